This is an optimization exercise on Yosys and OpenROAD, whose aim is small area and a short achievable clock period, not a production implementation. Where RTL was checked, it was by simulation tests only, not by an equivalence proof against the original. Order is by start time. A run may have started before the one above it ended, and the first run may already hold edits. The series may have gaps, and a smaller design here may also do less where the tests do not look. No functional check of the RTL was part of runs 1, 7, 8, 15, 18, 19, 21 and 22.

==> design/flow/design.v <==
module mode_switch_pipe #(
    parameter int WIDTH    = 12,
    parameter int LANES    = 4,
    parameter int Q        = 3329,
    parameter int MULT_LAT = 3
) (
    input  logic                   clk,
    input  logic                   rst_n,
    input  logic                   in_valid,
    output logic                   in_ready,
    input  logic [LANES*WIDTH-1:0] in_data,
    input  logic [LANES*WIDTH-1:0] in_tw,
    input  logic                   bf_valid,
    input  logic [LANES*WIDTH-1:0] bf_data,
    input  logic [LANES*WIDTH-1:0] bf_tw,
    output logic                   fwd_valid,
    output logic [LANES*WIDTH-1:0] fwd_data,
    output logic                   ret_valid,
    output logic [LANES*WIDTH-1:0] ret_data,
    input  logic                   mode_req,
    input  logic                   mode_in,
    output logic                   mode,
    output logic                   mode_ack
);
    localparam int DW = LANES * WIDTH;
    localparam logic [2*WIDTH-1:0] QW = (2*WIDTH)'(Q);
    function automatic logic [WIDTH-1:0] mod_q(input logic [2*WIDTH-1:0] p);
        logic [2*WIDTH-1:0] r;
        r = p % QW;
        mod_q = r[WIDTH-1:0];
    endfunction
    function automatic logic [DW-1:0] lane_modmul(input logic [DW-1:0] a, input logic [DW-1:0] b);
        logic [DW-1:0]      res;
        logic [2*WIDTH-1:0] prod;
        res = '0;
        for (int i = 0; i < LANES; i++) begin
            prod = {{WIDTH{1'b0}}, a[i*WIDTH +: WIDTH]} * {{WIDTH{1'b0}}, b[i*WIDTH +: WIDTH]};
            res[i*WIDTH +: WIDTH] = mod_q(prod);
        end
        lane_modmul = res;
    endfunction
    logic [MULT_LAT-1:0]         fwd_vld;
    logic [MULT_LAT-1:0]         ret_vld;
    logic [MULT_LAT-1:0][DW-1:0] mul_p;
    logic [MULT_LAT-1:0][DW-1:0] byp_p;
    logic                        mode_r;
    logic                        pending;
    logic                        pending_mode;
    logic                        ack_r;
    logic          accept;
    logic          drained;
    logic [DW-1:0] mul_a;
    logic [DW-1:0] mul_b;
    logic          mul_in_v;
    logic [DW-1:0] byp_in;
    logic          byp_in_v;
    assign accept   = in_valid && !pending;
    assign drained  = !(|fwd_vld) && !(|ret_vld) && !bf_valid;
    assign mul_a    = mode_r ? bf_data  : in_data;
    assign mul_b    = mode_r ? bf_tw    : in_tw;
    assign mul_in_v = mode_r ? bf_valid : accept;
    assign byp_in   = mode_r ? in_data  : bf_data;
    assign byp_in_v = mode_r ? accept   : bf_valid;
    always_ff @(posedge clk or negedge rst_n) begin
        if (!rst_n) begin
            fwd_vld <= '0;
            ret_vld <= '0;
            mul_p   <= '0;
            byp_p   <= '0;
        end else begin
            fwd_vld[0] <= accept;
            ret_vld[0] <= bf_valid;
            if (mul_in_v) mul_p[0] <= lane_modmul(mul_a, mul_b);
            if (byp_in_v) byp_p[0] <= byp_in;
            for (int k = 1; k < MULT_LAT; k++) begin
                fwd_vld[k] <= fwd_vld[k-1];
                ret_vld[k] <= ret_vld[k-1];
                if (mode_r ? ret_vld[k-1] : fwd_vld[k-1]) mul_p[k] <= mul_p[k-1];
                if (mode_r ? fwd_vld[k-1] : ret_vld[k-1]) byp_p[k] <= byp_p[k-1];
            end
        end
    end
    always_ff @(posedge clk or negedge rst_n) begin
        if (!rst_n) begin
            mode_r       <= 1'b0;
            pending      <= 1'b0;
            pending_mode <= 1'b0;
            ack_r        <= 1'b0;
        end else begin
            ack_r <= 1'b0;
            if (mode_req) begin
                pending      <= 1'b1;
                pending_mode <= mode_in;
            end else if (pending && drained) begin
                mode_r  <= pending_mode;
                pending <= 1'b0;
                ack_r   <= 1'b1;
            end
        end
    end
    assign in_ready  = !pending;
    assign fwd_valid = fwd_vld[MULT_LAT-1];
    assign ret_valid = ret_vld[MULT_LAT-1];
    assign fwd_data  = mode_r ? byp_p[MULT_LAT-1] : mul_p[MULT_LAT-1];
    assign ret_data  = mode_r ? mul_p[MULT_LAT-1] : byp_p[MULT_LAT-1];
    assign mode      = mode_r;
    assign mode_ack  = ack_r;
endmodule
==> design/flow/run.sh <==
#!/bin/bash
# synth_recipe.tcl (not shown) runs the flow's synth.tcl, then flattens the netlist and writes it again
# the make line also repeats each setting of config.mk as NAME=value (left out here)
make -C /OpenROAD-flow-scripts/flow DESIGN_CONFIG=/design/flow/config.mk WORK_HOME=/design/flow/orfs CLKGATE_MAP_FILE= SYNTH_SCRIPT=/design/flow/synth_recipe.tcl finish
==> design/flow/config.mk <==
export PLATFORM = sky130hd
export DESIGN_NAME = mode_switch_pipe
export DESIGN_NICKNAME = mode_switch_pipe
export VERILOG_FILES = /design/flow/design.v
export SDC_FILE = /design/flow/constraint.sdc
export NUM_CORES = 4
export LEC_CHECK = 0
export CAP_MARGIN = 20
export CORE_MARGIN = 2
export CORE_UTILIZATION = 40
export SLEW_MARGIN = 20
==> design/flow/constraint.sdc <==
create_clock -name core_clock -period 25.0 [get_ports {clk}]
set_input_delay 5.0000 -clock core_clock [delete_from_list [all_inputs] [get_ports {clk}]]
set_output_delay 5.0000 -clock core_clock [all_outputs]
set_load 0.01 [all_outputs]
==> metrics.md, run 1 <==
| Metric | Value |
|---|---|
| Max-slew violation count | `0` |
| Vias | `56161` |
| Minimum clock period | `23.91 ns` |
| P&R area growth vs syn | `17.1%` |
| WP data arrival | `24.39 ns` |
| Post-Synthesis Net Count | `7956` |
| Chip Width | `381 um` |
| Final setup violation count | `0` |
| Slowest stage delay, CP | `0.69 ns` |
| Slowest cell on the critical path | `or4b_1` |
| Post-synth cell types | `143` |
| Max transition margin | `30.8%` |
| Later-pin clock latency in the skew report | `0.57 ns` |
| Top layer used by detailed routing | `met5` |
| DRT iter0 DRCs | `4357` |
| GPL Wtd Cong | `0.939` |
| Row cnt | `138` |
| Routed wl met2 | `81700 um` |
| Placed Area | `0.0652 mm^2` |
| Status | `no timing/DRC/antenna violations` |
| Cell with the most instances after synthesis | `nand2_1` |
| Upper clock frequency limit | `41.8 MHz` |
| Most common library cells after synthesis | `nand2_1 (830), inv_1 (587), nor2_1 (583)` |
| Post-Synthesis Cells | `7094` |
| IO Pins | `299` |
| H-tree level count | `2` |
| Top Family by Delay on Critical Path | `compound AO/OA/AOI/OAI gates` |
| CP Max Fanout | `13` |
| Initial antenna violation count | `11` |
| Synth area leaders | `fa_1 (14%), dfrtp_1 (13%), mux2_2 (8.1%)` |
| Leading area contributor after synthesis | `fa_1` |
| Global Route Usage Sum | `25.0%` |
| Final HPWL DP | `155000 um` |
| Post-Layout Cell Count | `9618` |
| Setup crit start kind | `primary input` |
| Routed Antenna Nets | `0` |
| GRT overflow | `0` |
| Detailed Routing Iterations Pass 1 | `8` |
| CTS tree | `built` |
| Drt drc | `0` |
| Seq cells post-synth | `298` |
| Max cap viols | `0` |
| Vias in the first global route | `53870` |
| Post-route cell area | `0.0667 mm^2` |
| Die area | `0.145 mm^2` |
| CP required | `25.48 ns` |
| Clk pin slew, worst setup/hold paths | `0.06 ns` |
| Endpoint class of the critical path | `flop` |
| Top-area cell type share of the netlist area | `14.1%` |
| Worst hold path class | `flop to flop` |
| Root buffer cell | `clkbuf_16` |
| Async set-or-reset flop fraction in the synthesized netlist | `100%` |
| Post-synth EDFFs | `0` |
| Core box area | `0.141 mm^2` |
| Port Buf Inserts | `298` |
| Ys flop type | `dfrtp_1` |
| Post-Syn Area | `0.0570 mm^2` |
| Clock sinks | `298` |
| First-pass GRT wire length | `299000 um` |
| Largest net degree at the start of global routing | `134` |
| Final net count | `8561` |
| Worst slew pin tran | `1.03 ns` |
| WS Path Type | `primary input to flop` |
| Sequential-to-total area share from yosys stat | `13.1%` |
| CP Buf/Inv Count | `9` |
| WL met3 | `11400 um` |
| Met1 Wirelength | `90200 um` |
| Per-cell routed wire length | `19.5 um` |
| CTS buffer count | `35` |
| Die Y | `381 um` |
| Share of cells above drive strength 1 | `16.3%` |
| Crit share post-route | `95.6%` |
| Vias/cell | `5.84` |
| Final hold slack | `0.475 ns` |
| Longest Clk Path Bufs | `3` |
| Mean Syn Cell Area | `8.03 um^2` |
| Final Hold Vio Count | `0` |
| Clock skew | `0.0217 ns` |
| Initial core utilization | `40.3%` |
| Yosys warns | `1` |
| Placed cells | `9540` |
| Final wirelength | `188000 um` |
## metal layers
| metal | up-vias | track usage (%) |
|---|---|---|
| li1 | 26889 | - |
| met1 | 27259 | 36.7 |
| met2 | 1756 | 38.8 |
| met3 | 249 | 3.38 |
| met4 | 8 | 5.29 |
| met5 | - | 0 |
## cells by family after synthesis
kind of cell	share of synthesized area (%)
multiplexers	11.2
buffers and inverters	5.75
AO/OA/AOI/OAI	22.7
adder cells (fa/ha/maj)	20.0
XOR/XNOR	5.99
flip-flops	13.1
AND/OR/NAND/NOR	21.3
## final timing paths
check / end / cells after the start / from / slack (ns)
worst max-delay path: mul_p[1] / 67 / in_data[0] / 1.09
worst max register to register: mul_p[1] / 70 / mode_r / 4.45
max in group asynchronous: byp_p[45] / 2 / rst_n / 18.98
worst min register to register: byp_p[0] / 2 / byp_p[0] / 0.47
worst min-delay path: byp_p[0] / 2 / byp_p[0] / 0.47
min in group asynchronous: mul_p[127] / 1 / rst_n / 4.41
## area by class of cell
| cell class | count | area, um^2 |
|---|---|---|
| Antenna cell | 5 | 12.5 |
| Clock buffer | 48 | 975 |
| Clock inverter | 13 | 184 |
| Fill cell | 13897 | 74700 |
| Inverter | 590 | 2210 |
| Multi-Input combinational cell | 5953 | 46500 |
| Sequential cell | 298 | 7460 |
| Tap cell | 1890 | 2360 |
| Timing Repair Buffer | 821 | 6940 |
## through the flow
stage	setup slack (ns)	setup TNS, ns	util, %
after floorplan	2.26	0	-
after global placement	0.170	0	46.1
after detailed placement	0.167	0	46.1
after CTS	0.723	0	46.9
after global routing	-0.00203	-0.00203	47.2
final	1.09	0	47.2
## sequential cells by signal, indices dropped and copies added, names as in the netlist
| register | flops |
|---|---|
| byp_p | 144 |
| fwd_vld | 3 |
| mode_r | 1 |
| pending | 1 |
| ret_vld | 3 |
| ack_r | 1 |
| mul_p | 144 |
| pending_mode | 1 |
## worst reg2reg max path: cells and delay by family, from the launching register on
family	cells	cell delay, ns
AOI/OAI and AO/OA	30	8.27
xor gates and xnor gates	1	0.16
adders and majority gates	7	3.12
buffers and inverters	13	1.83
DFF	1	0.63
muxes	3	1.63
and+or+nand+nor	16	4.86
## what timing repair did
item                                    CTS  global route
endpoints found under the setup margin    0            37
setup buffers                             0            12
hold buffers                              0             0
gates resized for setup                   0            49
## layout by cell type (no fill, tap or decap), types with 32 or more instances in the layout
cell type,instances
nand2_1,830
inv_1,587
nor2_1,583
buf_4,521
mux2_2,408
fa_1,400
a21oi_1,323
o21ai_0,305
dfrtp_1,297
clkdlybuf4s50_1,297
xnor2_1,269
ha_1,264
nor3_1,193
nand3_1,189
mux2i_1,160
and2_1,126
xor2_1,114
a21o_1,88
a211oi_1,84
nor4_1,82
a31oi_1,74
o21a_1,71
or3_1,69
o211ai_1,67
and3_1,62
or2_2,57
nand4_1,56
o21ai_1,49
o22ai_1,48
o31ai_1,47
nand2b_1,43
a211o_1,40
clkbuf_16,35
or4_1,32
o2111ai_1,32
Power of run 1 is left out: the tool's default activity adds up to more than one toggle a clock period on the data nets, which glitch-free logic cannot reach.
==> run 2: changes to the inputs <==
==> design/flow/design.v (replaced) <==
module mode_switch_pipe #(
    parameter int WIDTH    = 12,
    parameter int LANES    = 4,
    parameter int Q        = 3329,
    parameter int MULT_LAT = 3
) (
    input  logic                   clk,
    input  logic                   rst_n,
    input  logic                   in_valid,
    output logic                   in_ready,
    input  logic [LANES*WIDTH-1:0] in_data,
    input  logic [LANES*WIDTH-1:0] in_tw,
    input  logic                   bf_valid,
    input  logic [LANES*WIDTH-1:0] bf_data,
    input  logic [LANES*WIDTH-1:0] bf_tw,
    output logic                   fwd_valid,
    output logic [LANES*WIDTH-1:0] fwd_data,
    output logic                   ret_valid,
    output logic [LANES*WIDTH-1:0] ret_data,
    input  logic                   mode_req,
    input  logic                   mode_in,
    output logic                   mode,
    output logic                   mode_ack
);
    localparam int DW = LANES * WIDTH;
    logic [2:0] fwd_vld;
    logic [2:0] ret_vld;
    logic       mode_r;
    logic       pending;
    logic       pending_mode;
    logic       ack_r;
    logic [DW-1:0]       mul_a0, mul_b0, byp0, byp1, fwd2, ret2, res;
    logic [LANES*24-1:0] prod, prod1;
    wire accept  = in_valid && !pending;
    wire drained = !(|fwd_vld) && !(|ret_vld) && !bf_valid;
    always_ff @(posedge clk or negedge rst_n) begin
        if (!rst_n) begin
            fwd_vld <= '0;
            ret_vld <= '0;
        end else begin
            fwd_vld <= {fwd_vld[1:0], accept};
            ret_vld <= {ret_vld[1:0], bf_valid};
        end
    end
    for (genvar i = 0; i < LANES; i++) begin : g_lane
        msp_mul12 u_mul (.a(mul_a0[i*WIDTH +: WIDTH]), .b(mul_b0[i*WIDTH +: WIDTH]), .p(prod[i*24 +: 24]));
        msp_red   u_red (.p(prod1[i*24 +: 24]), .r(res[i*WIDTH +: WIDTH]));
    end
    always_ff @(posedge clk) begin
        mul_a0 <= mode_r ? bf_data : in_data;
        mul_b0 <= mode_r ? bf_tw   : in_tw;
        byp0   <= mode_r ? in_data : bf_data;
        prod1  <= prod;
        byp1   <= byp0;
        fwd2   <= mode_r ? byp1 : res;
        ret2   <= mode_r ? res  : byp1;
    end
    always_ff @(posedge clk or negedge rst_n) begin
        if (!rst_n) begin
            mode_r       <= 1'b0;
            pending      <= 1'b0;
            pending_mode <= 1'b0;
            ack_r        <= 1'b0;
        end else begin
            ack_r <= 1'b0;
            if (mode_req) begin
                pending      <= 1'b1;
                pending_mode <= mode_in;
            end else if (pending && drained) begin
                mode_r  <= pending_mode;
                pending <= 1'b0;
                ack_r   <= 1'b1;
            end
        end
    end
    assign in_ready  = !pending;
    assign fwd_valid = fwd_vld[2];
    assign ret_valid = ret_vld[2];
    assign fwd_data  = fwd2;
    assign ret_data  = ret2;
    assign mode      = mode_r;
    assign mode_ack  = ack_r;
endmodule
module msp_mul12 (input logic [11:0] a, input logic [11:0] b, output logic [23:0] p);
    logic mc_1;
    logic mc_2;
    logic mc_3;
    logic mc_4;
    logic mc_5;
    logic mc_6;
    logic mc_7;
    logic mc_8;
    logic mc_9;
    logic mc_10;
    logic mc_11;
    logic mc_12;
    logic mc_13;
    logic mc_14;
    logic mc_15;
    logic mc_16;
    logic mc_17;
    logic mc_18;
    logic mc_19;
    logic mc_20;
    logic mc_21;
    logic mc_22;
    logic mc_23;
    logic mc_24;
    logic mc_25;
    logic mc_26;
    logic mc_27;
    logic mc_28;
    logic mc_29;
    logic mc_30;
    logic mc_31;
    logic mc_32;
    logic mc_33;
    logic mc_34;
    logic mc_35;
    logic mc_36;
    logic mc_37;
    logic mc_38;
    logic mc_39;
    logic mc_40;
    logic mc_41;
    logic mc_42;
    logic mc_43;
    logic mc_44;
    logic mc_45;
    logic mc_46;
    logic mc_47;
    logic mc_48;
    logic mc_49;
    logic mc_50;
    logic mc_51;
    logic mc_52;
    logic mc_53;
    logic mc_54;
    logic mc_55;
    logic mc_56;
    logic mc_57;
    logic mc_58;
    logic mc_59;
    logic mc_60;
    logic mc_61;
    logic mc_62;
    logic mc_63;
    logic mc_64;
    logic mc_65;
    logic mc_66;
    logic mc_67;
    logic mc_68;
    logic mc_69;
    logic mc_70;
    logic mc_71;
    logic mc_72;
    logic mc_73;
    logic mc_74;
    logic mc_75;
    logic mc_76;
    logic mc_77;
    logic mc_78;
    logic mc_79;
    logic mc_80;
    logic mc_81;
    logic mc_82;
    logic mc_83;
    logic mc_84;
    logic mc_85;
    logic mc_86;
    logic mc_87;
    logic mc_88;
    logic mc_89;
    logic mc_90;
    logic mc_91;
    logic mc_92;
    logic mc_93;
    logic mc_94;
    logic mc_95;
    logic mc_96;
    logic mc_97;
    logic mc_98;
    logic mc_99;
    logic mc_100;
    logic mc_101;
    logic mc_102;
    logic mc_103;
    logic mc_104;
    logic mc_105;
    logic mc_106;
    logic mc_107;
    logic mc_108;
    logic mc_109;
    logic mc_110;
    logic mc_111;
    logic mc_112;
    logic mc_113;
    logic mc_114;
    logic mc_115;
    logic mc_116;
    logic mc_117;
    logic mc_118;
    logic mc_119;
    logic mc_120;
    logic mc_121;
    logic mc_122;
    logic mc_123;
    logic mc_124;
    logic mc_125;
    logic mc_126;
    logic mc_127;
    logic mc_128;
    logic mc_129;
    logic mc_130;
    logic mc_131;
    logic mc_132;
    logic mc_133;
    logic mc_134;
    logic mc_135;
    logic mc_136;
    logic mc_137;
    logic mc_138;
    logic mc_139;
    logic mc_140;
    logic mc_141;
    logic mc_142;
    logic mc_143;
    logic mc_144;
    logic mc_145;
    logic mc_146;
    logic mc_147;
    logic mc_148;
    logic mc_149;
    logic mc_150;
    logic mc_151;
    logic mc_152;
    logic mc_153;
    logic mc_154;
    logic mc_155;
    logic mc_156;
    logic mc_157;
    logic mc_158;
    logic mc_159;
    logic mc_160;
    logic mc_161;
    logic mc_162;
    logic mc_163;
    logic mc_164;
    logic mc_165;
    logic mc_166;
    logic mc_167;
    logic mc_168;
    logic mc_169;
    logic mc_170;
    logic mc_171;
    logic mc_172;
    logic mc_173;
    logic mc_174;
    logic mc_175;
    logic mc_176;
    logic mc_177;
    logic mc_178;
    logic mc_179;
    logic mc_180;
    logic mc_181;
    logic mc_182;
    logic mc_183;
    logic mc_184;
    logic mc_185;
    logic mc_186;
    logic mc_187;
    logic mc_188;
    logic mc_189;
    logic mc_190;
    logic mc_191;
    logic mc_192;
    logic mc_193;
    logic mc_194;
    logic mc_195;
    logic mc_196;
    logic mc_197;
    logic mc_198;
    logic mc_199;
    logic mc_200;
    logic mc_201;
    logic mc_202;
    logic mc_203;
    logic mc_204;
    logic mc_205;
    logic mc_206;
    logic mc_207;
    logic mc_208;
    logic mc_209;
    logic mc_210;
    logic mc_211;
    logic mc_212;
    logic mc_213;
    logic mc_214;
    logic mc_215;
    logic mc_216;
    logic mc_217;
    logic mc_218;
    logic mc_219;
    logic mc_220;
    assign {mc_2, mc_1} = {(a[0] & b[9])} + {(a[1] & b[8])};
    assign {mc_4, mc_3} = {(a[0] & b[10])} + {(a[1] & b[9])} + {(a[2] & b[8])};
    assign {mc_6, mc_5} = {(a[3] & b[7])} + {(a[4] & b[6])};
    assign {mc_8, mc_7} = {(a[0] & b[11])} + {(a[1] & b[10])} + {(a[2] & b[9])};
    assign {mc_10, mc_9} = {(a[3] & b[8])} + {(a[4] & b[7])} + {(a[5] & b[6])};
    assign {mc_12, mc_11} = {(a[6] & b[5])} + {(a[7] & b[4])};
    assign {mc_14, mc_13} = {(a[1] & b[11])} + {(a[2] & b[10])} + {(a[3] & b[9])};
    assign {mc_16, mc_15} = {(a[4] & b[8])} + {(a[5] & b[7])} + {(a[6] & b[6])};
    assign {mc_18, mc_17} = {(a[7] & b[5])} + {(a[8] & b[4])};
    assign {mc_20, mc_19} = {(a[2] & b[11])} + {(a[3] & b[10])} + {(a[4] & b[9])};
    assign {mc_22, mc_21} = {(a[5] & b[8])} + {(a[6] & b[7])} + {(a[7] & b[6])};
    assign {mc_24, mc_23} = {(a[3] & b[11])} + {(a[4] & b[10])} + {(a[5] & b[9])};
    assign {mc_26, mc_25} = {(a[0] & b[6])} + {(a[1] & b[5])};
    assign {mc_28, mc_27} = {(a[0] & b[7])} + {(a[1] & b[6])} + {(a[2] & b[5])};
    assign {mc_30, mc_29} = {(a[3] & b[4])} + {(a[4] & b[3])};
    assign {mc_32, mc_31} = {(a[0] & b[8])} + {(a[1] & b[7])} + {(a[2] & b[6])};
    assign {mc_34, mc_33} = {(a[3] & b[5])} + {(a[4] & b[4])} + {(a[5] & b[3])};
    assign {mc_36, mc_35} = {(a[6] & b[2])} + {(a[7] & b[1])};
    assign {mc_38, mc_37} = {mc_1} + {(a[2] & b[7])} + {(a[3] & b[6])};
    assign {mc_40, mc_39} = {(a[4] & b[5])} + {(a[5] & b[4])} + {(a[6] & b[3])};
    assign {mc_42, mc_41} = {(a[7] & b[2])} + {(a[8] & b[1])} + {(a[9] & b[0])};
    assign {mc_44, mc_43} = {mc_2} + {mc_3} + {mc_5};
    assign {mc_46, mc_45} = {(a[5] & b[5])} + {(a[6] & b[4])} + {(a[7] & b[3])};
    assign {mc_48, mc_47} = {(a[8] & b[2])} + {(a[9] & b[1])} + {(a[10] & b[0])};
    assign {mc_50, mc_49} = {mc_4} + {mc_6} + {mc_7};
    assign {mc_52, mc_51} = {mc_9} + {mc_11} + {(a[8] & b[3])};
    assign {mc_54, mc_53} = {(a[9] & b[2])} + {(a[10] & b[1])} + {(a[11] & b[0])};
    assign {mc_56, mc_55} = {mc_8} + {mc_10} + {mc_12};
    assign {mc_58, mc_57} = {mc_13} + {mc_15} + {mc_17};
    assign {mc_60, mc_59} = {(a[9] & b[3])} + {(a[10] & b[2])} + {(a[11] & b[1])};
    assign {mc_62, mc_61} = {mc_14} + {mc_16} + {mc_18};
    assign {mc_64, mc_63} = {mc_19} + {mc_21} + {(a[8] & b[5])};
    assign {mc_66, mc_65} = {(a[9] & b[4])} + {(a[10] & b[3])} + {(a[11] & b[2])};
    assign {mc_68, mc_67} = {mc_20} + {mc_22} + {mc_23};
    assign {mc_70, mc_69} = {(a[6] & b[8])} + {(a[7] & b[7])} + {(a[8] & b[6])};
    assign {mc_72, mc_71} = {(a[9] & b[5])} + {(a[10] & b[4])} + {(a[11] & b[3])};
    assign {mc_74, mc_73} = {mc_24} + {(a[4] & b[11])} + {(a[5] & b[10])};
    assign {mc_76, mc_75} = {(a[6] & b[9])} + {(a[7] & b[8])} + {(a[8] & b[7])};
    assign {mc_78, mc_77} = {(a[9] & b[6])} + {(a[10] & b[5])} + {(a[11] & b[4])};
    assign {mc_80, mc_79} = {(a[5] & b[11])} + {(a[6] & b[10])} + {(a[7] & b[9])};
    assign {mc_82, mc_81} = {(a[8] & b[8])} + {(a[9] & b[7])} + {(a[10] & b[6])};
    assign {mc_84, mc_83} = {(a[6] & b[11])} + {(a[7] & b[10])} + {(a[8] & b[9])};
    assign {mc_86, mc_85} = {(a[0] & b[4])} + {(a[1] & b[3])};
    assign {mc_88, mc_87} = {(a[0] & b[5])} + {(a[1] & b[4])} + {(a[2] & b[3])};
    assign {mc_90, mc_89} = {(a[3] & b[2])} + {(a[4] & b[1])};
    assign {mc_92, mc_91} = {mc_25} + {(a[2] & b[4])} + {(a[3] & b[3])};
    assign {mc_94, mc_93} = {(a[4] & b[2])} + {(a[5] & b[1])} + {(a[6] & b[0])};
    assign {mc_96, mc_95} = {mc_26} + {mc_27} + {mc_29};
    assign {mc_98, mc_97} = {(a[5] & b[2])} + {(a[6] & b[1])} + {(a[7] & b[0])};
    assign {mc_100, mc_99} = {mc_28} + {mc_30} + {mc_31};
    assign {mc_102, mc_101} = {mc_33} + {mc_35} + {(a[8] & b[0])};
    assign {mc_104, mc_103} = {mc_32} + {mc_34} + {mc_36};
    assign {mc_106, mc_105} = {mc_37} + {mc_39} + {mc_41};
    assign {mc_108, mc_107} = {mc_38} + {mc_40} + {mc_42};
    assign {mc_110, mc_109} = {mc_43} + {mc_45} + {mc_47};
    assign {mc_112, mc_111} = {mc_44} + {mc_46} + {mc_48};
    assign {mc_114, mc_113} = {mc_49} + {mc_51} + {mc_53};
    assign {mc_116, mc_115} = {mc_50} + {mc_52} + {mc_54};
    assign {mc_118, mc_117} = {mc_55} + {mc_57} + {mc_59};
    assign {mc_120, mc_119} = {mc_56} + {mc_58} + {mc_60};
    assign {mc_122, mc_121} = {mc_61} + {mc_63} + {mc_65};
    assign {mc_124, mc_123} = {mc_62} + {mc_64} + {mc_66};
    assign {mc_126, mc_125} = {mc_67} + {mc_69} + {mc_71};
    assign {mc_128, mc_127} = {mc_68} + {mc_70} + {mc_72};
    assign {mc_130, mc_129} = {mc_73} + {mc_75} + {mc_77};
    assign {mc_132, mc_131} = {mc_74} + {mc_76} + {mc_78};
    assign {mc_134, mc_133} = {mc_79} + {mc_81} + {(a[11] & b[5])};
    assign {mc_136, mc_135} = {mc_80} + {mc_82} + {mc_83};
    assign {mc_138, mc_137} = {(a[9] & b[8])} + {(a[10] & b[7])} + {(a[11] & b[6])};
    assign {mc_140, mc_139} = {mc_84} + {(a[7] & b[11])} + {(a[8] & b[10])};
    assign {mc_142, mc_141} = {(a[9] & b[9])} + {(a[10] & b[8])} + {(a[11] & b[7])};
    assign {mc_144, mc_143} = {(a[8] & b[11])} + {(a[9] & b[10])} + {(a[10] & b[9])};
    assign {mc_146, mc_145} = {(a[0] & b[3])} + {(a[1] & b[2])};
    assign {mc_148, mc_147} = {mc_85} + {(a[2] & b[2])} + {(a[3] & b[1])};
    assign {mc_150, mc_149} = {mc_86} + {mc_87} + {mc_89};
    assign {mc_152, mc_151} = {mc_88} + {mc_90} + {mc_91};
    assign {mc_154, mc_153} = {mc_92} + {mc_94} + {mc_95};
    assign {mc_156, mc_155} = {mc_96} + {mc_98} + {mc_99};
    assign {mc_158, mc_157} = {mc_100} + {mc_102} + {mc_103};
    assign {mc_160, mc_159} = {mc_104} + {mc_106} + {mc_107};
    assign {mc_162, mc_161} = {mc_108} + {mc_110} + {mc_111};
    assign {mc_164, mc_163} = {mc_112} + {mc_114} + {mc_115};
    assign {mc_166, mc_165} = {mc_116} + {mc_118} + {mc_119};
    assign {mc_168, mc_167} = {mc_120} + {mc_122} + {mc_123};
    assign {mc_170, mc_169} = {mc_124} + {mc_126} + {mc_127};
    assign {mc_172, mc_171} = {mc_128} + {mc_130} + {mc_131};
    assign {mc_174, mc_173} = {mc_132} + {mc_134} + {mc_135};
    assign {mc_176, mc_175} = {mc_136} + {mc_138} + {mc_139};
    assign {mc_178, mc_177} = {mc_140} + {mc_142} + {mc_143};
    assign {mc_180, mc_179} = {mc_144} + {(a[9] & b[11])} + {(a[10] & b[10])};
    assign {mc_182, mc_181} = {(a[0] & b[2])} + {(a[1] & b[1])};
    assign {mc_184, mc_183} = {mc_145} + {(a[2] & b[1])} + {(a[3] & b[0])};
    assign {mc_186, mc_185} = {mc_146} + {mc_147} + {(a[4] & b[0])};
    assign {mc_188, mc_187} = {mc_148} + {mc_149} + {(a[5] & b[0])};
    assign {mc_190, mc_189} = {mc_150} + {mc_151} + {mc_93};
    assign {mc_192, mc_191} = {mc_152} + {mc_153} + {mc_97};
    assign {mc_194, mc_193} = {mc_154} + {mc_155} + {mc_101};
    assign {mc_196, mc_195} = {mc_156} + {mc_157} + {mc_105};
    assign {mc_198, mc_197} = {mc_158} + {mc_159} + {mc_109};
    assign {mc_200, mc_199} = {mc_160} + {mc_161} + {mc_113};
    assign {mc_202, mc_201} = {mc_162} + {mc_163} + {mc_117};
    assign {mc_204, mc_203} = {mc_164} + {mc_165} + {mc_121};
    assign {mc_206, mc_205} = {mc_166} + {mc_167} + {mc_125};
    assign {mc_208, mc_207} = {mc_168} + {mc_169} + {mc_129};
    assign {mc_210, mc_209} = {mc_170} + {mc_171} + {mc_133};
    assign {mc_212, mc_211} = {mc_172} + {mc_173} + {mc_137};
    assign {mc_214, mc_213} = {mc_174} + {mc_175} + {mc_141};
    assign {mc_216, mc_215} = {mc_176} + {mc_177} + {(a[11] & b[8])};
    assign {mc_218, mc_217} = {mc_178} + {mc_179} + {(a[11] & b[9])};
    assign {mc_220, mc_219} = {mc_180} + {(a[10] & b[11])} + {(a[11] & b[10])};
    assign p = {1'b0, mc_220, mc_218, mc_216, mc_214, mc_212, mc_210, mc_208, mc_206, mc_204, mc_202, mc_200, mc_198, mc_196, mc_194, mc_192, mc_190, mc_188, mc_186, mc_184, mc_182, mc_181, (a[0] & b[1]), (a[0] & b[0])} + {1'b0, (a[11] & b[11]), mc_219, mc_217, mc_215, mc_213, mc_211, mc_209, mc_207, mc_205, mc_203, mc_201, mc_199, mc_197, mc_195, mc_193, mc_191, mc_189, mc_187, mc_185, mc_183, (a[2] & b[0]), (a[1] & b[0]), 1'b0};
endmodule
module msp_red (input logic [23:0] p, output logic [11:0] r);
    logic rc_1;
    logic rc_2;
    logic rc_3;
    logic rc_4;
    logic rc_5;
    logic rc_6;
    logic rc_7;
    logic rc_8;
    logic rc_9;
    logic rc_10;
    logic rc_11;
    logic rc_12;
    logic rc_13;
    logic rc_14;
    logic rc_15;
    logic rc_16;
    logic rc_17;
    logic rc_18;
    logic rc_19;
    logic rc_20;
    logic rc_21;
    logic rc_22;
    logic rc_23;
    logic rc_24;
    logic rc_25;
    logic rc_26;
    logic rc_27;
    logic rc_28;
    logic rc_29;
    logic rc_30;
    logic rc_31;
    logic rc_32;
    logic rc_33;
    logic rc_34;
    logic rc_35;
    logic rc_36;
    logic rc_37;
    logic rc_38;
    logic rc_39;
    logic rc_40;
    logic rc_41;
    logic rc_42;
    logic rc_43;
    logic rc_44;
    logic rc_45;
    logic rc_46;
    logic rc_47;
    logic rc_48;
    logic rc_49;
    logic rc_50;
    logic rc_51;
    logic rc_52;
    logic rc_53;
    logic rc_54;
    logic rc_55;
    logic rc_56;
    logic rc_57;
    logic rc_58;
    logic rc_59;
    logic rc_60;
    logic rc_61;
    logic rc_62;
    logic rc_63;
    logic rc_64;
    logic rc_65;
    logic rc_66;
    logic rc_67;
    logic rc_68;
    logic rc_69;
    logic rc_70;
    logic rc_71;
    logic rc_72;
    logic rc_73;
    logic rc_74;
    assign {rc_2, rc_1} = {p[0]} + {~p[12]} + {~p[14]};
    assign {rc_4, rc_3} = {p[1]} + {~p[13]} + {~p[15]};
    assign {rc_6, rc_5} = {p[2]} + {~p[14]} + {~p[16]};
    assign {rc_8, rc_7} = {p[20]} + {p[22]};
    assign {rc_10, rc_9} = {p[3]} + {~p[15]} + {~p[17]};
    assign {rc_12, rc_11} = {p[21]} + {p[23]};
    assign {rc_14, rc_13} = {p[4]} + {~p[16]} + {~p[18]};
    assign {rc_16, rc_15} = {p[5]} + {~p[17]};
    assign {rc_18, rc_17} = {p[8]} + {~p[12]};
    assign {rc_20, rc_19} = {p[9]} + {~p[13]} + {~p[15]};
    assign {rc_22, rc_21} = {p[10]} + {p[12]} + {~p[16]};
    assign {rc_24, rc_23} = {p[11]} + {p[13]};
    assign {rc_26, rc_25} = {rc_1} + {p[18]};
    assign {rc_28, rc_27} = {rc_2} + {rc_3} + {p[19]};
    assign {rc_30, rc_29} = {rc_4} + {rc_5} + {rc_7};
    assign {rc_32, rc_31} = {rc_6} + {rc_8} + {rc_9};
    assign {rc_34, rc_33} = {rc_10} + {rc_12} + {rc_13};
    assign {rc_36, rc_35} = {rc_14} + {rc_15} + {~p[19]};
    assign {rc_38, rc_37} = {rc_16} + {p[6]} + {~p[18]};
    assign {rc_40, rc_39} = {p[7]} + {~p[19]};
    assign {rc_42, rc_41} = {rc_17} + {~p[14]} + {p[18]};
    assign {rc_44, rc_43} = {rc_18} + {rc_19} + {p[19]};
    assign {rc_46, rc_45} = {rc_20} + {rc_21} + {~p[18]};
    assign {rc_48, rc_47} = {rc_22} + {rc_23} + {~p[17]};
    assign {rc_50, rc_49} = {rc_25} + {p[20]};
    assign {rc_52, rc_51} = {rc_26} + {rc_27} + {p[21]};
    assign {rc_54, rc_53} = {rc_28} + {rc_29} + {1'b1};
    assign {rc_56, rc_55} = {rc_30} + {rc_31} + {rc_11};
    assign {rc_58, rc_57} = {rc_32} + {rc_33} + {p[22]};
    assign {rc_60, rc_59} = {rc_34} + {rc_35} + {p[23]};
    assign {rc_62, rc_61} = {rc_36} + {rc_37} + {~p[20]};
    assign {rc_64, rc_63} = {rc_38} + {rc_39} + {~p[21]};
    assign {rc_66, rc_65} = {rc_40} + {rc_41} + {~p[22]};
    assign {rc_68, rc_67} = {rc_42} + {rc_43} + {~p[23]};
    assign {rc_70, rc_69} = {rc_44} + {rc_45} + {1'b1};
    assign {rc_72, rc_71} = {rc_46} + {rc_47} + {~p[19]};
    assign {rc_74, rc_73} = {rc_48} + {rc_24};
    logic [13:0] s;
    logic [12:0] c0, r0;
    logic [13:0] c1, r1;
    assign s = {rc_74, rc_72, rc_70, rc_68, rc_66, rc_64, rc_62, rc_60, rc_58, rc_56, rc_54, rc_52, rc_50, rc_49} + {1'b0, rc_73, rc_71, rc_69, rc_67, rc_65, rc_63, rc_61, rc_59, rc_57, rc_55, rc_53, rc_51, 1'b1};
    always_comb begin
        case (s[13:11])
            3'd0: begin c0 = 13'd0; c1 = 14'd13055; end
            3'd1: begin c0 = 13'd0; c1 = 14'd13055; end
            3'd2: begin c0 = 13'd4863; c1 = 14'd9726; end
            3'd3: begin c0 = 13'd4863; c1 = 14'd9726; end
            3'd4: begin c0 = 13'd1534; c1 = 14'd6397; end
            3'd5: begin c0 = 13'd6397; c1 = 14'd3068; end
            3'd6: begin c0 = 13'd6397; c1 = 14'd3068; end
            3'd7: begin c0 = 13'd3068; c1 = 14'd16123; end
            default: begin c0 = 13'd0; c1 = 14'd0; end
        endcase
    end
    assign r0 = s[12:0] + c0;
    assign r1 = s + c1;
    assign r  = r1[13] ? r0[11:0] : r1[11:0];
endmodule
==> run 2 against run 1 <==
First-iteration DRC count decreased by 75%. Clock skew increased by 0.0013 ns. Die area decreased by 33%. Non-clock buffer count decreased by 520. Synthesized cell count decreased by 44%. Global-route usage decreased by 5.6 points. Largest cell class unchanged.
==> metrics.md, run 2 <==
| Metric | Value |
|---|---|
| Upper clock frequency limit | `124 MHz (was 41.8 MHz)` |
| Detailed Routing Iterations Pass 1 | `5 (was 8)` |
| GRT overflow | `0 (unchanged)` |
| Max-slew violation count | `0 (unchanged)` |
| GPL Wtd Cong | `0.856 (was 0.939)` |
| CP required | `25.54 ns (was 25.48 ns)` |
| First-pass GRT wire length | `151000 um (was 299000 um)` |
| Cells resized by post-CTS repair | `0 (unchanged)` |
| Per-cell routed wire length | `16.7 um (was 19.5 um)` |
| Slowest stage delay, CP | `0.59 ns (was 0.69 ns)` |
| Most common library cells after synthesis | `inv_1 (742), fa_1 (516), and2_1 (505) (was nand2_1 (830), inv_1 (587), nor2_1 (583))` |
| Mean Syn Cell Area | `9.51 um^2 (was 8.03 um^2)` |
| Clock skew | `0.0230 ns (was 0.0217 ns)` |
| Largest net degree at the start of global routing | `176 (was 134)` |
| Later-pin clock latency in the skew report | `0.61 ns (was 0.57 ns)` |
| Final net count | `5207 (was 8561)` |
| Status | `no timing/DRC/antenna violations (unchanged)` |
| Post-synth EDFFs | `0 (unchanged)` |
| Endpoint class of the critical path | `flop (unchanged)` |
| Drt drc | `0 (unchanged)` |
| Setup crit start kind | `flop (was primary input)` |
| Core box area | `0.0935 mm^2 (was 0.141 mm^2)` |
| Max cap viols | `0 (unchanged)` |
| Crit share post-route | `32.1% (was 95.6%)` |
| Leading area contributor after synthesis | `fa_1 (unchanged)` |
| Die area | `0.0971 mm^2 (was 0.145 mm^2)` |
| Final wirelength | `91300 um (was 188000 um)` |
| Post-Synthesis Net Count | `4997 (was 7956)` |
| Initial antenna violation count | `4 (was 11)` |
| Row cnt | `112 (was 138)` |
| DRT iter0 DRCs | `1106 (was 4357)` |
| WS Path Type | `flop to flop (was primary input to flop)` |
| Die Y | `312 um (was 381 um)` |
| Async set-or-reset flop fraction in the synthesized netlist | `2.54% (was 100%)` |
| Vias | `26329 (was 56161)` |
| H-tree level count | `2 (unchanged)` |
| Final HPWL DP | `73600 um (was 155000 um)` |
| Top-area cell type share of the netlist area | `27.3% (was 14.1%)` |
| Largest register FFs | `96` |
| Seq cells post-synth | `394 (was 298)` |
| Worst hold path class | `flop to flop (unchanged)` |
| P&R area growth vs syn | `15.0% (was 17.1%)` |
| Cell with the most instances after synthesis | `inv_1 (was nand2_1)` |
| CTS tree | `built (unchanged)` |
| Worst slew pin tran | `0.906 ns (was 1.03 ns)` |
| Minimum clock period | `8.04 ns (was 23.91 ns)` |
| Multi-input logic area | `0.0266 mm^2 (was 0.0465 mm^2)` |
| # fillers | `9041 (was 13897)` |
| Post-synth cell types | `80 (was 143)` |
| Vias in the first global route | `28072 (was 53870)` |
| Post-Syn Area | `0.0378 mm^2 (was 0.0570 mm^2)` |
| Port Buf Inserts | `298 (unchanged)` |
| Most numerous cell on the critical path | `fa_1` |
| WP data arrival | `8.58 ns (was 24.39 ns)` |
| CTS buffer count | `47 (was 35)` |
| Chip Width | `312 um (was 381 um)` |
| Final TNS setup | `0 ns (unchanged)` |
| Clock sinks | `394 (was 298)` |
| Max transition margin | `39.6% (was 30.8%)` |
| Clk pin slew, worst setup/hold paths | `0.06 ns (about the same)` |
| Most common cell after layout, fill and taps aside | `inv_1 (was nand2_1)` |
| Reg area | `0.00794 mm^2 (was 0.00746 mm^2)` |
| CP Max Fanout | `11 (was 13)` |
| Hold buffers post-CTS | `0 (unchanged)` |
| Vias/cell | `4.81 (was 5.84)` |
| Sequential-to-total area share from yosys stat | `21.0% (was 13.1%)` |
| Post-Synthesis Cells | `3979 (was 7094)` |
| RSZ-0062 raised after global routing | `no` |
| Longest Clk Path Bufs | `3 (unchanged)` |
| Most frequent cells in the layout | `inv_1 (742), fa_1 (516), and2_1 (505) (was nand2_1 (830), inv_1 (587), nor2_1 (583))` |
| Reg with most FFs | `prod1` |
| Synth area leaders | `fa_1 (27%), dfxtp_1 (20%), ha_1 (10%) (was fa_1 (14%), dfrtp_1 (13%), mux2_2 (8.1%))` |
| Yosys warns | `2 (was 1)` |
| Root buffer cell | `clkbuf_16 (unchanged)` |
| Final setup violation count | `0 (unchanged)` |
| Initial core utilization | `40.5% (was 40.3%)` |
| IO Pins | `299 (unchanged)` |
| Global Route Usage Sum | `19.4% (was 25.0%)` |
| Share of cells above drive strength 1 | `6.65% (was 16.3%)` |
| Routed Antenna Nets | `0 (unchanged)` |
| Final Hold Vio Count | `0 (unchanged)` |
| Slowest cell on the critical path | `xnor2_1 (was or4b_1)` |
| Setup Buffers After CTS | `0 (unchanged)` |
| Ys flop type | `dfxtp_1 (was dfrtp_1)` |
-- run 2: cell types whose count changed after synthesis, moves of 239 or more --
cell / change
and2_1: +379
dfrtp_1: -288
nand2_1: -663
mux2_2: -239
nor2_1: -416
dfxtp_1: +384
o21ai_0: -243
-- run 2: layout make-up --
type / instances / share of cell area, %
Antenna cell: 2 / 0.0115
Clock buffer: 53 / 2.87
Clock inverter: 30 / 0.837
Inverter: 744 / 6.43
Multi-Input combinational cell: 2701 / 61.1
Sequential cell: 394 / 18.3
Tap cell: 1254 / 3.61
Timing Repair Buffer: 301 / 6.94
-- run 2: per-layer routing --
layer | track usage (%) | part of all wire, % | vias up
met4 | 4.71 | 2.1 | 0
met2 | 31.1 | 45 | 521
met5 | 0 | 0 | -
li1 | - | - | 12894
met3 | 2.93 | 4.5 | 98
met1 | 27.3 | 48 | 12816
-- run 2: worst max-delay path: cells and delay by family (launching register included) --
kind	cells	cell delay, ns
AND/OR/NAND/NOR	4	0.84
buffers and inverters	2	0.12
AO/OA/AOI/OAI	14	2.78
XOR/XNOR	1	0.59
adder cells (fa/ha/maj)	6	2.54
flip-flops	1	0.43
multiplexers	2	0.67
-- run 2: worst paths after layout --
| check | from | to | slack (ns) | depth (start not counted) |
|---|---|---|---|---|
| hold / removal | byp0[45] | byp1[45] | 0.31 | 0 |
| max in group asynchronous | rst_n | mode_r | 19.99 | 1 |
| setup reg to reg | prod1[87] | fwd2[44] | 16.96 | 29 |
| setup / recovery | prod1[87] | fwd2[44] | 16.96 | 29 |
| hold reg to reg | byp0[45] | byp1[45] | 0.31 | 0 |
| min in group asynchronous | rst_n | ret_vld[0] | 4.68 | 1 |
-- run 2: cell families (layout without fill, tap and decap cells) --
family                   after synthesis  in the layout  synth area share [%]
flip-flops                           394            394                  21.0
buffers and inverters                884           1128                  8.82
adder cells (fa/ha/maj)              820            820                  37.4
AND/OR/NAND/NOR                     1013           1013                  14.4
AO/OA/AOI/OAI                        496            496                  8.50
multiplexers                         204            204                  5.96
other                                  0              2                     0
XOR/XNOR                             168            168                  3.96
-- run 2: metrics by stage --
| stage | setup slack [ns] | instance area [um^2] | std cells | utilization, % | hold slack, ns |
|---|---|---|---|---|---|
| after detailed placement | 16.84 | 41900 | 5394 | 44.8 | 0.312 |
| after CTS | 16.79 | 43500 | 5477 | 46.5 | 0.297 |
| after floorplan | 17.93 | 37800 | 3979 | - | 0.310 |
| after global placement | 17.10 | 41900 | 5394 | 44.8 | 0.310 |
| after global routing | 16.27 | 43500 | 5477 | 46.5 | 0.309 |
| final | 16.96 | 43500 | 5479 | 46.6 | 0.305 |
Power of run 2 is left out for the same reason.
==> run 3: changes to the inputs <==
--- a/design/flow/design.v
+++ b/design/flow/design.v
@@ -528,16 +528,27 @@
     assign {rc_74, rc_73} = {rc_48} + {rc_24};
-    logic [13:0] s;
+    logic [13:0] ra, rb;
+    logic [3:0]  t;
     logic [12:0] c0, r0;
     logic [13:0] c1, r1;
-    assign s = {rc_74, rc_72, rc_70, rc_68, rc_66, rc_64, rc_62, rc_60, rc_58, rc_56, rc_54, rc_52, rc_50, rc_49} + {1'b0, rc_73, rc_71, rc_69, rc_67, rc_65, rc_63, rc_61, rc_59, rc_57, rc_55, rc_53, rc_51, 1'b1};
+    assign ra = {rc_74, rc_72, rc_70, rc_68, rc_66, rc_64, rc_62, rc_60, rc_58, rc_56, rc_54, rc_52, rc_50, rc_49};
+    assign rb = {1'b0, rc_73, rc_71, rc_69, rc_67, rc_65, rc_63, rc_61, rc_59, rc_57, rc_55, rc_53, rc_51, 1'b1};
+    assign t  = ra[13:10] + rb[13:10];
     always_comb begin
-        case (s[13:11])
-            3'd0: begin c0 = 13'd0; c1 = 14'd13055; end
-            3'd1: begin c0 = 13'd0; c1 = 14'd13055; end
-            3'd2: begin c0 = 13'd4863; c1 = 14'd9726; end
-            3'd3: begin c0 = 13'd4863; c1 = 14'd9726; end
-            3'd4: begin c0 = 13'd1534; c1 = 14'd6397; end
-            3'd5: begin c0 = 13'd6397; c1 = 14'd3068; end
-            3'd6: begin c0 = 13'd6397; c1 = 14'd3068; end
-            3'd7: begin c0 = 13'd3068; c1 = 14'd16123; end
+        case (t)
+            4'd0: begin c0 = 13'd0; c1 = 14'd13055; end
+            4'd1: begin c0 = 13'd0; c1 = 14'd13055; end
+            4'd2: begin c0 = 13'd0; c1 = 14'd13055; end
+            4'd3: begin c0 = 13'd0; c1 = 14'd13055; end
+            4'd4: begin c0 = 13'd0; c1 = 14'd13055; end
+            4'd5: begin c0 = 13'd4863; c1 = 14'd9726; end
+            4'd6: begin c0 = 13'd4863; c1 = 14'd9726; end
+            4'd7: begin c0 = 13'd4863; c1 = 14'd9726; end
+            4'd8: begin c0 = 13'd1534; c1 = 14'd6397; end
+            4'd9: begin c0 = 13'd1534; c1 = 14'd6397; end
+            4'd10: begin c0 = 13'd1534; c1 = 14'd6397; end
+            4'd11: begin c0 = 13'd1534; c1 = 14'd6397; end
+            4'd12: begin c0 = 13'd6397; c1 = 14'd3068; end
+            4'd13: begin c0 = 13'd6397; c1 = 14'd3068; end
+            4'd14: begin c0 = 13'd6397; c1 = 14'd3068; end
+            4'd15: begin c0 = 13'd6397; c1 = 14'd3068; end
             default: begin c0 = 13'd0; c1 = 14'd0; end
@@ -545,4 +556,4 @@
     end
-    assign r0 = s[12:0] + c0;
-    assign r1 = s + c1;
+    assign r0 = ra[12:0] + rb[12:0] + c0;
+    assign r1 = ra + rb + c1;
     assign r  = r1[13] ? r0[11:0] : r1[11:0];
==> run 3 against run 2 <==
Still clean on timing, DRC and antenna. Die area is 3.0% higher. Via count is 0.19% lower. Area after synthesis is 3.0% higher. Setup slack better by 0.84 ns. Global-route usage is 0.32 points lower. Sequential share of layout area is 0.45 points lower. Hold slack better by 0.016 ns. Core utilization is 0.35 points lower. Non-clock buffer count is 1 higher. Critical path type unchanged. Largest cell class unchanged.
==> metrics.md, run 3 <==
| Metric | Value |
|---|---|
| Async set-or-reset flop fraction in the synthesized netlist | `2.54% (unchanged)` |
| Worst hold path class | `flop to flop (unchanged)` |
| Endpoint class of the critical path | `flop (unchanged)` |
| Root buffer cell | `clkbuf_16 (unchanged)` |
| Final wirelength | `91500 um (was 91300 um)` |
| Cells resized by post-CTS repair | `0 (unchanged)` |
| Clk pin slew, worst setup/hold paths | `0.06 ns (about the same)` |
| Die area | `0.0999 mm^2 (was 0.0971 mm^2)` |
| Sequential-to-total area share from yosys stat | `20.4% (was 21.0%)` |
| Final Hold Vio Count | `0 (unchanged)` |
| Post-Synthesis Cells | `4022 (was 3979)` |
| Cell with the most instances after synthesis | `inv_1 (unchanged)` |
| Final setup violation count | `0 (unchanged)` |
| CTS tree | `built (unchanged)` |
| Seq cells post-synth | `394 (unchanged)` |
| CP Max Fanout | `12 (was 11)` |
| Routed Antenna Nets | `0 (unchanged)` |
| Most frequent cells in the layout | `inv_1 (899), fa_1 (563), and2_1 (480) (was inv_1 (742), fa_1 (516), and2_1 (505))` |
| CP Buf/Inv Count | `3 (was 2)` |
| WP data arrival | `7.69 ns (was 8.58 ns)` |
| Setup crit start kind | `flop (unchanged)` |
| Global Route Usage Sum | `19.0% (was 19.4%)` |
| Per-cell routed wire length | `16.5 um (was 16.7 um)` |
| Hold buffers post-CTS | `0 (unchanged)` |
| P&R area growth vs syn | `14.5% (was 15.0%)` |
| Max-slew violation count | `0 (unchanged)` |
| H-tree level count | `2 (unchanged)` |
| Slowest cell on the critical path | `xnor2_2 (was xnor2_1)` |
| Slowest stage delay, CP | `0.81 ns (was 0.59 ns)` |
| DRT iter0 DRCs | `1015 (was 1106)` |
| WS Path Type | `flop to flop (unchanged)` |
| Minimum clock period | `7.20 ns (was 8.04 ns)` |
| Final HPWL DP | `75200 um (was 73600 um)` |
| Largest register FFs | `96 (unchanged)` |
| Later-pin clock latency in the skew report | `0.62 ns (was 0.61 ns)` |
| Post-route cell area | `0.0446 mm^2 (was 0.0435 mm^2)` |
| Max cap viols | `0 (unchanged)` |
| Die Y | `316 um (was 312 um)` |
| Core box area | `0.0966 mm^2 (was 0.0935 mm^2)` |
| Vias in the first global route | `28487 (was 28072)` |
| Mean Syn Cell Area | `9.69 um^2 (was 9.51 um^2)` |
| Share of cells above drive strength 1 | `6.83% (was 6.65%)` |
| Placed Area | `0.0431 mm^2 (was 0.0419 mm^2)` |
| CTS buffer count | `47 (unchanged)` |
| Post-synth cell types | `67 (was 80)` |
| Vias | `26278 (was 26329)` |
| Chip Width | `316 um (was 312 um)` |
| Most numerous cell on the critical path | `fa_1 (unchanged)` |
| Final TNS setup | `0 ns (unchanged)` |
| Setup Buffers After CTS | `0 (unchanged)` |
| Port Buf Inserts | `298 (unchanged)` |
| Top-area cell type share of the netlist area | `28.9% (was 27.3%)` |
| Post-Synthesis Net Count | `5107 (was 4997)` |
| GRT overflow | `0 (unchanged)` |
| IO Pins | `299 (unchanged)` |
| Crit share post-route | `28.8% (was 32.1%)` |
| Detailed Routing Iterations Pass 1 | `4 (was 5)` |
| Clock skew | `0.0181 ns (was 0.0230 ns)` |
| Post-Syn Area | `0.0390 mm^2 (was 0.0378 mm^2)` |
| Final net count | `5325 (was 5207)` |
| Row cnt | `114 (was 112)` |
| Largest net degree at the start of global routing | `72 (was 176)` |
| Max transition margin | `30.6% (was 39.6%)` |
| Most common cell after layout, fill and taps aside | `inv_1 (unchanged)` |
| GPL Wtd Cong | `0.869 (was 0.856)` |
| # fillers | `9285 (was 9041)` |
| Drt drc | `0 (unchanged)` |
| Reg with most FFs | `prod1 (unchanged)` |
| Top Family by Delay on Critical Path | `adder cells (was compound AO/OA/AOI/OAI gates)` |
| Crit path cell chain | `inv_1 -> fa_1 -> fa_1 -> fa_1 -> inv_1 -> ha_1 -> a21o_1 -> a21oi_1 -> xnor2_1 -> nor2_2 -> a21oi_1 -> ha_1 -> inv_1 -> ha_1 -> fa_1 -> a21o_1 -> a21oi_2 -> o21ai_1 -> a221oi_2 -> a21oi_1 -> xnor2_2 -> mux2i_1 -> mux2_2` |
| CP required | `25.49 ns (was 25.54 ns)` |
| Synth area leaders | `fa_1 (29%), dfxtp_1 (20%), ha_1 (10%) (was fa_1 (27%), dfxtp_1 (20%), ha_1 (10%))` |
| Vias/cell | `4.73 (was 4.81)` |
| Clock sinks | `394 (unchanged)` |
| Most common library cells after synthesis | `inv_1 (899), fa_1 (563), and2_1 (480) (was inv_1 (742), fa_1 (516), and2_1 (505))` |
| Upper clock frequency limit | `139 MHz (was 124 MHz)` |
| Initial core utilization | `40.4% (was 40.5%)` |
| First-pass GRT wire length | `150000 um (was 151000 um)` |
| Leading area contributor after synthesis | `fa_1 (unchanged)` |
| Status | `no timing/DRC/antenna violations (unchanged)` |
| Ys flop type | `dfxtp_1 (unchanged)` |
| Yosys warns | `2 (unchanged)` |
| Initial antenna violation count | `1 (was 4)` |
| Worst slew pin tran | `1.04 ns (was 0.906 ns)` |
| Post-synth EDFFs | `0 (unchanged)` |
| RSZ-0062 raised after global routing | `no (unchanged)` |
| Longest Clk Path Bufs | `3 (unchanged)` |
-- run 3: cell families (layout without fill, tap and decap cells) --
logic type               Yosys count  count (layout)  synth area share, %
other                              0               1                    0
AND/OR/NAND/NOR                  877             877                 12.3
multiplexers                     256             256                 7.13
adder cells (fa/ha/maj)          887             887                 39.3
XOR/XNOR                         191             191                 4.37
AO/OA/AOI/OAI                    385             385                 6.49
flip-flops                       394             394                 20.4
buffers and inverters           1032            1287                 10.0
-- run 3: cell type report --
class | count | area (um^2) | area share (%)
Antenna cell | 1 | 2.50 | 0.00561
Clock buffer | 62 | 1340 | 2.99
Clock inverter | 24 | 220 | 0.494
Inverter | 899 | 3370 | 7.56
Multi-Input combinational cell | 2596 | 27100 | 60.8
Sequential cell | 394 | 7940 | 17.8
Tap cell | 1276 | 1600 | 3.58
Timing Repair Buffer | 302 | 3010 | 6.75
-- run 3: through the flow --
| step | hold slack [ns] | util [%] | worst slack, ns | cells |
|---|---|---|---|---|
| 6_report | 0.321 | 46.2 | 17.80 | 5554 |
| 5_1_grt | 0.330 | 46.2 | 17.18 | 5553 |
| 4_1_cts | 0.326 | 46.2 | 17.66 | 5553 |
| 3_5_place_dp | 0.312 | 44.6 | 17.70 | 5467 |
| 3_3_place_gp | 0.310 | 44.6 | 17.91 | 5467 |
| 2_1_floorplan | 0.310 | - | 18.96 | 4022 |
-- run 3: path summary, 6_finish.rpt --
kind	start	end	slack, ns	cells after the start
max in group asynchronous	rst_n	mode_r	19.94	1
min in group asynchronous	rst_n	pending	4.70	1
hold reg to reg	byp0[43]	byp1[43]	0.32	0
hold / removal	byp0[43]	byp1[43]	0.32	0
setup / recovery	prod1[60]	ret2[24]	17.80	23
setup reg to reg	prod1[60]	ret2[24]	17.80	23
-- run 3: metal layers --
metal  global-route usage (%)  vias up  share of wire (%)
met5                        0        -                  0
met4                     3.46        0                1.5
met3                     3.71       89                5.2
met2                     31.6      443                 46
met1                     26.0    12947                 47
li1                         -    12799                  -
-- run 3: worst register-to-register path, delay by kind of cell (launching register included) --
kind	cells	cell delay [ns]
simple gates	1	0.34
xor+xnor	2	1.56
flops	1	0.35
mux	2	0.57
fa+ha+maj	7	2.57
buf+inv	3	0.24
compound gates	8	1.45
Power of run 3 is left out for the same reason.
==> run 4: changes to the inputs <==
--- a/design/flow/config.mk
+++ b/design/flow/config.mk
@@ -9,3 +9,4 @@
 export CORE_MARGIN = 2
-export CORE_UTILIZATION = 40
+export CORE_UTILIZATION = 65
+export CTS_BUF_LIST = sky130_fd_sc_hd__clkbuf_4
 export SLEW_MARGIN = 20
==> run 4 against run 3 <==
Still clean on timing, DRC and antenna. Hold slack worse by 0.0061 ns. Register-to-register slack improved by 0.07 ns. Count of clock-buffer cells in the layout rose by 82. Flip-flop and latch count stayed put.
==> metrics.md, run 4 <==
| Metric | Value |
|---|---|
| Status | `no timing/DRC/antenna violations (unchanged)` |
| Max transition margin | `28.9% (was 30.6%)` |
| CP Buf/Inv Count | `3 (unchanged)` |
| Final wirelength | `87000 um (was 91500 um)` |
| Most frequent cells in the layout | `inv_1 (899), fa_1 (563), and2_1 (480) (unchanged)` |
| CP Max Fanout | `12 (unchanged)` |
| Seq cells post-synth | `394 (unchanged)` |
| Share of cells above drive strength 1 | `8.58% (was 6.83%)` |
| CTS tree | `built (unchanged)` |
| Final net count | `5382 (was 5325)` |
| Crit share post-route | `28.5% (was 28.8%)` |
| Post-Synthesis Cells | `4022 (unchanged)` |
| Leading area contributor after synthesis | `fa_1 (unchanged)` |
| Placed Area | `0.0424 mm^2 (was 0.0431 mm^2)` |
| Upper clock frequency limit | `140 MHz (was 139 MHz)` |
| Worst r2r path cells | `23 (unchanged)` |
| WHS Path Cells | `0 (unchanged)` |
| Clock sinks | `394 (unchanged)` |
| Mean Syn Cell Area | `9.69 um^2 (unchanged)` |
| Setup WS pre-CTS | `17.88 ns (was 17.70 ns)` |
| Hold buffers post-CTS | `0 (unchanged)` |
| DRT iter0 DRCs | `1367 (was 1015)` |
| Met1 Usage GRT | `39.2% (was 26.0%)` |
| Post-synth cell types | `67 (unchanged)` |
| Drt drc | `0 (unchanged)` |
| Routed Antenna Nets | `0 (unchanged)` |
| Detailed Routing Iterations Pass 1 | `5 (was 4)` |
| Final TNS setup | `0 ns (unchanged)` |
| Async set-or-reset flop fraction in the synthesized netlist | `2.54% (unchanged)` |
| Cells resized by post-CTS repair | `0 (unchanged)` |
| CP required | `25.76 ns (was 25.49 ns)` |
| CP startpoint | `prod1[36] (was prod1[60])` |
| Minimum clock period | `7.12 ns (was 7.20 ns)` |
| IO Pins | `299 (unchanged)` |
| Global Route Usage Sum | `29.5% (was 19.0%)` |
| Sequential-to-total area share from yosys stat | `20.4% (unchanged)` |
| Top-area cell type share of the netlist area | `28.9% (unchanged)` |
| Clk pin slew, worst setup/hold paths | `0.08 ns (was 0.06 ns)` |
| Root buffer cell | `clkbuf_4 (was clkbuf_16)` |
| GR Layer Usage met3 | `4.62% (was 3.71%)` |
| Initial core utilization | `65.9% (was 40.4%)` |
| Busiest layer in global routing | `met2 (unchanged)` |
| Slowest cell on the critical path | `nor2_1 (was xnor2_2)` |
| Most numerous cell on the critical path | `fa_1 (unchanged)` |
| Yosys warns | `2 (unchanged)` |
| Crit path cell chain | `inv_1 -> fa_1 -> fa_1 -> fa_1 -> inv_1 -> ha_1 -> a21o_1 -> a21oi_1 -> xnor2_1 -> nor2_1 -> a21oi_1 -> ha_1 -> inv_1 -> ha_1 -> fa_1 -> a21oi_1 -> o21bai_1 -> a21oi_2 -> o21ai_1 -> o41ai_4 -> xnor2_2 -> mux2i_1 -> mux2_2 (was inv_1 -> fa_1 -> fa_1 -> fa_1 -> inv_1 -> ha_1 -> a21o_1 -> a21oi_1 -> xnor2_1 -> nor2_2 -> a21oi_1 -> ha_1 -> inv_1 -> ha_1 -> fa_1 -> a21o_1 -> a21oi_2 -> o21ai_1 -> a221oi_2 -> a21oi_1 -> xnor2_2 -> mux2i_1 -> mux2_2)` |
| Clock skew | `0.0810 ns (was 0.0181 ns)` |
| Flop2flop setup slack | `17.88 ns (was 17.80 ns)` |
| Longest Clk Path Bufs | `3 (unchanged)` |
| Largest net degree at the start of global routing | `76 (was 72)` |
| Port Buf Inserts | `298 (unchanged)` |
| Synth area leaders | `fa_1 (29%), dfxtp_1 (20%), ha_1 (10%) (unchanged)` |
| Die area | `0.0619 mm^2 (was 0.0999 mm^2)` |
| WS Path Type | `flop to flop (unchanged)` |
| Max cap viols | `0 (unchanged)` |
| Worst hold path class | `flop to flop (unchanged)` |
| Slowest stage delay, CP | `0.86 ns (was 0.81 ns)` |
| GRT overflow | `0 (unchanged)` |
| Reg with most FFs | `prod1 (unchanged)` |
| Most common cell after layout, fill and taps aside | `inv_1 (unchanged)` |
| WP depth | `23 (unchanged)` |
| Post-Syn Area | `0.0390 mm^2 (unchanged)` |
| Vias in the first global route | `28772 (was 28487)` |
| P&R area growth vs syn | `12.4% (was 14.5%)` |
| Vias | `27011 (was 26278)` |
| Setup Buffers After CTS | `0 (unchanged)` |
| Largest register FFs | `96 (unchanged)` |
| CTS buffer count | `103 (was 47)` |
| # fillers | `4518 (was 9285)` |
| CP endpoint | `fwd2[20] (was ret2[24])` |
| Ys flop type | `dfxtp_1 (unchanged)` |
| Final Hold Vio Count | `0 (unchanged)` |
| Post-Synthesis Net Count | `5107 (unchanged)` |
| Cell with the most instances after synthesis | `inv_1 (unchanged)` |
| WP data arrival | `7.89 ns (was 7.69 ns)` |
| Later-pin clock latency in the skew report | `0.89 ns (was 0.62 ns)` |
| First-pass GRT wire length | `146000 um (was 150000 um)` |
| Core box area | `0.0591 mm^2 (was 0.0966 mm^2)` |
| GR Layer Usage met2 | `50.6% (was 31.6%)` |
| Setup crit start kind | `flop (unchanged)` |
| Max-slew violation count | `0 (unchanged)` |
| Post-route cell area | `0.0438 mm^2 (was 0.0446 mm^2)` |
| Row cnt | `89 (was 114)` |
| Reg-to-Reg End | `fwd2[20] (was ret2[24])` |
| Endpoint class of the critical path | `flop (unchanged)` |
| RSZ-0062 raised after global routing | `no (unchanged)` |
| GPL Wtd Cong | `0.896 (was 0.869)` |
| Most common library cells after synthesis | `inv_1 (899), fa_1 (563), and2_1 (480) (unchanged)` |
| Top Family by Delay on Critical Path | `adder cells (unchanged)` |
| Per-cell routed wire length | `16.9 um (was 16.5 um)` |
| Chip Width | `249 um (was 316 um)` |
| Post-route worst setup slack | `17.88 ns (was 17.80 ns)` |
| Final hold slack | `0.315 ns (was 0.321 ns)` |
| Worst slew pin tran | `1.06 ns (was 1.04 ns)` |
| Die Y | `249 um (was 316 um)` |
| Final setup violation count | `0 (unchanged)` |
| Reg-to-reg startpoint | `prod1[36] (was prod1[60])` |
| Final HPWL DP | `71200 um (was 75200 um)` |
| H-tree level count | `3 (was 2)` |
| Initial antenna violation count | `4 (was 1)` |
| Vias/cell | `5.24 (was 4.73)` |
| Post-synth EDFFs | `0 (unchanged)` |
[run 4: cell counts after synthesis]
Identical to the previous run, type by type.
[run 4: final cells by class]
| type | count | area, um^2 | area share, % |
|---|---|---|---|
| Clock inverter | 46 | 287 | 0.654 |
| Antenna cell | 2 | 5.00 | 0.0114 |
| Clock buffer | 144 | 1080 | 2.47 |
| Multi-Input combinational cell | 2596 | 27100 | 61.9 |
| Tap cell | 773 | 967 | 2.21 |
| Inverter | 899 | 3370 | 7.70 |
| Timing Repair Buffer | 303 | 3020 | 6.89 |
| Sequential cell | 394 | 7940 | 18.1 |
[run 4: layer usage]
layer	vias up	routed length [um]
li1	12987	-
met1	13299	38800
met2	609	42200
met3	116	4380
met4	0	1610
met5	-	0
[run 4: metrics by stage]
stage          cells  util (%)
2_1_floorplan   4022         -
3_3_place_gp    4965      71.8
3_5_place_dp    4965      71.8
4_1_cts         5155      74.1
5_1_grt         5157      74.1
6_report        5157      74.1
[run 4: worst min path at each step]
stage	startpoint	endpoint	slack, ns
finish	byp0[36]	byp1[36]	0.31
floorplan	byp0[0]	byp1[0]	0.31
global route	byp0[28]	byp1[28]	0.31
CTS	byp0[28]	byp1[28]	0.31
detailed placement	byp0[0]	byp1[0]	0.31
global placement	byp0[31]	byp1[31]	0.31
[run 4: logic make-up after synthesis]
kind of cell / count (synthesis) / synth area share [%]
AO/OA/AOI/OAI: 385 / 6.49
XOR/XNOR: 191 / 4.37
adder cells (fa/ha/maj): 887 / 39.3
buffers and inverters: 1032 / 10.0
flip-flops: 394 / 20.4
multiplexers: 256 / 7.13
AND/OR/NAND/NOR: 877 / 12.3
Power of run 4 is left out for the same reason.
==> run 5: changes to the inputs <==
==> design/flow/flow/run.sh (new file) <==
#!/bin/bash
# Standard ORFS layout (standard.sh, standard synthesis), with small port buffers.
set -euo pipefail
export BUFFER_PORTS_ARGS="-buffer_cell sky130_fd_sc_hd__buf_1"
# optimise setup timing well beyond the 25 ns clock (target about 6.5 ns)
export SETUP_SLACK_MARGIN=18.5
bash standard.sh > flow_standard.log 2>&1
==> design/flow/standard.sh (new file) <==
#!/bin/bash
# synth_recipe.tcl (not shown) runs the flow's synth.tcl, then flattens the netlist and writes it again
# the make line also repeats each setting of config.mk as NAME=value (left out here)
make -C /OpenROAD-flow-scripts/flow DESIGN_CONFIG=/design/flow/config.mk WORK_HOME=/design/flow/orfs CLKGATE_MAP_FILE= SYNTH_SCRIPT=/design/flow/synth_recipe.tcl "${@:-finish}"
removed: design/flow/run.sh
==> run 5 against run 4 <==
Largest cell class unchanged. Area after synthesis unchanged. Cell area decreased by 3.2%. Critical endpoint is now mode. Die area unchanged. Via count increased by 0.18%. Synthesized cell count unchanged. Hold slack about the same. Count of clock-buffer cells in the layout decreased by 5. Critical path depth decreased by 22. Fmax increased by 8.3%. Core utilization decreased by 2.4 points. Clock skew increased by 0.0013 ns.
==> metrics.md, run 5 <==
| Metric | Value |
|---|---|
| WP data arrival | `1.58 ns (was 7.89 ns)` |
| Seq cells post-synth | `394 (unchanged)` |
| Core box area | `0.0591 mm^2 (unchanged)` |
| Drt drc | `0 (unchanged)` |
| P&R area growth vs syn | `8.81% (was 12.4%)` |
| Crit path cell chain | `buf_6 (was inv_1 -> fa_1 -> fa_1 -> fa_1 -> inv_1 -> ha_1 -> a21o_1 -> a21oi_1 -> xnor2_1 -> nor2_1 -> a21oi_1 -> ha_1 -> inv_1 -> ha_1 -> fa_1 -> a21oi_1 -> o21bai_1 -> a21oi_2 -> o21ai_1 -> o41ai_4 -> xnor2_2 -> mux2i_1 -> mux2_2)` |
| Largest register FFs | `96 (unchanged)` |
| Worst hold path class | `flop to flop (unchanged)` |
| Clk pin slew, worst setup/hold paths | `0.07 ns (was 0.08 ns)` |
| CP Buf/Inv Count | `1 (was 3)` |
| Post-synthesis simple-gate area fraction | `12.3% (unchanged)` |
| Post-Synthesis Net Count | `5107 (unchanged)` |
| First-pass GRT wire length | `144000 um (was 146000 um)` |
| Most common cell after layout, fill and taps aside | `inv_1 (unchanged)` |
| Upper clock frequency limit | `152 MHz (was 140 MHz)` |
| Chip Width | `249 um (unchanged)` |
| RSZ-0062 raised after global routing | `yes (was no)` |
| Root buffer cell | `clkbuf_4 (unchanged)` |
| Mean Syn Cell Area | `9.69 um^2 (unchanged)` |
| Async set-or-reset flop fraction in the synthesized netlist | `2.54% (unchanged)` |
| Row cnt | `89 (unchanged)` |
| Clock skew | `0.0823 ns (was 0.0810 ns)` |
| Post-synth cell types | `67 (unchanged)` |
| Yosys warns | `2 (unchanged)` |
| Mux share of post-synthesis cell area | `7.13% (unchanged)` |
| CTS tree | `built (unchanged)` |
| Ys flop type | `dfxtp_1 (unchanged)` |
| Final net count | `5387 (was 5382)` |
| Slowest stage delay, CP | `0.55 ns (was 0.86 ns)` |
| Synth area leaders | `fa_1 (29%), dfxtp_1 (20%), ha_1 (10%) (unchanged)` |
| Detailed Routing Iterations Pass 1 | `7 (was 5)` |
| Per-cell routed wire length | `16.8 um (was 16.9 um)` |
| Cell with the most instances after synthesis | `inv_1 (unchanged)` |
| Max transition margin | `31.7% (was 28.9%)` |
| Vias/cell | `5.25 (was 5.24)` |
| Max-slew violation count | `0 (unchanged)` |
| Initial core utilization | `65.9% (unchanged)` |
| Later-pin clock latency in the skew report | `0.86 ns (was 0.89 ns)` |
| Port Buf Inserts | `298 (unchanged)` |
| GRT overflow | `0 (unchanged)` |
| Final Hold Vio Count | `0 (unchanged)` |
| Final setup violation count | `0 (unchanged)` |
| Most common library cells after synthesis | `inv_1 (899), fa_1 (563), and2_1 (480) (unchanged)` |
| Longest Clk Path Bufs | `3 (unchanged)` |
| GPL Wtd Cong | `0.887 (was 0.896)` |
| Routed Antenna Nets | `0 (unchanged)` |
| Initial antenna violation count | `4 (unchanged)` |
| Slowest cell on the critical path | `dfrtp_4 (was nor2_1)` |
| Vias | `27059 (was 27011)` |
| Crit share post-route | `26.3% (was 28.5%)` |
| Post-synthesis xor/xnor area fraction | `4.37% (unchanged)` |
| Global Route Usage Sum | `29.2% (was 29.5%)` |
| IO Pins | `299 (unchanged)` |
| Post-route worst setup slack | `18.42 ns (was 17.88 ns)` |
| Most frequent cells in the layout | `inv_1 (898), fa_1 (563), and2_1 (479) (was inv_1 (899), fa_1 (563), and2_1 (480))` |
| Status | `no timing/DRC/antenna violations (unchanged)` |
| Final TNS setup | `0 ns (unchanged)` |
| Post-Syn Area | `0.0390 mm^2 (unchanged)` |
| WS Path Type | `flop to output pin (was flop to flop)` |
| Minimum clock period | `6.58 ns (was 7.12 ns)` |
| Endpoint class of the critical path | `output pin (was flop)` |
| H-tree level count | `3 (unchanged)` |
| Reg with most FFs | `prod1 (unchanged)` |
| Top-area cell type share of the netlist area | `28.9% (unchanged)` |
| Top Family by Delay on Critical Path | `flip-flops (was adder cells)` |
| DRT iter0 DRCs | `1204 (was 1367)` |
| Post-Synthesis Cells | `4022 (unchanged)` |
| Die Y | `249 um (unchanged)` |
| Hold buffers post-CTS | `0 (unchanged)` |
| Adder-Cell Fraction of Synth Area | `39.3% (unchanged)` |
| CP Max Fanout | `2 (was 12)` |
| Final wirelength | `86600 um (was 87000 um)` |
| Die area | `0.0619 mm^2 (unchanged)` |
| Share of cells above drive strength 1 | `10.4% (was 8.58%)` |
| Vias in the first global route | `28617 (was 28772)` |
| Setup WS pre-CTS | `17.91 ns (was 17.88 ns)` |
| Clock sinks | `394 (unchanged)` |
| Post-synth EDFFs | `0 (unchanged)` |
| Final HPWL DP | `70000 um (was 71200 um)` |
| Largest net degree at the start of global routing | `166 (was 76)` |
| Leading area contributor after synthesis | `fa_1 (unchanged)` |
| CTS buffer count | `99 (was 103)` |
| Max cap viols | `0 (unchanged)` |
| Fin util | `71.7% (was 74.1%)` |
| Compound-cell area share of the yosys netlist | `6.49% (unchanged)` |
| Largest family of logic cells by synthesized area | `adder cells (unchanged)` |
| CP required | `20.00 ns (was 25.76 ns)` |
| Sequential-to-total area share from yosys stat | `20.4% (unchanged)` |
| Setup crit start kind | `flop (unchanged)` |
| Worst slew pin tran | `1.02 ns (was 1.06 ns)` |
run 5: cell counts after synthesis:
No cell type changed its count.
run 5: per-layer routing:
metal  track usage, %  part of all wire [%]  up-vias
li1                 -                     -    12965
met1             38.7                    44    13300
met2             48.6                    48      648
met3             5.06                   5.2      142
met4             9.61                   2.8        4
met5                0                 0.018        -
run 5: cells by family after synthesis:
group | Yosys count
compound gates | 385
xor+xnor | 191
mux | 256
buf+inv | 1032
flops | 394
simple gates | 877
fa+ha+maj | 887
run 5: metrics by stage:
stage,hold slack [ns],cell area (um^2),instances
2_1_floorplan,0.310,39000,4022
3_5_place_dp,0.312,40600,4962
3_3_place_gp,0.310,40600,4962
5_1_grt,0.325,42400,5153
4_1_cts,0.320,42100,5147
6_report,0.315,42400,5153
run 5: final timing paths:
check | end | cells past startpoint | slack (ns) | startpoint
worst max-delay path | mode | 1 | 18.42 | mode_r
worst min-delay path | byp1[8] | 0 | 0.31 | byp0[8]
worst max register to register | ret2[47] | 28 | 18.82 | prod1[84]
worst min register to register | byp1[8] | 0 | 0.31 | byp0[8]
max in group asynchronous | fwd_vld[2] | 1 | 20.51 | rst_n
min in group asynchronous | ret_vld[1] | 1 | 4.08 | rst_n
run 5: repair_timing:
action	in CTS	in global routing
resized for setup	73	36
setup buffers	7	4
endpoints found under the setup margin	117	100
gates cloned	0	1
pin swaps	1	5
run 5: cell type report:
type                    instances  area (um^2)
multi-input cells            2596        27400
fillers                      4688        16700
flip-flops and latches        394         7970
inverters                     899         3370
repair buffers                312         1390
clock buffers                 139         1040
well taps                     773          967
clock inverters                39          254
diodes                          1         2.50
Power of run 5 is left out for the same reason.
==> run 6: changes to the inputs <==
==> design/flow/flow/run.sh (replaced) <==
#!/bin/bash
# Standard ORFS layout (standard.sh, standard synthesis), with small port buffers.
set -euo pipefail
export BUFFER_PORTS_ARGS="-buffer_cell sky130_fd_sc_hd__buf_1"
bash standard.sh > flow_standard.log 2>&1
==> run 6 against run 5 <==
Flip-flop and latch count did not move. First-iteration DRC count rose by 5.9%. Sequential share of layout area rose by 0.17 points. Die area did not move. Count of clock-buffer cells in the layout did not move. Critical path depth rose by 21. Via count fell by 0.95%. Fmax fell by 8.7%. Cell area fell by 1.3%. Core utilization fell by 0.92 points.
==> metrics.md, run 6 <==
| Metric | Value |
|---|---|
| Core box area | `0.0591 mm^2 (unchanged)` |
| Clock sinks | `394 (unchanged)` |
| Die Y | `249 um (unchanged)` |
| Post-synth cell types | `67 (unchanged)` |
| Final net count | `5375 (was 5387)` |
| Slowest cell on the critical path | `nor2_1 (was dfrtp_4)` |
| Synth area leaders | `fa_1 (29%), dfxtp_1 (20%), ha_1 (10%) (unchanged)` |
| Setup Buffers After CTS | `0 (was 7)` |
| Post-Syn Area | `0.0390 mm^2 (unchanged)` |
| P&R area growth vs syn | `7.41% (was 8.81%)` |
| Longest Clk Path Bufs | `3 (unchanged)` |
| Most numerous cell on the critical path | `fa_1` |
| Crit share post-route | `28.8% (was 26.3%)` |
| CTS buffer count | `99 (unchanged)` |
| Chip Width | `249 um (unchanged)` |
| Cells resized by post-CTS repair | `0 (was 73)` |
| Final Hold Vio Count | `0 (unchanged)` |
| Later-pin clock latency in the skew report | `0.87 ns (was 0.86 ns)` |
| Worst slew pin tran | `1.06 ns (was 1.02 ns)` |
| GR Layer Usage met3 | `5.01% (was 5.06%)` |
| Post-Synthesis Cells | `4022 (unchanged)` |
| Max cap viols | `0 (unchanged)` |
| CTS tree | `built (unchanged)` |
| Vias/cell | `5.21 (was 5.25)` |
| # fillers | `4774 (was 4688)` |
| Per-cell routed wire length | `16.6 um (was 16.8 um)` |
| Minimum clock period | `7.20 ns (was 6.58 ns)` |
| Global Route Usage Sum | `28.9% (was 29.2%)` |
| Clock skew | `0.0865 ns (was 0.0823 ns)` |
| Flop2flop setup slack | `17.80 ns (was 18.82 ns)` |
| CP Max Fanout | `12 (was 2)` |
| Yosys warns | `2 (unchanged)` |
| Final HPWL DP | `70000 um (unchanged)` |
| Largest net degree at the start of global routing | `166 (unchanged)` |
| Met1 Usage GRT | `38.4% (was 38.7%)` |
| IO Pins | `299 (unchanged)` |
| Upper clock frequency limit | `139 MHz (was 152 MHz)` |
| Most frequent cells in the layout | `inv_1 (899), fa_1 (563), and2_1 (480) (was inv_1 (898), fa_1 (563), and2_1 (479))` |
| First-pass GRT wire length | `143000 um (was 144000 um)` |
| DRT iter0 DRCs | `1275 (was 1204)` |
| Reg with most FFs | `prod1 (unchanged)` |
| GR Layer Usage met2 | `48.7% (was 48.6%)` |
| Largest register FFs | `96 (unchanged)` |
| GPL Wtd Cong | `0.887 (unchanged)` |
| Post-Synthesis Net Count | `5107 (unchanged)` |
| Root buffer cell | `clkbuf_4 (unchanged)` |
| Seq cells post-synth | `394 (unchanged)` |
| Top-area cell type share of the netlist area | `28.9% (unchanged)` |
| Routed Antenna Nets | `0 (unchanged)` |
| WS Path Type | `flop to flop (was flop to output pin)` |
| Clk pin slew, worst setup/hold paths | `0.08 ns (was 0.07 ns)` |
| Port Buf Inserts | `298 (unchanged)` |
| Vias in the first global route | `28497 (was 28617)` |
| WP data arrival | `7.89 ns (was 1.58 ns)` |
| RSZ-0062 raised after global routing | `no (was yes)` |
| Vias | `26802 (was 27059)` |
| Initial antenna violation count | `3 (was 4)` |
| Mean Syn Cell Area | `9.69 um^2 (unchanged)` |
| Busiest layer in global routing | `met2 (unchanged)` |
| Crit path cell chain | `fa_1 -> fa_1 -> fa_1 -> inv_1 -> ha_1 -> a21o_1 -> a21oi_1 -> xnor2_1 -> nor2_1 -> a21oi_1 -> ha_1 -> inv_1 -> ha_1 -> fa_1 -> a21oi_1 -> o21bai_1 -> a21oi_2 -> o21ai_1 -> o41ai_4 -> xnor2_2 -> mux2i_1 -> mux2_2 (was buf_6)` |
| Most common cell after layout, fill and taps aside | `inv_1 (unchanged)` |
| Hold buffers post-CTS | `0 (unchanged)` |
| CP required | `25.68 ns (was 20.00 ns)` |
| Row cnt | `89 (unchanged)` |
| GRT overflow | `0 (unchanged)` |
| Slowest stage delay, CP | `0.89 ns (was 0.55 ns)` |
| Die area | `0.0619 mm^2 (unchanged)` |
| H-tree level count | `3 (unchanged)` |
| Max-slew violation count | `0 (unchanged)` |
| Async set-or-reset flop fraction in the synthesized netlist | `2.54% (unchanged)` |
| Final setup violation count | `0 (unchanged)` |
| Cell with the most instances after synthesis | `inv_1 (unchanged)` |
| Sequential-to-total area share from yosys stat | `20.4% (unchanged)` |
| Final wirelength | `85400 um (was 86600 um)` |
| Endpoint class of the critical path | `flop (was output pin)` |
| Detailed Routing Iterations Pass 1 | `5 (was 7)` |
| Initial core utilization | `65.9% (unchanged)` |
| Share of cells above drive strength 1 | `8.38% (was 10.4%)` |
| Max transition margin | `29.0% (was 31.7%)` |
| Most common library cells after synthesis | `inv_1 (899), fa_1 (563), and2_1 (480) (unchanged)` |
| Status | `no timing/DRC/antenna violations (unchanged)` |
| Worst hold path class | `flop to flop (unchanged)` |
| Drt drc | `0 (unchanged)` |
| Ys flop type | `dfxtp_1 (unchanged)` |
| Post-synth EDFFs | `0 (unchanged)` |
| Final TNS setup | `0 ns (unchanged)` |
| Setup crit start kind | `flop (unchanged)` |
| Leading area contributor after synthesis | `fa_1 (unchanged)` |
==> run 6: area by class of cell <==
cell class	count	area (um^2)	share of cell area, %
multi-input combinational	2596	27100	64.8
sequential	394	7940	19.0
inverter	899	3370	8.06
timing repair buffer	300	1150	2.74
clock buffer	139	1040	2.49
tap	773	967	2.31
clock inverter	39	254	0.607
antenna	1	2.50	0.00598
==> run 6: final timing paths <==
kind                           start    endpoint  cells past startpoint
max in group asynchronous      rst_n      mode_r                      1
min                          byp0[8]     byp1[8]                      0
min in group asynchronous      rst_n  ret_vld[1]                      1
max                        prod1[40]    ret2[20]                     22
max reg2reg                prod1[40]    ret2[20]                     22
min reg2reg                  byp0[8]     byp1[8]                      0
==> run 6: kinds of logic (layout without fill, tap and decap cells) <==
logic type	after synthesis	count (layout)	share of synthesized area [%]
AND/OR/NAND/NOR	877	877	12.3
buffers and inverters	1032	1377	10.0
AO/OA/AOI/OAI	385	385	6.49
flip-flops	394	394	20.4
multiplexers	256	256	7.13
XOR/XNOR	191	191	4.37
adder cells (fa/ha/maj)	887	887	39.3
other	0	1	0
==> run 6: metrics by stage <==
step	hold WS, ns	cell area, um^2	cells	worst slack, ns	util (%)
finish	0.314	41900	5141	17.80	70.8
global route	0.325	41900	5141	17.37	70.8
global placement	0.310	40600	4962	18.07	68.6
CTS	0.320	41900	5140	17.82	70.8
floorplan	0.310	39000	4022	18.96	-
detailed placement	0.312	40600	4962	17.91	68.6
==> run 6: per-layer routing <==
metal / wire, um / part of all wire, %
met5: 17 / 0.020
met4: 2020 / 2.4
met3: 4450 / 5.2
met2: 40900 / 48
met1: 38100 / 45
==> run 6: worst max-delay path, delay by kind of cell, from the launching register on <==
family / cells / cell delay (ns)
flops: 1 / 0.42
compound gates: 8 / 1.47
mux: 2 / 0.55
buf+inv: 2 / 0.16
fa+ha+maj: 7 / 2.44
xor+xnor: 2 / 1.05
simple gates: 1 / 0.89
Power of run 6 is left out for the same reason.
==> run 7: changes to the inputs <==
--- a/design/flow/design.v
+++ b/design/flow/design.v
@@ -28,2 +28,4 @@
     logic       mode_r;
+    logic       mode_c;     
+    logic       mode_2;     
     logic       pending;
@@ -49,9 +51,9 @@
     always_ff @(posedge clk) begin
-        mul_a0 <= mode_r ? bf_data : in_data;
-        mul_b0 <= mode_r ? bf_tw   : in_tw;
-        byp0   <= mode_r ? in_data : bf_data;
+        mul_a0 <= mode_c ? bf_data : in_data;
+        mul_b0 <= mode_c ? bf_tw   : in_tw;
+        byp0   <= mode_c ? in_data : bf_data;
         prod1  <= prod;
         byp1   <= byp0;
-        fwd2   <= mode_r ? byp1 : res;
-        ret2   <= mode_r ? res  : byp1;
+        fwd2   <= mode_2 ? byp1 : res;
+        ret2   <= mode_2 ? res  : byp1;
     end
@@ -60,2 +62,4 @@
             mode_r       <= 1'b0;
+            mode_c       <= 1'b0;
+            mode_2       <= 1'b0;
             pending      <= 1'b0;
@@ -64,3 +68,6 @@
         end else begin
-            ack_r <= 1'b0;
+            ack_r  <= 1'b0;
+            mode_2 <= mode_c;
+            if (!mode_req && pending && drained && (pending_mode != mode_c))
+                mode_c <= pending_mode;
             if (mode_req) begin
@@ -304,53 +311,62 @@
     logic mc_220;
-    assign {mc_2, mc_1} = {(a[0] & b[9])} + {(a[1] & b[8])};
-    assign {mc_4, mc_3} = {(a[0] & b[10])} + {(a[1] & b[9])} + {(a[2] & b[8])};
-    assign {mc_6, mc_5} = {(a[3] & b[7])} + {(a[4] & b[6])};
-    assign {mc_8, mc_7} = {(a[0] & b[11])} + {(a[1] & b[10])} + {(a[2] & b[9])};
-    assign {mc_10, mc_9} = {(a[3] & b[8])} + {(a[4] & b[7])} + {(a[5] & b[6])};
-    assign {mc_12, mc_11} = {(a[6] & b[5])} + {(a[7] & b[4])};
-    assign {mc_14, mc_13} = {(a[1] & b[11])} + {(a[2] & b[10])} + {(a[3] & b[9])};
-    assign {mc_16, mc_15} = {(a[4] & b[8])} + {(a[5] & b[7])} + {(a[6] & b[6])};
-    assign {mc_18, mc_17} = {(a[7] & b[5])} + {(a[8] & b[4])};
-    assign {mc_20, mc_19} = {(a[2] & b[11])} + {(a[3] & b[10])} + {(a[4] & b[9])};
-    assign {mc_22, mc_21} = {(a[5] & b[8])} + {(a[6] & b[7])} + {(a[7] & b[6])};
-    assign {mc_24, mc_23} = {(a[3] & b[11])} + {(a[4] & b[10])} + {(a[5] & b[9])};
-    assign {mc_26, mc_25} = {(a[0] & b[6])} + {(a[1] & b[5])};
-    assign {mc_28, mc_27} = {(a[0] & b[7])} + {(a[1] & b[6])} + {(a[2] & b[5])};
-    assign {mc_30, mc_29} = {(a[3] & b[4])} + {(a[4] & b[3])};
-    assign {mc_32, mc_31} = {(a[0] & b[8])} + {(a[1] & b[7])} + {(a[2] & b[6])};
-    assign {mc_34, mc_33} = {(a[3] & b[5])} + {(a[4] & b[4])} + {(a[5] & b[3])};
-    assign {mc_36, mc_35} = {(a[6] & b[2])} + {(a[7] & b[1])};
-    assign {mc_38, mc_37} = {mc_1} + {(a[2] & b[7])} + {(a[3] & b[6])};
-    assign {mc_40, mc_39} = {(a[4] & b[5])} + {(a[5] & b[4])} + {(a[6] & b[3])};
-    assign {mc_42, mc_41} = {(a[7] & b[2])} + {(a[8] & b[1])} + {(a[9] & b[0])};
+    assign mc_1 = ~(~(a[0] & b[9]) ^ ~(a[1] & b[8]));
+    assign mc_2 = ~(a[0] & b[9]) | ~(a[1] & b[8]);
+    assign {mc_4, mc_3} = {~(a[0] & b[10])} + {~(a[1] & b[9])} + {~(a[2] & b[8])};
+    assign mc_5 = ~(~(a[3] & b[7]) ^ ~(a[4] & b[6]));
+    assign mc_6 = ~(a[3] & b[7]) | ~(a[4] & b[6]);
+    assign {mc_8, mc_7} = {~(a[0] & b[11])} + {~(a[1] & b[10])} + {~(a[2] & b[9])};
+    assign {mc_10, mc_9} = {~(a[3] & b[8])} + {~(a[4] & b[7])} + {~(a[5] & b[6])};
+    assign mc_11 = ~(~(a[6] & b[5]) ^ ~(a[7] & b[4]));
+    assign mc_12 = ~(a[6] & b[5]) | ~(a[7] & b[4]);
+    assign {mc_14, mc_13} = {~(a[1] & b[11])} + {~(a[2] & b[10])} + {~(a[3] & b[9])};
+    assign {mc_16, mc_15} = {~(a[4] & b[8])} + {~(a[5] & b[7])} + {~(a[6] & b[6])};
+    assign mc_17 = ~(~(a[7] & b[5]) ^ ~(a[8] & b[4]));
+    assign mc_18 = ~(a[7] & b[5]) | ~(a[8] & b[4]);
+    assign {mc_20, mc_19} = {~(a[2] & b[11])} + {~(a[3] & b[10])} + {~(a[4] & b[9])};
+    assign {mc_22, mc_21} = {~(a[5] & b[8])} + {~(a[6] & b[7])} + {~(a[7] & b[6])};
+    assign {mc_24, mc_23} = {~(a[3] & b[11])} + {~(a[4] & b[10])} + {~(a[5] & b[9])};
+    assign mc_25 = ~(~(a[0] & b[6]) ^ ~(a[1] & b[5]));
+    assign mc_26 = ~(a[0] & b[6]) | ~(a[1] & b[5]);
+    assign {mc_28, mc_27} = {~(a[0] & b[7])} + {~(a[1] & b[6])} + {~(a[2] & b[5])};
+    assign mc_29 = ~(~(a[3] & b[4]) ^ ~(a[4] & b[3]));
+    assign mc_30 = ~(a[3] & b[4]) | ~(a[4] & b[3]);
+    assign {mc_32, mc_31} = {~(a[0] & b[8])} + {~(a[1] & b[7])} + {~(a[2] & b[6])};
+    assign {mc_34, mc_33} = {~(a[3] & b[5])} + {~(a[4] & b[4])} + {~(a[5] & b[3])};
+    assign mc_35 = ~(~(a[6] & b[2]) ^ ~(a[7] & b[1]));
+    assign mc_36 = ~(a[6] & b[2]) | ~(a[7] & b[1]);
+    assign {mc_38, mc_37} = {mc_1} + {~(a[2] & b[7])} + {~(a[3] & b[6])};
+    assign {mc_40, mc_39} = {~(a[4] & b[5])} + {~(a[5] & b[4])} + {~(a[6] & b[3])};
+    assign {mc_42, mc_41} = {~(a[7] & b[2])} + {~(a[8] & b[1])} + {~(a[9] & b[0])};
     assign {mc_44, mc_43} = {mc_2} + {mc_3} + {mc_5};
-    assign {mc_46, mc_45} = {(a[5] & b[5])} + {(a[6] & b[4])} + {(a[7] & b[3])};
-    assign {mc_48, mc_47} = {(a[8] & b[2])} + {(a[9] & b[1])} + {(a[10] & b[0])};
+    assign {mc_46, mc_45} = {~(a[5] & b[5])} + {~(a[6] & b[4])} + {~(a[7] & b[3])};
+    assign {mc_48, mc_47} = {~(a[8] & b[2])} + {~(a[9] & b[1])} + {~(a[10] & b[0])};
     assign {mc_50, mc_49} = {mc_4} + {mc_6} + {mc_7};
-    assign {mc_52, mc_51} = {mc_9} + {mc_11} + {(a[8] & b[3])};
-    assign {mc_54, mc_53} = {(a[9] & b[2])} + {(a[10] & b[1])} + {(a[11] & b[0])};
+    assign {mc_52, mc_51} = {mc_9} + {mc_11} + {~(a[8] & b[3])};
+    assign {mc_54, mc_53} = {~(a[9] & b[2])} + {~(a[10] & b[1])} + {~(a[11] & b[0])};
     assign {mc_56, mc_55} = {mc_8} + {mc_10} + {mc_12};
     assign {mc_58, mc_57} = {mc_13} + {mc_15} + {mc_17};
-    assign {mc_60, mc_59} = {(a[9] & b[3])} + {(a[10] & b[2])} + {(a[11] & b[1])};
+    assign {mc_60, mc_59} = {~(a[9] & b[3])} + {~(a[10] & b[2])} + {~(a[11] & b[1])};
     assign {mc_62, mc_61} = {mc_14} + {mc_16} + {mc_18};
-    assign {mc_64, mc_63} = {mc_19} + {mc_21} + {(a[8] & b[5])};
-    assign {mc_66, mc_65} = {(a[9] & b[4])} + {(a[10] & b[3])} + {(a[11] & b[2])};
+    assign {mc_64, mc_63} = {mc_19} + {mc_21} + {~(a[8] & b[5])};
+    assign {mc_66, mc_65} = {~(a[9] & b[4])} + {~(a[10] & b[3])} + {~(a[11] & b[2])};
     assign {mc_68, mc_67} = {mc_20} + {mc_22} + {mc_23};
-    assign {mc_70, mc_69} = {(a[6] & b[8])} + {(a[7] & b[7])} + {(a[8] & b[6])};
-    assign {mc_72, mc_71} = {(a[9] & b[5])} + {(a[10] & b[4])} + {(a[11] & b[3])};
-    assign {mc_74, mc_73} = {mc_24} + {(a[4] & b[11])} + {(a[5] & b[10])};
-    assign {mc_76, mc_75} = {(a[6] & b[9])} + {(a[7] & b[8])} + {(a[8] & b[7])};
-    assign {mc_78, mc_77} = {(a[9] & b[6])} + {(a[10] & b[5])} + {(a[11] & b[4])};
-    assign {mc_80, mc_79} = {(a[5] & b[11])} + {(a[6] & b[10])} + {(a[7] & b[9])};
-    assign {mc_82, mc_81} = {(a[8] & b[8])} + {(a[9] & b[7])} + {(a[10] & b[6])};
-    assign {mc_84, mc_83} = {(a[6] & b[11])} + {(a[7] & b[10])} + {(a[8] & b[9])};
-    assign {mc_86, mc_85} = {(a[0] & b[4])} + {(a[1] & b[3])};
-    assign {mc_88, mc_87} = {(a[0] & b[5])} + {(a[1] & b[4])} + {(a[2] & b[3])};
-    assign {mc_90, mc_89} = {(a[3] & b[2])} + {(a[4] & b[1])};
-    assign {mc_92, mc_91} = {mc_25} + {(a[2] & b[4])} + {(a[3] & b[3])};
-    assign {mc_94, mc_93} = {(a[4] & b[2])} + {(a[5] & b[1])} + {(a[6] & b[0])};
+    assign {mc_70, mc_69} = {~(a[6] & b[8])} + {~(a[7] & b[7])} + {~(a[8] & b[6])};
+    assign {mc_72, mc_71} = {~(a[9] & b[5])} + {~(a[10] & b[4])} + {~(a[11] & b[3])};
+    assign {mc_74, mc_73} = {mc_24} + {~(a[4] & b[11])} + {~(a[5] & b[10])};
+    assign {mc_76, mc_75} = {~(a[6] & b[9])} + {~(a[7] & b[8])} + {~(a[8] & b[7])};
+    assign {mc_78, mc_77} = {~(a[9] & b[6])} + {~(a[10] & b[5])} + {~(a[11] & b[4])};
+    assign {mc_80, mc_79} = {~(a[5] & b[11])} + {~(a[6] & b[10])} + {~(a[7] & b[9])};
+    assign {mc_82, mc_81} = {~(a[8] & b[8])} + {~(a[9] & b[7])} + {~(a[10] & b[6])};
+    assign {mc_84, mc_83} = {~(a[6] & b[11])} + {~(a[7] & b[10])} + {~(a[8] & b[9])};
+    assign mc_85 = ~(~(a[0] & b[4]) ^ ~(a[1] & b[3]));
+    assign mc_86 = ~(a[0] & b[4]) | ~(a[1] & b[3]);
+    assign {mc_88, mc_87} = {~(a[0] & b[5])} + {~(a[1] & b[4])} + {~(a[2] & b[3])};
+    assign mc_89 = ~(~(a[3] & b[2]) ^ ~(a[4] & b[1]));
+    assign mc_90 = ~(a[3] & b[2]) | ~(a[4] & b[1]);
+    assign {mc_92, mc_91} = {mc_25} + {~(a[2] & b[4])} + {~(a[3] & b[3])};
+    assign {mc_94, mc_93} = {~(a[4] & b[2])} + {~(a[5] & b[1])} + {~(a[6] & b[0])};
     assign {mc_96, mc_95} = {mc_26} + {mc_27} + {mc_29};
-    assign {mc_98, mc_97} = {(a[5] & b[2])} + {(a[6] & b[1])} + {(a[7] & b[0])};
+    assign {mc_98, mc_97} = {~(a[5] & b[2])} + {~(a[6] & b[1])} + {~(a[7] & b[0])};
     assign {mc_100, mc_99} = {mc_28} + {mc_30} + {mc_31};
-    assign {mc_102, mc_101} = {mc_33} + {mc_35} + {(a[8] & b[0])};
+    assign {mc_102, mc_101} = {mc_33} + {mc_35} + {~(a[8] & b[0])};
     assign {mc_104, mc_103} = {mc_32} + {mc_34} + {mc_36};
@@ -370,10 +386,11 @@
     assign {mc_132, mc_131} = {mc_74} + {mc_76} + {mc_78};
-    assign {mc_134, mc_133} = {mc_79} + {mc_81} + {(a[11] & b[5])};
+    assign {mc_134, mc_133} = {mc_79} + {mc_81} + {~(a[11] & b[5])};
     assign {mc_136, mc_135} = {mc_80} + {mc_82} + {mc_83};
-    assign {mc_138, mc_137} = {(a[9] & b[8])} + {(a[10] & b[7])} + {(a[11] & b[6])};
-    assign {mc_140, mc_139} = {mc_84} + {(a[7] & b[11])} + {(a[8] & b[10])};
-    assign {mc_142, mc_141} = {(a[9] & b[9])} + {(a[10] & b[8])} + {(a[11] & b[7])};
-    assign {mc_144, mc_143} = {(a[8] & b[11])} + {(a[9] & b[10])} + {(a[10] & b[9])};
-    assign {mc_146, mc_145} = {(a[0] & b[3])} + {(a[1] & b[2])};
-    assign {mc_148, mc_147} = {mc_85} + {(a[2] & b[2])} + {(a[3] & b[1])};
+    assign {mc_138, mc_137} = {~(a[9] & b[8])} + {~(a[10] & b[7])} + {~(a[11] & b[6])};
+    assign {mc_140, mc_139} = {mc_84} + {~(a[7] & b[11])} + {~(a[8] & b[10])};
+    assign {mc_142, mc_141} = {~(a[9] & b[9])} + {~(a[10] & b[8])} + {~(a[11] & b[7])};
+    assign {mc_144, mc_143} = {~(a[8] & b[11])} + {~(a[9] & b[10])} + {~(a[10] & b[9])};
+    assign mc_145 = ~(~(a[0] & b[3]) ^ ~(a[1] & b[2]));
+    assign mc_146 = ~(a[0] & b[3]) | ~(a[1] & b[2]);
+    assign {mc_148, mc_147} = {mc_85} + {~(a[2] & b[2])} + {~(a[3] & b[1])};
     assign {mc_150, mc_149} = {mc_86} + {mc_87} + {mc_89};
@@ -393,7 +410,8 @@
     assign {mc_178, mc_177} = {mc_140} + {mc_142} + {mc_143};
-    assign {mc_180, mc_179} = {mc_144} + {(a[9] & b[11])} + {(a[10] & b[10])};
-    assign {mc_182, mc_181} = {(a[0] & b[2])} + {(a[1] & b[1])};
-    assign {mc_184, mc_183} = {mc_145} + {(a[2] & b[1])} + {(a[3] & b[0])};
-    assign {mc_186, mc_185} = {mc_146} + {mc_147} + {(a[4] & b[0])};
-    assign {mc_188, mc_187} = {mc_148} + {mc_149} + {(a[5] & b[0])};
+    assign {mc_180, mc_179} = {mc_144} + {~(a[9] & b[11])} + {~(a[10] & b[10])};
+    assign mc_181 = ~(~(a[0] & b[2]) ^ ~(a[1] & b[1]));
+    assign mc_182 = ~(a[0] & b[2]) | ~(a[1] & b[1]);
+    assign {mc_184, mc_183} = {mc_145} + {~(a[2] & b[1])} + {~(a[3] & b[0])};
+    assign {mc_186, mc_185} = {mc_146} + {mc_147} + {~(a[4] & b[0])};
+    assign {mc_188, mc_187} = {mc_148} + {mc_149} + {~(a[5] & b[0])};
     assign {mc_190, mc_189} = {mc_150} + {mc_151} + {mc_93};
@@ -411,6 +429,9 @@
     assign {mc_214, mc_213} = {mc_174} + {mc_175} + {mc_141};
-    assign {mc_216, mc_215} = {mc_176} + {mc_177} + {(a[11] & b[8])};
-    assign {mc_218, mc_217} = {mc_178} + {mc_179} + {(a[11] & b[9])};
-    assign {mc_220, mc_219} = {mc_180} + {(a[10] & b[11])} + {(a[11] & b[10])};
-    assign p = {1'b0, mc_220, mc_218, mc_216, mc_214, mc_212, mc_210, mc_208, mc_206, mc_204, mc_202, mc_200, mc_198, mc_196, mc_194, mc_192, mc_190, mc_188, mc_186, mc_184, mc_182, mc_181, (a[0] & b[1]), (a[0] & b[0])} + {1'b0, (a[11] & b[11]), mc_219, mc_217, mc_215, mc_213, mc_211, mc_209, mc_207, mc_205, mc_203, mc_201, mc_199, mc_197, mc_195, mc_193, mc_191, mc_189, mc_187, mc_185, mc_183, (a[2] & b[0]), (a[1] & b[0]), 1'b0};
+    assign {mc_216, mc_215} = {mc_176} + {mc_177} + {~(a[11] & b[8])};
+    assign {mc_218, mc_217} = {mc_178} + {mc_179} + {~(a[11] & b[9])};
+    assign {mc_220, mc_219} = {mc_180} + {~(a[10] & b[11])} + {~(a[11] & b[10])};
+    logic [23:0] na, nb;
+    assign na = {1'b1, mc_220, mc_218, mc_216, mc_214, mc_212, mc_210, mc_208, mc_206, mc_204, mc_202, mc_200, mc_198, mc_196, mc_194, mc_192, mc_190, mc_188, mc_186, mc_184, mc_182, mc_181, ~(a[0] & b[1]), ~(a[0] & b[0])};
+    assign nb = {1'b1, ~(a[11] & b[11]), mc_219, mc_217, mc_215, mc_213, mc_211, mc_209, mc_207, mc_205, mc_203, mc_201, mc_199, mc_197, mc_195, mc_193, mc_191, mc_189, mc_187, mc_185, mc_183, ~(a[2] & b[0]), ~(a[1] & b[0]), 1'b1};
+    assign p = ~(na + nb + 24'd1);
 endmodule
==> design/flow/flow/run.sh (replaced) <==
#!/bin/bash
# Standard ORFS layout (standard.sh, standard synthesis) with small port buffers, and
# setup repair aimed well below the 25 ns clock so the resizer works on the real critical paths.
set -euo pipefail
export BUFFER_PORTS_ARGS="-buffer_cell sky130_fd_sc_hd__buf_1"
export SETUP_SLACK_MARGIN=19.5
bash standard.sh > flow_standard.log 2>&1
--- a/design/flow/config.mk
+++ b/design/flow/config.mk
@@ -10,3 +10,2 @@
 export CORE_UTILIZATION = 65
-export CTS_BUF_LIST = sky130_fd_sc_hd__clkbuf_4
 export SLEW_MARGIN = 20
==> run 7 against run 6 <==
Core utilization rose by 5.7 points. Via count rose by 3.8%. Cell area rose by 7.8%. Critical path depth fell by 20. Register-to-register slack improved by 1.5 ns. Final cell count fell by 2.0%. Non-clock buffer count rose by 105. First-iteration DRC count rose by 1.5%. Fmax rose by 15%. Global-route usage rose by 1.9 points. Hold slack improved by 0.0093 ns. Clock skew fell by 0.069 ns.
==> metrics.md, run 7 <==
| Metric | Value |
|---|---|
| Mean Syn Cell Area | `9.90 um^2 (was 9.69 um^2)` |
| Cell with the most instances after synthesis | `inv_1 (unchanged)` |
| Max transition margin | `43.6% (was 29.0%)` |
| H-tree level count | `2 (was 3)` |
| Routed Antenna Nets | `0 (unchanged)` |
| Max cap viols | `0 (unchanged)` |
| Largest register FFs | `96 (unchanged)` |
| Port Buf Inserts | `298 (unchanged)` |
| Mux share of post-synthesis cell area | `7.04% (was 7.13%)` |
| Post-Synthesis Net Count | `5004 (was 5107)` |
| Diode count | `0 (was 1)` |
| Post-synthesis simple-gate area fraction | `13.9% (was 12.3%)` |
| Clk pin slew, worst setup/hold paths | `0.07 ns (was 0.08 ns)` |
| CTS buffer count | `45 (was 99)` |
| Post-synth cell types | `71 (was 67)` |
| Later-pin clock latency in the skew report | `0.59 ns (was 0.87 ns)` |
| Vias | `27816 (was 26802)` |
| Final wirelength | `94800 um (was 85400 um)` |
| Final hold slack | `0.323 ns (was 0.314 ns)` |
| Worst hold path class | `flop to flop (unchanged)` |
| Final setup violation count | `0 (unchanged)` |
| Final Hold Vio Count | `0 (unchanged)` |
| WHS Path Cells | `0 (unchanged)` |
| Flop2flop setup slack | `19.28 ns (was 17.80 ns)` |
| CP required | `20.00 ns (was 25.68 ns)` |
| Detailed Routing Iterations Pass 1 | `6 (was 5)` |
| Reg-to-Reg End | `ret2[46] (was ret2[20])` |
| Largest net degree at the start of global routing | `61 (was 166)` |
| Post-synthesis xor/xnor area fraction | `3.77% (was 4.37%)` |
| Async set-or-reset flop fraction in the synthesized netlist | `3.03% (was 2.54%)` |
| RSZ-0062 raised after global routing | `yes (was no)` |
| DRT iter0 DRCs | `1294 (was 1275)` |
| Post-Layout Cell Count | `5040 (was 5141)` |
| Setup crit start kind | `flop (unchanged)` |
| Most frequent cells in the layout | `inv_1 (635), fa_1 (539), and2_1 (536) (was inv_1 (899), fa_1 (563), and2_1 (480))` |
| Ys flop type | `dfxtp_1 (unchanged)` |
| CP startpoint | `pending (was prod1[40])` |
| Upper clock frequency limit | `160 MHz (was 139 MHz)` |
| Endpoint class of the critical path | `output pin (was flop)` |
| Adder-Cell Fraction of Synth Area | `39.5% (was 39.3%)` |
| GRT overflow | `0 (unchanged)` |
| Core box area | `0.0590 mm^2 (was 0.0591 mm^2)` |
| Clock skew | `0.0180 ns (was 0.0865 ns)` |
| Slowest stage delay, CP | `0.41 ns (was 0.89 ns)` |
| Final net count | `5317 (was 5375)` |
| Compound-cell area share of the yosys netlist | `7.45% (was 6.49%)` |
| Seq cells post-synth | `396 (was 394)` |
| Post-synth EDFFs | `0 (unchanged)` |
| Longest Clk Path Bufs | `3 (unchanged)` |
| Drt drc | `0 (unchanged)` |
| Minimum clock period | `6.24 ns (was 7.20 ns)` |
| Root buffer cell | `clkbuf_16 (was clkbuf_4)` |
| WS Path Type | `flop to output pin (was flop to flop)` |
| Share of cells above drive strength 1 | `19.3% (was 8.38%)` |
| Yosys warns | `2 (unchanged)` |
| Most common library cells after synthesis | `inv_1 (661), fa_1 (563), and2_1 (536) (was inv_1 (899), fa_1 (563), and2_1 (480))` |
| Slowest cell on the critical path | `dfrtp_1 (was nor2_1)` |
| Status | `no timing/DRC/antenna violations (unchanged)` |
| GPL Wtd Cong | `0.920 (was 0.887)` |
| Largest family of logic cells by synthesized area | `adder cells (unchanged)` |
| Worst r2r path cells | `22 (unchanged)` |
| Crit path cell chain | `inv_4 -> buf_6 (was fa_1 -> fa_1 -> fa_1 -> inv_1 -> ha_1 -> a21o_1 -> a21oi_1 -> xnor2_1 -> nor2_1 -> a21oi_1 -> ha_1 -> inv_1 -> ha_1 -> fa_1 -> a21oi_1 -> o21bai_1 -> a21oi_2 -> o21ai_1 -> o41ai_4 -> xnor2_2 -> mux2i_1 -> mux2_2)` |
| Per-cell routed wire length | `18.8 um (was 16.6 um)` |
| Sequential-to-total area share from yosys stat | `20.6% (was 20.4%)` |
| Vias/cell | `5.52 (was 5.21)` |
| Die Y | `248 um (was 249 um)` |
| Reg-to-reg startpoint | `prod1[84] (was prod1[40])` |
| IO Pins | `299 (unchanged)` |
| Leading area contributor after synthesis | `fa_1 (unchanged)` |
| P&R area growth vs syn | `16.3% (was 7.41%)` |
| Initial core utilization | `65.7% (was 65.9%)` |
| Final TNS setup | `0 ns (unchanged)` |
| Chip Width | `248 um (was 249 um)` |
| CTS tree | `built (unchanged)` |
| Row cnt | `89 (unchanged)` |
| Worst hold endpoint | `byp1[19] (was byp1[8])` |
| Global Route Usage Sum | `30.8% (was 28.9%)` |
| WP data arrival | `1.24 ns (was 7.89 ns)` |
| Final HPWL DP | `72100 um (was 70000 um)` |
| Crit share post-route | `25.0% (was 28.8%)` |
| CP Max Fanout | `2 (was 12)` |
| Top-area cell type share of the netlist area | `29.1% (was 28.9%)` |
| Hold wc startpoint | `byp0[19] (was byp0[8])` |
| Post-Synthesis Cells | `3919 (was 4022)` |
| Synth area leaders | `fa_1 (29%), dfxtp_1 (20%), ha_1 (10%) (unchanged)` |
| Worst slew pin tran | `0.846 ns (was 1.06 ns)` |
| First-pass GRT wire length | `149000 um (was 143000 um)` |
| Max-slew violation count | `0 (unchanged)` |
| Die area | `0.0617 mm^2 (was 0.0619 mm^2)` |
| Reg with most FFs | `prod1 (unchanged)` |
| Placed cells | `4856 (was 4962)` |
| Vias in the first global route | `28801 (was 28497)` |
| Most common cell after layout, fill and taps aside | `inv_1 (unchanged)` |
| Initial antenna violation count | `2 (was 3)` |
| Clock sinks | `396 (was 394)` |
| Post-Syn Area | `0.0388 mm^2 (was 0.0390 mm^2)` |
[run 7: final cells by class]
type | count | area [um^2]
clock inverter | 26 | 283
fill | 4094 | 13900
multi-input combinational | 2723 | 29300
clock buffer | 56 | 1240
inverter | 661 | 2480
tap | 773 | 967
timing repair buffer | 405 | 2680
sequential | 396 | 8170
[run 7: cells by family after synthesis]
family	after synthesis
compound gates	449
xor+xnor	167
fa+ha+maj	887
buf+inv	800
flops	396
mux	252
simple gates	968
[run 7: what timing repair did]
| action | CTS | global route |
|---|---|---|
| setup buffers | 65 | 37 |
| gates resized for setup | 387 | 240 |
| endpoints found under the setup margin | 198 | 212 |
| gates cloned | 0 | 0 |
| hold buffers | 0 | 0 |
| pin swaps | 71 | 102 |
[run 7: per-layer routing]
metal  vias up  global-route usage [%]  wire (um)
li1      13024                       -          -
met1     13844                    42.2      41000
met2       792                    50.0      44600
met3       154                    5.94       6470
met4         2                    8.26       2480
met5         -                    2.15        184
[run 7: how the worst max path moves through the flow]
stage,end,slack [ns],depth (start not counted)
global route,in_ready,18.69,2
detailed placement,fwd2[27],18.59,20
floorplan,mode_c,19.20,5
finish,in_ready,18.76,2
CTS,mode,18.72,1
global placement,ret2[31],18.82,21
[run 7: per-stage QoR]
step / instance area, um^2 / utilization (%) / setup WS, ns
6_report: 45100 / 76.5 / 18.76
5_1_grt: 45100 / 76.5 / 18.69
4_1_cts: 43800 / 74.3 / 18.72
3_5_place_dp: 40600 / 68.8 / 18.59
3_3_place_gp: 40600 / 68.8 / 18.82
2_1_floorplan: 39000 / - / 19.20
[run 7: critical path: cells and delay by family, from the launching register on]
| family | cells | cell delay (ns) |
|---|---|---|
| flip-flops | 1 | 0.41 |
| buffers and inverters | 2 | 0.25 |
Power of run 7 is left out for the same reason.
==> run 8: changes to the inputs <==
--- a/design/flow/config.mk
+++ b/design/flow/config.mk
@@ -10,2 +10,3 @@
 export CORE_UTILIZATION = 65
+export CTS_BUF_LIST = sky130_fd_sc_hd__clkbuf_8
 export SLEW_MARGIN = 20
==> run 8 against run 7 <==
Sequential share of layout area is 0.068 points lower. Hold slack worse by 0.0015 ns. Count of clock-buffer cells in the layout is 29 higher. Largest cell class unchanged.
==> metrics.md, run 8 <==
| Metric | Value |
|---|---|
| WP data arrival | `1.33 ns (was 1.24 ns)` |
| Post-Synthesis Cells | `3919 (unchanged)` |
| RSZ-0062 raised after global routing | `yes (unchanged)` |
| Worst hold path class | `flop to flop (unchanged)` |
| Placed cells | `4856 (unchanged)` |
| Largest family of logic cells by synthesized area | `adder cells (unchanged)` |
| Largest register FFs | `96 (unchanged)` |
| Crit path cell chain | `buf_6 (was inv_4 -> buf_6)` |
| Met1 Wirelength | `41200 um (was 41000 um)` |
| Worst slew pin tran | `0.847 ns (was 0.846 ns)` |
| Post-synth EDFFs | `0 (unchanged)` |
| WL met3 | `6180 um (was 6470 um)` |
| Clock sinks | `396 (unchanged)` |
| Detailed Routing Iterations Pass 1 | `5 (was 6)` |
| Mux share of post-synthesis cell area | `7.04% (unchanged)` |
| Status | `no timing/DRC/antenna violations (unchanged)` |
| Port Buf Inserts | `298 (unchanged)` |
| Clk pin slew, worst setup/hold paths | `0.06 ns (was 0.07 ns)` |
| CP Max Fanout | `2 (unchanged)` |
| Most common cell after layout, fill and taps aside | `inv_1 (unchanged)` |
| Sequential-to-total area share from yosys stat | `20.6% (unchanged)` |
| Final TNS setup | `0 ns (unchanged)` |
| Post-synthesis simple-gate area fraction | `13.9% (unchanged)` |
| GRT overflow | `0 (unchanged)` |
| Async set-or-reset flop fraction in the synthesized netlist | `3.03% (unchanged)` |
| Final setup violation count | `0 (unchanged)` |
| Cell with the most instances after synthesis | `inv_1 (unchanged)` |
| Crit share post-route | `25.3% (was 25.0%)` |
| Synth area leaders | `fa_1 (29%), dfxtp_1 (20%), ha_1 (10%) (unchanged)` |
| Adder-Cell Fraction of Synth Area | `39.5% (unchanged)` |
| Die area | `0.0617 mm^2 (unchanged)` |
| DRT iter0 DRCs | `1266 (was 1294)` |
| Fin util | `76.7% (was 76.5%)` |
| Vias in the first global route | `29074 (was 28801)` |
| Placed Area | `0.0406 mm^2 (unchanged)` |
| Yosys warns | `2 (unchanged)` |
| Final HPWL DP | `72100 um (unchanged)` |
| CP required | `20.00 ns (about the same)` |
| Vias/cell | `5.49 (was 5.52)` |
| H-tree level count | `3 (was 2)` |
| Compound-cell area share of the yosys netlist | `7.45% (unchanged)` |
| # fillers | `4080 (was 4094)` |
| Routed Antenna Nets | `0 (unchanged)` |
| P&R area growth vs syn | `16.7% (was 16.3%)` |
| Global Route Usage Sum | `31.0% (was 30.8%)` |
| Most frequent cells in the layout | `inv_1 (652), fa_1 (537), and2_1 (535) (was inv_1 (635), fa_1 (539), and2_1 (536))` |
| Ys flop type | `dfxtp_1 (unchanged)` |
| Root buffer cell | `clkbuf_8 (was clkbuf_16)` |
| Reg with most FFs | `prod1 (unchanged)` |
| Final Hold Vio Count | `0 (unchanged)` |
| CP Buf/Inv Count | `1 (was 2)` |
| Seq cells post-synth | `396 (unchanged)` |
| Initial core utilization | `65.7% (unchanged)` |
| WS Path Type | `flop to output pin (unchanged)` |
| Post-Layout Cell Count | `5090 (was 5040)` |
| Top Family by Delay on Critical Path | `flip-flops (unchanged)` |
| Post-Syn Area | `0.0388 mm^2 (unchanged)` |
| Later-pin clock latency in the skew report | `0.68 ns (was 0.59 ns)` |
| Upper clock frequency limit | `158 MHz (was 160 MHz)` |
| Endpoint class of the critical path | `output pin (unchanged)` |
| Top-area cell type share of the netlist area | `29.1% (unchanged)` |
| Max cap viols | `0 (unchanged)` |
| Core box area | `0.0590 mm^2 (unchanged)` |
| Setup crit start kind | `flop (unchanged)` |
| First-pass GRT wire length | `150000 um (was 149000 um)` |
| CTS tree | `built (unchanged)` |
| Row cnt | `89 (unchanged)` |
| Hold buffers post-CTS | `0 (unchanged)` |
| Die Y | `248 um (unchanged)` |
| Post-Synthesis Net Count | `5004 (unchanged)` |
| Most common library cells after synthesis | `inv_1 (661), fa_1 (563), and2_1 (536) (unchanged)` |
| Post-route cell area | `0.0453 mm^2 (was 0.0451 mm^2)` |
| Initial antenna violation count | `4 (was 2)` |
| Final wirelength | `94300 um (was 94800 um)` |
| Vias | `27921 (was 27816)` |
| IO Pins | `299 (unchanged)` |
| CTS buffer count | `72 (was 45)` |
| Minimum clock period | `6.33 ns (was 6.24 ns)` |
| Longest Clk Path Bufs | `3 (unchanged)` |
| Slowest stage delay, CP | `0.50 ns (was 0.41 ns)` |
| Clock skew | `0.0327 ns (was 0.0180 ns)` |
| Diode count | `0 (unchanged)` |
| Final net count | `5347 (was 5317)` |
| GPL Wtd Cong | `0.920 (unchanged)` |
| Routed wl met2 | `44800 um (was 44600 um)` |
| Mean Syn Cell Area | `9.90 um^2 (unchanged)` |
| Max transition margin | `43.5% (was 43.6%)` |
| Leading area contributor after synthesis | `fa_1 (unchanged)` |
| Drt drc | `0 (unchanged)` |
| Per-cell routed wire length | `18.5 um (was 18.8 um)` |
| Slowest cell on the critical path | `dfrtp_2 (was dfrtp_1)` |
| Post-synthesis xor/xnor area fraction | `3.77% (unchanged)` |
| Share of cells above drive strength 1 | `20.2% (was 19.3%)` |
| Chip Width | `248 um (unchanged)` |
| Largest net degree at the start of global routing | `61 (unchanged)` |
| Post-synth cell types | `71 (unchanged)` |
| Top layer used by detailed routing | `met5 (unchanged)` |
| Max-slew violation count | `0 (unchanged)` |
## run 8: cell types whose count changed in the layout (fill, tap and decap cells not counted), sizes merged
cell,before,now
buf,403,407
clkbuf,58,86
clkinvlp,4,8
clkinv,10,8
bufinv,4,7
inv,669,682
## run 8: worst paths after layout
| path | start | end | slack (ns) | cells past startpoint |
|---|---|---|---|---|
| setup / recovery | mode_r | mode | 18.67 | 1 |
| hold / removal | byp0[24] | byp1[24] | 0.32 | 0 |
| setup reg to reg | prod1[82] | fwd2[39] | 19.26 | 22 |
| hold reg to reg | byp0[24] | byp1[24] | 0.32 | 0 |
| max in group asynchronous | rst_n | mode_c | 20.07 | 1 |
| min in group asynchronous | rst_n | pending_mode | 4.37 | 1 |
## run 8: kinds of logic (layout without fill, tap and decap cells)
family,count (synthesis),count (layout)
xor gates and xnor gates,167,167
AOI/OAI and AO/OA,449,449
buffers and inverters,800,1198
DFF,396,396
and+or+nand+nor,968,968
muxes,252,252
adders and majority gates,887,887
## run 8: per-layer routing
| layer | global-route usage, % | vias to the layer above |
|---|---|---|
| li1 | - | 13088 |
| met1 | 42.8 | 13867 |
| met2 | 50.8 | 820 |
| met3 | 5.46 | 144 |
| met4 | 7.88 | 2 |
| met5 | 0 | - |
## run 8: layout make-up
cell class | instances | area (um^2) | share of cell area (%)
clock buffer | 85 | 1170 | 2.58
sequential | 396 | 8160 | 18.0
tap | 773 | 967 | 2.14
multi-input combinational | 2723 | 29400 | 64.9
timing repair buffer | 408 | 2680 | 5.91
clock inverter | 44 | 420 | 0.929
inverter | 661 | 2480 | 5.49
## run 8: stage by stage
step           setup slack [ns]  hold slack [ns]
2_1_floorplan             19.20            0.310
3_3_place_gp              18.82            0.310
3_5_place_dp              18.59            0.312
4_1_cts                   18.59            0.325
5_1_grt                   18.62            0.328
6_report                  18.67            0.322
## run 8: timing repair
| action | CTS | global route |
|---|---|---|
| setup endpoints to repair | 199 | 208 |
| setup buffers | 68 | 37 |
| resized for setup | 397 | 241 |
| pin swaps | 74 | 110 |
Power of run 8 is left out for the same reason.
==> run 9: changes to the inputs <==
--- a/design/flow/design.v
+++ b/design/flow/design.v
@@ -32,2 +32,3 @@
     logic       pending_mode;
+    logic       ready_r;    
     logic       ack_r;
@@ -65,2 +66,3 @@
             pending      <= 1'b0;
+            ready_r      <= 1'b1;
             pending_mode <= 1'b0;
@@ -74,2 +76,3 @@
                 pending      <= 1'b1;
+                ready_r      <= 1'b0;
                 pending_mode <= mode_in;
@@ -78,2 +81,3 @@
                 pending <= 1'b0;
+                ready_r <= 1'b1;
                 ack_r   <= 1'b1;
@@ -82,3 +86,3 @@
     end
-    assign in_ready  = !pending;
+    assign in_ready  = ready_r;
     assign fwd_valid = fwd_vld[2];
--- a/design/flow/flow/run.sh
+++ b/design/flow/flow/run.sh
@@ -5,3 +5,3 @@
 export BUFFER_PORTS_ARGS="-buffer_cell sky130_fd_sc_hd__buf_1"
-export SETUP_SLACK_MARGIN=19.5
+export SETUP_SLACK_MARGIN=18.3
 bash standard.sh > flow_standard.log 2>&1
--- a/design/flow/config.mk
+++ b/design/flow/config.mk
@@ -10,3 +10,2 @@
 export CORE_UTILIZATION = 65
-export CTS_BUF_LIST = sky130_fd_sc_hd__clkbuf_8
 export SLEW_MARGIN = 20
==> run 9 against run 8 <==
Still clean on timing, DRC and antenna. Flip-flop and latch count is 1 higher. Critical path depth increased by 22. Die area is 1.7% lower. Core utilization decreased by 5.1 points. Non-clock buffer count shrank 103. Count of clock-buffer cells in the layout decreased by 25. Area after synthesis shrank 1.7%. Hold slack better by 0.0037 ns. Final cell count shrank 4.8%. Global-route usage fell by 0.45 points.
==> metrics.md, run 9 <==
| Metric | Value |
|---|---|
| Status | `no timing/DRC/antenna violations (unchanged)` |
| Setup crit start kind | `flop (unchanged)` |
| Initial antenna violation count | `1 (was 4)` |
| GRT overflow | `0 (unchanged)` |
| Final wirelength | `87600 um (was 94300 um)` |
| Flop2flop setup slack | `18.56 ns (was 19.26 ns)` |
| Most frequent cells in the layout | `inv_1 (622), fa_1 (563), and2_1 (541) (was inv_1 (652), fa_1 (537), and2_1 (535))` |
| Post-synth EDFFs | `0 (unchanged)` |
| Synth area leaders | `fa_1 (30%), dfxtp_1 (20%), ha_1 (11%) (was fa_1 (29%), dfxtp_1 (20%), ha_1 (10%))` |
| Post-Syn Area | `0.0381 mm^2 (was 0.0388 mm^2)` |
| RSZ-0062 raised after global routing | `no (was yes)` |
| Core box area | `0.0578 mm^2 (was 0.0590 mm^2)` |
| Hold wc startpoint | `byp0[32] (was byp0[24])` |
| Clk pin slew, worst setup/hold paths | `0.06 ns (about the same)` |
| WHS Path Cells | `0 (unchanged)` |
| Top-area cell type share of the netlist area | `29.6% (was 29.1%)` |
| Later-pin clock latency in the skew report | `0.59 ns (was 0.68 ns)` |
| Reg-to-reg startpoint | `prod1[36] (was prod1[82])` |
| Max cap viols | `0 (unchanged)` |
| Die Y | `246 um (was 248 um)` |
| Final Hold Vio Count | `0 (unchanged)` |
| Max transition margin | `44.4% (was 43.5%)` |
| Sequential-to-total area share from yosys stat | `21.0% (was 20.6%)` |
| Global Route Usage Sum | `30.5% (was 31.0%)` |
| Worst slew pin tran | `0.833 ns (was 0.847 ns)` |
| Cell with the most instances after synthesis | `inv_1 (unchanged)` |
| Clock skew | `0.0141 ns (was 0.0327 ns)` |
| Vias in the first global route | `27931 (was 29074)` |
| DRT iter0 DRCs | `1366 (was 1266)` |
| Drt drc | `0 (unchanged)` |
| CP Max Fanout | `12 (was 2)` |
| Detailed Routing Iterations Pass 1 | `7 (was 5)` |
| Final HPWL DP | `70800 um (was 72100 um)` |
| Upper clock frequency limit | `155 MHz (was 158 MHz)` |
| Post-Synthesis Net Count | `4914 (was 5004)` |
| Vias/cell | `5.38 (was 5.49)` |
| Chip Width | `246 um (was 248 um)` |
| Slowest stage delay, CP | `0.64 ns (was 0.50 ns)` |
| Mean Syn Cell Area | `9.96 um^2 (was 9.90 um^2)` |
| Slowest cell on the critical path | `fa_1 (was dfrtp_2)` |
| Reg with most FFs | `prod1 (unchanged)` |
| CP required | `25.42 ns (was 20.00 ns)` |
| Most common cell after layout, fill and taps aside | `inv_1 (unchanged)` |
| Routed Antenna Nets | `0 (unchanged)` |
| WP data arrival | `6.86 ns (was 1.33 ns)` |
| Row cnt | `88 (was 89)` |
| Root buffer cell | `clkbuf_16 (was clkbuf_8)` |
| Most common library cells after synthesis | `inv_1 (622), fa_1 (563), and2_1 (541) (was inv_1 (661), fa_1 (563), and2_1 (536))` |
| First-pass GRT wire length | `145000 um (was 150000 um)` |
| Max-slew violation count | `0 (unchanged)` |
| Die area | `0.0606 mm^2 (was 0.0617 mm^2)` |
| Vias | `26065 (was 27921)` |
| Port Buf Inserts | `298 (unchanged)` |
| GPL Wtd Cong | `0.933 (was 0.920)` |
| Clock sinks | `397 (was 396)` |
| Diode count | `0 (unchanged)` |
| Endpoint class of the critical path | `flop (was output pin)` |
| Worst hold path class | `flop to flop (unchanged)` |
| P&R area growth vs syn | `8.60% (was 16.7%)` |
| Seq cells post-synth | `397 (was 396)` |
| Post-synth cell types | `74 (was 71)` |
| Longest Clk Path Bufs | `3 (unchanged)` |
| Yosys warns | `2 (unchanged)` |
| WS Path Type | `flop to flop (was flop to output pin)` |
| Minimum clock period | `6.44 ns (was 6.33 ns)` |
| Largest register FFs | `96 (unchanged)` |
| Final TNS setup | `0 ns (unchanged)` |
| Worst hold endpoint | `byp1[32] (was byp1[24])` |
| Final setup violation count | `0 (unchanged)` |
| Leading area contributor after synthesis | `fa_1 (unchanged)` |
| Most numerous cell on the critical path | `a21oi_1` |
| Worst r2r path cells | `23 (was 22)` |
| Crit share post-route | `25.8% (was 25.3%)` |
| CTS tree | `built (unchanged)` |
| Share of cells above drive strength 1 | `6.99% (was 20.2%)` |
| CTS buffer count | `46 (was 72)` |
| IO Pins | `299 (unchanged)` |
| Final net count | `5128 (was 5347)` |
| Initial core utilization | `66.0% (was 65.7%)` |
| H-tree level count | `2 (was 3)` |
| Ys flop type | `dfxtp_1 (unchanged)` |
| Per-cell routed wire length | `18.1 um (was 18.5 um)` |
| Setup Buffers After CTS | `0 (was 68)` |
| Post-Synthesis Cells | `3829 (was 3919)` |
| Async set-or-reset flop fraction in the synthesized netlist | `3.27% (was 3.03%)` |
| Reg-to-Reg End | `ret2[17] (was fwd2[39])` |
| Largest net degree at the start of global routing | `76 (was 61)` |
| Crit path cell chain | `inv_1 -> fa_1 -> fa_1 -> fa_1 -> inv_1 -> ha_1 -> a21o_1 -> a21oi_1 -> xnor2_2 -> nor2_4 -> a21oi_1 -> ha_1 -> inv_1 -> ha_1 -> fa_1 -> a21oi_1 -> o21bai_1 -> a21oi_1 -> o21ai_1 -> o41ai_2 -> xnor2_4 -> mux2i_1 -> a21oi_1 (was buf_6)` |
## run 9: cell types whose count changed in the layout (fill, tap and decap cells not counted), sizes merged, moves of 16 or more
cell | previous run | this run
buf | 407 | 305
inv | 682 | 631
mux2i | 86 | 43
nor2 | 116 | 156
clkbuf | 86 | 60
a21oi | 158 | 182
nand2 | 138 | 119
a211oi | 22 | 6
o21a | 37 | 21
## run 9: worst max-delay path by stage
stage / startpoint / end / slack, ns / cells after the start
floorplan: prod1[36] / fwd2[20] / 19.03 / 24
global placement: prod1[36] / ret2[21] / 18.36 / 23
detailed placement: prod1[36] / ret2[21] / 18.15 / 23
CTS: prod1[36] / ret2[17] / 18.36 / 23
global route: prod1[36] / ret2[17] / 18.21 / 23
finish: prod1[36] / ret2[17] / 18.56 / 23
## run 9: cell families (layout without fill, tap and decap cells)
| group | count (synthesis) | count (layout) | share of synthesized area (%) |
|---|---|---|---|
| buf+inv | 767 | 1017 | 7.59 |
| fa+ha+maj | 888 | 888 | 40.2 |
| mux | 207 | 207 | 5.97 |
| xor+xnor | 183 | 183 | 4.24 |
| flops | 397 | 397 | 21.0 |
| compound gates | 424 | 424 | 7.02 |
| simple gates | 963 | 963 | 13.9 |
## run 9: metal layers
metal | vias up | share of wire, % | track usage [%]
met5 | - | 0 | 0
met4 | 0 | 2.1 | 7.66
met3 | 112 | 5.9 | 4.92
met2 | 596 | 47 | 50.6
met1 | 12880 | 45 | 41.9
li1 | 12477 | - | -
## run 9: stage by stage
step | setup WS [ns] | std cells | cell area (um^2) | util (%) | hold slack (ns)
floorplan | 19.03 | 3829 | 38100 | - | 0.310
global placement | 18.36 | 4760 | 39700 | 68.7 | 0.311
detailed placement | 18.15 | 4760 | 39700 | 68.7 | 0.312
CTS | 18.36 | 4844 | 41300 | 71.5 | 0.326
global route | 18.21 | 4844 | 41400 | 71.6 | 0.326
finish | 18.56 | 4844 | 41400 | 71.6 | 0.325
## run 9: cell type report
cell class                      instances  area, um^2
Tap cell                              765         957
Clock buffer                           60        1330
Multi-Input combinational cell       2665       27300
Timing Repair Buffer                  305        1170
Fill cell                            4540       16400
Inverter                              628        2360
Clock inverter                         24         255
Sequential cell                       397        8020
## run 9: worst max-delay path: cells and delay by family (launching register included)
kind | cells | cell delay, ns
adder cells (fa/ha/maj) | 7 | 2.60
AO/OA/AOI/OAI | 9 | 1.92
XOR/XNOR | 2 | 0.63
multiplexers | 1 | 0.37
flip-flops | 1 | 0.34
buffers and inverters | 3 | 0.21
AND/OR/NAND/NOR | 1 | 0.19
## run 9: timing repair
action                                  4_1_cts  5_1_grt
hold endpoints to repair                      0        0
hold buffers                                  0        0
endpoints found under the setup margin       39       72
resized for setup                             2       13
Power of run 9 is left out for the same reason.
==> run 10: changes to the inputs <==
--- a/design/flow/flow/run.sh
+++ b/design/flow/flow/run.sh
@@ -5,3 +5,3 @@
 export BUFFER_PORTS_ARGS="-buffer_cell sky130_fd_sc_hd__buf_1"
-export SETUP_SLACK_MARGIN=18.3
+export SETUP_SLACK_MARGIN=18.8
 bash standard.sh > flow_standard.log 2>&1
--- a/design/flow/config.mk
+++ b/design/flow/config.mk
@@ -10,2 +10,4 @@
 export CORE_UTILIZATION = 65
+export CTS_CLUSTER_DIAMETER = 200
+export CTS_CLUSTER_SIZE = 30
 export SLEW_MARGIN = 20
==> run 10 against run 9 <==
First-iteration DRC count fell by 17%. Hold slack got worse by 0.0061 ns. Core utilization is 0.73 points lower. Still clean. Final cell count shrank 0.52%. Setup slack gained 0.26 ns. Non-clock buffer count increased by 36. Critical path type is now flop to output pin. Cell area down 1.0%. Register-to-register slack improved by 0.42 ns. Largest cell class unchanged. Critical endpoint is now in_ready.
==> metrics.md, run 10 <==
| Metric | Value |
|---|---|
| Most frequent cells in the layout | `inv_1 (618), fa_1 (554), and2_1 (541) (was inv_1 (622), fa_1 (563), and2_1 (541))` |
| Synth area leaders | `fa_1 (30%), dfxtp_1 (20%), ha_1 (11%) (unchanged)` |
| Reg area | `0.00803 mm^2 (was 0.00802 mm^2)` |
| GR Layer Usage met3 | `4.62% (was 4.92%)` |
| Longest Clk Path Bufs | `3 (unchanged)` |
| Final TNS setup | `0 ns (unchanged)` |
| Initial core utilization | `66.0% (unchanged)` |
| Endpoint class of the critical path | `output pin (was flop)` |
| Reg-to-Reg End | `ret2[21] (was ret2[17])` |
| Die area | `0.0606 mm^2 (unchanged)` |
| Reg-to-reg startpoint | `prod1[36] (unchanged)` |
| Final wirelength | `87000 um (was 87600 um)` |
| WHS Path Cells | `0 (unchanged)` |
| Clock skew | `0.0452 ns (was 0.0141 ns)` |
| GR Layer Usage met2 | `49.7% (was 50.6%)` |
| Leading area contributor after synthesis | `fa_1 (unchanged)` |
| Diode count | `0 (unchanged)` |
| Final HPWL DP | `70800 um (unchanged)` |
| Share of cells above drive strength 1 | `8.21% (was 6.99%)` |
| RSZ-0062 raised after global routing | `yes (was no)` |
| Vias/cell | `5.42 (was 5.38)` |
| Largest register FFs | `96 (unchanged)` |
| Per-cell routed wire length | `18.1 um (about the same)` |
| Busiest layer in global routing | `met2 (unchanged)` |
| Die Y | `246 um (unchanged)` |
| Most common cell after layout, fill and taps aside | `inv_1 (unchanged)` |
| Placed Area | `0.0397 mm^2 (unchanged)` |
| Drt drc | `0 (unchanged)` |
| Minimum clock period | `6.19 ns (was 6.44 ns)` |
| IO Pins | `299 (unchanged)` |
| Crit path cell chain | `buf_6 (was inv_1 -> fa_1 -> fa_1 -> fa_1 -> inv_1 -> ha_1 -> a21o_1 -> a21oi_1 -> xnor2_2 -> nor2_4 -> a21oi_1 -> ha_1 -> inv_1 -> ha_1 -> fa_1 -> a21oi_1 -> o21bai_1 -> a21oi_1 -> o21ai_1 -> o41ai_2 -> xnor2_4 -> mux2i_1 -> a21oi_1)` |
| Post-Syn Area | `0.0381 mm^2 (unchanged)` |
| First-pass GRT wire length | `143000 um (was 145000 um)` |
| Yosys warns | `2 (unchanged)` |
| Seq cells post-synth | `397 (unchanged)` |
| Mean Syn Cell Area | `9.96 um^2 (unchanged)` |
| Flop2flop setup slack | `18.98 ns (was 18.56 ns)` |
| Later-pin clock latency in the skew report | `0.56 ns (was 0.59 ns)` |
| Post-Synthesis Net Count | `4914 (unchanged)` |
| Most common library cells after synthesis | `inv_1 (622), fa_1 (563), and2_1 (541) (unchanged)` |
| Core box area | `0.0578 mm^2 (unchanged)` |
| Port Buf Inserts | `298 (unchanged)` |
| Max cap viols | `0 (unchanged)` |
| Worst slew pin tran | `0.837 ns (was 0.833 ns)` |
| CTS buffer count | `17 (was 46)` |
| Max-slew violation count | `0 (unchanged)` |
| WS Path Type | `flop to output pin (was flop to flop)` |
| Top-area cell type share of the netlist area | `29.6% (unchanged)` |
| Top Family by Delay on Critical Path | `flip-flops (was adder cells)` |
| Met1 Usage GRT | `41.3% (was 41.9%)` |
| Routed Antenna Nets | `0 (unchanged)` |
| CTS tree | `built (unchanged)` |
| Post-Synthesis Cells | `3829 (unchanged)` |
| Post-synth EDFFs | `0 (unchanged)` |
| Async set-or-reset flop fraction in the synthesized netlist | `3.27% (unchanged)` |
| Setup WS pre-CTS | `18.15 ns (unchanged)` |
| Multi-input logic area | `0.0277 mm^2 (was 0.0273 mm^2)` |
| Global Route Usage Sum | `29.8% (was 30.5%)` |
| DRT iter0 DRCs | `1132 (was 1366)` |
| Upper clock frequency limit | `162 MHz (was 155 MHz)` |
| H-tree level count | `1 (was 2)` |
| Slowest cell on the critical path | `dfstp_2 (was fa_1)` |
| Max transition margin | `44.2% (was 44.4%)` |
| GRT overflow | `0 (unchanged)` |
| Worst hold endpoint | `byp1[9] (was byp1[32])` |
| Sequential-to-total area share from yosys stat | `21.0% (unchanged)` |
| Vias in the first global route | `27606 (was 27931)` |
| Hold wc startpoint | `byp0[9] (was byp0[32])` |
| Post-route cell area | `0.0410 mm^2 (was 0.0414 mm^2)` |
| Initial antenna violation count | `1 (unchanged)` |
| Final Hold Vio Count | `0 (unchanged)` |
| Post-synth cell types | `74 (unchanged)` |
| Worst r2r path cells | `23 (unchanged)` |
| Chip Width | `246 um (unchanged)` |
| Vias | `26117 (was 26065)` |
| GPL Wtd Cong | `0.933 (unchanged)` |
| Root buffer cell | `clkbuf_16 (unchanged)` |
| Slowest stage delay, CP | `0.56 ns (was 0.64 ns)` |
| Reg with most FFs | `prod1 (unchanged)` |
| Ys flop type | `dfxtp_1 (unchanged)` |
| Clock sinks | `397 (unchanged)` |
| Detailed Routing Iterations Pass 1 | `7 (unchanged)` |
| Largest net degree at the start of global routing | `76 (unchanged)` |
| CP Max Fanout | `2 (was 12)` |
| Post-route worst setup slack | `18.81 ns (was 18.56 ns)` |
| Clk pin slew, worst setup/hold paths | `0.12 ns (was 0.06 ns)` |
| Worst hold path class | `flop to flop (unchanged)` |
| Setup crit start kind | `flop (unchanged)` |
| Final net count | `5137 (was 5128)` |
| P&R area growth vs syn | `7.48% (was 8.60%)` |
| CP Buf/Inv Count | `1 (was 3)` |
| Crit share post-route | `24.8% (was 25.8%)` |
| Status | `no timing/DRC/antenna violations (unchanged)` |
| Cell with the most instances after synthesis | `inv_1 (unchanged)` |
| Row cnt | `88 (unchanged)` |
| # fillers | `4567 (was 4540)` |
| CP required | `20.00 ns (was 25.42 ns)` |
| WP data arrival | `1.19 ns (was 6.86 ns)` |
| Final setup violation count | `0 (unchanged)` |
| Final hold slack | `0.319 ns (was 0.325 ns)` |
[run 10: cell types whose count changed in the layout (fill, tap and decap cells not counted), moves of 10 or more]
cell | previous run | this run
buf_1 | 298 | 285
clkinv_2 | 11 | 1
clkbuf_16 | 49 | 18
buf_4 | 7 | 37
a21oi_1 | 177 | 166
[run 10: routing by layer]
layer	up-vias	share of wire, %
li1	12457	-
met1	12970	45
met2	579	47
met3	111	5.7
met4	0	2.0
met5	-	0
[run 10: repair_timing]
action / CTS / global route
pin swaps: 1 / 25
endpoints found under the hold margin: 0 / 0
setup endpoints to repair: 102 / 105
setup buffers: 2 / 31
hold buffers: 0 / 0
gates cloned: 0 / 5
gates resized for setup: 25 / 86
[run 10: worst max-delay path by stage]
| stage | start | endpoint | slack (ns) | depth (start not counted) |
|---|---|---|---|---|
| 6_report | ready_r | in_ready | 18.81 | 1 |
| 5_1_grt | prod1[60] | fwd2[33] | 18.73 | 23 |
| 4_1_cts | ready_r | in_ready | 18.79 | 1 |
| 3_5_place_dp | prod1[36] | ret2[21] | 18.15 | 23 |
| 3_3_place_gp | prod1[36] | ret2[21] | 18.36 | 23 |
| 2_1_floorplan | prod1[36] | fwd2[20] | 19.03 | 24 |
[run 10: cell families after synthesis]
| kind of cell | count (synthesis) | synth area share, % |
|---|---|---|
| AOI/OAI and AO/OA | 424 | 7.02 |
| xor gates and xnor gates | 183 | 4.24 |
| adders and majority gates | 888 | 40.2 |
| buffers and inverters | 767 | 7.59 |
| DFF | 397 | 21.0 |
| muxes | 207 | 5.97 |
| and+or+nand+nor | 963 | 13.9 |
[run 10: stage by stage]
| stage | util, % | std cells |
|---|---|---|
| after CTS | 69.8 | 4783 |
| after floorplan | - | 3829 |
| after global routing | 70.9 | 4819 |
| final | 70.9 | 4819 |
| after detailed placement | 68.7 | 4760 |
| after global placement | 68.7 | 4760 |
[run 10: final cells by class]
cell class	count	share of cell area, %
Clock buffer	20	1.07
Clock inverter	1	0.0733
Inverter	628	5.75
Multi-Input combinational cell	2667	67.5
Sequential cell	397	19.6
Tap cell	765	2.34
Timing Repair Buffer	341	3.68
Power of run 10 is left out for the same reason.
==> run 11: changes to the inputs <==
--- a/design/flow/flow/run.sh
+++ b/design/flow/flow/run.sh
@@ -6,2 +6,3 @@
 export SETUP_SLACK_MARGIN=18.8
+export CTS_ARGS="-sink_clustering_enable -repair_clock_nets -sink_clustering_size 30 -sink_clustering_max_diameter 200 -dont_use_dummy_load"
 bash standard.sh > flow_standard.log 2>&1
==> run 11 against run 10 <==
Still clean on timing, DRC and antenna. Global-route usage barely moved. First-iteration DRC count did not move. Fmax barely moved. Via count fell by 0.40%. Critical path depth did not move. Non-clock buffer count rose by 1. Routed wire length fell by 0.15%. Count of clock-buffer cells in the layout fell by 3. Register-to-register slack barely moved.
==> metrics.md, run 11 <==
| Metric | Value |
|---|---|
| Worst r2r path cells | `23 (unchanged)` |
| Vias/cell | `5.40 (was 5.42)` |
| Final wirelength | `86900 um (was 87000 um)` |
| Sequential-to-total area share from yosys stat | `21.0% (unchanged)` |
| Final net count | `5137 (unchanged)` |
| Final setup violation count | `0 (unchanged)` |
| Minimum clock period | `6.19 ns (about the same)` |
| GPL Wtd Cong | `0.933 (unchanged)` |
| Final HPWL DP | `70800 um (unchanged)` |
| CTS buffer count | `17 (unchanged)` |
| Endpoint class of the critical path | `output pin (unchanged)` |
| Post-route worst setup slack | `18.81 ns (about the same)` |
| Later-pin clock latency in the skew report | `0.56 ns (about the same)` |
| Max-slew violation count | `0 (unchanged)` |
| IO Pins | `299 (unchanged)` |
| Setup crit start kind | `flop (unchanged)` |
| Ys flop type | `dfxtp_1 (unchanged)` |
| Synth area leaders | `fa_1 (30%), dfxtp_1 (20%), ha_1 (11%) (unchanged)` |
| Status | `no timing/DRC/antenna violations (unchanged)` |
| First-pass GRT wire length | `143000 um (about the same)` |
| Clock sinks | `397 (unchanged)` |
| Global Route Usage Sum | `29.8% (about the same)` |
| Leading area contributor after synthesis | `fa_1 (unchanged)` |
| Port Buf Inserts | `298 (unchanged)` |
| DRT iter0 DRCs | `1132 (unchanged)` |
| Routed Antenna Nets | `0 (unchanged)` |
| Reg with most FFs | `prod1 (unchanged)` |
| WS Path Type | `flop to output pin (unchanged)` |
| RSZ-0062 raised after global routing | `yes (unchanged)` |
| Reg-to-reg startpoint | `prod1[36] (unchanged)` |
| CP required | `20.00 ns (about the same)` |
| Reg area | `0.00803 mm^2 (about the same)` |
| CP endpoint | `in_ready (unchanged)` |
| Slowest cell on the critical path | `dfstp_2 (unchanged)` |
| Final TNS setup | `0 ns (unchanged)` |
| Per-cell routed wire length | `18.0 um (was 18.1 um)` |
| Final Hold Vio Count | `0 (unchanged)` |
| # fillers | `4582 (was 4567)` |
| Root buffer cell | `clkbuf_16 (unchanged)` |
| Most common cell after layout, fill and taps aside | `inv_1 (unchanged)` |
| Share of cells above drive strength 1 | `8.20% (was 8.21%)` |
| Mean Syn Cell Area | `9.96 um^2 (unchanged)` |
| Async set-or-reset flop fraction in the synthesized netlist | `3.27% (unchanged)` |
| Initial antenna violation count | `1 (unchanged)` |
| Post-Syn Area | `0.0381 mm^2 (unchanged)` |
| Vias | `26013 (was 26117)` |
| Seq cells post-synth | `397 (unchanged)` |
| Clock skew | `0.0723 ns (was 0.0452 ns)` |
| Row cnt | `88 (unchanged)` |
| Initial core utilization | `66.0% (unchanged)` |
| Post-synth cell types | `74 (unchanged)` |
| Chip Width | `246 um (unchanged)` |
| Post-Synthesis Net Count | `4914 (unchanged)` |
| Post-synth EDFFs | `0 (unchanged)` |
| Die area | `0.0606 mm^2 (unchanged)` |
| WP depth | `1 (unchanged)` |
| CP startpoint | `ready_r (unchanged)` |
| Die Y | `246 um (unchanged)` |
| Hold buffers post-CTS | `0 (unchanged)` |
| Top-area cell type share of the netlist area | `29.6% (unchanged)` |
| Worst hold path class | `flop to flop (unchanged)` |
| Longest Clk Path Bufs | `3 (unchanged)` |
| Diode count | `0 (unchanged)` |
| CP Buf/Inv Count | `1 (unchanged)` |
| GRT overflow | `0 (unchanged)` |
| CTS tree | `built (unchanged)` |
| Max transition margin | `44.6% (was 44.2%)` |
| WP data arrival | `1.19 ns (about the same)` |
| Most common library cells after synthesis | `inv_1 (622), fa_1 (563), and2_1 (541) (unchanged)` |
| Drt drc | `0 (unchanged)` |
| Slowest stage delay, CP | `0.56 ns (about the same)` |
| Most frequent cells in the layout | `inv_1 (618), fa_1 (554), and2_1 (541) (unchanged)` |
| Reg-to-Reg End | `ret2[21] (unchanged)` |
| Core box area | `0.0578 mm^2 (unchanged)` |
| H-tree level count | `1 (unchanged)` |
| Largest net degree at the start of global routing | `76 (unchanged)` |
| Top Family by Delay on Critical Path | `flip-flops (unchanged)` |
| Worst slew pin tran | `0.832 ns (was 0.837 ns)` |
| Max cap viols | `0 (unchanged)` |
| Setup WS pre-CTS | `18.15 ns (unchanged)` |
| Crit share post-route | `24.7% (was 24.8%)` |
| Multi-input logic area | `0.0276 mm^2 (was 0.0277 mm^2)` |
| Yosys warns | `2 (unchanged)` |
| Vias in the first global route | `27565 (was 27606)` |
| Flop2flop setup slack | `18.98 ns (about the same)` |
| Upper clock frequency limit | `162 MHz (about the same)` |
| Post-Synthesis Cells | `3829 (unchanged)` |
| Detailed Routing Iterations Pass 1 | `8 (was 7)` |
| Clk pin slew, worst setup/hold paths | `0.12 ns (about the same)` |
| CP Max Fanout | `2 (unchanged)` |
| Largest register FFs | `96 (unchanged)` |
| Crit path cell chain | `buf_6 (unchanged)` |
| Cell with the most instances after synthesis | `inv_1 (unchanged)` |
| P&R area growth vs syn | `7.33% (was 7.48%)` |
==> run 11: cell count changes in the layout (fill, tap and decap cells not counted) <==
| cell | previous run | this run |
|---|---|---|
| clkbuf_1 | 3 | 0 |
| mux2i_4 | 1 | 0 |
| clkbuf_2 | 8 | 7 |
| mux2i_2 | 8 | 9 |
| buf_4 | 37 | 38 |
| xnor2_2 | 4 | 3 |
| dfxtp_2 | 7 | 8 |
| buf_1 | 285 | 286 |
| clkinv_16 | 1 | 0 |
| dfxtp_1 | 377 | 376 |
==> run 11: cells by family (layout without fill, tap and decap cells) <==
kind of cell    after synthesis  count (layout)  share of synthesized area, %
xor+xnor                    183             184                          4.24
mux                         207             207                          5.97
fa+ha+maj                   888             888                          40.2
simple gates                963             963                          13.9
buf+inv                     767             987                          7.59
flops                       397             397                          21.0
compound gates              424             424                          7.02
==> run 11: cell type report <==
cell class | instances | area share (%)
multi-input combinational | 2666 | 67.5
sequential | 397 | 19.6
inverter | 628 | 5.76
timing repair buffer | 342 | 3.70
tap | 765 | 2.34
clock buffer | 17 | 1.04
==> run 11: worst reg2reg max path, stage by stage (launching register included) <==
cell	delay (ns)
dfxtp_1	0.36
inv_1	0.08
fa_1	0.41
fa_1	0.50
fa_2	0.61
inv_1	0.07
ha_1	0.27
a21o_1	0.20
a21oi_4	0.21
xnor2_4	0.23
nand2b_4	0.22
nand2_1	0.07
fa_1	0.52
ha_1	0.19
inv_1	0.06
fa_1	0.42
nor2b_2	0.17
o21ai_1	0.07
nand2b_1	0.15
a311oi_1	0.16
or3_1	0.41
xor2_1	0.15
mux2_2	0.28
a21oi_1	0.15
==> run 11: per-layer routing <==
layer | wire, um | global-route usage [%]
met2 | 41100 | 49.6
met3 | 4870 | 4.51
met5 | 0 | 0
met1 | 39200 | 41.4
met4 | 1820 | 6.63
==> run 11: how the worst min path moves through the flow <==
stage                  start       end  slack, ns  depth (start not counted)
global route         byp0[9]   byp1[9]       0.33                          0
finish               byp0[9]   byp1[9]       0.32                          0
floorplan            byp0[0]   byp1[0]       0.31                          0
global placement    byp0[46]  byp1[46]       0.31                          0
CTS                  byp0[9]   byp1[9]       0.32                          0
detailed placement  byp0[13]  byp1[13]       0.31                          0
==> run 11: per-stage QoR <==
| stage | hold WS, ns | utilization (%) | std cells | cell area [um^2] |
|---|---|---|---|---|
| 2_1_floorplan | 0.310 | - | 3829 | 38100 |
| 3_3_place_gp | 0.311 | 68.7 | 4760 | 39700 |
| 3_5_place_dp | 0.312 | 68.7 | 4760 | 39700 |
| 4_1_cts | 0.318 | 69.7 | 4779 | 40300 |
| 5_1_grt | 0.326 | 70.8 | 4815 | 40900 |
| 6_report | 0.320 | 70.8 | 4815 | 40900 |
==> run 11: repair_timing <==
item | in CTS | in global routing
setup buffers | 2 | 32
resized for setup | 25 | 85
pin swaps | 1 | 25
endpoints found under the setup margin | 102 | 105
hold endpoints to repair | 0 | 0
cloned | 0 | 4
Power of run 11 is left out for the same reason.
==> run 12: changes to the inputs <==
--- a/design/flow/flow/run.sh
+++ b/design/flow/flow/run.sh
@@ -6,3 +6,2 @@
 export SETUP_SLACK_MARGIN=18.8
-export CTS_ARGS="-sink_clustering_enable -repair_clock_nets -sink_clustering_size 30 -sink_clustering_max_diameter 200 -dont_use_dummy_load"
 bash standard.sh > flow_standard.log 2>&1
--- a/design/flow/config.mk
+++ b/design/flow/config.mk
@@ -10,4 +10,2 @@
 export CORE_UTILIZATION = 65
-export CTS_CLUSTER_DIAMETER = 200
-export CTS_CLUSTER_SIZE = 30
 export SLEW_MARGIN = 20
==> run 12 against run 11 <==
Still clean on timing, DRC and antenna. Non-clock buffer count decreased by 2. Setup slack lost 0.034 ns. Fmax fell by 0.54%. Area after synthesis stayed put. Critical endpoint unchanged.
==> metrics.md, run 12 <==
| Metric | Value |
|---|---|
| Status | `no timing/DRC/antenna violations (unchanged)` |
| Row cnt | `88 (unchanged)` |
| Worst hold path class | `flop to flop (unchanged)` |
| Drt drc | `0 (unchanged)` |
| Synth area leaders | `fa_1 (30%), dfxtp_1 (20%), ha_1 (11%) (unchanged)` |
| Chip Width | `246 um (unchanged)` |
| Root buffer cell | `clkbuf_16 (unchanged)` |
| Core box area | `0.0578 mm^2 (unchanged)` |
| Multi-input logic area | `0.0277 mm^2 (was 0.0276 mm^2)` |
| Most common library cells after synthesis | `inv_1 (622), fa_1 (563), and2_1 (541) (unchanged)` |
| First-pass GRT wire length | `146000 um (was 143000 um)` |
| Worst slew pin tran | `0.865 ns (was 0.832 ns)` |
| CP startpoint | `ready_r (unchanged)` |
| Clock sinks | `397 (unchanged)` |
| Post-Syn Area | `0.0381 mm^2 (unchanged)` |
| Share of cells above drive strength 1 | `9.50% (was 8.20%)` |
| Largest net degree at the start of global routing | `76 (unchanged)` |
| Top-area cell type share of the netlist area | `29.6% (unchanged)` |
| CP Buf/Inv Count | `1 (unchanged)` |
| Clock skew | `0.0165 ns (was 0.0723 ns)` |
| CTS buffer count | `46 (was 17)` |
| Final wirelength | `89200 um (was 86900 um)` |
| Worst r2r path cells | `24 (was 23)` |
| Final Hold Vio Count | `0 (unchanged)` |
| Clk pin slew, worst setup/hold paths | `0.06 ns (was 0.12 ns)` |
| Ys flop type | `dfxtp_1 (unchanged)` |
| Post-Layout Cell Count | `4880 (was 4815)` |
| Leading area contributor after synthesis | `fa_1 (unchanged)` |
| Cell with the most instances after synthesis | `inv_1 (unchanged)` |
| Seq cells post-synth | `397 (unchanged)` |
| Yosys warns | `2 (unchanged)` |
| Final TNS setup | `0 ns (unchanged)` |
| WP data arrival | `1.22 ns (was 1.19 ns)` |
| Diode count | `0 (unchanged)` |
| Detailed Routing Iterations Pass 1 | `5 (was 8)` |
| Initial antenna violation count | `1 (unchanged)` |
| Vias/cell | `5.40 (about the same)` |
| Crit path cell chain | `buf_6 (unchanged)` |
| CP Max Fanout | `2 (unchanged)` |
| Final HPWL DP | `70800 um (unchanged)` |
| GRT overflow | `0 (unchanged)` |
| Max-slew violation count | `0 (unchanged)` |
| RSZ-0062 raised after global routing | `yes (unchanged)` |
| CP required | `20.00 ns (about the same)` |
| Upper clock frequency limit | `161 MHz (was 162 MHz)` |
| Placed cells | `4760 (unchanged)` |
| DRT iter0 DRCs | `1237 (was 1132)` |
| Longest Clk Path Bufs | `3 (unchanged)` |
| Final net count | `5164 (was 5137)` |
| Reg-to-reg startpoint | `prod1[36] (unchanged)` |
| Global Route Usage Sum | `30.6% (was 29.8%)` |
| Initial core utilization | `66.0% (unchanged)` |
| Port Buf Inserts | `298 (unchanged)` |
| Post-synth cell types | `74 (unchanged)` |
| WHS Path Cells | `0 (unchanged)` |
| Minimum clock period | `6.22 ns (was 6.19 ns)` |
| P&R area growth vs syn | `10.4% (was 7.33%)` |
| Max transition margin | `42.3% (was 44.6%)` |
| Most frequent cells in the layout | `inv_1 (618), fa_1 (554), and2_1 (541) (unchanged)` |
| Slowest stage delay, CP | `0.54 ns (was 0.56 ns)` |
| Top Family by Delay on Critical Path | `flip-flops (unchanged)` |
| Vias | `26349 (was 26013)` |
| Post-route cell area | `0.0421 mm^2 (was 0.0409 mm^2)` |
| # fillers | `4422 (was 4582)` |
| Routed Antenna Nets | `0 (unchanged)` |
| Slowest cell on the critical path | `dfstp_2 (unchanged)` |
| Final setup violation count | `0 (unchanged)` |
| Async set-or-reset flop fraction in the synthesized netlist | `3.27% (unchanged)` |
| Endpoint class of the critical path | `output pin (unchanged)` |
| Reg with most FFs | `prod1 (unchanged)` |
| Post-Synthesis Net Count | `4914 (unchanged)` |
| Max cap viols | `0 (unchanged)` |
| Mean Syn Cell Area | `9.96 um^2 (unchanged)` |
| Per-cell routed wire length | `18.3 um (was 18.0 um)` |
| Die Y | `246 um (unchanged)` |
| Setup crit start kind | `flop (unchanged)` |
| Largest register FFs | `96 (unchanged)` |
| WS Path Type | `flop to output pin (unchanged)` |
| Post-synth EDFFs | `0 (unchanged)` |
| Placed Area | `0.0397 mm^2 (unchanged)` |
| WP depth | `1 (unchanged)` |
| Most common cell after layout, fill and taps aside | `inv_1 (unchanged)` |
| Hold wc startpoint | `byp0[32] (was byp0[9])` |
| H-tree level count | `2 (was 1)` |
| Later-pin clock latency in the skew report | `0.59 ns (was 0.56 ns)` |
| CTS tree | `built (unchanged)` |
| Die area | `0.0606 mm^2 (unchanged)` |
| Sequential-to-total area share from yosys stat | `21.0% (unchanged)` |
| Vias in the first global route | `28012 (was 27565)` |
| IO Pins | `299 (unchanged)` |
| Crit share post-route | `24.9% (was 24.7%)` |
| Post-Synthesis Cells | `3829 (unchanged)` |
| Reg area | `0.00803 mm^2 (about the same)` |
| GPL Wtd Cong | `0.933 (unchanged)` |
[run 12: cell count changes in the layout (fill, tap and decap cells not counted), moves of 3 or more]
cell | before | now
inv_6 | 0 | 4
dfxtp_2 | 8 | 5
clkbuf_8 | 0 | 6
mux2i_2 | 9 | 5
bufinv_16 | 0 | 4
clkinv_2 | 1 | 11
dfxtp_1 | 376 | 379
clkinv_4 | 0 | 4
clkbuf_1 | 0 | 5
clkbuf_16 | 18 | 50
buf_2 | 4 | 8
buf_1 | 286 | 283
[run 12: per-layer routing]
layer  global-route usage (%)  share of wire (%)  vias to the layer above
met5                        0                  0                        -
met1                     41.9                 44                    13031
met2                     50.8                 48                      640
met3                     4.96                6.0                      128
met4                     7.90                2.4                        0
li1                         -                  -                    12550
[run 12: logic make-up (layout without fill, tap and decap cells)]
group           after synthesis  after routing  synth area share, %
buf+inv                     767           1052                 7.59
simple gates                963            963                 13.9
xor+xnor                    183            184                 4.24
fa+ha+maj                   888            888                 40.2
compound gates              424            424                 7.02
mux                         207            207                 5.97
flops                       397            397                 21.0
[run 12: final cells by class]
cell class | instances | area share [%]
multi-input combinational | 2666 | 65.7
sequential | 397 | 19.1
inverter | 628 | 5.60
timing repair buffer | 340 | 3.58
clock buffer | 60 | 3.15
tap | 765 | 2.27
clock inverter | 24 | 0.606
[run 12: stage by stage]
stage | utilization [%] | setup WS, ns | hold WS [ns]
after floorplan | - | 19.03 | 0.310
after global placement | 68.7 | 18.36 | 0.311
after detailed placement | 68.7 | 18.15 | 0.312
after CTS | 71.7 | 18.75 | 0.326
after global routing | 72.8 | 18.75 | 0.326
final | 72.8 | 18.78 | 0.325
[run 12: repair_timing]
| item | CTS | global route |
|---|---|---|
| gates resized for setup | 28 | 81 |
| pin swaps | 1 | 25 |
| setup buffers | 2 | 30 |
| setup endpoints to repair | 105 | 103 |
| hold buffers | 0 | 0 |
| gates cloned | 0 | 4 |
[run 12: path summary, 6_finish.rpt]
check                      slack, ns           end
min in group asynchronous       4.43  pending_mode
setup / recovery               18.78      in_ready
hold / removal                  0.33      byp1[32]
hold reg to reg                 0.33      byp1[32]
setup reg to reg               18.94      ret2[21]
max in group asynchronous      20.07        mode_2
Power of run 12 is left out for the same reason.
==> run 13: changes to the inputs <==
--- a/design/flow/flow/run.sh
+++ b/design/flow/flow/run.sh
@@ -6,2 +6,3 @@
 export SETUP_SLACK_MARGIN=18.8
+export CTS_ARGS="-sink_clustering_enable -repair_clock_nets -sink_clustering_size 20 -sink_clustering_max_diameter 150 -dont_use_dummy_load"
 bash standard.sh > flow_standard.log 2>&1
--- a/design/flow/config.mk
+++ b/design/flow/config.mk
@@ -10,2 +10,4 @@
 export CORE_UTILIZATION = 65
+export CTS_CLUSTER_DIAMETER = 150
+export CTS_CLUSTER_SIZE = 20
 export SLEW_MARGIN = 20
==> run 13 against run 12 <==
Hold slack worse by 0.0068 ns. Flip-flop and latch count is the same. Global-route usage is 0.56 points lower. Fmax hardly changed. First-iteration DRC count is 6.0% higher. Critical path depth unchanged. Sequential share of layout area rose by 0.48 points.
==> metrics.md, run 13 <==
| Metric | Value |
|---|---|
| Routed Antenna Nets | `0 (unchanged)` |
| Vias/cell | `5.44 (was 5.40)` |
| Vias | `26224 (was 26349)` |
| First-pass GRT wire length | `144000 um (was 146000 um)` |
| Post-Synthesis Net Count | `4914 (unchanged)` |
| Longest Clk Path Bufs | `3 (unchanged)` |
| CP required | `20.00 ns (about the same)` |
| Initial core utilization | `66.0% (unchanged)` |
| Initial antenna violation count | `1 (unchanged)` |
| Core box area | `0.0578 mm^2 (unchanged)` |
| Post-synth EDFFs | `0 (unchanged)` |
| Top Family by Delay on Critical Path | `flip-flops (unchanged)` |
| IO Pins | `299 (unchanged)` |
| GRT overflow | `0 (unchanged)` |
| Hold buffers post-CTS | `0 (unchanged)` |
| Drt drc | `0 (unchanged)` |
| Top-area cell type share of the netlist area | `29.6% (unchanged)` |
| Post-Synthesis Cells | `3829 (unchanged)` |
| Reg area | `0.00804 mm^2 (was 0.00803 mm^2)` |
| Minimum clock period | `6.22 ns (about the same)` |
| Ys flop type | `dfxtp_1 (unchanged)` |
| WP data arrival | `1.22 ns (about the same)` |
| Slowest stage delay, CP | `0.54 ns (about the same)` |
| Yosys warns | `2 (unchanged)` |
| Diode count | `0 (unchanged)` |
| Post-Syn Area | `0.0381 mm^2 (unchanged)` |
| Leading area contributor after synthesis | `fa_1 (unchanged)` |
| Crit share post-route | `24.9% (about the same)` |
| RSZ-0062 raised after global routing | `yes (unchanged)` |
| # fillers | `4567 (was 4422)` |
| Max-slew violation count | `0 (unchanged)` |
| Final TNS setup | `0 ns (unchanged)` |
| Worst r2r path cells | `23 (was 24)` |
| Most common library cells after synthesis | `inv_1 (622), fa_1 (563), and2_1 (541) (unchanged)` |
| Die area | `0.0606 mm^2 (unchanged)` |
| Vias in the first global route | `27716 (was 28012)` |
| Largest register FFs | `96 (unchanged)` |
| Post-synth cell types | `74 (unchanged)` |
| Async set-or-reset flop fraction in the synthesized netlist | `3.27% (unchanged)` |
| Final setup violation count | `0 (unchanged)` |
| Final net count | `5144 (was 5164)` |
| CP Buf/Inv Count | `1 (unchanged)` |
| CP Max Fanout | `2 (unchanged)` |
| Final wirelength | `87800 um (was 89200 um)` |
| CTS buffer count | `23 (was 46)` |
| Slowest cell on the critical path | `dfstp_2 (unchanged)` |
| Most common cell after layout, fill and taps aside | `inv_1 (unchanged)` |
| Worst hold path class | `flop to flop (unchanged)` |
| Worst slew pin tran | `0.845 ns (was 0.865 ns)` |
| Final HPWL DP | `70800 um (unchanged)` |
| WP depth | `1 (unchanged)` |
| Port Buf Inserts | `298 (unchanged)` |
| Sequential-to-total area share from yosys stat | `21.0% (unchanged)` |
| Crit path cell chain | `buf_6 (unchanged)` |
| Row cnt | `88 (unchanged)` |
| Per-cell routed wire length | `18.2 um (was 18.3 um)` |
| Clock sinks | `397 (unchanged)` |
| Mean Syn Cell Area | `9.96 um^2 (unchanged)` |
| CTS tree | `built (unchanged)` |
| Root buffer cell | `clkbuf_16 (unchanged)` |
| Clock skew | `0.0417 ns (was 0.0165 ns)` |
| Global Route Usage Sum | `30.0% (was 30.6%)` |
| Max transition margin | `43.7% (was 42.3%)` |
| WS Path Type | `flop to output pin (unchanged)` |
| Detailed Routing Iterations Pass 1 | `8 (was 5)` |
| Upper clock frequency limit | `161 MHz (about the same)` |
| Die Y | `246 um (unchanged)` |
| H-tree level count | `1 (was 2)` |
| WHS Path Cells | `0 (unchanged)` |
| Most frequent cells in the layout | `inv_1 (619), fa_1 (554), and2_1 (541) (was inv_1 (618), fa_1 (554), and2_1 (541))` |
| GPL Wtd Cong | `0.933 (unchanged)` |
| Multi-input logic area | `0.0277 mm^2 (about the same)` |
| Reg with most FFs | `prod1 (unchanged)` |
| Largest net degree at the start of global routing | `76 (unchanged)` |
| Later-pin clock latency in the skew report | `0.59 ns (about the same)` |
| Clk pin slew, worst setup/hold paths | `0.08 ns (was 0.06 ns)` |
| Share of cells above drive strength 1 | `8.48% (was 9.50%)` |
| DRT iter0 DRCs | `1311 (was 1237)` |
| Endpoint class of the critical path | `output pin (unchanged)` |
| Setup crit start kind | `flop (unchanged)` |
| Synth area leaders | `fa_1 (30%), dfxtp_1 (20%), ha_1 (11%) (unchanged)` |
| Seq cells post-synth | `397 (unchanged)` |
| Chip Width | `246 um (unchanged)` |
| Status | `no timing/DRC/antenna violations (unchanged)` |
| Max cap viols | `0 (unchanged)` |
| P&R area growth vs syn | `7.79% (was 10.4%)` |
| Final Hold Vio Count | `0 (unchanged)` |
| Cell with the most instances after synthesis | `inv_1 (unchanged)` |
run 13: cell counts after synthesis:
No cell type changed its count.
run 13: through the flow:
stage               cells  cell area [um^2]  utilization [%]  setup slack (ns)  hold WS (ns)
global route         4822             41100             71.1             18.72         0.334
floorplan            3829             38100                -             19.03         0.310
global placement     4760             39700             68.7             18.36         0.311
CTS                  4785             40500             70.0             18.75         0.324
finish               4822             41100             71.1             18.78         0.318
detailed placement   4760             39700             68.7             18.15         0.312
run 13: layer usage:
layer	global-route usage [%]	vias up	wire (um)	share of wire, %
met5	0	-	0	0
met1	41.6	12992	38800	44
met2	50.0	612	41600	47
met4	6.72	0	2200	2.5
li1	-	12488	-	-
met3	4.55	132	5210	5.9
run 13: kinds of logic (layout without fill, tap and decap cells):
logic type	Yosys count	after routing	synth area share, %
simple gates	963	963	13.9
mux	207	207	5.97
buf+inv	767	993	7.59
xor+xnor	183	185	4.24
flops	397	397	21.0
compound gates	424	424	7.02
fa+ha+maj	888	888	40.2
run 13: final timing paths:
path                                start            to  slack, ns
worst max-delay path              ready_r      in_ready      18.78
min in group asynchronous           rst_n  pending_mode       4.42
worst min register to register   byp0[35]      byp1[35]       0.32
worst max register to register  prod1[36]      ret2[21]      18.98
worst min-delay path             byp0[35]      byp1[35]       0.32
max in group asynchronous           rst_n        mode_2      20.09
run 13: cell type report:
| cell class | instances | area share [%] |
|---|---|---|
| multi-input combinational | 2667 | 67.3 |
| sequential | 397 | 19.5 |
| inverter | 628 | 5.74 |
| timing repair buffer | 342 | 3.68 |
| tap | 765 | 2.33 |
| clock buffer | 23 | 1.40 |
run 13: repair_timing:
| item | CTS | global route |
|---|---|---|
| pin swaps | 1 | 26 |
| gates resized for setup | 34 | 80 |
| setup endpoints to repair | 109 | 102 |
| cloned | 0 | 5 |
| setup buffers | 2 | 32 |
Power of run 13 is left out for the same reason.
==> run 14: changes to the inputs <==
--- a/design/flow/design.v
+++ b/design/flow/design.v
@@ -34,3 +34,3 @@
     logic       ack_r;
-    logic [DW-1:0]       mul_a0, mul_b0, byp0, byp1, fwd2, ret2, res;
+    logic [DW-1:0]       mul_na0, mul_nb0, byp0, byp1, fwd2, ret2, res;
     logic [LANES*24-1:0] prod, prod1;
@@ -48,3 +48,3 @@
     for (genvar i = 0; i < LANES; i++) begin : g_lane
-        msp_mul12 u_mul (.a(mul_a0[i*WIDTH +: WIDTH]), .b(mul_b0[i*WIDTH +: WIDTH]), .p(prod[i*24 +: 24]));
+        msp_mul12 u_mul (.na(mul_na0[i*WIDTH +: WIDTH]), .nb(mul_nb0[i*WIDTH +: WIDTH]), .p(prod[i*24 +: 24]));
         msp_red   u_red (.p(prod1[i*24 +: 24]), .r(res[i*WIDTH +: WIDTH]));
@@ -52,4 +52,4 @@
     always_ff @(posedge clk) begin
-        mul_a0 <= mode_c ? bf_data : in_data;
-        mul_b0 <= mode_c ? bf_tw   : in_tw;
+        mul_na0 <= ~(mode_c ? bf_data : in_data);    
+        mul_nb0 <= ~(mode_c ? bf_tw   : in_tw);
         byp0   <= mode_c ? in_data : bf_data;
@@ -94,3 +94,3 @@
 endmodule
-module msp_mul12 (input logic [11:0] a, input logic [11:0] b, output logic [23:0] p);
+module msp_mul12 (input logic [11:0] na, input logic [11:0] nb, output logic [23:0] p);
     logic mc_1;
@@ -315,62 +315,62 @@
     logic mc_220;
-    assign mc_1 = ~(~(a[0] & b[9]) ^ ~(a[1] & b[8]));
-    assign mc_2 = ~(a[0] & b[9]) | ~(a[1] & b[8]);
-    assign {mc_4, mc_3} = {~(a[0] & b[10])} + {~(a[1] & b[9])} + {~(a[2] & b[8])};
-    assign mc_5 = ~(~(a[3] & b[7]) ^ ~(a[4] & b[6]));
-    assign mc_6 = ~(a[3] & b[7]) | ~(a[4] & b[6]);
-    assign {mc_8, mc_7} = {~(a[0] & b[11])} + {~(a[1] & b[10])} + {~(a[2] & b[9])};
-    assign {mc_10, mc_9} = {~(a[3] & b[8])} + {~(a[4] & b[7])} + {~(a[5] & b[6])};
-    assign mc_11 = ~(~(a[6] & b[5]) ^ ~(a[7] & b[4]));
-    assign mc_12 = ~(a[6] & b[5]) | ~(a[7] & b[4]);
-    assign {mc_14, mc_13} = {~(a[1] & b[11])} + {~(a[2] & b[10])} + {~(a[3] & b[9])};
-    assign {mc_16, mc_15} = {~(a[4] & b[8])} + {~(a[5] & b[7])} + {~(a[6] & b[6])};
-    assign mc_17 = ~(~(a[7] & b[5]) ^ ~(a[8] & b[4]));
-    assign mc_18 = ~(a[7] & b[5]) | ~(a[8] & b[4]);
-    assign {mc_20, mc_19} = {~(a[2] & b[11])} + {~(a[3] & b[10])} + {~(a[4] & b[9])};
-    assign {mc_22, mc_21} = {~(a[5] & b[8])} + {~(a[6] & b[7])} + {~(a[7] & b[6])};
-    assign {mc_24, mc_23} = {~(a[3] & b[11])} + {~(a[4] & b[10])} + {~(a[5] & b[9])};
-    assign mc_25 = ~(~(a[0] & b[6]) ^ ~(a[1] & b[5]));
-    assign mc_26 = ~(a[0] & b[6]) | ~(a[1] & b[5]);
-    assign {mc_28, mc_27} = {~(a[0] & b[7])} + {~(a[1] & b[6])} + {~(a[2] & b[5])};
-    assign mc_29 = ~(~(a[3] & b[4]) ^ ~(a[4] & b[3]));
-    assign mc_30 = ~(a[3] & b[4]) | ~(a[4] & b[3]);
-    assign {mc_32, mc_31} = {~(a[0] & b[8])} + {~(a[1] & b[7])} + {~(a[2] & b[6])};
-    assign {mc_34, mc_33} = {~(a[3] & b[5])} + {~(a[4] & b[4])} + {~(a[5] & b[3])};
-    assign mc_35 = ~(~(a[6] & b[2]) ^ ~(a[7] & b[1]));
-    assign mc_36 = ~(a[6] & b[2]) | ~(a[7] & b[1]);
-    assign {mc_38, mc_37} = {mc_1} + {~(a[2] & b[7])} + {~(a[3] & b[6])};
-    assign {mc_40, mc_39} = {~(a[4] & b[5])} + {~(a[5] & b[4])} + {~(a[6] & b[3])};
-    assign {mc_42, mc_41} = {~(a[7] & b[2])} + {~(a[8] & b[1])} + {~(a[9] & b[0])};
+    assign mc_1 = ~((na[0] | nb[9]) ^ (na[1] | nb[8]));
+    assign mc_2 = (na[0] | nb[9]) | (na[1] | nb[8]);
+    assign {mc_4, mc_3} = {(na[0] | nb[10])} + {(na[1] | nb[9])} + {(na[2] | nb[8])};
+    assign mc_5 = ~((na[3] | nb[7]) ^ (na[4] | nb[6]));
+    assign mc_6 = (na[3] | nb[7]) | (na[4] | nb[6]);
+    assign {mc_8, mc_7} = {(na[0] | nb[11])} + {(na[1] | nb[10])} + {(na[2] | nb[9])};
+    assign {mc_10, mc_9} = {(na[3] | nb[8])} + {(na[4] | nb[7])} + {(na[5] | nb[6])};
+    assign mc_11 = ~((na[6] | nb[5]) ^ (na[7] | nb[4]));
+    assign mc_12 = (na[6] | nb[5]) | (na[7] | nb[4]);
+    assign {mc_14, mc_13} = {(na[1] | nb[11])} + {(na[2] | nb[10])} + {(na[3] | nb[9])};
+    assign {mc_16, mc_15} = {(na[4] | nb[8])} + {(na[5] | nb[7])} + {(na[6] | nb[6])};
+    assign mc_17 = ~((na[7] | nb[5]) ^ (na[8] | nb[4]));
+    assign mc_18 = (na[7] | nb[5]) | (na[8] | nb[4]);
+    assign {mc_20, mc_19} = {(na[2] | nb[11])} + {(na[3] | nb[10])} + {(na[4] | nb[9])};
+    assign {mc_22, mc_21} = {(na[5] | nb[8])} + {(na[6] | nb[7])} + {(na[7] | nb[6])};
+    assign {mc_24, mc_23} = {(na[3] | nb[11])} + {(na[4] | nb[10])} + {(na[5] | nb[9])};
+    assign mc_25 = ~((na[0] | nb[6]) ^ (na[1] | nb[5]));
+    assign mc_26 = (na[0] | nb[6]) | (na[1] | nb[5]);
+    assign {mc_28, mc_27} = {(na[0] | nb[7])} + {(na[1] | nb[6])} + {(na[2] | nb[5])};
+    assign mc_29 = ~((na[3] | nb[4]) ^ (na[4] | nb[3]));
+    assign mc_30 = (na[3] | nb[4]) | (na[4] | nb[3]);
+    assign {mc_32, mc_31} = {(na[0] | nb[8])} + {(na[1] | nb[7])} + {(na[2] | nb[6])};
+    assign {mc_34, mc_33} = {(na[3] | nb[5])} + {(na[4] | nb[4])} + {(na[5] | nb[3])};
+    assign mc_35 = ~((na[6] | nb[2]) ^ (na[7] | nb[1]));
+    assign mc_36 = (na[6] | nb[2]) | (na[7] | nb[1]);
+    assign {mc_38, mc_37} = {mc_1} + {(na[2] | nb[7])} + {(na[3] | nb[6])};
+    assign {mc_40, mc_39} = {(na[4] | nb[5])} + {(na[5] | nb[4])} + {(na[6] | nb[3])};
+    assign {mc_42, mc_41} = {(na[7] | nb[2])} + {(na[8] | nb[1])} + {(na[9] | nb[0])};
     assign {mc_44, mc_43} = {mc_2} + {mc_3} + {mc_5};
-    assign {mc_46, mc_45} = {~(a[5] & b[5])} + {~(a[6] & b[4])} + {~(a[7] & b[3])};
-    assign {mc_48, mc_47} = {~(a[8] & b[2])} + {~(a[9] & b[1])} + {~(a[10] & b[0])};
+    assign {mc_46, mc_45} = {(na[5] | nb[5])} + {(na[6] | nb[4])} + {(na[7] | nb[3])};
+    assign {mc_48, mc_47} = {(na[8] | nb[2])} + {(na[9] | nb[1])} + {(na[10] | nb[0])};
     assign {mc_50, mc_49} = {mc_4} + {mc_6} + {mc_7};
-    assign {mc_52, mc_51} = {mc_9} + {mc_11} + {~(a[8] & b[3])};
-    assign {mc_54, mc_53} = {~(a[9] & b[2])} + {~(a[10] & b[1])} + {~(a[11] & b[0])};
+    assign {mc_52, mc_51} = {mc_9} + {mc_11} + {(na[8] | nb[3])};
+    assign {mc_54, mc_53} = {(na[9] | nb[2])} + {(na[10] | nb[1])} + {(na[11] | nb[0])};
     assign {mc_56, mc_55} = {mc_8} + {mc_10} + {mc_12};
     assign {mc_58, mc_57} = {mc_13} + {mc_15} + {mc_17};
-    assign {mc_60, mc_59} = {~(a[9] & b[3])} + {~(a[10] & b[2])} + {~(a[11] & b[1])};
+    assign {mc_60, mc_59} = {(na[9] | nb[3])} + {(na[10] | nb[2])} + {(na[11] | nb[1])};
     assign {mc_62, mc_61} = {mc_14} + {mc_16} + {mc_18};
-    assign {mc_64, mc_63} = {mc_19} + {mc_21} + {~(a[8] & b[5])};
-    assign {mc_66, mc_65} = {~(a[9] & b[4])} + {~(a[10] & b[3])} + {~(a[11] & b[2])};
+    assign {mc_64, mc_63} = {mc_19} + {mc_21} + {(na[8] | nb[5])};
+    assign {mc_66, mc_65} = {(na[9] | nb[4])} + {(na[10] | nb[3])} + {(na[11] | nb[2])};
     assign {mc_68, mc_67} = {mc_20} + {mc_22} + {mc_23};
-    assign {mc_70, mc_69} = {~(a[6] & b[8])} + {~(a[7] & b[7])} + {~(a[8] & b[6])};
-    assign {mc_72, mc_71} = {~(a[9] & b[5])} + {~(a[10] & b[4])} + {~(a[11] & b[3])};
-    assign {mc_74, mc_73} = {mc_24} + {~(a[4] & b[11])} + {~(a[5] & b[10])};
-    assign {mc_76, mc_75} = {~(a[6] & b[9])} + {~(a[7] & b[8])} + {~(a[8] & b[7])};
-    assign {mc_78, mc_77} = {~(a[9] & b[6])} + {~(a[10] & b[5])} + {~(a[11] & b[4])};
-    assign {mc_80, mc_79} = {~(a[5] & b[11])} + {~(a[6] & b[10])} + {~(a[7] & b[9])};
-    assign {mc_82, mc_81} = {~(a[8] & b[8])} + {~(a[9] & b[7])} + {~(a[10] & b[6])};
-    assign {mc_84, mc_83} = {~(a[6] & b[11])} + {~(a[7] & b[10])} + {~(a[8] & b[9])};
-    assign mc_85 = ~(~(a[0] & b[4]) ^ ~(a[1] & b[3]));
-    assign mc_86 = ~(a[0] & b[4]) | ~(a[1] & b[3]);
-    assign {mc_88, mc_87} = {~(a[0] & b[5])} + {~(a[1] & b[4])} + {~(a[2] & b[3])};
-    assign mc_89 = ~(~(a[3] & b[2]) ^ ~(a[4] & b[1]));
-    assign mc_90 = ~(a[3] & b[2]) | ~(a[4] & b[1]);
-    assign {mc_92, mc_91} = {mc_25} + {~(a[2] & b[4])} + {~(a[3] & b[3])};
-    assign {mc_94, mc_93} = {~(a[4] & b[2])} + {~(a[5] & b[1])} + {~(a[6] & b[0])};
+    assign {mc_70, mc_69} = {(na[6] | nb[8])} + {(na[7] | nb[7])} + {(na[8] | nb[6])};
+    assign {mc_72, mc_71} = {(na[9] | nb[5])} + {(na[10] | nb[4])} + {(na[11] | nb[3])};
+    assign {mc_74, mc_73} = {mc_24} + {(na[4] | nb[11])} + {(na[5] | nb[10])};
+    assign {mc_76, mc_75} = {(na[6] | nb[9])} + {(na[7] | nb[8])} + {(na[8] | nb[7])};
+    assign {mc_78, mc_77} = {(na[9] | nb[6])} + {(na[10] | nb[5])} + {(na[11] | nb[4])};
+    assign {mc_80, mc_79} = {(na[5] | nb[11])} + {(na[6] | nb[10])} + {(na[7] | nb[9])};
+    assign {mc_82, mc_81} = {(na[8] | nb[8])} + {(na[9] | nb[7])} + {(na[10] | nb[6])};
+    assign {mc_84, mc_83} = {(na[6] | nb[11])} + {(na[7] | nb[10])} + {(na[8] | nb[9])};
+    assign mc_85 = ~((na[0] | nb[4]) ^ (na[1] | nb[3]));
+    assign mc_86 = (na[0] | nb[4]) | (na[1] | nb[3]);
+    assign {mc_88, mc_87} = {(na[0] | nb[5])} + {(na[1] | nb[4])} + {(na[2] | nb[3])};
+    assign mc_89 = ~((na[3] | nb[2]) ^ (na[4] | nb[1]));
+    assign mc_90 = (na[3] | nb[2]) | (na[4] | nb[1]);
+    assign {mc_92, mc_91} = {mc_25} + {(na[2] | nb[4])} + {(na[3] | nb[3])};
+    assign {mc_94, mc_93} = {(na[4] | nb[2])} + {(na[5] | nb[1])} + {(na[6] | nb[0])};
     assign {mc_96, mc_95} = {mc_26} + {mc_27} + {mc_29};
-    assign {mc_98, mc_97} = {~(a[5] & b[2])} + {~(a[6] & b[1])} + {~(a[7] & b[0])};
+    assign {mc_98, mc_97} = {(na[5] | nb[2])} + {(na[6] | nb[1])} + {(na[7] | nb[0])};
     assign {mc_100, mc_99} = {mc_28} + {mc_30} + {mc_31};
-    assign {mc_102, mc_101} = {mc_33} + {mc_35} + {~(a[8] & b[0])};
+    assign {mc_102, mc_101} = {mc_33} + {mc_35} + {(na[8] | nb[0])};
     assign {mc_104, mc_103} = {mc_32} + {mc_34} + {mc_36};
@@ -390,11 +390,11 @@
     assign {mc_132, mc_131} = {mc_74} + {mc_76} + {mc_78};
-    assign {mc_134, mc_133} = {mc_79} + {mc_81} + {~(a[11] & b[5])};
+    assign {mc_134, mc_133} = {mc_79} + {mc_81} + {(na[11] | nb[5])};
     assign {mc_136, mc_135} = {mc_80} + {mc_82} + {mc_83};
-    assign {mc_138, mc_137} = {~(a[9] & b[8])} + {~(a[10] & b[7])} + {~(a[11] & b[6])};
-    assign {mc_140, mc_139} = {mc_84} + {~(a[7] & b[11])} + {~(a[8] & b[10])};
-    assign {mc_142, mc_141} = {~(a[9] & b[9])} + {~(a[10] & b[8])} + {~(a[11] & b[7])};
-    assign {mc_144, mc_143} = {~(a[8] & b[11])} + {~(a[9] & b[10])} + {~(a[10] & b[9])};
-    assign mc_145 = ~(~(a[0] & b[3]) ^ ~(a[1] & b[2]));
-    assign mc_146 = ~(a[0] & b[3]) | ~(a[1] & b[2]);
-    assign {mc_148, mc_147} = {mc_85} + {~(a[2] & b[2])} + {~(a[3] & b[1])};
+    assign {mc_138, mc_137} = {(na[9] | nb[8])} + {(na[10] | nb[7])} + {(na[11] | nb[6])};
+    assign {mc_140, mc_139} = {mc_84} + {(na[7] | nb[11])} + {(na[8] | nb[10])};
+    assign {mc_142, mc_141} = {(na[9] | nb[9])} + {(na[10] | nb[8])} + {(na[11] | nb[7])};
+    assign {mc_144, mc_143} = {(na[8] | nb[11])} + {(na[9] | nb[10])} + {(na[10] | nb[9])};
+    assign mc_145 = ~((na[0] | nb[3]) ^ (na[1] | nb[2]));
+    assign mc_146 = (na[0] | nb[3]) | (na[1] | nb[2]);
+    assign {mc_148, mc_147} = {mc_85} + {(na[2] | nb[2])} + {(na[3] | nb[1])};
     assign {mc_150, mc_149} = {mc_86} + {mc_87} + {mc_89};
@@ -414,8 +414,8 @@
     assign {mc_178, mc_177} = {mc_140} + {mc_142} + {mc_143};
-    assign {mc_180, mc_179} = {mc_144} + {~(a[9] & b[11])} + {~(a[10] & b[10])};
-    assign mc_181 = ~(~(a[0] & b[2]) ^ ~(a[1] & b[1]));
-    assign mc_182 = ~(a[0] & b[2]) | ~(a[1] & b[1]);
-    assign {mc_184, mc_183} = {mc_145} + {~(a[2] & b[1])} + {~(a[3] & b[0])};
-    assign {mc_186, mc_185} = {mc_146} + {mc_147} + {~(a[4] & b[0])};
-    assign {mc_188, mc_187} = {mc_148} + {mc_149} + {~(a[5] & b[0])};
+    assign {mc_180, mc_179} = {mc_144} + {(na[9] | nb[11])} + {(na[10] | nb[10])};
+    assign mc_181 = ~((na[0] | nb[2]) ^ (na[1] | nb[1]));
+    assign mc_182 = (na[0] | nb[2]) | (na[1] | nb[1]);
+    assign {mc_184, mc_183} = {mc_145} + {(na[2] | nb[1])} + {(na[3] | nb[0])};
+    assign {mc_186, mc_185} = {mc_146} + {mc_147} + {(na[4] | nb[0])};
+    assign {mc_188, mc_187} = {mc_148} + {mc_149} + {(na[5] | nb[0])};
     assign {mc_190, mc_189} = {mc_150} + {mc_151} + {mc_93};
@@ -433,9 +433,9 @@
     assign {mc_214, mc_213} = {mc_174} + {mc_175} + {mc_141};
-    assign {mc_216, mc_215} = {mc_176} + {mc_177} + {~(a[11] & b[8])};
-    assign {mc_218, mc_217} = {mc_178} + {mc_179} + {~(a[11] & b[9])};
-    assign {mc_220, mc_219} = {mc_180} + {~(a[10] & b[11])} + {~(a[11] & b[10])};
-    logic [23:0] na, nb;
-    assign na = {1'b1, mc_220, mc_218, mc_216, mc_214, mc_212, mc_210, mc_208, mc_206, mc_204, mc_202, mc_200, mc_198, mc_196, mc_194, mc_192, mc_190, mc_188, mc_186, mc_184, mc_182, mc_181, ~(a[0] & b[1]), ~(a[0] & b[0])};
-    assign nb = {1'b1, ~(a[11] & b[11]), mc_219, mc_217, mc_215, mc_213, mc_211, mc_209, mc_207, mc_205, mc_203, mc_201, mc_199, mc_197, mc_195, mc_193, mc_191, mc_189, mc_187, mc_185, mc_183, ~(a[2] & b[0]), ~(a[1] & b[0]), 1'b1};
-    assign p = ~(na + nb + 24'd1);
+    assign {mc_216, mc_215} = {mc_176} + {mc_177} + {(na[11] | nb[8])};
+    assign {mc_218, mc_217} = {mc_178} + {mc_179} + {(na[11] | nb[9])};
+    assign {mc_220, mc_219} = {mc_180} + {(na[10] | nb[11])} + {(na[11] | nb[10])};
+    logic [23:0] ra, rb;
+    assign ra = {1'b1, mc_220, mc_218, mc_216, mc_214, mc_212, mc_210, mc_208, mc_206, mc_204, mc_202, mc_200, mc_198, mc_196, mc_194, mc_192, mc_190, mc_188, mc_186, mc_184, mc_182, mc_181, (na[0] | nb[1]), (na[0] | nb[0])};
+    assign rb = {1'b1, (na[11] | nb[11]), mc_219, mc_217, mc_215, mc_213, mc_211, mc_209, mc_207, mc_205, mc_203, mc_201, mc_199, mc_197, mc_195, mc_193, mc_191, mc_189, mc_187, mc_185, mc_183, (na[2] | nb[0]), (na[1] | nb[0]), 1'b1};
+    assign p = ~(ra + rb + 24'd1);
 endmodule
==> run 14 against run 13 <==
Still clean on timing, DRC and antenna. Via count rose by 1.4%. Hold slack improved by 0.00092 ns. Die area fell by 3.5%. Critical path type unchanged. Largest cell class unchanged.
==> metrics.md, run 14 <==
| Metric | Value |
|---|---|
| Crit share post-route | `24.9% (about the same)` |
| Post-Synthesis Cells | `3833 (was 3829)` |
| Most frequent cells in the layout | `nor2_1 (680), inv_1 (615), fa_1 (554) (was inv_1 (619), fa_1 (554), and2_1 (541))` |
| Share of cells above drive strength 1 | `7.32% (was 8.48%)` |
| RSZ-0062 raised after global routing | `yes (unchanged)` |
| Later-pin clock latency in the skew report | `0.58 ns (was 0.59 ns)` |
| Initial antenna violation count | `0 (was 1)` |
| Max transition margin | `33.2% (was 43.7%)` |
| Reg with most FFs | `prod1 (unchanged)` |
| Minimum clock period | `6.22 ns (about the same)` |
| Most common library cells after synthesis | `nor2_1 (685), inv_1 (616), fa_1 (563) (was inv_1 (622), fa_1 (563), and2_1 (541))` |
| Post-Synthesis Net Count | `4918 (was 4914)` |
| P&R area growth vs syn | `8.20% (was 7.79%)` |
| CTS tree | `built (unchanged)` |
| Vias | `26595 (was 26224)` |
| Placed cells | `4755 (was 4760)` |
| Worst slew pin tran | `1.00 ns (was 0.845 ns)` |
| CP startpoint | `ready_r (unchanged)` |
| CP Max Fanout | `2 (unchanged)` |
| Seq cells post-synth | `397 (unchanged)` |
| WP data arrival | `1.22 ns (about the same)` |
| Final net count | `5147 (was 5144)` |
| Routed Antenna Nets | `0 (unchanged)` |
| Clock sinks | `397 (unchanged)` |
| Final TNS setup | `0 ns (unchanged)` |
| Crit path cell chain | `buf_6 (unchanged)` |
| Sequential-to-total area share from yosys stat | `21.8% (was 21.0%)` |
| DRT iter0 DRCs | `1298 (was 1311)` |
| Row cnt | `87 (was 88)` |
| Synth area leaders | `fa_1 (31%), dfxtp_1 (21%), ha_1 (11%) (was fa_1 (30%), dfxtp_1 (20%), ha_1 (11%))` |
| Hold wc startpoint | `byp0[1] (was byp0[35])` |
| Yosys warns | `2 (unchanged)` |
| First-pass GRT wire length | `146000 um (was 144000 um)` |
| Worst hold path class | `flop to flop (unchanged)` |
| Vias/cell | `5.52 (was 5.44)` |
| Max cap viols | `0 (unchanged)` |
| Slowest cell on the critical path | `dfstp_2 (unchanged)` |
| Endpoint class of the critical path | `output pin (unchanged)` |
| Post-route cell area | `0.0398 mm^2 (was 0.0411 mm^2)` |
| Chip Width | `242 um (was 246 um)` |
| Setup crit start kind | `flop (unchanged)` |
| Top Family by Delay on Critical Path | `flip-flops (unchanged)` |
| Per-cell routed wire length | `18.4 um (was 18.2 um)` |
| Final Hold Vio Count | `0 (unchanged)` |
| Status | `no timing/DRC/antenna violations (unchanged)` |
| CP Buf/Inv Count | `1 (unchanged)` |
| Async set-or-reset flop fraction in the synthesized netlist | `3.27% (unchanged)` |
| Largest register FFs | `96 (unchanged)` |
| Slowest stage delay, CP | `0.55 ns (was 0.54 ns)` |
| Clock skew | `0.0358 ns (was 0.0417 ns)` |
| Longest Clk Path Bufs | `3 (unchanged)` |
| Core box area | `0.0562 mm^2 (was 0.0578 mm^2)` |
| Diode count | `0 (unchanged)` |
| Largest net degree at the start of global routing | `87 (was 76)` |
| Post-synth cell types | `70 (was 74)` |
| # fillers | `4384 (was 4567)` |
| Reg area | `0.00802 mm^2 (was 0.00804 mm^2)` |
| Ys flop type | `dfxtp_1 (unchanged)` |
| Most common cell after layout, fill and taps aside | `nor2_1 (was inv_1)` |
| Final setup violation count | `0 (unchanged)` |
| Cell with the most instances after synthesis | `nor2_1 (was inv_1)` |
| Reg-to-reg startpoint | `prod1[36] (unchanged)` |
| Global Route Usage Sum | `30.8% (was 30.0%)` |
| Root buffer cell | `clkbuf_16 (unchanged)` |
| Clk pin slew, worst setup/hold paths | `0.09 ns (was 0.08 ns)` |
| Post-synth EDFFs | `0 (unchanged)` |
| Mean Syn Cell Area | `9.60 um^2 (was 9.96 um^2)` |
| Drt drc | `0 (unchanged)` |
| Post-Syn Area | `0.0368 mm^2 (was 0.0381 mm^2)` |
| Max-slew violation count | `0 (unchanged)` |
| Leading area contributor after synthesis | `fa_1 (unchanged)` |
| GPL Wtd Cong | `0.917 (was 0.933)` |
| Placed Area | `0.0384 mm^2 (was 0.0397 mm^2)` |
| H-tree level count | `1 (unchanged)` |
| Die area | `0.0585 mm^2 (was 0.0606 mm^2)` |
| Final wirelength | `88500 um (was 87800 um)` |
| IO Pins | `299 (unchanged)` |
| Hold buffers post-CTS | `0 (unchanged)` |
| Detailed Routing Iterations Pass 1 | `5 (was 8)` |
| WS Path Type | `flop to output pin (unchanged)` |
| Final HPWL DP | `71500 um (was 70800 um)` |
| Upper clock frequency limit | `161 MHz (about the same)` |
| Post-Layout Cell Count | `4816 (was 4822)` |
| Vias in the first global route | `29200 (was 27716)` |
| CP required | `20.00 ns (about the same)` |
| Initial core utilization | `65.5% (was 66.0%)` |
| GRT overflow | `0 (unchanged)` |
| Top-area cell type share of the netlist area | `30.6% (was 29.6%)` |
| Multi-input logic area | `0.0265 mm^2 (was 0.0277 mm^2)` |
| Port Buf Inserts | `298 (unchanged)` |
| Die Y | `242 um (was 246 um)` |
| CTS buffer count | `23 (unchanged)` |
==> run 14: layout make-up <==
class	count	share of cell area [%]
Timing Repair Buffer	337	3.63
Multi-Input combinational cell	2684	66.6
Clock buffer	23	1.45
Sequential cell	397	20.2
Tap cell	756	2.38
Inverter	619	5.84
==> run 14: final timing paths <==
kind,end,slack [ns],depth (start not counted)
hold / removal,byp1[1],0.32,0
min in group asynchronous,ret_vld[2],4.45,1
max in group asynchronous,mode_c,20.01,1
setup / recovery,in_ready,18.78,1
setup reg to reg,ret2[18],18.96,22
hold reg to reg,byp1[1],0.32,0
==> run 14: routing by layer <==
metal  vias to the layer above  track usage (%)  routed length (um)
met1                     13150             38.5               35900
met3                       176             4.04                4780
li1                      12427                -                   -
met2                       842             56.2               45300
met5                         -                0                   0
met4                         0             8.21                2590
==> run 14: cell families after synthesis <==
family | after synthesis | synth area share [%]
AO/OA/AOI/OAI | 431 | 7.40
flip-flops | 397 | 21.8
XOR/XNOR | 191 | 4.63
buffers and inverters | 755 | 7.74
multiplexers | 202 | 5.72
adder cells (fa/ha/maj) | 888 | 41.7
AND/OR/NAND/NOR | 969 | 11.1
==> run 14: what timing repair did <==
| action | CTS | global route |
|---|---|---|
| setup endpoints to repair | 95 | 97 |
| gates resized for setup | 30 | 75 |
| setup buffers | 8 | 27 |
| cloned | 2 | 1 |
| pin swaps | 6 | 26 |
==> run 14: per-stage QoR <==
stage / utilization (%) / setup slack [ns] / hold slack [ns]
after floorplan: - / 18.91 / 0.310
after global placement: 68.3 / 18.14 / 0.312
after detailed placement: 68.3 / 17.89 / 0.312
after CTS: 69.9 / 18.75 / 0.322
after global routing: 70.9 / 18.66 / 0.323
final: 70.9 / 18.78 / 0.319
Power of run 14 is left out for the same reason.
==> run 15: changes to the inputs <==
--- a/design/flow/design.v
+++ b/design/flow/design.v
@@ -439,3 +439,251 @@
     assign rb = {1'b1, (na[11] | nb[11]), mc_219, mc_217, mc_215, mc_213, mc_211, mc_209, mc_207, mc_205, mc_203, mc_201, mc_199, mc_197, mc_195, mc_193, mc_191, mc_189, mc_187, mc_185, mc_183, (na[2] | nb[0]), (na[1] | nb[0]), 1'b1};
-    assign p = ~(ra + rb + 24'd1);
+    logic [23:0] kp0, kg0;
+    assign kp0 = ra ^ rb;           
+    assign kg0 = ~(ra | rb);        
+    logic [23:0] kp1, kg1;
+    assign kg1[0] = kg0[0];
+    assign kp1[0] = kp0[0];
+    assign kg1[1] = kg0[1] | (kp0[1] & kg0[0]);
+    assign kp1[1] = kp0[1] & kp0[0];
+    assign kg1[2] = kg0[2] | (kp0[2] & kg0[1]);
+    assign kp1[2] = kp0[2] & kp0[1];
+    assign kg1[3] = kg0[3] | (kp0[3] & kg0[2]);
+    assign kp1[3] = kp0[3] & kp0[2];
+    assign kg1[4] = kg0[4] | (kp0[4] & kg0[3]);
+    assign kp1[4] = kp0[4] & kp0[3];
+    assign kg1[5] = kg0[5] | (kp0[5] & kg0[4]);
+    assign kp1[5] = kp0[5] & kp0[4];
+    assign kg1[6] = kg0[6] | (kp0[6] & kg0[5]);
+    assign kp1[6] = kp0[6] & kp0[5];
+    assign kg1[7] = kg0[7] | (kp0[7] & kg0[6]);
+    assign kp1[7] = kp0[7] & kp0[6];
+    assign kg1[8] = kg0[8] | (kp0[8] & kg0[7]);
+    assign kp1[8] = kp0[8] & kp0[7];
+    assign kg1[9] = kg0[9] | (kp0[9] & kg0[8]);
+    assign kp1[9] = kp0[9] & kp0[8];
+    assign kg1[10] = kg0[10] | (kp0[10] & kg0[9]);
+    assign kp1[10] = kp0[10] & kp0[9];
+    assign kg1[11] = kg0[11] | (kp0[11] & kg0[10]);
+    assign kp1[11] = kp0[11] & kp0[10];
+    assign kg1[12] = kg0[12] | (kp0[12] & kg0[11]);
+    assign kp1[12] = kp0[12] & kp0[11];
+    assign kg1[13] = kg0[13] | (kp0[13] & kg0[12]);
+    assign kp1[13] = kp0[13] & kp0[12];
+    assign kg1[14] = kg0[14] | (kp0[14] & kg0[13]);
+    assign kp1[14] = kp0[14] & kp0[13];
+    assign kg1[15] = kg0[15] | (kp0[15] & kg0[14]);
+    assign kp1[15] = kp0[15] & kp0[14];
+    assign kg1[16] = kg0[16] | (kp0[16] & kg0[15]);
+    assign kp1[16] = kp0[16] & kp0[15];
+    assign kg1[17] = kg0[17] | (kp0[17] & kg0[16]);
+    assign kp1[17] = kp0[17] & kp0[16];
+    assign kg1[18] = kg0[18] | (kp0[18] & kg0[17]);
+    assign kp1[18] = kp0[18] & kp0[17];
+    assign kg1[19] = kg0[19] | (kp0[19] & kg0[18]);
+    assign kp1[19] = kp0[19] & kp0[18];
+    assign kg1[20] = kg0[20] | (kp0[20] & kg0[19]);
+    assign kp1[20] = kp0[20] & kp0[19];
+    assign kg1[21] = kg0[21] | (kp0[21] & kg0[20]);
+    assign kp1[21] = kp0[21] & kp0[20];
+    assign kg1[22] = kg0[22] | (kp0[22] & kg0[21]);
+    assign kp1[22] = kp0[22] & kp0[21];
+    assign kg1[23] = kg0[23] | (kp0[23] & kg0[22]);
+    assign kp1[23] = kp0[23] & kp0[22];
+    logic [23:0] kp2, kg2;
+    assign kg2[0] = kg1[0];
+    assign kp2[0] = kp1[0];
+    assign kg2[1] = kg1[1];
+    assign kp2[1] = kp1[1];
+    assign kg2[2] = kg1[2] | (kp1[2] & kg1[0]);
+    assign kp2[2] = kp1[2] & kp1[0];
+    assign kg2[3] = kg1[3] | (kp1[3] & kg1[1]);
+    assign kp2[3] = kp1[3] & kp1[1];
+    assign kg2[4] = kg1[4] | (kp1[4] & kg1[2]);
+    assign kp2[4] = kp1[4] & kp1[2];
+    assign kg2[5] = kg1[5] | (kp1[5] & kg1[3]);
+    assign kp2[5] = kp1[5] & kp1[3];
+    assign kg2[6] = kg1[6] | (kp1[6] & kg1[4]);
+    assign kp2[6] = kp1[6] & kp1[4];
+    assign kg2[7] = kg1[7] | (kp1[7] & kg1[5]);
+    assign kp2[7] = kp1[7] & kp1[5];
+    assign kg2[8] = kg1[8] | (kp1[8] & kg1[6]);
+    assign kp2[8] = kp1[8] & kp1[6];
+    assign kg2[9] = kg1[9] | (kp1[9] & kg1[7]);
+    assign kp2[9] = kp1[9] & kp1[7];
+    assign kg2[10] = kg1[10] | (kp1[10] & kg1[8]);
+    assign kp2[10] = kp1[10] & kp1[8];
+    assign kg2[11] = kg1[11] | (kp1[11] & kg1[9]);
+    assign kp2[11] = kp1[11] & kp1[9];
+    assign kg2[12] = kg1[12] | (kp1[12] & kg1[10]);
+    assign kp2[12] = kp1[12] & kp1[10];
+    assign kg2[13] = kg1[13] | (kp1[13] & kg1[11]);
+    assign kp2[13] = kp1[13] & kp1[11];
+    assign kg2[14] = kg1[14] | (kp1[14] & kg1[12]);
+    assign kp2[14] = kp1[14] & kp1[12];
+    assign kg2[15] = kg1[15] | (kp1[15] & kg1[13]);
+    assign kp2[15] = kp1[15] & kp1[13];
+    assign kg2[16] = kg1[16] | (kp1[16] & kg1[14]);
+    assign kp2[16] = kp1[16] & kp1[14];
+    assign kg2[17] = kg1[17] | (kp1[17] & kg1[15]);
+    assign kp2[17] = kp1[17] & kp1[15];
+    assign kg2[18] = kg1[18] | (kp1[18] & kg1[16]);
+    assign kp2[18] = kp1[18] & kp1[16];
+    assign kg2[19] = kg1[19] | (kp1[19] & kg1[17]);
+    assign kp2[19] = kp1[19] & kp1[17];
+    assign kg2[20] = kg1[20] | (kp1[20] & kg1[18]);
+    assign kp2[20] = kp1[20] & kp1[18];
+    assign kg2[21] = kg1[21] | (kp1[21] & kg1[19]);
+    assign kp2[21] = kp1[21] & kp1[19];
+    assign kg2[22] = kg1[22] | (kp1[22] & kg1[20]);
+    assign kp2[22] = kp1[22] & kp1[20];
+    assign kg2[23] = kg1[23] | (kp1[23] & kg1[21]);
+    assign kp2[23] = kp1[23] & kp1[21];
+    logic [23:0] kp3, kg3;
+    assign kg3[0] = kg2[0];
+    assign kp3[0] = kp2[0];
+    assign kg3[1] = kg2[1];
+    assign kp3[1] = kp2[1];
+    assign kg3[2] = kg2[2];
+    assign kp3[2] = kp2[2];
+    assign kg3[3] = kg2[3];
+    assign kp3[3] = kp2[3];
+    assign kg3[4] = kg2[4] | (kp2[4] & kg2[0]);
+    assign kp3[4] = kp2[4] & kp2[0];
+    assign kg3[5] = kg2[5] | (kp2[5] & kg2[1]);
+    assign kp3[5] = kp2[5] & kp2[1];
+    assign kg3[6] = kg2[6] | (kp2[6] & kg2[2]);
+    assign kp3[6] = kp2[6] & kp2[2];
+    assign kg3[7] = kg2[7] | (kp2[7] & kg2[3]);
+    assign kp3[7] = kp2[7] & kp2[3];
+    assign kg3[8] = kg2[8] | (kp2[8] & kg2[4]);
+    assign kp3[8] = kp2[8] & kp2[4];
+    assign kg3[9] = kg2[9] | (kp2[9] & kg2[5]);
+    assign kp3[9] = kp2[9] & kp2[5];
+    assign kg3[10] = kg2[10] | (kp2[10] & kg2[6]);
+    assign kp3[10] = kp2[10] & kp2[6];
+    assign kg3[11] = kg2[11] | (kp2[11] & kg2[7]);
+    assign kp3[11] = kp2[11] & kp2[7];
+    assign kg3[12] = kg2[12] | (kp2[12] & kg2[8]);
+    assign kp3[12] = kp2[12] & kp2[8];
+    assign kg3[13] = kg2[13] | (kp2[13] & kg2[9]);
+    assign kp3[13] = kp2[13] & kp2[9];
+    assign kg3[14] = kg2[14] | (kp2[14] & kg2[10]);
+    assign kp3[14] = kp2[14] & kp2[10];
+    assign kg3[15] = kg2[15] | (kp2[15] & kg2[11]);
+    assign kp3[15] = kp2[15] & kp2[11];
+    assign kg3[16] = kg2[16] | (kp2[16] & kg2[12]);
+    assign kp3[16] = kp2[16] & kp2[12];
+    assign kg3[17] = kg2[17] | (kp2[17] & kg2[13]);
+    assign kp3[17] = kp2[17] & kp2[13];
+    assign kg3[18] = kg2[18] | (kp2[18] & kg2[14]);
+    assign kp3[18] = kp2[18] & kp2[14];
+    assign kg3[19] = kg2[19] | (kp2[19] & kg2[15]);
+    assign kp3[19] = kp2[19] & kp2[15];
+    assign kg3[20] = kg2[20] | (kp2[20] & kg2[16]);
+    assign kp3[20] = kp2[20] & kp2[16];
+    assign kg3[21] = kg2[21] | (kp2[21] & kg2[17]);
+    assign kp3[21] = kp2[21] & kp2[17];
+    assign kg3[22] = kg2[22] | (kp2[22] & kg2[18]);
+    assign kp3[22] = kp2[22] & kp2[18];
+    assign kg3[23] = kg2[23] | (kp2[23] & kg2[19]);
+    assign kp3[23] = kp2[23] & kp2[19];
+    logic [23:0] kp4, kg4;
+    assign kg4[0] = kg3[0];
+    assign kp4[0] = kp3[0];
+    assign kg4[1] = kg3[1];
+    assign kp4[1] = kp3[1];
+    assign kg4[2] = kg3[2];
+    assign kp4[2] = kp3[2];
+    assign kg4[3] = kg3[3];
+    assign kp4[3] = kp3[3];
+    assign kg4[4] = kg3[4];
+    assign kp4[4] = kp3[4];
+    assign kg4[5] = kg3[5];
+    assign kp4[5] = kp3[5];
+    assign kg4[6] = kg3[6];
+    assign kp4[6] = kp3[6];
+    assign kg4[7] = kg3[7];
+    assign kp4[7] = kp3[7];
+    assign kg4[8] = kg3[8] | (kp3[8] & kg3[0]);
+    assign kp4[8] = kp3[8] & kp3[0];
+    assign kg4[9] = kg3[9] | (kp3[9] & kg3[1]);
+    assign kp4[9] = kp3[9] & kp3[1];
+    assign kg4[10] = kg3[10] | (kp3[10] & kg3[2]);
+    assign kp4[10] = kp3[10] & kp3[2];
+    assign kg4[11] = kg3[11] | (kp3[11] & kg3[3]);
+    assign kp4[11] = kp3[11] & kp3[3];
+    assign kg4[12] = kg3[12] | (kp3[12] & kg3[4]);
+    assign kp4[12] = kp3[12] & kp3[4];
+    assign kg4[13] = kg3[13] | (kp3[13] & kg3[5]);
+    assign kp4[13] = kp3[13] & kp3[5];
+    assign kg4[14] = kg3[14] | (kp3[14] & kg3[6]);
+    assign kp4[14] = kp3[14] & kp3[6];
+    assign kg4[15] = kg3[15] | (kp3[15] & kg3[7]);
+    assign kp4[15] = kp3[15] & kp3[7];
+    assign kg4[16] = kg3[16] | (kp3[16] & kg3[8]);
+    assign kp4[16] = kp3[16] & kp3[8];
+    assign kg4[17] = kg3[17] | (kp3[17] & kg3[9]);
+    assign kp4[17] = kp3[17] & kp3[9];
+    assign kg4[18] = kg3[18] | (kp3[18] & kg3[10]);
+    assign kp4[18] = kp3[18] & kp3[10];
+    assign kg4[19] = kg3[19] | (kp3[19] & kg3[11]);
+    assign kp4[19] = kp3[19] & kp3[11];
+    assign kg4[20] = kg3[20] | (kp3[20] & kg3[12]);
+    assign kp4[20] = kp3[20] & kp3[12];
+    assign kg4[21] = kg3[21] | (kp3[21] & kg3[13]);
+    assign kp4[21] = kp3[21] & kp3[13];
+    assign kg4[22] = kg3[22] | (kp3[22] & kg3[14]);
+    assign kp4[22] = kp3[22] & kp3[14];
+    assign kg4[23] = kg3[23] | (kp3[23] & kg3[15]);
+    assign kp4[23] = kp3[23] & kp3[15];
+    logic [23:0] kp5, kg5;
+    assign kg5[0] = kg4[0];
+    assign kp5[0] = kp4[0];
+    assign kg5[1] = kg4[1];
+    assign kp5[1] = kp4[1];
+    assign kg5[2] = kg4[2];
+    assign kp5[2] = kp4[2];
+    assign kg5[3] = kg4[3];
+    assign kp5[3] = kp4[3];
+    assign kg5[4] = kg4[4];
+    assign kp5[4] = kp4[4];
+    assign kg5[5] = kg4[5];
+    assign kp5[5] = kp4[5];
+    assign kg5[6] = kg4[6];
+    assign kp5[6] = kp4[6];
+    assign kg5[7] = kg4[7];
+    assign kp5[7] = kp4[7];
+    assign kg5[8] = kg4[8];
+    assign kp5[8] = kp4[8];
+    assign kg5[9] = kg4[9];
+    assign kp5[9] = kp4[9];
+    assign kg5[10] = kg4[10];
+    assign kp5[10] = kp4[10];
+    assign kg5[11] = kg4[11];
+    assign kp5[11] = kp4[11];
+    assign kg5[12] = kg4[12];
+    assign kp5[12] = kp4[12];
+    assign kg5[13] = kg4[13];
+    assign kp5[13] = kp4[13];
+    assign kg5[14] = kg4[14];
+    assign kp5[14] = kp4[14];
+    assign kg5[15] = kg4[15];
+    assign kp5[15] = kp4[15];
+    assign kg5[16] = kg4[16] | (kp4[16] & kg4[0]);
+    assign kp5[16] = kp4[16] & kp4[0];
+    assign kg5[17] = kg4[17] | (kp4[17] & kg4[1]);
+    assign kp5[17] = kp4[17] & kp4[1];
+    assign kg5[18] = kg4[18] | (kp4[18] & kg4[2]);
+    assign kp5[18] = kp4[18] & kp4[2];
+    assign kg5[19] = kg4[19] | (kp4[19] & kg4[3]);
+    assign kp5[19] = kp4[19] & kp4[3];
+    assign kg5[20] = kg4[20] | (kp4[20] & kg4[4]);
+    assign kp5[20] = kp4[20] & kp4[4];
+    assign kg5[21] = kg4[21] | (kp4[21] & kg4[5]);
+    assign kp5[21] = kp4[21] & kp4[5];
+    assign kg5[22] = kg4[22] | (kp4[22] & kg4[6]);
+    assign kp5[22] = kp4[22] & kp4[6];
+    assign kg5[23] = kg4[23] | (kp4[23] & kg4[7]);
+    assign kp5[23] = kp4[23] & kp4[7];
+    assign p = kp0 ^ {kg5[22:0], 1'b0};
 endmodule
@@ -582,3 +830,3 @@
     assign r0 = ra[12:0] + rb[12:0] + c0;
-    assign r1 = ra + rb + c1;
+    assign r1 = {1'b0, r0} - 14'd3329;
     assign r  = r1[13] ? r0[11:0] : r1[11:0];
==> run 15 against run 14 <==
Core utilization grew 3.4 points. Clock skew grew 0.00056 ns. Cell area is essentially flat. Routed wire length grew 2.4%. Setup slack lost 0.12 ns. Global-route usage grew 1.1 points. Die area shrank 4.4%. Critical path type is now flop to flop.
==> metrics.md, run 15 <==
| Metric | Value |
|---|---|
| Status | `no timing/DRC/antenna violations (unchanged)` |
| H-tree level count | `1 (unchanged)` |
| CP Buf/Inv Count | `5 (was 1)` |
| Reg with most FFs | `prod1 (unchanged)` |
| Seq cells post-synth | `397 (unchanged)` |
| GRT overflow | `0 (unchanged)` |
| Most common library cells after synthesis | `nor2_1 (683), fa_1 (556), inv_1 (434) (was nor2_1 (685), inv_1 (616), fa_1 (563))` |
| Core box area | `0.0536 mm^2 (was 0.0562 mm^2)` |
| Routed Antenna Nets | `0 (unchanged)` |
| Final setup violation count | `0 (unchanged)` |
| Sequential-to-total area share from yosys stat | `22.8% (was 21.8%)` |
| Drt drc | `0 (unchanged)` |
| Post-Synthesis Cells | `3624 (was 3833)` |
| Diode count | `0 (unchanged)` |
| Per-cell routed wire length | `19.7 um (was 18.4 um)` |
| Largest register FFs | `96 (unchanged)` |
| Port Buf Inserts | `298 (unchanged)` |
| Die area | `0.0560 mm^2 (was 0.0585 mm^2)` |
| Clock skew | `0.0364 ns (was 0.0358 ns)` |
| Ys flop type | `dfxtp_1 (unchanged)` |
| Later-pin clock latency in the skew report | `0.57 ns (was 0.58 ns)` |
| WS Path Type | `flop to flop (was flop to output pin)` |
| Initial core utilization | `65.6% (was 65.5%)` |
| P&R area growth vs syn | `13.2% (was 8.20%)` |
| DRT iter0 DRCs | `1636 (was 1298)` |
| CP Max Fanout | `6 (was 2)` |
| Longest Clk Path Bufs | `3 (unchanged)` |
| Worst r2r path cells | `23 (was 22)` |
| RSZ-0062 raised after global routing | `yes (unchanged)` |
| Final TNS setup | `0 ns (unchanged)` |
| Slowest stage delay, CP | `0.54 ns (was 0.55 ns)` |
| Most frequent cells in the layout | `nor2_1 (675), fa_1 (535), inv_1 (406) (was nor2_1 (680), inv_1 (615), fa_1 (554))` |
| Global Route Usage Sum | `31.9% (was 30.8%)` |
| Post-Syn Area | `0.0351 mm^2 (was 0.0368 mm^2)` |
| Clock sinks | `397 (unchanged)` |
| WP data arrival | `6.85 ns (was 1.22 ns)` |
| Fin util | `74.2% (was 70.9%)` |
| # fillers | `3745 (was 4384)` |
| Crit path cell chain | `inv_2 -> fa_2 -> fa_1 -> fa_1 -> inv_2 -> ha_4 -> a21o_1 -> a21oi_2 -> xor2_2 -> buf_4 -> nand2_4 -> fa_1 -> ha_1 -> a211oi_2 -> o21ai_0 -> xor2_1 -> nor4_4 -> nand4_1 -> buf_4 -> a41oi_4 -> buf_4 -> mux2i_2 -> mux2_2 (was buf_6)` |
| CTS tree | `built (unchanged)` |
| Vias in the first global route | `28756 (was 29200)` |
| Post-Synthesis Net Count | `4618 (was 4918)` |
| Final Hold Vio Count | `0 (unchanged)` |
| Initial antenna violation count | `2 (was 0)` |
| Detailed Routing Iterations Pass 1 | `5 (unchanged)` |
| Synth area leaders | `fa_1 (32%), dfxtp_1 (22%), ha_1 (8.5%) (was fa_1 (31%), dfxtp_1 (21%), ha_1 (11%))` |
| Cell with the most instances after synthesis | `nor2_1 (unchanged)` |
| Post-synth cell types | `82 (was 70)` |
| Async set-or-reset flop fraction in the synthesized netlist | `3.27% (unchanged)` |
| Max cap viols | `0 (unchanged)` |
| WP depth | `23 (was 1)` |
| Placed cells | `4472 (was 4755)` |
| Hold buffers post-CTS | `0 (unchanged)` |
| Top Family by Delay on Critical Path | `adder cells (was flip-flops)` |
| Final net count | `4904 (was 5147)` |
| Die Y | `237 um (was 242 um)` |
| Yosys warns | `2 (unchanged)` |
| Mean Syn Cell Area | `9.70 um^2 (was 9.60 um^2)` |
| Row cnt | `85 (was 87)` |
| Largest net degree at the start of global routing | `62 (was 87)` |
| Flop2flop setup slack | `18.66 ns (was 18.96 ns)` |
| Vias | `27168 (was 26595)` |
| Root buffer cell | `clkbuf_16 (unchanged)` |
| Setup crit start kind | `flop (unchanged)` |
| Crit share post-route | `25.3% (was 24.9%)` |
| Max-slew violation count | `0 (unchanged)` |
| Final wirelength | `90700 um (was 88500 um)` |
| WHS Path Cells | `0 (unchanged)` |
| Post-synth EDFFs | `0 (unchanged)` |
| IO Pins | `299 (unchanged)` |
| Upper clock frequency limit | `158 MHz (was 161 MHz)` |
| CTS buffer count | `23 (unchanged)` |
| First-pass GRT wire length | `143000 um (was 146000 um)` |
| Share of cells above drive strength 1 | `13.6% (was 7.32%)` |
| Post-Layout Cell Count | `4604 (was 4816)` |
| Most common cell after layout, fill and taps aside | `nor2_1 (unchanged)` |
| CP required | `25.51 ns (was 20.00 ns)` |
| GPL Wtd Cong | `0.942 (was 0.917)` |
| Chip Width | `237 um (was 242 um)` |
| Worst slew pin tran | `1.01 ns (was 1.00 ns)` |
| Max transition margin | `32.1% (was 33.2%)` |
| Top-area cell type share of the netlist area | `31.7% (was 30.6%)` |
| Slowest cell on the critical path | `fa_1 (was dfstp_2)` |
| Clk pin slew, worst setup/hold paths | `0.09 ns (about the same)` |
| Minimum clock period | `6.34 ns (was 6.22 ns)` |
| Vias/cell | `5.90 (was 5.52)` |
| Final HPWL DP | `69300 um (was 71500 um)` |
| Worst hold path class | `flop to flop (unchanged)` |
| Leading area contributor after synthesis | `fa_1 (unchanged)` |
| Endpoint class of the critical path | `flop (was output pin)` |
-- run 15: cell types whose count changed after synthesis, sizes merged, moves of 15 or more --
cell / previous run / this run
a21o: 54 / 32
o311ai: 1 / 19
o31ai: 5 / 29
xor2: 76 / 43
inv: 618 / 434
a21oi: 179 / 118
a31oi: 21 / 48
clkbuf: 123 / 138
o21ai: 67 / 95
nor3: 29 / 46
xnor2: 115 / 84
nand3: 13 / 35
ha: 324 / 240
mux2i: 136 / 104
-- run 15: worst register-to-register path, stage by stage (launching register included) --
cell and delay, ns:
dfxtp_2 0.35, inv_2 0.05, fa_2 0.38, fa_1 0.47, fa_1 0.54, inv_2 0.07, ha_4 0.23, a21o_1 0.19
a21oi_2 0.23, xor2_2 0.18, buf_4 0.17, nand2_4 0.11, fa_1 0.54, ha_1 0.33, a211oi_2 0.36, o21ai_0 0.18
xor2_1 0.23, nor4_4 0.39, nand4_1 0.19, buf_4 0.20, a41oi_4 0.27, buf_4 0.18, mux2i_2 0.24, mux2_2 0.19
-- run 15: kinds of logic after synthesis --
logic type                 after synthesis  synth area share [%]
and+or+nand+nor                       1064                  13.2
muxes                                  170                  5.08
xor gates and xnor gates               128                  3.23
adders and majority gates              796                  40.2
AOI/OAI and AO/OA                      483                  9.09
buffers and inverters                  586                  6.35
DFF                                    397                  22.8
-- run 15: per-stage QoR --
stage | worst slack [ns] | hold WS, ns | cell area (um^2)
2_1_floorplan | 18.85 | 0.310 | 35200
3_3_place_gp | 18.09 | 0.312 | 36600
3_5_place_dp | 17.90 | 0.312 | 36600
4_1_cts | 18.78 | 0.325 | 38200
5_1_grt | 18.49 | 0.332 | 39800
6_report | 18.66 | 0.323 | 39800
-- run 15: path summary, 6_finish.rpt --
kind,start,to
max reg2reg,prod1[12],fwd2[1]
max,prod1[12],fwd2[1]
min reg2reg,byp0[28],byp1[28]
min in group asynchronous,rst_n,ret_vld[0]
max in group asynchronous,rst_n,mode_2
min,byp0[28],byp1[28]
-- run 15: per-layer routing --
layer	wire (um)	up-vias	part of all wire [%]	global-route usage [%]
met5	21	-	0.023	0
met4	2990	4	3.3	9.07
met3	5940	218	6.6	5.18
met2	45200	1039	50	56.6
met1	36500	13571	40	40.5
li1	-	12336	-	-
-- run 15: repair_timing --
action | CTS | global route
setup buffers | 46 | 58
pin swaps | 50 | 126
setup endpoints to repair | 102 | 102
resized for setup | 132 | 251
cloned | 4 | 1
-- run 15: final cells by class --
class / count / area (um^2) / area share (%)
multi-input combinational: 2645 / 26600 / 66.7
sequential: 397 / 8050 / 20.2
timing repair buffer: 409 / 2100 / 5.27
inverter: 434 / 1640 / 4.11
tap: 696 / 871 / 2.19
clock buffer: 23 / 576 / 1.45
Power of run 15 is left out for the same reason.
==> run 16: changes to the inputs <==
--- a/design/flow/design.v
+++ b/design/flow/design.v
@@ -830,3 +830,3 @@
     assign r0 = ra[12:0] + rb[12:0] + c0;
-    assign r1 = {1'b0, r0} - 14'd3329;
+    assign r1 = ra + rb + c1;
     assign r  = r1[13] ? r0[11:0] : r1[11:0];
--- a/design/flow/flow/run.sh
+++ b/design/flow/flow/run.sh
@@ -5,3 +5,3 @@
 export BUFFER_PORTS_ARGS="-buffer_cell sky130_fd_sc_hd__buf_1"
-export SETUP_SLACK_MARGIN=18.8
+export SETUP_SLACK_MARGIN=18.95
 export CTS_ARGS="-sink_clustering_enable -repair_clock_nets -sink_clustering_size 20 -sink_clustering_max_diameter 150 -dont_use_dummy_load"
==> run 16 against run 15 <==
Critical path type is now flop to output pin. Global-route usage down 1.1 points. Routed wire length down 0.70%. Core utilization fell by 1.8 points.
==> metrics.md, run 16 <==
| Metric | Value |
|---|---|
| Status | `no timing/DRC/antenna violations (unchanged)` |
| Crit share post-route | `25.0% (was 25.3%)` |
| Top-area cell type share of the netlist area | `30.7% (was 31.7%)` |
| Upper clock frequency limit | `160 MHz (was 158 MHz)` |
| Reg with most FFs | `prod1 (unchanged)` |
| Share of cells above drive strength 1 | `13.0% (was 13.6%)` |
| Post-synth EDFFs | `0 (unchanged)` |
| Core box area | `0.0562 mm^2 (was 0.0536 mm^2)` |
| RSZ-0062 raised after global routing | `yes (unchanged)` |
| First-pass GRT wire length | `144000 um (was 143000 um)` |
| Max cap viols | `0 (unchanged)` |
| Worst slew pin tran | `1.09 ns (was 1.01 ns)` |
| GRT overflow | `0 (unchanged)` |
| Final TNS setup | `0 ns (unchanged)` |
| Largest register FFs | `96 (unchanged)` |
| Later-pin clock latency in the skew report | `0.58 ns (was 0.57 ns)` |
| Multi-input logic area | `0.0265 mm^2 (was 0.0266 mm^2)` |
| Synth area leaders | `fa_1 (31%), dfxtp_1 (21%), ha_1 (11%) (was fa_1 (32%), dfxtp_1 (22%), ha_1 (8.5%))` |
| Mean Syn Cell Area | `9.76 um^2 (was 9.70 um^2)` |
| Sequential-to-total area share from yosys stat | `21.8% (was 22.8%)` |
| IO Pins | `299 (unchanged)` |
| Port Buf Inserts | `298 (unchanged)` |
| Most frequent cells in the layout | `nor2_1 (629), inv_1 (594), fa_1 (547) (was nor2_1 (675), fa_1 (535), inv_1 (406))` |
| Post-Synthesis Net Count | `4849 (was 4618)` |
| Die area | `0.0584 mm^2 (was 0.0560 mm^2)` |
| Diode count | `0 (unchanged)` |
| Largest net degree at the start of global routing | `71 (was 62)` |
| Global Route Usage Sum | `30.8% (was 31.9%)` |
| WP data arrival | `1.24 ns (was 6.85 ns)` |
| Seq cells post-synth | `397 (unchanged)` |
| # fillers | `4309 (was 3745)` |
| CTS tree | `built (unchanged)` |
| Worst hold path class | `flop to flop (unchanged)` |
| Longest Clk Path Bufs | `3 (unchanged)` |
| P&R area growth vs syn | `10.7% (was 13.2%)` |
| Root buffer cell | `clkbuf_16 (unchanged)` |
| CP required | `20.00 ns (was 25.51 ns)` |
| Drt drc | `0 (unchanged)` |
| Vias | `26822 (was 27168)` |
| Ys flop type | `dfxtp_1 (unchanged)` |
| Cell with the most instances after synthesis | `nor2_1 (unchanged)` |
| Final net count | `5119 (was 4904)` |
| DRT iter0 DRCs | `1472 (was 1636)` |
| Max-slew violation count | `0 (unchanged)` |
| Initial antenna violation count | `0 (was 2)` |
| Top Family by Delay on Critical Path | `flip-flops (was adder cells)` |
| CP Max Fanout | `2 (was 6)` |
| CTS buffer count | `23 (unchanged)` |
| Vias in the first global route | `28398 (was 28756)` |
| Per-cell routed wire length | `18.8 um (was 19.7 um)` |
| Max transition margin | `27.6% (was 32.1%)` |
| Reg area | `0.00814 mm^2 (was 0.00805 mm^2)` |
| Most common cell after layout, fill and taps aside | `nor2_1 (unchanged)` |
| Slowest stage delay, CP | `0.56 ns (was 0.54 ns)` |
| Final wirelength | `90000 um (was 90700 um)` |
| Initial core utilization | `65.4% (was 65.6%)` |
| Routed Antenna Nets | `0 (unchanged)` |
| Detailed Routing Iterations Pass 1 | `5 (unchanged)` |
| Row cnt | `87 (was 85)` |
| Clk pin slew, worst setup/hold paths | `0.09 ns (about the same)` |
| Minimum clock period | `6.24 ns (was 6.34 ns)` |
| Final Hold Vio Count | `0 (unchanged)` |
| Post-Syn Area | `0.0367 mm^2 (was 0.0351 mm^2)` |
| Leading area contributor after synthesis | `fa_1 (unchanged)` |
| WS Path Type | `flop to output pin (was flop to flop)` |
| Final HPWL DP | `71900 um (was 69300 um)` |
| Final hold slack | `0.330 ns (was 0.323 ns)` |
| Post-synth cell types | `67 (was 82)` |
| Most common library cells after synthesis | `nor2_1 (634), inv_1 (604), fa_1 (563) (was nor2_1 (683), fa_1 (556), inv_1 (434))` |
| CP Buf/Inv Count | `1 (was 5)` |
| GPL Wtd Cong | `0.919 (was 0.942)` |
| Yosys warns | `2 (unchanged)` |
| Setup crit start kind | `flop (unchanged)` |
| Chip Width | `242 um (was 237 um)` |
| Vias/cell | `5.60 (was 5.90)` |
| Clock sinks | `397 (unchanged)` |
| Die Y | `242 um (was 237 um)` |
| Post-Synthesis Cells | `3764 (was 3624)` |
| Async set-or-reset flop fraction in the synthesized netlist | `3.27% (unchanged)` |
| H-tree level count | `1 (unchanged)` |
| Slowest cell on the critical path | `dfstp_2 (was fa_1)` |
| Final setup violation count | `0 (unchanged)` |
| Endpoint class of the critical path | `output pin (was flop)` |
| Crit path cell chain | `buf_6 (was inv_2 -> fa_2 -> fa_1 -> fa_1 -> inv_2 -> ha_4 -> a21o_1 -> a21oi_2 -> xor2_2 -> buf_4 -> nand2_4 -> fa_1 -> ha_1 -> a211oi_2 -> o21ai_0 -> xor2_1 -> nor4_4 -> nand4_1 -> buf_4 -> a41oi_4 -> buf_4 -> mux2i_2 -> mux2_2)` |
| Clock skew | `0.0444 ns (was 0.0364 ns)` |
==> run 16: cell types whose count changed after synthesis, moves of 22 or more <==
cell,before,now
nand3_1,35,13
nand2_1,107,84
a31oi_1,48,10
a21oi_1,117,153
inv_1,434,604
mux2i_1,104,130
nor2_1,683,634
ha_1,240,324
o21bai_1,12,39
nor3_1,46,12
xnor2_1,84,133
mux2_2,66,109
==> run 16: through the flow <==
step	std cells	utilization [%]	setup WS (ns)	instance area (um^2)
finish	4788	72.4	18.76	40700
global route	4788	72.4	18.72	40700
CTS	4746	71.1	18.75	39900
detailed placement	4694	68.3	18.28	38400
global placement	4694	68.3	18.51	38400
floorplan	3764	-	19.02	36700
==> run 16: final cells by class <==
cell class / count / area share, %
multi-input combinational: 2631 / 65.3
sequential: 397 / 20.0
inverter: 605 / 5.58
timing repair buffer: 376 / 5.37
tap: 756 / 2.33
clock buffer: 23 / 1.42
==> run 16: kinds of logic (layout without fill, tap and decap cells) <==
group / count (synthesis) / after routing / synth area share (%)
AOI/OAI and AO/OA: 450 / 450 / 7.61
buffers and inverters: 737 / 1004 / 7.57
xor gates and xnor gates: 187 / 187 / 4.46
DFF: 397 / 397 / 21.8
muxes: 242 / 242 / 7.01
and+or+nand+nor: 864 / 865 / 9.79
adders and majority gates: 887 / 887 / 41.7
==> run 16: path summary, 6_finish.rpt <==
| check | startpoint | endpoint | slack [ns] | cells past startpoint |
|---|---|---|---|---|
| hold / removal | byp0[20] | byp1[20] | 0.33 | 0 |
| max in group asynchronous | rst_n | mode_c | 20.06 | 1 |
| min in group asynchronous | rst_n | pending_mode | 4.43 | 1 |
| setup / recovery | ready_r | in_ready | 18.76 | 1 |
| setup reg to reg | prod1[84] | ret2[43] | 19.00 | 27 |
| hold reg to reg | byp0[20] | byp1[20] | 0.33 | 0 |
==> run 16: what timing repair did <==
| item | 4_1_cts | 5_1_grt |
|---|---|---|
| setup endpoints to repair | 180 | 159 |
| setup buffers | 27 | 41 |
| pin swaps | 10 | 49 |
| cloned | 2 | 1 |
| resized for setup | 252 | 123 |
| hold buffers | 0 | 0 |
| endpoints found under the hold margin | 0 | 0 |
==> run 16: per-layer routing <==
layer	GRT usage (%)	wire length (um)
met1	40.2	37000
met2	52.6	44000
met3	4.26	5460
met4	11.0	3520
met5	0	0
Power of run 16 is left out for the same reason.
==> run 17: changes to the inputs <==
--- a/design/flow/flow/run.sh
+++ b/design/flow/flow/run.sh
@@ -5,3 +5,3 @@
 export BUFFER_PORTS_ARGS="-buffer_cell sky130_fd_sc_hd__buf_1"
-export SETUP_SLACK_MARGIN=18.95
+export SETUP_SLACK_MARGIN=18.8
 export CTS_ARGS="-sink_clustering_enable -repair_clock_nets -sink_clustering_size 20 -sink_clustering_max_diameter 150 -dont_use_dummy_load"
--- a/design/flow/config.mk
+++ b/design/flow/config.mk
@@ -9,5 +9,3 @@
 export CORE_MARGIN = 2
-export CORE_UTILIZATION = 65
-export CTS_CLUSTER_DIAMETER = 150
-export CTS_CLUSTER_SIZE = 20
+export CORE_UTILIZATION = 72
 export SLEW_MARGIN = 20
==> run 17 against run 16 <==
Still clean. Area after synthesis unchanged. Setup slack gained 0.024 ns. Clock skew is 0.0043 ns higher.
==> metrics.md, run 17 <==
| Metric | Value |
|---|---|
| Initial core utilization | `73.0% (was 65.4%)` |
| Largest net degree at the start of global routing | `74 (was 71)` |
| Top-area cell type share of the netlist area | `30.7% (unchanged)` |
| P&R area growth vs syn | `8.53% (was 10.7%)` |
| Final TNS setup | `0 ns (unchanged)` |
| Post-Layout Cell Count | `4689 (was 4788)` |
| Crit path cell chain | `buf_6 (unchanged)` |
| Flop2flop setup slack | `18.94 ns (was 19.00 ns)` |
| WS Path Type | `flop to output pin (unchanged)` |
| Clk pin slew, worst setup/hold paths | `0.09 ns (about the same)` |
| CP required | `20.00 ns (about the same)` |
| Vias in the first global route | `28965 (was 28398)` |
| Slowest stage delay, CP | `0.55 ns (was 0.56 ns)` |
| Routed Antenna Nets | `0 (unchanged)` |
| Setup WS pre-CTS | `17.91 ns (was 18.28 ns)` |
| Max transition margin | `36.7% (was 27.6%)` |
| Clock sinks | `397 (unchanged)` |
| Placed cells | `4610 (was 4694)` |
| Final Hold Vio Count | `0 (unchanged)` |
| Chip Width | `230 um (was 242 um)` |
| Post-Synthesis Cells | `3764 (unchanged)` |
| Mean Syn Cell Area | `9.76 um^2 (unchanged)` |
| Minimum clock period | `6.22 ns (was 6.24 ns)` |
| Endpoint class of the critical path | `output pin (unchanged)` |
| Crit share post-route | `24.9% (was 25.0%)` |
| Post-Synthesis Net Count | `4849 (unchanged)` |
| Final setup violation count | `0 (unchanged)` |
| Seq cells post-synth | `397 (unchanged)` |
| Post-synth cell types | `67 (unchanged)` |
| Initial antenna violation count | `2 (was 0)` |
| Vias | `27126 (was 26822)` |
| Top Family by Delay on Critical Path | `flip-flops (unchanged)` |
| # fillers | `3263 (was 4309)` |
| Post-synth EDFFs | `0 (unchanged)` |
| Port Buf Inserts | `298 (unchanged)` |
| Status | `no timing/DRC/antenna violations (unchanged)` |
| Later-pin clock latency in the skew report | `0.58 ns (about the same)` |
| RSZ-0062 raised after global routing | `yes (unchanged)` |
| CTS tree | `built (unchanged)` |
| H-tree level count | `1 (unchanged)` |
| IO Pins | `299 (unchanged)` |
| Final wirelength | `89300 um (was 90000 um)` |
| Core box area | `0.0503 mm^2 (was 0.0562 mm^2)` |
| CP Buf/Inv Count | `1 (unchanged)` |
| Max cap viols | `0 (unchanged)` |
| Hold buffers post-CTS | `0 (unchanged)` |
| Most common library cells after synthesis | `nor2_1 (634), inv_1 (604), fa_1 (563) (unchanged)` |
| Post-Syn Area | `0.0367 mm^2 (unchanged)` |
| GRT overflow | `0 (unchanged)` |
| Worst hold path class | `flop to flop (unchanged)` |
| Slowest cell on the critical path | `dfstp_2 (unchanged)` |
| Final HPWL DP | `70700 um (was 71900 um)` |
| Share of cells above drive strength 1 | `8.89% (was 13.0%)` |
| DRT iter0 DRCs | `1748 (was 1472)` |
| Reg with most FFs | `prod1 (unchanged)` |
| Longest Clk Path Bufs | `3 (unchanged)` |
| WP data arrival | `1.22 ns (was 1.24 ns)` |
| Async set-or-reset flop fraction in the synthesized netlist | `3.27% (unchanged)` |
| GPL Wtd Cong | `0.947 (was 0.919)` |
| Post-route worst setup slack | `18.78 ns (was 18.76 ns)` |
| Final hold slack | `0.323 ns (was 0.330 ns)` |
| Most frequent cells in the layout | `nor2_1 (629), inv_1 (599), fa_1 (553) (was nor2_1 (629), inv_1 (594), fa_1 (547))` |
| Global Route Usage Sum | `34.0% (was 30.8%)` |
| Per-cell routed wire length | `19.0 um (was 18.8 um)` |
| Cell with the most instances after synthesis | `nor2_1 (unchanged)` |
| Drt drc | `0 (unchanged)` |
| CP Max Fanout | `2 (unchanged)` |
| Worst slew pin tran | `0.950 ns (was 1.09 ns)` |
| Synth area leaders | `fa_1 (31%), dfxtp_1 (21%), ha_1 (11%) (unchanged)` |
| Clock skew | `0.0487 ns (was 0.0444 ns)` |
| Leading area contributor after synthesis | `fa_1 (unchanged)` |
| First-pass GRT wire length | `144000 um (about the same)` |
| Setup crit start kind | `flop (unchanged)` |
| Ys flop type | `dfxtp_1 (unchanged)` |
| Sequential-to-total area share from yosys stat | `21.8% (unchanged)` |
| Yosys warns | `2 (unchanged)` |
| Final net count | `5104 (was 5119)` |
| Root buffer cell | `clkbuf_16 (unchanged)` |
| Upper clock frequency limit | `161 MHz (was 160 MHz)` |
| Detailed Routing Iterations Pass 1 | `5 (unchanged)` |
| Most common cell after layout, fill and taps aside | `nor2_1 (unchanged)` |
| Largest register FFs | `96 (unchanged)` |
| Row cnt | `82 (was 87)` |
| CTS buffer count | `23 (unchanged)` |
| Diode count | `0 (unchanged)` |
| Die area | `0.0528 mm^2 (was 0.0584 mm^2)` |
| Max-slew violation count | `0 (unchanged)` |
| Vias/cell | `5.79 (was 5.60)` |
| Die Y | `230 um (was 242 um)` |
run 17: changes by cell type in the layout (fill, tap and decap cells not counted), moves of 11 or more:
cell	delta
buf_4	-13
dfxtp_2	-34
clkbuf_2	-11
dfxtp_4	-16
buf_6	-55
buf_2	-26
dfxtp_1	+50
buf_1	+90
run 17: timing repair:
| action | 4_1_cts | 5_1_grt |
|---|---|---|
| endpoints found under the setup margin | 108 | 98 |
| resized for setup | 64 | 85 |
| setup buffers | 13 | 41 |
| gates cloned | 2 | 0 |
| pin swaps | 12 | 38 |
run 17: per-layer routing:
| metal | vias up | part of all wire, % | global-route usage [%] |
|---|---|---|---|
| met4 | 2 | 3.5 | 11.1 |
| met3 | 198 | 7.3 | 5.22 |
| li1 | 12348 | - | - |
| met5 | - | 0.013 | 0 |
| met1 | 13460 | 40 | 43.9 |
| met2 | 1118 | 49 | 59.0 |
run 17: worst paths after layout:
check                           startpoint    endpoint  cells after the start
worst min-delay path              byp0[14]    byp1[14]                      0
worst max register to register   prod1[84]    fwd2[43]                     27
worst max-delay path               ready_r    in_ready                      1
max in group asynchronous            rst_n      mode_c                      1
worst min register to register    byp0[14]    byp1[14]                      0
min in group asynchronous            rst_n  ret_vld[0]                      1
run 17: cell type report:
class	count	area, um^2	share of cell area [%]
Clock buffer	23	576	1.44
Multi-Input combinational cell	2630	26500	66.5
Timing Repair Buffer	362	1640	4.11
Sequential cell	397	8040	20.2
Tap cell	672	841	2.11
Inverter	605	2270	5.70
run 17: stage by stage:
step | utilization, % | instance area (um^2)
final | 79.3 | 39900
after floorplan | - | 36700
after detailed placement | 76.1 | 38200
after global routing | 79.3 | 39900
after global placement | 76.1 | 38200
after CTS | 78.0 | 39200
run 17: cells by family (layout without fill, tap and decap cells):
logic type	count (synthesis)	after routing	share of synthesized area, %
AOI/OAI and AO/OA	450	450	7.61
xor gates and xnor gates	187	187	4.46
adders and majority gates	887	887	41.7
buffers and inverters	737	990	7.57
DFF	397	397	21.8
muxes	242	242	7.01
and+or+nand+nor	864	864	9.79
Power of run 17 is left out for the same reason.
==> run 18: changes to the inputs <==
--- a/design/flow/design.v
+++ b/design/flow/design.v
@@ -439,251 +439,129 @@
     assign rb = {1'b1, (na[11] | nb[11]), mc_219, mc_217, mc_215, mc_213, mc_211, mc_209, mc_207, mc_205, mc_203, mc_201, mc_199, mc_197, mc_195, mc_193, mc_191, mc_189, mc_187, mc_185, mc_183, (na[2] | nb[0]), (na[1] | nb[0]), 1'b1};
-    logic [23:0] kp0, kg0;
-    assign kp0 = ra ^ rb;           
-    assign kg0 = ~(ra | rb);        
-    logic [23:0] kp1, kg1;
-    assign kg1[0] = kg0[0];
-    assign kp1[0] = kp0[0];
-    assign kg1[1] = kg0[1] | (kp0[1] & kg0[0]);
-    assign kp1[1] = kp0[1] & kp0[0];
-    assign kg1[2] = kg0[2] | (kp0[2] & kg0[1]);
-    assign kp1[2] = kp0[2] & kp0[1];
-    assign kg1[3] = kg0[3] | (kp0[3] & kg0[2]);
-    assign kp1[3] = kp0[3] & kp0[2];
-    assign kg1[4] = kg0[4] | (kp0[4] & kg0[3]);
-    assign kp1[4] = kp0[4] & kp0[3];
-    assign kg1[5] = kg0[5] | (kp0[5] & kg0[4]);
-    assign kp1[5] = kp0[5] & kp0[4];
-    assign kg1[6] = kg0[6] | (kp0[6] & kg0[5]);
-    assign kp1[6] = kp0[6] & kp0[5];
-    assign kg1[7] = kg0[7] | (kp0[7] & kg0[6]);
-    assign kp1[7] = kp0[7] & kp0[6];
-    assign kg1[8] = kg0[8] | (kp0[8] & kg0[7]);
-    assign kp1[8] = kp0[8] & kp0[7];
-    assign kg1[9] = kg0[9] | (kp0[9] & kg0[8]);
-    assign kp1[9] = kp0[9] & kp0[8];
-    assign kg1[10] = kg0[10] | (kp0[10] & kg0[9]);
-    assign kp1[10] = kp0[10] & kp0[9];
-    assign kg1[11] = kg0[11] | (kp0[11] & kg0[10]);
-    assign kp1[11] = kp0[11] & kp0[10];
-    assign kg1[12] = kg0[12] | (kp0[12] & kg0[11]);
-    assign kp1[12] = kp0[12] & kp0[11];
-    assign kg1[13] = kg0[13] | (kp0[13] & kg0[12]);
-    assign kp1[13] = kp0[13] & kp0[12];
-    assign kg1[14] = kg0[14] | (kp0[14] & kg0[13]);
-    assign kp1[14] = kp0[14] & kp0[13];
-    assign kg1[15] = kg0[15] | (kp0[15] & kg0[14]);
-    assign kp1[15] = kp0[15] & kp0[14];
-    assign kg1[16] = kg0[16] | (kp0[16] & kg0[15]);
-    assign kp1[16] = kp0[16] & kp0[15];
-    assign kg1[17] = kg0[17] | (kp0[17] & kg0[16]);
-    assign kp1[17] = kp0[17] & kp0[16];
-    assign kg1[18] = kg0[18] | (kp0[18] & kg0[17]);
-    assign kp1[18] = kp0[18] & kp0[17];
-    assign kg1[19] = kg0[19] | (kp0[19] & kg0[18]);
-    assign kp1[19] = kp0[19] & kp0[18];
-    assign kg1[20] = kg0[20] | (kp0[20] & kg0[19]);
-    assign kp1[20] = kp0[20] & kp0[19];
-    assign kg1[21] = kg0[21] | (kp0[21] & kg0[20]);
-    assign kp1[21] = kp0[21] & kp0[20];
-    assign kg1[22] = kg0[22] | (kp0[22] & kg0[21]);
-    assign kp1[22] = kp0[22] & kp0[21];
-    assign kg1[23] = kg0[23] | (kp0[23] & kg0[22]);
-    assign kp1[23] = kp0[23] & kp0[22];
-    logic [23:0] kp2, kg2;
-    assign kg2[0] = kg1[0];
-    assign kp2[0] = kp1[0];
-    assign kg2[1] = kg1[1];
-    assign kp2[1] = kp1[1];
-    assign kg2[2] = kg1[2] | (kp1[2] & kg1[0]);
-    assign kp2[2] = kp1[2] & kp1[0];
-    assign kg2[3] = kg1[3] | (kp1[3] & kg1[1]);
-    assign kp2[3] = kp1[3] & kp1[1];
-    assign kg2[4] = kg1[4] | (kp1[4] & kg1[2]);
-    assign kp2[4] = kp1[4] & kp1[2];
-    assign kg2[5] = kg1[5] | (kp1[5] & kg1[3]);
-    assign kp2[5] = kp1[5] & kp1[3];
-    assign kg2[6] = kg1[6] | (kp1[6] & kg1[4]);
-    assign kp2[6] = kp1[6] & kp1[4];
-    assign kg2[7] = kg1[7] | (kp1[7] & kg1[5]);
-    assign kp2[7] = kp1[7] & kp1[5];
-    assign kg2[8] = kg1[8] | (kp1[8] & kg1[6]);
-    assign kp2[8] = kp1[8] & kp1[6];
-    assign kg2[9] = kg1[9] | (kp1[9] & kg1[7]);
-    assign kp2[9] = kp1[9] & kp1[7];
-    assign kg2[10] = kg1[10] | (kp1[10] & kg1[8]);
-    assign kp2[10] = kp1[10] & kp1[8];
-    assign kg2[11] = kg1[11] | (kp1[11] & kg1[9]);
-    assign kp2[11] = kp1[11] & kp1[9];
-    assign kg2[12] = kg1[12] | (kp1[12] & kg1[10]);
-    assign kp2[12] = kp1[12] & kp1[10];
-    assign kg2[13] = kg1[13] | (kp1[13] & kg1[11]);
-    assign kp2[13] = kp1[13] & kp1[11];
-    assign kg2[14] = kg1[14] | (kp1[14] & kg1[12]);
-    assign kp2[14] = kp1[14] & kp1[12];
-    assign kg2[15] = kg1[15] | (kp1[15] & kg1[13]);
-    assign kp2[15] = kp1[15] & kp1[13];
-    assign kg2[16] = kg1[16] | (kp1[16] & kg1[14]);
-    assign kp2[16] = kp1[16] & kp1[14];
-    assign kg2[17] = kg1[17] | (kp1[17] & kg1[15]);
-    assign kp2[17] = kp1[17] & kp1[15];
-    assign kg2[18] = kg1[18] | (kp1[18] & kg1[16]);
-    assign kp2[18] = kp1[18] & kp1[16];
-    assign kg2[19] = kg1[19] | (kp1[19] & kg1[17]);
-    assign kp2[19] = kp1[19] & kp1[17];
-    assign kg2[20] = kg1[20] | (kp1[20] & kg1[18]);
-    assign kp2[20] = kp1[20] & kp1[18];
-    assign kg2[21] = kg1[21] | (kp1[21] & kg1[19]);
-    assign kp2[21] = kp1[21] & kp1[19];
-    assign kg2[22] = kg1[22] | (kp1[22] & kg1[20]);
-    assign kp2[22] = kp1[22] & kp1[20];
-    assign kg2[23] = kg1[23] | (kp1[23] & kg1[21]);
-    assign kp2[23] = kp1[23] & kp1[21];
-    logic [23:0] kp3, kg3;
-    assign kg3[0] = kg2[0];
-    assign kp3[0] = kp2[0];
-    assign kg3[1] = kg2[1];
-    assign kp3[1] = kp2[1];
-    assign kg3[2] = kg2[2];
-    assign kp3[2] = kp2[2];
-    assign kg3[3] = kg2[3];
-    assign kp3[3] = kp2[3];
-    assign kg3[4] = kg2[4] | (kp2[4] & kg2[0]);
-    assign kp3[4] = kp2[4] & kp2[0];
-    assign kg3[5] = kg2[5] | (kp2[5] & kg2[1]);
-    assign kp3[5] = kp2[5] & kp2[1];
-    assign kg3[6] = kg2[6] | (kp2[6] & kg2[2]);
-    assign kp3[6] = kp2[6] & kp2[2];
-    assign kg3[7] = kg2[7] | (kp2[7] & kg2[3]);
-    assign kp3[7] = kp2[7] & kp2[3];
-    assign kg3[8] = kg2[8] | (kp2[8] & kg2[4]);
-    assign kp3[8] = kp2[8] & kp2[4];
-    assign kg3[9] = kg2[9] | (kp2[9] & kg2[5]);
-    assign kp3[9] = kp2[9] & kp2[5];
-    assign kg3[10] = kg2[10] | (kp2[10] & kg2[6]);
-    assign kp3[10] = kp2[10] & kp2[6];
-    assign kg3[11] = kg2[11] | (kp2[11] & kg2[7]);
-    assign kp3[11] = kp2[11] & kp2[7];
-    assign kg3[12] = kg2[12] | (kp2[12] & kg2[8]);
-    assign kp3[12] = kp2[12] & kp2[8];
-    assign kg3[13] = kg2[13] | (kp2[13] & kg2[9]);
-    assign kp3[13] = kp2[13] & kp2[9];
-    assign kg3[14] = kg2[14] | (kp2[14] & kg2[10]);
-    assign kp3[14] = kp2[14] & kp2[10];
-    assign kg3[15] = kg2[15] | (kp2[15] & kg2[11]);
-    assign kp3[15] = kp2[15] & kp2[11];
-    assign kg3[16] = kg2[16] | (kp2[16] & kg2[12]);
-    assign kp3[16] = kp2[16] & kp2[12];
-    assign kg3[17] = kg2[17] | (kp2[17] & kg2[13]);
-    assign kp3[17] = kp2[17] & kp2[13];
-    assign kg3[18] = kg2[18] | (kp2[18] & kg2[14]);
-    assign kp3[18] = kp2[18] & kp2[14];
-    assign kg3[19] = kg2[19] | (kp2[19] & kg2[15]);
-    assign kp3[19] = kp2[19] & kp2[15];
-    assign kg3[20] = kg2[20] | (kp2[20] & kg2[16]);
-    assign kp3[20] = kp2[20] & kp2[16];
-    assign kg3[21] = kg2[21] | (kp2[21] & kg2[17]);
-    assign kp3[21] = kp2[21] & kp2[17];
-    assign kg3[22] = kg2[22] | (kp2[22] & kg2[18]);
-    assign kp3[22] = kp2[22] & kp2[18];
-    assign kg3[23] = kg2[23] | (kp2[23] & kg2[19]);
-    assign kp3[23] = kp2[23] & kp2[19];
-    logic [23:0] kp4, kg4;
-    assign kg4[0] = kg3[0];
-    assign kp4[0] = kp3[0];
-    assign kg4[1] = kg3[1];
-    assign kp4[1] = kp3[1];
-    assign kg4[2] = kg3[2];
-    assign kp4[2] = kp3[2];
-    assign kg4[3] = kg3[3];
-    assign kp4[3] = kp3[3];
-    assign kg4[4] = kg3[4];
-    assign kp4[4] = kp3[4];
-    assign kg4[5] = kg3[5];
-    assign kp4[5] = kp3[5];
-    assign kg4[6] = kg3[6];
-    assign kp4[6] = kp3[6];
-    assign kg4[7] = kg3[7];
-    assign kp4[7] = kp3[7];
-    assign kg4[8] = kg3[8] | (kp3[8] & kg3[0]);
-    assign kp4[8] = kp3[8] & kp3[0];
-    assign kg4[9] = kg3[9] | (kp3[9] & kg3[1]);
-    assign kp4[9] = kp3[9] & kp3[1];
-    assign kg4[10] = kg3[10] | (kp3[10] & kg3[2]);
-    assign kp4[10] = kp3[10] & kp3[2];
-    assign kg4[11] = kg3[11] | (kp3[11] & kg3[3]);
-    assign kp4[11] = kp3[11] & kp3[3];
-    assign kg4[12] = kg3[12] | (kp3[12] & kg3[4]);
-    assign kp4[12] = kp3[12] & kp3[4];
-    assign kg4[13] = kg3[13] | (kp3[13] & kg3[5]);
-    assign kp4[13] = kp3[13] & kp3[5];
-    assign kg4[14] = kg3[14] | (kp3[14] & kg3[6]);
-    assign kp4[14] = kp3[14] & kp3[6];
-    assign kg4[15] = kg3[15] | (kp3[15] & kg3[7]);
-    assign kp4[15] = kp3[15] & kp3[7];
-    assign kg4[16] = kg3[16] | (kp3[16] & kg3[8]);
-    assign kp4[16] = kp3[16] & kp3[8];
-    assign kg4[17] = kg3[17] | (kp3[17] & kg3[9]);
-    assign kp4[17] = kp3[17] & kp3[9];
-    assign kg4[18] = kg3[18] | (kp3[18] & kg3[10]);
-    assign kp4[18] = kp3[18] & kp3[10];
-    assign kg4[19] = kg3[19] | (kp3[19] & kg3[11]);
-    assign kp4[19] = kp3[19] & kp3[11];
-    assign kg4[20] = kg3[20] | (kp3[20] & kg3[12]);
-    assign kp4[20] = kp3[20] & kp3[12];
-    assign kg4[21] = kg3[21] | (kp3[21] & kg3[13]);
-    assign kp4[21] = kp3[21] & kp3[13];
-    assign kg4[22] = kg3[22] | (kp3[22] & kg3[14]);
-    assign kp4[22] = kp3[22] & kp3[14];
-    assign kg4[23] = kg3[23] | (kp3[23] & kg3[15]);
-    assign kp4[23] = kp3[23] & kp3[15];
-    logic [23:0] kp5, kg5;
-    assign kg5[0] = kg4[0];
-    assign kp5[0] = kp4[0];
-    assign kg5[1] = kg4[1];
-    assign kp5[1] = kp4[1];
-    assign kg5[2] = kg4[2];
-    assign kp5[2] = kp4[2];
-    assign kg5[3] = kg4[3];
-    assign kp5[3] = kp4[3];
-    assign kg5[4] = kg4[4];
-    assign kp5[4] = kp4[4];
-    assign kg5[5] = kg4[5];
-    assign kp5[5] = kp4[5];
-    assign kg5[6] = kg4[6];
-    assign kp5[6] = kp4[6];
-    assign kg5[7] = kg4[7];
-    assign kp5[7] = kp4[7];
-    assign kg5[8] = kg4[8];
-    assign kp5[8] = kp4[8];
-    assign kg5[9] = kg4[9];
-    assign kp5[9] = kp4[9];
-    assign kg5[10] = kg4[10];
-    assign kp5[10] = kp4[10];
-    assign kg5[11] = kg4[11];
-    assign kp5[11] = kp4[11];
-    assign kg5[12] = kg4[12];
-    assign kp5[12] = kp4[12];
-    assign kg5[13] = kg4[13];
-    assign kp5[13] = kp4[13];
-    assign kg5[14] = kg4[14];
-    assign kp5[14] = kp4[14];
-    assign kg5[15] = kg4[15];
-    assign kp5[15] = kp4[15];
-    assign kg5[16] = kg4[16] | (kp4[16] & kg4[0]);
-    assign kp5[16] = kp4[16] & kp4[0];
-    assign kg5[17] = kg4[17] | (kp4[17] & kg4[1]);
-    assign kp5[17] = kp4[17] & kp4[1];
-    assign kg5[18] = kg4[18] | (kp4[18] & kg4[2]);
-    assign kp5[18] = kp4[18] & kp4[2];
-    assign kg5[19] = kg4[19] | (kp4[19] & kg4[3]);
-    assign kp5[19] = kp4[19] & kp4[3];
-    assign kg5[20] = kg4[20] | (kp4[20] & kg4[4]);
-    assign kp5[20] = kp4[20] & kp4[4];
-    assign kg5[21] = kg4[21] | (kp4[21] & kg4[5]);
-    assign kp5[21] = kp4[21] & kp4[5];
-    assign kg5[22] = kg4[22] | (kp4[22] & kg4[6]);
-    assign kp5[22] = kp4[22] & kp4[6];
-    assign kg5[23] = kg4[23] | (kp4[23] & kg4[7]);
-    assign kp5[23] = kp4[23] & kp4[7];
-    assign p = kp0 ^ {kg5[22:0], 1'b0};
+    logic [23:0] bp, bg;
+    assign bp = ra ^ rb;
+    assign bg = ~(ra | rb);
+    logic bkg1, bkp1;
+    assign bkg1 = bg[1] | (bp[1] & bg[0]);
+    assign bkp1 = bp[1] & bp[0];
+    logic bkg2, bkp2;
+    assign bkg2 = bg[3] | (bp[3] & bg[2]);
+    assign bkp2 = bp[3] & bp[2];
+    logic bkg3, bkp3;
+    assign bkg3 = bg[5] | (bp[5] & bg[4]);
+    assign bkp3 = bp[5] & bp[4];
+    logic bkg4, bkp4;
+    assign bkg4 = bg[7] | (bp[7] & bg[6]);
+    assign bkp4 = bp[7] & bp[6];
+    logic bkg5, bkp5;
+    assign bkg5 = bg[9] | (bp[9] & bg[8]);
+    assign bkp5 = bp[9] & bp[8];
+    logic bkg6, bkp6;
+    assign bkg6 = bg[11] | (bp[11] & bg[10]);
+    assign bkp6 = bp[11] & bp[10];
+    logic bkg7, bkp7;
+    assign bkg7 = bg[13] | (bp[13] & bg[12]);
+    assign bkp7 = bp[13] & bp[12];
+    logic bkg8, bkp8;
+    assign bkg8 = bg[15] | (bp[15] & bg[14]);
+    assign bkp8 = bp[15] & bp[14];
+    logic bkg9, bkp9;
+    assign bkg9 = bg[17] | (bp[17] & bg[16]);
+    assign bkp9 = bp[17] & bp[16];
+    logic bkg10, bkp10;
+    assign bkg10 = bg[19] | (bp[19] & bg[18]);
+    assign bkp10 = bp[19] & bp[18];
+    logic bkg11, bkp11;
+    assign bkg11 = bg[21] | (bp[21] & bg[20]);
+    assign bkp11 = bp[21] & bp[20];
+    logic bkg12, bkp12;
+    assign bkg12 = bg[23] | (bp[23] & bg[22]);
+    assign bkp12 = bp[23] & bp[22];
+    logic bkg13, bkp13;
+    assign bkg13 = bkg2 | (bkp2 & bkg1);
+    assign bkp13 = bkp2 & bkp1;
+    logic bkg14, bkp14;
+    assign bkg14 = bkg4 | (bkp4 & bkg3);
+    assign bkp14 = bkp4 & bkp3;
+    logic bkg15, bkp15;
+    assign bkg15 = bkg6 | (bkp6 & bkg5);
+    assign bkp15 = bkp6 & bkp5;
+    logic bkg16, bkp16;
+    assign bkg16 = bkg8 | (bkp8 & bkg7);
+    assign bkp16 = bkp8 & bkp7;
+    logic bkg17, bkp17;
+    assign bkg17 = bkg10 | (bkp10 & bkg9);
+    assign bkp17 = bkp10 & bkp9;
+    logic bkg18, bkp18;
+    assign bkg18 = bkg12 | (bkp12 & bkg11);
+    assign bkp18 = bkp12 & bkp11;
+    logic bkg19, bkp19;
+    assign bkg19 = bkg14 | (bkp14 & bkg13);
+    assign bkp19 = bkp14 & bkp13;
+    logic bkg20, bkp20;
+    assign bkg20 = bkg16 | (bkp16 & bkg15);
+    assign bkp20 = bkp16 & bkp15;
+    logic bkg21, bkp21;
+    assign bkg21 = bkg18 | (bkp18 & bkg17);
+    assign bkp21 = bkp18 & bkp17;
+    logic bkg22, bkp22;
+    assign bkg22 = bkg20 | (bkp20 & bkg19);
+    assign bkp22 = bkp20 & bkp19;
+    logic bkg23, bkp23;
+    assign bkg23 = bkg21 | (bkp21 & bkg22);
+    assign bkp23 = bkp21 & bkp22;
+    logic bkg24, bkp24;
+    assign bkg24 = bkg15 | (bkp15 & bkg19);
+    assign bkp24 = bkp15 & bkp19;
+    logic bkg25, bkp25;
+    assign bkg25 = bkg17 | (bkp17 & bkg22);
+    assign bkp25 = bkp17 & bkp22;
+    logic bkg26, bkp26;
+    assign bkg26 = bkg3 | (bkp3 & bkg13);
+    assign bkp26 = bkp3 & bkp13;
+    logic bkg27, bkp27;
+    assign bkg27 = bkg5 | (bkp5 & bkg19);
+    assign bkp27 = bkp5 & bkp19;
+    logic bkg28, bkp28;
+    assign bkg28 = bkg7 | (bkp7 & bkg24);
+    assign bkp28 = bkp7 & bkp24;
+    logic bkg29, bkp29;
+    assign bkg29 = bkg9 | (bkp9 & bkg22);
+    assign bkp29 = bkp9 & bkp22;
+    logic bkg30, bkp30;
+    assign bkg30 = bkg11 | (bkp11 & bkg25);
+    assign bkp30 = bkp11 & bkp25;
+    logic bkg31, bkp31;
+    assign bkg31 = bg[2] | (bp[2] & bkg1);
+    assign bkp31 = bp[2] & bkp1;
+    logic bkg32, bkp32;
+    assign bkg32 = bg[4] | (bp[4] & bkg13);
+    assign bkp32 = bp[4] & bkp13;
+    logic bkg33, bkp33;
+    assign bkg33 = bg[6] | (bp[6] & bkg26);
+    assign bkp33 = bp[6] & bkp26;
+    logic bkg34, bkp34;
+    assign bkg34 = bg[8] | (bp[8] & bkg19);
+    assign bkp34 = bp[8] & bkp19;
+    logic bkg35, bkp35;
+    assign bkg35 = bg[10] | (bp[10] & bkg27);
+    assign bkp35 = bp[10] & bkp27;
+    logic bkg36, bkp36;
+    assign bkg36 = bg[12] | (bp[12] & bkg24);
+    assign bkp36 = bp[12] & bkp24;
+    logic bkg37, bkp37;
+    assign bkg37 = bg[14] | (bp[14] & bkg28);
+    assign bkp37 = bp[14] & bkp28;
+    logic bkg38, bkp38;
+    assign bkg38 = bg[16] | (bp[16] & bkg22);
+    assign bkp38 = bp[16] & bkp22;
+    logic bkg39, bkp39;
+    assign bkg39 = bg[18] | (bp[18] & bkg29);
+    assign bkp39 = bp[18] & bkp29;
+    logic bkg40, bkp40;
+    assign bkg40 = bg[20] | (bp[20] & bkg25);
+    assign bkp40 = bp[20] & bkp25;
+    logic bkg41, bkp41;
+    assign bkg41 = bg[22] | (bp[22] & bkg30);
+    assign bkp41 = bp[22] & bkp30;
+    assign p = bp ^ {bkg41, bkg30, bkg40, bkg25, bkg39, bkg29, bkg38, bkg22, bkg37, bkg28, bkg36, bkg24, bkg35, bkg27, bkg34, bkg19, bkg33, bkg26, bkg32, bkg13, bkg31, bkg1, bg[0], 1'b0};
 endmodule
--- a/design/flow/config.mk
+++ b/design/flow/config.mk
@@ -9,3 +9,5 @@
 export CORE_MARGIN = 2
-export CORE_UTILIZATION = 72
+export CORE_UTILIZATION = 65
+export CTS_CLUSTER_DIAMETER = 150
+export CTS_CLUSTER_SIZE = 20
 export SLEW_MARGIN = 20
==> run 18 against run 17 <==
Area after synthesis is 1.7% higher. Count of clock-buffer cells in the layout unchanged. Final cell count is 3.2% higher. Fmax shrank 0.62%. Critical path type unchanged. First-iteration DRC count is 13% lower. Hold slack got worse by 0.0015 ns. Global-route usage down 3.7 points. Critical path depth is the same.
==> metrics.md, run 18 <==
| Metric | Value |
|---|---|
| Reg with most FFs | `prod1 (unchanged)` |
| Core box area | `0.0566 mm^2 (was 0.0503 mm^2)` |
| Final setup violation count | `0 (unchanged)` |
| Cell with the most instances after synthesis | `inv_1 (was nor2_1)` |
| Post-Synthesis Net Count | `4972 (was 4849)` |
| P&R area growth vs syn | `8.56% (was 8.53%)` |
| Most common library cells after synthesis | `inv_1 (740), nor2_1 (626), fa_1 (603) (was nor2_1 (634), inv_1 (604), fa_1 (563))` |
| GRT overflow | `0 (unchanged)` |
| Post-synth cell types | `75 (was 67)` |
| Share of cells above drive strength 1 | `8.23% (was 8.89%)` |
| Final TNS setup | `0 ns (unchanged)` |
| CP required | `20.00 ns (about the same)` |
| Minimum clock period | `6.26 ns (was 6.22 ns)` |
| Leading area contributor after synthesis | `fa_1 (unchanged)` |
| Chip Width | `244 um (was 230 um)` |
| GPL Wtd Cong | `0.914 (was 0.947)` |
| WHS Path Cells | `0 (unchanged)` |
| IO Pins | `299 (unchanged)` |
| Most common cell after layout, fill and taps aside | `inv_1 (was nor2_1)` |
| RSZ-0062 raised after global routing | `yes (unchanged)` |
| Final wirelength | `89100 um (was 89300 um)` |
| Largest net degree at the start of global routing | `68 (was 74)` |
| Clk pin slew, worst setup/hold paths | `0.09 ns (about the same)` |
| Reg-to-Reg End | `ret2[1] (was fwd2[43])` |
| Top Family by Delay on Critical Path | `flip-flops (unchanged)` |
| Worst slew pin tran | `0.969 ns (was 0.950 ns)` |
| Diode count | `0 (unchanged)` |
| Most frequent cells in the layout | `inv_1 (738), nor2_1 (621), fa_1 (594) (was nor2_1 (629), inv_1 (599), fa_1 (553))` |
| Max-slew violation count | `0 (unchanged)` |
| First-pass GRT wire length | `143000 um (was 144000 um)` |
| Worst hold path class | `flop to flop (unchanged)` |
| CP Max Fanout | `2 (unchanged)` |
| Max transition margin | `35.4% (was 36.7%)` |
| Hold buffers post-CTS | `0 (unchanged)` |
| Worst hold endpoint | `byp1[14] (unchanged)` |
| Detailed Routing Iterations Pass 1 | `5 (unchanged)` |
| DRT iter0 DRCs | `1529 (was 1748)` |
| Worst r2r path cells | `23 (was 27)` |
| Later-pin clock latency in the skew report | `0.58 ns (about the same)` |
| Die Y | `244 um (was 230 um)` |
| Final HPWL DP | `71600 um (was 70700 um)` |
| Clock sinks | `397 (unchanged)` |
| Final Hold Vio Count | `0 (unchanged)` |
| Yosys warns | `2 (unchanged)` |
| Root buffer cell | `clkbuf_16 (unchanged)` |
| Vias in the first global route | `27303 (was 28965)` |
| Flop2flop setup slack | `18.95 ns (was 18.94 ns)` |
| Synth area leaders | `fa_1 (32%), dfxtp_1 (21%), ha_1 (11%) (was fa_1 (31%), dfxtp_1 (21%), ha_1 (11%))` |
| Mean Syn Cell Area | `9.70 um^2 (was 9.76 um^2)` |
| Async set-or-reset flop fraction in the synthesized netlist | `3.27% (unchanged)` |
| Sequential-to-total area share from yosys stat | `21.5% (was 21.8%)` |
| Post-Synthesis Cells | `3851 (was 3764)` |
| Final net count | `5204 (was 5104)` |
| Clock skew | `0.0466 ns (was 0.0487 ns)` |
| Endpoint class of the critical path | `output pin (unchanged)` |
| WS Path Type | `flop to output pin (unchanged)` |
| Post-synth EDFFs | `0 (unchanged)` |
| Seq cells post-synth | `397 (unchanged)` |
| Setup crit start kind | `flop (unchanged)` |
| Initial core utilization | `66.0% (was 73.0%)` |
| Longest Clk Path Bufs | `3 (unchanged)` |
| Crit share post-route | `25.0% (was 24.9%)` |
| Drt drc | `0 (unchanged)` |
| Ys flop type | `dfxtp_1 (unchanged)` |
| Row cnt | `87 (was 82)` |
| WP data arrival | `1.26 ns (was 1.22 ns)` |
| Upper clock frequency limit | `160 MHz (was 161 MHz)` |
| Vias/cell | `5.50 (was 5.79)` |
| Max cap viols | `0 (unchanged)` |
| H-tree level count | `1 (unchanged)` |
| Initial antenna violation count | `3 (was 2)` |
| Post-route cell area | `0.0405 mm^2 (was 0.0399 mm^2)` |
| CTS buffer count | `23 (unchanged)` |
| Die area | `0.0594 mm^2 (was 0.0528 mm^2)` |
| # fillers | `4437 (was 3263)` |
| Post-Syn Area | `0.0373 mm^2 (was 0.0367 mm^2)` |
| Crit path cell chain | `buf_6 (unchanged)` |
| Hold wc startpoint | `byp0[14] (unchanged)` |
| Status | `no timing/DRC/antenna violations (unchanged)` |
| Global Route Usage Sum | `30.3% (was 34.0%)` |
| CP Buf/Inv Count | `1 (unchanged)` |
| Top-area cell type share of the netlist area | `32.3% (was 30.7%)` |
| Largest register FFs | `96 (unchanged)` |
| Routed Antenna Nets | `0 (unchanged)` |
| CTS tree | `built (unchanged)` |
| Port Buf Inserts | `298 (unchanged)` |
| Reg-to-reg startpoint | `prod1[15] (was prod1[84])` |
| Vias | `26590 (was 27126)` |
| Slowest stage delay, CP | `0.58 ns (was 0.55 ns)` |
| Per-cell routed wire length | `18.4 um (was 19.0 um)` |
| Slowest cell on the critical path | `dfstp_2 (unchanged)` |
| Placed Area | `0.0389 mm^2 (was 0.0382 mm^2)` |
==> run 18: cell count changes in the layout (fill, tap and decap cells not counted), moves of 23 or more <==
cell     change
fa_1        +41
a31oi_1     +23
xnor2_1     -60
o21ai_0     -44
a21oi_1     -54
mux2_2      -27
inv_1      +139
==> run 18: per-stage QoR <==
step                setup WS [ns]  utilization (%)  hold WS [ns]  std cells
floorplan                   18.80                -         0.310       3851
global placement            17.84             68.7         0.310       4765
detailed placement          17.88             68.7         0.312       4765
CTS                         18.70             70.4         0.324       4796
global route                18.68             71.6         0.334       4837
finish                      18.74             71.6         0.321       4837
==> run 18: worst max path at each step <==
stage	start	to	slack (ns)	depth (start not counted)
final	ready_r	in_ready	18.74	1
after global routing	prod1[36]	fwd2[22]	18.68	22
after CTS	ready_r	in_ready	18.70	1
after detailed placement	prod1[40]	fwd2[15]	17.88	19
after global placement	prod1[36]	fwd2[12]	17.84	22
after floorplan	prod1[60]	fwd2[32]	18.80	22
==> run 18: final cells by class <==
cell class | count | area, um^2 | share of cell area, %
multi-input combinational | 2573 | 26600 | 65.6
sequential | 397 | 8050 | 19.9
inverter | 740 | 2780 | 6.85
timing repair buffer | 348 | 1580 | 3.89
tap | 756 | 946 | 2.33
clock buffer | 23 | 576 | 1.42
==> run 18: per-layer routing <==
layer | track usage (%) | wire [um]
met1 | 42.1 | 39000
met2 | 51.4 | 42600
met3 | 3.73 | 5410
met4 | 6.22 | 2050
met5 | 0 | 0
==> run 18: cell families (layout without fill, tap and decap cells) <==
kind of cell    after synthesis  count (layout)  share of synthesized area [%]
fa+ha+maj                   923             923                           43.0
simple gates                916             917                           10.6
buf+inv                     884            1111                           8.95
compound gates              403             404                           7.32
flops                       397             397                           21.5
mux                         190             190                           5.34
xor+xnor                    138             139                           3.28
==> run 18: what timing repair did <==
item / in CTS / in global routing
resized for setup: 75 / 80
endpoints found under the setup margin: 115 / 99
setup buffers: 7 / 39
pin swaps: 7 / 39
cloned: 1 / 2
Power of run 18 is left out for the same reason.
==> run 19: changes to the inputs <==
--- a/design/flow/flow/run.sh
+++ b/design/flow/flow/run.sh
@@ -5,3 +5,3 @@
 export BUFFER_PORTS_ARGS="-buffer_cell sky130_fd_sc_hd__buf_1"
-export SETUP_SLACK_MARGIN=18.8
+export SETUP_SLACK_MARGIN=18.65
 export CTS_ARGS="-sink_clustering_enable -repair_clock_nets -sink_clustering_size 20 -sink_clustering_max_diameter 150 -dont_use_dummy_load"
==> run 19 against run 18 <==
Routed wire length decreased by 1.9%. Via count decreased by 0.74%. Die area unchanged. Register-to-register slack got worse by 0.07 ns. Highest routed layer unchanged.
==> metrics.md, run 19 <==
| Metric | Value |
|---|---|
| CTS buffer count | `23 (unchanged)` |
| Clock skew | `0.0255 ns (was 0.0466 ns)` |
| Most frequent cells in the layout | `inv_1 (738), nor2_1 (621), fa_1 (596) (was inv_1 (738), nor2_1 (621), fa_1 (594))` |
| Final Hold Vio Count | `0 (unchanged)` |
| Longest Clk Path Bufs | `3 (unchanged)` |
| Crit share post-route | `25.3% (was 25.0%)` |
| Chip Width | `244 um (unchanged)` |
| Largest register FFs | `96 (unchanged)` |
| Worst hold path class | `flop to flop (unchanged)` |
| Clk pin slew, worst setup/hold paths | `0.10 ns (was 0.09 ns)` |
| Synth area leaders | `fa_1 (32%), dfxtp_1 (21%), ha_1 (11%) (unchanged)` |
| Status | `no timing/DRC/antenna violations (unchanged)` |
| Root buffer cell | `clkbuf_16 (unchanged)` |
| Yosys warns | `2 (unchanged)` |
| Endpoint class of the critical path | `output pin (unchanged)` |
| Most common cell after layout, fill and taps aside | `inv_1 (unchanged)` |
| Post-synth cell types | `75 (unchanged)` |
| Vias | `26393 (was 26590)` |
| Per-cell routed wire length | `18.1 um (was 18.4 um)` |
| Leading area contributor after synthesis | `fa_1 (unchanged)` |
| Async set-or-reset flop fraction in the synthesized netlist | `3.27% (unchanged)` |
| RSZ-0062 raised after global routing | `yes (unchanged)` |
| Routed Antenna Nets | `0 (unchanged)` |
| Upper clock frequency limit | `158 MHz (was 160 MHz)` |
| Initial antenna violation count | `0 (was 3)` |
| Detailed Routing Iterations Pass 1 | `5 (unchanged)` |
| Slowest cell on the critical path | `dfxtp_1 (was dfstp_2)` |
| Clock sinks | `397 (unchanged)` |
| Final TNS setup | `0 ns (unchanged)` |
| # fillers | `4461 (was 4437)` |
| Mean Syn Cell Area | `9.70 um^2 (unchanged)` |
| Cell with the most instances after synthesis | `inv_1 (unchanged)` |
| Final wirelength | `87400 um (was 89100 um)` |
| Final HPWL DP | `71100 um (was 71600 um)` |
| Placed Area | `0.0389 mm^2 (about the same)` |
| Final setup violation count | `0 (unchanged)` |
| Core box area | `0.0566 mm^2 (unchanged)` |
| Multi-input logic area | `0.0264 mm^2 (was 0.0266 mm^2)` |
| Final net count | `5183 (was 5204)` |
| Max cap viols | `0 (unchanged)` |
| Reg area | `0.00803 mm^2 (was 0.00805 mm^2)` |
| Worst slew pin tran | `0.995 ns (was 0.969 ns)` |
| Die Y | `244 um (unchanged)` |
| CP Buf/Inv Count | `1 (unchanged)` |
| Sequential-to-total area share from yosys stat | `21.5% (unchanged)` |
| Post-route cell area | `0.0401 mm^2 (was 0.0405 mm^2)` |
| Setup crit start kind | `flop (unchanged)` |
| Final hold slack | `0.325 ns (was 0.321 ns)` |
| Diode count | `0 (unchanged)` |
| Largest net degree at the start of global routing | `90 (was 68)` |
| Vias/cell | `5.48 (was 5.50)` |
| CP required | `20.00 ns (about the same)` |
| P&R area growth vs syn | `7.45% (was 8.56%)` |
| Post-Syn Area | `0.0373 mm^2 (unchanged)` |
| Post-Synthesis Cells | `3851 (unchanged)` |
| Most common library cells after synthesis | `inv_1 (740), nor2_1 (626), fa_1 (603) (unchanged)` |
| IO Pins | `299 (unchanged)` |
| Max transition margin | `33.2% (was 35.4%)` |
| Ys flop type | `dfxtp_1 (unchanged)` |
| Later-pin clock latency in the skew report | `0.58 ns (about the same)` |
| CTS tree | `built (unchanged)` |
| GPL Wtd Cong | `0.982 (was 0.914)` |
| Top-area cell type share of the netlist area | `32.3% (unchanged)` |
| First-pass GRT wire length | `142000 um (was 143000 um)` |
| Reg with most FFs | `prod1 (unchanged)` |
| GRT overflow | `0 (unchanged)` |
| Hold buffers post-CTS | `0 (unchanged)` |
| DRT iter0 DRCs | `1699 (was 1529)` |
| Minimum clock period | `6.32 ns (was 6.26 ns)` |
| WS Path Type | `flop to output pin (unchanged)` |
| Vias in the first global route | `27412 (was 27303)` |
| WP data arrival | `1.32 ns (was 1.26 ns)` |
| Fin util | `70.9% (was 71.6%)` |
| Global Route Usage Sum | `30.2% (was 30.3%)` |
| Die area | `0.0594 mm^2 (unchanged)` |
| Post-synth EDFFs | `0 (unchanged)` |
| Initial core utilization | `66.0% (unchanged)` |
| Row cnt | `87 (unchanged)` |
| Max-slew violation count | `0 (unchanged)` |
| Port Buf Inserts | `298 (unchanged)` |
| Slowest stage delay, CP | `0.41 ns (was 0.58 ns)` |
| H-tree level count | `1 (unchanged)` |
| Top Family by Delay on Critical Path | `flip-flops (unchanged)` |
| Seq cells post-synth | `397 (unchanged)` |
| Share of cells above drive strength 1 | `6.55% (was 8.23%)` |
| Drt drc | `0 (unchanged)` |
| Crit path cell chain | `buf_1 (was buf_6)` |
| Post-Synthesis Net Count | `4972 (unchanged)` |
| CP Max Fanout | `1 (was 2)` |
## run 19: cell counts after synthesis
No cell type changed its count.
## run 19: layer usage
| layer | global-route usage [%] | wire length [um] |
|---|---|---|
| met5 | 0 | 0 |
| met4 | 7.07 | 2260 |
| met3 | 3.80 | 5990 |
| met2 | 49.8 | 40800 |
| met1 | 42.7 | 38300 |
## run 19: final cells by class
type,instances,area share [%]
clock buffer,23,1.43
timing repair buffer,329,3.49
sequential,397,20.0
multi-input combinational,2571,65.8
inverter,740,6.93
tap,756,2.36
## run 19: logic make-up after synthesis
| group | count (synthesis) | synth area share [%] |
|---|---|---|
| buf+inv | 884 | 8.95 |
| xor+xnor | 138 | 3.28 |
| flops | 397 | 21.5 |
| compound gates | 403 | 7.32 |
| mux | 190 | 5.34 |
| fa+ha+maj | 923 | 43.0 |
| simple gates | 916 | 10.6 |
## run 19: path summary, 6_finish.rpt
kind	startpoint	endpoint	slack [ns]	depth (start not counted)
worst max-delay path	fwd2[16]	fwd_data[16]	18.68	1
min in group asynchronous	rst_n	ret_vld[0]	4.45	1
max in group asynchronous	rst_n	mode_2	20.05	1
worst min register to register	byp0[29]	byp1[29]	0.32	0
worst min-delay path	byp0[29]	byp1[29]	0.32	0
worst max register to register	prod1[12]	fwd2[0]	18.88	21
## run 19: per-stage QoR
stage | std cells | setup slack, ns
4_1_cts | 4801 | 18.65
2_1_floorplan | 3851 | 18.75
3_5_place_dp | 4766 | 17.82
6_report | 4816 | 18.68
3_3_place_gp | 4766 | 17.73
5_1_grt | 4816 | 18.59
## run 19: repair_timing
action                                  in CTS  in global routing
setup buffers                               11                 14
cloned                                       1                  0
endpoints found under the setup margin      92                 97
gates resized for setup                     24                 54
pin swaps                                    6                 13
Power of run 19 is left out for the same reason.
==> run 20: changes to the inputs <==
==> design/flow/design.v: back to that of run 16 <==
--- a/design/flow/flow/run.sh
+++ b/design/flow/flow/run.sh
@@ -5,3 +5,3 @@
 export BUFFER_PORTS_ARGS="-buffer_cell sky130_fd_sc_hd__buf_1"
-export SETUP_SLACK_MARGIN=18.65
+export SETUP_SLACK_MARGIN=18.8
 export CTS_ARGS="-sink_clustering_enable -repair_clock_nets -sink_clustering_size 20 -sink_clustering_max_diameter 150 -dont_use_dummy_load"
==> run 20 against run 19 <==
Sequential share of layout area increased by 0.20 points. Fmax up 1.7%. Flip-flop and latch count is the same. First-iteration DRC count shrank 29%. Setup slack gained 0.10 ns. Via count up 0.63%. Clock skew increased by 0.0084 ns. Cell area decreased by 0.85%. Global-route usage down 0.22 points. Core utilization shrank 0.057 points. Non-clock buffer count rose by 23.
==> metrics.md, run 20 <==
| Metric | Value |
|---|---|
| Status | `no timing/DRC/antenna violations (unchanged)` |
| Seq cells post-synth | `397 (unchanged)` |
| Adder-Cell Fraction of Synth Area | `41.7% (was 43.0%)` |
| Post-synthesis simple-gate area fraction | `9.79% (was 10.6%)` |
| Clk pin slew, worst setup/hold paths | `0.08 ns (was 0.10 ns)` |
| Placed Area | `0.0383 mm^2 (was 0.0389 mm^2)` |
| Per-cell routed wire length | `18.2 um (was 18.1 um)` |
| Detailed Routing Iterations Pass 1 | `5 (unchanged)` |
| Final setup violation count | `0 (unchanged)` |
| Hold buffers post-CTS | `0 (unchanged)` |
| Most common library cells after synthesis | `nor2_1 (634), inv_1 (604), fa_1 (563) (was inv_1 (740), nor2_1 (626), fa_1 (603))` |
| CP Buf/Inv Count | `1 (unchanged)` |
| Async set-or-reset flop fraction in the synthesized netlist | `3.27% (unchanged)` |
| IO Pins | `299 (unchanged)` |
| Die area | `0.0584 mm^2 (was 0.0594 mm^2)` |
| CP Max Fanout | `2 (was 1)` |
| Synth area leaders | `fa_1 (31%), dfxtp_1 (21%), ha_1 (11%) (was fa_1 (32%), dfxtp_1 (21%), ha_1 (11%))` |
| CTS tree | `built (unchanged)` |
| Most common cell after layout, fill and taps aside | `nor2_1 (was inv_1)` |
| Vias in the first global route | `28322 (was 27412)` |
| Cell with the most instances after synthesis | `nor2_1 (was inv_1)` |
| Drt drc | `0 (unchanged)` |
| Global Route Usage Sum | `29.9% (was 30.2%)` |
| Vias | `26558 (was 26393)` |
| DRT iter0 DRCs | `1198 (was 1699)` |
| Worst hold path class | `flop to flop (unchanged)` |
| WS Path Type | `flop to output pin (unchanged)` |
| Crit share post-route | `24.9% (was 25.3%)` |
| CP required | `20.00 ns (about the same)` |
| Final Hold Vio Count | `0 (unchanged)` |
| Mux share of post-synthesis cell area | `7.01% (was 5.34%)` |
| Initial antenna violation count | `3 (was 0)` |
| Port Buf Inserts | `298 (unchanged)` |
| CTS buffer count | `23 (unchanged)` |
| Yosys warns | `2 (unchanged)` |
| Ys flop type | `dfxtp_1 (unchanged)` |
| Final hold slack | `0.331 ns (was 0.325 ns)` |
| GRT overflow | `0 (unchanged)` |
| Core box area | `0.0562 mm^2 (was 0.0566 mm^2)` |
| Top Family by Delay on Critical Path | `flip-flops (unchanged)` |
| Longest Clk Path Bufs | `3 (unchanged)` |
| Upper clock frequency limit | `161 MHz (was 158 MHz)` |
| Compound-cell area share of the yosys netlist | `7.61% (was 7.32%)` |
| Routed Antenna Nets | `0 (unchanged)` |
| Die Y | `242 um (was 244 um)` |
| Chip Width | `242 um (was 244 um)` |
| P&R area growth vs syn | `8.34% (was 7.45%)` |
| Clock sinks | `397 (unchanged)` |
| Clock skew | `0.0339 ns (was 0.0255 ns)` |
| Diode count | `0 (unchanged)` |
| Final net count | `5094 (was 5183)` |
| Sequential-to-total area share from yosys stat | `21.8% (was 21.5%)` |
| Top-area cell type share of the netlist area | `30.7% (was 32.3%)` |
| # fillers | `4380 (was 4461)` |
| Reg with most FFs | `prod1 (unchanged)` |
| Largest family of logic cells by synthesized area | `adder cells (unchanged)` |
| Post-Synthesis Net Count | `4849 (was 4972)` |
| Root buffer cell | `clkbuf_16 (unchanged)` |
| WP data arrival | `1.21 ns (was 1.32 ns)` |
| GPL Wtd Cong | `0.900 (was 0.982)` |
| Post-synthesis xor/xnor area fraction | `4.46% (was 3.28%)` |
| Crit path cell chain | `buf_6 (was buf_1)` |
| Later-pin clock latency in the skew report | `0.57 ns (was 0.58 ns)` |
| Mean Syn Cell Area | `9.76 um^2 (was 9.70 um^2)` |
| Leading area contributor after synthesis | `fa_1 (unchanged)` |
| Max transition margin | `36.7% (was 33.2%)` |
| Final TNS setup | `0 ns (unchanged)` |
| RSZ-0062 raised after global routing | `yes (unchanged)` |
| Post-route cell area | `0.0398 mm^2 (was 0.0401 mm^2)` |
| Post-synth EDFFs | `0 (unchanged)` |
| Max cap viols | `0 (unchanged)` |
| Row cnt | `87 (unchanged)` |
| Most frequent cells in the layout | `nor2_1 (629), inv_1 (602), fa_1 (552) (was inv_1 (738), nor2_1 (621), fa_1 (596))` |
| Largest register FFs | `96 (unchanged)` |
| Slowest cell on the critical path | `dfstp_2 (was dfxtp_1)` |
| Vias/cell | `5.58 (was 5.48)` |
| First-pass GRT wire length | `141000 um (was 142000 um)` |
| Post-Synthesis Cells | `3764 (was 3851)` |
| H-tree level count | `1 (unchanged)` |
| Worst slew pin tran | `0.950 ns (was 0.995 ns)` |
| Share of cells above drive strength 1 | `8.24% (was 6.55%)` |
| Post-Syn Area | `0.0367 mm^2 (was 0.0373 mm^2)` |
| Max-slew violation count | `0 (unchanged)` |
| Post-synth cell types | `67 (was 75)` |
| Minimum clock period | `6.21 ns (was 6.32 ns)` |
| Final wirelength | `86600 um (was 87400 um)` |
| Endpoint class of the critical path | `output pin (unchanged)` |
| Largest net degree at the start of global routing | `66 (was 90)` |
| Slowest stage delay, CP | `0.55 ns (was 0.41 ns)` |
| Final HPWL DP | `70000 um (was 71100 um)` |
| Setup crit start kind | `flop (unchanged)` |
| Initial core utilization | `65.4% (was 66.0%)` |
[run 20: changes by cell type in the layout (fill, tap and decap cells not counted), sizes merged, moves of 13 or more]
cell,previous run,this run
o311ai,14,0
nor3,26,12
nand3,30,13
mux2,75,112
inv,739,605
a31oi,33,10
a21oi,100,154
fa,603,563
buf,328,352
mux2i,115,130
o21ai,61,104
xnor2,72,133
o21bai,24,39
xor2,67,54
[run 20: cell type report]
cell class                      count  area [um^2]  area share [%]
Clock buffer                       23          576            1.45
Sequential cell                   397         8040            20.2
Multi-Input combinational cell   2630        26400            66.3
Timing Repair Buffer              352         1570            3.95
Inverter                          605         2270            5.71
Tap cell                          756          946            2.38
[run 20: path summary, 6_finish.rpt]
kind | slack (ns) | startpoint | to | cells after the start
setup / recovery | 18.79 | ready_r | in_ready | 1
hold / removal | 0.33 | byp0[4] | byp1[4] | 0
setup reg to reg | 18.97 | prod1[82] | fwd2[41] | 25
hold reg to reg | 0.33 | byp0[4] | byp1[4] | 0
max in group asynchronous | 20.08 | rst_n | mode_2 | 1
min in group asynchronous | 4.43 | rst_n | ret_vld[2] | 1
[run 20: kinds of logic (layout without fill, tap and decap cells)]
logic type / after synthesis / count (layout)
compound gates: 450 / 450
xor+xnor: 187 / 187
fa+ha+maj: 887 / 887
buf+inv: 737 / 980
flops: 397 / 397
mux: 242 / 242
simple gates: 864 / 864
[run 20: layer usage]
layer / vias to the layer above / part of all wire (%) / track usage [%] / routed length, um
met3: 176 / 5.9 / 3.54 / 5100
li1: 12314 / - / - / -
met5: - / 0 / 0 / 0
met1: 13193 / 41 / 38.9 / 35500
met2: 875 / 50 / 52.3 / 42900
met4: 0 / 3.5 / 9.93 / 3040
[run 20: repair_timing]
item	CTS	global route
pin swaps	7	30
hold endpoints to repair	0	0
cloned	2	1
setup endpoints to repair	106	95
setup buffers	12	31
resized for setup	61	58
[run 20: metrics by stage]
stage	setup WS, ns	cells	utilization, %
CTS	18.76	4731	69.9
global placement	18.11	4694	68.3
finish	18.79	4763	70.8
global route	18.70	4763	70.8
floorplan	18.88	3764	-
detailed placement	17.93	4694	68.3
Power of run 20 is left out for the same reason.
==> run 21: changes to the inputs <==
--- a/design/flow/design.v
+++ b/design/flow/design.v
@@ -830,3 +830,3 @@
     assign r0 = ra[12:0] + rb[12:0] + c0;
-    assign r1 = ra + rb + c1;
+    assign r1 = {1'b0, r0} - 14'd3329;
     assign r  = r1[13] ? r0[11:0] : r1[11:0];
--- a/design/flow/flow/run.sh
+++ b/design/flow/flow/run.sh
@@ -5,3 +5,3 @@
 export BUFFER_PORTS_ARGS="-buffer_cell sky130_fd_sc_hd__buf_1"
-export SETUP_SLACK_MARGIN=18.8
+export SETUP_SLACK_MARGIN=18.5
 export CTS_ARGS="-sink_clustering_enable -repair_clock_nets -sink_clustering_size 20 -sink_clustering_max_diameter 150 -dont_use_dummy_load"
==> run 21 against run 20 <==
Synthesized cell count fell by 3.7%. Core utilization rose by 0.72 points. Clock skew barely moved.
==> metrics.md, run 21 <==
| Metric | Value |
|---|---|
| Drt drc | `0 (unchanged)` |
| Later-pin clock latency in the skew report | `0.57 ns (about the same)` |
| Slowest cell on the critical path | `fa_2 (was dfstp_2)` |
| WS Path Type | `flop to flop (was flop to output pin)` |
| Yosys warns | `2 (unchanged)` |
| Port Buf Inserts | `298 (unchanged)` |
| Mean Syn Cell Area | `9.70 um^2 (was 9.76 um^2)` |
| Routed Antenna Nets | `0 (unchanged)` |
| Post-Syn Area | `0.0351 mm^2 (was 0.0367 mm^2)` |
| Slowest stage delay, CP | `0.56 ns (was 0.55 ns)` |
| Final net count | `4852 (was 5094)` |
| Share of cells above drive strength 1 | `8.87% (was 8.24%)` |
| Most common cell after layout, fill and taps aside | `nor2_1 (unchanged)` |
| Post-synth cell types | `82 (was 67)` |
| IO Pins | `299 (unchanged)` |
| Endpoint class of the critical path | `flop (was output pin)` |
| Ys flop type | `dfxtp_1 (unchanged)` |
| Max-slew violation count | `0 (unchanged)` |
| Hold buffers post-CTS | `0 (unchanged)` |
| GRT overflow | `0 (unchanged)` |
| Diode count | `0 (unchanged)` |
| Upper clock frequency limit | `156 MHz (was 161 MHz)` |
| Vias in the first global route | `28498 (was 28322)` |
| Final Hold Vio Count | `0 (unchanged)` |
| Leading area contributor after synthesis | `fa_1 (unchanged)` |
| Core box area | `0.0536 mm^2 (was 0.0562 mm^2)` |
| WP data arrival | `6.86 ns (was 1.21 ns)` |
| Crit share post-route | `25.6% (was 24.9%)` |
| Seq cells post-synth | `397 (unchanged)` |
| Max transition margin | `31.3% (was 36.7%)` |
| Vias/cell | `5.87 (was 5.58)` |
| GPL Wtd Cong | `0.942 (was 0.900)` |
| Post-Synthesis Cells | `3624 (was 3764)` |
| Die Y | `237 um (was 242 um)` |
| Initial antenna violation count | `1 (was 3)` |
| Longest Clk Path Bufs | `3 (unchanged)` |
| Worst slew pin tran | `1.02 ns (was 0.950 ns)` |
| Row cnt | `85 (was 87)` |
| Final wirelength | `87900 um (was 86600 um)` |
| H-tree level count | `1 (unchanged)` |
| Clock skew | `0.0336 ns (was 0.0339 ns)` |
| Largest net degree at the start of global routing | `62 (was 66)` |
| First-pass GRT wire length | `142000 um (was 141000 um)` |
| Largest register FFs | `96 (unchanged)` |
| Root buffer cell | `clkbuf_16 (unchanged)` |
| Most numerous cell on the critical path | `fa_1` |
| Sequential-to-total area share from yosys stat | `22.8% (was 21.8%)` |
| Minimum clock period | `6.39 ns (was 6.21 ns)` |
| Crit path cell chain | `inv_1 -> fa_1 -> fa_1 -> inv_1 -> fa_1 -> ha_2 -> fa_2 -> nor2_2 -> nor2_2 -> buf_4 -> nand2b_4 -> nand2_1 -> fa_1 -> ha_4 -> fa_2 -> a21o_4 -> a221oi_4 -> xnor2_2 -> or4_4 -> a21oi_4 -> nand3b_1 -> o21ai_1 -> mux2_2 (was buf_6)` |
| CTS tree | `built (unchanged)` |
| Synth area leaders | `fa_1 (32%), dfxtp_1 (22%), ha_1 (8.5%) (was fa_1 (31%), dfxtp_1 (21%), ha_1 (11%))` |
| CP Buf/Inv Count | `3 (was 1)` |
| Post-synth EDFFs | `0 (unchanged)` |
| DRT iter0 DRCs | `1572 (was 1198)` |
| Top Family by Delay on Critical Path | `adder cells (was flip-flops)` |
| Post-Synthesis Net Count | `4618 (was 4849)` |
| Global Route Usage Sum | `31.5% (was 29.9%)` |
| CP required | `25.47 ns (was 20.00 ns)` |
| Clock sinks | `397 (unchanged)` |
| CP Max Fanout | `6 (was 2)` |
| P&R area growth vs syn | `9.11% (was 8.34%)` |
| Max cap viols | `0 (unchanged)` |
| Reg-to-reg startpoint | `prod1[81] (was prod1[82])` |
| RSZ-0062 raised after global routing | `yes (unchanged)` |
| CTS buffer count | `23 (unchanged)` |
| Cell with the most instances after synthesis | `nor2_1 (unchanged)` |
| Detailed Routing Iterations Pass 1 | `7 (was 5)` |
| Final setup violation count | `0 (unchanged)` |
| Vias | `26738 (was 26558)` |
| Worst hold path class | `flop to flop (unchanged)` |
| Most common library cells after synthesis | `nor2_1 (683), fa_1 (556), inv_1 (434) (was nor2_1 (634), inv_1 (604), fa_1 (563))` |
| Per-cell routed wire length | `19.3 um (was 18.2 um)` |
| Most frequent cells in the layout | `nor2_1 (678), fa_1 (542), inv_1 (427) (was nor2_1 (629), inv_1 (602), fa_1 (552))` |
| Async set-or-reset flop fraction in the synthesized netlist | `3.27% (unchanged)` |
| CP startpoint | `prod1[81] (was ready_r)` |
| Status | `no timing/DRC/antenna violations (unchanged)` |
| Reg with most FFs | `prod1 (unchanged)` |
| Die area | `0.0560 mm^2 (was 0.0584 mm^2)` |
| Clk pin slew, worst setup/hold paths | `0.09 ns (was 0.08 ns)` |
| Hold wc startpoint | `byp0[28] (was byp0[4])` |
| Setup crit start kind | `flop (unchanged)` |
| Initial core utilization | `65.6% (was 65.4%)` |
| Top-area cell type share of the netlist area | `31.7% (was 30.7%)` |
| Final HPWL DP | `69300 um (was 70000 um)` |
| Chip Width | `237 um (was 242 um)` |
| Final TNS setup | `0 ns (unchanged)` |
==> run 21: what timing repair did <==
action                                  CTS  global route
setup buffers                            24            27
cloned                                    3             3
endpoints found under the setup margin   93            96
resized for setup                        45           118
pin swaps                                13            48
==> run 21: kinds of logic (layout without fill, tap and decap cells) <==
logic type	count (synthesis)	in the layout	synth area share, %
DFF	397	397	22.8
adders and majority gates	796	796	40.2
muxes	170	170	5.08
AOI/OAI and AO/OA	483	488	9.09
xor gates and xnor gates	128	128	3.23
and+or+nand+nor	1064	1064	13.2
buffers and inverters	586	813	6.35
==> run 21: final timing paths <==
check	end	slack [ns]	cells past startpoint
hold / removal	byp1[28]	0.32	0
setup reg to reg	fwd2[47]	18.61	23
min in group asynchronous	ret_vld[0]	4.44	1
setup / recovery	fwd2[47]	18.61	23
hold reg to reg	byp1[28]	0.32	0
max in group asynchronous	mode_2	20.07	1
==> run 21: layout make-up <==
type | instances | area (um^2)
tap | 696 | 871
timing repair buffer | 356 | 1580
fill | 3935 | 15300
multi-input combinational | 2646 | 25700
clock buffer | 23 | 576
inverter | 434 | 1630
sequential | 397 | 8030
==> run 21: layer usage <==
metal,part of all wire (%),global-route usage [%],up-vias,wire (um)
li1,-,-,12217,-
met5,0.015,0,-,13
met1,40,40.4,13306,35500
met2,50,55.3,1035,43600
met4,3.1,9.51,2,2740
met3,6.9,4.97,178,6040
==> run 21: stage by stage <==
step	setup slack (ns)	cell area, um^2	util (%)	hold WS [ns]	std cells
floorplan	18.85	35200	-	0.310	3624
global placement	18.09	36600	68.3	0.312	4472
detailed placement	17.90	36600	68.3	0.312	4472
CTS	18.47	37600	70.2	0.325	4522
global route	18.43	38400	71.5	0.337	4552
finish	18.61	38400	71.5	0.325	4552
Power of run 21 is left out for the same reason.
==> run 22: changes to the inputs <==
--- a/design/flow/flow/run.sh
+++ b/design/flow/flow/run.sh
@@ -5,3 +5,3 @@
 export BUFFER_PORTS_ARGS="-buffer_cell sky130_fd_sc_hd__buf_1"
-export SETUP_SLACK_MARGIN=18.5
+export SETUP_SLACK_MARGIN=18.65
 export CTS_ARGS="-sink_clustering_enable -repair_clock_nets -sink_clustering_size 20 -sink_clustering_max_diameter 150 -dont_use_dummy_load"
==> run 22 against run 21 <==
Still clean on timing, DRC and antenna. Critical path depth up 2. Sequential share of layout area down 0.29 points. Cell area up 1.5%. Flip-flop and latch count unchanged. Final cell count up 0.37%. Synthesized cell count unchanged. Count of clock-buffer cells in the layout unchanged. First-iteration DRC count down 4.8%. Core utilization up 1.0 points. Non-clock buffer count up 18. Hold slack better by 0.00064 ns. Area after synthesis unchanged. Critical endpoint is now fwd2[37]. Highest routed layer unchanged.
==> metrics.md, run 22 <==
| Metric | Value |
|---|---|
| Final TNS setup | `0 ns (unchanged)` |
| Crit share post-route | `25.2% (was 25.6%)` |
| # fillers | `3865 (was 3935)` |
| Most numerous cell on the critical path | `inv_2 (was fa_1)` |
| Slowest stage delay, CP | `0.59 ns (was 0.56 ns)` |
| Global Route Usage Sum | `31.8% (was 31.5%)` |
| Root buffer cell | `clkbuf_16 (unchanged)` |
| Top-area cell type share of the netlist area | `31.7% (unchanged)` |
| Post-Synthesis Net Count | `4618 (unchanged)` |
| Post-synth EDFFs | `0 (unchanged)` |
| Mean Syn Cell Area | `9.70 um^2 (unchanged)` |
| Drt drc | `0 (unchanged)` |
| Vias | `26799 (was 26738)` |
| Diode count | `0 (unchanged)` |
| Post-Synthesis Cells | `3624 (unchanged)` |
| Placed Area | `0.0366 mm^2 (unchanged)` |
| Per-cell routed wire length | `19.4 um (was 19.3 um)` |
| Reg with most FFs | `prod1 (unchanged)` |
| DRT iter0 DRCs | `1497 (was 1572)` |
| Seq cells post-synth | `397 (unchanged)` |
| Hold buffers post-CTS | `0 (unchanged)` |
| Routed wl met2 | `44100 um (was 43600 um)` |
| Synth area leaders | `fa_1 (32%), dfxtp_1 (22%), ha_1 (8.5%) (unchanged)` |
| Final setup violation count | `0 (unchanged)` |
| Max cap viols | `0 (unchanged)` |
| Worst r2r path cells | `25 (was 23)` |
| Post-Syn Area | `0.0351 mm^2 (unchanged)` |
| Row cnt | `85 (unchanged)` |
| Final Hold Vio Count | `0 (unchanged)` |
| Clock sinks | `397 (unchanged)` |
| Worst hold path class | `flop to flop (unchanged)` |
| Routed Antenna Nets | `0 (unchanged)` |
| Initial antenna violation count | `2 (was 1)` |
| Cell with the most instances after synthesis | `nor2_1 (unchanged)` |
| Chip Width | `237 um (unchanged)` |
| IO Pins | `299 (unchanged)` |
| Most frequent cells in the layout | `nor2_1 (675), fa_1 (538), inv_1 (416) (was nor2_1 (678), fa_1 (542), inv_1 (427))` |
| Leading area contributor after synthesis | `fa_1 (unchanged)` |
| Detailed Routing Iterations Pass 1 | `7 (unchanged)` |
| Most common library cells after synthesis | `nor2_1 (683), fa_1 (556), inv_1 (434) (unchanged)` |
| Post-synth cell types | `82 (unchanged)` |
| Met1 Wirelength | `35900 um (was 35500 um)` |
| Fin util | `72.6% (was 71.5%)` |
| Longest Clk Path Bufs | `3 (unchanged)` |
| GRT overflow | `0 (unchanged)` |
| Ys flop type | `dfxtp_1 (unchanged)` |
| Setup crit start kind | `flop (unchanged)` |
| Initial core utilization | `65.6% (unchanged)` |
| Later-pin clock latency in the skew report | `0.57 ns (about the same)` |
| Sequential-to-total area share from yosys stat | `22.8% (unchanged)` |
| First-pass GRT wire length | `143000 um (was 142000 um)` |
| Largest net degree at the start of global routing | `62 (unchanged)` |
| Final wirelength | `88400 um (was 87900 um)` |
| WL met3 | `5670 um (was 6040 um)` |
| WP data arrival | `6.82 ns (was 6.86 ns)` |
| Flop2flop setup slack | `18.70 ns (was 18.61 ns)` |
| Vias/cell | `5.87 (about the same)` |
| Max transition margin | `32.9% (was 31.3%)` |
| RSZ-0062 raised after global routing | `yes (unchanged)` |
| WS Path Type | `flop to flop (unchanged)` |
| Endpoint class of the critical path | `flop (unchanged)` |
| CP Buf/Inv Count | `5 (was 3)` |
| Post-route cell area | `0.0389 mm^2 (was 0.0384 mm^2)` |
| Final hold slack | `0.325 ns (about the same)` |
| WHS Path Cells | `0 (unchanged)` |
| CP required | `25.51 ns (was 25.47 ns)` |
| Upper clock frequency limit | `159 MHz (was 156 MHz)` |
| Die area | `0.0560 mm^2 (unchanged)` |
| Core box area | `0.0536 mm^2 (unchanged)` |
| Die Y | `237 um (unchanged)` |
| Top layer used by detailed routing | `met5 (unchanged)` |
| Clk pin slew, worst setup/hold paths | `0.09 ns (about the same)` |
| P&R area growth vs syn | `10.7% (was 9.11%)` |
| Most common cell after layout, fill and taps aside | `nor2_1 (unchanged)` |
| Final net count | `4869 (was 4852)` |
| Port Buf Inserts | `298 (unchanged)` |
| CP Max Fanout | `8 (was 6)` |
| Minimum clock period | `6.30 ns (was 6.39 ns)` |
| Worst slew pin tran | `0.994 ns (was 1.02 ns)` |
| Top Family by Delay on Critical Path | `adder cells (unchanged)` |
| Clock skew | `0.0368 ns (was 0.0336 ns)` |
| Async set-or-reset flop fraction in the synthesized netlist | `3.27% (unchanged)` |
| Largest register FFs | `96 (unchanged)` |
| Yosys warns | `2 (unchanged)` |
| Max-slew violation count | `0 (unchanged)` |
| Final HPWL DP | `69300 um (unchanged)` |
| Vias in the first global route | `28609 (was 28498)` |
| CTS tree | `built (unchanged)` |
| GPL Wtd Cong | `0.942 (unchanged)` |
| Slowest cell on the critical path | `fa_2 (unchanged)` |
| Status | `no timing/DRC/antenna violations (unchanged)` |
| Share of cells above drive strength 1 | `10.7% (was 8.87%)` |
| CTS buffer count | `23 (unchanged)` |
| H-tree level count | `1 (unchanged)` |
| WP depth | `25 (was 23)` |
==> run 22: path summary, 6_finish.rpt <==
kind,endpoint,start
setup / recovery,fwd2[37],prod1[84]
hold / removal,byp1[28],byp0[28]
setup reg to reg,fwd2[37],prod1[84]
hold reg to reg,byp1[28],byp0[28]
max in group asynchronous,mode_2,rst_n
min in group asynchronous,ret_vld[0],rst_n
==> run 22: metrics by stage <==
stage          instances  setup slack, ns
5_1_grt             4569            18.48
3_3_place_gp        4472            18.09
6_report            4569            18.70
4_1_cts             4537            18.65
3_5_place_dp        4472            17.90
2_1_floorplan       3624            18.85
==> run 22: kinds of logic (layout without fill, tap and decap cells) <==
kind of cell               Yosys count  after routing  share of synthesized area, %
DFF                                397            397                          22.8
xor gates and xnor gates           128            128                          3.23
adders and majority gates          796            796                          40.2
and+or+nand+nor                   1064           1064                          13.2
AOI/OAI and AO/OA                  483            487                          9.09
buffers and inverters              586            831                          6.35
muxes                              170            170                          5.08
==> run 22: repair_timing <==
action	CTS	global route
gates cloned	4	1
setup endpoints to repair	96	96
pin swaps	35	78
endpoints found under the hold margin	0	0
setup buffers	38	31
gates resized for setup	83	169
==> run 22: layout make-up <==
cell class	instances	area, um^2	share of cell area [%]
Clock buffer	23	576	1.48
Tap cell	696	871	2.24
Multi-Input combinational cell	2645	26000	66.9
Inverter	434	1630	4.19
Sequential cell	397	8040	20.7
Timing Repair Buffer	374	1750	4.50
==> run 22: layer usage <==
layer  vias up  track usage [%]
met3       179             5.06
met4         4             9.38
met1     13391             40.6
met5         -                0
li1      12257                -
met2       968             56.1
Power of run 22 is left out for the same reason.

[what the ideal ports hide]
No port has a modelled driver above. Below, the same layouts with a new extraction and two added sets of constraints.
Step 1, drivers: a clkbuf_16 drives clk and a buf_2 each remaining input, both assumed.
Step 2 moves the port delays by t, midway between the first and last clock arrival at a register: inputs arrive t later, outputs are due t later. That takes back most of the time a late clock gives input paths.
a / b / c = ideal ports / drivers / drivers and shift; a / b = the first two.
| run | t, ns | setup WS [ns] | clock arrival spread, ns | worst register clock-pin slew, ns | worst slew at a driven data input, ns |
|---|---|---|---|---|---|
| run 1 | 0.623 | 1.093 / 1.138 / 0.515 | 0.025 / 0.026 | 0.08 / 0.08 | 0.22 |
| run 2 | 0.671 | 16.963 / 16.963 / 16.963 | 0.029 / 0.028 | 0.07 / 0.07 | 0.09 |
| run 3 | 0.674 | 17.804 / 17.743 / 17.804 | 0.024 / 0.024 | 0.07 / 0.07 | 0.06 |
| run 4 | 0.912 | 17.876 / 17.876 / 17.876 | 0.084 / 0.084 | 0.09 / 0.09 | 0.06 |
| run 5 | 0.887 | 18.423 / 18.361 / 18.820 | 0.092 / 0.092 | 0.08 / 0.08 | 0.20 |
| run 6 | 0.892 | 17.798 / 17.798 / 17.798 | 0.097 / 0.097 | 0.08 / 0.08 | 0.20 |
| run 7 | 0.647 | 18.762 / 18.695 / 18.940 | 0.022 / 0.023 | 0.07 / 0.07 | 0.06 |
| run 8 | 0.723 | 18.670 / 18.607 / 18.908 | 0.034 / 0.034 | 0.08 / 0.08 | 0.07 |
| run 9 | 0.643 | 18.556 / 18.556 / 18.556 | 0.019 / 0.019 | 0.07 / 0.07 | 0.06 |
| run 10 | 0.609 | 18.812 / 18.747 / 18.978 | 0.047 / 0.047 | 0.12 / 0.12 | 0.06 |
| run 11 | 0.595 | 18.814 / 18.748 / 18.979 | 0.074 / 0.074 | 0.12 / 0.12 | 0.06 |
| run 12 | 0.644 | 18.780 / 18.715 / 18.939 | 0.021 / 0.020 | 0.07 / 0.07 | 0.06 |
| run 13 | 0.631 | 18.785 / 18.722 / 18.982 | 0.052 / 0.053 | 0.10 / 0.10 | 0.06 |
| run 14 | 0.625 | 18.780 / 18.714 / 18.960 | 0.036 / 0.037 | 0.09 / 0.09 | 0.06 |
| run 15 | 0.621 | 18.663 / 18.663 / 18.663 | 0.041 / 0.041 | 0.10 / 0.10 | 0.06 |
| run 16 | 0.629 | 18.757 / 18.692 / 19.003 | 0.048 / 0.048 | 0.10 / 0.10 | 0.06 |
| run 17 | 0.627 | 18.781 / 18.715 / 18.937 | 0.053 / 0.054 | 0.10 / 0.10 | 0.06 |
| run 18 | 0.621 | 18.742 / 18.682 / 18.952 | 0.048 / 0.048 | 0.10 / 0.10 | 0.07 |
| run 19 | 0.633 | 18.684 / 18.618 / 18.877 | 0.026 / 0.026 | 0.10 / 0.10 | 0.07 |
| run 20 | 0.619 | 18.787 / 18.724 / 18.975 | 0.039 / 0.039 | 0.09 / 0.09 | 0.07 |
| run 21 | 0.620 | 18.606 / 18.606 / 18.606 | 0.039 / 0.038 | 0.10 / 0.10 | 0.06 |
| run 22 | 0.620 | 18.697 / 18.688 / 18.697 | 0.040 / 0.040 | 0.10 / 0.10 | 0.06 |
After both steps setup and hold are still met in every run listed. The setup slack of run 1, which loses most, moves by +0.045 ns with the drivers and by -0.578 ns with both steps.
